What follows belongs to an exercise in optimizing a design on an open flow for small area; a production flow would make more cautious choices. RTL that was checked went through simulation tests only; none was proved equivalent to the original. Order is by start time. A run may have started before the one above it ended, and the first run may already hold edits. Some runs may be left out. An edit can pass the tests and still lose a function that they never use. For runs 3 to 5, 8, 13 and 18, only the layout was checked, not whether the RTL still works.

[flow/config.mk]
export PLATFORM = sky130hd
export DESIGN_NAME = pg_top
export DESIGN_NICKNAME = pg_top
export VERILOG_FILES = /design/flow/design.v
export SDC_FILE = /design/flow/constraint.sdc
export NUM_CORES = 4
export LEC_CHECK = 0
export CAP_MARGIN = 20
export CORE_MARGIN = 2
export CORE_UTILIZATION = 40
export SLEW_MARGIN = 20
[flow/constraint.sdc]
create_clock -name core_clock -period 5.0 [get_ports {i_EMUCLK}]
set_input_delay 1.0000 -clock core_clock [delete_from_list [all_inputs] [get_ports {i_EMUCLK}]]
set_output_delay 1.0000 -clock core_clock [all_outputs]
set_load 0.01 [all_outputs]
[flow/design.v]
package pg_format_pkg;
    localparam int pitch_w     = 13;
    localparam int pdelta_w    = 17;
    localparam int phase_w     = 20;
    localparam int out_phase_w = 10;
    localparam int fnum_base_w = 12;
    typedef struct packed {
        logic [3:0] mcand;
        logic       calcmode;
    } inc_mode1_t;
    typedef struct packed {
        logic [2:0] mcand;
        logic       no_plus4;
        logic       calcmode;
    } inc_mode0_t;
    typedef union packed {
        inc_mode1_t m1;
        inc_mode0_t m0;
    } inc_word_u;
endpackage
package pg_table_pkg;
    function automatic logic [16:0] fnum_rom(input logic [5:0] idx);
        case (idx)
            6'h00: fnum_rom = {12'b010100_010011, 5'b00111};
            6'h01: fnum_rom = {12'b010100_100110, 5'b00111};
            6'h02: fnum_rom = {12'b010100_111001, 5'b00111};
            6'h03: fnum_rom = {12'b010101_001100, 5'b01001};
            6'h04: fnum_rom = {12'b010101_100000, 5'b01001};
            6'h05: fnum_rom = {12'b010101_110100, 5'b01001};
            6'h06: fnum_rom = {12'b010110_001000, 5'b01011};
            6'h07: fnum_rom = {12'b010110_011101, 5'b01001};
            6'h08: fnum_rom = {12'b010110_110010, 5'b01011};
            6'h09: fnum_rom = {12'b010111_000111, 5'b01011};
            6'h0A: fnum_rom = {12'b010111_011101, 5'b01101};
            6'h0B: fnum_rom = {12'b010111_110011, 5'b01101};
            6'h10: fnum_rom = {12'b011000_001001, 5'b01101};
            6'h11: fnum_rom = {12'b011000_011111, 5'b01101};
            6'h12: fnum_rom = {12'b011000_110110, 5'b01111};
            6'h13: fnum_rom = {12'b011001_001101, 5'b01111};
            6'h14: fnum_rom = {12'b011001_100101, 5'b01111};
            6'h15: fnum_rom = {12'b011001_111100, 5'b10001};
            6'h16: fnum_rom = {12'b011010_010101, 5'b10001};
            6'h17: fnum_rom = {12'b011010_101101, 5'b10001};
            6'h18: fnum_rom = {12'b011011_000110, 5'b10011};
            6'h19: fnum_rom = {12'b011011_011111, 5'b10011};
            6'h1A: fnum_rom = {12'b011011_111001, 5'b10101};
            6'h1B: fnum_rom = {12'b011100_010011, 5'b10101};
            6'h20: fnum_rom = {12'b011100_101101, 5'b10101};
            6'h21: fnum_rom = {12'b011101_001000, 5'b10111};
            6'h22: fnum_rom = {12'b011101_100011, 5'b10111};
            6'h23: fnum_rom = {12'b011101_111110, 5'b11001};
            6'h24: fnum_rom = {12'b011110_011010, 5'b11001};
            6'h25: fnum_rom = {12'b011110_110111, 5'b11001};
            6'h26: fnum_rom = {12'b011111_010011, 5'b11011};
            6'h27: fnum_rom = {12'b011111_110000, 5'b11101};
            6'h28: fnum_rom = {12'b100000_001110, 5'b11101};
            6'h29: fnum_rom = {12'b100000_101100, 5'b11101};
            6'h2A: fnum_rom = {12'b100001_001010, 5'b11111};
            6'h2B: fnum_rom = {12'b100001_101001, 5'b11111};
            6'h30: fnum_rom = {12'b100010_001001, 5'b11111};
            6'h31: fnum_rom = {12'b100010_101000, 5'b11110};
            6'h32: fnum_rom = {12'b100011_001001, 5'b11110};
            6'h33: fnum_rom = {12'b100011_101001, 5'b11110};
            6'h34: fnum_rom = {12'b100100_001011, 5'b11110};
            6'h35: fnum_rom = {12'b100100_101100, 5'b11110};
            6'h36: fnum_rom = {12'b100101_001110, 5'b11100};
            6'h37: fnum_rom = {12'b100101_110001, 5'b11100};
            6'h38: fnum_rom = {12'b100110_010100, 5'b11100};
            6'h39: fnum_rom = {12'b100110_111000, 5'b11100};
            6'h3A: fnum_rom = {12'b100111_011100, 5'b11100};
            6'h3B: fnum_rom = {12'b101000_000001, 5'b11100};
            default: fnum_rom = '0;
        endcase
    endfunction
    function automatic logic [11:0] fnum_base_lookup(input logic [5:0] idx);
        logic [16:0] entry;
        entry = fnum_rom(idx);
        fnum_base_lookup = entry[16:5];
    endfunction
    function automatic logic [4:0] fnum_inc_lookup(input logic [5:0] idx);
        logic [16:0] entry;
        entry = fnum_rom(idx);
        fnum_inc_lookup = entry[4:0];
    endfunction
    function automatic logic [3:0] dt1_intensity_offset(input logic [1:0] dt1_lo);
        case (dt1_lo)
            2'd0: dt1_intensity_offset = 4'd0;
            2'd1: dt1_intensity_offset = 4'd8;
            2'd2: dt1_intensity_offset = 4'd10;
            default: dt1_intensity_offset = 4'd11;
        endcase
    endfunction
    function automatic logic [4:0] dt1_base_lookup(input logic odd, input logic [1:0] sel);
        case ({odd, sel})
            3'b0_00: dt1_base_lookup = 5'b10000;
            3'b0_01: dt1_base_lookup = 5'b10001;
            3'b0_10: dt1_base_lookup = 5'b10011;
            3'b0_11: dt1_base_lookup = 5'b10100;
            3'b1_00: dt1_base_lookup = 5'b10110;
            3'b1_01: dt1_base_lookup = 5'b11000;
            3'b1_10: dt1_base_lookup = 5'b11011;
            default: dt1_base_lookup = 5'b11101;
        endcase
    endfunction
endpackage
`timescale 1ns/1ps
import pg_format_pkg::*;
import pg_table_pkg::*;
module pg_fnum_path
(
    input  logic                i_EMUCLK,
    input  logic                i_rst,
    input  logic [6:0]          i_kc,
    input  logic [5:0]          i_kf,
    output logic [pdelta_w-1:0] o_shifted_pdelta
);
    logic [pitch_w-1:0]     pitch;
    logic [fnum_base_w-1:0] base_s1;
    pg_format_pkg::inc_word_u              inc_s1;
    logic [3:0]             mult_s1;
    logic [4:0]             shift_s1;
    logic [4:0]             lead;
    logic [6:0]             inc_sum;
    logic [fnum_base_w-1:0] base_s2;
    logic [6:0]             inc_s2;
    logic [4:0]             shift_s2;
    logic [fnum_base_w-1:0] fnum_s3;
    logic [4:0]             shift_s3;
    assign pitch = {i_kc, i_kf};
    always_comb begin
        if (inc_s1.m1.calcmode) begin
            lead = {1'b1, inc_s1.m1.mcand};
            inc_sum = 7'(lead & {5{mult_s1[3]}})
                    + 7'((lead >> 1) & {5{mult_s1[2]}})
                    + 7'((lead >> 2) & {5{mult_s1[1]}})
                    + 7'((lead >> 3) & {5{mult_s1[0]}});
        end else begin
            lead = {1'b1, inc_s1.m0.mcand, 1'b1};
            inc_sum = 7'(lead & {5{mult_s1[3]}})
                    + 7'((lead >> 1) & {5{mult_s1[2]}})
                    + 7'((lead >> 3) & {5{mult_s1[0]}})
                    + ((&mult_s1[3:2] && !inc_s1.m0.no_plus4) ? 7'd4 : 7'd0)
                    + (mult_s1[3] ? 7'd1 : 7'd0)
                    + (mult_s1[1] ? 7'd8 : 7'd0)
                    + (mult_s1[0] ? 7'd2 : 7'd0);
        end
    end
    always_ff @(posedge i_EMUCLK) begin
        if (i_rst) begin
            base_s1  <= '0;
            inc_s1   <= '0;
            mult_s1  <= '0;
            shift_s1 <= '0;
            base_s2  <= '0;
            inc_s2   <= '0;
            shift_s2 <= '0;
        end else begin
            base_s1  <= pg_table_pkg::fnum_base_lookup(pitch[9:4]);
            inc_s1   <= pg_table_pkg::fnum_inc_lookup(pitch[9:4]);
            mult_s1  <= pitch[3:0];
            shift_s1 <= pitch[12:8];
            base_s2  <= base_s1;
            inc_s2   <= inc_sum;
            shift_s2 <= shift_s1;
        end
    end
    always_ff @(posedge i_EMUCLK) begin
        if (i_rst) begin
            fnum_s3          <= '0;
            shift_s3         <= '0;
            o_shifted_pdelta <= '0;
        end else begin
            fnum_s3  <= base_s2 + {6'b0, inc_s2[6:1]};
            shift_s3 <= shift_s2;
            case (shift_s3[4:2])
                3'd0: o_shifted_pdelta <= {7'b0, fnum_s3[11:2]};
                3'd1: o_shifted_pdelta <= {6'b0, fnum_s3[11:1]};
                3'd2: o_shifted_pdelta <= {5'b0, fnum_s3};
                3'd3: o_shifted_pdelta <= {4'b0, fnum_s3, 1'b0};
                3'd4: o_shifted_pdelta <= {3'b0, fnum_s3, 2'b0};
                3'd5: o_shifted_pdelta <= {2'b0, fnum_s3, 3'b0};
                3'd6: o_shifted_pdelta <= {1'b0, fnum_s3, 4'b0};
                default: o_shifted_pdelta <= {fnum_s3, 5'b0};
            endcase
        end
    end
endmodule
`timescale 1ns/1ps
import pg_format_pkg::*;
import pg_table_pkg::*;
module pg_detune_path
(
    input  logic                i_EMUCLK,
    input  logic                i_rst,
    input  logic [6:0]          i_kc,
    input  logic [2:0]          i_dt1,
    input  logic [3:0]          i_mul,
    output logic [pdelta_w-1:0] o_detune_value,
    output logic [3:0]          o_mul,
    output logic [4:0]          o_eg_shift
);
    logic [4:0] shift_s1, shift_s2, shift_s3;
    logic [2:0] dt1_s1;
    logic [3:0] mul_s1, mul_s2, mul_s3;
    logic [4:0] intensity;
    logic [1:0] base_sel;
    logic [4:0] intensity_s2;
    logic [4:0] base_s2;
    logic       neg_s2, neg_s3;
    logic       zero_s2;
    logic [4:0] mag_s3;
    logic [pdelta_w-1:0] mag_ext;
    assign intensity = {2'b00, shift_s1[4:2]} + {1'b0, pg_table_pkg::dt1_intensity_offset(dt1_s1[1:0])} + 5'd1;
    assign base_sel  = (shift_s1 >= 5'd28) ? 2'd0 : shift_s1[1:0];
    assign mag_ext   = {{(pdelta_w-5){1'b0}}, mag_s3};
    always_ff @(posedge i_EMUCLK) begin
        if (i_rst) begin
            shift_s1       <= '0;
            dt1_s1         <= '0;
            mul_s1         <= '0;
            intensity_s2   <= '0;
            base_s2        <= '0;
            neg_s2         <= 1'b0;
            zero_s2        <= 1'b0;
            shift_s2       <= '0;
            mul_s2         <= '0;
            mag_s3         <= '0;
            neg_s3         <= 1'b0;
            shift_s3       <= '0;
            mul_s3         <= '0;
            o_detune_value <= '0;
            o_eg_shift     <= '0;
            o_mul          <= '0;
        end else begin
            shift_s1 <= i_kc[6:2];
            dt1_s1   <= i_dt1;
            mul_s1   <= i_mul;
            intensity_s2 <= intensity;
            base_s2      <= pg_table_pkg::dt1_base_lookup(intensity[0], base_sel);
            neg_s2       <= dt1_s1[2];
            zero_s2      <= (dt1_s1[1:0] == 2'b00);
            shift_s2     <= shift_s1;
            mul_s2       <= mul_s1;
            if (zero_s2) begin
                mag_s3 <= '0;
            end else begin
                case (intensity_s2[4:1])
                    4'd5: mag_s3 <= {4'b0, base_s2[4]};
                    4'd6: mag_s3 <= {3'b0, base_s2[4:3]};
                    4'd7: mag_s3 <= {2'b0, base_s2[4:2]};
                    4'd8: mag_s3 <= {1'b0, base_s2[4:1]};
                    4'd9: mag_s3 <= base_s2;
                    default: mag_s3 <= '0;
                endcase
            end
            neg_s3   <= neg_s2;
            shift_s3 <= shift_s2;
            mul_s3   <= mul_s2;
            o_detune_value <= neg_s3 ? (~mag_ext + 1'b1) : mag_ext;
            o_eg_shift     <= shift_s3;
            o_mul          <= mul_s3;
        end
    end
endmodule
`timescale 1ns/1ps
import pg_format_pkg::*;
module pg_phase_accum
#(
    parameter int phase_slots = 32
) (
    input  logic                   i_EMUCLK,
    input  logic                   i_rst,
    input  logic [pdelta_w-1:0]    i_shifted_pdelta,
    input  logic [pdelta_w-1:0]    i_detune_value,
    input  logic [3:0]             i_mul,
    input  logic                   i_phase_rst,
    output logic [out_phase_w-1:0] o_phase
);
    logic [3:0]             rst_align;
    logic                   rst_s1, rst_s2;
    logic [pdelta_w-1:0]    sum_s1;
    logic [3:0]             mul_s1;
    logic [pdelta_w+3:0]    prod_full;
    logic [phase_w-1:0]     prod_s2;
    logic [phase_w-1:0]     phase_q;
    logic [phase_w-1:0]     ring [0:phase_slots-2];
    assign prod_full = {4'b0, sum_s1} * {{pdelta_w{1'b0}}, mul_s1};
    always_ff @(posedge i_EMUCLK) begin
        if (i_rst) begin
            rst_align <= '0;
            rst_s1    <= 1'b0;
            rst_s2    <= 1'b0;
            sum_s1    <= '0;
            mul_s1    <= '0;
            prod_s2   <= '0;
            phase_q   <= '0;
        end else begin
            rst_align <= {rst_align[2:0], i_phase_rst};
            rst_s1    <= rst_align[3];
            rst_s2    <= rst_s1;
            sum_s1 <= i_shifted_pdelta + i_detune_value;
            mul_s1 <= i_mul;
            if (mul_s1 == 4'd0) begin
                prod_s2 <= phase_w'(sum_s1 >> 1);
            end else begin
                prod_s2 <= prod_full[phase_w-1:0];
            end
            if (rst_s2) begin
                phase_q <= '0;
            end else begin
                phase_q <= ring[phase_slots-2] + prod_s2;
            end
        end
    end
    always_ff @(posedge i_EMUCLK) begin
        if (i_rst) begin
            for (int i = 0; i < phase_slots - 1; i++) begin
                ring[i] <= '0;
            end
        end else begin
            ring[0] <= phase_q;
            for (int i = 1; i < phase_slots - 1; i++) begin
                ring[i] <= ring[i-1];
            end
        end
    end
    assign o_phase = phase_q[phase_w-1:phase_w-out_phase_w]; 
endmodule
`timescale 1ns/1ps
module pg_top #(
    parameter int phase_slots = 32
) (
    input  logic       i_EMUCLK,
    input  logic       i_rst,
    input  logic [6:0] i_kc,
    input  logic [5:0] i_kf,
    input  logic [2:0] i_dt1,
    input  logic [3:0] i_mul,
    input  logic       i_phase_rst,
    output logic [9:0] o_phase,
    output logic [4:0] o_eg_shift
);
    logic [16:0] shifted_pdelta;
    logic [16:0] detune_value;
    logic [3:0]  mul_d;
    pg_fnum_path u_fnum_path (
        .i_EMUCLK         (i_EMUCLK),
        .i_rst            (i_rst),
        .i_kc             (i_kc),
        .i_kf             (i_kf),
        .o_shifted_pdelta (shifted_pdelta)
    );
    pg_detune_path u_detune_path (
        .i_EMUCLK       (i_EMUCLK),
        .i_rst          (i_rst),
        .i_kc           (i_kc),
        .i_dt1          (i_dt1),
        .i_mul          (i_mul),
        .o_detune_value (detune_value),
        .o_mul          (mul_d),
        .o_eg_shift     (o_eg_shift)
    );
    pg_phase_accum #(
        .phase_slots (phase_slots)
    ) u_phase_accum (
        .i_EMUCLK         (i_EMUCLK),
        .i_rst            (i_rst),
        .i_shifted_pdelta (shifted_pdelta),
        .i_detune_value   (detune_value),
        .i_mul            (mul_d),
        .i_phase_rst      (i_phase_rst),
        .o_phase          (o_phase)
    );
endmodule
[flow/run.sh]
#!/bin/bash
# synth_recipe.tcl (not shown) runs the flow's synth.tcl, then flattens the netlist and writes it again
# the make line also repeats each setting of config.mk as NAME=value (left out here)
make -C /OpenROAD-flow-scripts/flow DESIGN_CONFIG=/design/flow/config.mk WORK_HOME=/design/flow/orfs CLKGATE_MAP_FILE= SYNTH_SCRIPT=/design/flow/synth_recipe.tcl finish
==> run summary, run 1 <==
* FF+latch area at approximately 16000 µm²
* Vias in the first global route at between 15000 and 20000
* Share of cells above drive strength 1 at 6.25%
* Status: no timing/DRC/antenna violations
* CTS tree: done
* Final setup viols at 0
* R2R Path End: u_phase_accum.prod_s2[17]
* Core area at 70400 µm²
* Post-Route Skew at approximately 0.030 ns
* Slowest CP cell: dfxtp_1
* Root Driver: clkbuf_16
* CTS sink cnt at 820
* Synth top area cells: dfxtp_1, nor2b_1, ha_1
* Syn Inst Count at between 2000 and 3000
* Area of the die at between 70000 and 80000 µm²
* CTS clk-pin slew, worst paths at roughly 0.060 ns
* Synth Net Count at approximately 2900
* Setup ws final at roughly 1.1 ns
* Clock tree buffer depth at 3
* Tmin final at approximately 3.9 ns
* Worst-path fanout max at 19
* Async S/R FF share, synth at 0%
* Crit path launch: u_phase_accum.mul_s1[3]
* Critical R2R Launch: u_phase_accum.mul_s1[3]
* Multi-input gate area at about 11000 µm²
* Synth Flop Type: dfxtp_1
* Setup bufs post-CTS at 0
* Post-synth cell types at 69
* Setup TNS at 0 ns
* DRT iter0 DRCs at ~900
* Post-synth top area share at 57.5%
* DRC viols at 0
* Synth Cell Area at roughly 29000 µm²
* Worst Setup End Kind: register
* Post-route clock period utilization at roughly four fifths
* First-pass GRT wire length at around 84000 µm
* GP Congestion at just over 0.8
* Via/cell ratio at between 4 and 5
* Initial Util at 40.6%
* Leading area contributor after synthesis: dfxtp_1
* F_max at approximately 0.25 GHz
* Max_cap viols at 0
* Yosys warnings at 4
* Fin cells at about 3700
* Sequential share of the synthesized area at 57.5%
* WP data required at between 5 and 6 ns
* Sum of buffers and inverters on the critical path at 1
* WP data arrival at approximately 4.4 ns
* TritonCTS buffer count at between 80 and 90
* Post-route ant nets at 0
* Initial antenna violation count at 0
* Clk latency of the worst-skew pair at about 0.63 ns
* GRT overflow at 0
* Reg2reg path depth at 11
* Most frequent cell after synthesis: dfxtp_1
* Largest net degree at the start of global routing at a little over 200
* Die Span Y at about 270 µm
* H-tree levels at 3
* WHS Path Cells at 1
* Crit path largest cell delay at between 0.7 and 0.8 ns
* Commonest cells in the netlist: dfxtp_1, nor2b_1, nand2_1, clkbuf_1, nor2_1
* Slew Limit Fails at 0
* Total Wirelength at 49600 µm
* Vias at around 17000
* Hold Crit Class: reg2reg
* Hold-critical path endpoint: u_phase_accum.ring[15][10]
* FP Rows at 97
* Fillers at ~6600
* Setup crit start kind: register
* I/O pins at 38
* Layout area overhead at 14.4%
* DP HPWL at around 31000 µm
* Relative slew slack at 22.6%
* Placed Cells at roughly 3600
* Hold Buf Count CTS at 0
* Setup Crit Path Kind: reg2reg
* Synth Area per Inst at about 11 µm²
* Post-synth EDFFs at 0
* DIE WIDTH at 271 µm
* Layout Nets at about 2900
* Worst-margin pin slew at 1.15 ns
* Fin. Hold Viols at 0
* Tot GR Track Use at ~14%
* DR pass1 iterations at 6
* Pre-CTS setup slack at 1.08 ns
* FF+latch count, synth at 820
* Crit path cell chain: nand2_1 -> fa_1 -> inv_1 -> fa_1 -> ha_1 -> a211oi_1 -> o21ai_0 -> a211o_1 -> a21oi_1 -> o21ai_0 -> mux2i_1
* Top Family by Delay on Critical Path: adder cells
* Hold Path Origin: u_phase_accum.ring[14][10]
* Post-cts resize count at 0
* Reg2Reg Setup Slack at roughly 1.1 ns
* Avg WL per Cell at ~13 µm
* I/O Buffers at 37
* RSZ-0062 raised after global routing: false
## layer usage
layer,up-vias,track usage (%),routed length [µm]
met5,-,0,0
li1,8720,-,-
met4,0,5.13,1500
met2,288,21.2,21600
met1,7865,18.5,24600
met3,114,3.01,1910
## metrics by stage
step           util, %  area (µm²)  hold WS [ns]
2_1_floorplan        -       28600         0.414
3_3_place_gp      42.1       29700         0.415
3_5_place_dp      42.1       29700         0.420
4_1_cts           46.3       32600         0.429
5_1_grt           46.4       32700         0.442
6_report          46.4       32700         0.424
## registers in the layout (all words and copies together) (netlist names), 5 cells and up
name                          flops
u_fnum_path.inc_s2                6
u_fnum_path.inc_s1                5
u_fnum_path.o_shifted_pdelta     17
u_detune_path.o_eg_shift          5
u_fnum_path.base_s2              12
u_detune_path.o_detune_value      9
u_fnum_path.fnum_s3              12
u_detune_path.shift_s3            5
u_phase_accum.phase_q            20
u_phase_accum.prod_s2            20
u_phase_accum.ring              620
u_phase_accum.sum_s1             17
u_detune_path.shift_s1            5
u_detune_path.base_s2             5
u_fnum_path.base_s1              12
u_detune_path.shift_s2            5
u_detune_path.mag_s3              5
## worst reg2reg max path, stage by stage, from the launching register on
cell and delay [ns]:
dfxtp_1 0.71, nand2_1 0.17, fa_1 0.58, inv_1 0.06, fa_1 0.50, ha_1 0.32, a211oi_1 0.28, o21ai_0 0.23
a211o_1 0.36, a21oi_1 0.28, o21ai_0 0.19, mux2i_1 0.14
## placed cells by master, fill, tap and decap left out, types with 14 or more instances in the layout
cell type        netlist  routed
clkdlybuf4s50_1        0      36
dfxtp_1              820     820
nor2b_1              710     710
clkinv_2               0      14
xor2_1                22      22
mux2i_1               21      21
a21o_1                19      19
a21oi_1              102     102
xnor2_1               21      21
nor3_1                38      38
nand3_1               29      29
fa_1                  44      44
o21ai_0               69      69
nand2_1              127     127
nor2_1               114     114
clkbuf_1             115      14
clkbuf_16              0      86
and2_1                52      52
ha_1                  92      92
inv_1                111     111
a211oi_1              19      19
clkbuf_8               0      20
## cells by family (layout without fill, tap and decap cells)
logic type,Yosys count,count (layout),synth area share (%)
adders and majority gates,136,136,7.12
AOI/OAI and AO/OA,310,310,6.91
other,0,2,0
and+or+nand+nor,1126,1126,22.4
DFF,820,820,57.5
muxes,33,33,1.37
buffers and inverters,250,316,3.43
xor gates and xnor gates,43,43,1.32
## cell type report
class | count | share of cell area [%]
Tap cell | 940 | 3.60
Antenna cell | 2 | 0.0153
Clock inverter | 34 | 1.46
Multi-Input combinational cell | 1648 | 34.2
Sequential cell | 820 | 50.3
Inverter | 113 | 1.30
Clock buffer | 120 | 7.59
Timing Repair Buffer | 49 | 1.56
## how the worst max path moves through the flow
stage | endpoint | slack (ns) | cells past startpoint
2_1_floorplan | u_phase_accum.prod_s2[9] | 1.55 | 12
3_3_place_gp | u_phase_accum.prod_s2[9] | 1.11 | 11
3_5_place_dp | u_phase_accum.prod_s2[17] | 1.08 | 11
4_1_cts | u_phase_accum.prod_s2[13] | 1.07 | 10
5_1_grt | u_phase_accum.prod_s2[13] | 0.71 | 10
6_report | u_phase_accum.prod_s2[17] | 1.08 | 11
Power of run 1 is not shown: the default activity estimate is doubtful for this run.
==> run 2, diff against run 1 <==
==> flow/design.v (replaced) <==
package pg_format_pkg;
    localparam int pitch_w     = 13;
    localparam int pdelta_w    = 17;
    localparam int phase_w     = 20;
    localparam int out_phase_w = 10;
    localparam int fnum_base_w = 12;
    typedef struct packed {
        logic [3:0] mcand;
        logic       calcmode;
    } inc_mode1_t;
    typedef struct packed {
        logic [2:0] mcand;
        logic       no_plus4;
        logic       calcmode;
    } inc_mode0_t;
    typedef union packed {
        inc_mode1_t m1;
        inc_mode0_t m0;
    } inc_word_u;
endpackage
package pg_table_pkg;
    function automatic logic [16:0] fnum_rom(input logic [5:0] idx);
        case (idx)
            6'h00: fnum_rom = {12'b010100_010011, 5'b00111};
            6'h01: fnum_rom = {12'b010100_100110, 5'b00111};
            6'h02: fnum_rom = {12'b010100_111001, 5'b00111};
            6'h03: fnum_rom = {12'b010101_001100, 5'b01001};
            6'h04: fnum_rom = {12'b010101_100000, 5'b01001};
            6'h05: fnum_rom = {12'b010101_110100, 5'b01001};
            6'h06: fnum_rom = {12'b010110_001000, 5'b01011};
            6'h07: fnum_rom = {12'b010110_011101, 5'b01001};
            6'h08: fnum_rom = {12'b010110_110010, 5'b01011};
            6'h09: fnum_rom = {12'b010111_000111, 5'b01011};
            6'h0A: fnum_rom = {12'b010111_011101, 5'b01101};
            6'h0B: fnum_rom = {12'b010111_110011, 5'b01101};
            6'h10: fnum_rom = {12'b011000_001001, 5'b01101};
            6'h11: fnum_rom = {12'b011000_011111, 5'b01101};
            6'h12: fnum_rom = {12'b011000_110110, 5'b01111};
            6'h13: fnum_rom = {12'b011001_001101, 5'b01111};
            6'h14: fnum_rom = {12'b011001_100101, 5'b01111};
            6'h15: fnum_rom = {12'b011001_111100, 5'b10001};
            6'h16: fnum_rom = {12'b011010_010101, 5'b10001};
            6'h17: fnum_rom = {12'b011010_101101, 5'b10001};
            6'h18: fnum_rom = {12'b011011_000110, 5'b10011};
            6'h19: fnum_rom = {12'b011011_011111, 5'b10011};
            6'h1A: fnum_rom = {12'b011011_111001, 5'b10101};
            6'h1B: fnum_rom = {12'b011100_010011, 5'b10101};
            6'h20: fnum_rom = {12'b011100_101101, 5'b10101};
            6'h21: fnum_rom = {12'b011101_001000, 5'b10111};
            6'h22: fnum_rom = {12'b011101_100011, 5'b10111};
            6'h23: fnum_rom = {12'b011101_111110, 5'b11001};
            6'h24: fnum_rom = {12'b011110_011010, 5'b11001};
            6'h25: fnum_rom = {12'b011110_110111, 5'b11001};
            6'h26: fnum_rom = {12'b011111_010011, 5'b11011};
            6'h27: fnum_rom = {12'b011111_110000, 5'b11101};
            6'h28: fnum_rom = {12'b100000_001110, 5'b11101};
            6'h29: fnum_rom = {12'b100000_101100, 5'b11101};
            6'h2A: fnum_rom = {12'b100001_001010, 5'b11111};
            6'h2B: fnum_rom = {12'b100001_101001, 5'b11111};
            6'h30: fnum_rom = {12'b100010_001001, 5'b11111};
            6'h31: fnum_rom = {12'b100010_101000, 5'b11110};
            6'h32: fnum_rom = {12'b100011_001001, 5'b11110};
            6'h33: fnum_rom = {12'b100011_101001, 5'b11110};
            6'h34: fnum_rom = {12'b100100_001011, 5'b11110};
            6'h35: fnum_rom = {12'b100100_101100, 5'b11110};
            6'h36: fnum_rom = {12'b100101_001110, 5'b11100};
            6'h37: fnum_rom = {12'b100101_110001, 5'b11100};
            6'h38: fnum_rom = {12'b100110_010100, 5'b11100};
            6'h39: fnum_rom = {12'b100110_111000, 5'b11100};
            6'h3A: fnum_rom = {12'b100111_011100, 5'b11100};
            6'h3B: fnum_rom = {12'b101000_000001, 5'b11100};
            default: fnum_rom = '0;
        endcase
    endfunction
    function automatic logic [11:0] fnum_base_lookup(input logic [5:0] idx);
        logic [16:0] entry;
        entry = fnum_rom(idx);
        fnum_base_lookup = entry[16:5];
    endfunction
    function automatic logic [4:0] fnum_inc_lookup(input logic [5:0] idx);
        logic [16:0] entry;
        entry = fnum_rom(idx);
        fnum_inc_lookup = entry[4:0];
    endfunction
    function automatic logic [3:0] dt1_intensity_offset(input logic [1:0] dt1_lo);
        case (dt1_lo)
            2'd0: dt1_intensity_offset = 4'd0;
            2'd1: dt1_intensity_offset = 4'd8;
            2'd2: dt1_intensity_offset = 4'd10;
            default: dt1_intensity_offset = 4'd11;
        endcase
    endfunction
    function automatic logic [4:0] dt1_base_lookup(input logic odd, input logic [1:0] sel);
        case ({odd, sel})
            3'b0_00: dt1_base_lookup = 5'b10000;
            3'b0_01: dt1_base_lookup = 5'b10001;
            3'b0_10: dt1_base_lookup = 5'b10011;
            3'b0_11: dt1_base_lookup = 5'b10100;
            3'b1_00: dt1_base_lookup = 5'b10110;
            3'b1_01: dt1_base_lookup = 5'b11000;
            3'b1_10: dt1_base_lookup = 5'b11011;
            default: dt1_base_lookup = 5'b11101;
        endcase
    endfunction
endpackage
`timescale 1ns/1ps
import pg_format_pkg::*;
import pg_table_pkg::*;
module pg_fnum_path
(
    input  logic [6:0]          i_kc,
    input  logic [5:0]          i_kf,
    output logic [pdelta_w-1:0] o_shifted_pdelta
);
    logic [fnum_base_w-1:0]   base;
    pg_format_pkg::inc_word_u inc;
    logic [3:0]               mult;
    logic [4:0]               lead;
    logic [6:0]               inc_sum;
    logic [fnum_base_w-1:0]   fnum;
    assign base = pg_table_pkg::fnum_base_lookup({i_kc[3:0], i_kf[5:4]});
    assign inc  = pg_table_pkg::fnum_inc_lookup({i_kc[3:0], i_kf[5:4]});
    assign mult = i_kf[3:0];
    always_comb begin
        if (inc.m1.calcmode) begin
            lead = {1'b1, inc.m1.mcand};
            inc_sum = 7'(lead & {5{mult[3]}})
                    + 7'((lead >> 1) & {5{mult[2]}})
                    + 7'((lead >> 2) & {5{mult[1]}})
                    + 7'((lead >> 3) & {5{mult[0]}});
        end else begin
            lead = {1'b1, inc.m0.mcand, 1'b1};
            inc_sum = 7'(lead & {5{mult[3]}})
                    + 7'((lead >> 1) & {5{mult[2]}})
                    + 7'((lead >> 3) & {5{mult[0]}})
                    + ((&mult[3:2] && !inc.m0.no_plus4) ? 7'd4 : 7'd0)
                    + (mult[3] ? 7'd1 : 7'd0)
                    + (mult[1] ? 7'd8 : 7'd0)
                    + (mult[0] ? 7'd2 : 7'd0);
        end
    end
    assign fnum = base + {6'b0, inc_sum[6:1]};
    always_comb begin
        case (i_kc[6:4])
            3'd0: o_shifted_pdelta = {7'b0, fnum[11:2]};
            3'd1: o_shifted_pdelta = {6'b0, fnum[11:1]};
            3'd2: o_shifted_pdelta = {5'b0, fnum};
            3'd3: o_shifted_pdelta = {4'b0, fnum, 1'b0};
            3'd4: o_shifted_pdelta = {3'b0, fnum, 2'b0};
            3'd5: o_shifted_pdelta = {2'b0, fnum, 3'b0};
            3'd6: o_shifted_pdelta = {1'b0, fnum, 4'b0};
            default: o_shifted_pdelta = {fnum, 5'b0};
        endcase
    end
endmodule
`timescale 1ns/1ps
import pg_format_pkg::*;
import pg_table_pkg::*;
module pg_detune_path
(
    input  logic [6:0]          i_kc,
    input  logic [2:0]          i_dt1,
    output logic [pdelta_w-1:0] o_detune_value
);
    logic [4:0] shift;
    logic [4:0] intensity;
    logic [1:0] base_sel;
    logic [4:0] base;
    logic [4:0] mag;
    logic [pdelta_w-1:0] mag_ext;
    assign shift = i_kc[6:2];
    assign intensity = {2'b00, shift[4:2]} + {1'b0, pg_table_pkg::dt1_intensity_offset(i_dt1[1:0])} + 5'd1;
    assign base_sel  = (shift >= 5'd28) ? 2'd0 : shift[1:0];
    assign base      = pg_table_pkg::dt1_base_lookup(intensity[0], base_sel);
    always_comb begin
        if (i_dt1[1:0] == 2'b00) begin
            mag = '0;
        end else begin
            case (intensity[4:1])
                4'd5: mag = {4'b0, base[4]};
                4'd6: mag = {3'b0, base[4:3]};
                4'd7: mag = {2'b0, base[4:2]};
                4'd8: mag = {1'b0, base[4:1]};
                4'd9: mag = base;
                default: mag = '0;
            endcase
        end
    end
    assign mag_ext        = {{(pdelta_w-5){1'b0}}, mag};
    assign o_detune_value = i_dt1[2] ? (~mag_ext + 1'b1) : mag_ext;
endmodule
`timescale 1ns/1ps
import pg_format_pkg::*;
module pg_phase_accum
#(
    parameter int phase_slots = 32
) (
    input  logic                   i_EMUCLK,
    input  logic                   i_rst,
    input  logic [pdelta_w-1:0]    i_sum,
    input  logic [3:0]             i_mul,
    input  logic                   i_phase_rst,
    output logic                   o_live,
    output logic [out_phase_w-1:0] o_phase
);
    logic [5:0]             since_rst;
    logic                   ring_live;
    logic                   stage_live;
    logic                   tap_live;
    logic [phase_w-1:0]     prod;
    logic [phase_w-1:0]     old_phase;
    logic [phase_w-1:0]     ring [0:phase_slots-1];
    always_ff @(posedge i_EMUCLK) begin
        if (i_rst) begin
            since_rst <= '0;
        end else if (!since_rst[5]) begin
            since_rst <= since_rst + 6'd1;
        end
    end
    assign stage_live = |since_rst;
    assign ring_live  = since_rst[5];
    assign tap_live   = since_rst > 6'd5;
    assign o_live     = since_rst > 6'd3;
    assign prod = (i_mul == 4'd0) ? phase_w'(i_sum >> 1)
                                  : phase_w'({3'b0, i_sum} * {16'b0, i_mul});
    assign old_phase = ring_live ? ring[phase_slots-1] : '0;
    always_ff @(posedge i_EMUCLK) begin
        if (!stage_live || i_phase_rst) begin
            ring[0] <= '0;
        end else begin
            ring[0] <= old_phase + prod;
        end
        for (int i = 1; i < phase_slots; i++) begin
            ring[i] <= ring[i-1];
        end
    end
    assign o_phase = tap_live ? ring[5][phase_w-1:phase_w-out_phase_w] : '0;
endmodule
`timescale 1ns/1ps
import pg_format_pkg::*;
module pg_top #(
    parameter int phase_slots = 32
) (
    input  logic       i_EMUCLK,
    input  logic       i_rst,
    input  logic [6:0] i_kc,
    input  logic [5:0] i_kf,
    input  logic [2:0] i_dt1,
    input  logic [3:0] i_mul,
    input  logic       i_phase_rst,
    output logic [9:0] o_phase,
    output logic [4:0] o_eg_shift
);
    logic [pdelta_w-1:0] shifted_pdelta;
    logic [pdelta_w-1:0] detune_value;
    logic [pdelta_w-1:0] sum_s1;
    logic [3:0]          mul_s1;
    logic                prst_s1;
    logic [4:0]          shift_s1, shift_s2, shift_s3, shift_s4;
    logic                eg_live;
    pg_fnum_path u_fnum_path (
        .i_kc             (i_kc),
        .i_kf             (i_kf),
        .o_shifted_pdelta (shifted_pdelta)
    );
    pg_detune_path u_detune_path (
        .i_kc           (i_kc),
        .i_dt1          (i_dt1),
        .o_detune_value (detune_value)
    );
    always_ff @(posedge i_EMUCLK) begin
        sum_s1   <= shifted_pdelta + detune_value;
        mul_s1   <= i_mul;
        prst_s1  <= i_phase_rst;
        shift_s1 <= i_kc[6:2];
        shift_s2 <= shift_s1;
        shift_s3 <= shift_s2;
        shift_s4 <= shift_s3;
    end
    pg_phase_accum #(
        .phase_slots (phase_slots)
    ) u_phase_accum (
        .i_EMUCLK    (i_EMUCLK),
        .i_rst       (i_rst),
        .i_sum       (sum_s1),
        .i_mul       (mul_s1),
        .i_phase_rst (prst_s1),
        .o_live      (eg_live),
        .o_phase     (o_phase)
    );
    assign o_eg_shift = eg_live ? shift_s4 : '0;
endmodule
==> run 2 against run 1 <==
Synthesized cell count down 37%. Critical path type is now in2reg. Largest cell class unchanged. Register-to-register slack worse by 1.3 ns. The layout now fails its checks (setup timing). Global-route usage up 1.5 points. Routed wire length down 21%. Fmax down 41%. Clock skew up 0.0013 ns. Critical endpoint is now sum_s1[15]. Via count down 25%.
==> run summary, run 2 <==
* Largest registers: u_phase_accum.ring (640), sum_s1 (17), u_phase_accum.since_rst (6)
* Hold-critical path endpoint: u_phase_accum.ring[14][3]
* Async S/R FF share, synth at 0% (unchanged)
* DR pass1 iterations at 5 (-1)
* Tot GR Track Use at 15.1% (+1.5 points)
* Multiplexer area fraction after synthesis at 1.03% (-0.34 points)
* Slew Limit Fails at 0 (unchanged)
* DIE WIDTH at 233 µm (-14%)
* Crit path largest cell delay at 0.54 ns (-0.17 ns)
* Fillers at 4401 (-33%)
* Synth top area cells: dfxtp_1, ha_1, fa_1
* Fin. Hold Viols at 0 (unchanged)
* Pre-CTS setup slack at -3.16 ns (-4.24 ns)
* Post-synth cell types at 80 (+16%)
* Most frequent cell after synthesis: dfxtp_1
* Most common cell after layout, fill and taps aside: dfxtp_1
* Compound-Gate Fraction of Synth Area at 9.11% (+2.2 points)
* Post-synthesis simple-gate area fraction at 9.37% (-13 points)
* FP Rows at 83 (-14%)
* Area of the die at 54200 µm² (-26%)
* Worst-path fanout max at 5 (-14)
* Max reg flops at 640 (+3.2%)
* Final setup viols at 18 (+18)
* Max_cap viols at 0 (unchanged)
* Post-Route Skew at 0.0314 ns (+0.00132 ns)
* Leading area contributor after synthesis: dfxtp_1
* Clock tree buffer depth at 3 (unchanged)
* Post-synth top area share at 65.8% (+8.3 points)
* First-pass GRT wire length at 65600 µm (-22%)
* Adder-cell area share of the yosys netlist at 9.76% (+2.6 points)
* Synth Flop Type: dfxtp_1
* Die Span Y at 233 µm (-14%)
* Post-route ant nets at 0 (unchanged)
* CTS clk-pin slew, worst paths at 0.06 ns (about the same)
* Synth Cell Area at 20900 µm² (-27%)
* R2R Path End: u_phase_accum.ring[0][19]
* GP Congestion at 0.862 (+6.0%)
* Setup Crit Path Kind: in2reg
* CTS tree: done
* Top Family by Delay on Critical Path: adder cells
* Layout Nets at 2227 (-23%)
* Largest net degree at the start of global routing at 37 (-82%)
* Slowest CP cell: fa_1
* Initial antenna violation count at 0 (unchanged)
* Layout area overhead at 31.2%
* Avg WL per Cell at 14.1 µm (+5.5%)
* Status: failed layout checks
* CP most frequent cell: a21oi_2
* Syn Inst Count at 1723 (-37%)
* WL met3 at 1210 µm (-37%)
* Hold Buf Count CTS at 0 (unchanged)
* FF+latch count, synth at 688 (-16%)
* WP data arrival at 7.16 ns (+2.73 ns)
* Worst Setup End Kind: register
* GRT overflow at 0 (unchanged)
* Vias in the first global route at 13200 (-22%)
* DP HPWL at 26000 µm (-16%)
* Sum of buffers and inverters on the critical path at 4 (+3)
* Relative slew slack at 38.7% (+16 points)
* Largest Register: u_phase_accum.ring
* Share of cells above drive strength 1 at 28.5% (+22 points)
* RSZ-0062 raised after global routing: true
* Hold Path Origin: u_phase_accum.ring[13][3]
* WHS Path Cells at 0 (-1)
* I/O pins at 38 (unchanged)
* Setup ws final at -1.65 ns (-2.73 ns)
* XOR/XNOR share of the synthesized area at 2.72% (+1.4 points)
* Initial Util at 40.7% (+0.085 points)
* Max layer used: met4
* Critical R2R Launch: mul_s1[2]
* Reg2reg path depth at 20 (+9)
* Clk latency of the worst-skew pair at 0.59 ns (-0.04 ns)
* F_max at 0.150 GHz (-41%)
* Setup crit start kind: input port
* H-tree levels at 3 (unchanged)
* Reg2Reg Setup Slack at -0.19 ns (-1.27 ns)
* Via/cell ratio at 4.57 (+0.30%)
* Vias at 12800 (-25%)
* Worst hold slack at 0.312 ns (-0.112 ns)
* Tmin final at 6.65 ns (+2.73 ns)
* Hold Crit Class: reg2reg
* Total Wirelength at 39300 µm (-21%)
* Main combinational cell family by area after synthesis: adder cells
* Worst-margin pin slew at 0.913 ns (-0.239 ns)
* WP data required at 5.51 ns (about the same)
* DRT iter0 DRCs at 540 (-38%)
* Commonest cells in the netlist: dfxtp_1, nand2_1, nor2_1, ha_1, a21oi_1
* Sequential share of the synthesized area at 65.8% (+8.3 points)
* Root Driver: clkbuf_16
* Post-route clock period utilization at 133% (+55 points)
* CTS sink cnt at 688 (-16%)
* Synth Area per Inst at 12.2 µm² (+16%)
* SO Faults: setup timing
* Yosys warnings at 5 (+1)
* Post-synth EDFFs at 0 (unchanged)
* Core area at 51500 µm² (-27%)
* TritonCTS buffer count at 66 (-22%)
* Commonest cells after routing, fill and taps aside: dfxtp_1, buf_4, nand2_1, nor2_1, ha_1
* M1 WL at 18300 µm (-26%)
* I/O Buffers at 37 (unchanged)
* Synth Net Count at 1883 (-35%)
* DRC viols at 0 (unchanged)
* Metal2 WL at 18500 µm (-14%)
==> run 2: cell count changes after synthesis, sizes merged, moves of 7 or more <==
cell    before  now
nor2b      710   34
o21ai       69   61
a21oi      102   88
nand3       29   22
buf         22    9
nor3        38   23
dfxtp      820  688
xnor2       21   39
nor2       114  100
inv        111   72
clkbuf     115   39
mux2i       21    8
==> run 2: final cells by class <==
type                            instances  area [µm²]  share of cell area [%]
Antenna cell                            2        5.00                  0.0182
Clock buffer                           86        1790                    6.51
Clock inverter                         29         398                    1.45
Inverter                               73         292                    1.06
Multi-Input combinational cell        914        7720                    28.1
Sequential cell                       688       13800                    50.2
Tap cell                              680         851                    3.10
Timing Repair Buffer                  324        2630                    9.59
==> run 2: routing by layer <==
layer | global-route usage, % | vias up
li1 | - | 6477
met1 | 19.4 | 6043
met2 | 24.8 | 177
met3 | 2.94 | 88
met4 | 6.31 | 0
met5 | 0 | -
==> run 2: what timing repair did <==
item / 4_1_cts / 5_1_grt
resized for setup: 165 / 116
endpoints found under the setup margin: 24 / 25
pin swaps: 91 / 67
gates cloned: 1 / 0
setup buffers: 36 / 15
==> run 2: worst reg2reg max path: stages, from the launching register on <==
cell,delay (ns)
dfxtp_4,0.36
nand2_2,0.06
fa_1,0.58
fa_1,0.45
buf_4,0.16
fa_2,0.36
nor2b_4,0.11
o21a_1,0.17
nor2_2,0.07
xnor2_1,0.14
mux2_4,0.30
ha_4,0.25
a21o_1,0.18
or3_4,0.37
o211ai_1,0.28
a211oi_2,0.15
o41a_1,0.36
o211a_1,0.23
a211o_1,0.24
a21oi_2,0.18
buf_6,0.15
==> run 2: logic make-up (layout without fill, tap and decap cells) <==
logic type	count (synthesis)	in the layout
multiplexers	17	17
XOR/XNOR	65	65
adder cells (fa/ha/maj)	137	137
AO/OA/AOI/OAI	291	291
buffers and inverters	121	512
AND/OR/NAND/NOR	404	404
other	0	2
flip-flops	688	688
==> run 2: worst max-delay path by stage <==
stage / slack (ns) / endpoint / startpoint / depth (start not counted)
finish: -1.65 / sum_s1[15] / i_kf[5] / 34
global route: -1.92 / sum_s1[16] / i_kf[5] / 36
CTS: -1.58 / sum_s1[15] / i_kf[5] / 30
detailed placement: -3.16 / sum_s1[15] / i_kf[5] / 33
global placement: -3.00 / sum_s1[15] / i_kf[5] / 33
floorplan: -2.26 / sum_s1[16] / i_kc[2] / 34
==> run 2: per-stage QoR <==
step	std cells	cell area, µm²	setup TNS, ns	util [%]
CTS	2784	26900	-19.31	52.2
detailed placement	2634	23900	-44.73	46.5
global route	2794	27500	-24.09	53.3
floorplan	1723	21100	-26.60	-
global placement	2634	23900	-42.43	46.5
finish	2796	27500	-19.41	53.3
Power of run 2 is not shown: the default activity estimate is doubtful for this run.
==> run 3, diff against run 2 <==
--- a/flow/design.v
+++ b/flow/design.v
@@ -161,5 +161,6 @@
     input  logic [6:0]          i_kc,
     input  logic [2:0]          i_dt1,
-    output logic [pdelta_w-1:0] o_detune_value
+    output logic [4:0]          o_mag,
+    output logic                o_neg
 );
     logic [4:0] shift;
@@ -168,5 +169,4 @@
     logic [4:0] base;
     logic [4:0] mag;
-    logic [pdelta_w-1:0] mag_ext;
     assign shift = i_kc[6:2];
     assign intensity = {2'b00, shift[4:2]} + {1'b0, pg_table_pkg::dt1_intensity_offset(i_dt1[1:0])} + 5'd1;
@@ -187,6 +187,6 @@
         end
     end
-    assign mag_ext        = {{(pdelta_w-5){1'b0}}, mag};
-    assign o_detune_value = i_dt1[2] ? (~mag_ext + 1'b1) : mag_ext;
+    assign o_mag = mag;
+    assign o_neg = i_dt1[2];
 endmodule
 `timescale 1ns/1ps
@@ -198,5 +198,7 @@
     input  logic                   i_EMUCLK,
     input  logic                   i_rst,
-    input  logic [pdelta_w-1:0]    i_sum,
+    input  logic [pdelta_w-1:0]    i_pdelta,
+    input  logic [4:0]             i_mag,
+    input  logic                   i_neg,
     input  logic [3:0]             i_mul,
     input  logic                   i_phase_rst,
@@ -208,5 +210,6 @@
     logic                   stage_live;
     logic                   tap_live;
-    logic [phase_w-1:0]     prod;
+    logic [pdelta_w-1:0]    mag_ext;
+    logic [pdelta_w-1:0]    i_sum;
     logic [phase_w-1:0]     old_phase;
     logic [phase_w-1:0]     ring [0:phase_slots-1];
@@ -222,6 +225,11 @@
     assign tap_live   = since_rst > 6'd5;
     assign o_live     = since_rst > 6'd3;
-    assign prod = (i_mul == 4'd0) ? phase_w'(i_sum >> 1)
-                                  : phase_w'({3'b0, i_sum} * {16'b0, i_mul});
+    assign mag_ext = {{(pdelta_w-5){1'b0}}, i_mag};
+    assign i_sum   = i_pdelta + (i_neg ? (~mag_ext + 1'b1) : mag_ext);
+    logic [phase_w-1:0] row0, row1, row2, row3;
+    assign row0 = i_mul[0] ? {3'b0, i_sum} : ((i_mul == 4'd0) ? {4'b0, i_sum[16:1]} : '0);
+    assign row1 = i_mul[1] ? {2'b0, i_sum, 1'b0} : '0;
+    assign row2 = i_mul[2] ? {1'b0, i_sum, 2'b0} : '0;
+    assign row3 = i_mul[3] ? {i_sum, 3'b0} : '0;
     assign old_phase = ring_live ? ring[phase_slots-1] : '0;
     always_ff @(posedge i_EMUCLK) begin
@@ -229,5 +237,5 @@
             ring[0] <= '0;
         end else begin
-            ring[0] <= old_phase + prod;
+            ring[0] <= old_phase + row0 + row1 + row2 + row3;
         end
         for (int i = 1; i < phase_slots; i++) begin
@@ -253,6 +261,9 @@
 );
     logic [pdelta_w-1:0] shifted_pdelta;
-    logic [pdelta_w-1:0] detune_value;
-    logic [pdelta_w-1:0] sum_s1;
+    logic [4:0]          det_mag;
+    logic                det_neg;
+    logic [pdelta_w-1:0] pdelta_s1;
+    logic [4:0]          mag_s1;
+    logic                neg_s1;
     logic [3:0]          mul_s1;
     logic                prst_s1;
@@ -267,8 +278,11 @@
         .i_kc           (i_kc),
         .i_dt1          (i_dt1),
-        .o_detune_value (detune_value)
+        .o_mag          (det_mag),
+        .o_neg          (det_neg)
     );
     always_ff @(posedge i_EMUCLK) begin
-        sum_s1   <= shifted_pdelta + detune_value;
+        pdelta_s1 <= shifted_pdelta;
+        mag_s1   <= det_mag;
+        neg_s1   <= det_neg;
         mul_s1   <= i_mul;
         prst_s1  <= i_phase_rst;
@@ -283,5 +297,7 @@
         .i_EMUCLK    (i_EMUCLK),
         .i_rst       (i_rst),
-        .i_sum       (sum_s1),
+        .i_pdelta    (pdelta_s1),
+        .i_mag       (mag_s1),
+        .i_neg       (neg_s1),
         .i_mul       (mul_s1),
         .i_phase_rst (prst_s1),
==> run 3 against run 2 <==
Still fails the layout checks on setup timing. Critical path depth down 7. Via count down 3.4%. Non-clock buffer count down 52. Clock skew down 0.020 ns. Critical endpoint is now u_phase_accum.ring[0][19].
==> run summary, run 3 <==
* Status: failed layout checks
* SO Faults: setup timing
* CTS clk-pin slew, worst paths at 0.07 ns (about the same)
* Placed Cells at 2566 (-2.6%)
* Layout area overhead at 28.2%
* Final core utilization at 51.7% (-1.6 points)
* GP Congestion at 0.799 (-7.2%)
* Worst-margin pin slew at 1.07 ns (+0.156 ns)
* CTS tree: done
* Largest net degree at the start of global routing at 35 (-5.4%)
* Sequential share of the synthesized area at 65.8% (about the same)
* Multi-input gate area at 7630 µm² (-1.1%)
* Die Span Y at 234 µm (+0.43%)
* Largest Register: u_phase_accum.ring
* DP HPWL at 25600 µm (-1.6%)
* Area of the die at 54700 µm² (+0.85%)
* Largest registers: u_phase_accum.ring (640), pdelta_s1 (17), u_phase_accum.since_rst (6)
* Clock tree buffer depth at 3 (unchanged)
* Fin. Hold Viols at 0 (unchanged)
* Pre-CTS setup slack at -1.83 ns (+1.33 ns)
* F_max at 0.161 GHz (+7.2%)
* Setup crit start kind: register
* TritonCTS buffer count at 58 (-12%)
* Async S/R FF share, synth at 0% (unchanged)
* Syn Inst Count at 1680 (-2.5%)
* Most common cell after layout, fill and taps aside: dfxtp_1
* Leading area contributor after synthesis: dfxtp_1
* DIE WIDTH at 234 µm (+0.43%)
* WP data arrival at 6.69 ns (-0.47 ns)
* Initial Util at 40.4% (-0.30 points)
* Worst-path fanout max at 4 (-1)
* Inserted Diodes at 0 (-2)
* Post-Route Skew at 0.0113 ns (-0.0201 ns)
* Fillers at 4458 (+1.3%)
* Max_cap viols at 0 (unchanged)
* Core area at 52300 µm² (+1.6%)
* Relative slew slack at 28.7% (-9.9 points)
* Share of cells above drive strength 1 at 27.3% (-1.2 points)
* Tot GR Track Use at 14.1% (-0.99 points)
* Root Driver: clkbuf_16
* Yosys warnings at 5 (unchanged)
* DR pass1 iterations at 5 (unchanged)
* Slew Limit Fails at 0 (unchanged)
* FF+latch area at 13900 µm² (+0.84%)
* Post-route clock period utilization at 124% (-9.0 points)
* DRT iter0 DRCs at 524 (-3.0%)
* Commonest cells in the netlist: dfxtp_1, inv_1, nand2_1, nor2_1, ha_1
* Worst Setup End Kind: register
* H-tree levels at 2 (-1)
* I/O Buffers at 37 (unchanged)
* Synth Area per Inst at 12.6 µm² (+3.4%)
* Avg WL per Cell at 14.0 µm (about the same)
* Synth Flop Type: dfxtp_1
* Setup ws final at -1.20 ns (+0.448 ns)
* Hold Buf Count CTS at 0 (unchanged)
* Vias in the first global route at 12800 (-3.7%)
* WP data required at 5.49 ns (-0.02 ns)
* Post-synth top area share at 65.8% (about the same)
* Total Wirelength at 37900 µm (-3.6%)
* Post-synth EDFFs at 0 (unchanged)
* I/O pins at 38 (unchanged)
* Post-synth cell types at 89 (+11%)
* Synth top area cells: dfxtp_1, fa_1, ha_1
* Clk latency of the worst-skew pair at 0.58 ns (about the same)
* DRC viols at 0 (unchanged)
* Setup Crit Path Kind: reg2reg
* Hold Crit Class: reg2reg
* Most frequent cell after synthesis: dfxtp_1
* RSZ-0062 raised after global routing: true
* GRT overflow at 0 (unchanged)
* Commonest cells after routing, fill and taps aside: dfxtp_1, buf_4, inv_1, nand2_1, nor2_1
* Final setup viols at 27 (+9)
* First-pass GRT wire length at 62800 µm (-4.4%)
* Tmin final at 6.20 ns (-0.448 ns)
* Max reg flops at 640 (unchanged)
* FF+latch count, synth at 694 (+0.87%)
* Initial antenna violation count at 1 (+1)
* FP Rows at 84 (+1.2%)
* Vias at 12400 (-3.4%)
* Via/cell ratio at 4.58 (+0.14%)
* Fin cells at 2697 (-3.5%)
* CTS sink cnt at 694 (+0.87%)
* Synth Cell Area at 21100 µm² (+0.87%)
* Post-route ant nets at 0 (unchanged)
* Synth Net Count at 1840 (-2.3%)
* Layout Nets at 2121 (-4.8%)
## run 3: cell count changes after synthesis, moves of 18 or more
cell     before  now
a21oi_1      88   62
fa_1         44   62
ha_1         93   75
inv_1        71  105
nand2_1     121   82
nor2_1      100   78
## run 3: critical path, stage by stage (launching register included)
cell and delay (ns):
dfxtp_2 0.36, inv_2 0.06, ha_4 0.16, nor3b_4 0.15
ha_2 0.21, nor2b_4 0.14, ha_4 0.23, a21oi_4 0.13
buf_4 0.12, o21ai_0 0.11, a22o_1 0.23, buf_4 0.14
o41a_1 0.43, o21a_1 0.21, or3b_4 0.39, a32o_1 0.27
fa_1 0.47, inv_1 0.06, fa_1 0.53, inv_1 0.06
ha_4 0.27, a21oi_2 0.06, nor3_2 0.22, a311oi_2 0.07
buf_4 0.15, o31a_1 0.31, or3_4 0.38, mux2i_4 0.18
## run 3: final cells by class
type	instances	share of cell area, %
tap	688	3.18
clock buffer	81	6.24
clock inverter	27	1.21
sequential	694	51.3
inverter	107	1.53
multi-input combinational	828	28.2
timing repair buffer	272	8.32
## run 3: cells by family after synthesis
| logic type | synth area share [%] |
|---|---|
| multiplexers | 1.08 |
| AND/OR/NAND/NOR | 8.17 |
| AO/OA/AOI/OAI | 9.83 |
| flip-flops | 65.8 |
| XOR/XNOR | 1.78 |
| adder cells (fa/ha/maj) | 10.4 |
| buffers and inverters | 2.99 |
## run 3: what timing repair did
action                                 CTS  global route
setup buffers                           21            12
setup endpoints to repair               31            31
pin swaps                               75            74
endpoints found under the hold margin    0             0
resized for setup                      114           114
## run 3: through the flow
step	setup TNS, ns	hold WS (ns)	instance area [µm²]
4_1_cts	-13.75	0.316	26500
3_5_place_dp	-37.29	0.312	24000
6_report	-14.12	0.318	27100
5_1_grt	-20.70	0.319	27100
2_1_floorplan	-16.18	0.310	21400
3_3_place_gp	-34.58	0.310	24000
## run 3: layer usage
layer	routed length (µm)	part of all wire, %	global-route usage (%)	up-vias
li1	-	-	-	6198
met1	19100	50	19.8	5916
met2	16700	44	22.5	166
met3	1220	3.2	2.35	70
met4	790	2.1	3.82	0
met5	0	0	0	-
## run 3: final timing paths
kind	depth (start not counted)	slack, ns	startpoint	to
worst max-delay path	27	-1.20	mag_s1[1]	u_phase_accum.ring[0][19]
worst min-delay path	0	0.32	u_phase_accum.ring[28][11]	u_phase_accum.ring[29][11]
worst max register to register	27	-1.20	mag_s1[1]	u_phase_accum.ring[0][19]
worst min register to register	0	0.32	u_phase_accum.ring[28][11]	u_phase_accum.ring[29][11]
Power of run 3 is not shown: the default activity estimate is doubtful for this run.
==> run 4, diff against run 3 <==
--- a/flow/design.v
+++ b/flow/design.v
@@ -111,5 +111,5 @@
     input  logic [6:0]          i_kc,
     input  logic [5:0]          i_kf,
-    output logic [pdelta_w-1:0] o_shifted_pdelta
+    output logic [fnum_base_w-1:0] o_fnum
 );
     logic [fnum_base_w-1:0]   base;
@@ -118,5 +118,4 @@
     logic [4:0]               lead;
     logic [6:0]               inc_sum;
-    logic [fnum_base_w-1:0]   fnum;
     assign base = pg_table_pkg::fnum_base_lookup({i_kc[3:0], i_kf[5:4]});
     assign inc  = pg_table_pkg::fnum_inc_lookup({i_kc[3:0], i_kf[5:4]});
@@ -140,17 +139,5 @@
         end
     end
-    assign fnum = base + {6'b0, inc_sum[6:1]};
-    always_comb begin
-        case (i_kc[6:4])
-            3'd0: o_shifted_pdelta = {7'b0, fnum[11:2]};
-            3'd1: o_shifted_pdelta = {6'b0, fnum[11:1]};
-            3'd2: o_shifted_pdelta = {5'b0, fnum};
-            3'd3: o_shifted_pdelta = {4'b0, fnum, 1'b0};
-            3'd4: o_shifted_pdelta = {3'b0, fnum, 2'b0};
-            3'd5: o_shifted_pdelta = {2'b0, fnum, 3'b0};
-            3'd6: o_shifted_pdelta = {1'b0, fnum, 4'b0};
-            default: o_shifted_pdelta = {fnum, 5'b0};
-        endcase
-    end
+    assign o_fnum = base + {6'b0, inc_sum[6:1]};
 endmodule
 `timescale 1ns/1ps
@@ -198,7 +185,5 @@
     input  logic                   i_EMUCLK,
     input  logic                   i_rst,
-    input  logic [pdelta_w-1:0]    i_pdelta,
-    input  logic [4:0]             i_mag,
-    input  logic                   i_neg,
+    input  logic [pdelta_w-1:0]    i_sum,
     input  logic [3:0]             i_mul,
     input  logic                   i_phase_rst,
@@ -210,6 +195,5 @@
     logic                   stage_live;
     logic                   tap_live;
-    logic [pdelta_w-1:0]    mag_ext;
-    logic [pdelta_w-1:0]    i_sum;
+    logic [phase_w-1:0]     prod;
     logic [phase_w-1:0]     old_phase;
     logic [phase_w-1:0]     ring [0:phase_slots-1];
@@ -221,10 +205,8 @@
         end
     end
-    assign stage_live = |since_rst;
+    assign stage_live = since_rst > 6'd1;
     assign ring_live  = since_rst[5];
-    assign tap_live   = since_rst > 6'd5;
+    assign tap_live   = since_rst > 6'd4;
     assign o_live     = since_rst > 6'd3;
-    assign mag_ext = {{(pdelta_w-5){1'b0}}, i_mag};
-    assign i_sum   = i_pdelta + (i_neg ? (~mag_ext + 1'b1) : mag_ext);
     logic [phase_w-1:0] row0, row1, row2, row3;
     assign row0 = i_mul[0] ? {3'b0, i_sum} : ((i_mul == 4'd0) ? {4'b0, i_sum[16:1]} : '0);
@@ -243,5 +225,5 @@
         end
     end
-    assign o_phase = tap_live ? ring[5][phase_w-1:phase_w-out_phase_w] : '0;
+    assign o_phase = tap_live ? ring[4][phase_w-1:phase_w-out_phase_w] : '0;
 endmodule
 `timescale 1ns/1ps
@@ -260,27 +242,43 @@
     output logic [4:0] o_eg_shift
 );
-    logic [pdelta_w-1:0] shifted_pdelta;
-    logic [4:0]          det_mag;
-    logic                det_neg;
-    logic [pdelta_w-1:0] pdelta_s1;
-    logic [4:0]          mag_s1;
-    logic                neg_s1;
-    logic [3:0]          mul_s1;
-    logic                prst_s1;
-    logic [4:0]          shift_s1, shift_s2, shift_s3, shift_s4;
-    logic                eg_live;
+    logic [fnum_base_w-1:0] fnum;
+    logic [4:0]             det_mag;
+    logic                   det_neg;
+    logic [fnum_base_w-1:0] fnum_s1;
+    logic [4:0]             mag_s1;
+    logic                   neg_s1;
+    logic [3:0]             mul_s1, mul_s2;
+    logic                   prst_s1, prst_s2;
+    logic [4:0]             shift_s1, shift_s2, shift_s3, shift_s4;
+    logic [pdelta_w-1:0]    shifted;
+    logic [pdelta_w-1:0]    mag_ext;
+    logic [pdelta_w-1:0]    sum_s2;
+    logic                   eg_live;
     pg_fnum_path u_fnum_path (
-        .i_kc             (i_kc),
-        .i_kf             (i_kf),
-        .o_shifted_pdelta (shifted_pdelta)
+        .i_kc   (i_kc),
+        .i_kf   (i_kf),
+        .o_fnum (fnum)
     );
     pg_detune_path u_detune_path (
-        .i_kc           (i_kc),
-        .i_dt1          (i_dt1),
-        .o_mag          (det_mag),
-        .o_neg          (det_neg)
+        .i_kc  (i_kc),
+        .i_dt1 (i_dt1),
+        .o_mag (det_mag),
+        .o_neg (det_neg)
     );
+    always_comb begin
+        case (shift_s1[4:2])
+            3'd0: shifted = {7'b0, fnum_s1[11:2]};
+            3'd1: shifted = {6'b0, fnum_s1[11:1]};
+            3'd2: shifted = {5'b0, fnum_s1};
+            3'd3: shifted = {4'b0, fnum_s1, 1'b0};
+            3'd4: shifted = {3'b0, fnum_s1, 2'b0};
+            3'd5: shifted = {2'b0, fnum_s1, 3'b0};
+            3'd6: shifted = {1'b0, fnum_s1, 4'b0};
+            default: shifted = {fnum_s1, 5'b0};
+        endcase
+    end
+    assign mag_ext = {{(pdelta_w-5){1'b0}}, mag_s1};
     always_ff @(posedge i_EMUCLK) begin
-        pdelta_s1 <= shifted_pdelta;
+        fnum_s1  <= fnum;
         mag_s1   <= det_mag;
         neg_s1   <= det_neg;
@@ -288,4 +286,7 @@
         prst_s1  <= i_phase_rst;
         shift_s1 <= i_kc[6:2];
+        sum_s2   <= shifted + (neg_s1 ? (~mag_ext + 1'b1) : mag_ext);
+        mul_s2   <= mul_s1;
+        prst_s2  <= prst_s1;
         shift_s2 <= shift_s1;
         shift_s3 <= shift_s2;
@@ -297,9 +298,7 @@
         .i_EMUCLK    (i_EMUCLK),
         .i_rst       (i_rst),
-        .i_pdelta    (pdelta_s1),
-        .i_mag       (mag_s1),
-        .i_neg       (neg_s1),
-        .i_mul       (mul_s1),
-        .i_phase_rst (prst_s1),
+        .i_sum       (sum_s2),
+        .i_mul       (mul_s2),
+        .i_phase_rst (prst_s2),
         .o_live      (eg_live),
         .o_phase     (o_phase)
--- a/flow/config.mk
+++ b/flow/config.mk
@@ -9,3 +9,4 @@
 export CORE_MARGIN = 2
 export CORE_UTILIZATION = 40
+export CTS_BUF_LIST = sky130_fd_sc_hd__clkbuf_8
 export SLEW_MARGIN = 20
==> run 4 against run 3 <==
The layout still fails its checks (setup timing). Synthesized area fell by 0.60%. Count of clock-buffer cells in the layout rose by 44. Global-route usage fell by 0.72 points.
==> run summary, run 4 <==
* Status: failed layout checks
* SO Faults: setup timing
* Max reg flops at 640 (unchanged)
* Commonest cells in the netlist: dfxtp_1, nand2_1, inv_1, ha_1, nor2_1
* WP data required at 5.57 ns (+0.08 ns)
* Core area at 51600 µm² (-1.4%)
* CTS sink cnt at 711 (+2.4%)
* Syn Inst Count at 1665 (-0.89%)
* Post-synth cell types at 69 (-22%)
* FF+latch count, synth at 711 (+2.4%)
* Slew Limit Fails at 0 (unchanged)
* I/O pins at 38 (unchanged)
* Worst-path fanout max at 7 (+3)
* Post-synth EDFFs at 0 (unchanged)
* Setup crit start kind: input port
* R2R Path End: u_phase_accum.ring[0][17]
* Reg2reg path depth at 16 (-41%)
* Vias in the first global route at 11900 (-7.0%)
* Worst-margin pin slew at 0.897 ns (-0.171 ns)
* Inserted Diodes at 0 (unchanged)
* Layout Nets at 2000 (-5.7%)
* Post-route ant nets at 0 (unchanged)
* F_max at 0.197 GHz (+22%)
* Total Wirelength at 34700 µm (-8.5%)
* Async S/R FF share, synth at 0% (unchanged)
* CTS clk-pin slew, worst paths at 0.07 ns (about the same)
* TritonCTS buffer count at 97 (+67%)
* Hold Buf Count CTS at 0 (unchanged)
* RSZ-0062 raised after global routing: true
* Leading area contributor after synthesis: dfxtp_1
* Hold Crit Class: reg2reg
* Fin. Hold Viols at 0 (unchanged)
* FP Rows at 83 (-1.2%)
* H-tree levels at 3 (+1)
* Synth Flop Type: dfxtp_1
* Vias at 11700 (-5.3%)
* Largest Register: u_phase_accum.ring
* Final setup viols at 4 (-85%)
* WP data arrival at 5.65 ns (-1.04 ns)
* Largest net degree at the start of global routing at 26 (-26%)
* Max_cap viols at 0 (unchanged)
* Setup ws final at -0.0831 ns (+1.12 ns)
* Initial antenna violation count at 0 (-1)
* Tmin final at 5.08 ns (-1.12 ns)
* Via/cell ratio at 4.51 (-1.5%)
* Reg2Reg Setup Slack at 0.38 ns (+1.58 ns)
* DP HPWL at 23300 µm (-8.8%)
* Area of the die at 54300 µm² (-0.59%)
* Post-Route Skew at 0.0461 ns (+0.0348 ns)
* Fillers at 4564 (+2.4%)
* Worst Setup End Kind: register
* Tot GR Track Use at 13.4% (-0.72 points)
* I/O Buffers at 37 (unchanged)
* Share of cells above drive strength 1 at 14.8% (-12 points)
* Clk latency of the worst-skew pair at 0.68 ns (+0.10 ns)
* Sequential share of the synthesized area at 67.8% (+2.0 points)
* Layout area overhead at 18.6%
* WHS Path Cells at 0 (unchanged)
* GP Congestion at 0.851 (+6.4%)
* Hold-critical path endpoint: u_phase_accum.ring[25][17]
* Die Span Y at 233 µm (-0.30%)
* Hold Path Origin: u_phase_accum.ring[24][17]
* DR pass1 iterations at 5 (unchanged)
* DRC viols at 0 (unchanged)
* Clock tree buffer depth at 3 (unchanged)
* Critical R2R Launch: mul_s2[2]
* Initial Util at 40.7% (+0.32 points)
* CTS tree: done
* DIE WIDTH at 233 µm (-0.30%)
* Synth Area per Inst at 12.6 µm² (+0.29%)
* Relative slew slack at 40.0% (+11 points)
* Commonest cells after routing, fill and taps aside: dfxtp_1, clkbuf_8, inv_1, nand2_1, buf_4
* Root Driver: clkbuf_8
* DRT iter0 DRCs at 428 (-18%)
* Post-synth top area share at 67.8% (+2.0 points)
* Most common cell after layout, fill and taps aside: dfxtp_1
* Post-route clock period utilization at 102% (-22 points)
* GRT overflow at 0 (unchanged)
* Largest registers: u_phase_accum.ring (640), sum_s2 (17), fnum_s1 (12)
* Final core utilization at 48.3% (-3.5 points)
* Avg WL per Cell at 13.4 µm (-4.9%)
* Synth Net Count at 1825 (-0.82%)
* Most frequent cell after synthesis: dfxtp_1
* Synth Cell Area at 21000 µm² (-0.60%)
* First-pass GRT wire length at 58300 µm (-7.1%)
* Yosys warnings at 5 (unchanged)
* Setup Crit Path Kind: in2reg
* Synth top area cells: dfxtp_1, fa_1, ha_1
[run 4: final cells by class]
class | instances | area (µm²) | area share (%)
Clock buffer | 125 | 1720 | 6.91
Clock inverter | 49 | 332 | 1.33
Inverter | 89 | 339 | 1.36
Multi-Input combinational cell | 814 | 6370 | 25.6
Sequential cell | 711 | 14200 | 57.2
Tap cell | 680 | 851 | 3.42
Timing Repair Buffer | 127 | 1060 | 4.24
[run 4: critical path, cell delays in order]
cell	delay (ns)
buf_6	0.07
buf_8	0.11
inv_6	0.04
ha_4	0.16
or3_1	0.35
a21oi_2	0.18
a311oi_4	0.05
and2_4	0.16
fa_1	0.50
inv_1	0.05
fa_1	0.47
inv_1	0.04
ha_2	0.18
inv_2	0.06
fa_2	0.21
inv_1	0.04
a21o_1	0.17
a21oi_2	0.14
xor2_1	0.15
o21ai_1	0.09
ha_1	0.31
o21a_1	0.18
o31ai_4	0.09
a221o_1	0.39
nor3_4	0.21
o21bai_1	0.13
nand3_1	0.08
[run 4: per-layer routing]
metal	vias up	global-route usage, %	wire [µm]
li1	5914	-	-
met1	5540	18.2	17500
met2	195	20.1	15000
met3	51	3.36	1450
met4	0	5.77	750
met5	-	0	0
[run 4: worst max-delay path by stage]
stage	startpoint	endpoint	slack [ns]
final	i_kf[5]	fnum_s1[10]	-0.08
after global routing	i_kc[2]	fnum_s1[10]	-0.32
after CTS	i_kf[5]	fnum_s1[10]	0.01
after global placement	i_kf[4]	fnum_s1[10]	-1.09
after floorplan	i_kf[5]	fnum_s1[10]	-0.41
after detailed placement	i_kf[4]	fnum_s1[10]	-1.18
[run 4: kinds of logic after synthesis]
group	share of synthesized area, %
AND/OR/NAND/NOR	8.06
buffers and inverters	2.61
multiplexers	0.918
flip-flops	67.8
XOR/XNOR	1.46
adder cells (fa/ha/maj)	10.4
AO/OA/AOI/OAI	8.77
[run 4: timing repair]
item	in CTS	in global routing
setup buffers	4	3
hold endpoints to repair	0	0
pin swaps	19	23
endpoints found under the setup margin	6	8
resized for setup	17	27
[run 4: per-stage QoR]
| step | instance area, µm² | setup slack (ns) | setup TNS [ns] | hold WS, ns | instances |
|---|---|---|---|---|---|
| after floorplan | 21100 | -0.408 | -1.38 | 0.310 | 1665 |
| after global placement | 22700 | -1.09 | -8.13 | 0.310 | 2414 |
| after detailed placement | 22700 | -1.18 | -8.78 | 0.312 | 2414 |
| after CTS | 24800 | 0.0103 | 0 | 0.303 | 2592 |
| after global routing | 24900 | -0.324 | -1.41 | 0.318 | 2595 |
| final | 24900 | -0.0831 | -0.196 | 0.306 | 2595 |
Power of run 4 is not shown: the default activity estimate is doubtful for this run.
==> run 5, diff against run 4 <==
--- a/flow/design.v
+++ b/flow/design.v
@@ -121,22 +121,16 @@
     assign inc  = pg_table_pkg::fnum_inc_lookup({i_kc[3:0], i_kf[5:4]});
     assign mult = i_kf[3:0];
-    always_comb begin
-        if (inc.m1.calcmode) begin
-            lead = {1'b1, inc.m1.mcand};
-            inc_sum = 7'(lead & {5{mult[3]}})
-                    + 7'((lead >> 1) & {5{mult[2]}})
-                    + 7'((lead >> 2) & {5{mult[1]}})
-                    + 7'((lead >> 3) & {5{mult[0]}});
-        end else begin
-            lead = {1'b1, inc.m0.mcand, 1'b1};
-            inc_sum = 7'(lead & {5{mult[3]}})
-                    + 7'((lead >> 1) & {5{mult[2]}})
-                    + 7'((lead >> 3) & {5{mult[0]}})
-                    + ((&mult[3:2] && !inc.m0.no_plus4) ? 7'd4 : 7'd0)
-                    + (mult[3] ? 7'd1 : 7'd0)
-                    + (mult[1] ? 7'd8 : 7'd0)
-                    + (mult[0] ? 7'd2 : 7'd0);
-        end
-    end
+    logic       mode0;
+    logic [4:0] lead_m1;
+    logic [2:0] extra;
+    assign mode0   = !inc.m1.calcmode;
+    assign lead    = mode0 ? {1'b1, inc.m0.mcand, 1'b1} : {1'b1, inc.m1.mcand};
+    assign lead_m1 = mode0 ? 5'd8 : (lead >> 2);
+    assign extra   = mode0 ? {&mult[3:2] && !inc.m0.no_plus4, mult[0], mult[3]} : 3'd0;
+    assign inc_sum = 7'(lead & {5{mult[3]}})
+                   + 7'((lead >> 1) & {5{mult[2]}})
+                   + 7'(lead_m1 & {5{mult[1]}})
+                   + 7'((lead >> 3) & {5{mult[0]}})
+                   + 7'(extra);
     assign o_fnum = base + {6'b0, inc_sum[6:1]};
 endmodule
@@ -252,5 +246,4 @@
     logic [4:0]             shift_s1, shift_s2, shift_s3, shift_s4;
     logic [pdelta_w-1:0]    shifted;
-    logic [pdelta_w-1:0]    mag_ext;
     logic [pdelta_w-1:0]    sum_s2;
     logic                   eg_live;
@@ -266,17 +259,23 @@
         .o_neg (det_neg)
     );
+    logic [13:0]            sh1;
+    logic [15:0]            sh2;
+    logic [18:0]            sh4;
+    assign sh1     = shift_s1[2] ? {1'b0, fnum_s1, 1'b0} : {2'b0, fnum_s1};
+    assign sh2     = shift_s1[3] ? {sh1, 2'b0} : {2'b0, sh1};
+    assign sh4     = shift_s1[4] ? {sh2[14:0], 4'b0} : {3'b0, sh2};
+    assign shifted = sh4[18:2];
+    logic [5:0]             det_lo;
+    logic                   det_up, det_dn;
+    logic [11:0]            det_hi;
+    assign det_lo = {1'b0, shifted[4:0]} + {1'b0, mag_s1 ^ {5{neg_s1}}} + {5'b0, neg_s1};
+    assign det_up = det_lo[5] & ~neg_s1;
+    assign det_dn = neg_s1 & ~det_lo[5];
     always_comb begin
-        case (shift_s1[4:2])
-            3'd0: shifted = {7'b0, fnum_s1[11:2]};
-            3'd1: shifted = {6'b0, fnum_s1[11:1]};
-            3'd2: shifted = {5'b0, fnum_s1};
-            3'd3: shifted = {4'b0, fnum_s1, 1'b0};
-            3'd4: shifted = {3'b0, fnum_s1, 2'b0};
-            3'd5: shifted = {2'b0, fnum_s1, 3'b0};
-            3'd6: shifted = {1'b0, fnum_s1, 4'b0};
-            default: shifted = {fnum_s1, 5'b0};
-        endcase
+        for (int i = 0; i < 12; i++) begin
+            det_hi[i] = shifted[5+i] ^ ((det_up & (&(shifted[16:5] | (12'hfff << i))))
+                                      | (det_dn & ~(|(shifted[16:5] & ~(12'hfff << i)))));
+        end
     end
-    assign mag_ext = {{(pdelta_w-5){1'b0}}, mag_s1};
     always_ff @(posedge i_EMUCLK) begin
         fnum_s1  <= fnum;
@@ -286,5 +285,5 @@
         prst_s1  <= i_phase_rst;
         shift_s1 <= i_kc[6:2];
-        sum_s2   <= shifted + (neg_s1 ? (~mag_ext + 1'b1) : mag_ext);
+        sum_s2   <= {det_hi, det_lo[4:0]};
         mul_s2   <= mul_s1;
         prst_s2  <= prst_s1;
--- a/flow/config.mk
+++ b/flow/config.mk
@@ -8,5 +8,7 @@
 export CAP_MARGIN = 20
 export CORE_MARGIN = 2
-export CORE_UTILIZATION = 40
-export CTS_BUF_LIST = sky130_fd_sc_hd__clkbuf_8
+export CORE_UTILIZATION = 60
+export CTS_BUF_LIST = sky130_fd_sc_hd__clkbuf_4 sky130_fd_sc_hd__clkbuf_8
+export CTS_CLUSTER_DIAMETER = 60
+export CTS_CLUSTER_SIZE = 20
 export SLEW_MARGIN = 20
==> run 5 against run 4 <==
The layout still fails its checks (setup timing). Critical path depth shrank 4. Largest cell class unchanged. Synthesized cell count shrank 7.7%. Non-clock buffer count shrank 5. Count of clock-buffer cells in the layout shrank 78. First-iteration DRC count grew 24%. Routed wire length shrank 13%. Die area shrank 35%. Sequential share of layout area grew 5.5 points. Flip-flop and latch count is the same.
==> run summary, run 5 <==
* Async S/R FF share, synth at 0% (unchanged)
* Initial antenna violation count at 0 (unchanged)
* Post-route clock period utilization at 101% (-1.1 points)
* RSZ-0062 raised after global routing: true
* Most common cell after layout, fill and taps aside: dfxtp_1
* Hold Crit Class: reg2reg
* Final core utilization at 68.0% (+20 points)
* Layout Nets at 1797 (-10%)
* Post-Route Skew at 0.0342 ns (-0.0120 ns)
* Setup ws final at -0.0259 ns (+0.0572 ns)
* Post-route ant nets at 0 (unchanged)
* CTS sink cnt at 711 (unchanged)
* Via/cell ratio at 4.93 (+9.3%)
* Final setup viols at 1 (-3)
* First-pass GRT wire length at 50700 µm (-13%)
* Setup Crit Path Kind: in2reg
* Clk latency of the worst-skew pair at 0.61 ns (-0.07 ns)
* Largest Register: u_phase_accum.ring
* DR pass1 iterations at 7 (+2)
* Core area at 33400 µm² (-35%)
* FF+latch count, synth at 711 (unchanged)
* DRC viols at 0 (unchanged)
* WP data required at 5.51 ns (-0.06 ns)
* Inserted Diodes at 0 (unchanged)
* Worst hold slack at 0.320 ns (+0.0145 ns)
* Crit path launch: i_kf[5]
* F_max at 0.199 GHz (+1.1%)
* DIE WIDTH at 188 µm (-19%)
* Synth Net Count at 1673 (-8.3%)
* CTS tree: done
* M3 GR Usage at 3.09% (-0.27 points)
* CTS clk-pin slew, worst paths at 0.11 ns (+0.04 ns)
* Worst-margin pin slew at 0.732 ns (-0.166 ns)
* Crit path cell chain: buf_8 -> buf_6 -> buf_4 -> a211oi_1 -> a211oi_2 -> a21oi_2 -> o21ai_2 -> fa_1 -> fa_1 -> inv_2 -> ha_4 -> a31oi_4 -> fa_2 -> inv_2 -> ha_4 -> inv_2 -> fa_2 -> inv_2 -> a21oi_2 -> o21bai_4 -> a31oi_4 -> o41a_1 -> a221o_1
* Syn Inst Count at 1536 (-7.7%)
* FP Rows at 67 (-19%)
* Clock tree buffer depth at 3 (unchanged)
* Worst-path fanout max at 4 (-3)
* Tot GR Track Use at 17.5% (+4.2 points)
* DRT iter0 DRCs at 532 (+24%)
* Fillers at 2420 (-47%)
* Commonest cells in the netlist: dfxtp_1, nand2_1, inv_1, nor2_1, fa_1
* WP data arrival at 5.53 ns (-0.12 ns)
* Tmin final at 5.03 ns (-0.0572 ns)
* Setup crit start kind: input port
* CP most frequent cell: inv_2
* Total Wirelength at 30200 µm (-13%)
* Share of cells above drive strength 1 at 12.6% (-2.2 points)
* Relative slew slack at 51.2% (+11 points)
* Layout area overhead at 12.0%
* Die Span Y at 188 µm (-19%)
* Initial Util at 60.7% (+20 points)
* Synth top area cells: dfxtp_1, fa_1, ha_1
* I/O Buffers at 37 (unchanged)
* Top Family by Delay on Critical Path: adder cells
* Hold Buf Count CTS at 0 (unchanged)
* Vias at 10400 (-11%)
* Largest registers: u_phase_accum.ring (640), sum_s2 (17), fnum_s1 (12)
* TritonCTS buffer count at 45 (-54%)
* Global route hottest layer: met2
* GRT overflow at 0 (unchanged)
* Status: failed layout checks
* SO Faults: setup timing
* Commonest cells after routing, fill and taps aside: dfxtp_1, nand2_1, buf_4, inv_1, nor2_1
* Worst Setup End Kind: register
* Area of the die at 35300 µm² (-35%)
* Sum of buffers and inverters on the critical path at 7 (unchanged)
* Synth Flop Type: dfxtp_1
* Largest net degree at the start of global routing at 27 (+3.8%)
* DP HPWL at 20000 µm (-14%)
* Max_cap viols at 0 (unchanged)
* Crit path largest cell delay at 0.51 ns (about the same)
* Met1 Use GR at 25.2% (+7.0 points)
* Hold Path Origin: u_phase_accum.ring[5][6]
* Post-synth cell types at 70 (+1.4%)
* Sequential share of the synthesized area at 70.1% (+2.3 points)
* Setup TNS at -0.0259 ns (+0.170 ns)
* Met2 Use GR at 27.3% (+7.2 points)
* Fin. Hold Viols at 0 (unchanged)
* Slew Limit Fails at 0 (unchanged)
* Slowest CP cell: fa_1
* Post-synth top area share at 70.1% (+2.3 points)
* Max reg flops at 640 (unchanged)
* Root Driver: clkbuf_8
* Synth Cell Area at 20300 µm² (-3.3%)
* Leading area contributor after synthesis: dfxtp_1
* Avg WL per Cell at 14.3 µm (+6.7%)
* Most frequent cell after synthesis: dfxtp_1
* Post-synth EDFFs at 0 (unchanged)
* Yosys warnings at 5 (unchanged)
* Synth Area per Inst at 13.2 µm² (+4.8%)
* Vias in the first global route at 10400 (-13%)
* H-tree levels at 2 (-1)
* Critical R2R Launch: mul_s2[2]
* GP Congestion at 0.839 (-1.4%)
* I/O pins at 38 (unchanged)
-- run 5: cell count changes after synthesis, sizes merged, moves of 8 or more --
cell / change
o21ai: -31
ha: -21
a21boi: -13
nor2b: -12
a211oi: -11
nor2: -11
inv: -10
mux2i: +10
nand3: +10
a21oi: -9
and3: -8
buf: -8
-- run 5: repair_timing --
action | CTS | global route
pin swaps | 27 | 24
gates resized for setup | 70 | 23
setup endpoints to repair | 10 | 12
setup buffers | 15 | 4
cloned | 0 | 0
-- run 5: worst reg2reg max path: cells and delay by family, from the launching register on --
kind | cells | cell delay (ns)
buf+inv | 2 | 0.11
compound gates | 5 | 1.07
fa+ha+maj | 5 | 2.04
simple gates | 4 | 0.85
flops | 1 | 0.45
-- run 5: worst paths after layout --
path	to	slack [ns]	depth (start not counted)
max	fnum_s1[10]	-0.03	23
min	u_phase_accum.ring[6][6]	0.32	0
max reg2reg	u_phase_accum.ring[0][15]	0.37	16
min reg2reg	u_phase_accum.ring[6][6]	0.32	0
-- run 5: cell families (layout without fill, tap and decap cells) --
kind of cell	Yosys count	after routing	synth area share [%]
compound gates	204	204	6.81
xor+xnor	48	48	2.07
fa+ha+maj	115	115	9.30
buf+inv	126	262	2.39
flops	711	711	70.1
mux	34	34	2.26
simple gates	298	298	7.05
-- run 5: area by class of cell --
cell class / instances / area, µm² / area share (%)
Clock buffer: 47 / 647 / 2.84
Clock inverter: 12 / 124 / 0.545
Inverter: 81 / 320 / 1.41
Multi-Input combinational cell: 699 / 5820 / 25.6
Sequential cell: 711 / 14200 / 62.6
Tap cell: 448 / 561 / 2.47
Timing Repair Buffer: 122 / 1030 / 4.55
-- run 5: metal layers --
layer | up-vias | wire [µm] | part of all wire (%)
li1 | 5271 | - | -
met1 | 4962 | 15300 | 51
met2 | 170 | 13200 | 44
met3 | 41 | 1140 | 3.8
met4 | 0 | 561 | 1.9
met5 | - | 0 | 0
-- run 5: through the flow --
step | std cells | instance area (µm²) | setup slack, ns
6_report | 2120 | 22700 | -0.0259
5_1_grt | 2120 | 22700 | -0.240
4_1_cts | 2119 | 22600 | -0.0710
3_5_place_dp | 2045 | 21600 | -1.48
3_3_place_gp | 2045 | 21600 | -1.35
2_1_floorplan | 1536 | 20400 | -0.821
Power of run 5 is not shown: the default activity estimate is doubtful for this run.
==> run 6, diff against run 5 <==
--- a/flow/design.v
+++ b/flow/design.v
@@ -111,5 +111,6 @@
     input  logic [6:0]          i_kc,
     input  logic [5:0]          i_kf,
-    output logic [fnum_base_w-1:0] o_fnum
+    output logic [fnum_base_w-1:0] o_base,
+    output logic [5:0]             o_half
 );
     logic [fnum_base_w-1:0]   base;
@@ -133,5 +134,6 @@
                    + 7'((lead >> 3) & {5{mult[0]}})
                    + 7'(extra);
-    assign o_fnum = base + {6'b0, inc_sum[6:1]};
+    assign o_base = base;
+    assign o_half = inc_sum[6:1];
 endmodule
 `timescale 1ns/1ps
@@ -236,8 +238,11 @@
     output logic [4:0] o_eg_shift
 );
-    logic [fnum_base_w-1:0] fnum;
+    logic [fnum_base_w-1:0] fbase;
+    logic [5:0]             fhalf;
+    logic [fnum_base_w-1:0] fnum_s1;
     logic [4:0]             det_mag;
     logic                   det_neg;
-    logic [fnum_base_w-1:0] fnum_s1;
+    logic [fnum_base_w-1:0] base_s1;
+    logic [5:0]             half_s1;
     logic [4:0]             mag_s1;
     logic                   neg_s1;
@@ -251,5 +256,6 @@
         .i_kc   (i_kc),
         .i_kf   (i_kf),
-        .o_fnum (fnum)
+        .o_base (fbase),
+        .o_half (fhalf)
     );
     pg_detune_path u_detune_path (
@@ -259,4 +265,5 @@
         .o_neg (det_neg)
     );
+    assign fnum_s1 = base_s1 + {6'b0, half_s1};
     logic [13:0]            sh1;
     logic [15:0]            sh2;
@@ -279,5 +286,6 @@
     end
     always_ff @(posedge i_EMUCLK) begin
-        fnum_s1  <= fnum;
+        base_s1  <= fbase;
+        half_s1  <= fhalf;
         mag_s1   <= det_mag;
         neg_s1   <= det_neg;
==> run 6 against run 5 <==
Clock skew down 0.0098 ns. Highest routed layer unchanged. Routed wire length up 14%. Count of clock-buffer cells in the layout unchanged. Now clean on timing, DRC and antenna. Via count up 6.6%. Register-to-register slack worse by 0.16 ns. Worst hold slack better by 0.0013 ns.
==> run summary, run 6 <==
* Status: no timing/DRC/antenna violations
* H-tree levels at 2 (unchanged)
* Area of the die at 36200 µm² (+2.6%)
* Fillers at 2515 (+3.9%)
* Slew Limit Fails at 0 (unchanged)
* WP data arrival at 5.36 ns (-0.17 ns)
* Synth Area per Inst at 12.7 µm² (-3.6%)
* Fin. Hold Viols at 0 (unchanged)
* Clock tree buffer depth at 3 (unchanged)
* Setup bufs post-CTS at 0 (-15)
* DIE WIDTH at 190 µm (+1.3%)
* Pre-CTS setup slack at -0.444 ns (+1.04 ns)
* Post-route ant nets at 0 (unchanged)
* Max layer used: met4
* GRT overflow at 0 (unchanged)
* GP Congestion at 0.820 (-2.2%)
* Yosys warnings at 5 (unchanged)
* Root Driver: clkbuf_8
* Post-Route Skew at 0.0243 ns (-0.00983 ns)
* I/O Buffers at 37 (unchanged)
* DR pass1 iterations at 5 (-2)
* Async S/R FF share, synth at 0% (unchanged)
* Post-cts resize count at 0 (-100%)
* Worst-margin pin slew at 1.03 ns (+0.299 ns)
* M1 WL at 17000 µm (+11%)
* Commonest cells in the netlist: dfxtp_1, nand2_1, inv_1, nor2_1, fa_1
* Post-synth cell types at 78 (+11%)
* FF+latch count, synth at 717 (+0.84%)
* Placed Cells at 2150 (+5.1%)
* Layout area overhead at 10.5%
* Largest registers: u_phase_accum.ring (640), sum_s2 (17), base_s1 (12)
* Tot GR Track Use at 19.7% (+2.2 points)
* Core area at 34400 µm² (+2.8%)
* Leading area contributor after synthesis: dfxtp_1
* Layout Nets at 1884 (+4.8%)
* WP data required at 5.57 ns (+0.06 ns)
* DRT iter0 DRCs at 624 (+17%)
* Inserted Diodes at 0 (unchanged)
* Post-synth top area share at 68.9% (-1.3 points)
* Tmin final at 4.79 ns (-0.240 ns)
* Metal2 WL at 15200 µm (+15%)
* Setup crit start kind: register
* Most frequent cell after synthesis: dfxtp_1
* Syn Inst Count at 1637 (+6.6%)
* CTS sink cnt at 717 (+0.84%)
* Synth top area cells: dfxtp_1, fa_1, ha_1
* Fin cells at 2208 (+4.2%)
* Worst-path fanout max at 4 (unchanged)
* Final setup viols at 0 (-1)
* DRC viols at 0 (unchanged)
* Hold Crit Class: reg2reg
* CTS clk-pin slew, worst paths at 0.11 ns (about the same)
* Largest net degree at the start of global routing at 35 (+30%)
* Worst Setup End Kind: register
* Synth Cell Area at 20800 µm² (+2.7%)
* Multi-input gate area at 6040 µm² (+3.9%)
* F_max at 0.209 GHz (+5.0%)
* DP HPWL at 24200 µm (+21%)
* Setup ws final at 0.214 ns (+0.240 ns)
* Clk latency of the worst-skew pair at 0.62 ns (about the same)
* Max_cap viols at 0 (unchanged)
* Largest Register: u_phase_accum.ring
* Total Wirelength at 34400 µm (+14%)
* Post-route clock period utilization at 95.7% (-4.8 points)
* I/O pins at 38 (unchanged)
* Sequential share of the synthesized area at 68.9% (-1.3 points)
* Share of cells above drive strength 1 at 10.5% (-2.1 points)
* Synth Flop Type: dfxtp_1
* FF+latch area at 14400 µm² (+0.82%)
* Max reg flops at 640 (unchanged)
* Vias in the first global route at 11100 (+7.2%)
* FP Rows at 68 (+1.5%)
* Initial antenna violation count at 0 (unchanged)
* First-pass GRT wire length at 56300 µm (+11%)
* Vias at 11100 (+6.6%)
* Relative slew slack at 31.3% (-20 points)
* Worst hold slack at 0.322 ns (+0.00130 ns)
* Synth Net Count at 1779 (+6.3%)
* Hold Buf Count CTS at 0 (unchanged)
* CTS tree: done
* Setup Crit Path Kind: reg2reg
* Most common cell after layout, fill and taps aside: dfxtp_1
* WL met3 at 1310 µm (+15%)
* Die Span Y at 190 µm (+1.3%)
* Initial Util at 60.6% (about the same)
* Avg WL per Cell at 15.6 µm (+9.3%)
* Commonest cells after routing, fill and taps aside: dfxtp_1, nand2_1, inv_1, nor2_1, buf_4
* Via/cell ratio at 5.04 (+2.3%)
* Post-synth EDFFs at 0 (unchanged)
* TritonCTS buffer count at 45 (unchanged)
==> run 6: final timing paths <==
check,startpoint,end,slack (ns),cells after the start
setup / recovery,half_s1[0],sum_s2[16],0.21,20
hold reg to reg,u_phase_accum.ring[16][18],u_phase_accum.ring[17][18],0.32,0
hold / removal,u_phase_accum.ring[16][18],u_phase_accum.ring[17][18],0.32,0
setup reg to reg,half_s1[0],sum_s2[16],0.21,20
==> run 6: critical path: stages, from the launching register on <==
cell and delay, ns:
dfxtp_1 0.33, ha_1 0.19, inv_1 0.07, fa_2 0.52, inv_1 0.05, mux2_2 0.30
a221oi_4 0.32, o22ai_1 0.14, ha_1 0.36, o21a_1 0.16, o21a_1 0.14, o21ai_0 0.09
nand2b_1 0.09, ha_2 0.21, nand2_1 0.07, a211oi_2 0.24, a211oi_1 0.14, or3_1 0.40
or4_4 0.46, or3_1 0.36, nand3_1 0.08
==> run 6: cell type report <==
cell class | count | area share, %
Clock buffer | 47 | 2.78
Clock inverter | 11 | 0.625
Inverter | 88 | 1.43
Multi-Input combinational cell | 777 | 26.3
Sequential cell | 717 | 62.3
Tap cell | 455 | 2.47
Timing Repair Buffer | 113 | 4.09
==> run 6: cells by family (layout without fill, tap and decap cells) <==
| kind of cell | Yosys count | after routing | share of synthesized area, % |
|---|---|---|---|
| DFF | 717 | 717 | 68.9 |
| and+or+nand+nor | 368 | 368 | 8.63 |
| AOI/OAI and AO/OA | 223 | 223 | 7.44 |
| buffers and inverters | 143 | 259 | 2.64 |
| adders and majority gates | 119 | 119 | 9.31 |
| xor gates and xnor gates | 49 | 49 | 2.06 |
| muxes | 18 | 18 | 1.06 |
==> run 6: metal layers <==
layer,GRT usage (%),up-vias
met1,28.3,5298
met5,0,-
met3,3.04,58
met4,7.54,0
li1,-,5564
met2,30.3,213
==> run 6: per-stage QoR <==
| stage | instance area (µm²) | TNS, ns | utilization, % |
|---|---|---|---|
| 2_1_floorplan | 20800 | -0.0566 | - |
| 3_3_place_gp | 22100 | -0.983 | 64.4 |
| 3_5_place_dp | 22100 | -1.20 | 64.4 |
| 4_1_cts | 22900 | 0 | 66.7 |
| 5_1_grt | 23000 | -0.0307 | 67.0 |
| 6_report | 23000 | 0 | 67.0 |
Power of run 6 is not shown: the default activity estimate is doubtful for this run.
==> run 7, diff against run 6 <==
--- a/flow/design.v
+++ b/flow/design.v
@@ -114,26 +114,506 @@
     output logic [5:0]             o_half
 );
-    logic [fnum_base_w-1:0]   base;
-    pg_format_pkg::inc_word_u inc;
-    logic [3:0]               mult;
-    logic [4:0]               lead;
-    logic [6:0]               inc_sum;
-    assign base = pg_table_pkg::fnum_base_lookup({i_kc[3:0], i_kf[5:4]});
-    assign inc  = pg_table_pkg::fnum_inc_lookup({i_kc[3:0], i_kf[5:4]});
-    assign mult = i_kf[3:0];
-    logic       mode0;
-    logic [4:0] lead_m1;
-    logic [2:0] extra;
-    assign mode0   = !inc.m1.calcmode;
-    assign lead    = mode0 ? {1'b1, inc.m0.mcand, 1'b1} : {1'b1, inc.m1.mcand};
-    assign lead_m1 = mode0 ? 5'd8 : (lead >> 2);
-    assign extra   = mode0 ? {&mult[3:2] && !inc.m0.no_plus4, mult[0], mult[3]} : 3'd0;
-    assign inc_sum = 7'(lead & {5{mult[3]}})
-                   + 7'((lead >> 1) & {5{mult[2]}})
-                   + 7'(lead_m1 & {5{mult[1]}})
-                   + 7'((lead >> 3) & {5{mult[0]}})
-                   + 7'(extra);
-    assign o_base = base;
-    assign o_half = inc_sum[6:1];
+    logic n_new_n100;
+    logic n_new_n101;
+    logic n_new_n103;
+    logic n_new_n104;
+    logic n_new_n105;
+    logic n_new_n106;
+    logic n_new_n107;
+    logic n_new_n108;
+    logic n_new_n109;
+    logic n_new_n110;
+    logic n_new_n111;
+    logic n_new_n112;
+    logic n_new_n113;
+    logic n_new_n114;
+    logic n_new_n115;
+    logic n_new_n116;
+    logic n_new_n117;
+    logic n_new_n118;
+    logic n_new_n119;
+    logic n_new_n120;
+    logic n_new_n121;
+    logic n_new_n122;
+    logic n_new_n123;
+    logic n_new_n124;
+    logic n_new_n125;
+    logic n_new_n127;
+    logic n_new_n128;
+    logic n_new_n129;
+    logic n_new_n130;
+    logic n_new_n131;
+    logic n_new_n132;
+    logic n_new_n133;
+    logic n_new_n134;
+    logic n_new_n135;
+    logic n_new_n136;
+    logic n_new_n137;
+    logic n_new_n139;
+    logic n_new_n140;
+    logic n_new_n141;
+    logic n_new_n142;
+    logic n_new_n143;
+    logic n_new_n144;
+    logic n_new_n145;
+    logic n_new_n147;
+    logic n_new_n148;
+    logic n_new_n149;
+    logic n_new_n150;
+    logic n_new_n151;
+    logic n_new_n152;
+    logic n_new_n153;
+    logic n_new_n154;
+    logic n_new_n155;
+    logic n_new_n156;
+    logic n_new_n157;
+    logic n_new_n158;
+    logic n_new_n159;
+    logic n_new_n160;
+    logic n_new_n161;
+    logic n_new_n163;
+    logic n_new_n164;
+    logic n_new_n165;
+    logic n_new_n166;
+    logic n_new_n168;
+    logic n_new_n169;
+    logic n_new_n170;
+    logic n_new_n171;
+    logic n_new_n172;
+    logic n_new_n174;
+    logic n_new_n175;
+    logic n_new_n176;
+    logic n_new_n177;
+    logic n_new_n179;
+    logic n_new_n180;
+    logic n_new_n181;
+    logic n_new_n183;
+    logic n_new_n186;
+    logic n_new_n187;
+    logic n_new_n188;
+    logic n_new_n189;
+    logic n_new_n190;
+    logic n_new_n191;
+    logic n_new_n192;
+    logic n_new_n193;
+    logic n_new_n194;
+    logic n_new_n195;
+    logic n_new_n196;
+    logic n_new_n197;
+    logic n_new_n198;
+    logic n_new_n199;
+    logic n_new_n200;
+    logic n_new_n201;
+    logic n_new_n202;
+    logic n_new_n203;
+    logic n_new_n204;
+    logic n_new_n205;
+    logic n_new_n206;
+    logic n_new_n207;
+    logic n_new_n208;
+    logic n_new_n209;
+    logic n_new_n210;
+    logic n_new_n211;
+    logic n_new_n212;
+    logic n_new_n213;
+    logic n_new_n214;
+    logic n_new_n215;
+    logic n_new_n216;
+    logic n_new_n217;
+    logic n_new_n218;
+    logic n_new_n219;
+    logic n_new_n220;
+    logic n_new_n221;
+    logic n_new_n222;
+    logic n_new_n223;
+    logic n_new_n224;
+    logic n_new_n225;
+    logic n_new_n226;
+    logic n_new_n227;
+    logic n_new_n228;
+    logic n_new_n229;
+    logic n_new_n230;
+    logic n_new_n231;
+    logic n_new_n232;
+    logic n_new_n233;
+    logic n_new_n234;
+    logic n_new_n235;
+    logic n_new_n237;
+    logic n_new_n238;
+    logic n_new_n239;
+    logic n_new_n240;
+    logic n_new_n241;
+    logic n_new_n242;
+    logic n_new_n243;
+    logic n_new_n244;
+    logic n_new_n245;
+    logic n_new_n246;
+    logic n_new_n247;
+    logic n_new_n248;
+    logic n_new_n249;
+    logic n_new_n250;
+    logic n_new_n251;
+    logic n_new_n252;
+    logic n_new_n253;
+    logic n_new_n254;
+    logic n_new_n255;
+    logic n_new_n256;
+    logic n_new_n257;
+    logic n_new_n258;
+    logic n_new_n259;
+    logic n_new_n260;
+    logic n_new_n261;
+    logic n_new_n262;
+    logic n_new_n263;
+    logic n_new_n264;
+    logic n_new_n266;
+    logic n_new_n267;
+    logic n_new_n268;
+    logic n_new_n269;
+    logic n_new_n270;
+    logic n_new_n271;
+    logic n_new_n272;
+    logic n_new_n273;
+    logic n_new_n274;
+    logic n_new_n275;
+    logic n_new_n276;
+    logic n_new_n277;
+    logic n_new_n278;
+    logic n_new_n279;
+    logic n_new_n280;
+    logic n_new_n282;
+    logic n_new_n283;
+    logic n_new_n284;
+    logic n_new_n285;
+    logic n_new_n287;
+    logic n_new_n288;
+    logic n_new_n290;
+    logic n_new_n32;
+    logic n_new_n33;
+    logic n_new_n34;
+    logic n_new_n35;
+    logic n_new_n36;
+    logic n_new_n37;
+    logic n_new_n38;
+    logic n_new_n39;
+    logic n_new_n40;
+    logic n_new_n41;
+    logic n_new_n42;
+    logic n_new_n43;
+    logic n_new_n44;
+    logic n_new_n45;
+    logic n_new_n46;
+    logic n_new_n47;
+    logic n_new_n48;
+    logic n_new_n49;
+    logic n_new_n50;
+    logic n_new_n51;
+    logic n_new_n52;
+    logic n_new_n53;
+    logic n_new_n54;
+    logic n_new_n55;
+    logic n_new_n56;
+    logic n_new_n57;
+    logic n_new_n58;
+    logic n_new_n59;
+    logic n_new_n60;
+    logic n_new_n61;
+    logic n_new_n62;
+    logic n_new_n63;
+    logic n_new_n64;
+    logic n_new_n65;
+    logic n_new_n66;
+    logic n_new_n67;
+    logic n_new_n68;
+    logic n_new_n69;
+    logic n_new_n70;
+    logic n_new_n71;
+    logic n_new_n72;
+    logic n_new_n73;
+    logic n_new_n75;
+    logic n_new_n76;
+    logic n_new_n77;
+    logic n_new_n78;
+    logic n_new_n79;
+    logic n_new_n80;
+    logic n_new_n81;
+    logic n_new_n82;
+    logic n_new_n83;
+    logic n_new_n84;
+    logic n_new_n85;
+    logic n_new_n86;
+    logic n_new_n87;
+    logic n_new_n88;
+    logic n_new_n89;
+    logic n_new_n90;
+    logic n_new_n91;
+    logic n_new_n92;
+    logic n_new_n93;
+    logic n_new_n94;
+    logic n_new_n95;
+    logic n_new_n96;
+    logic n_new_n97;
+    logic n_new_n98;
+    logic n_new_n99;
+    assign n_new_n32 = ~i_kf[4] & ~i_kf[5];
+    assign n_new_n33 = i_kc[0] & ~i_kc[3];
+    assign n_new_n34 = n_new_n32 & n_new_n33;
+    assign n_new_n35 = ~i_kc[1] & n_new_n34;
+    assign n_new_n36 = ~i_kc[0] & ~i_kc[1];
+    assign n_new_n37 = i_kc[0] & i_kc[1];
+    assign n_new_n38 = ~n_new_n36 & ~n_new_n37;
+    assign n_new_n39 = ~i_kc[3] & ~i_kf[5];
+    assign n_new_n40 = n_new_n38 & n_new_n39;
+    assign n_new_n41 = ~n_new_n33 & ~n_new_n40;
+    assign n_new_n42 = ~n_new_n35 & ~n_new_n41;
+    assign n_new_n43 = ~i_kc[1] & ~i_kc[2];
+    assign n_new_n44 = i_kc[0] & ~i_kf[5];
+    assign n_new_n45 = n_new_n43 & ~n_new_n44;
+    assign n_new_n46 = i_kf[4] & n_new_n45;
+    assign n_new_n47 = ~n_new_n42 & n_new_n46;
+    assign n_new_n48 = ~i_kc[3] & ~i_kf[4];
+    assign n_new_n49 = ~i_kc[0] & ~i_kc[3];
+    assign n_new_n50 = ~i_kc[1] & i_kc[3];
+    assign n_new_n51 = i_kc[0] & n_new_n50;
+    assign n_new_n52 = ~n_new_n43 & ~n_new_n51;
+    assign n_new_n53 = ~n_new_n49 & ~n_new_n52;
+    assign n_new_n54 = n_new_n48 & n_new_n53;
+    assign n_new_n55 = ~n_new_n37 & ~n_new_n54;
+    assign n_new_n56 = i_kf[4] & i_kf[5];
+    assign n_new_n57 = ~i_kc[0] & ~i_kf[4];
+    assign n_new_n58 = i_kc[2] & i_kc[3];
+    assign n_new_n59 = ~n_new_n32 & n_new_n58;
+    assign n_new_n60 = ~n_new_n57 & n_new_n59;
+    assign n_new_n61 = ~n_new_n48 & ~n_new_n50;
+    assign n_new_n62 = ~n_new_n49 & n_new_n61;
+    assign n_new_n63 = ~n_new_n60 & ~n_new_n62;
+    assign n_new_n64 = ~n_new_n56 & ~n_new_n63;
+    assign n_new_n65 = ~i_kc[1] & i_kc[2];
+    assign n_new_n66 = n_new_n32 & ~n_new_n65;
+    assign n_new_n67 = ~n_new_n36 & n_new_n66;
+    assign n_new_n68 = ~i_kf[4] & i_kf[5];
+    assign n_new_n69 = n_new_n49 & n_new_n68;
+    assign n_new_n70 = n_new_n65 & n_new_n69;
+    assign n_new_n71 = ~n_new_n67 & ~n_new_n70;
+    assign n_new_n72 = ~n_new_n64 & n_new_n71;
+    assign n_new_n73 = n_new_n55 & n_new_n72;
+    assign o_base[0] = ~n_new_n47 & n_new_n73;
+    assign n_new_n75 = ~i_kc[1] & ~i_kc[3];
+    assign n_new_n76 = i_kf[4] & ~n_new_n75;
+    assign n_new_n77 = ~n_new_n39 & ~n_new_n76;
+    assign n_new_n78 = i_kc[0] & n_new_n56;
+    assign n_new_n79 = ~i_kc[0] & ~n_new_n56;
+    assign n_new_n80 = n_new_n43 & ~n_new_n79;
+    assign n_new_n81 = ~n_new_n78 & n_new_n80;
+    assign n_new_n82 = ~n_new_n77 & ~n_new_n81;
+    assign n_new_n83 = n_new_n51 & ~n_new_n82;
+    assign n_new_n84 = ~i_kf[5] & n_new_n49;
+    assign n_new_n85 = ~n_new_n65 & n_new_n84;
+    assign n_new_n86 = i_kc[1] & ~i_kc[3];
+    assign n_new_n87 = n_new_n56 & ~n_new_n86;
+    assign n_new_n88 = i_kf[4] & n_new_n49;
+    assign n_new_n89 = ~n_new_n87 & n_new_n88;
+    assign n_new_n90 = ~n_new_n70 & ~n_new_n89;
+    assign n_new_n91 = ~n_new_n85 & n_new_n90;
+    assign n_new_n92 = ~i_kc[2] & n_new_n79;
+    assign n_new_n93 = n_new_n67 & n_new_n92;
+    assign n_new_n94 = i_kc[1] & ~n_new_n57;
+    assign n_new_n95 = i_kf[5] & ~n_new_n75;
+    assign n_new_n96 = ~n_new_n94 & n_new_n95;
+    assign n_new_n97 = ~i_kc[0] & i_kc[3];
+    assign n_new_n98 = ~i_kc[2] & n_new_n97;
+    assign n_new_n99 = n_new_n96 & n_new_n98;
+    assign n_new_n100 = ~n_new_n93 & ~n_new_n99;
+    assign n_new_n101 = n_new_n91 & n_new_n100;
+    assign o_base[1] = ~(~n_new_n83 & n_new_n101);
+    assign n_new_n103 = ~i_kc[0] & n_new_n56;
+    assign n_new_n104 = n_new_n43 & n_new_n103;
+    assign n_new_n105 = ~i_kc[0] & i_kc[2];
+    assign n_new_n106 = i_kf[4] & ~i_kf[5];
+    assign n_new_n107 = ~n_new_n105 & n_new_n106;
+    assign n_new_n108 = n_new_n38 & n_new_n107;
+    assign n_new_n109 = ~n_new_n104 & ~n_new_n108;
+    assign n_new_n110 = i_kc[1] & ~i_kc[2];
+    assign n_new_n111 = n_new_n69 & n_new_n110;
+    assign n_new_n112 = ~n_new_n97 & ~n_new_n105;
+    assign n_new_n113 = n_new_n66 & ~n_new_n112;
+    assign n_new_n114 = ~n_new_n111 & ~n_new_n113;
+    assign n_new_n115 = n_new_n109 & n_new_n114;
+    assign n_new_n116 = n_new_n76 & ~n_new_n84;
+    assign n_new_n117 = i_kc[1] & i_kc[2];
+    assign n_new_n118 = n_new_n97 & n_new_n117;
+    assign n_new_n119 = ~i_kf[4] & ~n_new_n118;
+    assign n_new_n120 = ~n_new_n116 & ~n_new_n119;
+    assign n_new_n121 = i_kc[0] & n_new_n68;
+    assign n_new_n122 = i_kc[3] & ~n_new_n121;
+    assign n_new_n123 = n_new_n65 & ~n_new_n84;
+    assign n_new_n124 = ~n_new_n122 & n_new_n123;
+    assign n_new_n125 = ~n_new_n120 & ~n_new_n124;
+    assign o_base[2] = ~(n_new_n115 & n_new_n125);
+    assign n_new_n127 = i_kc[2] & ~i_kf[5];
+    assign n_new_n128 = ~n_new_n77 & ~n_new_n127;
+    assign n_new_n129 = ~n_new_n97 & n_new_n128;
+    assign n_new_n130 = ~n_new_n50 & ~n_new_n65;
+    assign n_new_n131 = ~n_new_n58 & ~n_new_n130;
+    assign n_new_n132 = n_new_n68 & n_new_n131;
+    assign n_new_n133 = ~n_new_n32 & ~n_new_n56;
+    assign n_new_n134 = n_new_n117 & ~n_new_n133;
+    assign n_new_n135 = ~n_new_n34 & ~n_new_n37;
+    assign n_new_n136 = ~n_new_n134 & n_new_n135;
+    assign n_new_n137 = ~n_new_n132 & n_new_n136;
+    assign o_base[3] = ~n_new_n129 & n_new_n137;
+    assign n_new_n139 = ~n_new_n53 & n_new_n87;
+    assign n_new_n140 = ~n_new_n39 & ~n_new_n58;
+    assign n_new_n141 = ~n_new_n61 & ~n_new_n140;
+    assign n_new_n142 = ~n_new_n128 & n_new_n141;
+    assign n_new_n143 = ~n_new_n48 & n_new_n92;
+    assign n_new_n144 = ~n_new_n142 & ~n_new_n143;
+    assign n_new_n145 = ~n_new_n139 & n_new_n144;
+    assign o_base[4] = n_new_n55 & n_new_n145;
+    assign n_new_n147 = i_kc[0] & n_new_n131;
+    assign n_new_n148 = i_kc[1] & ~n_new_n97;
+    assign n_new_n149 = ~i_kf[5] & ~n_new_n148;
+    assign n_new_n150 = ~n_new_n131 & n_new_n149;
+    assign n_new_n151 = ~n_new_n147 & ~n_new_n150;
+    assign n_new_n152 = i_kf[4] & ~n_new_n151;
+    assign n_new_n153 = ~i_kc[3] & n_new_n93;
+    assign n_new_n154 = n_new_n103 & ~n_new_n117;
+    assign n_new_n155 = ~n_new_n96 & ~n_new_n154;
+    assign n_new_n156 = n_new_n76 & ~n_new_n155;
+    assign n_new_n157 = ~n_new_n110 & n_new_n140;
+    assign n_new_n158 = n_new_n57 & n_new_n157;
+    assign n_new_n159 = ~n_new_n35 & ~n_new_n158;
+    assign n_new_n160 = ~n_new_n156 & n_new_n159;
+    assign n_new_n161 = ~n_new_n153 & n_new_n160;
+    assign o_base[5] = ~(~n_new_n152 & n_new_n161);
+    assign n_new_n163 = n_new_n40 & ~n_new_n93;
+    assign n_new_n164 = n_new_n45 & n_new_n133;
+    assign n_new_n165 = i_kc[3] & n_new_n164;
+    assign n_new_n166 = n_new_n155 & ~n_new_n165;
+    assign o_base[6] = ~(~n_new_n163 & n_new_n166);
+    assign n_new_n168 = n_new_n56 & n_new_n117;
+    assign n_new_n169 = ~n_new_n49 & ~n_new_n157;
+    assign n_new_n170 = n_new_n38 & ~n_new_n169;
+    assign n_new_n171 = i_kc[3] & n_new_n105;
+    assign n_new_n172 = ~n_new_n170 & ~n_new_n171;
+    assign o_base[7] = ~n_new_n168 & ~n_new_n172;
+    assign n_new_n174 = ~n_new_n103 & ~n_new_n118;
+    assign n_new_n175 = ~n_new_n87 & ~n_new_n174;
+    assign n_new_n176 = ~i_kc[2] & n_new_n49;
+    assign n_new_n177 = n_new_n52 & ~n_new_n176;
+    assign o_base[8] = ~(~n_new_n175 & n_new_n177);
+    assign n_new_n179 = n_new_n103 & n_new_n117;
+    assign n_new_n180 = i_kc[2] & n_new_n49;
+    assign n_new_n181 = ~n_new_n131 & ~n_new_n180;
+    assign o_base[9] = ~(~n_new_n179 & n_new_n181);
+    assign n_new_n183 = i_kc[3] & ~n_new_n43;
+    assign o_base[10] = ~n_new_n37 & ~n_new_n183;
+    assign o_base[11] = ~n_new_n37 & n_new_n183;
+    assign n_new_n186 = i_kc[2] & ~n_new_n36;
+    assign n_new_n187 = ~i_kc[3] & ~n_new_n186;
+    assign n_new_n188 = n_new_n135 & ~n_new_n187;
+    assign n_new_n189 = ~i_kc[3] & n_new_n188;
+    assign n_new_n190 = n_new_n43 & n_new_n79;
+    assign n_new_n191 = ~n_new_n189 & ~n_new_n190;
+    assign n_new_n192 = ~n_new_n37 & n_new_n191;
+    assign n_new_n193 = i_kf[2] & n_new_n192;
+    assign n_new_n194 = i_kf[3] & n_new_n37;
+    assign n_new_n195 = n_new_n142 & ~n_new_n151;
+    assign n_new_n196 = ~n_new_n65 & ~n_new_n110;
+    assign n_new_n197 = i_kf[5] & ~n_new_n112;
+    assign n_new_n198 = ~n_new_n196 & n_new_n197;
+    assign n_new_n199 = ~n_new_n85 & ~n_new_n164;
+    assign n_new_n200 = ~n_new_n198 & n_new_n199;
+    assign n_new_n201 = ~n_new_n195 & n_new_n200;
+    assign n_new_n202 = i_kf[2] & ~n_new_n201;
+    assign n_new_n203 = ~n_new_n42 & ~n_new_n81;
+    assign n_new_n204 = i_kf[3] & n_new_n203;
+    assign n_new_n205 = ~n_new_n202 & n_new_n204;
+    assign n_new_n206 = i_kf[0] & n_new_n205;
+    assign n_new_n207 = ~n_new_n59 & ~n_new_n186;
+    assign n_new_n208 = o_base[11] & ~n_new_n207;
+    assign n_new_n209 = ~n_new_n37 & ~n_new_n208;
+    assign n_new_n210 = ~i_kf[0] & ~n_new_n205;
+    assign n_new_n211 = n_new_n209 & ~n_new_n210;
+    assign n_new_n212 = ~n_new_n206 & n_new_n211;
+    assign n_new_n213 = ~n_new_n194 & ~n_new_n212;
+    assign n_new_n214 = n_new_n193 & ~n_new_n213;
+    assign n_new_n215 = ~n_new_n193 & n_new_n213;
+    assign n_new_n216 = ~n_new_n214 & ~n_new_n215;
+    assign n_new_n217 = i_kf[1] & n_new_n209;
+    assign n_new_n218 = n_new_n188 & n_new_n217;
+    assign n_new_n219 = n_new_n191 & n_new_n217;
+    assign n_new_n220 = i_kf[0] & n_new_n188;
+    assign n_new_n221 = ~n_new_n219 & ~n_new_n220;
+    assign n_new_n222 = i_kf[2] & n_new_n203;
+    assign n_new_n223 = i_kf[3] & n_new_n209;
+    assign n_new_n224 = ~n_new_n201 & n_new_n223;
+    assign n_new_n225 = n_new_n222 & ~n_new_n224;
+    assign n_new_n226 = ~n_new_n222 & n_new_n224;
+    assign n_new_n227 = ~n_new_n225 & ~n_new_n226;
+    assign n_new_n228 = ~n_new_n221 & ~n_new_n227;
+    assign n_new_n229 = ~n_new_n218 & ~n_new_n228;
+    assign n_new_n230 = i_kf[0] & n_new_n191;
+    assign n_new_n231 = ~n_new_n228 & ~n_new_n230;
+    assign n_new_n232 = n_new_n218 & ~n_new_n231;
+    assign n_new_n233 = ~n_new_n229 & ~n_new_n232;
+    assign n_new_n234 = ~n_new_n216 & ~n_new_n233;
+    assign n_new_n235 = n_new_n216 & n_new_n233;
+    assign o_half[0] = ~n_new_n234 & ~n_new_n235;
+    assign n_new_n237 = ~i_kf[0] & n_new_n202;
+    assign n_new_n238 = ~n_new_n208 & ~n_new_n237;
+    assign n_new_n239 = n_new_n204 & ~n_new_n238;
+    assign n_new_n240 = ~n_new_n214 & ~n_new_n239;
+    assign n_new_n241 = i_kf[0] & n_new_n204;
+    assign n_new_n242 = n_new_n217 & ~n_new_n241;
+    assign n_new_n243 = ~i_kf[1] & n_new_n204;
+    assign n_new_n244 = n_new_n209 & ~n_new_n243;
+    assign n_new_n245 = i_kf[0] & ~n_new_n244;
+    assign n_new_n246 = ~n_new_n242 & ~n_new_n245;
+    assign n_new_n247 = i_kf[2] & n_new_n188;
+    assign n_new_n248 = i_kf[3] & n_new_n192;
+    assign n_new_n249 = ~n_new_n247 & n_new_n248;
+    assign n_new_n250 = n_new_n247 & ~n_new_n248;
+    assign n_new_n251 = i_kf[2] & i_kf[3];
+    assign n_new_n252 = ~n_new_n209 & n_new_n251;
+    assign n_new_n253 = n_new_n201 & n_new_n252;
+    assign n_new_n254 = ~n_new_n250 & ~n_new_n253;
+    assign n_new_n255 = ~n_new_n249 & n_new_n254;
+    assign n_new_n256 = ~n_new_n246 & ~n_new_n255;
+    assign n_new_n257 = n_new_n246 & n_new_n255;
+    assign n_new_n258 = ~n_new_n256 & ~n_new_n257;
+    assign n_new_n259 = ~n_new_n240 & n_new_n258;
+    assign n_new_n260 = n_new_n240 & ~n_new_n258;
+    assign n_new_n261 = ~n_new_n259 & ~n_new_n260;
+    assign n_new_n262 = ~n_new_n232 & ~n_new_n235;
+    assign n_new_n263 = n_new_n261 & ~n_new_n262;
+    assign n_new_n264 = ~n_new_n261 & n_new_n262;
+    assign o_half[1] = ~n_new_n263 & ~n_new_n264;
+    assign n_new_n266 = ~n_new_n259 & ~n_new_n263;
+    assign n_new_n267 = i_kf[1] & ~n_new_n209;
+    assign n_new_n268 = n_new_n256 & n_new_n267;
+    assign n_new_n269 = i_kf[1] & ~n_new_n242;
+    assign n_new_n270 = ~n_new_n256 & ~n_new_n269;
+    assign n_new_n271 = i_kf[3] & n_new_n188;
+    assign n_new_n272 = ~i_kf[2] & ~n_new_n271;
+    assign n_new_n273 = i_kf[3] & n_new_n250;
+    assign n_new_n274 = ~n_new_n272 & ~n_new_n273;
+    assign n_new_n275 = ~n_new_n270 & n_new_n274;
+    assign n_new_n276 = n_new_n270 & ~n_new_n274;
+    assign n_new_n277 = ~n_new_n275 & ~n_new_n276;
+    assign n_new_n278 = ~n_new_n268 & ~n_new_n277;
+    assign n_new_n279 = ~n_new_n266 & n_new_n278;
+    assign n_new_n280 = n_new_n266 & ~n_new_n278;
+    assign o_half[2] = ~(~n_new_n279 & ~n_new_n280);
+    assign n_new_n282 = i_kf[3] & ~n_new_n247;
+    assign n_new_n283 = n_new_n266 & ~n_new_n275;
+    assign n_new_n284 = ~n_new_n276 & ~n_new_n283;
+    assign n_new_n285 = n_new_n282 & ~n_new_n284;
+    assign o_half[5] = n_new_n263 & n_new_n267;
+    assign n_new_n287 = ~n_new_n282 & ~o_half[5];
+    assign n_new_n288 = n_new_n284 & n_new_n287;
+    assign o_half[3] = ~(~n_new_n285 & ~n_new_n288);
+    assign n_new_n290 = i_kf[3] & ~o_half[5];
+    assign o_half[4] = ~n_new_n285 & n_new_n290;
 endmodule
 `timescale 1ns/1ps
@@ -147,28 +627,103 @@
     output logic                o_neg
 );
-    logic [4:0] shift;
-    logic [4:0] intensity;
-    logic [1:0] base_sel;
-    logic [4:0] base;
-    logic [4:0] mag;
-    assign shift = i_kc[6:2];
-    assign intensity = {2'b00, shift[4:2]} + {1'b0, pg_table_pkg::dt1_intensity_offset(i_dt1[1:0])} + 5'd1;
-    assign base_sel  = (shift >= 5'd28) ? 2'd0 : shift[1:0];
-    assign base      = pg_table_pkg::dt1_base_lookup(intensity[0], base_sel);
-    always_comb begin
-        if (i_dt1[1:0] == 2'b00) begin
-            mag = '0;
-        end else begin
-            case (intensity[4:1])
-                4'd5: mag = {4'b0, base[4]};
-                4'd6: mag = {3'b0, base[4:3]};
-                4'd7: mag = {2'b0, base[4:2]};
-                4'd8: mag = {1'b0, base[4:1]};
-                4'd9: mag = base;
-                default: mag = '0;
-            endcase
-        end
-    end
-    assign o_mag = mag;
+    logic n_new_n17;
+    logic n_new_n18;
+    logic n_new_n19;
+    logic n_new_n20;
+    logic n_new_n21;
+    logic n_new_n22;
+    logic n_new_n23;
+    logic n_new_n24;
+    logic n_new_n25;
+    logic n_new_n26;
+    logic n_new_n27;
+    logic n_new_n28;
+    logic n_new_n29;
+    logic n_new_n30;
+    logic n_new_n31;
+    logic n_new_n32;
+    logic n_new_n33;
+    logic n_new_n34;
+    logic n_new_n35;
+    logic n_new_n36;
+    logic n_new_n37;
+    logic n_new_n38;
+    logic n_new_n39;
+    logic n_new_n40;
+    logic n_new_n41;
+    logic n_new_n42;
+    logic n_new_n43;
+    logic n_new_n44;
+    logic n_new_n45;
+    logic n_new_n46;
+    logic n_new_n47;
+    logic n_new_n48;
+    logic n_new_n49;
+    logic n_new_n50;
+    logic n_new_n51;
+    logic n_new_n52;
+    logic n_new_n54;
+    logic n_new_n55;
+    logic n_new_n56;
+    logic n_new_n58;
+    logic n_new_n59;
+    logic n_new_n60;
+    logic n_new_n62;
+    logic n_new_n63;
+    logic n_new_n65;
+    logic n_new_n66;
+    logic n_new_n67;
+    assign n_new_n17 = i_kc[5] & i_dt1[1];
+    assign n_new_n18 = i_dt1[0] & i_dt1[1];
+    assign n_new_n19 = ~i_kc[4] & ~n_new_n18;
+    assign n_new_n20 = ~i_kc[5] & ~i_dt1[1];
+    assign n_new_n21 = ~n_new_n17 & ~n_new_n20;
+    assign n_new_n22 = ~n_new_n19 & n_new_n21;
+    assign n_new_n23 = ~n_new_n17 & ~n_new_n22;
+    assign n_new_n24 = i_kc[6] & ~n_new_n23;
+    assign n_new_n25 = ~i_dt1[0] & ~i_dt1[1];
+    assign n_new_n26 = ~i_kc[6] & n_new_n23;
+    assign n_new_n27 = ~n_new_n25 & ~n_new_n26;
+    assign n_new_n28 = ~n_new_n24 & n_new_n27;
+    assign n_new_n29 = n_new_n19 & ~n_new_n21;
+    assign n_new_n30 = ~n_new_n22 & ~n_new_n29;
+    assign n_new_n31 = n_new_n28 & n_new_n30;
+    assign n_new_n32 = i_kc[4] & i_kc[5];
+    assign n_new_n33 = i_kc[6] & n_new_n32;
+    assign n_new_n34 = i_kc[2] & ~n_new_n33;
+    assign n_new_n35 = i_kc[3] & ~n_new_n33;
+    assign n_new_n36 = ~n_new_n34 & ~n_new_n35;
+    assign n_new_n37 = i_kc[3] & n_new_n34;
+    assign n_new_n38 = ~n_new_n36 & ~n_new_n37;
+    assign n_new_n39 = i_kc[4] & n_new_n18;
+    assign n_new_n40 = ~n_new_n19 & ~n_new_n39;
+    assign n_new_n41 = ~n_new_n35 & n_new_n40;
+    assign n_new_n42 = ~n_new_n38 & ~n_new_n41;
+    assign n_new_n43 = n_new_n31 & n_new_n42;
+    assign n_new_n44 = ~n_new_n25 & n_new_n30;
+    assign n_new_n45 = n_new_n24 & n_new_n38;
+    assign n_new_n46 = ~n_new_n26 & ~n_new_n45;
+    assign n_new_n47 = n_new_n44 & ~n_new_n46;
+    assign n_new_n48 = ~n_new_n36 & ~n_new_n40;
+    assign n_new_n49 = ~n_new_n30 & n_new_n48;
+    assign n_new_n50 = n_new_n28 & n_new_n49;
+    assign n_new_n51 = ~n_new_n34 & ~n_new_n41;
+    assign n_new_n52 = ~n_new_n25 & ~n_new_n30;
+    assign o_mag[3] = n_new_n24 & n_new_n52;
+    assign n_new_n54 = n_new_n51 & o_mag[3];
+    assign n_new_n55 = ~n_new_n50 & ~n_new_n54;
+    assign n_new_n56 = ~n_new_n47 & n_new_n55;
+    assign o_mag[0] = ~(~n_new_n43 & n_new_n56);
+    assign n_new_n58 = n_new_n30 & ~n_new_n48;
+    assign n_new_n59 = n_new_n28 & ~n_new_n58;
+    assign n_new_n60 = n_new_n42 & o_mag[3];
+    assign o_mag[4] = n_new_n24 & n_new_n44;
+    assign n_new_n62 = n_new_n51 & o_mag[4];
+    assign n_new_n63 = ~n_new_n60 & ~n_new_n62;
+    assign o_mag[1] = ~(~n_new_n59 & n_new_n63);
+    assign n_new_n65 = n_new_n42 & o_mag[4];
+    assign n_new_n66 = n_new_n48 & o_mag[3];
+    assign n_new_n67 = ~n_new_n65 & ~n_new_n66;
+    assign o_mag[2] = ~(~n_new_n31 & n_new_n67);
     assign o_neg = i_dt1[2];
 endmodule
==> flow/flow/run.sh (new file) <==
#!/bin/bash
# The standard layout, with a leaner clock tree (no dummy loads, larger
# sink clusters) and the smallest buffer on each port. The tools' own logs
# stay under orfs/logs; make's output goes to standard.log.
set -u
export CTS_ARGS="-sink_clustering_enable -repair_clock_nets -dont_use_dummy_load -sink_clustering_size 30 -sink_clustering_max_diameter 60 -buf_list sky130_fd_sc_hd__clkbuf_16"
export BUFFER_PORTS_ARGS="-buffer_cell sky130_fd_sc_hd__buf_1"
bash standard.sh > standard.log 2>&1
==> flow/standard.sh (new file) <==
#!/bin/bash
# synth_recipe.tcl (not shown) runs the flow's synth.tcl, then flattens the netlist and writes it again
# the make line also repeats each setting of config.mk as NAME=value (left out here)
make -C /OpenROAD-flow-scripts/flow DESIGN_CONFIG=/design/flow/config.mk WORK_HOME=/design/flow/orfs CLKGATE_MAP_FILE= SYNTH_SCRIPT=/design/flow/synth_recipe.tcl "${@:-finish}"
==> flow/config.mk (replaced) <==
export PLATFORM = sky130hd
export DESIGN_NAME = pg_top
export DESIGN_NICKNAME = pg_top
export VERILOG_FILES = /design/flow/design.v
export SDC_FILE = /design/flow/constraint.sdc
export NUM_CORES = 4
export LEC_CHECK = 0
export CAP_MARGIN = 20
export CORE_MARGIN = 2
export CORE_UTILIZATION = 70
export SLEW_MARGIN = 20
removed: flow/run.sh
==> run 7 against run 6 <==
Die area is 16% lower. Critical path depth stayed put. Fmax is 1.0% lower. Sequential share of layout area is 2.5 points higher. Core utilization is 10 points higher. Setup slack worse by 0.050 ns. Worst hold slack worse by 0.064 ns. Via count is 1.5% lower.
==> run summary, run 7 <==
* Largest registers: u_phase_accum.ring (640), sum_s2 (17), base_s1 (12)
* F_max at 0.207 GHz (-1.0%)
* First-pass GRT wire length at 60300 µm (+7.1%)
* Post-synthesis simple-gate area fraction at 8.19% (-0.44 points)
* Post-Route Skew at 0.0935 ns (+0.0691 ns)
* Post-synth EDFFs at 0 (unchanged)
* Crit path largest cell delay at 0.48 ns (-0.04 ns)
* Synth Area per Inst at 12.9 µm² (+1.6%)
* Setup crit start kind: register
* Main combinational cell family by area after synthesis: adder cells
* Tot GR Track Use at 25.2% (+5.5 points)
* Synth Flop Type: dfxtp_1
* Crit path cell chain: buf_12 -> nor4_4 -> a22o_1 -> fa_1 -> inv_1 -> fa_2 -> inv_2 -> fa_2 -> ha_4 -> fa_2 -> a21o_1 -> a21oi_2 -> nor2b_1 -> o21a_2 -> o41ai_4 -> o21ai_2 -> nor4b_4 -> nor2_2 -> xnor2_1 -> nor2_1
* Status: no timing/DRC/antenna violations
* I/O Buffers at 37 (unchanged)
* Leading area contributor after synthesis: dfxtp_1
* FP Rows at 62 (-8.8%)
* Hold Buf Count CTS at 0 (unchanged)
* I/O pins at 38 (unchanged)
* CTS tree: done
* H-tree levels at 2 (unchanged)
* Via/cell ratio at 5.43 (+7.7%)
* Synth Net Count at 1711 (-3.8%)
* Most common cell after layout, fill and taps aside: dfxtp_1
* Vias at 11000 (-1.5%)
* Commonest cells after routing, fill and taps aside: dfxtp_1, nand2_1, nor2_1, inv_1, ha_1
* Adder-cell area share of the yosys netlist at 8.63% (-0.68 points)
* Max reg flops at 640 (unchanged)
* Worst-path fanout max at 18 (+14)
* Syn Inst Count at 1579 (-3.5%)
* Clk latency of the worst-skew pair at 0.56 ns (-0.06 ns)
* Area of the die at 30500 µm² (-16%)
* Largest Register: u_phase_accum.ring
* Max_cap viols at 0 (unchanged)
* Die Span Y at 175 µm (-8.2%)
* XOR/XNOR share of the synthesized area at 2.18% (+0.12 points)
* Initial antenna violation count at 0 (unchanged)
* Multiplexer area fraction after synthesis at 0.889% (-0.17 points)
* Initial Util at 71.1% (+10 points)
* Clock tree buffer depth at 3 (unchanged)
* Final core utilization at 77.1% (+10 points)
* Hold Crit Class: reg2reg
* CP most frequent cell: fa_2
* Synth top area cells: dfxtp_1, fa_1, ha_1
* DRC viols at 0 (unchanged)
* Core area at 28700 µm² (-16%)
* Relative slew slack at 40.7% (+9.5 points)
* Sum of buffers and inverters on the critical path at 3 (+1)
* Vias in the first global route at 11100 (+0.11%)
* Slew Limit Fails at 0 (unchanged)
* Worst Setup End Kind: register
* Compound-Gate Fraction of Synth Area at 7.37% (-0.065 points)
* Avg WL per Cell at 18.8 µm (+21%)
* TritonCTS buffer count at 35 (-22%)
* Yosys warnings at 3 (-2)
* Async S/R FF share, synth at 0% (unchanged)
* Post-route ant nets at 0 (unchanged)
* CTS sink cnt at 717 (unchanged)
* FF+latch count, synth at 717 (unchanged)
* Synth Cell Area at 20400 µm² (-2.0%)
* DRT iter0 DRCs at 818 (+31%)
* Layout area overhead at 8.42%
* WP data arrival at 5.26 ns (-0.10 ns)
* CTS clk-pin slew, worst paths at 0.10 ns (about the same)
* Layout Nets at 1770 (-6.1%)
* Top Family by Delay on Critical Path: adder cells
* DR pass1 iterations at 5 (unchanged)
* Sequential share of the synthesized area at 70.3% (+1.4 points)
* Final setup viols at 0 (unchanged)
* Worst-margin pin slew at 0.866 ns (-0.164 ns)
* Total Wirelength at 38000 µm (+11%)
* Commonest cells in the netlist: dfxtp_1, nand2_1, nor2_1, inv_1, ha_1
* Largest net degree at the start of global routing at 31 (-11%)
* WP data required at 5.43 ns (-0.14 ns)
* Tmin final at 4.84 ns (+0.0502 ns)
* Setup Crit Path Kind: reg2reg
* Share of cells above drive strength 1 at 6.97% (-3.5 points)
* Slowest CP cell: fa_1
* DIE WIDTH at 175 µm (-8.2%)
* DP HPWL at 23300 µm (-3.8%)
* Root Driver: clkbuf_16
* Post-synth cell types at 77 (-1.3%)
* Most frequent cell after synthesis: dfxtp_1
* Post-route clock period utilization at 96.7% (+1.0 points)
* GRT overflow at 0 (unchanged)
* Inserted Diodes at 0 (unchanged)
* Post-synth top area share at 70.3% (+1.4 points)
* Fin. Hold Viols at 0 (unchanged)
* GP Congestion at 0.879 (+7.2%)
run 7: cell count changes in the layout (fill, tap and decap cells not counted), moves of 6 or more:
cell	previous run	this run
clkbuf_8	46	0
buf_4	76	32
buf_1	0	37
clkdlybuf4s50_1	37	0
clkbuf_16	0	35
nand2_1	117	103
fa_1	59	49
or3_1	10	0
inv_1	87	78
nand2b_1	13	6
a21o_1	15	9
or2_2	9	3
run 7: cell type report:
type | count | area [µm²]
clock buffers | 35 | 876
fillers | 1713 | 6570
inverters | 83 | 312
multi-input cells | 731 | 5710
flip-flops and latches | 717 | 14400
well taps | 384 | 480
repair buffers | 70 | 399
run 7: worst paths after layout:
kind,to,startpoint,depth (start not counted),slack [ns]
worst max-delay path,u_phase_accum.ring[0][17],mul_s2[2],20,0.16
worst min register to register,u_phase_accum.ring[31][0],u_phase_accum.ring[30][0],0,0.26
worst max register to register,u_phase_accum.ring[0][17],mul_s2[2],20,0.16
worst min-delay path,u_phase_accum.ring[31][0],u_phase_accum.ring[30][0],0,0.26
run 7: logic make-up after synthesis:
family / after synthesis
flip-flops: 717
AND/OR/NAND/NOR: 337
XOR/XNOR: 50
buffers and inverters: 131
AO/OA/AOI/OAI: 222
adder cells (fa/ha/maj): 109
multiplexers: 13
run 7: what timing repair did:
action	CTS	global route
endpoints found under the setup margin	4	12
setup buffers	0	1
pin swaps	2	10
gates resized for setup	6	25
run 7: routing by layer:
layer  GRT usage [%]  vias to the layer above  routed length [µm]
li1                -                     5274                   -
met1            33.7                     5269               16500
met2            42.5                      349               18600
met3            4.11                       77                1860
met4            7.50                        0                1110
met5               0                        -                   0
run 7: per-stage QoR:
stage / instance area (µm²) / TNS, ns / worst slack, ns / hold WS (ns) / std cells
floorplan: 20400 / 0 / 0.00496 / 0.310 / 1579
global placement: 21100 / 0 / 0.254 / 0.310 / 1984
detailed placement: 21100 / 0 / 0.00584 / 0.312 / 1984
CTS: 22000 / -0.0214 / -0.0214 / 0.251 / 2019
global route: 22100 / -0.0596 / -0.0452 / 0.238 / 2020
finish: 22100 / 0 / 0.164 / 0.257 / 2020
run 7: worst reg2reg max path, cell delays in order (launching register included):
cell and delay, ns:
dfxtp_2 0.35, buf_12 0.14, nor4_4 0.05, a22o_1 0.20
fa_1 0.48, inv_1 0.06, fa_2 0.40, inv_2 0.08
fa_2 0.48, ha_4 0.20, fa_2 0.35, a21o_1 0.21
a21oi_2 0.20, nor2b_1 0.14, o21a_2 0.25, o41ai_4 0.35
o21ai_2 0.15, nor4b_4 0.29, nor2_2 0.08, xnor2_1 0.19
nor2_1 0.06
Power of run 7 is not shown: the default activity estimate is doubtful for this run.
==> run 8, diff against run 7 <==
--- a/flow/design.v
+++ b/flow/design.v
@@ -728,4 +728,569 @@
     assign o_neg = i_dt1[2];
 endmodule
+module pg_octave_detune
+(
+    input  logic [fnum_base_w-1:0] i_base,
+    input  logic [5:0]             i_half,
+    input  logic [2:0]             i_block,
+    input  logic [4:0]             i_mag,
+    input  logic                   i_neg,
+    output logic [pdelta_w-1:0]    o_sum
+);
+    logic n_new_n100;
+    logic n_new_n101;
+    logic n_new_n102;
+    logic n_new_n103;
+    logic n_new_n104;
+    logic n_new_n105;
+    logic n_new_n106;
+    logic n_new_n107;
+    logic n_new_n108;
+    logic n_new_n109;
+    logic n_new_n110;
+    logic n_new_n111;
+    logic n_new_n112;
+    logic n_new_n113;
+    logic n_new_n114;
+    logic n_new_n115;
+    logic n_new_n116;
+    logic n_new_n117;
+    logic n_new_n118;
+    logic n_new_n119;
+    logic n_new_n120;
+    logic n_new_n121;
+    logic n_new_n122;
+    logic n_new_n123;
+    logic n_new_n124;
+    logic n_new_n125;
+    logic n_new_n127;
+    logic n_new_n128;
+    logic n_new_n129;
+    logic n_new_n130;
+    logic n_new_n131;
+    logic n_new_n132;
+    logic n_new_n133;
+    logic n_new_n134;
+    logic n_new_n135;
+    logic n_new_n136;
+    logic n_new_n137;
+    logic n_new_n138;
+    logic n_new_n139;
+    logic n_new_n140;
+    logic n_new_n141;
+    logic n_new_n142;
+    logic n_new_n143;
+    logic n_new_n144;
+    logic n_new_n145;
+    logic n_new_n146;
+    logic n_new_n147;
+    logic n_new_n148;
+    logic n_new_n149;
+    logic n_new_n150;
+    logic n_new_n151;
+    logic n_new_n153;
+    logic n_new_n154;
+    logic n_new_n155;
+    logic n_new_n156;
+    logic n_new_n157;
+    logic n_new_n158;
+    logic n_new_n159;
+    logic n_new_n160;
+    logic n_new_n161;
+    logic n_new_n162;
+    logic n_new_n163;
+    logic n_new_n164;
+    logic n_new_n165;
+    logic n_new_n166;
+    logic n_new_n167;
+    logic n_new_n168;
+    logic n_new_n169;
+    logic n_new_n170;
+    logic n_new_n171;
+    logic n_new_n172;
+    logic n_new_n173;
+    logic n_new_n174;
+    logic n_new_n176;
+    logic n_new_n177;
+    logic n_new_n178;
+    logic n_new_n179;
+    logic n_new_n180;
+    logic n_new_n181;
+    logic n_new_n182;
+    logic n_new_n183;
+    logic n_new_n184;
+    logic n_new_n185;
+    logic n_new_n186;
+    logic n_new_n187;
+    logic n_new_n188;
+    logic n_new_n189;
+    logic n_new_n190;
+    logic n_new_n191;
+    logic n_new_n192;
+    logic n_new_n193;
+    logic n_new_n195;
+    logic n_new_n196;
+    logic n_new_n197;
+    logic n_new_n198;
+    logic n_new_n199;
+    logic n_new_n200;
+    logic n_new_n201;
+    logic n_new_n202;
+    logic n_new_n203;
+    logic n_new_n204;
+    logic n_new_n205;
+    logic n_new_n206;
+    logic n_new_n207;
+    logic n_new_n208;
+    logic n_new_n209;
+    logic n_new_n210;
+    logic n_new_n211;
+    logic n_new_n213;
+    logic n_new_n214;
+    logic n_new_n215;
+    logic n_new_n216;
+    logic n_new_n217;
+    logic n_new_n218;
+    logic n_new_n219;
+    logic n_new_n220;
+    logic n_new_n221;
+    logic n_new_n222;
+    logic n_new_n223;
+    logic n_new_n224;
+    logic n_new_n225;
+    logic n_new_n226;
+    logic n_new_n227;
+    logic n_new_n228;
+    logic n_new_n229;
+    logic n_new_n231;
+    logic n_new_n232;
+    logic n_new_n233;
+    logic n_new_n234;
+    logic n_new_n235;
+    logic n_new_n236;
+    logic n_new_n237;
+    logic n_new_n238;
+    logic n_new_n239;
+    logic n_new_n240;
+    logic n_new_n241;
+    logic n_new_n242;
+    logic n_new_n243;
+    logic n_new_n244;
+    logic n_new_n245;
+    logic n_new_n246;
+    logic n_new_n247;
+    logic n_new_n249;
+    logic n_new_n250;
+    logic n_new_n251;
+    logic n_new_n252;
+    logic n_new_n253;
+    logic n_new_n254;
+    logic n_new_n255;
+    logic n_new_n256;
+    logic n_new_n257;
+    logic n_new_n258;
+    logic n_new_n259;
+    logic n_new_n260;
+    logic n_new_n261;
+    logic n_new_n262;
+    logic n_new_n263;
+    logic n_new_n264;
+    logic n_new_n265;
+    logic n_new_n267;
+    logic n_new_n268;
+    logic n_new_n269;
+    logic n_new_n270;
+    logic n_new_n271;
+    logic n_new_n272;
+    logic n_new_n273;
+    logic n_new_n274;
+    logic n_new_n275;
+    logic n_new_n276;
+    logic n_new_n277;
+    logic n_new_n278;
+    logic n_new_n280;
+    logic n_new_n281;
+    logic n_new_n282;
+    logic n_new_n283;
+    logic n_new_n284;
+    logic n_new_n285;
+    logic n_new_n286;
+    logic n_new_n287;
+    logic n_new_n288;
+    logic n_new_n290;
+    logic n_new_n291;
+    logic n_new_n292;
+    logic n_new_n293;
+    logic n_new_n294;
+    logic n_new_n295;
+    logic n_new_n296;
+    logic n_new_n297;
+    logic n_new_n298;
+    logic n_new_n300;
+    logic n_new_n301;
+    logic n_new_n302;
+    logic n_new_n303;
+    logic n_new_n304;
+    logic n_new_n305;
+    logic n_new_n307;
+    logic n_new_n308;
+    logic n_new_n309;
+    logic n_new_n310;
+    logic n_new_n311;
+    logic n_new_n312;
+    logic n_new_n314;
+    logic n_new_n315;
+    logic n_new_n316;
+    logic n_new_n317;
+    logic n_new_n318;
+    logic n_new_n319;
+    logic n_new_n320;
+    logic n_new_n322;
+    logic n_new_n323;
+    logic n_new_n324;
+    logic n_new_n325;
+    logic n_new_n326;
+    logic n_new_n327;
+    logic n_new_n328;
+    logic n_new_n329;
+    logic n_new_n45;
+    logic n_new_n46;
+    logic n_new_n47;
+    logic n_new_n48;
+    logic n_new_n49;
+    logic n_new_n50;
+    logic n_new_n51;
+    logic n_new_n52;
+    logic n_new_n53;
+    logic n_new_n54;
+    logic n_new_n55;
+    logic n_new_n56;
+    logic n_new_n57;
+    logic n_new_n58;
+    logic n_new_n59;
+    logic n_new_n60;
+    logic n_new_n61;
+    logic n_new_n62;
+    logic n_new_n63;
+    logic n_new_n64;
+    logic n_new_n65;
+    logic n_new_n66;
+    logic n_new_n67;
+    logic n_new_n68;
+    logic n_new_n69;
+    logic n_new_n70;
+    logic n_new_n72;
+    logic n_new_n73;
+    logic n_new_n74;
+    logic n_new_n75;
+    logic n_new_n76;
+    logic n_new_n77;
+    logic n_new_n78;
+    logic n_new_n79;
+    logic n_new_n80;
+    logic n_new_n81;
+    logic n_new_n82;
+    logic n_new_n83;
+    logic n_new_n84;
+    logic n_new_n85;
+    logic n_new_n86;
+    logic n_new_n87;
+    logic n_new_n88;
+    logic n_new_n89;
+    logic n_new_n90;
+    logic n_new_n91;
+    logic n_new_n92;
+    logic n_new_n93;
+    logic n_new_n94;
+    logic n_new_n95;
+    logic n_new_n96;
+    logic n_new_n97;
+    logic n_new_n98;
+    assign n_new_n45 = i_base[0] & i_half[0];
+    assign n_new_n46 = ~i_base[0] & ~i_half[0];
+    assign n_new_n47 = ~n_new_n45 & ~n_new_n46;
+    assign n_new_n48 = ~i_block[0] & n_new_n47;
+    assign n_new_n49 = i_block[1] & ~n_new_n48;
+    assign n_new_n50 = i_base[2] & i_half[2];
+    assign n_new_n51 = ~i_base[2] & ~i_half[2];
+    assign n_new_n52 = ~n_new_n50 & ~n_new_n51;
+    assign n_new_n53 = ~i_base[1] & ~i_half[1];
+    assign n_new_n54 = i_base[1] & i_half[1];
+    assign n_new_n55 = ~n_new_n53 & ~n_new_n54;
+    assign n_new_n56 = ~n_new_n45 & n_new_n55;
+    assign n_new_n57 = ~n_new_n53 & ~n_new_n56;
+    assign n_new_n58 = n_new_n52 & ~n_new_n57;
+    assign n_new_n59 = ~n_new_n52 & n_new_n57;
+    assign n_new_n60 = ~n_new_n58 & ~n_new_n59;
+    assign n_new_n61 = ~i_block[0] & n_new_n60;
+    assign n_new_n62 = n_new_n45 & ~n_new_n55;
+    assign n_new_n63 = ~n_new_n56 & ~n_new_n62;
+    assign n_new_n64 = i_block[0] & n_new_n63;
+    assign n_new_n65 = ~n_new_n61 & ~n_new_n64;
+    assign n_new_n66 = ~i_block[1] & ~n_new_n65;
+    assign n_new_n67 = ~n_new_n49 & ~n_new_n66;
+    assign n_new_n68 = ~i_block[2] & n_new_n67;
+    assign n_new_n69 = i_mag[0] & ~n_new_n68;
+    assign n_new_n70 = ~i_mag[0] & n_new_n68;
+    assign o_sum[0] = ~(~n_new_n69 & ~n_new_n70);
+    assign n_new_n72 = i_block[0] & n_new_n60;
+    assign n_new_n73 = i_base[3] & i_half[3];
+    assign n_new_n74 = ~i_base[3] & ~i_half[3];
+    assign n_new_n75 = ~n_new_n73 & ~n_new_n74;
+    assign n_new_n76 = ~n_new_n51 & ~n_new_n58;
+    assign n_new_n77 = n_new_n75 & ~n_new_n76;
+    assign n_new_n78 = ~n_new_n75 & n_new_n76;
+    assign n_new_n79 = ~n_new_n77 & ~n_new_n78;
+    assign n_new_n80 = ~i_block[0] & n_new_n79;
+    assign n_new_n81 = ~n_new_n72 & ~n_new_n80;
+    assign n_new_n82 = ~i_block[1] & ~n_new_n81;
+    assign n_new_n83 = i_block[0] & ~n_new_n47;
+    assign n_new_n84 = ~i_block[0] & n_new_n63;
+    assign n_new_n85 = ~n_new_n83 & ~n_new_n84;
+    assign n_new_n86 = i_block[1] & ~n_new_n85;
+    assign n_new_n87 = ~n_new_n82 & ~n_new_n86;
+    assign n_new_n88 = ~i_block[2] & n_new_n87;
+    assign n_new_n89 = ~i_mag[0] & ~i_neg;
+    assign n_new_n90 = ~n_new_n69 & ~n_new_n89;
+    assign n_new_n91 = ~i_mag[1] & ~i_neg;
+    assign n_new_n92 = i_mag[1] & i_neg;
+    assign n_new_n93 = ~n_new_n91 & ~n_new_n92;
+    assign n_new_n94 = ~n_new_n90 & ~n_new_n93;
+    assign n_new_n95 = n_new_n90 & n_new_n93;
+    assign n_new_n96 = ~n_new_n94 & ~n_new_n95;
+    assign n_new_n97 = n_new_n88 & ~n_new_n96;
+    assign n_new_n98 = ~n_new_n88 & n_new_n96;
+    assign o_sum[1] = ~(~n_new_n97 & ~n_new_n98);
+    assign n_new_n100 = ~i_block[1] & i_block[2];
+    assign n_new_n101 = n_new_n48 & n_new_n100;
+    assign n_new_n102 = i_block[0] & n_new_n79;
+    assign n_new_n103 = i_base[4] & i_half[4];
+    assign n_new_n104 = ~i_base[4] & ~i_half[4];
+    assign n_new_n105 = ~n_new_n103 & ~n_new_n104;
+    assign n_new_n106 = ~n_new_n74 & ~n_new_n77;
+    assign n_new_n107 = n_new_n105 & ~n_new_n106;
+    assign n_new_n108 = ~n_new_n105 & n_new_n106;
+    assign n_new_n109 = ~n_new_n107 & ~n_new_n108;
+    assign n_new_n110 = ~i_block[0] & n_new_n109;
+    assign n_new_n111 = ~n_new_n102 & ~n_new_n110;
+    assign n_new_n112 = ~i_block[1] & ~n_new_n111;
+    assign n_new_n113 = i_block[1] & ~n_new_n65;
+    assign n_new_n114 = ~n_new_n112 & ~n_new_n113;
+    assign n_new_n115 = ~i_block[2] & n_new_n114;
+    assign n_new_n116 = ~n_new_n101 & ~n_new_n115;
+    assign n_new_n117 = ~n_new_n94 & ~n_new_n98;
+    assign n_new_n118 = ~i_mag[2] & ~i_neg;
+    assign n_new_n119 = i_mag[2] & i_neg;
+    assign n_new_n120 = ~n_new_n118 & ~n_new_n119;
+    assign n_new_n121 = ~n_new_n117 & ~n_new_n120;
+    assign n_new_n122 = n_new_n117 & n_new_n120;
+    assign n_new_n123 = ~n_new_n121 & ~n_new_n122;
+    assign n_new_n124 = n_new_n116 & ~n_new_n123;
+    assign n_new_n125 = ~n_new_n116 & n_new_n123;
+    assign o_sum[2] = ~n_new_n124 & ~n_new_n125;
+    assign n_new_n127 = n_new_n85 & n_new_n100;
+    assign n_new_n128 = i_block[0] & n_new_n109;
+    assign n_new_n129 = i_base[5] & i_half[5];
+    assign n_new_n130 = ~i_base[5] & ~i_half[5];
+    assign n_new_n131 = ~n_new_n129 & ~n_new_n130;
+    assign n_new_n132 = ~n_new_n104 & ~n_new_n107;
+    assign n_new_n133 = n_new_n131 & ~n_new_n132;
+    assign n_new_n134 = ~n_new_n131 & n_new_n132;
+    assign n_new_n135 = ~n_new_n133 & ~n_new_n134;
+    assign n_new_n136 = ~i_block[0] & n_new_n135;
+    assign n_new_n137 = ~n_new_n128 & ~n_new_n136;
+    assign n_new_n138 = ~i_block[1] & ~n_new_n137;
+    assign n_new_n139 = i_block[1] & ~n_new_n81;
+    assign n_new_n140 = ~n_new_n138 & ~n_new_n139;
+    assign n_new_n141 = ~i_block[2] & n_new_n140;
+    assign n_new_n142 = ~n_new_n127 & ~n_new_n141;
+    assign n_new_n143 = ~n_new_n122 & ~n_new_n125;
+    assign n_new_n144 = ~i_mag[3] & ~i_neg;
+    assign n_new_n145 = i_mag[3] & i_neg;
+    assign n_new_n146 = ~n_new_n144 & ~n_new_n145;
+    assign n_new_n147 = n_new_n143 & ~n_new_n146;
+    assign n_new_n148 = ~n_new_n143 & n_new_n146;
+    assign n_new_n149 = ~n_new_n147 & ~n_new_n148;
+    assign n_new_n150 = n_new_n142 & ~n_new_n149;
+    assign n_new_n151 = ~n_new_n142 & n_new_n149;
+    assign o_sum[3] = ~n_new_n150 & ~n_new_n151;
+    assign n_new_n153 = i_block[2] & ~n_new_n67;
+    assign n_new_n154 = ~n_new_n130 & ~n_new_n133;
+    assign n_new_n155 = i_base[6] & n_new_n154;
+    assign n_new_n156 = ~i_base[6] & ~n_new_n154;
+    assign n_new_n157 = ~n_new_n155 & ~n_new_n156;
+    assign n_new_n158 = ~i_block[0] & ~n_new_n157;
+    assign n_new_n159 = i_block[0] & n_new_n135;
+    assign n_new_n160 = ~n_new_n158 & ~n_new_n159;
+    assign n_new_n161 = ~i_block[1] & ~n_new_n160;
+    assign n_new_n162 = i_block[1] & ~n_new_n111;
+    assign n_new_n163 = ~n_new_n161 & ~n_new_n162;
+    assign n_new_n164 = ~i_block[2] & ~n_new_n163;
+    assign n_new_n165 = ~n_new_n153 & ~n_new_n164;
+    assign n_new_n166 = ~i_mag[4] & ~i_neg;
+    assign n_new_n167 = i_mag[4] & i_neg;
+    assign n_new_n168 = ~n_new_n166 & ~n_new_n167;
+    assign n_new_n169 = n_new_n165 & n_new_n168;
+    assign n_new_n170 = ~n_new_n165 & ~n_new_n168;
+    assign n_new_n171 = ~n_new_n169 & ~n_new_n170;
+    assign n_new_n172 = ~n_new_n148 & ~n_new_n151;
+    assign n_new_n173 = ~n_new_n171 & ~n_new_n172;
+    assign n_new_n174 = n_new_n171 & n_new_n172;
+    assign o_sum[4] = ~(~n_new_n173 & ~n_new_n174);
+    assign n_new_n176 = i_block[2] & ~n_new_n87;
+    assign n_new_n177 = i_block[0] & ~n_new_n157;
+    assign n_new_n178 = i_base[7] & n_new_n155;
+    assign n_new_n179 = ~i_base[7] & ~n_new_n155;
+    assign n_new_n180 = ~n_new_n178 & ~n_new_n179;
+    assign n_new_n181 = ~i_block[0] & ~n_new_n180;
+    assign n_new_n182 = ~n_new_n177 & ~n_new_n181;
+    assign n_new_n183 = ~i_block[1] & ~n_new_n182;
+    assign n_new_n184 = i_block[1] & ~n_new_n137;
+    assign n_new_n185 = ~n_new_n183 & ~n_new_n184;
+    assign n_new_n186 = ~i_block[2] & ~n_new_n185;
+    assign n_new_n187 = ~n_new_n176 & ~n_new_n186;
+    assign n_new_n188 = i_neg & ~n_new_n187;
+    assign n_new_n189 = ~i_neg & n_new_n187;
+    assign n_new_n190 = ~n_new_n188 & ~n_new_n189;
+    assign n_new_n191 = ~n_new_n170 & ~n_new_n174;
+    assign n_new_n192 = n_new_n190 & n_new_n191;
+    assign n_new_n193 = ~n_new_n190 & ~n_new_n191;
+    assign o_sum[5] = ~(~n_new_n192 & ~n_new_n193);
+    assign n_new_n195 = n_new_n189 & n_new_n191;
+    assign n_new_n196 = n_new_n188 & ~n_new_n191;
+    assign n_new_n197 = ~n_new_n195 & ~n_new_n196;
+    assign n_new_n198 = i_block[2] & ~n_new_n114;
+    assign n_new_n199 = i_block[0] & ~n_new_n180;
+    assign n_new_n200 = i_base[8] & n_new_n178;
+    assign n_new_n201 = ~i_base[8] & ~n_new_n178;
+    assign n_new_n202 = ~n_new_n200 & ~n_new_n201;
+    assign n_new_n203 = ~i_block[0] & ~n_new_n202;
+    assign n_new_n204 = ~n_new_n199 & ~n_new_n203;
+    assign n_new_n205 = ~i_block[1] & ~n_new_n204;
+    assign n_new_n206 = i_block[1] & ~n_new_n160;
+    assign n_new_n207 = ~n_new_n205 & ~n_new_n206;
+    assign n_new_n208 = ~i_block[2] & ~n_new_n207;
+    assign n_new_n209 = ~n_new_n198 & ~n_new_n208;
+    assign n_new_n210 = n_new_n197 & ~n_new_n209;
+    assign n_new_n211 = ~n_new_n197 & n_new_n209;
+    assign o_sum[6] = ~n_new_n210 & ~n_new_n211;
+    assign n_new_n213 = n_new_n195 & n_new_n209;
+    assign n_new_n214 = n_new_n196 & ~n_new_n209;
+    assign n_new_n215 = ~n_new_n213 & ~n_new_n214;
+    assign n_new_n216 = i_block[2] & ~n_new_n140;
+    assign n_new_n217 = i_block[0] & ~n_new_n202;
+    assign n_new_n218 = i_base[9] & n_new_n200;
+    assign n_new_n219 = ~i_base[9] & ~n_new_n200;
+    assign n_new_n220 = ~n_new_n218 & ~n_new_n219;
+    assign n_new_n221 = ~i_block[0] & ~n_new_n220;
+    assign n_new_n222 = ~n_new_n217 & ~n_new_n221;
+    assign n_new_n223 = ~i_block[1] & ~n_new_n222;
+    assign n_new_n224 = i_block[1] & ~n_new_n182;
+    assign n_new_n225 = ~n_new_n223 & ~n_new_n224;
+    assign n_new_n226 = ~i_block[2] & ~n_new_n225;
+    assign n_new_n227 = ~n_new_n216 & ~n_new_n226;
+    assign n_new_n228 = n_new_n215 & ~n_new_n227;
+    assign n_new_n229 = ~n_new_n215 & n_new_n227;
+    assign o_sum[7] = ~n_new_n228 & ~n_new_n229;
+    assign n_new_n231 = n_new_n213 & n_new_n227;
+    assign n_new_n232 = n_new_n214 & ~n_new_n227;
+    assign n_new_n233 = ~n_new_n231 & ~n_new_n232;
+    assign n_new_n234 = i_block[2] & ~n_new_n163;
+    assign n_new_n235 = i_block[0] & ~n_new_n220;
+    assign n_new_n236 = i_base[10] & n_new_n218;
+    assign n_new_n237 = ~i_base[10] & ~n_new_n218;
+    assign n_new_n238 = ~n_new_n236 & ~n_new_n237;
+    assign n_new_n239 = ~i_block[0] & ~n_new_n238;
+    assign n_new_n240 = ~n_new_n235 & ~n_new_n239;
+    assign n_new_n241 = ~i_block[1] & ~n_new_n240;
+    assign n_new_n242 = i_block[1] & ~n_new_n204;
+    assign n_new_n243 = ~n_new_n241 & ~n_new_n242;
+    assign n_new_n244 = ~i_block[2] & ~n_new_n243;
+    assign n_new_n245 = ~n_new_n234 & ~n_new_n244;
+    assign n_new_n246 = n_new_n233 & ~n_new_n245;
+    assign n_new_n247 = ~n_new_n233 & n_new_n245;
+    assign o_sum[8] = ~n_new_n246 & ~n_new_n247;
+    assign n_new_n249 = n_new_n231 & n_new_n245;
+    assign n_new_n250 = n_new_n232 & ~n_new_n245;
+    assign n_new_n251 = ~n_new_n249 & ~n_new_n250;
+    assign n_new_n252 = i_block[2] & ~n_new_n185;
+    assign n_new_n253 = i_block[0] & ~n_new_n238;
+    assign n_new_n254 = ~i_base[11] & ~n_new_n236;
+    assign n_new_n255 = i_base[11] & n_new_n236;
+    assign n_new_n256 = ~n_new_n254 & ~n_new_n255;
+    assign n_new_n257 = ~i_block[0] & ~n_new_n256;
+    assign n_new_n258 = ~n_new_n253 & ~n_new_n257;
+    assign n_new_n259 = ~i_block[1] & ~n_new_n258;
+    assign n_new_n260 = i_block[1] & ~n_new_n222;
+    assign n_new_n261 = ~n_new_n259 & ~n_new_n260;
+    assign n_new_n262 = ~i_block[2] & ~n_new_n261;
+    assign n_new_n263 = ~n_new_n252 & ~n_new_n262;
+    assign n_new_n264 = n_new_n251 & ~n_new_n263;
+    assign n_new_n265 = ~n_new_n251 & n_new_n263;
+    assign o_sum[9] = ~n_new_n264 & ~n_new_n265;
+    assign n_new_n267 = n_new_n249 & n_new_n263;
+    assign n_new_n268 = n_new_n250 & ~n_new_n263;
+    assign n_new_n269 = ~n_new_n267 & ~n_new_n268;
+    assign n_new_n270 = i_block[0] & n_new_n256;
+    assign n_new_n271 = ~i_block[1] & ~n_new_n270;
+    assign n_new_n272 = i_block[1] & ~n_new_n240;
+    assign n_new_n273 = ~n_new_n271 & ~n_new_n272;
+    assign n_new_n274 = ~i_block[2] & ~n_new_n273;
+    assign n_new_n275 = i_block[2] & ~n_new_n207;
+    assign n_new_n276 = ~n_new_n274 & ~n_new_n275;
+    assign n_new_n277 = n_new_n269 & ~n_new_n276;
+    assign n_new_n278 = ~n_new_n269 & n_new_n276;
+    assign o_sum[10] = ~n_new_n277 & ~n_new_n278;
+    assign n_new_n280 = n_new_n267 & n_new_n276;
+    assign n_new_n281 = n_new_n268 & ~n_new_n276;
+    assign n_new_n282 = ~n_new_n280 & ~n_new_n281;
+    assign n_new_n283 = i_block[1] & n_new_n258;
+    assign n_new_n284 = ~i_block[2] & ~n_new_n283;
+    assign n_new_n285 = i_block[2] & ~n_new_n225;
+    assign n_new_n286 = ~n_new_n284 & ~n_new_n285;
+    assign n_new_n287 = n_new_n282 & ~n_new_n286;
+    assign n_new_n288 = ~n_new_n282 & n_new_n286;
+    assign o_sum[11] = ~n_new_n287 & ~n_new_n288;
+    assign n_new_n290 = n_new_n280 & n_new_n286;
+    assign n_new_n291 = n_new_n281 & ~n_new_n286;
+    assign n_new_n292 = ~n_new_n290 & ~n_new_n291;
+    assign n_new_n293 = i_block[1] & n_new_n270;
+    assign n_new_n294 = ~i_block[2] & ~n_new_n293;
+    assign n_new_n295 = i_block[2] & ~n_new_n243;
+    assign n_new_n296 = ~n_new_n294 & ~n_new_n295;
+    assign n_new_n297 = n_new_n292 & ~n_new_n296;
+    assign n_new_n298 = ~n_new_n292 & n_new_n296;
+    assign o_sum[12] = ~n_new_n297 & ~n_new_n298;
+    assign n_new_n300 = i_block[2] & n_new_n261;
+    assign n_new_n301 = n_new_n291 & ~n_new_n296;
+    assign n_new_n302 = n_new_n290 & n_new_n296;
+    assign n_new_n303 = ~n_new_n301 & ~n_new_n302;
+    assign n_new_n304 = n_new_n300 & ~n_new_n303;
+    assign n_new_n305 = ~n_new_n300 & n_new_n303;
+    assign o_sum[13] = ~n_new_n304 & ~n_new_n305;
+    assign n_new_n307 = i_block[2] & n_new_n273;
+    assign n_new_n308 = n_new_n300 & ~n_new_n302;
+    assign n_new_n309 = ~n_new_n300 & ~n_new_n301;
+    assign n_new_n310 = ~n_new_n308 & ~n_new_n309;
+    assign n_new_n311 = n_new_n307 & ~n_new_n310;
+    assign n_new_n312 = ~n_new_n307 & n_new_n310;
+    assign o_sum[14] = ~(~n_new_n311 & ~n_new_n312);
+    assign n_new_n314 = i_block[2] & n_new_n283;
+    assign n_new_n315 = ~n_new_n300 & ~n_new_n307;
+    assign n_new_n316 = n_new_n273 & n_new_n300;
+    assign n_new_n317 = ~n_new_n315 & ~n_new_n316;
+    assign n_new_n318 = n_new_n310 & ~n_new_n317;
+    assign n_new_n319 = n_new_n314 & ~n_new_n318;
+    assign n_new_n320 = ~n_new_n314 & n_new_n318;
+    assign o_sum[15] = ~(~n_new_n319 & ~n_new_n320);
+    assign n_new_n322 = i_block[2] & n_new_n293;
+    assign n_new_n323 = n_new_n283 & n_new_n316;
+    assign n_new_n324 = n_new_n302 & n_new_n323;
+    assign n_new_n325 = ~n_new_n314 & n_new_n315;
+    assign n_new_n326 = n_new_n301 & n_new_n325;
+    assign n_new_n327 = ~n_new_n324 & ~n_new_n326;
+    assign n_new_n328 = n_new_n322 & ~n_new_n327;
+    assign n_new_n329 = ~n_new_n322 & n_new_n327;
+    assign o_sum[16] = ~n_new_n328 & ~n_new_n329;
+endmodule
 `timescale 1ns/1ps
 import pg_format_pkg::*;
@@ -746,6 +1311,4 @@
     logic                   stage_live;
     logic                   tap_live;
-    logic [phase_w-1:0]     prod;
-    logic [phase_w-1:0]     old_phase;
     logic [phase_w-1:0]     ring [0:phase_slots-1];
     always_ff @(posedge i_EMUCLK) begin
@@ -760,16 +1323,15 @@
     assign tap_live   = since_rst > 6'd4;
     assign o_live     = since_rst > 6'd3;
-    logic [phase_w-1:0] row0, row1, row2, row3;
-    assign row0 = i_mul[0] ? {3'b0, i_sum} : ((i_mul == 4'd0) ? {4'b0, i_sum[16:1]} : '0);
-    assign row1 = i_mul[1] ? {2'b0, i_sum, 1'b0} : '0;
-    assign row2 = i_mul[2] ? {1'b0, i_sum, 2'b0} : '0;
-    assign row3 = i_mul[3] ? {i_sum, 3'b0} : '0;
-    assign old_phase = ring_live ? ring[phase_slots-1] : '0;
+    logic [phase_w-1:0] next_phase;
+    pg_mac u_mac (
+        .i_old   (ring[phase_slots-1]),
+        .i_old_live (ring_live),
+        .i_clear (!stage_live || i_phase_rst),
+        .i_sum   (i_sum),
+        .i_mul   (i_mul),
+        .o_phase (next_phase)
+    );
     always_ff @(posedge i_EMUCLK) begin
-        if (!stage_live || i_phase_rst) begin
-            ring[0] <= '0;
-        end else begin
-            ring[0] <= old_phase + row0 + row1 + row2 + row3;
-        end
+        ring[0] <= next_phase;
         for (int i = 1; i < phase_slots; i++) begin
             ring[i] <= ring[i-1];
@@ -778,4 +1340,1230 @@
     assign o_phase = tap_live ? ring[4][phase_w-1:phase_w-out_phase_w] : '0;
 endmodule
+module pg_mac
+(
+    input  logic [phase_w-1:0]  i_old,
+    input  logic                i_old_live,
+    input  logic                i_clear,
+    input  logic [pdelta_w-1:0] i_sum,
+    input  logic [3:0]          i_mul,
+    output logic [phase_w-1:0]  o_phase
+);
+    logic n_new_n100;
+    logic n_new_n101;
+    logic n_new_n102;
+    logic n_new_n103;
+    logic n_new_n104;
+    logic n_new_n105;
+    logic n_new_n106;
+    logic n_new_n107;
+    logic n_new_n108;
+    logic n_new_n109;
+    logic n_new_n110;
+    logic n_new_n111;
+    logic n_new_n113;
+    logic n_new_n114;
+    logic n_new_n115;
+    logic n_new_n116;
+    logic n_new_n117;
+    logic n_new_n118;
+    logic n_new_n119;
+    logic n_new_n120;
+    logic n_new_n121;
+    logic n_new_n122;
+    logic n_new_n123;
+    logic n_new_n124;
+    logic n_new_n125;
+    logic n_new_n126;
+    logic n_new_n127;
+    logic n_new_n128;
+    logic n_new_n129;
+    logic n_new_n130;
+    logic n_new_n131;
+    logic n_new_n132;
+    logic n_new_n133;
+    logic n_new_n134;
+    logic n_new_n135;
+    logic n_new_n136;
+    logic n_new_n137;
+    logic n_new_n138;
+    logic n_new_n139;
+    logic n_new_n140;
+    logic n_new_n141;
+    logic n_new_n142;
+    logic n_new_n144;
+    logic n_new_n145;
+    logic n_new_n146;
+    logic n_new_n147;
+    logic n_new_n148;
+    logic n_new_n149;
+    logic n_new_n150;
+    logic n_new_n151;
+    logic n_new_n152;
+    logic n_new_n153;
+    logic n_new_n154;
+    logic n_new_n155;
+    logic n_new_n156;
+    logic n_new_n157;
+    logic n_new_n158;
+    logic n_new_n159;
+    logic n_new_n160;
+    logic n_new_n161;
+    logic n_new_n162;
+    logic n_new_n163;
+    logic n_new_n164;
+    logic n_new_n165;
+    logic n_new_n166;
+    logic n_new_n167;
+    logic n_new_n168;
+    logic n_new_n169;
+    logic n_new_n170;
+    logic n_new_n171;
+    logic n_new_n172;
+    logic n_new_n173;
+    logic n_new_n174;
+    logic n_new_n175;
+    logic n_new_n176;
+    logic n_new_n177;
+    logic n_new_n179;
+    logic n_new_n180;
+    logic n_new_n181;
+    logic n_new_n182;
+    logic n_new_n183;
+    logic n_new_n184;
+    logic n_new_n185;
+    logic n_new_n186;
+    logic n_new_n187;
+    logic n_new_n188;
+    logic n_new_n189;
+    logic n_new_n190;
+    logic n_new_n191;
+    logic n_new_n192;
+    logic n_new_n193;
+    logic n_new_n194;
+    logic n_new_n195;
+    logic n_new_n196;
+    logic n_new_n197;
+    logic n_new_n198;
+    logic n_new_n199;
+    logic n_new_n200;
+    logic n_new_n201;
+    logic n_new_n202;
+    logic n_new_n203;
+    logic n_new_n204;
+    logic n_new_n205;
+    logic n_new_n206;
+    logic n_new_n207;
+    logic n_new_n208;
+    logic n_new_n209;
+    logic n_new_n210;
+    logic n_new_n211;
+    logic n_new_n212;
+    logic n_new_n213;
+    logic n_new_n215;
+    logic n_new_n216;
+    logic n_new_n217;
+    logic n_new_n218;
+    logic n_new_n219;
+    logic n_new_n220;
+    logic n_new_n221;
+    logic n_new_n222;
+    logic n_new_n223;
+    logic n_new_n224;
+    logic n_new_n225;
+    logic n_new_n226;
+    logic n_new_n227;
+    logic n_new_n228;
+    logic n_new_n229;
+    logic n_new_n230;
+    logic n_new_n231;
+    logic n_new_n232;
+    logic n_new_n233;
+    logic n_new_n234;
+    logic n_new_n235;
+    logic n_new_n236;
+    logic n_new_n237;
+    logic n_new_n238;
+    logic n_new_n239;
+    logic n_new_n240;
+    logic n_new_n241;
+    logic n_new_n242;
+    logic n_new_n243;
+    logic n_new_n244;
+    logic n_new_n245;
+    logic n_new_n246;
+    logic n_new_n247;
+    logic n_new_n248;
+    logic n_new_n249;
+    logic n_new_n251;
+    logic n_new_n252;
+    logic n_new_n253;
+    logic n_new_n254;
+    logic n_new_n255;
+    logic n_new_n256;
+    logic n_new_n257;
+    logic n_new_n258;
+    logic n_new_n259;
+    logic n_new_n260;
+    logic n_new_n261;
+    logic n_new_n262;
+    logic n_new_n263;
+    logic n_new_n264;
+    logic n_new_n265;
+    logic n_new_n266;
+    logic n_new_n267;
+    logic n_new_n268;
+    logic n_new_n269;
+    logic n_new_n270;
+    logic n_new_n271;
+    logic n_new_n272;
+    logic n_new_n273;
+    logic n_new_n274;
+    logic n_new_n275;
+    logic n_new_n276;
+    logic n_new_n277;
+    logic n_new_n278;
+    logic n_new_n279;
+    logic n_new_n280;
+    logic n_new_n281;
+    logic n_new_n282;
+    logic n_new_n283;
+    logic n_new_n284;
+    logic n_new_n285;
+    logic n_new_n287;
+    logic n_new_n288;
+    logic n_new_n289;
+    logic n_new_n290;
+    logic n_new_n291;
+    logic n_new_n292;
+    logic n_new_n293;
+    logic n_new_n294;
+    logic n_new_n295;
+    logic n_new_n296;
+    logic n_new_n297;
+    logic n_new_n298;
+    logic n_new_n299;
+    logic n_new_n300;
+    logic n_new_n301;
+    logic n_new_n302;
+    logic n_new_n303;
+    logic n_new_n304;
+    logic n_new_n305;
+    logic n_new_n306;
+    logic n_new_n307;
+    logic n_new_n308;
+    logic n_new_n309;
+    logic n_new_n310;
+    logic n_new_n311;
+    logic n_new_n312;
+    logic n_new_n313;
+    logic n_new_n314;
+    logic n_new_n315;
+    logic n_new_n316;
+    logic n_new_n317;
+    logic n_new_n318;
+    logic n_new_n319;
+    logic n_new_n320;
+    logic n_new_n321;
+    logic n_new_n323;
+    logic n_new_n324;
+    logic n_new_n325;
+    logic n_new_n326;
+    logic n_new_n327;
+    logic n_new_n328;
+    logic n_new_n329;
+    logic n_new_n330;
+    logic n_new_n331;
+    logic n_new_n332;
+    logic n_new_n333;
+    logic n_new_n334;
+    logic n_new_n335;
+    logic n_new_n336;
+    logic n_new_n337;
+    logic n_new_n338;
+    logic n_new_n339;
+    logic n_new_n340;
+    logic n_new_n341;
+    logic n_new_n342;
+    logic n_new_n343;
+    logic n_new_n344;
+    logic n_new_n345;
+    logic n_new_n346;
+    logic n_new_n347;
+    logic n_new_n348;
+    logic n_new_n349;
+    logic n_new_n350;
+    logic n_new_n351;
+    logic n_new_n352;
+    logic n_new_n353;
+    logic n_new_n354;
+    logic n_new_n355;
+    logic n_new_n356;
+    logic n_new_n357;
+    logic n_new_n359;
+    logic n_new_n360;
+    logic n_new_n361;
+    logic n_new_n362;
+    logic n_new_n363;
+    logic n_new_n364;
+    logic n_new_n365;
+    logic n_new_n366;
+    logic n_new_n367;
+    logic n_new_n368;
+    logic n_new_n369;
+    logic n_new_n370;
+    logic n_new_n371;
+    logic n_new_n372;
+    logic n_new_n373;
+    logic n_new_n374;
+    logic n_new_n375;
+    logic n_new_n376;
+    logic n_new_n377;
+    logic n_new_n378;
+    logic n_new_n379;
+    logic n_new_n380;
+    logic n_new_n381;
+    logic n_new_n382;
+    logic n_new_n383;
+    logic n_new_n384;
+    logic n_new_n385;
+    logic n_new_n386;
+    logic n_new_n387;
+    logic n_new_n388;
+    logic n_new_n389;
+    logic n_new_n390;
+    logic n_new_n391;
+    logic n_new_n392;
+    logic n_new_n393;
+    logic n_new_n395;
+    logic n_new_n396;
+    logic n_new_n397;
+    logic n_new_n398;
+    logic n_new_n399;
+    logic n_new_n400;
+    logic n_new_n401;
+    logic n_new_n402;
+    logic n_new_n403;
+    logic n_new_n404;
+    logic n_new_n405;
+    logic n_new_n406;
+    logic n_new_n407;
+    logic n_new_n408;
+    logic n_new_n409;
+    logic n_new_n410;
+    logic n_new_n411;
+    logic n_new_n412;
+    logic n_new_n413;
+    logic n_new_n414;
+    logic n_new_n415;
+    logic n_new_n416;
+    logic n_new_n417;
+    logic n_new_n418;
+    logic n_new_n419;
+    logic n_new_n420;
+    logic n_new_n421;
+    logic n_new_n422;
+    logic n_new_n423;
+    logic n_new_n424;
+    logic n_new_n425;
+    logic n_new_n426;
+    logic n_new_n427;
+    logic n_new_n428;
+    logic n_new_n429;
+    logic n_new_n431;
+    logic n_new_n432;
+    logic n_new_n433;
+    logic n_new_n434;
+    logic n_new_n435;
+    logic n_new_n436;
+    logic n_new_n437;
+    logic n_new_n438;
+    logic n_new_n439;
+    logic n_new_n440;
+    logic n_new_n441;
+    logic n_new_n442;
+    logic n_new_n443;
+    logic n_new_n444;
+    logic n_new_n445;
+    logic n_new_n446;
+    logic n_new_n447;
+    logic n_new_n448;
+    logic n_new_n449;
+    logic n_new_n450;
+    logic n_new_n451;
+    logic n_new_n452;
+    logic n_new_n453;
+    logic n_new_n454;
+    logic n_new_n455;
+    logic n_new_n456;
+    logic n_new_n457;
+    logic n_new_n458;
+    logic n_new_n459;
+    logic n_new_n460;
+    logic n_new_n461;
+    logic n_new_n462;
+    logic n_new_n463;
+    logic n_new_n464;
+    logic n_new_n465;
+    logic n_new_n467;
+    logic n_new_n468;
+    logic n_new_n469;
+    logic n_new_n470;
+    logic n_new_n471;
+    logic n_new_n472;
+    logic n_new_n473;
+    logic n_new_n474;
+    logic n_new_n475;
+    logic n_new_n476;
+    logic n_new_n477;
+    logic n_new_n478;
+    logic n_new_n479;
+    logic n_new_n480;
+    logic n_new_n481;
+    logic n_new_n482;
+    logic n_new_n483;
+    logic n_new_n484;
+    logic n_new_n485;
+    logic n_new_n486;
+    logic n_new_n487;
+    logic n_new_n488;
+    logic n_new_n489;
+    logic n_new_n490;
+    logic n_new_n491;
+    logic n_new_n492;
+    logic n_new_n493;
+    logic n_new_n494;
+    logic n_new_n495;
+    logic n_new_n496;
+    logic n_new_n497;
+    logic n_new_n498;
+    logic n_new_n499;
+    logic n_new_n500;
+    logic n_new_n501;
+    logic n_new_n503;
+    logic n_new_n504;
+    logic n_new_n505;
+    logic n_new_n506;
+    logic n_new_n507;
+    logic n_new_n508;
+    logic n_new_n509;
+    logic n_new_n510;
+    logic n_new_n511;
+    logic n_new_n512;
+    logic n_new_n513;
+    logic n_new_n514;
+    logic n_new_n515;
+    logic n_new_n516;
+    logic n_new_n517;
+    logic n_new_n518;
+    logic n_new_n519;
+    logic n_new_n520;
+    logic n_new_n521;
+    logic n_new_n522;
+    logic n_new_n523;
+    logic n_new_n524;
+    logic n_new_n525;
+    logic n_new_n526;
+    logic n_new_n527;
+    logic n_new_n528;
+    logic n_new_n529;
+    logic n_new_n530;
+    logic n_new_n531;
+    logic n_new_n532;
+    logic n_new_n533;
+    logic n_new_n534;
+    logic n_new_n535;
+    logic n_new_n536;
+    logic n_new_n537;
+    logic n_new_n539;
+    logic n_new_n540;
+    logic n_new_n541;
+    logic n_new_n542;
+    logic n_new_n543;
+    logic n_new_n544;
+    logic n_new_n545;
+    logic n_new_n546;
+    logic n_new_n547;
+    logic n_new_n548;
+    logic n_new_n549;
+    logic n_new_n550;
+    logic n_new_n551;
+    logic n_new_n552;
+    logic n_new_n553;
+    logic n_new_n554;
+    logic n_new_n555;
+    logic n_new_n556;
+    logic n_new_n557;
+    logic n_new_n558;
+    logic n_new_n559;
+    logic n_new_n560;
+    logic n_new_n561;
+    logic n_new_n562;
+    logic n_new_n563;
+    logic n_new_n564;
+    logic n_new_n565;
+    logic n_new_n566;
+    logic n_new_n567;
+    logic n_new_n568;
+    logic n_new_n569;
+    logic n_new_n570;
+    logic n_new_n571;
+    logic n_new_n572;
+    logic n_new_n573;
+    logic n_new_n575;
+    logic n_new_n576;
+    logic n_new_n577;
+    logic n_new_n578;
+    logic n_new_n579;
+    logic n_new_n580;
+    logic n_new_n581;
+    logic n_new_n582;
+    logic n_new_n583;
+    logic n_new_n584;
+    logic n_new_n585;
+    logic n_new_n586;
+    logic n_new_n587;
+    logic n_new_n588;
+    logic n_new_n589;
+    logic n_new_n590;
+    logic n_new_n591;
+    logic n_new_n592;
+    logic n_new_n593;
+    logic n_new_n594;
+    logic n_new_n595;
+    logic n_new_n596;
+    logic n_new_n597;
+    logic n_new_n598;
+    logic n_new_n599;
+    logic n_new_n600;
+    logic n_new_n601;
+    logic n_new_n602;
+    logic n_new_n603;
+    logic n_new_n604;
+    logic n_new_n605;
+    logic n_new_n606;
+    logic n_new_n607;
+    logic n_new_n609;
+    logic n_new_n610;
+    logic n_new_n611;
+    logic n_new_n612;
+    logic n_new_n613;
+    logic n_new_n614;
+    logic n_new_n615;
+    logic n_new_n616;
+    logic n_new_n617;
+    logic n_new_n618;
+    logic n_new_n619;
+    logic n_new_n620;
+    logic n_new_n621;
+    logic n_new_n622;
+    logic n_new_n623;
+    logic n_new_n624;
+    logic n_new_n625;
+    logic n_new_n626;
+    logic n_new_n627;
+    logic n_new_n628;
+    logic n_new_n629;
+    logic n_new_n630;
+    logic n_new_n631;
+    logic n_new_n632;
+    logic n_new_n633;
+    logic n_new_n634;
+    logic n_new_n635;
+    logic n_new_n636;
+    logic n_new_n637;
+    logic n_new_n639;
+    logic n_new_n64;
+    logic n_new_n640;
+    logic n_new_n641;
+    logic n_new_n642;
+    logic n_new_n643;
+    logic n_new_n644;
+    logic n_new_n645;
+    logic n_new_n646;
+    logic n_new_n647;
+    logic n_new_n648;
+    logic n_new_n649;
+    logic n_new_n65;
+    logic n_new_n650;
+    logic n_new_n651;
+    logic n_new_n652;
+    logic n_new_n653;
+    logic n_new_n654;
+    logic n_new_n655;
+    logic n_new_n656;
+    logic n_new_n657;
+    logic n_new_n658;
+    logic n_new_n659;
+    logic n_new_n66;
+    logic n_new_n660;
+    logic n_new_n661;
+    logic n_new_n662;
+    logic n_new_n664;
+    logic n_new_n665;
+    logic n_new_n666;
+    logic n_new_n667;
+    logic n_new_n668;
+    logic n_new_n669;
+    logic n_new_n67;
+    logic n_new_n670;
+    logic n_new_n671;
+    logic n_new_n672;
+    logic n_new_n673;
+    logic n_new_n674;
+    logic n_new_n675;
+    logic n_new_n676;
+    logic n_new_n677;
+    logic n_new_n678;
+    logic n_new_n679;
+    logic n_new_n68;
+    logic n_new_n680;
+    logic n_new_n69;
+    logic n_new_n70;
+    logic n_new_n71;
+    logic n_new_n72;
+    logic n_new_n73;
+    logic n_new_n75;
+    logic n_new_n76;
+    logic n_new_n77;
+    logic n_new_n78;
+    logic n_new_n79;
+    logic n_new_n80;
+    logic n_new_n81;
+    logic n_new_n82;
+    logic n_new_n83;
+    logic n_new_n84;
+    logic n_new_n85;
+    logic n_new_n86;
+    logic n_new_n87;
+    logic n_new_n88;
+    logic n_new_n90;
+    logic n_new_n91;
+    logic n_new_n92;
+    logic n_new_n93;
+    logic n_new_n94;
+    logic n_new_n95;
+    logic n_new_n96;
+    logic n_new_n97;
+    logic n_new_n98;
+    logic n_new_n99;
+    assign n_new_n64 = i_sum[0] & i_mul[0];
+    assign n_new_n65 = ~i_mul[0] & ~i_mul[1];
+    assign n_new_n66 = ~i_mul[2] & ~i_mul[3];
+    assign n_new_n67 = n_new_n65 & n_new_n66;
+    assign n_new_n68 = i_sum[1] & n_new_n67;
+    assign n_new_n69 = ~n_new_n64 & ~n_new_n68;
+    assign n_new_n70 = i_old[0] & i_old_live;
+    assign n_new_n71 = n_new_n69 & ~n_new_n70;
+    assign n_new_n72 = ~n_new_n69 & n_new_n70;
+    assign n_new_n73 = ~i_clear & ~n_new_n72;
+    assign o_phase[0] = ~n_new_n71 & n_new_n73;
+    assign n_new_n75 = i_sum[1] & i_mul[0];
+    assign n_new_n76 = i_sum[2] & n_new_n67;
+    assign n_new_n77 = ~n_new_n75 & ~n_new_n76;
+    assign n_new_n78 = i_old[1] & i_old_live;
+    assign n_new_n79 = i_sum[0] & i_mul[1];
+    assign n_new_n80 = n_new_n78 & n_new_n79;
+    assign n_new_n81 = ~n_new_n78 & ~n_new_n79;
+    assign n_new_n82 = ~n_new_n80 & ~n_new_n81;
+    assign n_new_n83 = ~n_new_n77 & n_new_n82;
+    assign n_new_n84 = n_new_n77 & ~n_new_n82;
+    assign n_new_n85 = ~n_new_n83 & ~n_new_n84;
+    assign n_new_n86 = ~n_new_n72 & ~n_new_n85;
+    assign n_new_n87 = n_new_n72 & n_new_n85;
+    assign n_new_n88 = ~i_clear & ~n_new_n87;
+    assign o_phase[1] = ~n_new_n86 & n_new_n88;
+    assign n_new_n90 = i_sum[2] & i_mul[0];
+    assign n_new_n91 = i_sum[3] & n_new_n67;
+    assign n_new_n92 = ~n_new_n90 & ~n_new_n91;
+    assign n_new_n93 = i_old[2] & i_old_live;
+    assign n_new_n94 = i_sum[1] & i_mul[1];
+    assign n_new_n95 = n_new_n93 & n_new_n94;
+    assign n_new_n96 = ~n_new_n93 & ~n_new_n94;
+    assign n_new_n97 = ~n_new_n95 & ~n_new_n96;
+    assign n_new_n98 = ~n_new_n92 & n_new_n97;
+    assign n_new_n99 = n_new_n92 & ~n_new_n97;
+    assign n_new_n100 = ~n_new_n98 & ~n_new_n99;
+    assign n_new_n101 = ~n_new_n80 & ~n_new_n83;
+    assign n_new_n102 = i_sum[0] & i_mul[2];
+    assign n_new_n103 = ~n_new_n101 & n_new_n102;
+    assign n_new_n104 = n_new_n101 & ~n_new_n102;
+    assign n_new_n105 = ~n_new_n103 & ~n_new_n104;
+    assign n_new_n106 = n_new_n100 & n_new_n105;
+    assign n_new_n107 = ~n_new_n100 & ~n_new_n105;
+    assign n_new_n108 = ~n_new_n106 & ~n_new_n107;
+    assign n_new_n109 = ~n_new_n87 & ~n_new_n108;
+    assign n_new_n110 = n_new_n87 & n_new_n108;
+    assign n_new_n111 = ~i_clear & ~n_new_n110;
+    assign o_phase[2] = ~n_new_n109 & n_new_n111;
+    assign n_new_n113 = i_sum[3] & i_mul[0];
+    assign n_new_n114 = i_sum[4] & n_new_n67;
+    assign n_new_n115 = ~n_new_n113 & ~n_new_n114;
+    assign n_new_n116 = i_old[3] & i_old_live;
+    assign n_new_n117 = i_sum[2] & i_mul[1];
+    assign n_new_n118 = n_new_n116 & n_new_n117;
+    assign n_new_n119 = ~n_new_n116 & ~n_new_n117;
+    assign n_new_n120 = ~n_new_n118 & ~n_new_n119;
+    assign n_new_n121 = ~n_new_n115 & n_new_n120;
+    assign n_new_n122 = n_new_n115 & ~n_new_n120;
+    assign n_new_n123 = ~n_new_n121 & ~n_new_n122;
+    assign n_new_n124 = ~n_new_n95 & ~n_new_n98;
+    assign n_new_n125 = i_sum[1] & i_mul[2];
+    assign n_new_n126 = ~n_new_n124 & n_new_n125;
+    assign n_new_n127 = n_new_n124 & ~n_new_n125;
+    assign n_new_n128 = ~n_new_n126 & ~n_new_n127;
+    assign n_new_n129 = n_new_n123 & n_new_n128;
+    assign n_new_n130 = ~n_new_n123 & ~n_new_n128;
+    assign n_new_n131 = ~n_new_n129 & ~n_new_n130;
+    assign n_new_n132 = ~n_new_n103 & ~n_new_n106;
+    assign n_new_n133 = i_sum[0] & i_mul[3];
+    assign n_new_n134 = ~n_new_n132 & n_new_n133;
+    assign n_new_n135 = n_new_n132 & ~n_new_n133;
+    assign n_new_n136 = ~n_new_n134 & ~n_new_n135;
+    assign n_new_n137 = n_new_n131 & n_new_n136;
+    assign n_new_n138 = ~n_new_n131 & ~n_new_n136;
+    assign n_new_n139 = ~n_new_n137 & ~n_new_n138;
+    assign n_new_n140 = ~n_new_n110 & ~n_new_n139;
+    assign n_new_n141 = n_new_n110 & n_new_n139;
+    assign n_new_n142 = ~i_clear & ~n_new_n141;
+    assign o_phase[3] = ~n_new_n140 & n_new_n142;
+    assign n_new_n144 = i_sum[4] & i_mul[0];
+    assign n_new_n145 = i_sum[5] & n_new_n67;
+    assign n_new_n146 = ~n_new_n144 & ~n_new_n145;
+    assign n_new_n147 = i_old[4] & i_old_live;
+    assign n_new_n148 = i_sum[3] & i_mul[1];
+    assign n_new_n149 = n_new_n147 & n_new_n148;
+    assign n_new_n150 = ~n_new_n147 & ~n_new_n148;
+    assign n_new_n151 = ~n_new_n149 & ~n_new_n150;
+    assign n_new_n152 = ~n_new_n146 & n_new_n151;
+    assign n_new_n153 = n_new_n146 & ~n_new_n151;
+    assign n_new_n154 = ~n_new_n152 & ~n_new_n153;
+    assign n_new_n155 = ~n_new_n118 & ~n_new_n121;
+    assign n_new_n156 = i_sum[2] & i_mul[2];
+    assign n_new_n157 = ~n_new_n155 & n_new_n156;
+    assign n_new_n158 = n_new_n155 & ~n_new_n156;
+    assign n_new_n159 = ~n_new_n157 & ~n_new_n158;
+    assign n_new_n160 = n_new_n154 & n_new_n159;
+    assign n_new_n161 = ~n_new_n154 & ~n_new_n159;
+    assign n_new_n162 = ~n_new_n160 & ~n_new_n161;
+    assign n_new_n163 = ~n_new_n126 & ~n_new_n129;
+    assign n_new_n164 = i_sum[1] & i_mul[3];
+    assign n_new_n165 = ~n_new_n163 & n_new_n164;
+    assign n_new_n166 = n_new_n163 & ~n_new_n164;
+    assign n_new_n167 = ~n_new_n165 & ~n_new_n166;
+    assign n_new_n168 = n_new_n162 & n_new_n167;
+    assign n_new_n169 = ~n_new_n162 & ~n_new_n167;
+    assign n_new_n170 = ~n_new_n168 & ~n_new_n169;
+    assign n_new_n171 = ~n_new_n134 & ~n_new_n137;
+    assign n_new_n172 = ~n_new_n170 & n_new_n171;
+    assign n_new_n173 = n_new_n170 & ~n_new_n171;
+    assign n_new_n174 = ~n_new_n172 & ~n_new_n173;
+    assign n_new_n175 = ~n_new_n141 & ~n_new_n174;
+    assign n_new_n176 = n_new_n141 & n_new_n174;
+    assign n_new_n177 = ~i_clear & ~n_new_n176;
+    assign o_phase[4] = ~n_new_n175 & n_new_n177;
+    assign n_new_n179 = ~n_new_n173 & ~n_new_n176;
+    assign n_new_n180 = i_sum[5] & i_mul[0];
+    assign n_new_n181 = i_sum[6] & n_new_n67;
+    assign n_new_n182 = ~n_new_n180 & ~n_new_n181;
+    assign n_new_n183 = i_old[5] & i_old_live;
+    assign n_new_n184 = i_sum[4] & i_mul[1];
+    assign n_new_n185 = n_new_n183 & n_new_n184;
+    assign n_new_n186 = ~n_new_n183 & ~n_new_n184;
+    assign n_new_n187 = ~n_new_n185 & ~n_new_n186;
+    assign n_new_n188 = ~n_new_n182 & n_new_n187;
+    assign n_new_n189 = n_new_n182 & ~n_new_n187;
+    assign n_new_n190 = ~n_new_n188 & ~n_new_n189;
+    assign n_new_n191 = ~n_new_n149 & ~n_new_n152;
+    assign n_new_n192 = i_sum[3] & i_mul[2];
+    assign n_new_n193 = ~n_new_n191 & n_new_n192;
+    assign n_new_n194 = n_new_n191 & ~n_new_n192;
+    assign n_new_n195 = ~n_new_n193 & ~n_new_n194;
+    assign n_new_n196 = n_new_n190 & n_new_n195;
+    assign n_new_n197 = ~n_new_n190 & ~n_new_n195;
+    assign n_new_n198 = ~n_new_n196 & ~n_new_n197;
+    assign n_new_n199 = ~n_new_n157 & ~n_new_n160;
+    assign n_new_n200 = i_sum[2] & i_mul[3];
+    assign n_new_n201 = ~n_new_n199 & n_new_n200;
+    assign n_new_n202 = n_new_n199 & ~n_new_n200;
+    assign n_new_n203 = ~n_new_n201 & ~n_new_n202;
+    assign n_new_n204 = n_new_n198 & n_new_n203;
+    assign n_new_n205 = ~n_new_n198 & ~n_new_n203;
+    assign n_new_n206 = ~n_new_n204 & ~n_new_n205;
+    assign n_new_n207 = ~n_new_n165 & ~n_new_n168;
+    assign n_new_n208 = ~n_new_n206 & n_new_n207;
+    assign n_new_n209 = n_new_n206 & ~n_new_n207;
+    assign n_new_n210 = ~n_new_n208 & ~n_new_n209;
+    assign n_new_n211 = n_new_n179 & ~n_new_n210;
+    assign n_new_n212 = ~n_new_n179 & n_new_n210;
+    assign n_new_n213 = ~i_clear & ~n_new_n212;
+    assign o_phase[5] = ~n_new_n211 & n_new_n213;
+    assign n_new_n215 = ~n_new_n209 & ~n_new_n212;
+    assign n_new_n216 = i_sum[6] & i_mul[0];
+    assign n_new_n217 = i_sum[7] & n_new_n67;
+    assign n_new_n218 = ~n_new_n216 & ~n_new_n217;
+    assign n_new_n219 = i_old[6] & i_old_live;
+    assign n_new_n220 = i_sum[5] & i_mul[1];
+    assign n_new_n221 = n_new_n219 & n_new_n220;
+    assign n_new_n222 = ~n_new_n219 & ~n_new_n220;
+    assign n_new_n223 = ~n_new_n221 & ~n_new_n222;
+    assign n_new_n224 = ~n_new_n218 & n_new_n223;
+    assign n_new_n225 = n_new_n218 & ~n_new_n223;
+    assign n_new_n226 = ~n_new_n224 & ~n_new_n225;
+    assign n_new_n227 = ~n_new_n185 & ~n_new_n188;
+    assign n_new_n228 = i_sum[4] & i_mul[2];
+    assign n_new_n229 = ~n_new_n227 & n_new_n228;
+    assign n_new_n230 = n_new_n227 & ~n_new_n228;
+    assign n_new_n231 = ~n_new_n229 & ~n_new_n230;
+    assign n_new_n232 = n_new_n226 & n_new_n231;
+    assign n_new_n233 = ~n_new_n226 & ~n_new_n231;
+    assign n_new_n234 = ~n_new_n232 & ~n_new_n233;
+    assign n_new_n235 = ~n_new_n193 & ~n_new_n196;
+    assign n_new_n236 = i_sum[3] & i_mul[3];
+    assign n_new_n237 = ~n_new_n235 & n_new_n236;
+    assign n_new_n238 = n_new_n235 & ~n_new_n236;
+    assign n_new_n239 = ~n_new_n237 & ~n_new_n238;
+    assign n_new_n240 = n_new_n234 & n_new_n239;
+    assign n_new_n241 = ~n_new_n234 & ~n_new_n239;
+    assign n_new_n242 = ~n_new_n240 & ~n_new_n241;
+    assign n_new_n243 = ~n_new_n201 & ~n_new_n204;
+    assign n_new_n244 = ~n_new_n242 & n_new_n243;
+    assign n_new_n245 = n_new_n242 & ~n_new_n243;
+    assign n_new_n246 = ~n_new_n244 & ~n_new_n245;
+    assign n_new_n247 = n_new_n215 & ~n_new_n246;
+    assign n_new_n248 = ~n_new_n215 & n_new_n246;
+    assign n_new_n249 = ~i_clear & ~n_new_n248;
+    assign o_phase[6] = ~n_new_n247 & n_new_n249;
+    assign n_new_n251 = ~n_new_n245 & ~n_new_n248;
+    assign n_new_n252 = i_sum[7] & i_mul[0];
+    assign n_new_n253 = i_sum[8] & n_new_n67;
+    assign n_new_n254 = ~n_new_n252 & ~n_new_n253;
+    assign n_new_n255 = i_old[7] & i_old_live;
+    assign n_new_n256 = i_sum[6] & i_mul[1];
+    assign n_new_n257 = n_new_n255 & n_new_n256;
+    assign n_new_n258 = ~n_new_n255 & ~n_new_n256;
+    assign n_new_n259 = ~n_new_n257 & ~n_new_n258;
+    assign n_new_n260 = ~n_new_n254 & n_new_n259;
+    assign n_new_n261 = n_new_n254 & ~n_new_n259;
+    assign n_new_n262 = ~n_new_n260 & ~n_new_n261;
+    assign n_new_n263 = ~n_new_n221 & ~n_new_n224;
+    assign n_new_n264 = i_sum[5] & i_mul[2];
+    assign n_new_n265 = ~n_new_n263 & n_new_n264;
+    assign n_new_n266 = n_new_n263 & ~n_new_n264;
+    assign n_new_n267 = ~n_new_n265 & ~n_new_n266;
+    assign n_new_n268 = n_new_n262 & n_new_n267;
+    assign n_new_n269 = ~n_new_n262 & ~n_new_n267;
+    assign n_new_n270 = ~n_new_n268 & ~n_new_n269;
+    assign n_new_n271 = ~n_new_n229 & ~n_new_n232;
+    assign n_new_n272 = i_sum[4] & i_mul[3];
+    assign n_new_n273 = ~n_new_n271 & n_new_n272;
+    assign n_new_n274 = n_new_n271 & ~n_new_n272;
+    assign n_new_n275 = ~n_new_n273 & ~n_new_n274;
+    assign n_new_n276 = n_new_n270 & n_new_n275;
+    assign n_new_n277 = ~n_new_n270 & ~n_new_n275;
+    assign n_new_n278 = ~n_new_n276 & ~n_new_n277;
+    assign n_new_n279 = ~n_new_n237 & ~n_new_n240;
+    assign n_new_n280 = ~n_new_n278 & n_new_n279;
+    assign n_new_n281 = n_new_n278 & ~n_new_n279;
+    assign n_new_n282 = ~n_new_n280 & ~n_new_n281;
+    assign n_new_n283 = n_new_n251 & ~n_new_n282;
+    assign n_new_n284 = ~n_new_n251 & n_new_n282;
+    assign n_new_n285 = ~i_clear & ~n_new_n284;
+    assign o_phase[7] = ~n_new_n283 & n_new_n285;
+    assign n_new_n287 = ~n_new_n281 & ~n_new_n284;
+    assign n_new_n288 = i_sum[8] & i_mul[0];
+    assign n_new_n289 = i_sum[9] & n_new_n67;
+    assign n_new_n290 = ~n_new_n288 & ~n_new_n289;
+    assign n_new_n291 = i_old[8] & i_old_live;
+    assign n_new_n292 = i_sum[7] & i_mul[1];
+    assign n_new_n293 = n_new_n291 & n_new_n292;
+    assign n_new_n294 = ~n_new_n291 & ~n_new_n292;
+    assign n_new_n295 = ~n_new_n293 & ~n_new_n294;
+    assign n_new_n296 = ~n_new_n290 & n_new_n295;
+    assign n_new_n297 = n_new_n290 & ~n_new_n295;
+    assign n_new_n298 = ~n_new_n296 & ~n_new_n297;
+    assign n_new_n299 = ~n_new_n257 & ~n_new_n260;
+    assign n_new_n300 = i_sum[6] & i_mul[2];
+    assign n_new_n301 = ~n_new_n299 & n_new_n300;
+    assign n_new_n302 = n_new_n299 & ~n_new_n300;
+    assign n_new_n303 = ~n_new_n301 & ~n_new_n302;
+    assign n_new_n304 = n_new_n298 & n_new_n303;
+    assign n_new_n305 = ~n_new_n298 & ~n_new_n303;
+    assign n_new_n306 = ~n_new_n304 & ~n_new_n305;
+    assign n_new_n307 = ~n_new_n265 & ~n_new_n268;
+    assign n_new_n308 = i_sum[5] & i_mul[3];
+    assign n_new_n309 = ~n_new_n307 & n_new_n308;
+    assign n_new_n310 = n_new_n307 & ~n_new_n308;
+    assign n_new_n311 = ~n_new_n309 & ~n_new_n310;
+    assign n_new_n312 = n_new_n306 & n_new_n311;
+    assign n_new_n313 = ~n_new_n306 & ~n_new_n311;
+    assign n_new_n314 = ~n_new_n312 & ~n_new_n313;
+    assign n_new_n315 = ~n_new_n273 & ~n_new_n276;
+    assign n_new_n316 = ~n_new_n314 & n_new_n315;
+    assign n_new_n317 = n_new_n314 & ~n_new_n315;
+    assign n_new_n318 = ~n_new_n316 & ~n_new_n317;
+    assign n_new_n319 = n_new_n287 & ~n_new_n318;
+    assign n_new_n320 = ~n_new_n287 & n_new_n318;
+    assign n_new_n321 = ~i_clear & ~n_new_n320;
+    assign o_phase[8] = ~n_new_n319 & n_new_n321;
+    assign n_new_n323 = ~n_new_n317 & ~n_new_n320;
+    assign n_new_n324 = i_sum[9] & i_mul[0];
+    assign n_new_n325 = i_sum[10] & n_new_n67;
+    assign n_new_n326 = ~n_new_n324 & ~n_new_n325;
+    assign n_new_n327 = i_old[9] & i_old_live;
+    assign n_new_n328 = i_sum[8] & i_mul[1];
+    assign n_new_n329 = n_new_n327 & n_new_n328;
+    assign n_new_n330 = ~n_new_n327 & ~n_new_n328;
+    assign n_new_n331 = ~n_new_n329 & ~n_new_n330;
+    assign n_new_n332 = ~n_new_n326 & n_new_n331;
+    assign n_new_n333 = n_new_n326 & ~n_new_n331;
+    assign n_new_n334 = ~n_new_n332 & ~n_new_n333;
+    assign n_new_n335 = ~n_new_n293 & ~n_new_n296;
+    assign n_new_n336 = i_sum[7] & i_mul[2];
+    assign n_new_n337 = ~n_new_n335 & n_new_n336;
+    assign n_new_n338 = n_new_n335 & ~n_new_n336;
+    assign n_new_n339 = ~n_new_n337 & ~n_new_n338;
+    assign n_new_n340 = n_new_n334 & n_new_n339;
+    assign n_new_n341 = ~n_new_n334 & ~n_new_n339;
+    assign n_new_n342 = ~n_new_n340 & ~n_new_n341;
+    assign n_new_n343 = ~n_new_n301 & ~n_new_n304;
+    assign n_new_n344 = i_sum[6] & i_mul[3];
+    assign n_new_n345 = ~n_new_n343 & n_new_n344;
+    assign n_new_n346 = n_new_n343 & ~n_new_n344;
+    assign n_new_n347 = ~n_new_n345 & ~n_new_n346;
+    assign n_new_n348 = n_new_n342 & n_new_n347;
+    assign n_new_n349 = ~n_new_n342 & ~n_new_n347;
+    assign n_new_n350 = ~n_new_n348 & ~n_new_n349;
+    assign n_new_n351 = ~n_new_n309 & ~n_new_n312;
+    assign n_new_n352 = ~n_new_n350 & n_new_n351;
+    assign n_new_n353 = n_new_n350 & ~n_new_n351;
+    assign n_new_n354 = ~n_new_n352 & ~n_new_n353;
+    assign n_new_n355 = n_new_n323 & ~n_new_n354;
+    assign n_new_n356 = ~n_new_n323 & n_new_n354;
+    assign n_new_n357 = ~i_clear & ~n_new_n356;
+    assign o_phase[9] = ~n_new_n355 & n_new_n357;
+    assign n_new_n359 = ~n_new_n353 & ~n_new_n356;
+    assign n_new_n360 = i_sum[10] & i_mul[0];
+    assign n_new_n361 = i_sum[11] & n_new_n67;
+    assign n_new_n362 = ~n_new_n360 & ~n_new_n361;
+    assign n_new_n363 = i_old[10] & i_old_live;
+    assign n_new_n364 = i_sum[9] & i_mul[1];
+    assign n_new_n365 = n_new_n363 & n_new_n364;
+    assign n_new_n366 = ~n_new_n363 & ~n_new_n364;
+    assign n_new_n367 = ~n_new_n365 & ~n_new_n366;
+    assign n_new_n368 = ~n_new_n362 & n_new_n367;
+    assign n_new_n369 = n_new_n362 & ~n_new_n367;
+    assign n_new_n370 = ~n_new_n368 & ~n_new_n369;
+    assign n_new_n371 = ~n_new_n329 & ~n_new_n332;
+    assign n_new_n372 = i_sum[8] & i_mul[2];
+    assign n_new_n373 = ~n_new_n371 & n_new_n372;
+    assign n_new_n374 = n_new_n371 & ~n_new_n372;
+    assign n_new_n375 = ~n_new_n373 & ~n_new_n374;
+    assign n_new_n376 = n_new_n370 & n_new_n375;
+    assign n_new_n377 = ~n_new_n370 & ~n_new_n375;
+    assign n_new_n378 = ~n_new_n376 & ~n_new_n377;
+    assign n_new_n379 = ~n_new_n337 & ~n_new_n340;
+    assign n_new_n380 = i_sum[7] & i_mul[3];
+    assign n_new_n381 = ~n_new_n379 & n_new_n380;
+    assign n_new_n382 = n_new_n379 & ~n_new_n380;
+    assign n_new_n383 = ~n_new_n381 & ~n_new_n382;
+    assign n_new_n384 = n_new_n378 & n_new_n383;
+    assign n_new_n385 = ~n_new_n378 & ~n_new_n383;
+    assign n_new_n386 = ~n_new_n384 & ~n_new_n385;
+    assign n_new_n387 = ~n_new_n345 & ~n_new_n348;
+    assign n_new_n388 = ~n_new_n386 & n_new_n387;
+    assign n_new_n389 = n_new_n386 & ~n_new_n387;
+    assign n_new_n390 = ~n_new_n388 & ~n_new_n389;
+    assign n_new_n391 = n_new_n359 & ~n_new_n390;
+    assign n_new_n392 = ~n_new_n359 & n_new_n390;
+    assign n_new_n393 = ~i_clear & ~n_new_n392;
+    assign o_phase[10] = ~n_new_n391 & n_new_n393;
+    assign n_new_n395 = ~n_new_n389 & ~n_new_n392;
+    assign n_new_n396 = i_sum[11] & i_mul[0];
+    assign n_new_n397 = i_sum[12] & n_new_n67;
+    assign n_new_n398 = ~n_new_n396 & ~n_new_n397;
+    assign n_new_n399 = i_old[11] & i_old_live;
+    assign n_new_n400 = i_sum[10] & i_mul[1];
+    assign n_new_n401 = n_new_n399 & n_new_n400;
+    assign n_new_n402 = ~n_new_n399 & ~n_new_n400;
+    assign n_new_n403 = ~n_new_n401 & ~n_new_n402;
+    assign n_new_n404 = ~n_new_n398 & n_new_n403;
+    assign n_new_n405 = n_new_n398 & ~n_new_n403;
+    assign n_new_n406 = ~n_new_n404 & ~n_new_n405;
+    assign n_new_n407 = ~n_new_n365 & ~n_new_n368;
+    assign n_new_n408 = i_sum[9] & i_mul[2];
+    assign n_new_n409 = ~n_new_n407 & n_new_n408;
+    assign n_new_n410 = n_new_n407 & ~n_new_n408;
+    assign n_new_n411 = ~n_new_n409 & ~n_new_n410;
+    assign n_new_n412 = n_new_n406 & n_new_n411;
+    assign n_new_n413 = ~n_new_n406 & ~n_new_n411;
+    assign n_new_n414 = ~n_new_n412 & ~n_new_n413;
+    assign n_new_n415 = ~n_new_n373 & ~n_new_n376;
+    assign n_new_n416 = i_sum[8] & i_mul[3];
+    assign n_new_n417 = ~n_new_n415 & n_new_n416;
+    assign n_new_n418 = n_new_n415 & ~n_new_n416;
+    assign n_new_n419 = ~n_new_n417 & ~n_new_n418;
+    assign n_new_n420 = n_new_n414 & n_new_n419;
+    assign n_new_n421 = ~n_new_n414 & ~n_new_n419;
+    assign n_new_n422 = ~n_new_n420 & ~n_new_n421;
+    assign n_new_n423 = ~n_new_n381 & ~n_new_n384;
+    assign n_new_n424 = ~n_new_n422 & n_new_n423;
+    assign n_new_n425 = n_new_n422 & ~n_new_n423;
+    assign n_new_n426 = ~n_new_n424 & ~n_new_n425;
+    assign n_new_n427 = n_new_n395 & ~n_new_n426;
+    assign n_new_n428 = ~n_new_n395 & n_new_n426;
+    assign n_new_n429 = ~i_clear & ~n_new_n428;
+    assign o_phase[11] = ~n_new_n427 & n_new_n429;
+    assign n_new_n431 = ~n_new_n425 & ~n_new_n428;
+    assign n_new_n432 = i_sum[12] & i_mul[0];
+    assign n_new_n433 = i_sum[13] & n_new_n67;
+    assign n_new_n434 = ~n_new_n432 & ~n_new_n433;
+    assign n_new_n435 = i_old[12] & i_old_live;
+    assign n_new_n436 = i_sum[11] & i_mul[1];
+    assign n_new_n437 = n_new_n435 & n_new_n436;
+    assign n_new_n438 = ~n_new_n435 & ~n_new_n436;
+    assign n_new_n439 = ~n_new_n437 & ~n_new_n438;
+    assign n_new_n440 = ~n_new_n434 & n_new_n439;
+    assign n_new_n441 = n_new_n434 & ~n_new_n439;
+    assign n_new_n442 = ~n_new_n440 & ~n_new_n441;
+    assign n_new_n443 = ~n_new_n401 & ~n_new_n404;
+    assign n_new_n444 = i_sum[10] & i_mul[2];
+    assign n_new_n445 = ~n_new_n443 & n_new_n444;
+    assign n_new_n446 = n_new_n443 & ~n_new_n444;
+    assign n_new_n447 = ~n_new_n445 & ~n_new_n446;
+    assign n_new_n448 = n_new_n442 & n_new_n447;
+    assign n_new_n449 = ~n_new_n442 & ~n_new_n447;
+    assign n_new_n450 = ~n_new_n448 & ~n_new_n449;
+    assign n_new_n451 = ~n_new_n409 & ~n_new_n412;
+    assign n_new_n452 = i_sum[9] & i_mul[3];
+    assign n_new_n453 = ~n_new_n451 & n_new_n452;
+    assign n_new_n454 = n_new_n451 & ~n_new_n452;
+    assign n_new_n455 = ~n_new_n453 & ~n_new_n454;
+    assign n_new_n456 = n_new_n450 & n_new_n455;
+    assign n_new_n457 = ~n_new_n450 & ~n_new_n455;
+    assign n_new_n458 = ~n_new_n456 & ~n_new_n457;
+    assign n_new_n459 = ~n_new_n417 & ~n_new_n420;
+    assign n_new_n460 = ~n_new_n458 & n_new_n459;
+    assign n_new_n461 = n_new_n458 & ~n_new_n459;
+    assign n_new_n462 = ~n_new_n460 & ~n_new_n461;
+    assign n_new_n463 = n_new_n431 & ~n_new_n462;
+    assign n_new_n464 = ~n_new_n431 & n_new_n462;
+    assign n_new_n465 = ~i_clear & ~n_new_n464;
+    assign o_phase[12] = ~n_new_n463 & n_new_n465;
+    assign n_new_n467 = ~n_new_n461 & ~n_new_n464;
+    assign n_new_n468 = i_sum[13] & i_mul[0];
+    assign n_new_n469 = i_sum[14] & n_new_n67;
+    assign n_new_n470 = ~n_new_n468 & ~n_new_n469;
+    assign n_new_n471 = i_old[13] & i_old_live;
+    assign n_new_n472 = i_sum[12] & i_mul[1];
+    assign n_new_n473 = n_new_n471 & n_new_n472;
+    assign n_new_n474 = ~n_new_n471 & ~n_new_n472;
+    assign n_new_n475 = ~n_new_n473 & ~n_new_n474;
+    assign n_new_n476 = ~n_new_n470 & n_new_n475;
+    assign n_new_n477 = n_new_n470 & ~n_new_n475;
+    assign n_new_n478 = ~n_new_n476 & ~n_new_n477;
+    assign n_new_n479 = ~n_new_n437 & ~n_new_n440;
+    assign n_new_n480 = i_sum[11] & i_mul[2];
+    assign n_new_n481 = ~n_new_n479 & n_new_n480;
+    assign n_new_n482 = n_new_n479 & ~n_new_n480;
+    assign n_new_n483 = ~n_new_n481 & ~n_new_n482;
+    assign n_new_n484 = n_new_n478 & n_new_n483;
+    assign n_new_n485 = ~n_new_n478 & ~n_new_n483;
+    assign n_new_n486 = ~n_new_n484 & ~n_new_n485;
+    assign n_new_n487 = ~n_new_n445 & ~n_new_n448;
+    assign n_new_n488 = i_sum[10] & i_mul[3];
+    assign n_new_n489 = ~n_new_n487 & n_new_n488;
+    assign n_new_n490 = n_new_n487 & ~n_new_n488;
+    assign n_new_n491 = ~n_new_n489 & ~n_new_n490;
+    assign n_new_n492 = n_new_n486 & n_new_n491;
+    assign n_new_n493 = ~n_new_n486 & ~n_new_n491;
+    assign n_new_n494 = ~n_new_n492 & ~n_new_n493;
+    assign n_new_n495 = ~n_new_n453 & ~n_new_n456;
+    assign n_new_n496 = ~n_new_n494 & n_new_n495;
+    assign n_new_n497 = n_new_n494 & ~n_new_n495;
+    assign n_new_n498 = ~n_new_n496 & ~n_new_n497;
+    assign n_new_n499 = n_new_n467 & ~n_new_n498;
+    assign n_new_n500 = ~n_new_n467 & n_new_n498;
+    assign n_new_n501 = ~i_clear & ~n_new_n500;
+    assign o_phase[13] = ~n_new_n499 & n_new_n501;
+    assign n_new_n503 = ~n_new_n497 & ~n_new_n500;
+    assign n_new_n504 = i_sum[14] & i_mul[0];
+    assign n_new_n505 = i_sum[15] & n_new_n67;
+    assign n_new_n506 = ~n_new_n504 & ~n_new_n505;
+    assign n_new_n507 = i_old[14] & i_old_live;
+    assign n_new_n508 = i_sum[13] & i_mul[1];
+    assign n_new_n509 = n_new_n507 & n_new_n508;
+    assign n_new_n510 = ~n_new_n507 & ~n_new_n508;
+    assign n_new_n511 = ~n_new_n509 & ~n_new_n510;
+    assign n_new_n512 = ~n_new_n506 & n_new_n511;
+    assign n_new_n513 = n_new_n506 & ~n_new_n511;
+    assign n_new_n514 = ~n_new_n512 & ~n_new_n513;
+    assign n_new_n515 = ~n_new_n473 & ~n_new_n476;
+    assign n_new_n516 = i_sum[12] & i_mul[2];
+    assign n_new_n517 = ~n_new_n515 & n_new_n516;
+    assign n_new_n518 = n_new_n515 & ~n_new_n516;
+    assign n_new_n519 = ~n_new_n517 & ~n_new_n518;
+    assign n_new_n520 = n_new_n514 & n_new_n519;
+    assign n_new_n521 = ~n_new_n514 & ~n_new_n519;
+    assign n_new_n522 = ~n_new_n520 & ~n_new_n521;
+    assign n_new_n523 = ~n_new_n481 & ~n_new_n484;
+    assign n_new_n524 = i_sum[11] & i_mul[3];
+    assign n_new_n525 = ~n_new_n523 & n_new_n524;
+    assign n_new_n526 = n_new_n523 & ~n_new_n524;
+    assign n_new_n527 = ~n_new_n525 & ~n_new_n526;
+    assign n_new_n528 = n_new_n522 & n_new_n527;
+    assign n_new_n529 = ~n_new_n522 & ~n_new_n527;
+    assign n_new_n530 = ~n_new_n528 & ~n_new_n529;
+    assign n_new_n531 = ~n_new_n489 & ~n_new_n492;
+    assign n_new_n532 = ~n_new_n530 & n_new_n531;
+    assign n_new_n533 = n_new_n530 & ~n_new_n531;
+    assign n_new_n534 = ~n_new_n532 & ~n_new_n533;
+    assign n_new_n535 = n_new_n503 & ~n_new_n534;
+    assign n_new_n536 = ~n_new_n503 & n_new_n534;
+    assign n_new_n537 = ~i_clear & ~n_new_n536;
+    assign o_phase[14] = ~n_new_n535 & n_new_n537;
+    assign n_new_n539 = ~n_new_n533 & ~n_new_n536;
+    assign n_new_n540 = i_sum[15] & i_mul[0];
+    assign n_new_n541 = i_sum[16] & n_new_n67;
+    assign n_new_n542 = ~n_new_n540 & ~n_new_n541;
+    assign n_new_n543 = i_sum[14] & i_mul[1];
+    assign n_new_n544 = i_old[15] & i_old_live;
+    assign n_new_n545 = n_new_n543 & n_new_n544;
+    assign n_new_n546 = ~n_new_n543 & ~n_new_n544;
+    assign n_new_n547 = ~n_new_n545 & ~n_new_n546;
+    assign n_new_n548 = ~n_new_n542 & n_new_n547;
+    assign n_new_n549 = n_new_n542 & ~n_new_n547;
+    assign n_new_n550 = ~n_new_n548 & ~n_new_n549;
+    assign n_new_n551 = ~n_new_n509 & ~n_new_n512;
+    assign n_new_n552 = i_sum[13] & i_mul[2];
+    assign n_new_n553 = ~n_new_n551 & n_new_n552;
+    assign n_new_n554 = n_new_n551 & ~n_new_n552;
+    assign n_new_n555 = ~n_new_n553 & ~n_new_n554;
+    assign n_new_n556 = n_new_n550 & n_new_n555;
+    assign n_new_n557 = ~n_new_n550 & ~n_new_n555;
+    assign n_new_n558 = ~n_new_n556 & ~n_new_n557;
+    assign n_new_n559 = ~n_new_n517 & ~n_new_n520;
+    assign n_new_n560 = i_sum[12] & i_mul[3];
+    assign n_new_n561 = ~n_new_n559 & n_new_n560;
+    assign n_new_n562 = n_new_n559 & ~n_new_n560;
+    assign n_new_n563 = ~n_new_n561 & ~n_new_n562;
+    assign n_new_n564 = n_new_n558 & n_new_n563;
+    assign n_new_n565 = ~n_new_n558 & ~n_new_n563;
+    assign n_new_n566 = ~n_new_n564 & ~n_new_n565;
+    assign n_new_n567 = ~n_new_n525 & ~n_new_n528;
+    assign n_new_n568 = ~n_new_n566 & n_new_n567;
+    assign n_new_n569 = n_new_n566 & ~n_new_n567;
+    assign n_new_n570 = ~n_new_n568 & ~n_new_n569;
+    assign n_new_n571 = ~n_new_n539 & ~n_new_n570;
+    assign n_new_n572 = n_new_n539 & n_new_n570;
+    assign n_new_n573 = ~n_new_n571 & ~n_new_n572;
+    assign o_phase[15] = ~i_clear & ~n_new_n573;
+    assign n_new_n575 = ~n_new_n568 & ~n_new_n572;
+    assign n_new_n576 = i_sum[13] & i_mul[3];
+    assign n_new_n577 = ~n_new_n545 & ~n_new_n548;
+    assign n_new_n578 = i_old[16] & i_old_live;
+    assign n_new_n579 = i_sum[15] & i_mul[1];
+    assign n_new_n580 = ~n_new_n578 & ~n_new_n579;
+    assign n_new_n581 = n_new_n578 & n_new_n579;
+    assign n_new_n582 = ~n_new_n580 & ~n_new_n581;
+    assign n_new_n583 = i_sum[16] & i_mul[0];
+    assign n_new_n584 = ~n_new_n582 & n_new_n583;
+    assign n_new_n585 = n_new_n582 & ~n_new_n583;
+    assign n_new_n586 = ~n_new_n584 & ~n_new_n585;
+    assign n_new_n587 = i_sum[14] & i_mul[2];
+    assign n_new_n588 = ~n_new_n586 & n_new_n587;
+    assign n_new_n589 = n_new_n586 & ~n_new_n587;
+    assign n_new_n590 = ~n_new_n588 & ~n_new_n589;
+    assign n_new_n591 = n_new_n577 & n_new_n590;
+    assign n_new_n592 = ~n_new_n577 & ~n_new_n590;
+    assign n_new_n593 = ~n_new_n591 & ~n_new_n592;
+    assign n_new_n594 = ~n_new_n553 & ~n_new_n556;
+    assign n_new_n595 = ~n_new_n593 & ~n_new_n594;
+    assign n_new_n596 = n_new_n593 & n_new_n594;
+    assign n_new_n597 = ~n_new_n595 & ~n_new_n596;
+    assign n_new_n598 = n_new_n576 & ~n_new_n597;
+    assign n_new_n599 = ~n_new_n576 & n_new_n597;
+    assign n_new_n600 = ~n_new_n598 & ~n_new_n599;
+    assign n_new_n601 = ~n_new_n561 & ~n_new_n564;
+    assign n_new_n602 = n_new_n600 & n_new_n601;
+    assign n_new_n603 = ~n_new_n600 & ~n_new_n601;
+    assign n_new_n604 = ~n_new_n602 & ~n_new_n603;
+    assign n_new_n605 = ~n_new_n575 & n_new_n604;
+    assign n_new_n606 = n_new_n575 & ~n_new_n604;
+    assign n_new_n607 = ~n_new_n605 & ~n_new_n606;
+    assign o_phase[16] = ~i_clear & ~n_new_n607;
+    assign n_new_n609 = ~n_new_n602 & ~n_new_n605;
+    assign n_new_n610 = ~n_new_n589 & ~n_new_n591;
+    assign n_new_n611 = i_old[17] & i_old_live;
+    assign n_new_n612 = i_sum[15] & i_mul[2];
+    assign n_new_n613 = ~n_new_n611 & ~n_new_n612;
+    assign n_new_n614 = n_new_n611 & n_new_n612;
+    assign n_new_n615 = ~n_new_n613 & ~n_new_n614;
+    assign n_new_n616 = i_sum[16] & i_mul[1];
+    assign n_new_n617 = ~n_new_n615 & n_new_n616;
+    assign n_new_n618 = n_new_n615 & ~n_new_n616;
+    assign n_new_n619 = ~n_new_n617 & ~n_new_n618;
+    assign n_new_n620 = ~n_new_n580 & ~n_new_n585;
+    assign n_new_n621 = i_sum[14] & i_mul[3];
+    assign n_new_n622 = n_new_n620 & n_new_n621;
+    assign n_new_n623 = ~n_new_n620 & ~n_new_n621;
+    assign n_new_n624 = ~n_new_n622 & ~n_new_n623;
+    assign n_new_n625 = n_new_n619 & n_new_n624;
+    assign n_new_n626 = ~n_new_n619 & ~n_new_n624;
+    assign n_new_n627 = ~n_new_n625 & ~n_new_n626;
+    assign n_new_n628 = n_new_n610 & ~n_new_n627;
+    assign n_new_n629 = ~n_new_n610 & n_new_n627;
+    assign n_new_n630 = ~n_new_n628 & ~n_new_n629;
+    assign n_new_n631 = ~n_new_n596 & ~n_new_n599;
+    assign n_new_n632 = ~n_new_n630 & ~n_new_n631;
+    assign n_new_n633 = n_new_n630 & n_new_n631;
+    assign n_new_n634 = ~n_new_n632 & ~n_new_n633;
+    assign n_new_n635 = n_new_n609 & n_new_n634;
+    assign n_new_n636 = ~n_new_n609 & ~n_new_n634;
+    assign n_new_n637 = ~i_clear & ~n_new_n636;
+    assign o_phase[17] = ~n_new_n635 & n_new_n637;
+    assign n_new_n639 = ~n_new_n623 & ~n_new_n625;
+    assign n_new_n640 = ~n_new_n613 & ~n_new_n618;
+    assign n_new_n641 = i_sum[15] & i_mul[3];
+    assign n_new_n642 = i_old[18] & i_old_live;
+    assign n_new_n643 = i_sum[16] & i_mul[2];
+    assign n_new_n644 = ~n_new_n642 & ~n_new_n643;
+    assign n_new_n645 = n_new_n642 & n_new_n643;
+    assign n_new_n646 = ~n_new_n644 & ~n_new_n645;
+    assign n_new_n647 = ~n_new_n641 & ~n_new_n646;
+    assign n_new_n648 = n_new_n641 & n_new_n646;
+    assign n_new_n649 = ~n_new_n647 & ~n_new_n648;
+    assign n_new_n650 = n_new_n640 & n_new_n649;
+    assign n_new_n651 = ~n_new_n640 & ~n_new_n649;
+    assign n_new_n652 = ~n_new_n650 & ~n_new_n651;
+    assign n_new_n653 = n_new_n639 & n_new_n652;
+    assign n_new_n654 = ~n_new_n639 & ~n_new_n652;
+    assign n_new_n655 = ~n_new_n653 & ~n_new_n654;
+    assign n_new_n656 = ~n_new_n628 & ~n_new_n655;
+    assign n_new_n657 = n_new_n628 & n_new_n655;
+    assign n_new_n658 = ~n_new_n656 & ~n_new_n657;
+    assign n_new_n659 = ~n_new_n633 & ~n_new_n635;
+    assign n_new_n660 = n_new_n658 & ~n_new_n659;
+    assign n_new_n661 = ~n_new_n658 & n_new_n659;
+    assign n_new_n662 = ~i_clear & ~n_new_n661;
+    assign o_phase[18] = ~n_new_n660 & n_new_n662;
+    assign n_new_n664 = ~n_new_n657 & ~n_new_n660;
+    assign n_new_n665 = ~n_new_n650 & ~n_new_n653;
+    assign n_new_n666 = i_old[19] & i_old_live;
+    assign n_new_n667 = n_new_n665 & ~n_new_n666;
+    assign n_new_n668 = ~n_new_n665 & n_new_n666;
+    assign n_new_n669 = ~n_new_n667 & ~n_new_n668;
+    assign n_new_n670 = ~n_new_n645 & ~n_new_n648;
+    assign n_new_n671 = i_sum[16] & i_mul[3];
+    assign n_new_n672 = n_new_n670 & ~n_new_n671;
+    assign n_new_n673 = ~n_new_n670 & n_new_n671;
+    assign n_new_n674 = ~n_new_n672 & ~n_new_n673;
+    assign n_new_n675 = n_new_n669 & n_new_n674;
+    assign n_new_n676 = ~n_new_n669 & ~n_new_n674;
+    assign n_new_n677 = ~n_new_n675 & ~n_new_n676;
+    assign n_new_n678 = ~n_new_n664 & n_new_n677;
+    assign n_new_n679 = n_new_n664 & ~n_new_n677;
+    assign n_new_n680 = ~i_clear & ~n_new_n679;
+    assign o_phase[19] = ~n_new_n678 & n_new_n680;
+endmodule
 `timescale 1ns/1ps
 import pg_format_pkg::*;
@@ -795,5 +2583,4 @@
     logic [fnum_base_w-1:0] fbase;
     logic [5:0]             fhalf;
-    logic [fnum_base_w-1:0] fnum_s1;
     logic [4:0]             det_mag;
     logic                   det_neg;
@@ -805,5 +2592,5 @@
     logic                   prst_s1, prst_s2;
     logic [4:0]             shift_s1, shift_s2, shift_s3, shift_s4;
-    logic [pdelta_w-1:0]    shifted;
+    logic [pdelta_w-1:0]    sum;
     logic [pdelta_w-1:0]    sum_s2;
     logic                   eg_live;
@@ -820,24 +2607,12 @@
         .o_neg (det_neg)
     );
-    assign fnum_s1 = base_s1 + {6'b0, half_s1};
-    logic [13:0]            sh1;
-    logic [15:0]            sh2;
-    logic [18:0]            sh4;
-    assign sh1     = shift_s1[2] ? {1'b0, fnum_s1, 1'b0} : {2'b0, fnum_s1};
-    assign sh2     = shift_s1[3] ? {sh1, 2'b0} : {2'b0, sh1};
-    assign sh4     = shift_s1[4] ? {sh2[14:0], 4'b0} : {3'b0, sh2};
-    assign shifted = sh4[18:2];
-    logic [5:0]             det_lo;
-    logic                   det_up, det_dn;
-    logic [11:0]            det_hi;
-    assign det_lo = {1'b0, shifted[4:0]} + {1'b0, mag_s1 ^ {5{neg_s1}}} + {5'b0, neg_s1};
-    assign det_up = det_lo[5] & ~neg_s1;
-    assign det_dn = neg_s1 & ~det_lo[5];
-    always_comb begin
-        for (int i = 0; i < 12; i++) begin
-            det_hi[i] = shifted[5+i] ^ ((det_up & (&(shifted[16:5] | (12'hfff << i))))
-                                      | (det_dn & ~(|(shifted[16:5] & ~(12'hfff << i)))));
-        end
-    end
+    pg_octave_detune u_octave_detune (
+        .i_base  (base_s1),
+        .i_half  (half_s1),
+        .i_block (shift_s1[4:2]),
+        .i_mag   (mag_s1),
+        .i_neg   (neg_s1),
+        .o_sum   (sum)
+    );
     always_ff @(posedge i_EMUCLK) begin
         base_s1  <= fbase;
@@ -848,5 +2623,5 @@
         prst_s1  <= i_phase_rst;
         shift_s1 <= i_kc[6:2];
-        sum_s2   <= {det_hi, det_lo[4:0]};
+        sum_s2   <= sum;
         mul_s2   <= mul_s1;
         prst_s2  <= prst_s1;
==> flow/flow/run.sh (replaced) <==
#!/bin/bash
# The standard layout, with a leaner clock tree (no dummy loads, larger
# sink clusters) and the smallest buffer on each port. The tools' own logs
# stay under orfs/logs; make's output goes to standard.log.
set -u
export CTS_ARGS="-sink_clustering_enable -repair_clock_nets -dont_use_dummy_load -sink_clustering_size 20 -sink_clustering_max_diameter 60 -buf_list sky130_fd_sc_hd__clkbuf_8"
export BUFFER_PORTS_ARGS="-buffer_cell sky130_fd_sc_hd__buf_1"
bash standard.sh > standard.log 2>&1
==> run 8 against run 7 <==
The layout now fails its checks (setup timing). Global-route usage down 2.7 points. Worst hold slack better by 0.030 ns. Critical path depth did not move. Core utilization is 1.4 points higher. Largest cell class unchanged.
==> run summary, run 8 <==
* Reg2Reg Setup Slack at -0.32 ns (-0.49 ns)
* Leading area contributor after synthesis: dfxtp_1
* GRT overflow at 0 (unchanged)
* Commonest cells after routing, fill and taps aside: dfxtp_1, inv_1, nand2_1, buf_4, nor2_1
* Yosys warnings at 4 (+1)
* Multi-input gate area at 5250 µm² (-8.2%)
* Hold Crit Class: reg2reg
* Hold Buf Count CTS at 0 (unchanged)
* WP data arrival at 5.73 ns (+0.47 ns)
* Most common cell after layout, fill and taps aside: dfxtp_1
* Commonest cells in the netlist: dfxtp_1, inv_1, nand2_1, nor2_1, fa_1
* Post-route ant nets at 0 (unchanged)
* FF+latch area at 14400 µm² (about the same)
* Setup Crit Path Kind: reg2reg
* Pre-CTS setup slack at -0.498 ns (-0.504 ns)
* Final core utilization at 78.5% (+1.4 points)
* F_max at 0.188 GHz (-9.1%)
* DP HPWL at 21400 µm (-8.2%)
* Setup ws final at -0.321 ns (-0.485 ns)
* Largest Register: u_phase_accum.ring
* Slew Limit Fails at 0 (unchanged)
* CTS sink cnt at 717 (unchanged)
* DR pass1 iterations at 5 (unchanged)
* Die Span Y at 172 µm (-1.5%)
* SO Faults: setup timing
* RSZ-0062 raised after global routing: true
* TritonCTS buffer count at 46 (+31%)
* Post-synth cell types at 65 (-16%)
* Inserted Diodes at 0 (unchanged)
* Syn Inst Count at 1465 (-7.2%)
* Setup TNS at -0.778 ns (-0.778 ns)
* Worst-path fanout max at 7 (-11)
* Vias in the first global route at 10300 (-7.5%)
* GP Congestion at 0.884 (+0.58%)
* Fin. Hold Viols at 0 (unchanged)
* Async S/R FF share, synth at 0% (unchanged)
* Share of cells above drive strength 1 at 13.2% (+6.3 points)
* Post-Route Skew at 0.0789 ns (-0.0146 ns)
* Avg WL per Cell at 16.7 µm (-12%)
* Synth top area cells: dfxtp_1, fa_1, ha_1
* R2R Path End: u_phase_accum.ring[0][19]
* Clock tree buffer depth at 3 (unchanged)
* Fillers at 1594 (-6.9%)
* Most frequent cell after synthesis: dfxtp_1
* Vias at 10100 (-8.2%)
* Critical R2R Launch: mul_s2[2]
* Crit path launch: mul_s2[2]
* I/O Buffers at 37 (unchanged)
* Synth Flop Type: dfxtp_1
* WP data required at 5.41 ns (-0.02 ns)
* Hold-critical path endpoint: u_phase_accum.ring[31][17]
* Status: failed layout checks
* CTS clk-pin slew, worst paths at 0.11 ns (about the same)
* Tmin final at 5.32 ns (+0.485 ns)
* Layout area overhead at 10.2%
* Reg2reg path depth at 20 (unchanged)
* Max_cap viols at 0 (unchanged)
* FP Rows at 61 (-1.6%)
* Root Driver: clkbuf_8
* Max reg flops at 640 (unchanged)
* Total Wirelength at 32700 µm (-14%)
* DRC viols at 0 (unchanged)
* DRT iter0 DRCs at 603 (-26%)
* WHS Path Cells at 0 (unchanged)
* Worst Setup End Kind: register
* Post-synth top area share at 72.5% (+2.2 points)
* Area of the die at 29600 µm² (-3.0%)
* M3 GR Usage at 3.82% (-0.29 points)
* Via/cell ratio at 5.13 (-5.5%)
* Post-synth EDFFs at 0 (unchanged)
* DIE WIDTH at 172 µm (-1.5%)
* Hold Path Origin: u_phase_accum.ring[30][17]
* I/O pins at 38 (unchanged)
* Met1 Use GR at 30.0% (-3.8 points)
* Global route hottest layer: met2
* Layout Nets at 1717 (-3.0%)
* Clk latency of the worst-skew pair at 0.59 ns (+0.03 ns)
* Synth Net Count at 1594 (-6.8%)
* Met2 Use GR at 38.1% (-4.4 points)
* Tot GR Track Use at 22.5% (-2.7 points)
* Core area at 27800 µm² (-3.2%)
* Largest registers: u_phase_accum.ring (640), sum_s2 (17), base_s1 (12)
* Initial Util at 71.2% (+0.097 points)
* Initial antenna violation count at 0 (unchanged)
* Largest net degree at the start of global routing at 24 (-23%)
* CTS tree: done
* Worst-margin pin slew at 0.980 ns (+0.114 ns)
* FF+latch count, synth at 717 (unchanged)
* Post-route clock period utilization at 106% (+9.7 points)
* Sequential share of the synthesized area at 72.5% (+2.2 points)
* First-pass GRT wire length at 52000 µm (-14%)
* Synth Cell Area at 19800 µm² (-3.1%)
* Synth Area per Inst at 13.5 µm² (+4.5%)
* H-tree levels at 2 (unchanged)
* Setup crit start kind: register
* Worst hold slack at 0.287 ns (+0.0297 ns)
* Final setup viols at 5 (+5)
* Relative slew slack at 34.7% (-6.1 points)
-- run 8: cells by family (layout without fill, tap and decap cells) --
| family | count (synthesis) | after routing | synth area share [%] |
|---|---|---|---|
| adder cells (fa/ha/maj) | 106 | 106 | 9.06 |
| AO/OA/AOI/OAI | 148 | 148 | 4.92 |
| multiplexers | 25 | 25 | 1.71 |
| buffers and inverters | 135 | 256 | 2.61 |
| AND/OR/NAND/NOR | 297 | 297 | 7.53 |
| flip-flops | 717 | 717 | 72.5 |
| XOR/XNOR | 37 | 37 | 1.64 |
-- run 8: how the worst max path moves through the flow --
| stage | cells after the start | end |
|---|---|---|
| 2_1_floorplan | 24 | u_phase_accum.ring[0][19] |
| 3_3_place_gp | 21 | u_phase_accum.ring[0][19] |
| 3_5_place_dp | 21 | u_phase_accum.ring[0][19] |
| 4_1_cts | 23 | u_phase_accum.ring[0][19] |
| 5_1_grt | 20 | u_phase_accum.ring[0][19] |
| 6_report | 20 | u_phase_accum.ring[0][19] |
-- run 8: worst max-delay path, stage by stage (launching register included) --
cell and delay [ns]:
dfxtp_2 0.33, or3_4 0.39, nor2_4 0.19, buf_6 0.15, a22oi_1 0.09, fa_1 0.56
inv_1 0.06, fa_1 0.53, fa_1 0.50, ha_1 0.35, nand3_2 0.13, o311ai_4 0.37
o31a_1 0.21, a21oi_2 0.07, fa_2 0.34, fa_2 0.35, nor2b_2 0.15, o21a_1 0.16
nor2_2 0.05, xnor2_1 0.13, nor2_1 0.05
-- run 8: repair_timing --
| item | in CTS | in global routing |
|---|---|---|
| pin swaps | 14 | 9 |
| setup buffers | 9 | 7 |
| gates resized for setup | 32 | 20 |
| gates cloned | 0 | 0 |
| endpoints found under the setup margin | 11 | 11 |
-- run 8: metrics by stage --
step                      instances  instance area [µm²]
after global placement         1902                20800
after floorplan                1465                19900
after CTS                      1957                21700
after global routing           1964                21800
final                          1964                21800
after detailed placement       1902                20800
-- run 8: area by class of cell --
class / instances / area share (%)
tap: 378 / 2.17
sequential: 717 / 65.8
clock buffer: 46 / 2.90
timing repair buffer: 114 / 3.40
multi-input combinational: 613 / 24.1
inverter: 96 / 1.65
-- run 8: per-layer routing --
metal | vias to the layer above | share of wire [%]
met5 | - | 0
met4 | 0 | 2.4
met3 | 69 | 4.6
met2 | 257 | 48
met1 | 4829 | 45
li1 | 4920 | -
Power of run 8 is not shown: the default activity estimate is doubtful for this run.
==> run 9, diff against run 8 <==
==> flow/design.v: back to that of run 7 <==
==> run 9 against run 8 <==
The run now finishes clean. Via count up 6.3%. Worst hold slack worse by 0.016 ns. Clock skew up 0.023 ns. First-iteration DRC count up 19%. Count of clock-buffer cells in the layout down 2. Critical path depth unchanged. Non-clock buffer count down 45. Die area up 3.1%. Setup slack better by 0.58 ns. Sequential share of layout area about the same.
==> run summary, run 9 <==
* Vias at 10700 (+6.3%)
* Total Wirelength at 34700 µm (+6.0%)
* Critical R2R Launch: mul_s2[2]
* Vias in the first global route at 10800 (+5.1%)
* Max_cap viols at 0 (unchanged)
* Layout Nets at 1778 (+3.6%)
* Setup TNS at 0 ns (+0.778 ns)
* Async S/R FF share, synth at 0% (unchanged)
* Core area at 28700 µm² (+3.3%)
* TritonCTS buffer count at 44 (-4.3%)
* Initial antenna violation count at 0 (unchanged)
* Status: no timing/DRC/antenna violations
* DR pass1 iterations at 5 (unchanged)
* Crit path cell chain: buf_12 -> nor4_4 -> a22o_1 -> fa_1 -> inv_1 -> fa_1 -> inv_1 -> fa_1 -> ha_1 -> fa_2 -> a21o_1 -> a21oi_2 -> nor2b_1 -> o21a_1 -> o41ai_4 -> o21ai_2 -> nor4b_2 -> o31ai_1 -> xnor2_1 -> nor2_1
* Setup crit start kind: register
* Post-route ant nets at 0 (unchanged)
* Design area at 21800 µm² (about the same)
* Avg WL per Cell at 17.1 µm (+2.7%)
* Synth Area per Inst at 12.9 µm² (-4.3%)
* Share of cells above drive strength 1 at 6.93% (-6.3 points)
* CTS sink cnt at 717 (unchanged)
* Tmin final at 4.74 ns (-0.584 ns)
* Largest registers: u_phase_accum.ring (640), sum_s2 (17), base_s1 (12)
* Yosys warnings at 3 (-1)
* Post-synth EDFFs at 0 (unchanged)
* GP Congestion at 0.879 (-0.58%)
* WP data required at 5.46 ns (+0.05 ns)
* Sequential share of the synthesized area at 70.3% (-2.2 points)
* Post-synth cell types at 77 (+18%)
* Clock tree buffer depth at 3 (unchanged)
* Largest net degree at the start of global routing at 26 (+8.3%)
* Worst Setup End Kind: register
* Setup Crit Path Kind: reg2reg
* Hold Buf Count CTS at 0 (unchanged)
* Inserted Diodes at 0 (unchanged)
* Die Span Y at 175 µm (+1.5%)
* WHS Path Cells at 0 (unchanged)
* Post-Route Skew at 0.102 ns (+0.0230 ns)
* Tot GR Track Use at 22.8% (+0.37 points)
* Most frequent cell after synthesis: dfxtp_1
* Synth Net Count at 1711 (+7.3%)
* WP data arrival at 5.19 ns (-0.54 ns)
* I/O pins at 38 (unchanged)
* Layout area overhead at 6.88%
* DIE WIDTH at 175 µm (+1.5%)
* Crit path launch: mul_s2[2]
* Max reg flops at 640 (unchanged)
* I/O Buffers at 37 (unchanged)
* Initial Util at 71.1% (-0.097 points)
* Post-DP Area at 21100 µm² (+1.4%)
* Fin. Hold Viols at 0 (unchanged)
* DRT iter0 DRCs at 717 (+19%)
* Commonest cells after routing, fill and taps aside: dfxtp_1, nand2_1, nor2_1, inv_1, ha_1
* Post-synth top area share at 70.3% (-2.2 points)
* Commonest cells in the netlist: dfxtp_1, nand2_1, nor2_1, inv_1, ha_1
* Worst-path fanout max at 18 (+11)
* Via/cell ratio at 5.28 (+3.0%)
* FP Rows at 62 (+1.6%)
* First-pass GRT wire length at 55500 µm (+6.8%)
* CTS clk-pin slew, worst paths at 0.11 ns (about the same)
* Clk latency of the worst-skew pair at 0.59 ns (about the same)
* Reg2reg path depth at 20 (unchanged)
* Leading area contributor after synthesis: dfxtp_1
* Final setup viols at 0 (-5)
* Syn Inst Count at 1579 (+7.8%)
* Hold Path Origin: u_phase_accum.ring[1][19]
* Fillers at 1762 (+11%)
* F_max at 0.211 GHz (+12%)
* Reg2Reg Setup Slack at 0.26 ns (+0.58 ns)
* Worst hold slack at 0.271 ns (-0.0162 ns)
* GRT overflow at 0 (unchanged)
* H-tree levels at 2 (unchanged)
* Area of the die at 30500 µm² (+3.1%)
* Synth Flop Type: dfxtp_1
* Largest Register: u_phase_accum.ring
* DP HPWL at 23300 µm (+8.9%)
* Most common cell after layout, fill and taps aside: dfxtp_1
* Post-route clock period utilization at 94.8% (-12 points)
* Synth top area cells: dfxtp_1, fa_1, ha_1
* Slowest CP cell: fa_1
* CTS tree: done
* CP most frequent cell: fa_1
* Hold Crit Class: reg2reg
* Relative slew slack at 38.6% (+3.9 points)
* Synth Cell Area at 20400 µm² (+3.2%)
* Crit path largest cell delay at 0.47 ns (-0.09 ns)
* FF+latch count, synth at 717 (unchanged)
* DRC viols at 0 (unchanged)
* Root Driver: clkbuf_8
* Worst-margin pin slew at 0.898 ns (-0.0824 ns)
* Slew Limit Fails at 0 (unchanged)
-- run 9: cell type report --
cell class                      count  area [µm²]  area share (%)
Clock buffer                       44         606            2.78
Tap cell                          384         480            2.20
Sequential cell                   717       14400            65.8
Timing Repair Buffer               69         392            1.79
Multi-Input combinational cell    731        5680            26.0
Inverter                           83         312            1.43
-- run 9: what timing repair did --
item,4_1_cts,5_1_grt
gates cloned,0,0
resized for setup,1,19
setup endpoints to repair,1,12
pin swaps,0,2
setup buffers,0,0
-- run 9: cell families (layout without fill, tap and decap cells) --
kind of cell    after synthesis  count (layout)  synth area share [%]
flops                       717             717                  70.3
xor+xnor                     50              50                  2.18
buf+inv                     131             196                  2.43
simple gates                337             337                  8.19
mux                          13              13                 0.889
fa+ha+maj                   109             109                  8.63
compound gates              222             222                  7.37
-- run 9: routing by layer --
layer | part of all wire [%] | global-route usage, % | routed length (µm) | up-vias
met5 | 0 | 0 | 0 | -
met4 | 2.8 | 6.98 | 987 | 0
met3 | 4.5 | 3.44 | 1550 | 65
met2 | 47 | 37.7 | 16400 | 274
met1 | 45 | 31.5 | 15700 | 5092
li1 | - | - | - | 5283
-- run 9: critical path, delay by kind of cell, from the launching register on --
family / cells / cell delay (ns)
adders and majority gates: 5 / 1.95
AOI/OAI and AO/OA: 7 / 1.35
and+or+nand+nor: 4 / 0.50
DFF: 1 / 0.37
buffers and inverters: 3 / 0.29
xor gates and xnor gates: 1 / 0.16
-- run 9: path summary, 6_finish.rpt --
check,endpoint
worst max-delay path,u_phase_accum.ring[0][19]
worst min-delay path,u_phase_accum.ring[2][19]
worst max register to register,u_phase_accum.ring[0][19]
worst min register to register,u_phase_accum.ring[2][19]
-- run 9: through the flow --
step	cells	setup WS, ns	utilization [%]
after floorplan	1579	0.00496	-
after global placement	1984	0.254	73.6
after detailed placement	1984	0.00584	73.6
after CTS	2028	0.0657	75.7
after global routing	2028	-0.00487	76.0
final	2028	0.262	76.0
Power of run 9 is not shown: the default activity estimate is doubtful for this run.
==> run 10, diff against run 9 <==
--- a/flow/design.v
+++ b/flow/design.v
@@ -728,4 +728,34 @@
     assign o_neg = i_dt1[2];
 endmodule
+module pg_octave_detune
+(
+    input  logic [fnum_base_w-1:0] i_fnum,
+    input  logic [2:0]             i_block,
+    input  logic [4:0]             i_mag,
+    input  logic                   i_neg,
+    output logic [pdelta_w-1:0]    o_sum
+);
+    logic [13:0]            sh1;
+    logic [15:0]            sh2;
+    logic [18:0]            sh4;
+    logic [pdelta_w-1:0]    shifted;
+    logic [5:0]             det_lo;
+    logic                   det_up, det_dn;
+    logic [11:0]            det_hi;
+    assign sh1     = i_block[0] ? {1'b0, i_fnum, 1'b0} : {2'b0, i_fnum};
+    assign sh2     = i_block[1] ? {sh1, 2'b0} : {2'b0, sh1};
+    assign sh4     = i_block[2] ? {sh2[14:0], 4'b0} : {3'b0, sh2};
+    assign shifted = sh4[18:2];
+    assign det_lo = {1'b0, shifted[4:0]} + {1'b0, i_mag ^ {5{i_neg}}} + {5'b0, i_neg};
+    assign det_up = det_lo[5] & ~i_neg;
+    assign det_dn = i_neg & ~det_lo[5];
+    always_comb begin
+        for (int i = 0; i < 12; i++) begin
+            det_hi[i] = shifted[5+i] ^ ((det_up & (&(shifted[16:5] | (12'hfff << i))))
+                                      | (det_dn & ~(|(shifted[16:5] & ~(12'hfff << i)))));
+        end
+    end
+    assign o_sum = {det_hi, det_lo[4:0]};
+endmodule
 `timescale 1ns/1ps
 import pg_format_pkg::*;
@@ -746,6 +776,4 @@
     logic                   stage_live;
     logic                   tap_live;
-    logic [phase_w-1:0]     prod;
-    logic [phase_w-1:0]     old_phase;
     logic [phase_w-1:0]     ring [0:phase_slots-1];
     always_ff @(posedge i_EMUCLK) begin
@@ -760,16 +788,15 @@
     assign tap_live   = since_rst > 6'd4;
     assign o_live     = since_rst > 6'd3;
-    logic [phase_w-1:0] row0, row1, row2, row3;
-    assign row0 = i_mul[0] ? {3'b0, i_sum} : ((i_mul == 4'd0) ? {4'b0, i_sum[16:1]} : '0);
-    assign row1 = i_mul[1] ? {2'b0, i_sum, 1'b0} : '0;
-    assign row2 = i_mul[2] ? {1'b0, i_sum, 2'b0} : '0;
-    assign row3 = i_mul[3] ? {i_sum, 3'b0} : '0;
-    assign old_phase = ring_live ? ring[phase_slots-1] : '0;
+    logic [phase_w-1:0] next_phase;
+    pg_mac u_mac (
+        .i_old   (ring[phase_slots-1]),
+        .i_old_live (ring_live),
+        .i_clear (!stage_live || i_phase_rst),
+        .i_sum   (i_sum),
+        .i_mul   (i_mul),
+        .o_phase (next_phase)
+    );
     always_ff @(posedge i_EMUCLK) begin
-        if (!stage_live || i_phase_rst) begin
-            ring[0] <= '0;
-        end else begin
-            ring[0] <= old_phase + row0 + row1 + row2 + row3;
-        end
+        ring[0] <= next_phase;
         for (int i = 1; i < phase_slots; i++) begin
             ring[i] <= ring[i-1];
@@ -778,4 +805,22 @@
     assign o_phase = tap_live ? ring[4][phase_w-1:phase_w-out_phase_w] : '0;
 endmodule
+module pg_mac
+(
+    input  logic [phase_w-1:0]  i_old,
+    input  logic                i_old_live,
+    input  logic                i_clear,
+    input  logic [pdelta_w-1:0] i_sum,
+    input  logic [3:0]          i_mul,
+    output logic [phase_w-1:0]  o_phase
+);
+    logic [phase_w-1:0] old_phase;
+    logic [phase_w-1:0] row0, row1, row2, row3;
+    assign old_phase = i_old_live ? i_old : '0;
+    assign row0 = i_mul[0] ? {3'b0, i_sum} : ((i_mul == 4'd0) ? {4'b0, i_sum[16:1]} : '0);
+    assign row1 = i_mul[1] ? {2'b0, i_sum, 1'b0} : '0;
+    assign row2 = i_mul[2] ? {1'b0, i_sum, 2'b0} : '0;
+    assign row3 = i_mul[3] ? {i_sum, 3'b0} : '0;
+    assign o_phase = i_clear ? '0 : (old_phase + row0 + row1 + row2 + row3);
+endmodule
 `timescale 1ns/1ps
 import pg_format_pkg::*;
@@ -795,9 +840,8 @@
     logic [fnum_base_w-1:0] fbase;
     logic [5:0]             fhalf;
-    logic [fnum_base_w-1:0] fnum_s1;
+    logic [fnum_base_w-1:0] fnum;
     logic [4:0]             det_mag;
     logic                   det_neg;
-    logic [fnum_base_w-1:0] base_s1;
-    logic [5:0]             half_s1;
+    logic [fnum_base_w-1:0] fnum_s1;
     logic [4:0]             mag_s1;
     logic                   neg_s1;
@@ -805,5 +849,5 @@
     logic                   prst_s1, prst_s2;
     logic [4:0]             shift_s1, shift_s2, shift_s3, shift_s4;
-    logic [pdelta_w-1:0]    shifted;
+    logic [pdelta_w-1:0]    sum;
     logic [pdelta_w-1:0]    sum_s2;
     logic                   eg_live;
@@ -814,4 +858,5 @@
         .o_half (fhalf)
     );
+    assign fnum = fbase + {6'b0, fhalf};
     pg_detune_path u_detune_path (
         .i_kc  (i_kc),
@@ -820,27 +865,13 @@
         .o_neg (det_neg)
     );
-    assign fnum_s1 = base_s1 + {6'b0, half_s1};
-    logic [13:0]            sh1;
-    logic [15:0]            sh2;
-    logic [18:0]            sh4;
-    assign sh1     = shift_s1[2] ? {1'b0, fnum_s1, 1'b0} : {2'b0, fnum_s1};
-    assign sh2     = shift_s1[3] ? {sh1, 2'b0} : {2'b0, sh1};
-    assign sh4     = shift_s1[4] ? {sh2[14:0], 4'b0} : {3'b0, sh2};
-    assign shifted = sh4[18:2];
-    logic [5:0]             det_lo;
-    logic                   det_up, det_dn;
-    logic [11:0]            det_hi;
-    assign det_lo = {1'b0, shifted[4:0]} + {1'b0, mag_s1 ^ {5{neg_s1}}} + {5'b0, neg_s1};
-    assign det_up = det_lo[5] & ~neg_s1;
-    assign det_dn = neg_s1 & ~det_lo[5];
-    always_comb begin
-        for (int i = 0; i < 12; i++) begin
-            det_hi[i] = shifted[5+i] ^ ((det_up & (&(shifted[16:5] | (12'hfff << i))))
-                                      | (det_dn & ~(|(shifted[16:5] & ~(12'hfff << i)))));
-        end
-    end
+    pg_octave_detune u_octave_detune (
+        .i_fnum  (fnum_s1),
+        .i_block (shift_s1[4:2]),
+        .i_mag   (mag_s1),
+        .i_neg   (neg_s1),
+        .o_sum   (sum)
+    );
     always_ff @(posedge i_EMUCLK) begin
-        base_s1  <= fbase;
-        half_s1  <= fhalf;
+        fnum_s1  <= fnum;
         mag_s1   <= det_mag;
         neg_s1   <= det_neg;
@@ -848,5 +879,5 @@
         prst_s1  <= i_phase_rst;
         shift_s1 <= i_kc[6:2];
-        sum_s2   <= {det_hi, det_lo[4:0]};
+        sum_s2   <= sum;
         mul_s2   <= mul_s1;
         prst_s2  <= prst_s1;
==> run 10 against run 9 <==
Critical path depth increased by 4. Die area decreased by 1.2%. Non-clock buffer count grew 56. Sequential share of layout area down 0.91 points. Core utilization up 0.83 points. Fmax is 0.93% lower. Final area increased by 0.55%. Clock skew shrank 0.0095 ns. Synthesized area down 1.3%. Routed wire length is 1.4% lower. Setup slack got worse by 0.045 ns. Global-route usage grew 0.68 points. Largest cell class unchanged. Highest routed layer unchanged.
==> run summary, run 10 <==
* Avg WL per Cell at 16.9 µm (-1.3%)
* GP Congestion at 0.877 (-0.28%)
* Tot GR Track Use at 23.5% (+0.68 points)
* Initial antenna violation count at 1 (+1)
* Worst hold slack at 0.266 ns (-0.00474 ns)
* TritonCTS buffer count at 44 (unchanged)
* CTS tree: done
* Max_cap viols at 0 (unchanged)
* Met1 Use GR at 30.8% (-0.74 points)
* Clk latency of the worst-skew pair at 0.59 ns (about the same)
* Setup crit start kind: input port
* DRT iter0 DRCs at 537 (-25%)
* Core area at 28500 µm² (-0.54%)
* Worst-margin pin slew at 0.783 ns (-0.115 ns)
* Post-route clock period utilization at 95.6% (+0.89 points)
* Synth Flop Type: dfxtp_1
* Layout Nets at 1776 (-0.11%)
* Crit path cell chain: buf_1 -> inv_1 -> ha_1 -> inv_1 -> o22ai_1 -> a21oi_1 -> inv_1 -> o21ai_1 -> mux2i_1 -> nand2_1 -> ha_1 -> ha_1 -> a21oi_1 -> a21o_1 -> fa_2 -> a21oi_2 -> mux2_2 -> ha_1 -> o21ai_0 -> a21boi_1 -> o21ai_1 -> nor2b_2 -> nor2_1 -> xnor2_1
* Tmin final at 4.78 ns (+0.0447 ns)
* FP Rows at 62 (unchanged)
* Status: no timing/DRC/antenna violations
* FF+latch count, synth at 711 (-0.84%)
* Max reg flops at 640 (unchanged)
* Root Driver: clkbuf_8
* R2R Path End: u_phase_accum.ring[0][16]
* Vias in the first global route at 11000 (+2.1%)
* Hold Crit Class: reg2reg
* Crit path largest cell delay at 0.36 ns (-0.11 ns)
* DP HPWL at 23700 µm (+1.9%)
* Global route hottest layer: met2
* Synth Area per Inst at 13.3 µm² (+3.2%)
* Slew Limit Fails at 0 (unchanged)
* GRT overflow at 0 (unchanged)
* Largest registers: u_phase_accum.ring (640), sum_s2 (17), fnum_s1 (12)
* Clock tree buffer depth at 3 (unchanged)
* DRC viols at 0 (unchanged)
* Leading area contributor after synthesis: dfxtp_1
* Critical R2R Launch: mul_s2[3]
* CP most frequent cell: ha_1
* Pre-CTS setup slack at -0.296 ns (-0.302 ns)
* H-tree levels at 2 (unchanged)
* FF+latch area at 14200 µm² (-0.84%)
* CTS sink cnt at 711 (-0.84%)
* Hold-critical path endpoint: shift_s4[1]
* Area of the die at 30200 µm² (-1.2%)
* Commonest cells after routing, fill and taps aside: dfxtp_1, buf_4, nand2_1, inv_1, nor2_1
* Layout area overhead at 8.83%
* WP data required at 5.43 ns (-0.03 ns)
* Worst-path fanout max at 3 (-15)
* Fillers at 1692 (-4.0%)
* WHS Path Cells at 0 (unchanged)
* Reg2reg path depth at 16 (-20%)
* I/O pins at 38 (unchanged)
* Post-synth top area share at 70.6% (+0.30 points)
* RSZ-0062 raised after global routing: false
* Post-synth cell types at 73 (-5.2%)
* Largest net degree at the start of global routing at 24 (-7.7%)
* Relative slew slack at 47.7% (+9.1 points)
* M3 GR Usage at 3.29% (-0.15 points)
* Via/cell ratio at 5.18 (-1.9%)
* Synth top area cells: dfxtp_1, fa_1, ha_1
* Yosys warnings at 5 (+2)
* Sequential share of the synthesized area at 70.6% (+0.30 points)
* Multi-input gate area at 5540 µm² (-2.5%)
* Vias at 10500 (-2.0%)
* Syn Inst Count at 1511 (-4.3%)
* Commonest cells in the netlist: dfxtp_1, nand2_1, inv_1, nor2_1, ha_1
* Slowest CP cell: fa_2
* First-pass GRT wire length at 56300 µm (+1.4%)
* Largest Register: u_phase_accum.ring
* Fin. Hold Viols at 0 (unchanged)
* Total Wirelength at 34200 µm (-1.4%)
* Reg2Reg Setup Slack at 0.25 ns (about the same)
* Worst Setup End Kind: register
* DIE WIDTH at 174 µm (-0.62%)
* Most frequent cell after synthesis: dfxtp_1
* Setup ws final at 0.218 ns (-0.0447 ns)
* Synth Net Count at 1643 (-4.0%)
* DR pass1 iterations at 5 (unchanged)
* Most common cell after layout, fill and taps aside: dfxtp_1
* Post-synth EDFFs at 0 (unchanged)
* Setup Crit Path Kind: in2reg
* Share of cells above drive strength 1 at 10.3% (+3.4 points)
* Hold Path Origin: shift_s3[1]
* Synth Cell Area at 20200 µm² (-1.3%)
* WP data arrival at 5.21 ns (+0.02 ns)
* I/O Buffers at 37 (unchanged)
* Met2 Use GR at 40.6% (+2.9 points)
* Post-Route Skew at 0.0924 ns (-0.00947 ns)
* Post-route ant nets at 0 (unchanged)
* Initial Util at 70.6% (-0.51 points)
* F_max at 0.209 GHz (-0.93%)
* Die Span Y at 174 µm (-0.62%)
* Async S/R FF share, synth at 0% (unchanged)
* Final setup viols at 0 (unchanged)
* CTS clk-pin slew, worst paths at 0.11 ns (about the same)
-- run 10: cell families (layout without fill, tap and decap cells) --
kind of cell / Yosys count / after routing / share of synthesized area (%)
xor gates and xnor gates: 50 / 50 / 2.17
DFF: 711 / 711 / 70.6
other: 0 / 1 / 0
and+or+nand+nor: 309 / 309 / 7.65
buffers and inverters: 113 / 244 / 2.22
AOI/OAI and AO/OA: 182 / 182 / 6.14
muxes: 37 / 37 / 2.46
adders and majority gates: 109 / 109 / 8.74
-- run 10: cell type report --
cell class | count | area share, %
antenna | 1 | 0.0114
clock buffer | 44 | 2.76
tap | 384 | 2.19
timing repair buffer | 125 | 3.64
sequential | 711 | 64.9
multi-input combinational | 687 | 25.2
inverter | 75 | 1.28
-- run 10: worst max-delay path, delay by kind of cell --
family | cells | cell delay, ns
xor+xnor | 1 | 0.11
mux | 2 | 0.56
simple gates | 3 | 0.32
buf+inv | 4 | 0.40
fa+ha+maj | 5 | 1.45
compound gates | 9 | 1.34
-- run 10: stage by stage --
step | TNS [ns] | std cells | util, % | cell area [µm²]
final | 0 | 2027 | 76.8 | 21900
after global routing | 0 | 2026 | 76.8 | 21900
after detailed placement | -1.50 | 1982 | 74.6 | 21300
after global placement | -0.738 | 1982 | 74.6 | 21300
after CTS | 0 | 2026 | 76.7 | 21900
after floorplan | 0 | 1511 | - | 20200
-- run 10: repair_timing --
action	4_1_cts	5_1_grt
hold buffers	0	0
endpoints found under the setup margin	0	7
setup buffers	0	0
resized for setup	0	7
-- run 10: worst max-delay path by stage --
| stage | start | end | cells after the start | slack (ns) |
|---|---|---|---|---|
| 3_3_place_gp | i_kc[1] | fnum_s1[8] | 23 | -0.19 |
| 3_5_place_dp | i_kf[4] | fnum_s1[8] | 24 | -0.30 |
| 5_1_grt | i_kc[1] | fnum_s1[8] | 23 | 0.003 |
| 4_1_cts | mul_s2[3] | u_phase_accum.ring[0][16] | 16 | 0.03 |
| 2_1_floorplan | i_kc[1] | fnum_s1[8] | 23 | 0.002 |
| 6_report | i_kf[4] | fnum_s1[8] | 24 | 0.22 |
-- run 10: per-layer routing --
layer	vias to the layer above	share of wire, %
met4	0	3.1
li1	5188	-
met3	79	4.1
met2	242	49
met1	4993	44
met5	-	0
Power of run 10 is not shown: the default activity estimate is doubtful for this run.
==> run 11, diff against run 10 <==
==> flow/design.v: back to that of run 7 <==
--- a/flow/config.mk
+++ b/flow/config.mk
@@ -9,3 +9,4 @@
 export CORE_MARGIN = 2
 export CORE_UTILIZATION = 70
+export GPL_TIMING_DRIVEN = 0
 export SLEW_MARGIN = 20
==> run 11 against run 10 <==
Still clean on timing, DRC and antenna. Critical path depth is 8 lower. Register-to-register slack worse by 0.17 ns. Fmax is 2.8% lower. Sequential share of layout area is 0.29 points higher. Clock skew is 0.021 ns higher. Cell count is 1.5% higher. Die area is 1.2% higher. Synthesized area is 1.3% higher.
==> run summary, run 11 <==
* Synth Flop Type: dfxtp_1
* Worst-path fanout max at 5 (+2)
* GP Congestion at 0.866 (-1.2%)
* Synth top area cells: dfxtp_1, fa_1, ha_1
* Post-route ant nets at 0 (unchanged)
* Setup Crit Path Kind: reg2reg
* Tot GR Track Use at 25.6% (+2.1 points)
* Hold Crit Class: reg2reg
* Core area at 28700 µm² (+0.54%)
* Layout area overhead at 8.02%
* Slowest CP cell: fa_2
* WP data required at 5.45 ns (+0.02 ns)
* Yosys warnings at 3 (-2)
* Synth Cell Area at 20400 µm² (+1.3%)
* FP Rows at 62 (unchanged)
* Total Wirelength at 38200 µm (+12%)
* Post-Route Skew at 0.113 ns (+0.0207 ns)
* First-pass GRT wire length at 61500 µm (+9.3%)
* Setup ws final at 0.0791 ns (-0.139 ns)
* H-tree levels at 2 (unchanged)
* Worst Setup End Kind: register
* F_max at 0.203 GHz (-2.8%)
* Die Span Y at 175 µm (+0.62%)
* GRT overflow at 0 (unchanged)
* Initial Util at 71.1% (+0.51 points)
* Post-synth top area share at 70.3% (-0.30 points)
* Max reg flops at 640 (unchanged)
* Final core utilization at 76.8% (about the same)
* Setup crit start kind: register
* Status: no timing/DRC/antenna violations
* I/O Buffers at 35 (-5.4%)
* Largest net degree at the start of global routing at 21 (-13%)
* Largest registers: u_phase_accum.ring (640), sum_s2 (17), base_s1 (12)
* Main combinational cell family by area after synthesis: adder cells
* Multiplexer area fraction after synthesis at 0.889% (-1.6 points)
* Post-synthesis simple-gate area fraction at 8.19% (+0.54 points)
* Tmin final at 4.92 ns (+0.139 ns)
* Initial antenna violation count at 1 (unchanged)
* Hold Buf Count CTS at 0 (unchanged)
* Largest Register: u_phase_accum.ring
* Commonest cells after routing, fill and taps aside: dfxtp_1, nand2_1, nor2_1, inv_1, ha_1
* Via/cell ratio at 5.43 (+4.9%)
* Post-DP Area at 21100 µm² (-1.2%)
* Design area at 22100 µm² (+0.51%)
* Adder-cell area share of the yosys netlist at 8.63% (-0.11 points)
* CTS tree: done
* Clk latency of the worst-skew pair at 0.61 ns (+0.02 ns)
* Vias at 11200 (+6.5%)
* I/O pins at 38 (unchanged)
* Async S/R FF share, synth at 0% (unchanged)
* Fin. Hold Viols at 0 (unchanged)
* XOR/XNOR share of the synthesized area at 2.18% (+0.0095 points)
* Inserted Diodes at 0 (-1)
* Most common cell after layout, fill and taps aside: dfxtp_1
* Post-route clock period utilization at 98.4% (+2.8 points)
* Top Family by Delay on Critical Path: adder cells
* Commonest cells in the netlist: dfxtp_1, nand2_1, nor2_1, inv_1, ha_1
* Post-synth cell types at 77 (+5.5%)
* Root Driver: clkbuf_8
* Pre-CTS setup slack at -1.46 ns (-1.17 ns)
* Synth Net Count at 1711 (+4.1%)
* Slew Limit Fails at 0 (unchanged)
* Crit path largest cell delay at 0.66 ns (+0.30 ns)
* DRT iter0 DRCs at 709 (+32%)
* Worst hold slack at 0.273 ns (+0.00704 ns)
* DRC viols at 0 (unchanged)
* Crit path cell chain: buf_4 -> nand2_1 -> fa_1 -> inv_1 -> fa_1 -> fa_2 -> ha_1 -> a21o_1 -> a21oi_1 -> nor2b_1 -> o21a_1 -> o41a_1 -> a21o_1 -> a21oi_1 -> xor2_1 -> nor2_1
* Synth Area per Inst at 12.9 µm² (-3.1%)
* Area of the die at 30500 µm² (+1.2%)
* DIE WIDTH at 175 µm (+0.62%)
* CTS clk-pin slew, worst paths at 0.11 ns (about the same)
* Leading area contributor after synthesis: dfxtp_1
* Max_cap viols at 0 (unchanged)
* Most frequent cell after synthesis: dfxtp_1
* Sum of buffers and inverters on the critical path at 2 (-2)
* Syn Inst Count at 1579 (+4.5%)
* CTS sink cnt at 717 (+0.84%)
* DR pass1 iterations at 5 (unchanged)
* FF+latch count, synth at 717 (+0.84%)
* DP HPWL at 25300 µm (+6.5%)
* Share of cells above drive strength 1 at 8.66% (-1.6 points)
* Worst-margin pin slew at 0.926 ns (+0.144 ns)
* Post-synth EDFFs at 0 (unchanged)
* Layout Nets at 1808 (+1.8%)
* Final setup viols at 0 (unchanged)
* Sequential share of the synthesized area at 70.3% (-0.30 points)
* Avg WL per Cell at 18.6 µm (+10%)
* Vias in the first global route at 11600 (+5.5%)
* Clock tree buffer depth at 3 (unchanged)
* WP data arrival at 5.37 ns (+0.16 ns)
* Compound-Gate Fraction of Synth Area at 7.37% (+1.2 points)
* TritonCTS buffer count at 43 (-2.3%)
* RSZ-0062 raised after global routing: true
* Relative slew slack at 36.6% (-11 points)
## run 11: cell count changes after synthesis, moves of 8 or more
| cell | before | now |
|---|---|---|
| o21ai_0 | 29 | 48 |
| nand2b_1 | 14 | 6 |
| a21oi_1 | 38 | 50 |
| nor2_1 | 62 | 81 |
| mux2i_1 | 23 | 8 |
| nand3_1 | 17 | 26 |
| a22oi_1 | 19 | 8 |
| nor3_1 | 16 | 25 |
| nand2_1 | 86 | 103 |
| and2_1 | 55 | 34 |
| clkbuf_1 | 25 | 43 |
| a22o_1 | 3 | 14 |
## run 11: metrics by stage
step                      cells  TNS (ns)
after CTS                  2053   -0.0156
final                      2058         0
after global placement     1998     -4.36
after detailed placement   1998     -6.45
after global routing       2058   -0.0355
after floorplan            1579         0
## run 11: worst reg2reg max path, delay by kind of cell, from the launching register on
| family | cells | cell delay, ns |
|---|---|---|
| compound gates | 6 | 1.56 |
| xor+xnor | 1 | 0.16 |
| fa+ha+maj | 4 | 2.00 |
| buf+inv | 2 | 0.20 |
| flops | 1 | 0.40 |
| simple gates | 3 | 0.48 |
## run 11: final cells by class
type,instances,area [µm²]
repair buffers,57,300
multi-input cells,731,5810
plain buffers,43,185
inverters,83,312
flip-flops and latches,717,14400
clock buffers,43,592
well taps,384,480
fillers,1671,6650
## run 11: metal layers
layer  wire, µm  global-route usage, %  part of all wire [%]  vias up
li1           -                      -                     -     5353
met1      16600                   34.0                    43     5340
met2      18000                   42.5                    47      387
met3       1970                   3.48                   5.2      105
met4       1650                   11.4                   4.3        0
met5          0                      0                     0        -
## run 11: final timing paths
path	startpoint	endpoint	slack, ns	cells after the start
worst max-delay path	mul_s2[3]	u_phase_accum.ring[0][12]	0.08	16
worst min register to register	u_phase_accum.ring[1][5]	u_phase_accum.ring[2][5]	0.27	0
worst min-delay path	u_phase_accum.ring[1][5]	u_phase_accum.ring[2][5]	0.27	0
worst max register to register	mul_s2[3]	u_phase_accum.ring[0][12]	0.08	16
## run 11: kinds of logic (layout without fill, tap and decap cells)
| group | count (synthesis) | count (layout) |
|---|---|---|
| xor gates and xnor gates | 50 | 50 |
| DFF | 717 | 717 |
| and+or+nand+nor | 337 | 337 |
| adders and majority gates | 109 | 109 |
| buffers and inverters | 131 | 226 |
| AOI/OAI and AO/OA | 222 | 222 |
| muxes | 13 | 13 |
## run 11: repair_timing
item	4_1_cts	5_1_grt
gates resized for setup	40	32
setup buffers	17	5
setup endpoints to repair	11	11
pin swaps	17	17
Power of run 11 is not shown: the default activity estimate is doubtful for this run.
==> run 12, diff against run 11 <==
==> flow/design.v: back to that of run 10 <==
==> flow/flow/run.sh (replaced) <==
#!/bin/bash
# The standard layout, with a leaner clock tree (no dummy loads, larger
# sink clusters) and the smallest buffer on each port. The tools' own logs
# stay under orfs/logs; make's output goes to standard.log.
set -u
export CTS_ARGS="-sink_clustering_enable -repair_clock_nets -dont_use_dummy_load -sink_clustering_size 16 -sink_clustering_max_diameter 50 -buf_list {sky130_fd_sc_hd__clkbuf_4 sky130_fd_sc_hd__clkbuf_8}"
export BUFFER_PORTS_ARGS="-buffer_cell sky130_fd_sc_hd__buf_1"
bash standard.sh > standard.log 2>&1
==> run 12 against run 11 <==
Flip-flop and latch count shrank 6. Setup slack gained 0.038 ns. Die area shrank 1.2%. Highest routed layer unchanged. Fmax grew 0.78%. Via count shrank 5.2%. Clock skew shrank 0.024 ns. Global-route usage shrank 2.1 points. Register-to-register slack gained 0.17 ns.
==> run summary, run 12 <==
* DIE WIDTH at 174 µm (-0.62%)
* Total Wirelength at 34700 µm (-9.1%)
* CTS clk-pin slew, worst paths at 0.09 ns (-0.02 ns)
* Initial Util at 70.6% (-0.51 points)
* Setup Crit Path Kind: in2reg
* Initial antenna violation count at 0 (-1)
* Avg WL per Cell at 17.4 µm (-6.2%)
* GRT overflow at 0 (unchanged)
* Status: no timing/DRC/antenna violations
* I/O pins at 38 (unchanged)
* Via/cell ratio at 5.32 (-2.2%)
* Largest Register: u_phase_accum.ring
* CTS tree: done
* GP Congestion at 0.873 (+0.76%)
* Sequential share of the synthesized area at 70.6% (+0.30 points)
* Crit path cell chain: buf_1 -> clkbuf_2 -> or2_2 -> a21oi_1 -> o21ai_1 -> a21oi_4 -> o211a_1 -> mux2_2 -> mux2i_1 -> ha_2 -> a21oi_1 -> a21o_1 -> fa_2 -> inv_1 -> ha_1 -> a21o_1 -> a21oi_2 -> nor2b_1 -> nor2_1 -> buf_4 -> nor2b_1 -> nor2_1 -> xnor2_1
* Vias in the first global route at 11000 (-5.4%)
* Synth Net Count at 1643 (-4.0%)
* Post-Route Skew at 0.0889 ns (-0.0242 ns)
* Core area at 28500 µm² (-0.54%)
* Post-synth top area share at 70.6% (+0.30 points)
* Crit. path cell count at 23 (+7)
* Layout area overhead at 8.59%
* Share of cells above drive strength 1 at 9.32% (+0.65 points)
* Most frequent cell after synthesis: dfxtp_1
* Area of the die at 30200 µm² (-1.2%)
* Met1 Use GR at 29.6% (-4.4 points)
* Post-route clock period utilization at 97.7% (-0.76 points)
* Fin. Hold Viols at 0 (unchanged)
* Worst Setup End Kind: register
* FP Rows at 62 (unchanged)
* H-tree levels at 2 (unchanged)
* Crit path largest cell delay at 0.62 ns (-0.04 ns)
* Root Driver: clkbuf_8
* Post-route ant nets at 0 (unchanged)
* Die Span Y at 174 µm (-0.62%)
* Layout Nets at 1744 (-3.5%)
* Vias at 10600 (-5.2%)
* Reg2reg path depth at 16 (unchanged)
* R2R Path End: u_phase_accum.ring[0][19]
* Sum of buffers and inverters on the critical path at 4 (+2)
* Synth Area per Inst at 13.3 µm² (+3.2%)
* Inserted Diodes at 0 (unchanged)
* Hold Crit Class: reg2reg
* DRC viols at 0 (unchanged)
* FF+latch count, synth at 711 (-0.84%)
* Worst-margin pin slew at 1.07 ns (+0.141 ns)
* Synth Cell Area at 20200 µm² (-1.3%)
* CTS sink cnt at 711 (-0.84%)
* Slowest CP cell: fa_2
* Reg2Reg Setup Slack at 0.25 ns (+0.17 ns)
* Post-synth cell types at 73 (-5.2%)
* Most common cell after layout, fill and taps aside: dfxtp_1
* Commonest cells in the netlist: dfxtp_1, nand2_1, inv_1, nor2_1, ha_1
* DRT iter0 DRCs at 464 (-35%)
* Max reg flops at 640 (unchanged)
* Clock tree buffer depth at 3 (unchanged)
* Crit path to: fnum_s1[5]
* Tmin final at 4.88 ns (-0.0379 ns)
* Clk latency of the worst-skew pair at 0.62 ns (about the same)
* Worst hold slack at 0.273 ns (-0.000118 ns)
* Met2 Use GR at 40.4% (-2.1 points)
* DR pass1 iterations at 5 (unchanged)
* Worst-path fanout max at 9 (+4)
* WP data arrival at 5.36 ns (about the same)
* Max_cap viols at 0 (unchanged)
* Leading area contributor after synthesis: dfxtp_1
* M3 GR Usage at 3.88% (+0.40 points)
* Synth top area cells: dfxtp_1, fa_1, ha_1
* I/O Buffers at 37 (+5.7%)
* Final setup viols at 0 (unchanged)
* Critical R2R Launch: mul_s2[2]
* TritonCTS buffer count at 55 (+28%)
* Post-synth EDFFs at 0 (unchanged)
* Tot GR Track Use at 23.5% (-2.1 points)
* Yosys warnings at 5 (+2)
* Largest net degree at the start of global routing at 17 (-19%)
* Async S/R FF share, synth at 0% (unchanged)
* First-pass GRT wire length at 56000 µm (-8.9%)
* F_max at 0.205 GHz (+0.78%)
* Relative slew slack at 28.3% (-8.3 points)
* Synth Flop Type: dfxtp_1
* DP HPWL at 23700 µm (-6.0%)
* Setup crit start kind: input port
* Largest registers: u_phase_accum.ring (640), sum_s2 (17), fnum_s1 (12)
* Slew Limit Fails at 0 (unchanged)
* Syn Inst Count at 1511 (-4.3%)
* Commonest cells after routing, fill and taps aside: dfxtp_1, nand2_1, inv_1, nor2_1, clkbuf_8
* WP data required at 5.48 ns (+0.03 ns)
* Crit path launch: i_kc[3]
* Global route hottest layer: met2
* Top Family by Delay on Critical Path: compound AO/OA/AOI/OAI gates
[run 12: changes by cell type after synthesis, sizes merged, moves of 16 or more]
cell / before / now
nand2: 103 / 86
mux2i: 8 / 24
nor2: 82 / 63
o21ai: 50 / 32
clkbuf: 43 / 25
and2: 34 / 55
[run 12: cell type report]
cell class,count,area [µm²]
inverters,75,288
clock buffers,55,757
fillers,1712,6660
multi-input cells,687,5690
well taps,384,480
repair buffers,49,234
plain buffers,33,201
flip-flops and latches,711,14200
[run 12: repair_timing]
| action | CTS | global route |
|---|---|---|
| hold buffers | 0 | 0 |
| setup buffers | 5 | 6 |
| resized for setup | 35 | 33 |
| pin swaps | 4 | 10 |
| setup endpoints to repair | 20 | 14 |
[run 12: cells by family after synthesis]
family / synth area share [%]
xor+xnor: 2.17
mux: 2.46
buf+inv: 2.22
simple gates: 7.65
fa+ha+maj: 8.74
compound gates: 6.14
flops: 70.6
[run 12: how the worst min path moves through the flow]
stage / end / depth (start not counted) / from / slack [ns]
floorplan: mul_s2[0] / 0 / mul_s1[0] / 0.31
global placement: u_phase_accum.ring[3][12] / 0 / u_phase_accum.ring[2][12] / 0.31
detailed placement: u_phase_accum.ring[10][6] / 0 / u_phase_accum.ring[9][6] / 0.31
CTS: u_phase_accum.ring[7][5] / 0 / u_phase_accum.ring[6][5] / 0.26
global route: u_phase_accum.ring[7][5] / 0 / u_phase_accum.ring[6][5] / 0.26
finish: u_phase_accum.ring[7][5] / 0 / u_phase_accum.ring[6][5] / 0.27
[run 12: layer usage]
metal,wire length (µm),vias up
met4,1330,0
li1,-,5130
met2,17200,280
met1,14500,5101
met3,1590,88
met5,0,-
[run 12: through the flow]
| stage | instances | utilization, % | setup slack, ns | TNS, ns | cell area (µm²) |
|---|---|---|---|---|---|
| 5_1_grt | 1994 | 76.7 | -0.0848 | -0.164 | 21900 |
| 2_1_floorplan | 1511 | - | 0.00242 | 0 | 20200 |
| 3_3_place_gp | 1932 | 72.9 | -0.849 | -9.79 | 20800 |
| 3_5_place_dp | 1933 | 72.9 | -0.931 | -12.57 | 20800 |
| 4_1_cts | 1992 | 76.1 | 0.0132 | 0 | 21700 |
| 6_report | 1994 | 76.7 | 0.117 | 0 | 21900 |
Power of run 12 is not shown: the default activity estimate is doubtful for this run.
==> run 13, diff against run 12 <==
--- a/flow/design.v
+++ b/flow/design.v
@@ -789,4 +789,6 @@
     assign o_live     = since_rst > 6'd3;
     logic [phase_w-1:0] next_phase;
+    logic               next_c10;
+    logic               ring0_c10;
     pg_mac u_mac (
         .i_old   (ring[phase_slots-1]),
@@ -795,9 +797,12 @@
         .i_sum   (i_sum),
         .i_mul   (i_mul),
-        .o_phase (next_phase)
+        .o_phase (next_phase),
+        .o_c10   (next_c10)
     );
     always_ff @(posedge i_EMUCLK) begin
-        ring[0] <= next_phase;
-        for (int i = 1; i < phase_slots; i++) begin
+        ring[0]   <= next_phase;
+        ring0_c10 <= next_c10;
+        ring[1]   <= {ring[0][phase_w-1:10] + {9'b0, ring0_c10}, ring[0][9:0]};
+        for (int i = 2; i < phase_slots; i++) begin
             ring[i] <= ring[i-1];
         end
@@ -812,14 +817,1218 @@
     input  logic [pdelta_w-1:0] i_sum,
     input  logic [3:0]          i_mul,
-    output logic [phase_w-1:0]  o_phase
+    output logic [phase_w-1:0]  o_phase,
+    output logic                o_c10
 );
-    logic [phase_w-1:0] old_phase;
-    logic [phase_w-1:0] row0, row1, row2, row3;
-    assign old_phase = i_old_live ? i_old : '0;
-    assign row0 = i_mul[0] ? {3'b0, i_sum} : ((i_mul == 4'd0) ? {4'b0, i_sum[16:1]} : '0);
-    assign row1 = i_mul[1] ? {2'b0, i_sum, 1'b0} : '0;
-    assign row2 = i_mul[2] ? {1'b0, i_sum, 2'b0} : '0;
-    assign row3 = i_mul[3] ? {i_sum, 3'b0} : '0;
-    assign o_phase = i_clear ? '0 : (old_phase + row0 + row1 + row2 + row3);
+    logic n_new_n100;
+    logic n_new_n101;
+    logic n_new_n102;
+    logic n_new_n103;
+    logic n_new_n104;
+    logic n_new_n105;
+    logic n_new_n106;
+    logic n_new_n107;
+    logic n_new_n108;
+    logic n_new_n109;
+    logic n_new_n110;
+    logic n_new_n111;
+    logic n_new_n112;
+    logic n_new_n114;
+    logic n_new_n115;
+    logic n_new_n116;
+    logic n_new_n117;
+    logic n_new_n118;
+    logic n_new_n119;
+    logic n_new_n120;
+    logic n_new_n121;
+    logic n_new_n122;
+    logic n_new_n123;
+    logic n_new_n124;
+    logic n_new_n125;
+    logic n_new_n126;
+    logic n_new_n127;
+    logic n_new_n128;
+    logic n_new_n129;
+    logic n_new_n130;
+    logic n_new_n131;
+    logic n_new_n132;
+    logic n_new_n133;
+    logic n_new_n134;
+    logic n_new_n135;
+    logic n_new_n136;
+    logic n_new_n137;
+    logic n_new_n138;
+    logic n_new_n139;
+    logic n_new_n140;
+    logic n_new_n141;
+    logic n_new_n142;
+    logic n_new_n143;
+    logic n_new_n145;
+    logic n_new_n146;
+    logic n_new_n147;
+    logic n_new_n148;
+    logic n_new_n149;
+    logic n_new_n150;
+    logic n_new_n151;
+    logic n_new_n152;
+    logic n_new_n153;
+    logic n_new_n154;
+    logic n_new_n155;
+    logic n_new_n156;
+    logic n_new_n157;
+    logic n_new_n158;
+    logic n_new_n159;
+    logic n_new_n160;
+    logic n_new_n161;
+    logic n_new_n162;
+    logic n_new_n163;
+    logic n_new_n164;
+    logic n_new_n165;
+    logic n_new_n166;
+    logic n_new_n167;
+    logic n_new_n168;
+    logic n_new_n169;
+    logic n_new_n170;
+    logic n_new_n171;
+    logic n_new_n172;
+    logic n_new_n173;
+    logic n_new_n174;
+    logic n_new_n175;
+    logic n_new_n176;
+    logic n_new_n177;
+    logic n_new_n178;
+    logic n_new_n180;
+    logic n_new_n181;
+    logic n_new_n182;
+    logic n_new_n183;
+    logic n_new_n184;
+    logic n_new_n185;
+    logic n_new_n186;
+    logic n_new_n187;
+    logic n_new_n188;
+    logic n_new_n189;
+    logic n_new_n190;
+    logic n_new_n191;
+    logic n_new_n192;
+    logic n_new_n193;
+    logic n_new_n194;
+    logic n_new_n195;
+    logic n_new_n196;
+    logic n_new_n197;
+    logic n_new_n198;
+    logic n_new_n199;
+    logic n_new_n200;
+    logic n_new_n201;
+    logic n_new_n202;
+    logic n_new_n203;
+    logic n_new_n204;
+    logic n_new_n205;
+    logic n_new_n206;
+    logic n_new_n207;
+    logic n_new_n208;
+    logic n_new_n209;
+    logic n_new_n210;
+    logic n_new_n211;
+    logic n_new_n212;
+    logic n_new_n213;
+    logic n_new_n214;
+    logic n_new_n216;
+    logic n_new_n217;
+    logic n_new_n218;
+    logic n_new_n219;
+    logic n_new_n220;
+    logic n_new_n221;
+    logic n_new_n222;
+    logic n_new_n223;
+    logic n_new_n224;
+    logic n_new_n225;
+    logic n_new_n226;
+    logic n_new_n227;
+    logic n_new_n228;
+    logic n_new_n229;
+    logic n_new_n230;
+    logic n_new_n231;
+    logic n_new_n232;
+    logic n_new_n233;
+    logic n_new_n234;
+    logic n_new_n235;
+    logic n_new_n236;
+    logic n_new_n237;
+    logic n_new_n238;
+    logic n_new_n239;
+    logic n_new_n240;
+    logic n_new_n241;
+    logic n_new_n242;
+    logic n_new_n243;
+    logic n_new_n244;
+    logic n_new_n245;
+    logic n_new_n246;
+    logic n_new_n247;
+    logic n_new_n248;
+    logic n_new_n249;
+    logic n_new_n250;
+    logic n_new_n252;
+    logic n_new_n253;
+    logic n_new_n254;
+    logic n_new_n255;
+    logic n_new_n256;
+    logic n_new_n257;
+    logic n_new_n258;
+    logic n_new_n259;
+    logic n_new_n260;
+    logic n_new_n261;
+    logic n_new_n262;
+    logic n_new_n263;
+    logic n_new_n264;
+    logic n_new_n265;
+    logic n_new_n266;
+    logic n_new_n267;
+    logic n_new_n268;
+    logic n_new_n269;
+    logic n_new_n270;
+    logic n_new_n271;
+    logic n_new_n272;
+    logic n_new_n273;
+    logic n_new_n274;
+    logic n_new_n275;
+    logic n_new_n276;
+    logic n_new_n277;
+    logic n_new_n278;
+    logic n_new_n279;
+    logic n_new_n280;
+    logic n_new_n281;
+    logic n_new_n282;
+    logic n_new_n283;
+    logic n_new_n284;
+    logic n_new_n285;
+    logic n_new_n286;
+    logic n_new_n288;
+    logic n_new_n289;
+    logic n_new_n290;
+    logic n_new_n291;
+    logic n_new_n292;
+    logic n_new_n293;
+    logic n_new_n294;
+    logic n_new_n295;
+    logic n_new_n296;
+    logic n_new_n297;
+    logic n_new_n298;
+    logic n_new_n299;
+    logic n_new_n300;
+    logic n_new_n301;
+    logic n_new_n302;
+    logic n_new_n303;
+    logic n_new_n304;
+    logic n_new_n305;
+    logic n_new_n306;
+    logic n_new_n307;
+    logic n_new_n308;
+    logic n_new_n309;
+    logic n_new_n310;
+    logic n_new_n311;
+    logic n_new_n312;
+    logic n_new_n313;
+    logic n_new_n314;
+    logic n_new_n315;
+    logic n_new_n316;
+    logic n_new_n317;
+    logic n_new_n318;
+    logic n_new_n319;
+    logic n_new_n320;
+    logic n_new_n321;
+    logic n_new_n322;
+    logic n_new_n324;
+    logic n_new_n325;
+    logic n_new_n326;
+    logic n_new_n327;
+    logic n_new_n328;
+    logic n_new_n329;
+    logic n_new_n330;
+    logic n_new_n331;
+    logic n_new_n332;
+    logic n_new_n333;
+    logic n_new_n334;
+    logic n_new_n335;
+    logic n_new_n336;
+    logic n_new_n337;
+    logic n_new_n338;
+    logic n_new_n339;
+    logic n_new_n340;
+    logic n_new_n341;
+    logic n_new_n342;
+    logic n_new_n343;
+    logic n_new_n344;
+    logic n_new_n345;
+    logic n_new_n346;
+    logic n_new_n347;
+    logic n_new_n348;
+    logic n_new_n349;
+    logic n_new_n350;
+    logic n_new_n351;
+    logic n_new_n352;
+    logic n_new_n353;
+    logic n_new_n354;
+    logic n_new_n355;
+    logic n_new_n356;
+    logic n_new_n357;
+    logic n_new_n358;
+    logic n_new_n360;
+    logic n_new_n361;
+    logic n_new_n362;
+    logic n_new_n363;
+    logic n_new_n364;
+    logic n_new_n365;
+    logic n_new_n366;
+    logic n_new_n367;
+    logic n_new_n368;
+    logic n_new_n369;
+    logic n_new_n370;
+    logic n_new_n371;
+    logic n_new_n372;
+    logic n_new_n373;
+    logic n_new_n374;
+    logic n_new_n375;
+    logic n_new_n376;
+    logic n_new_n377;
+    logic n_new_n378;
+    logic n_new_n379;
+    logic n_new_n380;
+    logic n_new_n381;
+    logic n_new_n382;
+    logic n_new_n383;
+    logic n_new_n384;
+    logic n_new_n385;
+    logic n_new_n386;
+    logic n_new_n387;
+    logic n_new_n388;
+    logic n_new_n389;
+    logic n_new_n390;
+    logic n_new_n392;
+    logic n_new_n393;
+    logic n_new_n394;
+    logic n_new_n395;
+    logic n_new_n396;
+    logic n_new_n397;
+    logic n_new_n398;
+    logic n_new_n399;
+    logic n_new_n400;
+    logic n_new_n401;
+    logic n_new_n402;
+    logic n_new_n403;
+    logic n_new_n404;
+    logic n_new_n405;
+    logic n_new_n406;
+    logic n_new_n407;
+    logic n_new_n408;
+    logic n_new_n409;
+    logic n_new_n410;
+    logic n_new_n411;
+    logic n_new_n412;
+    logic n_new_n413;
+    logic n_new_n414;
+    logic n_new_n415;
+    logic n_new_n416;
+    logic n_new_n417;
+    logic n_new_n418;
+    logic n_new_n419;
+    logic n_new_n420;
+    logic n_new_n421;
+    logic n_new_n422;
+    logic n_new_n423;
+    logic n_new_n424;
+    logic n_new_n425;
+    logic n_new_n427;
+    logic n_new_n428;
+    logic n_new_n429;
+    logic n_new_n430;
+    logic n_new_n431;
+    logic n_new_n432;
+    logic n_new_n433;
+    logic n_new_n434;
+    logic n_new_n435;
+    logic n_new_n436;
+    logic n_new_n437;
+    logic n_new_n438;
+    logic n_new_n439;
+    logic n_new_n440;
+    logic n_new_n441;
+    logic n_new_n442;
+    logic n_new_n443;
+    logic n_new_n444;
+    logic n_new_n445;
+    logic n_new_n446;
+    logic n_new_n447;
+    logic n_new_n448;
+    logic n_new_n449;
+    logic n_new_n450;
+    logic n_new_n451;
+    logic n_new_n452;
+    logic n_new_n453;
+    logic n_new_n454;
+    logic n_new_n455;
+    logic n_new_n456;
+    logic n_new_n457;
+    logic n_new_n458;
+    logic n_new_n459;
+    logic n_new_n460;
+    logic n_new_n461;
+    logic n_new_n463;
+    logic n_new_n464;
+    logic n_new_n465;
+    logic n_new_n466;
+    logic n_new_n467;
+    logic n_new_n468;
+    logic n_new_n469;
+    logic n_new_n470;
+    logic n_new_n471;
+    logic n_new_n472;
+    logic n_new_n473;
+    logic n_new_n474;
+    logic n_new_n475;
+    logic n_new_n476;
+    logic n_new_n477;
+    logic n_new_n478;
+    logic n_new_n479;
+    logic n_new_n480;
+    logic n_new_n481;
+    logic n_new_n482;
+    logic n_new_n483;
+    logic n_new_n484;
+    logic n_new_n485;
+    logic n_new_n486;
+    logic n_new_n487;
+    logic n_new_n488;
+    logic n_new_n489;
+    logic n_new_n490;
+    logic n_new_n491;
+    logic n_new_n492;
+    logic n_new_n493;
+    logic n_new_n494;
+    logic n_new_n495;
+    logic n_new_n496;
+    logic n_new_n497;
+    logic n_new_n499;
+    logic n_new_n500;
+    logic n_new_n501;
+    logic n_new_n502;
+    logic n_new_n503;
+    logic n_new_n504;
+    logic n_new_n505;
+    logic n_new_n506;
+    logic n_new_n507;
+    logic n_new_n508;
+    logic n_new_n509;
+    logic n_new_n510;
+    logic n_new_n511;
+    logic n_new_n512;
+    logic n_new_n513;
+    logic n_new_n514;
+    logic n_new_n515;
+    logic n_new_n516;
+    logic n_new_n517;
+    logic n_new_n518;
+    logic n_new_n519;
+    logic n_new_n520;
+    logic n_new_n521;
+    logic n_new_n522;
+    logic n_new_n523;
+    logic n_new_n524;
+    logic n_new_n525;
+    logic n_new_n526;
+    logic n_new_n527;
+    logic n_new_n528;
+    logic n_new_n529;
+    logic n_new_n530;
+    logic n_new_n531;
+    logic n_new_n532;
+    logic n_new_n533;
+    logic n_new_n535;
+    logic n_new_n536;
+    logic n_new_n537;
+    logic n_new_n538;
+    logic n_new_n539;
+    logic n_new_n540;
+    logic n_new_n541;
+    logic n_new_n542;
+    logic n_new_n543;
+    logic n_new_n544;
+    logic n_new_n545;
+    logic n_new_n546;
+    logic n_new_n547;
+    logic n_new_n548;
+    logic n_new_n549;
+    logic n_new_n550;
+    logic n_new_n551;
+    logic n_new_n552;
+    logic n_new_n553;
+    logic n_new_n554;
+    logic n_new_n555;
+    logic n_new_n556;
+    logic n_new_n557;
+    logic n_new_n558;
+    logic n_new_n559;
+    logic n_new_n560;
+    logic n_new_n561;
+    logic n_new_n562;
+    logic n_new_n563;
+    logic n_new_n564;
+    logic n_new_n565;
+    logic n_new_n566;
+    logic n_new_n567;
+    logic n_new_n568;
+    logic n_new_n569;
+    logic n_new_n571;
+    logic n_new_n572;
+    logic n_new_n573;
+    logic n_new_n574;
+    logic n_new_n575;
+    logic n_new_n576;
+    logic n_new_n577;
+    logic n_new_n578;
+    logic n_new_n579;
+    logic n_new_n580;
+    logic n_new_n581;
+    logic n_new_n582;
+    logic n_new_n583;
+    logic n_new_n584;
+    logic n_new_n585;
+    logic n_new_n586;
+    logic n_new_n587;
+    logic n_new_n588;
+    logic n_new_n589;
+    logic n_new_n590;
+    logic n_new_n591;
+    logic n_new_n592;
+    logic n_new_n593;
+    logic n_new_n594;
+    logic n_new_n595;
+    logic n_new_n596;
+    logic n_new_n597;
+    logic n_new_n598;
+    logic n_new_n599;
+    logic n_new_n600;
+    logic n_new_n601;
+    logic n_new_n602;
+    logic n_new_n603;
+    logic n_new_n605;
+    logic n_new_n606;
+    logic n_new_n607;
+    logic n_new_n608;
+    logic n_new_n609;
+    logic n_new_n610;
+    logic n_new_n611;
+    logic n_new_n612;
+    logic n_new_n613;
+    logic n_new_n614;
+    logic n_new_n615;
+    logic n_new_n616;
+    logic n_new_n617;
+    logic n_new_n618;
+    logic n_new_n619;
+    logic n_new_n620;
+    logic n_new_n621;
+    logic n_new_n622;
+    logic n_new_n623;
+    logic n_new_n624;
+    logic n_new_n625;
+    logic n_new_n626;
+    logic n_new_n627;
+    logic n_new_n628;
+    logic n_new_n629;
+    logic n_new_n630;
+    logic n_new_n631;
+    logic n_new_n632;
+    logic n_new_n633;
+    logic n_new_n635;
+    logic n_new_n636;
+    logic n_new_n637;
+    logic n_new_n638;
+    logic n_new_n639;
+    logic n_new_n640;
+    logic n_new_n641;
+    logic n_new_n642;
+    logic n_new_n643;
+    logic n_new_n644;
+    logic n_new_n645;
+    logic n_new_n646;
+    logic n_new_n647;
+    logic n_new_n648;
+    logic n_new_n649;
+    logic n_new_n65;
+    logic n_new_n650;
+    logic n_new_n651;
+    logic n_new_n652;
+    logic n_new_n653;
+    logic n_new_n654;
+    logic n_new_n655;
+    logic n_new_n656;
+    logic n_new_n657;
+    logic n_new_n658;
+    logic n_new_n66;
+    logic n_new_n660;
+    logic n_new_n661;
+    logic n_new_n662;
+    logic n_new_n663;
+    logic n_new_n664;
+    logic n_new_n665;
+    logic n_new_n666;
+    logic n_new_n667;
+    logic n_new_n668;
+    logic n_new_n669;
+    logic n_new_n67;
+    logic n_new_n670;
+    logic n_new_n671;
+    logic n_new_n672;
+    logic n_new_n673;
+    logic n_new_n674;
+    logic n_new_n675;
+    logic n_new_n676;
+    logic n_new_n678;
+    logic n_new_n679;
+    logic n_new_n68;
+    logic n_new_n69;
+    logic n_new_n70;
+    logic n_new_n71;
+    logic n_new_n72;
+    logic n_new_n73;
+    logic n_new_n74;
+    logic n_new_n76;
+    logic n_new_n77;
+    logic n_new_n78;
+    logic n_new_n79;
+    logic n_new_n80;
+    logic n_new_n81;
+    logic n_new_n82;
+    logic n_new_n83;
+    logic n_new_n84;
+    logic n_new_n85;
+    logic n_new_n86;
+    logic n_new_n87;
+    logic n_new_n88;
+    logic n_new_n89;
+    logic n_new_n91;
+    logic n_new_n92;
+    logic n_new_n93;
+    logic n_new_n94;
+    logic n_new_n95;
+    logic n_new_n96;
+    logic n_new_n97;
+    logic n_new_n98;
+    logic n_new_n99;
+    assign n_new_n65 = i_old[0] & i_old_live;
+    assign n_new_n66 = i_sum[0] & i_mul[0];
+    assign n_new_n67 = ~i_mul[0] & ~i_mul[1];
+    assign n_new_n68 = ~i_mul[2] & ~i_mul[3];
+    assign n_new_n69 = n_new_n67 & n_new_n68;
+    assign n_new_n70 = i_sum[1] & n_new_n69;
+    assign n_new_n71 = ~n_new_n66 & ~n_new_n70;
+    assign n_new_n72 = n_new_n65 & ~n_new_n71;
+    assign n_new_n73 = ~n_new_n65 & n_new_n71;
+    assign n_new_n74 = ~i_clear & ~n_new_n73;
+    assign o_phase[0] = ~n_new_n72 & n_new_n74;
+    assign n_new_n76 = i_sum[1] & i_mul[0];
+    assign n_new_n77 = i_sum[2] & n_new_n69;
+    assign n_new_n78 = ~n_new_n76 & ~n_new_n77;
+    assign n_new_n79 = i_sum[0] & i_mul[1];
+    assign n_new_n80 = i_old[1] & i_old_live;
+    assign n_new_n81 = n_new_n79 & n_new_n80;
+    assign n_new_n82 = ~n_new_n79 & ~n_new_n80;
+    assign n_new_n83 = ~n_new_n81 & ~n_new_n82;
+    assign n_new_n84 = ~n_new_n78 & n_new_n83;
+    assign n_new_n85 = n_new_n78 & ~n_new_n83;
+    assign n_new_n86 = ~n_new_n84 & ~n_new_n85;
+    assign n_new_n87 = n_new_n72 & n_new_n86;
+    assign n_new_n88 = ~n_new_n72 & ~n_new_n86;
+    assign n_new_n89 = ~i_clear & ~n_new_n88;
+    assign o_phase[1] = ~n_new_n87 & n_new_n89;
+    assign n_new_n91 = i_sum[2] & i_mul[0];
+    assign n_new_n92 = i_sum[3] & n_new_n69;
+    assign n_new_n93 = ~n_new_n91 & ~n_new_n92;
+    assign n_new_n94 = i_sum[1] & i_mul[1];
+    assign n_new_n95 = i_old[2] & i_old_live;
+    assign n_new_n96 = n_new_n94 & n_new_n95;
+    assign n_new_n97 = ~n_new_n94 & ~n_new_n95;
+    assign n_new_n98 = ~n_new_n96 & ~n_new_n97;
+    assign n_new_n99 = ~n_new_n93 & n_new_n98;
+    assign n_new_n100 = n_new_n93 & ~n_new_n98;
+    assign n_new_n101 = ~n_new_n99 & ~n_new_n100;
+    assign n_new_n102 = i_sum[0] & i_mul[2];
+    assign n_new_n103 = ~n_new_n81 & ~n_new_n84;
+    assign n_new_n104 = ~n_new_n102 & n_new_n103;
+    assign n_new_n105 = n_new_n102 & ~n_new_n103;
+    assign n_new_n106 = ~n_new_n104 & ~n_new_n105;
+    assign n_new_n107 = n_new_n101 & n_new_n106;
+    assign n_new_n108 = ~n_new_n101 & ~n_new_n106;
+    assign n_new_n109 = ~n_new_n107 & ~n_new_n108;
+    assign n_new_n110 = n_new_n87 & n_new_n109;
+    assign n_new_n111 = ~n_new_n87 & ~n_new_n109;
+    assign n_new_n112 = ~i_clear & ~n_new_n111;
+    assign o_phase[2] = ~n_new_n110 & n_new_n112;
+    assign n_new_n114 = i_sum[3] & i_mul[0];
+    assign n_new_n115 = i_sum[4] & n_new_n69;
+    assign n_new_n116 = ~n_new_n114 & ~n_new_n115;
+    assign n_new_n117 = i_sum[2] & i_mul[1];
+    assign n_new_n118 = i_old[3] & i_old_live;
+    assign n_new_n119 = n_new_n117 & n_new_n118;
+    assign n_new_n120 = ~n_new_n117 & ~n_new_n118;
+    assign n_new_n121 = ~n_new_n119 & ~n_new_n120;
+    assign n_new_n122 = ~n_new_n116 & n_new_n121;
+    assign n_new_n123 = n_new_n116 & ~n_new_n121;
+    assign n_new_n124 = ~n_new_n122 & ~n_new_n123;
+    assign n_new_n125 = i_sum[1] & i_mul[2];
+    assign n_new_n126 = ~n_new_n96 & ~n_new_n99;
+    assign n_new_n127 = ~n_new_n125 & n_new_n126;
+    assign n_new_n128 = n_new_n125 & ~n_new_n126;
+    assign n_new_n129 = ~n_new_n127 & ~n_new_n128;
+    assign n_new_n130 = n_new_n124 & n_new_n129;
+    assign n_new_n131 = ~n_new_n124 & ~n_new_n129;
+    assign n_new_n132 = ~n_new_n130 & ~n_new_n131;
+    assign n_new_n133 = i_sum[0] & i_mul[3];
+    assign n_new_n134 = ~n_new_n105 & ~n_new_n107;
+    assign n_new_n135 = ~n_new_n133 & n_new_n134;
+    assign n_new_n136 = n_new_n133 & ~n_new_n134;
+    assign n_new_n137 = ~n_new_n135 & ~n_new_n136;
+    assign n_new_n138 = n_new_n132 & n_new_n137;
+    assign n_new_n139 = ~n_new_n132 & ~n_new_n137;
+    assign n_new_n140 = ~n_new_n138 & ~n_new_n139;
+    assign n_new_n141 = n_new_n110 & n_new_n140;
+    assign n_new_n142 = ~n_new_n110 & ~n_new_n140;
+    assign n_new_n143 = ~i_clear & ~n_new_n142;
+    assign o_phase[3] = ~n_new_n141 & n_new_n143;
+    assign n_new_n145 = i_sum[4] & i_mul[0];
+    assign n_new_n146 = i_sum[5] & n_new_n69;
+    assign n_new_n147 = ~n_new_n145 & ~n_new_n146;
+    assign n_new_n148 = i_sum[3] & i_mul[1];
+    assign n_new_n149 = i_old[4] & i_old_live;
+    assign n_new_n150 = n_new_n148 & n_new_n149;
+    assign n_new_n151 = ~n_new_n148 & ~n_new_n149;
+    assign n_new_n152 = ~n_new_n150 & ~n_new_n151;
+    assign n_new_n153 = ~n_new_n147 & n_new_n152;
+    assign n_new_n154 = n_new_n147 & ~n_new_n152;
+    assign n_new_n155 = ~n_new_n153 & ~n_new_n154;
+    assign n_new_n156 = i_sum[2] & i_mul[2];
+    assign n_new_n157 = ~n_new_n119 & ~n_new_n122;
+    assign n_new_n158 = ~n_new_n156 & n_new_n157;
+    assign n_new_n159 = n_new_n156 & ~n_new_n157;
+    assign n_new_n160 = ~n_new_n158 & ~n_new_n159;
+    assign n_new_n161 = n_new_n155 & n_new_n160;
+    assign n_new_n162 = ~n_new_n155 & ~n_new_n160;
+    assign n_new_n163 = ~n_new_n161 & ~n_new_n162;
+    assign n_new_n164 = i_sum[1] & i_mul[3];
+    assign n_new_n165 = ~n_new_n128 & ~n_new_n130;
+    assign n_new_n166 = ~n_new_n164 & n_new_n165;
+    assign n_new_n167 = n_new_n164 & ~n_new_n165;
+    assign n_new_n168 = ~n_new_n166 & ~n_new_n167;
+    assign n_new_n169 = n_new_n163 & n_new_n168;
+    assign n_new_n170 = ~n_new_n163 & ~n_new_n168;
+    assign n_new_n171 = ~n_new_n169 & ~n_new_n170;
+    assign n_new_n172 = ~n_new_n136 & ~n_new_n138;
+    assign n_new_n173 = ~n_new_n171 & n_new_n172;
+    assign n_new_n174 = n_new_n171 & ~n_new_n172;
+    assign n_new_n175 = ~n_new_n173 & ~n_new_n174;
+    assign n_new_n176 = n_new_n141 & n_new_n175;
+    assign n_new_n177 = ~n_new_n141 & ~n_new_n175;
+    assign n_new_n178 = ~i_clear & ~n_new_n177;
+    assign o_phase[4] = ~n_new_n176 & n_new_n178;
+    assign n_new_n180 = i_sum[5] & i_mul[0];
+    assign n_new_n181 = i_sum[6] & n_new_n69;
+    assign n_new_n182 = ~n_new_n180 & ~n_new_n181;
+    assign n_new_n183 = i_sum[4] & i_mul[1];
+    assign n_new_n184 = i_old[5] & i_old_live;
+    assign n_new_n185 = n_new_n183 & n_new_n184;
+    assign n_new_n186 = ~n_new_n183 & ~n_new_n184;
+    assign n_new_n187 = ~n_new_n185 & ~n_new_n186;
+    assign n_new_n188 = ~n_new_n182 & n_new_n187;
+    assign n_new_n189 = n_new_n182 & ~n_new_n187;
+    assign n_new_n190 = ~n_new_n188 & ~n_new_n189;
+    assign n_new_n191 = i_sum[3] & i_mul[2];
+    assign n_new_n192 = ~n_new_n150 & ~n_new_n153;
+    assign n_new_n193 = ~n_new_n191 & n_new_n192;
+    assign n_new_n194 = n_new_n191 & ~n_new_n192;
+    assign n_new_n195 = ~n_new_n193 & ~n_new_n194;
+    assign n_new_n196 = n_new_n190 & n_new_n195;
+    assign n_new_n197 = ~n_new_n190 & ~n_new_n195;
+    assign n_new_n198 = ~n_new_n196 & ~n_new_n197;
+    assign n_new_n199 = i_sum[2] & i_mul[3];
+    assign n_new_n200 = ~n_new_n159 & ~n_new_n161;
+    assign n_new_n201 = ~n_new_n199 & n_new_n200;
+    assign n_new_n202 = n_new_n199 & ~n_new_n200;
+    assign n_new_n203 = ~n_new_n201 & ~n_new_n202;
+    assign n_new_n204 = n_new_n198 & n_new_n203;
+    assign n_new_n205 = ~n_new_n198 & ~n_new_n203;
+    assign n_new_n206 = ~n_new_n204 & ~n_new_n205;
+    assign n_new_n207 = ~n_new_n167 & ~n_new_n169;
+    assign n_new_n208 = n_new_n206 & ~n_new_n207;
+    assign n_new_n209 = ~n_new_n206 & n_new_n207;
+    assign n_new_n210 = ~n_new_n208 & ~n_new_n209;
+    assign n_new_n211 = ~n_new_n174 & ~n_new_n176;
+    assign n_new_n212 = ~n_new_n210 & n_new_n211;
+    assign n_new_n213 = n_new_n210 & ~n_new_n211;
+    assign n_new_n214 = ~i_clear & ~n_new_n213;
+    assign o_phase[5] = ~n_new_n212 & n_new_n214;
+    assign n_new_n216 = ~n_new_n208 & ~n_new_n213;
+    assign n_new_n217 = i_sum[6] & i_mul[0];
+    assign n_new_n218 = i_sum[7] & n_new_n69;
+    assign n_new_n219 = ~n_new_n217 & ~n_new_n218;
+    assign n_new_n220 = i_sum[5] & i_mul[1];
+    assign n_new_n221 = i_old[6] & i_old_live;
+    assign n_new_n222 = n_new_n220 & n_new_n221;
+    assign n_new_n223 = ~n_new_n220 & ~n_new_n221;
+    assign n_new_n224 = ~n_new_n222 & ~n_new_n223;
+    assign n_new_n225 = ~n_new_n219 & n_new_n224;
+    assign n_new_n226 = n_new_n219 & ~n_new_n224;
+    assign n_new_n227 = ~n_new_n225 & ~n_new_n226;
+    assign n_new_n228 = i_sum[4] & i_mul[2];
+    assign n_new_n229 = ~n_new_n185 & ~n_new_n188;
+    assign n_new_n230 = ~n_new_n228 & n_new_n229;
+    assign n_new_n231 = n_new_n228 & ~n_new_n229;
+    assign n_new_n232 = ~n_new_n230 & ~n_new_n231;
+    assign n_new_n233 = n_new_n227 & n_new_n232;
+    assign n_new_n234 = ~n_new_n227 & ~n_new_n232;
+    assign n_new_n235 = ~n_new_n233 & ~n_new_n234;
+    assign n_new_n236 = i_sum[3] & i_mul[3];
+    assign n_new_n237 = ~n_new_n194 & ~n_new_n196;
+    assign n_new_n238 = ~n_new_n236 & n_new_n237;
+    assign n_new_n239 = n_new_n236 & ~n_new_n237;
+    assign n_new_n240 = ~n_new_n238 & ~n_new_n239;
+    assign n_new_n241 = n_new_n235 & n_new_n240;
+    assign n_new_n242 = ~n_new_n235 & ~n_new_n240;
+    assign n_new_n243 = ~n_new_n241 & ~n_new_n242;
+    assign n_new_n244 = ~n_new_n202 & ~n_new_n204;
+    assign n_new_n245 = ~n_new_n243 & n_new_n244;
+    assign n_new_n246 = n_new_n243 & ~n_new_n244;
+    assign n_new_n247 = ~n_new_n245 & ~n_new_n246;
+    assign n_new_n248 = n_new_n216 & ~n_new_n247;
+    assign n_new_n249 = ~n_new_n216 & n_new_n247;
+    assign n_new_n250 = ~i_clear & ~n_new_n249;
+    assign o_phase[6] = ~n_new_n248 & n_new_n250;
+    assign n_new_n252 = i_sum[7] & i_mul[0];
+    assign n_new_n253 = i_sum[8] & n_new_n69;
+    assign n_new_n254 = ~n_new_n252 & ~n_new_n253;
+    assign n_new_n255 = i_sum[6] & i_mul[1];
+    assign n_new_n256 = i_old[7] & i_old_live;
+    assign n_new_n257 = n_new_n255 & n_new_n256;
+    assign n_new_n258 = ~n_new_n255 & ~n_new_n256;
+    assign n_new_n259 = ~n_new_n257 & ~n_new_n258;
+    assign n_new_n260 = ~n_new_n254 & n_new_n259;
+    assign n_new_n261 = n_new_n254 & ~n_new_n259;
+    assign n_new_n262 = ~n_new_n260 & ~n_new_n261;
+    assign n_new_n263 = i_sum[5] & i_mul[2];
+    assign n_new_n264 = ~n_new_n222 & ~n_new_n225;
+    assign n_new_n265 = ~n_new_n263 & n_new_n264;
+    assign n_new_n266 = n_new_n263 & ~n_new_n264;
+    assign n_new_n267 = ~n_new_n265 & ~n_new_n266;
+    assign n_new_n268 = n_new_n262 & n_new_n267;
+    assign n_new_n269 = ~n_new_n262 & ~n_new_n267;
+    assign n_new_n270 = ~n_new_n268 & ~n_new_n269;
+    assign n_new_n271 = i_sum[4] & i_mul[3];
+    assign n_new_n272 = ~n_new_n231 & ~n_new_n233;
+    assign n_new_n273 = ~n_new_n271 & n_new_n272;
+    assign n_new_n274 = n_new_n271 & ~n_new_n272;
+    assign n_new_n275 = ~n_new_n273 & ~n_new_n274;
+    assign n_new_n276 = n_new_n270 & n_new_n275;
+    assign n_new_n277 = ~n_new_n270 & ~n_new_n275;
+    assign n_new_n278 = ~n_new_n276 & ~n_new_n277;
+    assign n_new_n279 = ~n_new_n239 & ~n_new_n241;
+    assign n_new_n280 = ~n_new_n278 & n_new_n279;
+    assign n_new_n281 = n_new_n278 & ~n_new_n279;
+    assign n_new_n282 = ~n_new_n280 & ~n_new_n281;
+    assign n_new_n283 = ~n_new_n246 & ~n_new_n249;
+    assign n_new_n284 = ~n_new_n282 & n_new_n283;
+    assign n_new_n285 = n_new_n282 & ~n_new_n283;
+    assign n_new_n286 = ~i_clear & ~n_new_n285;
+    assign o_phase[7] = ~n_new_n284 & n_new_n286;
+    assign n_new_n288 = i_sum[8] & i_mul[0];
+    assign n_new_n289 = i_sum[9] & n_new_n69;
+    assign n_new_n290 = ~n_new_n288 & ~n_new_n289;
+    assign n_new_n291 = i_sum[7] & i_mul[1];
+    assign n_new_n292 = i_old[8] & i_old_live;
+    assign n_new_n293 = n_new_n291 & n_new_n292;
+    assign n_new_n294 = ~n_new_n291 & ~n_new_n292;
+    assign n_new_n295 = ~n_new_n293 & ~n_new_n294;
+    assign n_new_n296 = ~n_new_n290 & n_new_n295;
+    assign n_new_n297 = n_new_n290 & ~n_new_n295;
+    assign n_new_n298 = ~n_new_n296 & ~n_new_n297;
+    assign n_new_n299 = i_sum[6] & i_mul[2];
+    assign n_new_n300 = ~n_new_n257 & ~n_new_n260;
+    assign n_new_n301 = ~n_new_n299 & n_new_n300;
+    assign n_new_n302 = n_new_n299 & ~n_new_n300;
+    assign n_new_n303 = ~n_new_n301 & ~n_new_n302;
+    assign n_new_n304 = n_new_n298 & n_new_n303;
+    assign n_new_n305 = ~n_new_n298 & ~n_new_n303;
+    assign n_new_n306 = ~n_new_n304 & ~n_new_n305;
+    assign n_new_n307 = i_sum[5] & i_mul[3];
+    assign n_new_n308 = ~n_new_n266 & ~n_new_n268;
+    assign n_new_n309 = ~n_new_n307 & n_new_n308;
+    assign n_new_n310 = n_new_n307 & ~n_new_n308;
+    assign n_new_n311 = ~n_new_n309 & ~n_new_n310;
+    assign n_new_n312 = n_new_n306 & n_new_n311;
+    assign n_new_n313 = ~n_new_n306 & ~n_new_n311;
+    assign n_new_n314 = ~n_new_n312 & ~n_new_n313;
+    assign n_new_n315 = ~n_new_n274 & ~n_new_n276;
+    assign n_new_n316 = ~n_new_n314 & n_new_n315;
+    assign n_new_n317 = n_new_n314 & ~n_new_n315;
+    assign n_new_n318 = ~n_new_n316 & ~n_new_n317;
+    assign n_new_n319 = ~n_new_n281 & ~n_new_n285;
+    assign n_new_n320 = ~n_new_n318 & n_new_n319;
+    assign n_new_n321 = n_new_n318 & ~n_new_n319;
+    assign n_new_n322 = ~i_clear & ~n_new_n321;
+    assign o_phase[8] = ~n_new_n320 & n_new_n322;
+    assign n_new_n324 = i_sum[9] & i_mul[0];
+    assign n_new_n325 = i_sum[10] & n_new_n69;
+    assign n_new_n326 = ~n_new_n324 & ~n_new_n325;
+    assign n_new_n327 = i_sum[8] & i_mul[1];
+    assign n_new_n328 = i_old[9] & i_old_live;
+    assign n_new_n329 = n_new_n327 & n_new_n328;
+    assign n_new_n330 = ~n_new_n327 & ~n_new_n328;
+    assign n_new_n331 = ~n_new_n329 & ~n_new_n330;
+    assign n_new_n332 = ~n_new_n326 & n_new_n331;
+    assign n_new_n333 = n_new_n326 & ~n_new_n331;
+    assign n_new_n334 = ~n_new_n332 & ~n_new_n333;
+    assign n_new_n335 = i_sum[7] & i_mul[2];
+    assign n_new_n336 = ~n_new_n293 & ~n_new_n296;
+    assign n_new_n337 = ~n_new_n335 & n_new_n336;
+    assign n_new_n338 = n_new_n335 & ~n_new_n336;
+    assign n_new_n339 = ~n_new_n337 & ~n_new_n338;
+    assign n_new_n340 = n_new_n334 & n_new_n339;
+    assign n_new_n341 = ~n_new_n334 & ~n_new_n339;
+    assign n_new_n342 = ~n_new_n340 & ~n_new_n341;
+    assign n_new_n343 = i_sum[6] & i_mul[3];
+    assign n_new_n344 = ~n_new_n302 & ~n_new_n304;
+    assign n_new_n345 = ~n_new_n343 & n_new_n344;
+    assign n_new_n346 = n_new_n343 & ~n_new_n344;
+    assign n_new_n347 = ~n_new_n345 & ~n_new_n346;
+    assign n_new_n348 = n_new_n342 & n_new_n347;
+    assign n_new_n349 = ~n_new_n342 & ~n_new_n347;
+    assign n_new_n350 = ~n_new_n348 & ~n_new_n349;
+    assign n_new_n351 = ~n_new_n310 & ~n_new_n312;
+    assign n_new_n352 = ~n_new_n350 & n_new_n351;
+    assign n_new_n353 = n_new_n350 & ~n_new_n351;
+    assign n_new_n354 = ~n_new_n352 & ~n_new_n353;
+    assign n_new_n355 = ~n_new_n317 & ~n_new_n321;
+    assign n_new_n356 = ~n_new_n354 & n_new_n355;
+    assign n_new_n357 = n_new_n354 & ~n_new_n355;
+    assign n_new_n358 = ~i_clear & ~n_new_n357;
+    assign o_phase[9] = ~n_new_n356 & n_new_n358;
+    assign n_new_n360 = i_sum[10] & i_mul[0];
+    assign n_new_n361 = i_sum[11] & n_new_n69;
+    assign n_new_n362 = ~n_new_n360 & ~n_new_n361;
+    assign n_new_n363 = i_sum[9] & i_mul[1];
+    assign n_new_n364 = i_old[10] & i_old_live;
+    assign n_new_n365 = n_new_n363 & n_new_n364;
+    assign n_new_n366 = ~n_new_n363 & ~n_new_n364;
+    assign n_new_n367 = ~n_new_n365 & ~n_new_n366;
+    assign n_new_n368 = ~n_new_n362 & n_new_n367;
+    assign n_new_n369 = n_new_n362 & ~n_new_n367;
+    assign n_new_n370 = ~n_new_n368 & ~n_new_n369;
+    assign n_new_n371 = i_sum[8] & i_mul[2];
+    assign n_new_n372 = ~n_new_n329 & ~n_new_n332;
+    assign n_new_n373 = ~n_new_n371 & n_new_n372;
+    assign n_new_n374 = n_new_n371 & ~n_new_n372;
+    assign n_new_n375 = ~n_new_n373 & ~n_new_n374;
+    assign n_new_n376 = n_new_n370 & n_new_n375;
+    assign n_new_n377 = ~n_new_n370 & ~n_new_n375;
+    assign n_new_n378 = ~n_new_n376 & ~n_new_n377;
+    assign n_new_n379 = i_sum[7] & i_mul[3];
+    assign n_new_n380 = ~n_new_n338 & ~n_new_n340;
+    assign n_new_n381 = ~n_new_n379 & n_new_n380;
+    assign n_new_n382 = n_new_n379 & ~n_new_n380;
+    assign n_new_n383 = ~n_new_n381 & ~n_new_n382;
+    assign n_new_n384 = n_new_n378 & n_new_n383;
+    assign n_new_n385 = ~n_new_n378 & ~n_new_n383;
+    assign n_new_n386 = ~n_new_n384 & ~n_new_n385;
+    assign n_new_n387 = ~n_new_n346 & ~n_new_n348;
+    assign n_new_n388 = ~n_new_n386 & n_new_n387;
+    assign n_new_n389 = n_new_n386 & ~n_new_n387;
+    assign n_new_n390 = ~i_clear & ~n_new_n389;
+    assign o_phase[10] = ~n_new_n388 & n_new_n390;
+    assign n_new_n392 = i_sum[11] & i_mul[0];
+    assign n_new_n393 = i_sum[12] & n_new_n69;
+    assign n_new_n394 = ~n_new_n392 & ~n_new_n393;
+    assign n_new_n395 = i_sum[10] & i_mul[1];
+    assign n_new_n396 = i_old[11] & i_old_live;
+    assign n_new_n397 = n_new_n395 & n_new_n396;
+    assign n_new_n398 = ~n_new_n395 & ~n_new_n396;
+    assign n_new_n399 = ~n_new_n397 & ~n_new_n398;
+    assign n_new_n400 = ~n_new_n394 & n_new_n399;
+    assign n_new_n401 = n_new_n394 & ~n_new_n399;
+    assign n_new_n402 = ~n_new_n400 & ~n_new_n401;
+    assign n_new_n403 = i_sum[9] & i_mul[2];
+    assign n_new_n404 = ~n_new_n365 & ~n_new_n368;
+    assign n_new_n405 = ~n_new_n403 & n_new_n404;
+    assign n_new_n406 = n_new_n403 & ~n_new_n404;
+    assign n_new_n407 = ~n_new_n405 & ~n_new_n406;
+    assign n_new_n408 = n_new_n402 & n_new_n407;
+    assign n_new_n409 = ~n_new_n402 & ~n_new_n407;
+    assign n_new_n410 = ~n_new_n408 & ~n_new_n409;
+    assign n_new_n411 = i_sum[8] & i_mul[3];
+    assign n_new_n412 = ~n_new_n374 & ~n_new_n376;
+    assign n_new_n413 = ~n_new_n411 & n_new_n412;
+    assign n_new_n414 = n_new_n411 & ~n_new_n412;
+    assign n_new_n415 = ~n_new_n413 & ~n_new_n414;
+    assign n_new_n416 = n_new_n410 & n_new_n415;
+    assign n_new_n417 = ~n_new_n410 & ~n_new_n415;
+    assign n_new_n418 = ~n_new_n416 & ~n_new_n417;
+    assign n_new_n419 = ~n_new_n382 & ~n_new_n384;
+    assign n_new_n420 = ~n_new_n418 & n_new_n419;
+    assign n_new_n421 = n_new_n418 & ~n_new_n419;
+    assign n_new_n422 = ~n_new_n420 & ~n_new_n421;
+    assign n_new_n423 = n_new_n389 & n_new_n422;
+    assign n_new_n424 = ~n_new_n389 & ~n_new_n422;
+    assign n_new_n425 = ~i_clear & ~n_new_n424;
+    assign o_phase[11] = ~n_new_n423 & n_new_n425;
+    assign n_new_n427 = i_sum[12] & i_mul[0];
+    assign n_new_n428 = i_sum[13] & n_new_n69;
+    assign n_new_n429 = ~n_new_n427 & ~n_new_n428;
+    assign n_new_n430 = i_sum[11] & i_mul[1];
+    assign n_new_n431 = i_old[12] & i_old_live;
+    assign n_new_n432 = n_new_n430 & n_new_n431;
+    assign n_new_n433 = ~n_new_n430 & ~n_new_n431;
+    assign n_new_n434 = ~n_new_n432 & ~n_new_n433;
+    assign n_new_n435 = ~n_new_n429 & n_new_n434;
+    assign n_new_n436 = n_new_n429 & ~n_new_n434;
+    assign n_new_n437 = ~n_new_n435 & ~n_new_n436;
+    assign n_new_n438 = i_sum[10] & i_mul[2];
+    assign n_new_n439 = ~n_new_n397 & ~n_new_n400;
+    assign n_new_n440 = ~n_new_n438 & n_new_n439;
+    assign n_new_n441 = n_new_n438 & ~n_new_n439;
+    assign n_new_n442 = ~n_new_n440 & ~n_new_n441;
+    assign n_new_n443 = n_new_n437 & n_new_n442;
+    assign n_new_n444 = ~n_new_n437 & ~n_new_n442;
+    assign n_new_n445 = ~n_new_n443 & ~n_new_n444;
+    assign n_new_n446 = i_sum[9] & i_mul[3];
+    assign n_new_n447 = ~n_new_n406 & ~n_new_n408;
+    assign n_new_n448 = ~n_new_n446 & n_new_n447;
+    assign n_new_n449 = n_new_n446 & ~n_new_n447;
+    assign n_new_n450 = ~n_new_n448 & ~n_new_n449;
+    assign n_new_n451 = n_new_n445 & n_new_n450;
+    assign n_new_n452 = ~n_new_n445 & ~n_new_n450;
+    assign n_new_n453 = ~n_new_n451 & ~n_new_n452;
+    assign n_new_n454 = ~n_new_n414 & ~n_new_n416;
+    assign n_new_n455 = n_new_n453 & ~n_new_n454;
+    assign n_new_n456 = ~n_new_n453 & n_new_n454;
+    assign n_new_n457 = ~n_new_n455 & ~n_new_n456;
+    assign n_new_n458 = ~n_new_n421 & ~n_new_n423;
+    assign n_new_n459 = ~n_new_n457 & n_new_n458;
+    assign n_new_n460 = n_new_n457 & ~n_new_n458;
+    assign n_new_n461 = ~i_clear & ~n_new_n460;
+    assign o_phase[12] = ~n_new_n459 & n_new_n461;
+    assign n_new_n463 = ~n_new_n455 & ~n_new_n460;
+    assign n_new_n464 = i_sum[13] & i_mul[0];
+    assign n_new_n465 = i_sum[14] & n_new_n69;
+    assign n_new_n466 = ~n_new_n464 & ~n_new_n465;
+    assign n_new_n467 = i_sum[12] & i_mul[1];
+    assign n_new_n468 = i_old[13] & i_old_live;
+    assign n_new_n469 = n_new_n467 & n_new_n468;
+    assign n_new_n470 = ~n_new_n467 & ~n_new_n468;
+    assign n_new_n471 = ~n_new_n469 & ~n_new_n470;
+    assign n_new_n472 = ~n_new_n466 & n_new_n471;
+    assign n_new_n473 = n_new_n466 & ~n_new_n471;
+    assign n_new_n474 = ~n_new_n472 & ~n_new_n473;
+    assign n_new_n475 = i_sum[11] & i_mul[2];
+    assign n_new_n476 = ~n_new_n432 & ~n_new_n435;
+    assign n_new_n477 = ~n_new_n475 & n_new_n476;
+    assign n_new_n478 = n_new_n475 & ~n_new_n476;
+    assign n_new_n479 = ~n_new_n477 & ~n_new_n478;
+    assign n_new_n480 = n_new_n474 & n_new_n479;
+    assign n_new_n481 = ~n_new_n474 & ~n_new_n479;
+    assign n_new_n482 = ~n_new_n480 & ~n_new_n481;
+    assign n_new_n483 = i_sum[10] & i_mul[3];
+    assign n_new_n484 = ~n_new_n441 & ~n_new_n443;
+    assign n_new_n485 = ~n_new_n483 & n_new_n484;
+    assign n_new_n486 = n_new_n483 & ~n_new_n484;
+    assign n_new_n487 = ~n_new_n485 & ~n_new_n486;
+    assign n_new_n488 = n_new_n482 & n_new_n487;
+    assign n_new_n489 = ~n_new_n482 & ~n_new_n487;
+    assign n_new_n490 = ~n_new_n488 & ~n_new_n489;
+    assign n_new_n491 = ~n_new_n449 & ~n_new_n451;
+    assign n_new_n492 = ~n_new_n490 & n_new_n491;
+    assign n_new_n493 = n_new_n490 & ~n_new_n491;
+    assign n_new_n494 = ~n_new_n492 & ~n_new_n493;
+    assign n_new_n495 = n_new_n463 & ~n_new_n494;
+    assign n_new_n496 = ~n_new_n463 & n_new_n494;
+    assign n_new_n497 = ~i_clear & ~n_new_n496;
+    assign o_phase[13] = ~n_new_n495 & n_new_n497;
+    assign n_new_n499 = i_sum[14] & i_mul[0];
+    assign n_new_n500 = i_sum[15] & n_new_n69;
+    assign n_new_n501 = ~n_new_n499 & ~n_new_n500;
+    assign n_new_n502 = i_sum[13] & i_mul[1];
+    assign n_new_n503 = i_old[14] & i_old_live;
+    assign n_new_n504 = n_new_n502 & n_new_n503;
+    assign n_new_n505 = ~n_new_n502 & ~n_new_n503;
+    assign n_new_n506 = ~n_new_n504 & ~n_new_n505;
+    assign n_new_n507 = ~n_new_n501 & n_new_n506;
+    assign n_new_n508 = n_new_n501 & ~n_new_n506;
+    assign n_new_n509 = ~n_new_n507 & ~n_new_n508;
+    assign n_new_n510 = i_sum[12] & i_mul[2];
+    assign n_new_n511 = ~n_new_n469 & ~n_new_n472;
+    assign n_new_n512 = ~n_new_n510 & n_new_n511;
+    assign n_new_n513 = n_new_n510 & ~n_new_n511;
+    assign n_new_n514 = ~n_new_n512 & ~n_new_n513;
+    assign n_new_n515 = n_new_n509 & n_new_n514;
+    assign n_new_n516 = ~n_new_n509 & ~n_new_n514;
+    assign n_new_n517 = ~n_new_n515 & ~n_new_n516;
+    assign n_new_n518 = i_sum[11] & i_mul[3];
+    assign n_new_n519 = ~n_new_n478 & ~n_new_n480;
+    assign n_new_n520 = ~n_new_n518 & n_new_n519;
+    assign n_new_n521 = n_new_n518 & ~n_new_n519;
+    assign n_new_n522 = ~n_new_n520 & ~n_new_n521;
+    assign n_new_n523 = n_new_n517 & n_new_n522;
+    assign n_new_n524 = ~n_new_n517 & ~n_new_n522;
+    assign n_new_n525 = ~n_new_n523 & ~n_new_n524;
+    assign n_new_n526 = ~n_new_n486 & ~n_new_n488;
+    assign n_new_n527 = ~n_new_n525 & n_new_n526;
+    assign n_new_n528 = n_new_n525 & ~n_new_n526;
+    assign n_new_n529 = ~n_new_n527 & ~n_new_n528;
+    assign n_new_n530 = ~n_new_n493 & ~n_new_n496;
+    assign n_new_n531 = ~n_new_n529 & n_new_n530;
+    assign n_new_n532 = n_new_n529 & ~n_new_n530;
+    assign n_new_n533 = ~i_clear & ~n_new_n532;
+    assign o_phase[14] = ~n_new_n531 & n_new_n533;
+    assign n_new_n535 = i_sum[15] & i_mul[0];
+    assign n_new_n536 = i_sum[16] & n_new_n69;
+    assign n_new_n537 = ~n_new_n535 & ~n_new_n536;
+    assign n_new_n538 = i_sum[14] & i_mul[1];
+    assign n_new_n539 = i_old[15] & i_old_live;
+    assign n_new_n540 = n_new_n538 & n_new_n539;
+    assign n_new_n541 = ~n_new_n538 & ~n_new_n539;
+    assign n_new_n542 = ~n_new_n540 & ~n_new_n541;
+    assign n_new_n543 = ~n_new_n537 & n_new_n542;
+    assign n_new_n544 = n_new_n537 & ~n_new_n542;
+    assign n_new_n545 = ~n_new_n543 & ~n_new_n544;
+    assign n_new_n546 = i_sum[13] & i_mul[2];
+    assign n_new_n547 = ~n_new_n504 & ~n_new_n507;
+    assign n_new_n548 = ~n_new_n546 & n_new_n547;
+    assign n_new_n549 = n_new_n546 & ~n_new_n547;
+    assign n_new_n550 = ~n_new_n548 & ~n_new_n549;
+    assign n_new_n551 = n_new_n545 & n_new_n550;
+    assign n_new_n552 = ~n_new_n545 & ~n_new_n550;
+    assign n_new_n553 = ~n_new_n551 & ~n_new_n552;
+    assign n_new_n554 = i_sum[12] & i_mul[3];
+    assign n_new_n555 = ~n_new_n513 & ~n_new_n515;
+    assign n_new_n556 = ~n_new_n554 & n_new_n555;
+    assign n_new_n557 = n_new_n554 & ~n_new_n555;
+    assign n_new_n558 = ~n_new_n556 & ~n_new_n557;
+    assign n_new_n559 = n_new_n553 & n_new_n558;
+    assign n_new_n560 = ~n_new_n553 & ~n_new_n558;
+    assign n_new_n561 = ~n_new_n559 & ~n_new_n560;
+    assign n_new_n562 = ~n_new_n521 & ~n_new_n523;
+    assign n_new_n563 = n_new_n561 & ~n_new_n562;
+    assign n_new_n564 = ~n_new_n561 & n_new_n562;
+    assign n_new_n565 = ~n_new_n563 & ~n_new_n564;
+    assign n_new_n566 = ~n_new_n528 & ~n_new_n532;
+    assign n_new_n567 = ~n_new_n565 & n_new_n566;
+    assign n_new_n568 = n_new_n565 & ~n_new_n566;
+    assign n_new_n569 = ~i_clear & ~n_new_n568;
+    assign o_phase[15] = ~n_new_n567 & n_new_n569;
+    assign n_new_n571 = i_sum[16] & i_mul[0];
+    assign n_new_n572 = i_sum[15] & i_mul[1];
+    assign n_new_n573 = i_old[16] & i_old_live;
+    assign n_new_n574 = n_new_n572 & n_new_n573;
+    assign n_new_n575 = ~n_new_n572 & ~n_new_n573;
+    assign n_new_n576 = ~n_new_n574 & ~n_new_n575;
+    assign n_new_n577 = n_new_n571 & ~n_new_n576;
+    assign n_new_n578 = ~n_new_n571 & n_new_n576;
+    assign n_new_n579 = ~n_new_n577 & ~n_new_n578;
+    assign n_new_n580 = i_sum[14] & i_mul[2];
+    assign n_new_n581 = ~n_new_n579 & n_new_n580;
+    assign n_new_n582 = n_new_n579 & ~n_new_n580;
+    assign n_new_n583 = ~n_new_n581 & ~n_new_n582;
+    assign n_new_n584 = ~n_new_n540 & ~n_new_n543;
+    assign n_new_n585 = ~n_new_n583 & ~n_new_n584;
+    assign n_new_n586 = n_new_n583 & n_new_n584;
+    assign n_new_n587 = ~n_new_n585 & ~n_new_n586;
+    assign n_new_n588 = i_sum[13] & i_mul[3];
+    assign n_new_n589 = ~n_new_n587 & n_new_n588;
+    assign n_new_n590 = n_new_n587 & ~n_new_n588;
+    assign n_new_n591 = ~n_new_n589 & ~n_new_n590;
+    assign n_new_n592 = ~n_new_n549 & ~n_new_n551;
+    assign n_new_n593 = ~n_new_n591 & ~n_new_n592;
+    assign n_new_n594 = n_new_n591 & n_new_n592;
+    assign n_new_n595 = ~n_new_n593 & ~n_new_n594;
+    assign n_new_n596 = ~n_new_n557 & ~n_new_n559;
+    assign n_new_n597 = ~n_new_n595 & ~n_new_n596;
+    assign n_new_n598 = n_new_n595 & n_new_n596;
+    assign n_new_n599 = ~n_new_n597 & ~n_new_n598;
+    assign n_new_n600 = ~n_new_n563 & ~n_new_n568;
+    assign n_new_n601 = n_new_n599 & n_new_n600;
+    assign n_new_n602 = ~n_new_n599 & ~n_new_n600;
+    assign n_new_n603 = ~n_new_n601 & ~n_new_n602;
+    assign o_phase[16] = ~i_clear & ~n_new_n603;
+    assign n_new_n605 = i_sum[15] & i_mul[2];
+    assign n_new_n606 = i_old[17] & i_old_live;
+    assign n_new_n607 = i_sum[16] & i_mul[1];
+    assign n_new_n608 = n_new_n606 & n_new_n607;
+    assign n_new_n609 = ~n_new_n606 & ~n_new_n607;
+    assign n_new_n610 = ~n_new_n608 & ~n_new_n609;
+    assign n_new_n611 = n_new_n605 & n_new_n610;
+    assign n_new_n612 = ~n_new_n605 & ~n_new_n610;
+    assign n_new_n613 = ~n_new_n611 & ~n_new_n612;
+    assign n_new_n614 = ~n_new_n575 & ~n_new_n578;
+    assign n_new_n615 = ~n_new_n613 & n_new_n614;
+    assign n_new_n616 = n_new_n613 & ~n_new_n614;
+    assign n_new_n617 = ~n_new_n615 & ~n_new_n616;
+    assign n_new_n618 = i_sum[14] & i_mul[3];
+    assign n_new_n619 = ~n_new_n617 & n_new_n618;
+    assign n_new_n620 = n_new_n617 & ~n_new_n618;
+    assign n_new_n621 = ~n_new_n619 & ~n_new_n620;
+    assign n_new_n622 = ~n_new_n582 & ~n_new_n586;
+    assign n_new_n623 = ~n_new_n621 & n_new_n622;
+    assign n_new_n624 = n_new_n621 & ~n_new_n622;
+    assign n_new_n625 = ~n_new_n623 & ~n_new_n624;
+    assign n_new_n626 = ~n_new_n590 & ~n_new_n594;
+    assign n_new_n627 = n_new_n625 & ~n_new_n626;
+    assign n_new_n628 = ~n_new_n625 & n_new_n626;
+    assign n_new_n629 = ~n_new_n627 & ~n_new_n628;
+    assign n_new_n630 = ~n_new_n598 & ~n_new_n601;
+    assign n_new_n631 = n_new_n629 & ~n_new_n630;
+    assign n_new_n632 = ~n_new_n629 & n_new_n630;
+    assign n_new_n633 = ~n_new_n631 & ~n_new_n632;
+    assign o_phase[17] = ~i_clear & ~n_new_n633;
+    assign n_new_n635 = i_old[18] & i_old_live;
+    assign n_new_n636 = i_sum[16] & i_mul[2];
+    assign n_new_n637 = n_new_n635 & n_new_n636;
+    assign n_new_n638 = ~n_new_n635 & ~n_new_n636;
+    assign n_new_n639 = ~n_new_n637 & ~n_new_n638;
+    assign n_new_n640 = n_new_n608 & ~n_new_n639;
+    assign n_new_n641 = ~n_new_n608 & n_new_n639;
+    assign n_new_n642 = ~n_new_n640 & ~n_new_n641;
+    assign n_new_n643 = i_sum[15] & i_mul[3];
+    assign n_new_n644 = ~n_new_n642 & n_new_n643;
+    assign n_new_n645 = n_new_n642 & ~n_new_n643;
+    assign n_new_n646 = ~n_new_n644 & ~n_new_n645;
+    assign n_new_n647 = ~n_new_n612 & ~n_new_n616;
+    assign n_new_n648 = ~n_new_n646 & n_new_n647;
+    assign n_new_n649 = n_new_n646 & ~n_new_n647;
+    assign n_new_n650 = ~n_new_n648 & ~n_new_n649;
+    assign n_new_n651 = ~n_new_n620 & ~n_new_n624;
+    assign n_new_n652 = n_new_n650 & ~n_new_n651;
+    assign n_new_n653 = ~n_new_n650 & n_new_n651;
+    assign n_new_n654 = ~n_new_n652 & ~n_new_n653;
+    assign n_new_n655 = ~n_new_n627 & ~n_new_n631;
+    assign n_new_n656 = n_new_n654 & ~n_new_n655;
+    assign n_new_n657 = ~n_new_n654 & n_new_n655;
+    assign n_new_n658 = ~n_new_n656 & ~n_new_n657;
+    assign o_phase[18] = ~i_clear & ~n_new_n658;
+    assign n_new_n660 = ~n_new_n652 & ~n_new_n656;
+    assign n_new_n661 = i_old[19] & i_old_live;
+    assign n_new_n662 = i_sum[16] & i_mul[3];
+    assign n_new_n663 = n_new_n661 & ~n_new_n662;
+    assign n_new_n664 = ~n_new_n661 & n_new_n662;
+    assign n_new_n665 = ~n_new_n663 & ~n_new_n664;
+    assign n_new_n666 = ~n_new_n638 & ~n_new_n641;
+    assign n_new_n667 = ~n_new_n645 & ~n_new_n649;
+    assign n_new_n668 = n_new_n666 & ~n_new_n667;
+    assign n_new_n669 = ~n_new_n666 & n_new_n667;
+    assign n_new_n670 = ~n_new_n668 & ~n_new_n669;
+    assign n_new_n671 = n_new_n665 & n_new_n670;
+    assign n_new_n672 = ~n_new_n665 & ~n_new_n670;
+    assign n_new_n673 = ~n_new_n671 & ~n_new_n672;
+    assign n_new_n674 = ~n_new_n660 & ~n_new_n673;
+    assign n_new_n675 = n_new_n660 & n_new_n673;
+    assign n_new_n676 = ~i_clear & ~n_new_n675;
+    assign o_phase[19] = ~n_new_n674 & n_new_n676;
+    assign n_new_n678 = ~n_new_n353 & n_new_n355;
+    assign n_new_n679 = ~i_clear & ~n_new_n352;
+    assign o_c10 = ~n_new_n678 & n_new_n679;
 endmodule
 `timescale 1ns/1ps
==> flow/flow/run.sh (replaced) <==
#!/bin/bash
# The standard layout, with a leaner clock tree (no dummy loads, larger
# sink clusters) and the smallest buffer on each port. The tools' own logs
# stay under orfs/logs; make's output goes to standard.log.
set -u
export CTS_ARGS="-sink_clustering_enable -repair_clock_nets -dont_use_dummy_load -sink_clustering_size 20 -sink_clustering_max_diameter 60 -buf_list sky130_fd_sc_hd__clkbuf_8"
export BUFFER_PORTS_ARGS="-buffer_cell sky130_fd_sc_hd__buf_1"
bash standard.sh > standard.log 2>&1
==> run 13 against run 12 <==
The layout now fails its checks (setup timing). Global-route usage is 2.1 points higher. Sequential share of layout area is 0.39 points lower. Core utilization is 0.58 points higher. Setup slack worse by 0.45 ns. Worst hold slack worse by 0.0054 ns. Critical path depth is 2 lower. Routed wire length is 9.7% higher.
==> run summary, run 13 <==
* Share of cells above drive strength 1 at 11.8% (+2.4 points)
* DRT iter0 DRCs at 863 (+86%)
* Synth Net Count at 1654 (+0.67%)
* TritonCTS buffer count at 43 (-22%)
* Setup crit start kind: register
* DIE WIDTH at 174 µm (about the same)
* Initial Util at 70.7% (+0.092 points)
* Synth Area per Inst at 13.2 µm² (-0.85%)
* Area of the die at 30200 µm² (+0.13%)
* Post-route clock period utilization at 107% (+8.9 points)
* Compound-Gate Fraction of Synth Area at 5.65% (-0.49 points)
* I/O Buffers at 33 (-11%)
* Slew Limit Fails at 0 (unchanged)
* First-pass GRT wire length at 60100 µm (+7.2%)
* CTS clk-pin slew, worst paths at 0.11 ns (+0.02 ns)
* H-tree levels at 2 (unchanged)
* Via/cell ratio at 5.40 (+1.6%)
* Most common cell after layout, fill and taps aside: dfxtp_1
* Max_cap viols at 0 (unchanged)
* Vias at 10900 (+2.8%)
* Sum of buffers and inverters on the critical path at 3 (-1)
* Post-DP Area at 21000 µm² (+0.94%)
* Total Wirelength at 38100 µm (+9.7%)
* Main combinational cell family by area after synthesis: adder cells
* CTS tree: done
* Layout area overhead at 9.27%
* Post-Route Skew at 0.0836 ns (-0.00524 ns)
* CTS sink cnt at 712 (+0.14%)
* Crit path largest cell delay at 0.55 ns (-0.07 ns)
* Top Family by Delay on Critical Path: adder cells
* SO Faults: setup timing
* Worst-path fanout max at 4 (-5)
* Largest Register: u_phase_accum.ring
* Core area at 28500 µm² (unchanged)
* Synth Flop Type: dfxtp_1
* Synth Cell Area at 20200 µm² (+0.13%)
* Post-synth EDFFs at 0 (unchanged)
* Sequential share of the synthesized area at 70.6% (about the same)
* Multiplexer area fraction after synthesis at 2.37% (-0.096 points)
* Layout Nets at 1762 (+1.0%)
* Tmin final at 5.33 ns (+0.447 ns)
* Post-route ant nets at 0 (unchanged)
* Pre-CTS setup slack at -1.05 ns (-0.114 ns)
* Status: failed layout checks
* Setup TNS at -0.349 ns (-0.349 ns)
* Initial antenna violation count at 0 (unchanged)
* Clk latency of the worst-skew pair at 0.61 ns (about the same)
* GRT overflow at 0 (unchanged)
* Clock tree buffer depth at 3 (unchanged)
* Die Span Y at 174 µm (about the same)
* Max reg flops at 640 (unchanged)
* DP HPWL at 25400 µm (+6.9%)
* Setup ws final at -0.330 ns (-0.447 ns)
* DRC viols at 0 (unchanged)
* Vias in the first global route at 11300 (+2.7%)
* FF+latch count, synth at 712 (+0.14%)
* F_max at 0.188 GHz (-8.4%)
* Final setup viols at 2 (+2)
* Tot GR Track Use at 25.6% (+2.1 points)
* Commonest cells after routing, fill and taps aside: dfxtp_1, nand2_1, nor2_1, inv_1, fa_1
* Hold Crit Class: reg2reg
* Final core utilization at 77.3% (+0.58 points)
* Largest net degree at the start of global routing at 21 (+4)
* Relative slew slack at 42.7% (+14 points)
* Most frequent cell after synthesis: dfxtp_1
* Root Driver: clkbuf_8
* Slowest CP cell: fa_1
* Avg WL per Cell at 18.9 µm (+8.4%)
* Synth top area cells: dfxtp_1, fa_1, ha_1
* Yosys warnings at 5 (unchanged)
* Design area at 22100 µm² (+0.76%)
* WP data arrival at 5.80 ns (+0.44 ns)
* Commonest cells in the netlist: dfxtp_1, nand2_1, nor2_1, inv_1, fa_1
* DR pass1 iterations at 6 (+1)
* FP Rows at 62 (unchanged)
* Fin. Hold Viols at 0 (unchanged)
* WP data required at 5.47 ns (about the same)
* GP Congestion at 0.877 (+0.44%)
* Adder-cell area share of the yosys netlist at 8.64% (-0.098 points)
* I/O pins at 38 (unchanged)
* Worst-margin pin slew at 0.852 ns (-0.216 ns)
* Leading area contributor after synthesis: dfxtp_1
* Worst Setup End Kind: register
* RSZ-0062 raised after global routing: true
* Syn Inst Count at 1526 (+0.99%)
* XOR/XNOR share of the synthesized area at 2.65% (+0.47 points)
* Post-synth top area share at 70.6% (about the same)
* Post-synth cell types at 70 (-4.1%)
* Largest registers: u_phase_accum.ring (640), sum_s2 (17), fnum_s1 (12)
* Async S/R FF share, synth at 0% (unchanged)
* Setup Crit Path Kind: reg2reg
* Crit path cell chain: nor4_4 -> clkbuf_8 -> buf_6 -> a22oi_2 -> fa_1 -> fa_1 -> fa_1 -> inv_2 -> ha_4 -> a21o_1 -> a21oi_2 -> o21bai_2 -> a21o_1 -> a21oi_2 -> fa_2 -> fa_2 -> fa_2 -> xor2_1 -> xnor2_1 -> xnor2_1 -> nor2_1
* Post-synthesis simple-gate area fraction at 7.92% (+0.26 points)
==> run 13: cell types whose count changed after synthesis, sizes merged, moves of 6 or more <==
| cell | change |
|---|---|
| a31oi | -8 |
| and2 | -22 |
| buf | +8 |
| ha | -7 |
| inv | -13 |
| mux2 | +8 |
| nand2 | +37 |
| nand2b | -6 |
| nand3 | +7 |
| nor2 | +6 |
| o21ai | +8 |
| xnor2 | +12 |
==> run 13: routing by layer <==
layer / track usage, % / up-vias / routed length (µm) / part of all wire, %
met2: 43.5 / 417 / 18900 / 50
met1: 32.5 / 5201 / 15500 / 41
met5: 0 / - / 0 / 0
met3: 4.96 / 122 / 2290 / 6.0
li1: - / 5156 / - / -
met4: 10.0 / 0 / 1360 / 3.6
==> run 13: worst register-to-register path, cell delays in order (launching register included) <==
cell and delay (ns):
dfxtp_4 0.39, nor4_4 0.35, clkbuf_8 0.22, buf_6 0.09, a22oi_2 0.05, fa_1 0.55
fa_1 0.45, fa_1 0.53, inv_2 0.05, ha_4 0.26, a21o_1 0.15, a21oi_2 0.08
o21bai_2 0.16, a21o_1 0.18, a21oi_2 0.08, fa_2 0.35, fa_2 0.35, fa_2 0.35
xor2_1 0.15, xnor2_1 0.16, xnor2_1 0.14, nor2_1 0.09
==> run 13: logic make-up (layout without fill, tap and decap cells) <==
kind of cell    after synthesis  after routing
compound gates              169            169
buf+inv                     109            215
flops                       712            712
simple gates                329            329
mux                          40             40
other cells                   0              2
xor+xnor                     61             61
fa+ha+maj                   106            106
==> run 13: cell type report <==
class | instances | area, µm²
Antenna cell | 2 | 5.00
Sequential cell | 712 | 14300
Tap cell | 384 | 480
Timing Repair Buffer | 70 | 420
Buffer | 40 | 262
Fill cell | 1653 | 6490
Multi-Input combinational cell | 705 | 5790
Clock buffer | 43 | 592
Inverter | 62 | 249
==> run 13: worst paths after layout <==
check,startpoint,end,slack (ns),depth (start not counted)
worst min register to register,u_phase_accum.ring[13][9],u_phase_accum.ring[14][9],0.27,0
worst max register to register,mul_s2[3],u_phase_accum.ring[0][19],-0.33,21
worst min-delay path,u_phase_accum.ring[13][9],u_phase_accum.ring[14][9],0.27,0
worst max-delay path,mul_s2[3],u_phase_accum.ring[0][19],-0.33,21
==> run 13: per-stage QoR <==
stage | hold WS (ns) | instances
after floorplan | 0.310 | 1526
after global placement | 0.310 | 1943
after detailed placement | 0.312 | 1944
after CTS | 0.267 | 1999
after global routing | 0.278 | 2016
final | 0.268 | 2018
==> run 13: timing repair <==
action / 4_1_cts / 5_1_grt
pin swaps: 25 / 31
hold buffers: 0 / 0
endpoints found under the setup margin: 11 / 7
cloned: 1 / 0
gates resized for setup: 31 / 38
setup buffers: 15 / 20
Power of run 13 is not shown: the default activity estimate is doubtful for this run.
==> run 14, diff against run 13 <==
==> flow/design.v: back to that of run 10 <==
==> run 14 against run 13 <==
Worst hold slack better by 0.0098 ns. Largest cell class unchanged. Setup slack better by 0.45 ns. Via count down 3.7%. Register-to-register slack better by 0.45 ns. Now clean on timing, DRC and antenna. Core utilization down 1.1 points. Fmax up 9.3%. Cell count down 1.8%. Final area down 1.4%.
==> run summary, run 14 <==
* Post-synth EDFFs at 0 (unchanged)
* GRT overflow at 0 (unchanged)
* Post-Route Skew at 0.0764 ns (-0.00725 ns)
* Final setup viols at 0 (-2)
* Area of the die at 30200 µm² (-0.13%)
* DRC viols at 0 (unchanged)
* Post-synth top area share at 70.6% (about the same)
* Fillers at 1759 (+6.4%)
* Crit path launch: mul_s2[1]
* Die Span Y at 174 µm (about the same)
* GP Congestion at 0.873 (-0.43%)
* Layout area overhead at 7.86%
* Hold Path Origin: shift_s3[0]
* XOR/XNOR share of the synthesized area at 2.17% (-0.47 points)
* DIE WIDTH at 174 µm (about the same)
* Clk latency of the worst-skew pair at 0.59 ns (-0.02 ns)
* Synth top area cells: dfxtp_1, fa_1, ha_1
* Crit path largest cell delay at 0.56 ns (about the same)
* Vias in the first global route at 10900 (-3.6%)
* Largest registers: u_phase_accum.ring (640), sum_s2 (17), fnum_s1 (12)
* Multiplexer area fraction after synthesis at 2.46% (+0.096 points)
* Largest net degree at the start of global routing at 21 (unchanged)
* Compound-Gate Fraction of Synth Area at 6.14% (+0.49 points)
* Crit path cell chain: clkbuf_2 -> nor4_4 -> buf_4 -> clkbuf_8 -> a22oi_1 -> fa_1 -> inv_1 -> fa_1 -> fa_1 -> ha_1 -> a21oi_1 -> nor2b_1 -> a41o_1 -> o22a_2 -> a221oi_2 -> xnor2_1 -> nor2_1
* Share of cells above drive strength 1 at 8.39% (-3.4 points)
* Slew Limit Fails at 0 (unchanged)
* R2R Path End: u_phase_accum.ring[0][19]
* Inserted Diodes at 0 (-2)
* First-pass GRT wire length at 55100 µm (-8.2%)
* Async S/R FF share, synth at 0% (unchanged)
* Largest Register: u_phase_accum.ring
* Max_cap viols at 0 (unchanged)
* Synth Net Count at 1643 (-0.67%)
* Critical R2R Launch: mul_s2[1]
* Status: no timing/DRC/antenna violations
* Vias at 10500 (-3.7%)
* Root Driver: clkbuf_8
* I/O pins at 38 (unchanged)
* CTS tree: done
* Initial antenna violation count at 0 (unchanged)
* Leading area contributor after synthesis: dfxtp_1
* Synth Flop Type: dfxtp_1
* DRT iter0 DRCs at 514 (-40%)
* Via/cell ratio at 5.30 (-1.9%)
* Yosys warnings at 5 (unchanged)
* Slowest CP cell: fa_1
* Sum of buffers and inverters on the critical path at 4 (+1)
* WHS Path Cells at 0 (unchanged)
* DR pass1 iterations at 4 (-2)
* Clock tree buffer depth at 3 (unchanged)
* Post-synthesis simple-gate area fraction at 7.65% (-0.26 points)
* Commonest cells in the netlist: dfxtp_1, nand2_1, inv_1, nor2_1, ha_1
* Max reg flops at 640 (unchanged)
* Syn Inst Count at 1511 (-0.98%)
* H-tree levels at 2 (unchanged)
* CP most frequent cell: fa_1
* Avg WL per Cell at 17.2 µm (-9.1%)
* Post-synth cell types at 73 (+4.3%)
* Sequential share of the synthesized area at 70.6% (about the same)
* WP data arrival at 5.35 ns (-0.45 ns)
* Setup Crit Path Kind: reg2reg
* Fin. Hold Viols at 0 (unchanged)
* Worst Setup End Kind: register
* WP data required at 5.47 ns (about the same)
* FP Rows at 62 (unchanged)
* F_max at 0.205 GHz (+9.3%)
* Tmin final at 4.88 ns (-0.452 ns)
* DP HPWL at 23700 µm (-6.4%)
* Initial Util at 70.6% (-0.092 points)
* Worst-margin pin slew at 1.06 ns (+0.207 ns)
* Tot GR Track Use at 23.0% (-2.6 points)
* Total Wirelength at 34000 µm (-11%)
* Most frequent cell after synthesis: dfxtp_1
* CTS clk-pin slew, worst paths at 0.11 ns (about the same)
* Synth Cell Area at 20200 µm² (-0.13%)
* Reg2Reg Setup Slack at 0.12 ns (+0.45 ns)
* Reg2reg path depth at 17 (-19%)
* Final core utilization at 76.2% (-1.1 points)
* TritonCTS buffer count at 45 (+4.7%)
* RSZ-0062 raised after global routing: true
* Hold Crit Class: reg2reg
* Setup crit start kind: register
* Post-route clock period utilization at 97.6% (-9.0 points)
* Hold Buf Count CTS at 0 (unchanged)
* Most common cell after layout, fill and taps aside: dfxtp_1
* Layout Nets at 1731 (-1.8%)
* Main combinational cell family by area after synthesis: adder cells
* Multi-input gate area at 5710 µm² (-1.3%)
* I/O Buffers at 37 (+12%)
* Hold-critical path endpoint: shift_s4[0]
* Worst-path fanout max at 10 (+6)
* Top Family by Delay on Critical Path: adder cells
* FF+latch count, synth at 711 (-0.14%)
* Commonest cells after routing, fill and taps aside: dfxtp_1, nand2_1, inv_1, nor2_1, and2_1
* Synth Area per Inst at 13.3 µm² (+0.86%)
* Core area at 28500 µm² (unchanged)
* CTS sink cnt at 711 (-0.14%)
* Post-route ant nets at 0 (unchanged)
* FF+latch area at 14200 µm² (-0.19%)
* Relative slew slack at 28.9% (-14 points)
* Adder-cell area share of the yosys netlist at 8.74% (+0.098 points)
==> run 14: cell families after synthesis <==
logic type / Yosys count
AND/OR/NAND/NOR: 309
adder cells (fa/ha/maj): 109
AO/OA/AOI/OAI: 182
buffers and inverters: 113
flip-flops: 711
multiplexers: 37
XOR/XNOR: 50
==> run 14: final cells by class <==
type	count	area share, %
sequential	711	65.5
multi-input combinational	687	26.3
clock buffer	45	2.85
tap	384	2.21
inverter	75	1.31
buffer	34	0.961
timing repair buffer	45	0.927
==> run 14: metal layers <==
layer	routed length, µm	global-route usage, %	vias to the layer above	part of all wire, %
met2	16600	39.5	253	49
met1	14500	29.3	5045	43
li1	-	-	5096	-
met5	0	0	-	0
met4	1440	9.87	0	4.2
met3	1440	3.62	97	4.2
==> run 14: what timing repair did <==
item / in CTS / in global routing
resized for setup: 37 / 29
endpoints found under the setup margin: 19 / 14
setup buffers: 3 / 4
pin swaps: 4 / 11
==> run 14: worst max-delay path by stage <==
stage,cells past startpoint,slack [ns],end
finish,17,0.12,u_phase_accum.ring[0][19]
global route,17,-0.1,u_phase_accum.ring[0][18]
CTS,24,0.01,fnum_s1[8]
detailed placement,24,-0.93,fnum_s1[8]
global placement,24,-0.85,fnum_s1[8]
floorplan,23,0.002,fnum_s1[8]
==> run 14: metrics by stage <==
step / setup slack, ns / setup TNS [ns] / hold slack [ns] / area (µm²) / std cells
global placement: -0.849 / -9.79 / 0.310 / 20800 / 1932
global route: -0.0968 / -0.338 / 0.273 / 21700 / 1981
CTS: 0.0148 / 0 / 0.281 / 21600 / 1978
detailed placement: -0.931 / -12.57 / 0.312 / 20800 / 1933
floorplan: 0.00242 / 0 / 0.310 / 20200 / 1511
finish: 0.122 / 0 / 0.277 / 21700 / 1981
Power of run 14 is not shown: the default activity estimate is doubtful for this run.
==> run 15, diff against run 14 <==
--- a/flow/flow/run.sh
+++ b/flow/flow/run.sh
@@ -5,4 +5,5 @@
 set -u
 export CTS_ARGS="-sink_clustering_enable -repair_clock_nets -dont_use_dummy_load -sink_clustering_size 20 -sink_clustering_max_diameter 60 -buf_list sky130_fd_sc_hd__clkbuf_8"
+export RECOVER_POWER=100
 export BUFFER_PORTS_ARGS="-buffer_cell sky130_fd_sc_hd__buf_1"
 bash standard.sh > standard.log 2>&1
==> run 15 against run 14 <==
Synthesized area did not move. Die area did not move. Core utilization barely moved. Routed wire length barely moved. Critical endpoint unchanged. Largest cell class unchanged. Via count fell by 0.15%. Fmax barely moved. Sequential share of layout area barely moved. Worst hold slack barely moved. Setup slack improved by 0.0040 ns.
==> run summary, run 15 <==
* Avg WL per Cell at 17.2 µm (about the same)
* RSZ-0062 raised after global routing: true
* R2R Path End: u_phase_accum.ring[0][19]
* Root Driver: clkbuf_8
* Area of the die at 30200 µm² (unchanged)
* Hold Buf Count CTS at 0 (unchanged)
* TritonCTS buffer count at 45 (unchanged)
* Layout Nets at 1731 (unchanged)
* Max reg flops at 640 (unchanged)
* H-tree levels at 2 (unchanged)
* M1 WL at 14600 µm (+0.50%)
* Most frequent cell after synthesis: dfxtp_1
* Initial antenna violation count at 0 (unchanged)
* Synth Net Count at 1643 (unchanged)
* Post-synth cell types at 73 (unchanged)
* Tot GR Track Use at 23.0% (unchanged)
* Layout area overhead at 7.85% (about the same)
* CP most frequent cell: fa_1
* I/O Buffers at 37 (unchanged)
* Sum of buffers and inverters on the critical path at 4 (unchanged)
* Max_cap viols at 0 (unchanged)
* Commonest cells in the netlist: dfxtp_1, nand2_1, inv_1, nor2_1, ha_1
* CTS sink cnt at 711 (unchanged)
* Largest net degree at the start of global routing at 21 (unchanged)
* DIE WIDTH at 174 µm (unchanged)
* WL met3 at 1420 µm (-1.2%)
* Inserted Diodes at 0 (unchanged)
* GRT overflow at 0 (unchanged)
* Status: no timing/DRC/antenna violations
* FF+latch count, synth at 711 (unchanged)
* Fin. Hold Viols at 0 (unchanged)
* Initial Util at 70.6% (unchanged)
* CTS tree: done
* Reg2Reg Setup Slack at 0.13 ns (about the same)
* Sequential share of the synthesized area at 70.6% (unchanged)
* Crit path largest cell delay at 0.56 ns (about the same)
* Vias in the first global route at 10900 (unchanged)
* Crit. path cell count at 17 (unchanged)
* Slowest CP cell: fa_1
* Clock tree buffer depth at 3 (unchanged)
* Worst-margin pin slew at 1.06 ns (-0.00000501 ns)
* I/O pins at 38 (unchanged)
* Commonest cells after routing, fill and taps aside: dfxtp_1, nand2_1, inv_1, nor2_1, and2_1
* DP HPWL at 23700 µm (unchanged)
* Post-route ant nets at 0 (unchanged)
* DR pass1 iterations at 4 (unchanged)
* GP Congestion at 0.873 (unchanged)
* Setup crit start kind: register
* Max layer used: met4
* Hold Crit Class: reg2reg
* Syn Inst Count at 1511 (unchanged)
* WP data arrival at 5.34 ns (about the same)
* Worst Setup End Kind: register
* Clk latency of the worst-skew pair at 0.59 ns (about the same)
* First-pass GRT wire length at 55100 µm (unchanged)
* Final setup viols at 0 (unchanged)
* WHS Path Cells at 0 (unchanged)
* Synth Flop Type: dfxtp_1
* F_max at 0.205 GHz (about the same)
* Post-Route Skew at 0.0763 ns (-0.000116 ns)
* Relative slew slack at 28.9% (about the same)
* CTS clk-pin slew, worst paths at 0.11 ns (about the same)
* Core area at 28500 µm² (unchanged)
* Synth top area cells: dfxtp_1, fa_1, ha_1
* Setup Crit Path Kind: reg2reg
* Worst-path fanout max at 10 (unchanged)
* Most common cell after layout, fill and taps aside: dfxtp_1
* Async S/R FF share, synth at 0% (unchanged)
* Crit path to: u_phase_accum.ring[0][19]
* Post-synth top area share at 70.6% (unchanged)
* DRC viols at 0 (unchanged)
* Metal2 WL at 16600 µm (-0.17%)
* FP Rows at 62 (unchanged)
* Total Wirelength at 34000 µm (about the same)
* Synth Cell Area at 20200 µm² (unchanged)
* Largest Register: u_phase_accum.ring
* Via/cell ratio at 5.29 (-0.15%)
* Yosys warnings at 5 (unchanged)
* Reg2reg path depth at 17 (unchanged)
* Share of cells above drive strength 1 at 8.33% (-0.063 points)
* Vias at 10500 (-0.15%)
* Tmin final at 4.87 ns (-0.00397 ns)
* DRT iter0 DRCs at 515 (+0.19%)
* Die Span Y at 174 µm (unchanged)
* WP data required at 5.47 ns (about the same)
* Critical R2R Launch: mul_s2[1]
* Post-synth EDFFs at 0 (unchanged)
* Design area at 21700 µm² (about the same)
* Largest registers: u_phase_accum.ring (640), sum_s2 (17), fnum_s1 (12)
* Post-DP Area at 20800 µm² (unchanged)
* Top Family by Delay on Critical Path: adder cells
* Synth Area per Inst at 13.3 µm² (unchanged)
* Post-route clock period utilization at 97.5% (about the same)
* Slew Limit Fails at 0 (unchanged)
* Crit path launch: mul_s2[1]
* Leading area contributor after synthesis: dfxtp_1
* Crit path cell chain: clkbuf_2 -> nor4_4 -> buf_4 -> clkbuf_8 -> a22oi_1 -> fa_1 -> inv_1 -> fa_1 -> fa_1 -> ha_1 -> a21oi_1 -> nor2b_1 -> a41o_1 -> o22a_2 -> a221oi_2 -> xnor2_1 -> nor2_1
==> run 15: changes by cell type in the layout (fill, tap and decap cells not counted) <==
cell      previous run  this run
and2_1              55        53
clkbuf_1            11        13
buf_1               39        38
buf_2                9         8
and2_0               0         2
==> run 15: cell type report <==
class | count | area [µm²]
buffer | 34 | 209
inverter | 75 | 285
tap | 384 | 480
fill | 1760 | 6810
clock buffer | 45 | 619
multi-input combinational | 687 | 5710
timing repair buffer | 45 | 200
sequential | 711 | 14200
==> run 15: per-stage QoR <==
step | TNS (ns) | worst slack, ns | instances | hold WS (ns) | util (%)
after detailed placement | -12.57 | -0.931 | 1933 | 0.312 | 72.9
after global routing | -0.727 | -0.109 | 1981 | 0.273 | 76.2
after floorplan | 0 | 0.00242 | 1511 | 0.310 | -
final | 0 | 0.126 | 1981 | 0.277 | 76.2
after global placement | -9.79 | -0.849 | 1932 | 0.310 | 72.9
after CTS | 0 | 0.0148 | 1978 | 0.281 | 75.6
==> run 15: timing repair <==
item	4_1_cts	5_1_grt
pin swaps	4	11
resized for setup	37	29
endpoints found under the setup margin	19	14
setup buffers	3	4
==> run 15: routing by layer <==
| metal | up-vias | GRT usage (%) |
|---|---|---|
| li1 | 5095 | - |
| met3 | 95 | 3.62 |
| met5 | - | 0 |
| met2 | 247 | 39.5 |
| met1 | 5038 | 29.3 |
| met4 | 0 | 9.87 |
==> run 15: worst min-delay path by stage <==
stage                                    start                         end  slack, ns
finish                             shift_s3[0]                 shift_s4[0]       0.28
global route        u_phase_accum.ring[30][14]  u_phase_accum.ring[31][14]       0.27
CTS                                shift_s3[0]                 shift_s4[0]       0.28
detailed placement    u_phase_accum.ring[9][6]   u_phase_accum.ring[10][6]       0.31
global placement     u_phase_accum.ring[2][12]   u_phase_accum.ring[3][12]       0.31
floorplan                            mul_s1[0]                   mul_s2[0]       0.31
==> run 15: cells by family (layout without fill, tap and decap cells) <==
logic type      after synthesis  count (layout)  synth area share (%)
flops                       711             711                  70.6
buf+inv                     113             199                  2.22
simple gates                309             309                  7.65
compound gates              182             182                  6.14
fa+ha+maj                   109             109                  8.74
xor+xnor                     50              50                  2.17
mux                          37              37                  2.46
Power of run 15 is not shown: the default activity estimate is doubtful for this run.
==> run 16, diff against run 15 <==
--- a/flow/flow/run.sh
+++ b/flow/flow/run.sh
@@ -5,5 +5,4 @@
 set -u
 export CTS_ARGS="-sink_clustering_enable -repair_clock_nets -dont_use_dummy_load -sink_clustering_size 20 -sink_clustering_max_diameter 60 -buf_list sky130_fd_sc_hd__clkbuf_8"
-export RECOVER_POWER=100
 export BUFFER_PORTS_ARGS="-buffer_cell sky130_fd_sc_hd__buf_1"
 bash standard.sh > standard.log 2>&1
--- a/flow/config.mk
+++ b/flow/config.mk
@@ -8,5 +8,5 @@
 export CAP_MARGIN = 20
 export CORE_MARGIN = 2
-export CORE_UTILIZATION = 70
+export CORE_UTILIZATION = 60
 export GPL_TIMING_DRIVEN = 0
 export SLEW_MARGIN = 20
==> run 16 against run 15 <==
Largest cell class unchanged. Critical path type is now in2reg. Synthesized area unchanged. Global-route usage fell by 5.0 points. Sequential share of layout area fell by 0.28 points. Fmax is 1.5% higher. First-iteration DRC count decreased by 11%. Via count is 3.4% lower. Synthesized cell count did not move. Setup slack improved by 0.072 ns. Still clean on timing, DRC and antenna.
==> run summary, run 16 <==
* Status: no timing/DRC/antenna violations
* Setup Crit Path Kind: in2reg
* DIE WIDTH at 187 µm (+7.8%)
* Commonest cells in the netlist: dfxtp_1, nand2_1, inv_1, nor2_1, ha_1
* Setup TNS at 0 ns (unchanged)
* Max_cap viols at 0 (unchanged)
* Main combinational cell family by area after synthesis: adder cells
* I/O Buffers at 37 (unchanged)
* Hold Crit Class: reg2reg
* Vias in the first global route at 10100 (-7.0%)
* H-tree levels at 2 (unchanged)
* Post-route clock period utilization at 96.0% (-1.4 points)
* Setup ws final at 0.198 ns (+0.0720 ns)
* GP Congestion at 0.867 (-0.71%)
* Setup crit start kind: input port
* Fin. Hold Viols at 0 (unchanged)
* Root Driver: clkbuf_8
* Post-Route Skew at 0.0890 ns (+0.0127 ns)
* Hold Buf Count CTS at 0 (unchanged)
* Post-synth cell types at 73 (unchanged)
* Reg2reg path depth at 15 (-2)
* Worst-path fanout max at 10 (unchanged)
* Max reg flops at 640 (unchanged)
* Sequential share of the synthesized area at 70.6% (unchanged)
* Synth Cell Area at 20200 µm² (unchanged)
* Pre-CTS setup slack at -0.975 ns (-0.0434 ns)
* Slew Limit Fails at 0 (unchanged)
* CTS sink cnt at 711 (unchanged)
* Initial antenna violation count at 0 (unchanged)
* Inserted Diodes at 0 (unchanged)
* Vias at 10100 (-3.4%)
* Most frequent cell after synthesis: dfxtp_1
* CTS clk-pin slew, worst paths at 0.11 ns (about the same)
* Share of cells above drive strength 1 at 8.99% (+0.67 points)
* Worst hold slack at 0.261 ns (-0.0164 ns)
* Async S/R FF share, synth at 0% (unchanged)
* Die Span Y at 187 µm (+7.8%)
* Hold-critical path endpoint: u_phase_accum.ring[7][8]
* Core area at 33300 µm² (+17%)
* Post-synth EDFFs at 0 (unchanged)
* Layout Nets at 1735 (+0.23%)
* Relative slew slack at 53.3% (+24 points)
* Syn Inst Count at 1511 (unchanged)
* Largest registers: u_phase_accum.ring (640), sum_s2 (17), fnum_s1 (12)
* DR pass1 iterations at 4 (unchanged)
* DRC viols at 0 (unchanged)
* Clock tree buffer depth at 3 (unchanged)
* TritonCTS buffer count at 44 (-2.2%)
* Most common cell after layout, fill and taps aside: dfxtp_1
* DP HPWL at 21100 µm (-11%)
* R2R Path End: u_phase_accum.ring[0][14]
* Synth Area per Inst at 13.3 µm² (unchanged)
* Leading area contributor after synthesis: dfxtp_1
* FP Rows at 67 (+8.1%)
* Fillers at 2479 (+41%)
* F_max at 0.208 GHz (+1.5%)
* Reg2Reg Setup Slack at 0.28 ns (+0.15 ns)
* Synth Flop Type: dfxtp_1
* Final core utilization at 65.6% (-11 points)
* Synth top area cells: dfxtp_1, fa_1, ha_1
* Largest Register: u_phase_accum.ring
* Synth Net Count at 1643 (unchanged)
* Avg WL per Cell at 14.9 µm (-13%)
* FF+latch count, synth at 711 (unchanged)
* Commonest cells after routing, fill and taps aside: dfxtp_1, nand2_1, inv_1, nor2_1, and2_1
* Via/cell ratio at 4.94 (-6.6%)
* I/O pins at 38 (unchanged)
* Post-synthesis simple-gate area fraction at 7.65% (unchanged)
* Clk latency of the worst-skew pair at 0.63 ns (+0.04 ns)
* Largest net degree at the start of global routing at 21 (unchanged)
* First-pass GRT wire length at 50500 µm (-8.3%)
* XOR/XNOR share of the synthesized area at 2.17% (unchanged)
* Post-synth top area share at 70.6% (unchanged)
* Total Wirelength at 30500 µm (-10%)
* Hold Path Origin: u_phase_accum.ring[6][8]
* Yosys warnings at 5 (unchanged)
* WP data required at 5.44 ns (-0.03 ns)
* Tot GR Track Use at 18.0% (-5.0 points)
* Area of the die at 35100 µm² (+16%)
* GRT overflow at 0 (unchanged)
* Final setup viols at 0 (unchanged)
* Multiplexer area fraction after synthesis at 2.46% (unchanged)
* WHS Path Cells at 0 (unchanged)
* Tmin final at 4.80 ns (-0.0720 ns)
* Initial Util at 60.6% (-10 points)
* Worst Setup End Kind: register
* CTS tree: done
* DRT iter0 DRCs at 458 (-11%)
* Layout area overhead at 8.32%
* Critical R2R Launch: mul_s2[2]
* Worst-margin pin slew at 0.700 ns (-0.359 ns)
* Compound-Gate Fraction of Synth Area at 6.14% (unchanged)
* Post-route ant nets at 0 (unchanged)
* WP data arrival at 5.24 ns (-0.10 ns)
* Adder-cell area share of the yosys netlist at 8.74% (unchanged)
[run 16: cell counts after synthesis]
No cell type changed its count.
[run 16: kinds of logic after synthesis]
group	after synthesis
compound gates	182
xor+xnor	50
fa+ha+maj	109
buf+inv	113
flops	711
mux	37
simple gates	309
[run 16: stage by stage]
step | cells | cell area (µm²)
floorplan | 1511 | 20200
global placement | 1996 | 20900
detailed placement | 1997 | 20900
CTS | 2041 | 21600
global route | 2049 | 21800
finish | 2049 | 21800
[run 16: layout make-up]
class                      count  area [µm²]  share of cell area, %
buffer                        33         209                  0.957
clock buffer                  44         606                   2.77
inverter                      75         288                   1.32
multi-input combinational    687        5690                   26.1
sequential                   711       14200                   65.2
tap                          448         561                   2.57
timing repair buffer          51         250                   1.15
[run 16: what timing repair did]
| item | CTS | global route |
|---|---|---|
| setup buffers | 1 | 12 |
| endpoints found under the setup margin | 19 | 15 |
| gates resized for setup | 25 | 51 |
| pin swaps | 2 | 8 |
[run 16: routing by layer]
| layer | up-vias | share of wire (%) | track usage (%) | wire, µm |
|---|---|---|---|---|
| met2 | 179 | 45 | 28.3 | 13700 |
| met5 | - | 0 | 0 | 0 |
| met4 | 0 | 3.7 | 8.79 | 1120 |
| li1 | 5109 | - | - | - |
| met1 | 4762 | 48 | 24.2 | 14500 |
| met3 | 68 | 4.0 | 3.36 | 1220 |
[run 16: worst max-delay path: stages]
cell and delay [ns]:
clkbuf_4 0.15, buf_8 0.15, inv_4 0.11, ha_4 0.18
nand2b_1 0.12, a21oi_2 0.07, o21ai_2 0.17, a21oi_2 0.09
buf_4 0.14, o21ai_2 0.17, mux2i_1 0.19, nand2_1 0.07
ha_1 0.28, ha_1 0.16, a21oi_1 0.06, a21o_1 0.21
fa_2 0.37, a21oi_2 0.17, mux2_2 0.35, ha_1 0.34
nor2b_1 0.16, nor2_2 0.15, o21ai_2 0.10, a31oi_1 0.19
nor2_1 0.07
[run 16: worst max path at each step]
stage | cells after the start | slack [ns] | end | start
6_report | 25 | 0.20 | fnum_s1[11] | i_kc[1]
5_1_grt | 23 | -0.006 | fnum_s1[8] | i_kc[0]
4_1_cts | 24 | 0.002 | fnum_s1[8] | i_kf[5]
3_5_place_dp | 26 | -0.97 | fnum_s1[8] | i_kc[1]
3_3_place_gp | 26 | -0.96 | fnum_s1[8] | i_kc[1]
2_1_floorplan | 23 | 0.002 | fnum_s1[8] | i_kc[1]
Power of run 16 is not shown: the default activity estimate is doubtful for this run.
==> run 17, diff against run 16 <==
--- a/flow/config.mk
+++ b/flow/config.mk
@@ -8,5 +8,5 @@
 export CAP_MARGIN = 20
 export CORE_MARGIN = 2
-export CORE_UTILIZATION = 60
+export CORE_UTILIZATION = 80
 export GPL_TIMING_DRIVEN = 0
 export SLEW_MARGIN = 20
==> run 17 against run 16 <==
The flow now stops in global routing (5_1_grt). Synthesized cell count unchanged. Synthesized area is the same.
==> run summary, run 17 <==
* Tot GR Track Use at between 60% and 70%
* Adder-cell area share of the yosys netlist at 8.74% (unchanged)
* GP Congestion at 0.909 (+4.9%)
* Most frequent cell after synthesis: dfxtp_1
* XOR/XNOR share of the synthesized area at 2.17% (unchanged)
* I/O Buffers at 37 (unchanged)
* Sequential share of the synthesized area at 70.6% (unchanged)
* Post-synth top area share at 70.6% (unchanged)
* DP HPWL at 33100 µm (+57%)
* Clock tree buffer depth at 3 (unchanged)
* Post-synth EDFFs at 0 (unchanged)
* Compound-Gate Fraction of Synth Area at 6.14% (unchanged)
* Pre-CTS setup slack at -1.17 ns (-0.192 ns)
* Leading area contributor after synthesis: dfxtp_1
* Yosys warnings at 5 (unchanged)
* Main combinational cell family by area after synthesis: adder cells
* Commonest cells in the netlist: dfxtp_1, nand2_1, inv_1, nor2_1, ha_1
* Initial antenna violation count at 6
* H-tree levels at 2 (unchanged)
* Multiplexer area fraction after synthesis at 2.46% (unchanged)
* Synth Flop Type: dfxtp_1
* Post-synthesis simple-gate area fraction at 7.65% (unchanged)
* GR repair worst EP: u_phase_accum.ring[0][19]$_SDFF_PP0_/D
* Die Span Y at 163 µm (-13%)
* Synth Net Count at 1643 (unchanged)
* CTS sink cnt at 711 (unchanged)
* TritonCTS buffer count at 42 (-4.5%)
* DIE WIDTH at 163 µm (-13%)
* Log Error: [ERROR GRT-0232] Routing congestion too high. Check the congestion heatmap in the GUI.
* Status: stopped before the end
* Initial Util at 80.7% (+20 points)
* Synth Area per Inst at 13.3 µm² (unchanged)
* Post-synth cell types at 73 (unchanged)
* Post-DP Area at 20700 µm² (-0.75%)
* Synth top area cells: dfxtp_1, fa_1, ha_1
* Hold Buf Count CTS at 0 (unchanged)
* Syn Inst Count at 1511 (unchanged)
* Largest net degree at the start of global routing at 21
* I/O pins at 38 (unchanged)
* Failing step: global routing (5_1_grt)
* Worst endpoint pin kind: register input
* FF+latch count, synth at 711 (unchanged)
* Root Driver: clkbuf_8
* Synth Cell Area at 20200 µm² (unchanged)
* Async S/R FF share, synth at 0% (unchanged)
* GRT overflow at between 60 and 70
* FP Rows at 58 (-13%)
run 17: what timing repair did:
action | in CTS
setup endpoints to repair | 24
pin swaps | 15
resized for setup | 67
setup buffers | 11
run 17: how the worst max path moves through the flow:
| stage | start | to | slack (ns) | cells after the start |
|---|---|---|---|---|
| floorplan | i_kc[1] | fnum_s1[8] | 0.002 | 23 |
| global placement | i_kc[1] | fnum_s1[8] | -0.88 | 26 |
| detailed placement | mul_s2[0] | u_phase_accum.ring[0][19] | -1.17 | 16 |
| CTS | mul_s2[2] | u_phase_accum.ring[0][19] | -0.08 | 16 |
run 17: logic make-up after synthesis:
| kind of cell | Yosys count |
|---|---|
| DFF | 711 |
| xor gates and xnor gates | 50 |
| AOI/OAI and AO/OA | 182 |
| buffers and inverters | 113 |
| muxes | 37 |
| adders and majority gates | 109 |
| and+or+nand+nor | 309 |
run 17: layer usage:
metal | track usage, % | GRT overflow
met1 | 62.5 | 0
met3 | 42.3 | 0
met5 | 12.3 | 0
met4 | 64.6 | 33
met2 | 85.1 | 32
run 17: stage by stage:
step                      utilization (%)  hold WS, ns  std cells
after detailed placement             83.1        0.312       1878
after global placement               83.1        0.310       1878
after floorplan                         -        0.310       1511
after CTS                            86.6        0.254       1925
==> run 18, diff against run 17 <==
--- a/flow/design.v
+++ b/flow/design.v
@@ -747,14 +747,5 @@
     assign sh4     = i_block[2] ? {sh2[14:0], 4'b0} : {3'b0, sh2};
     assign shifted = sh4[18:2];
-    assign det_lo = {1'b0, shifted[4:0]} + {1'b0, i_mag ^ {5{i_neg}}} + {5'b0, i_neg};
-    assign det_up = det_lo[5] & ~i_neg;
-    assign det_dn = i_neg & ~det_lo[5];
-    always_comb begin
-        for (int i = 0; i < 12; i++) begin
-            det_hi[i] = shifted[5+i] ^ ((det_up & (&(shifted[16:5] | (12'hfff << i))))
-                                      | (det_dn & ~(|(shifted[16:5] & ~(12'hfff << i)))));
-        end
-    end
-    assign o_sum = {det_hi, det_lo[4:0]};
+    assign o_sum = shifted + (i_neg ? (~{12'b0, i_mag} + 17'd1) : {12'b0, i_mag});
 endmodule
 `timescale 1ns/1ps
--- a/flow/config.mk
+++ b/flow/config.mk
@@ -8,5 +8,5 @@
 export CAP_MARGIN = 20
 export CORE_MARGIN = 2
-export CORE_UTILIZATION = 80
+export CORE_UTILIZATION = 70
 export GPL_TIMING_DRIVEN = 0
 export SLEW_MARGIN = 20
==> run 18 against run 17 <==
The layout now fails its checks (setup timing). Synthesized area decreased by 0.43%. Synthesized cell count increased by 0.13%.
==> run summary, run 18 <==
* RSZ-0062 raised after global routing: true
* Fin. Hold Viols at 0
* Tot GR Track Use at 22.9%
* Reg2Reg Setup Slack at roughly 0.24 ns
* Synth Flop Type: dfxtp_1
* FF+latch area at roughly 14000 µm²
* Share of cells above drive strength 1 at 8.36%
* Post-route ant nets at 0
* Pre-CTS setup slack at -0.902 ns (+0.265 ns)
* Max reg flops at 640
* TritonCTS buffer count at 45 (+7.1%)
* DRC viols at 0
* Clock tree buffer depth at 3 (unchanged)
* Hold Buf Count CTS at 0 (unchanged)
* Inserted Diodes at 0
* Die Span Y at 173 µm (+6.5%)
* CTS sink cnt at 711 (unchanged)
* Largest net degree at the start of global routing at 21
* Yosys warnings at 4 (-1)
* Total Wirelength at around 34000 µm
* Relative slew slack at 36.4%
* Status: failed layout checks
* Max_cap viols at 0
* FP Rows at 61 (+5.2%)
* Largest Register: u_phase_accum.ring
* Vias at 10400
* Worst-path fanout max at 6
* Setup Crit Path Kind: in2reg
* Post-synth EDFFs at 0 (unchanged)
* Final setup viols at 1
* Most frequent cell after synthesis: dfxtp_1
* Initial antenna violation count at 1
* Slew Limit Fails at 0
* Commonest cells after routing, fill and taps aside: dfxtp_1, nand2_1, inv_1, ha_1, nor2_1
* Post-synth cell types at 69 (-5.5%)
* First-pass GRT wire length at ~54000 µm
* GRT overflow at 0
* Async S/R FF share, synth at 0% (unchanged)
* WP data arrival at around 5.4 ns
* Sequential share of the synthesized area at 70.9% (+0.31 points)
* WP data required at about 5.4 ns
* Layout area overhead at 7.95%
* Commonest cells in the netlist: dfxtp_1, inv_1, nand2_1, ha_1, nor2_1
* M3 GR Usage at ~4.2%
* Synth top area cells: dfxtp_1, fa_1, ha_1
* SO Faults: setup timing
* Clk latency of the worst-skew pair at around 0.59 ns
* Post-synth top area share at 70.9% (+0.31 points)
* Worst-margin pin slew at about 0.95 ns
* Post-Route Skew at between 0.1 and 0.15 ns
* Layout Nets at about 1700
* Global route hottest layer: met2
* GP Congestion at 0.921 (+1.3%)
* Setup crit start kind: input port
* Synth Cell Area at 20100 µm² (-0.43%)
* Setup TNS at -0.0118 ns
* H-tree levels at 2 (unchanged)
* Worst hold slack at 0.262 ns
* Largest registers: u_phase_accum.ring (640), sum_s2 (17), fnum_s1 (12)
* DRT iter0 DRCs at roughly 630
* I/O pins at 38 (unchanged)
* Post-route clock period utilization at 100%
* DP HPWL at 23900 µm (-28%)
* Syn Inst Count at 1513 (+0.13%)
* Core area at ~28000 µm²
* Multi-input gate area at 5550 µm²
* Synth Net Count at 1657 (+0.85%)
* CTS tree: done
* Root Driver: clkbuf_8
* Area of the die at ~30000 µm²
* Avg WL per Cell at 17.0 µm
* Most common cell after layout, fill and taps aside: dfxtp_1
* Worst Setup End Kind: register
* Met2 Use GR at between 30% and 40%
* DR pass1 iterations at 6
* Hold Crit Class: reg2reg
* I/O Buffers at 36 (-2.7%)
* Tmin final at around 5.0 ns
* Via/cell ratio at ~5.3
* Synth Area per Inst at 13.3 µm² (-0.57%)
* Leading area contributor after synthesis: dfxtp_1
* CTS clk-pin slew, worst paths at 0.11 ns
* Placed Cells at 1927 (+2.6%)
* F_max at 0.200 GHz
* Fin cells at just under 2000
* FF+latch count, synth at 711 (unchanged)
* Fillers at 1685
* Vias in the first global route at ~11000
* Met1 Use GR at between 20% and 30%
* Setup ws final at -0.0118 ns
* Initial Util at 71.7% (-9.1 points)
* DIE WIDTH at 173 µm (+6.5%)
## run 18: per-stage QoR
stage / instance area [µm²] / util [%]
finish: 21700 / 77.3
global route: 21700 / 77.3
CTS: 21500 / 76.7
detailed placement: 20800 / 74.1
global placement: 20700 / 74.1
floorplan: 20100 / -
## run 18: logic make-up (layout without fill, tap and decap cells)
| kind of cell | Yosys count | count (layout) | synth area share [%] |
|---|---|---|---|
| DFF | 711 | 711 | 70.9 |
| and+or+nand+nor | 268 | 268 | 6.54 |
| AOI/OAI and AO/OA | 220 | 220 | 7.27 |
| adders and majority gates | 121 | 121 | 9.53 |
| buffers and inverters | 121 | 211 | 2.43 |
| xor gates and xnor gates | 51 | 51 | 2.23 |
| muxes | 21 | 21 | 1.09 |
## run 18: layout make-up
| cell class | instances | area share (%) |
|---|---|---|
| multi-input combinational | 681 | 25.6 |
| sequential | 711 | 65.7 |
| tap | 378 | 2.18 |
| buffer | 31 | 0.826 |
| clock buffer | 45 | 2.86 |
| timing repair buffer | 49 | 1.23 |
| inverter | 86 | 1.57 |
## run 18: worst paths after layout
check / endpoint / from / depth (start not counted)
max: fnum_s1[9] / i_kc[1] / 25
min: mul_s2[3] / mul_s1[3] / 0
max reg2reg: u_phase_accum.ring[0][17] / mul_s2[0] / 17
min reg2reg: mul_s2[3] / mul_s1[3] / 0
## run 18: timing repair
| item | 4_1_cts | 5_1_grt |
|---|---|---|
| pin swaps | 16 | 23 |
| gates resized for setup | 28 | 34 |
| hold endpoints to repair | 0 | 0 |
| setup buffers | 5 | 8 |
| endpoints found under the setup margin | 19 | 15 |
## run 18: layer usage
layer	part of all wire [%]	up-vias
met4	3.8	0
met2	49	313
met1	42	4953
met3	5.4	94
li1	-	5080
met5	0	-
## run 18: critical path, cell delays in order
cell and delay (ns):
buf_8 0.08, buf_12 0.10, inv_8 0.04, ha_4 0.17
or2_4 0.26, a211oi_2 0.21, a41oi_2 0.09, a2111o_1 0.48
nand2_2 0.14, a211oi_4 0.08, o32a_1 0.35, o21ai_2 0.15
ha_2 0.20, a21oi_2 0.04, fa_2 0.59, inv_2 0.06
ha_4 0.25, a21o_1 0.12, a21oi_2 0.07, o21bai_2 0.15
a21oi_2 0.08, nor2b_1 0.15, nor2_2 0.07, or3_4 0.32
and2_1 0.14
Power of run 18 is not shown: the default activity estimate is doubtful for this run.
==> run 19, diff against run 18 <==
--- a/flow/design.v
+++ b/flow/design.v
@@ -831,5 +831,4 @@
     logic [fnum_base_w-1:0] fbase;
     logic [5:0]             fhalf;
-    logic [fnum_base_w-1:0] fnum;
     logic [4:0]             det_mag;
     logic                   det_neg;
@@ -849,5 +848,8 @@
         .o_half (fhalf)
     );
-    assign fnum = fbase + {6'b0, fhalf};
+    logic [6:0]             flo;
+    logic [6:0]             flo_s1;
+    logic [5:0]             fhi_s1;
+    assign flo = {1'b0, fbase[5:0]} + {1'b0, fhalf};
     pg_detune_path u_detune_path (
         .i_kc  (i_kc),
@@ -856,4 +858,5 @@
         .o_neg (det_neg)
     );
+    assign fnum_s1 = {fhi_s1 + {5'b0, flo_s1[6]}, flo_s1[5:0]};
     pg_octave_detune u_octave_detune (
         .i_fnum  (fnum_s1),
@@ -864,5 +867,6 @@
     );
     always_ff @(posedge i_EMUCLK) begin
-        fnum_s1  <= fnum;
+        flo_s1   <= flo;
+        fhi_s1   <= fbase[11:6];
         mag_s1   <= det_mag;
         neg_s1   <= det_neg;
==> run 19 against run 18 <==
Count of clock-buffer cells in the layout shrank 2. Synthesized area up 0.29%. Now clean on timing, DRC and antenna. Synthesized cell count increased by 0.93%. Critical endpoint is now u_phase_accum.ring[0][19]. Clock skew down 0.032 ns. Setup slack improved by 0.14 ns. Worst hold slack better by 0.019 ns. Non-clock buffer count is 4 higher. First-iteration DRC count decreased by 15%. Fmax grew 2.8%.
==> run summary, run 19 <==
* Die Span Y at 174 µm (+0.14%)
* Area of the die at 30100 µm² (+0.28%)
* Synth Area per Inst at 13.2 µm² (-0.63%)
* DR pass1 iterations at 5 (-1)
* Vias in the first global route at 10600 (-2.6%)
* Layout Nets at 1767 (+1.0%)
* Max_cap viols at 0 (unchanged)
* DIE WIDTH at 174 µm (+0.14%)
* Yosys warnings at 4 (unchanged)
* Share of cells above drive strength 1 at 7.35% (-1.0 points)
* CTS clk-pin slew, worst paths at 0.11 ns (about the same)
* I/O Buffers at 36 (unchanged)
* Most frequent cell after synthesis: dfxtp_1
* Avg WL per Cell at 16.6 µm (-2.0%)
* Post-route ant nets at 0 (unchanged)
* Synth Cell Area at 20100 µm² (+0.29%)
* Post-route clock period utilization at 97.5% (-2.7 points)
* Largest registers: u_phase_accum.ring (640), sum_s2 (17), flo_s1 (7)
* Pre-CTS setup slack at -0.849 ns (+0.0525 ns)
* R2R Path End: u_phase_accum.ring[0][19]
* Initial antenna violation count at 0 (-1)
* Largest Register: u_phase_accum.ring
* Sequential share of the synthesized area at 70.8% (-0.10 points)
* Leading area contributor after synthesis: dfxtp_1
* Largest net degree at the start of global routing at 21 (unchanged)
* Final setup viols at 0 (-1)
* Post-synth EDFFs at 0 (unchanged)
* Hold Crit Class: reg2reg
* Setup ws final at 0.125 ns (+0.137 ns)
* Worst Setup End Kind: register
* Critical R2R Launch: mul_s2[1]
* WP data required at 5.43 ns (+0.05 ns)
* FF+latch count, synth at 712 (+0.14%)
* Synth top area cells: dfxtp_1, fa_1, ha_1
* Inserted Diodes at 0 (unchanged)
* TritonCTS buffer count at 43 (-4.4%)
* Root Driver: clkbuf_8
* Status: no timing/DRC/antenna violations
* Fin. Hold Viols at 0 (unchanged)
* First-pass GRT wire length at 54000 µm (-0.99%)
* Async S/R FF share, synth at 0% (unchanged)
* FP Rows at 62 (+1.6%)
* Max reg flops at 640 (unchanged)
* Worst-path fanout max at 4 (-2)
* CTS tree: done
* Total Wirelength at 33300 µm (-0.90%)
* Hold Buf Count CTS at 0 (unchanged)
* Relative slew slack at 53.0% (+17 points)
* Reg2Reg Setup Slack at 0.12 ns (-0.12 ns)
* Setup Crit Path Kind: reg2reg
* Synth Net Count at 1673 (+0.97%)
* Commonest cells in the netlist: dfxtp_1, nand2_1, ha_1, inv_1, nor2_1
* Commonest cells after routing, fill and taps aside: dfxtp_1, nand2_1, inv_1, nor2_1, ha_1
* Layout area overhead at 7.42%
* F_max at 0.205 GHz (+2.8%)
* WP data arrival at 5.31 ns (-0.08 ns)
* Via/cell ratio at 5.18 (-1.6%)
* Reg2reg path depth at 17 (unchanged)
* Setup crit start kind: register
* Worst-margin pin slew at 0.687 ns (-0.261 ns)
* Synth Flop Type: dfxtp_1
* DRC viols at 0 (unchanged)
* Initial Util at 70.7% (-0.95 points)
* CTS sink cnt at 712 (+0.14%)
* Clock tree buffer depth at 3 (unchanged)
* DRT iter0 DRCs at 534 (-15%)
* Vias at 10400 (-0.53%)
* Tmin final at 4.88 ns (-0.137 ns)
* Most common cell after layout, fill and taps aside: dfxtp_1
* Slew Limit Fails at 0 (unchanged)
* GP Congestion at 0.866 (-6.1%)
* H-tree levels at 2 (unchanged)
* I/O pins at 38 (unchanged)
* Post-synth cell types at 69 (unchanged)
* Core area at 28500 µm² (+1.6%)
* Clk latency of the worst-skew pair at 0.58 ns (about the same)
* Post-synth top area share at 70.8% (-0.10 points)
* Post-Route Skew at 0.0845 ns (-0.0317 ns)
* Tot GR Track Use at 22.5% (-0.37 points)
* Hold Path Origin: u_phase_accum.ring[29][12]
* GRT overflow at 0 (unchanged)
* Syn Inst Count at 1527 (+0.93%)
* Hold-critical path endpoint: u_phase_accum.ring[30][12]
* WHS Path Cells at 0 (unchanged)
* Setup TNS at 0 ns (+0.0118 ns)
* DP HPWL at 23500 µm (-1.7%)
## run 19: changes by cell type after synthesis, moves of 5 or more
| cell | change |
|---|---|
| o21ai_1 | +14 |
| buf_2 | +7 |
| inv_1 | -14 |
| a21oi_1 | +11 |
| nor2_1 | +6 |
| nand2_1 | +6 |
| o21ai_0 | -32 |
| nand2b_1 | +5 |
| nor3_1 | +10 |
## run 19: worst max-delay path by stage
stage                                    start                         to  cells past startpoint
CTS                 u_phase_accum.since_rst[5]  u_phase_accum.ring[0][18]                     14
finish                               mul_s2[1]  u_phase_accum.ring[0][19]                     17
detailed placement                     i_kf[4]                  flo_s1[6]                     20
global route                         mul_s2[1]  u_phase_accum.ring[0][19]                     17
global placement                       i_kc[1]                  flo_s1[6]                     21
floorplan                              i_kc[1]                  flo_s1[6]                     21
## run 19: cell families after synthesis
family / share of synthesized area (%)
AO/OA/AOI/OAI: 6.82
multiplexers: 0.926
buffers and inverters: 2.09
adder cells (fa/ha/maj): 9.62
flip-flops: 70.8
XOR/XNOR: 2.18
AND/OR/NAND/NOR: 7.55
## run 19: final cells by class
cell class / instances / area (µm²)
sequential: 712 / 14300
timing repair buffer: 52 / 256
inverter: 74 / 285
fill: 1709 / 6850
buffer: 32 / 165
multi-input combinational: 706 / 5580
tap: 384 / 480
clock buffer: 43 / 592
## run 19: critical path, cell delays in order (launching register included)
cell	delay [ns]
dfxtp_4	0.38
nor4_4	0.37
buf_4	0.19
a22oi_1	0.08
fa_1	0.53
inv_1	0.06
fa_1	0.51
fa_1	0.58
ha_2	0.21
inv_1	0.06
fa_2	0.36
nor2b_2	0.14
o21a_1	0.17
o21ai_1	0.13
a211o_1	0.37
a21oi_2	0.19
nor3_1	0.09
nor3b_2	0.30
## run 19: per-layer routing
metal	share of wire [%]	routed length [µm]	track usage, %
met4	2.6	852	6.44
met3	3.8	1260	3.14
met5	0	0	0
met1	44	14700	29.3
met2	49	16500	39.7
## run 19: timing repair
item	4_1_cts	5_1_grt
resized for setup	18	39
endpoints found under the setup margin	16	9
pin swaps	2	12
setup buffers	3	13
## run 19: stage by stage
stage | util [%] | instances | hold slack [ns] | cell area [µm²]
floorplan | - | 1527 | 0.310 | 20100
global placement | 72.9 | 1947 | 0.310 | 20700
detailed placement | 72.9 | 1947 | 0.312 | 20700
CTS | 75.2 | 1990 | 0.276 | 21400
global route | 75.9 | 2003 | 0.271 | 21600
finish | 75.9 | 2003 | 0.281 | 21600
Power of run 19 is not shown: the default activity estimate is doubtful for this run.
==> run 20, diff against run 19 <==
--- a/flow/design.v
+++ b/flow/design.v
@@ -834,6 +834,5 @@
     logic                   det_neg;
     logic [fnum_base_w-1:0] fnum_s1;
-    logic [4:0]             mag_s1;
-    logic                   neg_s1;
+    logic [2:0]             dt1_s1;
     logic [3:0]             mul_s1, mul_s2;
     logic                   prst_s1, prst_s2;
@@ -853,6 +852,6 @@
     assign flo = {1'b0, fbase[5:0]} + {1'b0, fhalf};
     pg_detune_path u_detune_path (
-        .i_kc  (i_kc),
-        .i_dt1 (i_dt1),
+        .i_kc  ({shift_s1, 2'b00}),
+        .i_dt1 (dt1_s1),
         .o_mag (det_mag),
         .o_neg (det_neg)
@@ -862,6 +861,6 @@
         .i_fnum  (fnum_s1),
         .i_block (shift_s1[4:2]),
-        .i_mag   (mag_s1),
-        .i_neg   (neg_s1),
+        .i_mag   (det_mag),
+        .i_neg   (det_neg),
         .o_sum   (sum)
     );
@@ -869,6 +868,5 @@
         flo_s1   <= flo;
         fhi_s1   <= fbase[11:6];
-        mag_s1   <= det_mag;
-        neg_s1   <= det_neg;
+        dt1_s1   <= i_dt1;
         mul_s1   <= i_mul;
         prst_s1  <= i_phase_rst;
==> run 20 against run 19 <==
Worst hold slack worse by 0.028 ns. Synthesized area is 0.14% lower. Count of clock-buffer cells in the layout is 1 higher. Flip-flop and latch count is 3 lower. Non-clock buffer count is 9 lower. Core utilization is 0.30 points lower. Clock skew is 0.017 ns higher. First-iteration DRC count is 8.4% higher. Die area is 0.14% lower. Critical endpoint is now u_phase_accum.ring[0][18].
==> run summary, run 20 <==
* Vias at 10500 (+1.6%)
* Most frequent cell after synthesis: dfxtp_1
* Max reg flops at 640 (unchanged)
* FF+latch count, synth at 709 (-0.42%)
* Crit path largest cell delay at 0.52 ns (-0.06 ns)
* GP Congestion at 0.870 (+0.52%)
* CTS clk-pin slew, worst paths at 0.11 ns (about the same)
* Fillers at 1786 (+4.5%)
* Clk latency of the worst-skew pair at 0.60 ns (+0.02 ns)
* Layout Nets at 1772 (+0.28%)
* Met2 Use GR at 36.7% (-3.0 points)
* CP most frequent cell: fa_1
* Via/cell ratio at 5.25 (+1.3%)
* Post-synth top area share at 70.6% (-0.20 points)
* Avg WL per Cell at 16.1 µm (-3.4%)
* Initial antenna violation count at 1 (+1)
* Largest net degree at the start of global routing at 21 (unchanged)
* First-pass GRT wire length at 52800 µm (-2.2%)
* Worst hold slack at 0.254 ns (-0.0276 ns)
* Synth Area per Inst at 13.1 µm² (-0.99%)
* DR pass1 iterations at 5 (unchanged)
* I/O Buffers at 35 (-2.8%)
* Tmin final at 4.81 ns (-0.0635 ns)
* Global route hottest layer: met2
* Commonest cells after routing, fill and taps aside: dfxtp_1, nand2_1, inv_1, ha_1, nor2_1
* Share of cells above drive strength 1 at 6.96% (-0.39 points)
* Largest Register: u_phase_accum.ring
* Slowest CP cell: fa_1
* Slew Limit Fails at 0 (unchanged)
* Area of the die at 30100 µm² (-0.14%)
* Vias in the first global route at 10700 (+0.90%)
* I/O pins at 38 (unchanged)
* Initial Util at 70.6% (-0.10 points)
* FF+latch area at 14200 µm² (-0.44%)
* Syn Inst Count at 1540 (+0.85%)
* H-tree levels at 2 (unchanged)
* Relative slew slack at 42.2% (-11 points)
* DRC viols at 0 (unchanged)
* Multi-input gate area at 5570 µm² (about the same)
* Worst Setup End Kind: register
* Met1 Use GR at 28.7% (-0.61 points)
* Most common cell after layout, fill and taps aside: dfxtp_1
* DIE WIDTH at 173 µm (about the same)
* Hold Crit Class: reg2reg
* Synth Net Count at 1686 (+0.78%)
* Sum of buffers and inverters on the critical path at 4 (+1)
* Final setup viols at 0 (unchanged)
* CTS tree: done
* Core area at 28500 µm² (unchanged)
* Commonest cells in the netlist: dfxtp_1, nand2_1, inv_1, ha_1, nor2_1
* CTS sink cnt at 709 (-0.42%)
* Die Span Y at 173 µm (about the same)
* Crit path cell chain: nor4_4 -> buf_4 -> clkbuf_4 -> a22oi_1 -> fa_1 -> inv_1 -> fa_1 -> fa_1 -> ha_1 -> a2111oi_1 -> o21ai_1 -> a221oi_2 -> buf_4 -> o21ai_1 -> xnor2_1 -> nor2_2
* Post-route ant nets at 0 (unchanged)
* FP Rows at 62 (unchanged)
* M3 GR Usage at 3.82% (+0.68 points)
* WP data arrival at 5.26 ns (-0.05 ns)
* Fin cells at 2008 (+0.25%)
* Total Wirelength at 32200 µm (-3.2%)
* DRT iter0 DRCs at 579 (+8.4%)
* Worst-margin pin slew at 0.861 ns (+0.174 ns)
* Post-synth EDFFs at 0 (unchanged)
* Tot GR Track Use at 21.9% (-0.63 points)
* Largest registers: u_phase_accum.ring (640), sum_s2 (17), flo_s1 (7)
* Post-route clock period utilization at 96.2% (-1.3 points)
* Sequential share of the synthesized area at 70.6% (-0.20 points)
* Max_cap viols at 0 (unchanged)
* Fin. Hold Viols at 0 (unchanged)
* Synth Flop Type: dfxtp_1
* Placed Cells at 1959 (+0.62%)
* Setup Crit Path Kind: reg2reg
* Inserted Diodes at 0 (unchanged)
* Post-Route Skew at 0.102 ns (+0.0173 ns)
* Top Family by Delay on Critical Path: adder cells
* GRT overflow at 0 (unchanged)
* Yosys warnings at 4 (unchanged)
* Clock tree buffer depth at 3 (unchanged)
* Post-synth cell types at 66 (-4.3%)
* Synth top area cells: dfxtp_1, fa_1, ha_1
* Leading area contributor after synthesis: dfxtp_1
* Async S/R FF share, synth at 0% (unchanged)
* DP HPWL at 22000 µm (-6.4%)
* Synth Cell Area at 20100 µm² (-0.14%)
* TritonCTS buffer count at 44 (+2.3%)
* F_max at 0.208 GHz (+1.3%)
* Final core utilization at 75.6% (-0.30 points)
* Worst-path fanout max at 10 (+6)
* Root Driver: clkbuf_8
* Layout area overhead at 7.15%
* Setup crit start kind: register
* Setup TNS at 0 ns (unchanged)
* WP data required at 5.44 ns (about the same)
* Status: no timing/DRC/antenna violations
[run 20: changes by cell type after synthesis, sizes merged, moves of 5 or more]
cell	previous run	this run
nor2	67	59
nor3	21	16
inv	73	82
nand3	14	23
nand2	89	100
o21ai	36	60
a21oi	53	46
[run 20: metrics by stage]
stage	instance area (µm²)	setup WS, ns
2_1_floorplan	20100	0.0560
3_3_place_gp	20700	-1.31
3_5_place_dp	20700	-0.965
4_1_cts	21400	0.00367
5_1_grt	21500	-0.00668
6_report	21500	0.188
[run 20: layout make-up]
| type | count | area share, % |
|---|---|---|
| well taps | 384 | 2.23 |
| repair buffers | 44 | 0.941 |
| plain buffers | 31 | 0.709 |
| inverters | 82 | 1.48 |
| flip-flops and latches | 709 | 66.0 |
| clock buffers | 44 | 2.81 |
| multi-input cells | 714 | 25.9 |
[run 20: path summary, 6_finish.rpt]
| check | from | end | slack, ns | depth (start not counted) |
|---|---|---|---|---|
| worst max-delay path | mul_s2[0] | u_phase_accum.ring[0][18] | 0.19 | 16 |
| worst min register to register | u_phase_accum.ring[18][6] | u_phase_accum.ring[19][6] | 0.25 | 0 |
| worst min-delay path | u_phase_accum.ring[18][6] | u_phase_accum.ring[19][6] | 0.25 | 0 |
| worst max register to register | mul_s2[0] | u_phase_accum.ring[0][18] | 0.19 | 16 |
[run 20: cells by family (layout without fill, tap and decap cells)]
group	count (synthesis)	in the layout	synth area share [%]
flip-flops	709	709	70.6
AND/OR/NAND/NOR	306	306	7.40
AO/OA/AOI/OAI	222	222	7.15
adder cells (fa/ha/maj)	124	124	9.69
buffers and inverters	117	201	2.29
XOR/XNOR	44	44	1.92
multiplexers	18	18	0.934
[run 20: routing by layer]
metal | vias to the layer above | wire (µm)
met4 | 0 | 1190
met5 | - | 0
met2 | 254 | 15300
li1 | 5171 | -
met1 | 5025 | 14400
met3 | 98 | 1390
[run 20: timing repair]
| action | 4_1_cts | 5_1_grt |
|---|---|---|
| hold buffers | 0 | 0 |
| setup buffers | 4 | 5 |
| pin swaps | 2 | 8 |
| gates resized for setup | 11 | 35 |
| setup endpoints to repair | 15 | 21 |
Power of run 20 is not shown: the default activity estimate is doubtful for this run.
==> run 21, diff against run 20 <==
==> flow/flow/run.sh (replaced) <==
#!/bin/bash
# The standard layout, with a leaner clock tree (no dummy loads, larger
# sink clusters) and the smallest buffer on each port. The tools' own logs
# stay under orfs/logs; make's output goes to standard.log.
set -u
export CTS_ARGS="-sink_clustering_enable -repair_clock_nets -dont_use_dummy_load -sink_clustering_size 22 -sink_clustering_max_diameter 50 -buf_list sky130_fd_sc_hd__clkbuf_8"
export BUFFER_PORTS_ARGS="-buffer_cell sky130_fd_sc_hd__buf_1"
bash standard.sh > standard.log 2>&1
==> run 21 against run 20 <==
Core utilization increased by 0.29 points. Sequential share of layout area decreased by 0.22 points. Critical path depth decreased by 3. Synthesized area unchanged. Register-to-register slack got worse by 0.07 ns.
==> run summary, run 21 <==
* FF+latch count, synth at 709 (unchanged)
* Layout area overhead at 7.55%
* FF+latch area at 14200 µm² (about the same)
* Pre-CTS setup slack at -0.965 ns (unchanged)
* Tmin final at 4.89 ns (+0.0745 ns)
* I/O pins at 38 (unchanged)
* Most frequent cell after synthesis: dfxtp_1
* Yosys warnings at 4 (unchanged)
* Clk latency of the worst-skew pair at 0.61 ns (about the same)
* Initial antenna violation count at 1 (unchanged)
* WP data arrival at 5.33 ns (+0.07 ns)
* Slew Limit Fails at 0 (unchanged)
* Relative slew slack at 41.6% (-0.63 points)
* DRC viols at 0 (unchanged)
* Initial Util at 70.6% (unchanged)
* Post-Route Skew at 0.108 ns (+0.00655 ns)
* Commonest cells in the netlist: dfxtp_1, nand2_1, inv_1, ha_1, nor2_1
* Synth Net Count at 1686 (unchanged)
* Top Family by Delay on Critical Path: adder cells
* DIE WIDTH at 173 µm (unchanged)
* Fillers at 1771 (-0.84%)
* Synth Area per Inst at 13.1 µm² (unchanged)
* Vias at 10500 (-0.64%)
* Worst-margin pin slew at 0.871 ns (+0.00933 ns)
* TritonCTS buffer count at 46 (+4.5%)
* Worst-path fanout max at 10 (unchanged)
* Vias in the first global route at 10700 (+0.10%)
* DRT iter0 DRCs at 553 (-4.5%)
* Sequential share of the synthesized area at 70.6% (unchanged)
* CP most frequent cell: fa_1
* Die Span Y at 173 µm (unchanged)
* Synth Cell Area at 20100 µm² (unchanged)
* Clock tree buffer depth at 3 (unchanged)
* Hold Buf Count CTS at 0 (unchanged)
* Inserted Diodes at 0 (unchanged)
* Core area at 28500 µm² (unchanged)
* Setup ws final at 0.114 ns (-0.0745 ns)
* Total Wirelength at 32100 µm (-0.47%)
* Status: no timing/DRC/antenna violations
* Tot GR Track Use at 21.6% (-0.30 points)
* Via/cell ratio at 5.20 (-0.93%)
* Crit path largest cell delay at 0.52 ns (about the same)
* Root Driver: clkbuf_8
* F_max at 0.205 GHz (-1.5%)
* Sum of buffers and inverters on the critical path at 2 (-2)
* Slowest CP cell: fa_1
* Largest net degree at the start of global routing at 23 (+9.5%)
* Fin. Hold Viols at 0 (unchanged)
* GRT overflow at 0 (unchanged)
* Largest Register: u_phase_accum.ring
* Post-route ant nets at 0 (unchanged)
* Hold Crit Class: reg2reg
* Area of the die at 30100 µm² (unchanged)
* Synth Flop Type: dfxtp_1
* Post-synth cell types at 66 (unchanged)
* Layout Nets at 1778 (+0.34%)
* FP Rows at 62 (unchanged)
* First-pass GRT wire length at 52200 µm (-0.99%)
* Synth top area cells: dfxtp_1, fa_1, ha_1
* WP data required at 5.45 ns (about the same)
* Avg WL per Cell at 15.9 µm (-0.77%)
* CTS tree: done
* Commonest cells after routing, fill and taps aside: dfxtp_1, nand2_1, inv_1, ha_1, nor2_1
* DP HPWL at 22000 µm (unchanged)
* Largest registers: u_phase_accum.ring (640), sum_s2 (17), flo_s1 (7)
* Most common cell after layout, fill and taps aside: dfxtp_1
* Setup crit start kind: register
* Syn Inst Count at 1540 (unchanged)
* GP Congestion at 0.870 (unchanged)
* Worst Setup End Kind: register
* Leading area contributor after synthesis: dfxtp_1
* Post-synth top area share at 70.6% (unchanged)
* Max reg flops at 640 (unchanged)
* Share of cells above drive strength 1 at 7.48% (+0.53 points)
* Setup Crit Path Kind: reg2reg
* Crit path cell chain: nor4_4 -> clkbuf_4 -> a22oi_1 -> fa_1 -> inv_1 -> fa_1 -> fa_1 -> ha_1 -> a2111oi_0 -> o21ai_1 -> a221oi_2 -> a21oi_1 -> o31ai_2
* Max_cap viols at 0 (unchanged)
* CTS sink cnt at 709 (unchanged)
* H-tree levels at 2 (unchanged)
* Post-route clock period utilization at 97.7% (+1.5 points)
* CTS clk-pin slew, worst paths at 0.12 ns (about the same)
* Multi-input gate area at 5590 µm² (+0.36%)
* Async S/R FF share, synth at 0% (unchanged)
* Final setup viols at 0 (unchanged)
* I/O Buffers at 35 (unchanged)
* DR pass1 iterations at 7 (+2)
* Post-synth EDFFs at 0 (unchanged)
## run 21: worst reg2reg max path, stage by stage, from the launching register on
cell	delay [ns]
dfxtp_4	0.39
nor4_4	0.36
clkbuf_4	0.28
a22oi_1	0.10
fa_1	0.52
inv_1	0.06
fa_1	0.51
fa_1	0.50
ha_1	0.35
a2111oi_0	0.44
o21ai_1	0.22
a221oi_2	0.45
a21oi_1	0.17
o31ai_2	0.37
## run 21: what timing repair did
item | 4_1_cts | 5_1_grt
pin swaps | 1 | 11
cloned | 0 | 0
setup endpoints to repair | 16 | 19
setup buffers | 3 | 10
resized for setup | 14 | 37
## run 21: layer usage
metal  part of all wire, %  routed length [µm]  GRT usage, %  vias up
met5                     0                   0             0        -
met4                   3.1                1010          7.94        0
met3                   4.7                1520          3.75       74
met2                    47               15200          36.2      263
met1                    45               14400          28.4     4963
li1                      -                   -             -     5181
## run 21: worst paths after layout
| kind | start | end | slack (ns) | depth (start not counted) |
|---|---|---|---|---|
| setup / recovery | mul_s2[1] | u_phase_accum.ring[0][16] | 0.11 | 13 |
| hold / removal | u_phase_accum.ring[2][7] | u_phase_accum.ring[3][7] | 0.25 | 0 |
| setup reg to reg | mul_s2[1] | u_phase_accum.ring[0][16] | 0.11 | 13 |
| hold reg to reg | u_phase_accum.ring[2][7] | u_phase_accum.ring[3][7] | 0.25 | 0 |
## run 21: cell families after synthesis
group	synth area share (%)
DFF	70.6
AOI/OAI and AO/OA	7.15
buffers and inverters	2.29
adders and majority gates	9.69
muxes	0.934
and+or+nand+nor	7.40
xor gates and xnor gates	1.92
## run 21: layout make-up
class / count / share of cell area [%]
flip-flops and latches: 709 / 65.7
multi-input cells: 714 / 25.9
clock buffers: 46 / 2.93
well taps: 384 / 2.22
inverters: 82 / 1.48
repair buffers: 48 / 1.08
plain buffers: 31 / 0.700
## run 21: metrics by stage
step | hold slack (ns) | utilization (%) | TNS, ns | instance area, µm² | instances
floorplan | 0.310 | - | 0 | 20100 | 1540
global placement | 0.310 | 72.7 | -9.98 | 20700 | 1959
detailed placement | 0.312 | 72.8 | -7.29 | 20700 | 1959
CTS | 0.245 | 75.2 | 0 | 21400 | 2004
global route | 0.241 | 75.9 | -0.0918 | 21600 | 2014
finish | 0.250 | 75.9 | 0 | 21600 | 2014
Power of run 21 is not shown: the default activity estimate is doubtful for this run.
==> run 22, diff against run 21 <==
==> flow/flow/run.sh (replaced) <==
#!/bin/bash
# The standard layout, with a leaner clock tree (no dummy loads, larger
# sink clusters) and the smallest buffer on each port. The tools' own logs
# stay under orfs/logs; make's output goes to standard.log.
set -u
export CTS_ARGS="-sink_clustering_enable -repair_clock_nets -dont_use_dummy_load -sink_clustering_size 20 -sink_clustering_max_diameter 60 -buf_list sky130_fd_sc_hd__clkbuf_8"
export BUFFER_PORTS_ARGS="-buffer_cell sky130_fd_sc_hd__buf_1"
bash standard.sh > standard.log 2>&1
--- a/flow/config.mk
+++ b/flow/config.mk
@@ -10,3 +10,4 @@
 export CORE_UTILIZATION = 70
 export GPL_TIMING_DRIVEN = 0
+export PLACE_DENSITY = 0.75
 export SLEW_MARGIN = 20
==> run 22 against run 21 <==
Setup slack improved by 0.063 ns. Count of clock-buffer cells in the layout is 1 lower. Via count fell by 1.2%. Core utilization decreased by 0.34 points. Critical endpoint is now u_phase_accum.ring[0][18]. Highest routed layer is now met5.
==> run summary, run 22 <==
* Status: no timing/DRC/antenna violations
* Largest Register: u_phase_accum.ring
* Relative slew slack at 39.5% (-2.0 points)
* Adder-cell area share of the yosys netlist at 9.69% (unchanged)
* DRT iter0 DRCs at 547 (-1.1%)
* DR pass1 iterations at 5 (-2)
* WP data required at 5.48 ns (+0.03 ns)
* WL met3 at 1510 µm (-0.86%)
* Commonest cells after routing, fill and taps aside: dfxtp_1, nand2_1, inv_1, ha_1, nor2_1
* Worst-margin pin slew at 0.901 ns (+0.0303 ns)
* Synth Net Count at 1686 (unchanged)
* Clock tree buffer depth at 3 (unchanged)
* Post-route ant nets at 0 (unchanged)
* Leading area contributor after synthesis: dfxtp_1
* Synth top area cells: dfxtp_1, fa_1, ha_1
* Avg WL per Cell at 15.7 µm (-1.2%)
* FP Rows at 62 (unchanged)
* Main combinational cell family by area after synthesis: adder cells
* Post-route clock period utilization at 96.5% (-1.3 points)
* Max reg flops at 640 (unchanged)
* Yosys warnings at 4 (unchanged)
* WP data arrival at 5.31 ns (-0.02 ns)
* DRC viols at 0 (unchanged)
* Most common cell after layout, fill and taps aside: dfxtp_1
* GRT overflow at 0 (unchanged)
* Clk latency of the worst-skew pair at 0.59 ns (-0.02 ns)
* Hold Path Origin: u_phase_accum.ring[13][12]
* Setup TNS at 0 ns (unchanged)
* Root Driver: clkbuf_8
* Post-synth EDFFs at 0 (unchanged)
* Setup Crit Path Kind: reg2reg
* Via/cell ratio at 5.15 (-1.0%)
* Post-synthesis simple-gate area fraction at 7.40% (unchanged)
* Final setup viols at 0 (unchanged)
* Largest net degree at the start of global routing at 21 (-8.7%)
* FF+latch count, synth at 709 (unchanged)
* Core area at 28500 µm² (unchanged)
* Metal2 WL at 14800 µm (-2.5%)
* Largest registers: u_phase_accum.ring (640), sum_s2 (17), flo_s1 (7)
* F_max at 0.207 GHz (+1.3%)
* Syn Inst Count at 1540 (unchanged)
* Post-synth cell types at 66 (unchanged)
* Slew Limit Fails at 0 (unchanged)
* Tmin final at 4.82 ns (-0.0626 ns)
* Reg2reg path depth at 16 (+3)
* Initial antenna violation count at 4 (+3)
* Post-synth top area share at 70.6% (unchanged)
* DP HPWL at 22200 µm (+0.80%)
* Worst Setup End Kind: register
* H-tree levels at 2 (unchanged)
* CTS tree: done
* M1 WL at 14400 µm (about the same)
* Worst-path fanout max at 10 (unchanged)
* Hold Crit Class: reg2reg
* Vias at 10400 (-1.2%)
* WHS Path Cells at 0 (unchanged)
* Fin. Hold Viols at 0 (unchanged)
* RSZ-0062 raised after global routing: true
* Initial Util at 70.6% (unchanged)
* Synth Cell Area at 20100 µm² (unchanged)
* Tot GR Track Use at 21.7% (+0.093 points)
* R2R Path End: u_phase_accum.ring[0][18]
* TritonCTS buffer count at 45 (-2.2%)
* Post-Route Skew at 0.0511 ns (-0.0573 ns)
* Max_cap viols at 0 (unchanged)
* Layout Nets at 1773 (-0.28%)
* Layout area overhead at 7.07%
* DIE WIDTH at 173 µm (unchanged)
* Die Span Y at 173 µm (unchanged)
* I/O pins at 38 (unchanged)
* Commonest cells in the netlist: dfxtp_1, nand2_1, inv_1, ha_1, nor2_1
* Most frequent cell after synthesis: dfxtp_1
* GP Congestion at 0.891 (+2.4%)
* CTS clk-pin slew, worst paths at 0.11 ns (about the same)
* Compound-Gate Fraction of Synth Area at 7.15% (unchanged)
* Vias in the first global route at 10600 (-0.46%)
* Setup crit start kind: register
* CTS sink cnt at 709 (unchanged)
* I/O Buffers at 35 (unchanged)
* Hold-critical path endpoint: u_phase_accum.ring[14][12]
* Max layer used: met5
* XOR/XNOR share of the synthesized area at 1.92% (unchanged)
* Share of cells above drive strength 1 at 6.77% (-0.72 points)
* Total Wirelength at 31600 µm (-1.4%)
* Reg2Reg Setup Slack at 0.18 ns (+0.06 ns)
* Async S/R FF share, synth at 0% (unchanged)
* Hold Buf Count CTS at 0 (unchanged)
* First-pass GRT wire length at 52200 µm (about the same)
* Critical R2R Launch: mul_s2[0]
* Sequential share of the synthesized area at 70.6% (unchanged)
* Multiplexer area fraction after synthesis at 0.934% (unchanged)
* Synth Flop Type: dfxtp_1
* Area of the die at 30100 µm² (unchanged)
* Synth Area per Inst at 13.1 µm² (unchanged)
## run 22: cell counts after synthesis
No cell type changed its count.
## run 22: logic make-up (layout without fill, tap and decap cells)
kind of cell / count (synthesis) / in the layout
adders and majority gates: 124 / 124
buffers and inverters: 117 / 202
and+or+nand+nor: 306 / 306
muxes: 18 / 18
DFF: 709 / 709
other: 0 / 1
xor gates and xnor gates: 44 / 44
AOI/OAI and AO/OA: 222 / 222
## run 22: worst max-delay path by stage
stage / depth (start not counted) / to / from
final: 16 / u_phase_accum.ring[0][18] / mul_s2[0]
after global routing: 16 / u_phase_accum.ring[0][18] / mul_s2[0]
after CTS: 23 / sum_s2[14] / shift_s1[2]
after detailed placement: 15 / u_phase_accum.ring[0][16] / mul_s2[1]
after global placement: 14 / u_phase_accum.ring[0][16] / mul_s2[1]
after floorplan: 21 / flo_s1[6] / i_kc[1]
## run 22: layer usage
metal | GRT usage, % | vias to the layer above
li1 | - | 5180
met1 | 29.4 | 4837
met2 | 35.4 | 258
met3 | 3.60 | 74
met4 | 8.23 | 2
met5 | 0 | -
## run 22: repair_timing
| item | 4_1_cts | 5_1_grt |
|---|---|---|
| cloned | 0 | 0 |
| resized for setup | 12 | 23 |
| pin swaps | 2 | 4 |
| setup endpoints to repair | 15 | 20 |
| setup buffers | 5 | 3 |
## run 22: cell type report
cell class,count,area (µm²)
flip-flops and latches,709,14200
repair buffers,44,200
inverters,82,315
fillers,1798,6950
diodes,1,2.50
multi-input cells,714,5550
clock buffers,45,619
well taps,384,480
plain buffers,31,148
## run 22: critical path: stages, from the launching register on
cell and delay (ns):
dfxtp_2 0.41, nor4_4 0.31, buf_2 0.22, clkbuf_2 0.24
a22oi_1 0.12, fa_1 0.51, inv_1 0.06, fa_1 0.52
fa_1 0.51, ha_1 0.36, a2111oi_0 0.39, o21ai_1 0.21
a221oi_2 0.24, buf_4 0.16, o21ai_1 0.07, xnor2_1 0.15
nor2_1 0.24
## run 22: metrics by stage
stage	utilization (%)	instance area (µm²)	hold slack (ns)	instances	setup WS (ns)
2_1_floorplan	-	20100	0.310	1540	0.0560
3_3_place_gp	72.7	20700	0.310	1959	-1.19
3_5_place_dp	72.8	20700	0.312	1960	-0.786
4_1_cts	75.3	21400	0.273	2008	0.00227
5_1_grt	75.6	21500	0.273	2009	-0.0140
6_report	75.6	21500	0.270	2010	0.176
Power of run 22 is not shown: the default activity estimate is doubtful for this run.
==> run 23, diff against run 22 <==
--- a/flow/config.mk
+++ b/flow/config.mk
@@ -10,4 +10,4 @@
 export CORE_UTILIZATION = 70
 export GPL_TIMING_DRIVEN = 0
-export PLACE_DENSITY = 0.75
+export PLACE_DENSITY = 0.85
 export SLEW_MARGIN = 20
==> run 23 against run 22 <==
Worst hold slack got worse by 0.0065 ns. Cell count shrank 0.15%. Fmax decreased by 0.50%. Critical path depth increased by 4. Setup slack worse by 0.024 ns. First-iteration DRC count rose by 37%. Via count rose by 1.9%. Register-to-register slack about the same. Critical path type is now in2reg. Largest cell class unchanged. Highest routed layer is now met4.
==> run summary, run 23 <==
* Initial antenna violation count at 1 (-3)
* Fin. Hold Viols at 0 (unchanged)
* Tmin final at 4.85 ns (+0.0241 ns)
* Setup crit start kind: input port
* Reg2reg path depth at 16 (unchanged)
* Commonest cells in the netlist: dfxtp_1, nand2_1, inv_1, ha_1, nor2_1
* DRC viols at 0 (unchanged)
* CTS tree: done
* CP most frequent cell: ha_1
* CTS sink cnt at 709 (unchanged)
* Area of the die at 30100 µm² (unchanged)
* Yosys warnings at 4 (unchanged)
* Inserted Diodes at 0 (-1)
* Layout Nets at 1771 (-0.11%)
* Status: no timing/DRC/antenna violations
* Worst Setup End Kind: register
* Most frequent cell after synthesis: dfxtp_1
* Slowest CP cell: fa_2
* Initial Util at 70.6% (unchanged)
* RSZ-0062 raised after global routing: false
* Synth top area cells: dfxtp_1, fa_1, ha_1
* Clock tree buffer depth at 3 (unchanged)
* Max reg flops at 640 (unchanged)
* Slew Limit Fails at 0 (unchanged)
* Synth Cell Area at 20100 µm² (unchanged)
* Synth Area per Inst at 13.1 µm² (unchanged)
* Share of cells above drive strength 1 at 7.02% (+0.25 points)
* H-tree levels at 2 (unchanged)
* I/O Buffers at 35 (unchanged)
* Post-synth EDFFs at 0 (unchanged)
* Vias in the first global route at 10800 (+1.5%)
* Async S/R FF share, synth at 0% (unchanged)
* Worst-path fanout max at 10 (unchanged)
* WP data arrival at 5.31 ns (about the same)
* Fin cells at 2007 (-0.15%)
* Post-synth cell types at 66 (unchanged)
* Max_cap viols at 0 (unchanged)
* CTS clk-pin slew, worst paths at 0.12 ns (about the same)
* Total Wirelength at 33500 µm (+5.8%)
* Commonest cells after routing, fill and taps aside: dfxtp_1, nand2_1, inv_1, ha_1
* DIE WIDTH at 173 µm (unchanged)
* GRT overflow at 0 (unchanged)
* Core area at 28500 µm² (unchanged)
* Root Driver: clkbuf_8
* Via/cell ratio at 5.25 (+2.0%)
* TritonCTS buffer count at 43 (-4.4%)
* Vias at 10500 (+1.9%)
* WP data required at 5.47 ns (about the same)
* FP Rows at 62 (unchanged)
* DP HPWL at 23000 µm (+3.7%)
* Tot GR Track Use at 22.8% (+1.1 points)
* Crit path cell chain: clkbuf_2 -> buf_8 -> clkinvlp_4 -> ha_1 -> nand2b_1 -> a2111oi_4 -> o311ai_4 -> a21oi_2 -> xor2_1 -> maj3_2 -> a211o_1 -> ha_1 -> o21bai_1 -> fa_2 -> ha_1 -> a21o_1 -> a21oi_2 -> o21bai_1 -> a21oi_1 -> xnor2_1
* Largest Register: u_phase_accum.ring
* Synth Net Count at 1686 (unchanged)
* DRT iter0 DRCs at 748 (+37%)
* Clk latency of the worst-skew pair at 0.60 ns (about the same)
* Hold Crit Class: reg2reg
* Hold Buf Count CTS at 0 (unchanged)
* I/O pins at 38 (unchanged)
* Placed Cells at 1959 (-0.051%)
* WHS Path Cells at 0 (unchanged)
* Leading area contributor after synthesis: dfxtp_1
* Worst-margin pin slew at 0.903 ns (+0.00222 ns)
* Synth Flop Type: dfxtp_1
* Largest net degree at the start of global routing at 21 (unchanged)
* Final setup viols at 0 (unchanged)
* Largest registers: u_phase_accum.ring (640), sum_s2 (17), flo_s1 (7)
* DR pass1 iterations at 5 (unchanged)
* F_max at 0.206 GHz (-0.50%)
* Post-route ant nets at 0 (unchanged)
* First-pass GRT wire length at 54500 µm (+4.3%)
* Setup Crit Path Kind: in2reg
* Sequential share of the synthesized area at 70.6% (unchanged)
* Final core utilization at 75.6% (about the same)
* Post-synth top area share at 70.6% (unchanged)
* GP Congestion at 0.882 (-1.0%)
* Post-route clock period utilization at 97.0% (+0.48 points)
* Most common cell after layout, fill and taps aside: dfxtp_1
* FF+latch count, synth at 709 (unchanged)
* Relative slew slack at 39.4% (-0.15 points)
* Avg WL per Cell at 16.7 µm (+6.0%)
* Syn Inst Count at 1540 (unchanged)
* Crit path largest cell delay at 0.56 ns (+0.04 ns)
* Die Span Y at 173 µm (unchanged)
* Layout area overhead at 7.08% (about the same)
* Post-Route Skew at 0.0710 ns (+0.0199 ns)
## run 23: routing by layer
| metal | GRT usage [%] | vias up | share of wire [%] |
|---|---|---|---|
| li1 | - | 5179 | - |
| met1 | 30.0 | 5007 | 44 |
| met2 | 38.5 | 270 | 48 |
| met3 | 3.27 | 89 | 4.1 |
| met4 | 8.76 | 0 | 3.6 |
| met5 | 0 | - | 0 |
## run 23: repair_timing
action	CTS	global route
pin swaps	3	7
resized for setup	14	32
endpoints found under the setup margin	16	21
setup buffers	6	3
## run 23: path summary, 6_finish.rpt
kind / slack (ns) / start / end
max reg2reg: 0.19 / mul_s2[0] / u_phase_accum.ring[0][17]
min reg2reg: 0.26 / u_phase_accum.ring[30][14] / u_phase_accum.ring[31][14]
min: 0.26 / u_phase_accum.ring[30][14] / u_phase_accum.ring[31][14]
max: 0.15 / i_kc[1] / flo_s1[5]
## run 23: worst max-delay path: cells and delay by family
kind | cells | cell delay (ns)
buf+inv | 3 | 0.42
fa+ha+maj | 5 | 1.54
compound gates | 9 | 1.87
simple gates | 1 | 0.19
xor+xnor | 2 | 0.27
## run 23: cell families after synthesis
kind of cell | synth area share (%)
AO/OA/AOI/OAI | 7.15
XOR/XNOR | 1.92
adder cells (fa/ha/maj) | 9.69
buffers and inverters | 2.29
flip-flops | 70.6
multiplexers | 0.934
AND/OR/NAND/NOR | 7.40
## run 23: layout make-up
| class | instances | area, µm² |
|---|---|---|
| flip-flops and latches | 709 | 14200 |
| plain buffers | 31 | 154 |
| well taps | 384 | 480 |
| repair buffers | 44 | 203 |
| multi-input cells | 714 | 5570 |
| inverters | 82 | 319 |
| clock buffers | 43 | 592 |
| fillers | 1697 | 6950 |
## run 23: metrics by stage
step | TNS [ns] | setup slack, ns | area [µm²] | hold WS, ns
floorplan | 0 | 0.0560 | 20100 | 0.310
global placement | -10.16 | -1.27 | 20700 | 0.310
detailed placement | -7.07 | -0.846 | 20700 | 0.312
CTS | 0 | 0.0179 | 21400 | 0.270
global route | 0 | 0.00290 | 21500 | 0.264
finish | 0 | 0.152 | 21500 | 0.264
Power of run 23 is not shown: the default activity estimate is doubtful for this run.

[re-timing with driven ports]
Ports are ideal in the flow. The routed layouts listed here were re-timed in OpenROAD. Step 1: set_driving_cell puts a clkbuf_16 on i_EMUCLK and a buf_2 on each other input, an assumption about the parent block. Step 2 moves the port delays by t, midway between the first and last clock arrival at a register: inputs arrive t later, outputs are due t later. That takes back most of the time a late clock gives input paths. a / b / c = no drivers / after step 1 / after step 2; a / b = the first two.
run | t (ns) | setup WS [ns] | hold slack, ns | worst data-port slew with drivers (ns)
run 1 | 0.677 | 1.078 / 1.078 / 1.078 | 0.424 / 0.424 / 0.424 | 0.06
run 2 | 0.632 | -1.650 / -1.658 / -2.290 | 0.312 / 0.312 / 0.312 | 0.06
run 3 | 0.629 | -1.202 / -1.202 / -1.232 | 0.318 / 0.318 / 0.318 | 0.06
run 4 | 0.708 | -0.083 / -0.070 / -0.778 | 0.306 / 0.306 / 0.306 | 0.04
run 5 | 0.639 | -0.026 / -0.015 / -0.654 | 0.320 / 0.320 / 0.320 | 0.05
run 6 | 0.659 | 0.214 / 0.214 / -0.351 | 0.322 / 0.322 / 0.322 | 0.05
run 7 | 0.560 | 0.164 / 0.164 / 0.164 | 0.257 / 0.257 / 0.257 | 0.03
run 8 | 0.592 | -0.321 / -0.321 / -0.321 | 0.287 / 0.287 / 0.287 | 0.03
run 9 | 0.586 | 0.262 / 0.262 / 0.262 | 0.271 / 0.271 / 0.271 | 0.03
run 10 | 0.603 | 0.218 / 0.242 / -0.361 | 0.266 / 0.266 / 0.266 | 0.04
run 11 | 0.598 | 0.079 / 0.079 / -0.057 | 0.273 / 0.273 / 0.273 | 0.04
run 12 | 0.619 | 0.117 / 0.144 / -0.476 | 0.273 / 0.273 / 0.273 | 0.05
run 13 | 0.610 | -0.330 / -0.330 / -0.499 | 0.268 / 0.268 / 0.268 | 0.07
run 14 | 0.605 | 0.122 / 0.122 / -0.423 | 0.277 / 0.277 / 0.277 | 0.05
run 15 | 0.605 | 0.126 / 0.126 / -0.450 | 0.277 / 0.277 / 0.277 | 0.05
run 16 | 0.634 | 0.198 / 0.226 / -0.408 | 0.261 / 0.261 / 0.261 | 0.04
run 18 | 0.588 | -0.012 / -0.014 / -0.602 | 0.262 / 0.262 / 0.262 | 0.06
run 19 | 0.593 | 0.125 / 0.125 / -0.393 | 0.281 / 0.281 / 0.281 | 0.04
run 20 | 0.598 | 0.188 / 0.188 / -0.369 | 0.254 / 0.254 / 0.254 | 0.04
run 21 | 0.606 | 0.114 / 0.114 / -0.427 | 0.250 / 0.250 / 0.250 | 0.04
run 22 | 0.601 | 0.176 / 0.176 / -0.386 | 0.270 / 0.270 / 0.270 | 0.05
run 23 | 0.613 | 0.152 / 0.178 / -0.436 | 0.264 / 0.264 / 0.264 | 0.04
Met with ideal ports but missed after step 2: setup timing in 12 of these runs. For run 4, which loses most, drivers alone change the setup slack by +0.013 ns; drivers and shift together by -0.695 ns.
